This is an optimization exercise on Yosys and OpenROAD, whose aim is small area, a short achievable clock period and few clock cycles per item, not a production implementation. RTL that was checked went through simulation tests only; none was proved equivalent to the original. The runs stand in the order in which they began. Some may have run side by side, so a run need not build on the results above it, and the first need not be the original design. The series may have gaps, and a smaller design here may also do less where the tests do not look. Function not checked in runs 8 to 14, 19, 20, 25, 29 and 31: the RTL went through the layout flow alone.

--- flow/run.sh ---
#!/bin/bash
# synth_recipe.tcl (not shown) runs the flow's synth.tcl, then flattens the netlist and writes it again
# the make line also repeats each setting of config.mk as NAME=value (left out here)
make -C /OpenROAD-flow-scripts/flow DESIGN_CONFIG=/design/flow/config.mk WORK_HOME=/design/flow/orfs CLKGATE_MAP_FILE= SYNTH_SCRIPT=/design/flow/synth_recipe.tcl finish
--- flow/config.mk ---
export PLATFORM = sky130hd
export DESIGN_NAME = fp_mul_sched_top
export DESIGN_NICKNAME = fp_mul_sched_top
export VERILOG_FILES = /design/flow/design.v
export SDC_FILE = /design/flow/constraint.sdc
export NUM_CORES = 4
export LEC_CHECK = 0
export CAP_MARGIN = 20
export CORE_MARGIN = 2
export CORE_UTILIZATION = 40
export SLEW_MARGIN = 20
--- flow/constraint.sdc ---
create_clock -name core_clock -period 10.5 [get_ports {clk}]
set_input_delay 2.1000 -clock core_clock [delete_from_list [all_inputs] [get_ports {clk}]]
set_output_delay 2.1000 -clock core_clock [all_outputs]
set_load 0.01 [all_outputs]
--- flow/design.v ---
package fp_mul_pkg;
    localparam int FP_EXP_DEF  = 8;
    localparam int FP_MAN_DEF  = 23;
    localparam int FP_BIAS_DEF = 2 ** (FP_EXP_DEF - 1) - 1;
    localparam int FLAGS_W     = 5;
endpackage
module fp_mul_mult (
    input  logic [22:0] x_m,
    input  logic [22:0] y_m,
    output logic [24:0] row_s,
    output logic [24:0] row_c,
    output logic        cin
);
    wire one1 = y_m[0] ^ 1'b0;
    wire two2 = (y_m[1] & ~y_m[0] & ~1'b0) | (~y_m[1] & y_m[0] & 1'b0);
    wire pp3 = ((x_m[0] & one1) | (1'b0 & two2)) ^ y_m[1];
    wire pp4 = ((x_m[1] & one1) | (x_m[0] & two2)) ^ y_m[1];
    wire pp5 = ((x_m[2] & one1) | (x_m[1] & two2)) ^ y_m[1];
    wire pp6 = ((x_m[3] & one1) | (x_m[2] & two2)) ^ y_m[1];
    wire pp7 = ((x_m[4] & one1) | (x_m[3] & two2)) ^ y_m[1];
    wire pp8 = ((x_m[5] & one1) | (x_m[4] & two2)) ^ y_m[1];
    wire pp9 = ((x_m[6] & one1) | (x_m[5] & two2)) ^ y_m[1];
    wire pp10 = ((x_m[7] & one1) | (x_m[6] & two2)) ^ y_m[1];
    wire pp11 = ((x_m[8] & one1) | (x_m[7] & two2)) ^ y_m[1];
    wire pp12 = ((x_m[9] & one1) | (x_m[8] & two2)) ^ y_m[1];
    wire pp13 = ((x_m[10] & one1) | (x_m[9] & two2)) ^ y_m[1];
    wire pp14 = ((x_m[11] & one1) | (x_m[10] & two2)) ^ y_m[1];
    wire pp15 = ((x_m[12] & one1) | (x_m[11] & two2)) ^ y_m[1];
    wire pp16 = ((x_m[13] & one1) | (x_m[12] & two2)) ^ y_m[1];
    wire pp17 = ((x_m[14] & one1) | (x_m[13] & two2)) ^ y_m[1];
    wire pp18 = ((x_m[15] & one1) | (x_m[14] & two2)) ^ y_m[1];
    wire pp19 = ((x_m[16] & one1) | (x_m[15] & two2)) ^ y_m[1];
    wire pp20 = ((x_m[17] & one1) | (x_m[16] & two2)) ^ y_m[1];
    wire pp21 = ((x_m[18] & one1) | (x_m[17] & two2)) ^ y_m[1];
    wire pp22 = ((x_m[19] & one1) | (x_m[18] & two2)) ^ y_m[1];
    wire pp23 = ((x_m[20] & one1) | (x_m[19] & two2)) ^ y_m[1];
    wire pp24 = ((x_m[21] & one1) | (x_m[20] & two2)) ^ y_m[1];
    wire pp25 = ((x_m[22] & one1) | (x_m[21] & two2)) ^ y_m[1];
    wire pp26 = ((1'b1 & one1) | (x_m[22] & two2)) ^ y_m[1];
    wire pp27 = ((1'b0 & one1) | (1'b1 & two2)) ^ y_m[1];
    wire sn28 = ~y_m[1];
    wire one29 = y_m[2] ^ y_m[1];
    wire two30 = (y_m[3] & ~y_m[2] & ~y_m[1]) | (~y_m[3] & y_m[2] & y_m[1]);
    wire pp31 = ((x_m[0] & one29) | (1'b0 & two30)) ^ y_m[3];
    wire pp32 = ((x_m[1] & one29) | (x_m[0] & two30)) ^ y_m[3];
    wire pp33 = ((x_m[2] & one29) | (x_m[1] & two30)) ^ y_m[3];
    wire pp34 = ((x_m[3] & one29) | (x_m[2] & two30)) ^ y_m[3];
    wire pp35 = ((x_m[4] & one29) | (x_m[3] & two30)) ^ y_m[3];
    wire pp36 = ((x_m[5] & one29) | (x_m[4] & two30)) ^ y_m[3];
    wire pp37 = ((x_m[6] & one29) | (x_m[5] & two30)) ^ y_m[3];
    wire pp38 = ((x_m[7] & one29) | (x_m[6] & two30)) ^ y_m[3];
    wire pp39 = ((x_m[8] & one29) | (x_m[7] & two30)) ^ y_m[3];
    wire pp40 = ((x_m[9] & one29) | (x_m[8] & two30)) ^ y_m[3];
    wire pp41 = ((x_m[10] & one29) | (x_m[9] & two30)) ^ y_m[3];
    wire pp42 = ((x_m[11] & one29) | (x_m[10] & two30)) ^ y_m[3];
    wire pp43 = ((x_m[12] & one29) | (x_m[11] & two30)) ^ y_m[3];
    wire pp44 = ((x_m[13] & one29) | (x_m[12] & two30)) ^ y_m[3];
    wire pp45 = ((x_m[14] & one29) | (x_m[13] & two30)) ^ y_m[3];
    wire pp46 = ((x_m[15] & one29) | (x_m[14] & two30)) ^ y_m[3];
    wire pp47 = ((x_m[16] & one29) | (x_m[15] & two30)) ^ y_m[3];
    wire pp48 = ((x_m[17] & one29) | (x_m[16] & two30)) ^ y_m[3];
    wire pp49 = ((x_m[18] & one29) | (x_m[17] & two30)) ^ y_m[3];
    wire pp50 = ((x_m[19] & one29) | (x_m[18] & two30)) ^ y_m[3];
    wire pp51 = ((x_m[20] & one29) | (x_m[19] & two30)) ^ y_m[3];
    wire pp52 = ((x_m[21] & one29) | (x_m[20] & two30)) ^ y_m[3];
    wire pp53 = ((x_m[22] & one29) | (x_m[21] & two30)) ^ y_m[3];
    wire pp54 = ((1'b1 & one29) | (x_m[22] & two30)) ^ y_m[3];
    wire pp55 = ((1'b0 & one29) | (1'b1 & two30)) ^ y_m[3];
    wire sn56 = ~y_m[3];
    wire one57 = y_m[4] ^ y_m[3];
    wire two58 = (y_m[5] & ~y_m[4] & ~y_m[3]) | (~y_m[5] & y_m[4] & y_m[3]);
    wire pp59 = ((x_m[0] & one57) | (1'b0 & two58)) ^ y_m[5];
    wire pp60 = ((x_m[1] & one57) | (x_m[0] & two58)) ^ y_m[5];
    wire pp61 = ((x_m[2] & one57) | (x_m[1] & two58)) ^ y_m[5];
    wire pp62 = ((x_m[3] & one57) | (x_m[2] & two58)) ^ y_m[5];
    wire pp63 = ((x_m[4] & one57) | (x_m[3] & two58)) ^ y_m[5];
    wire pp64 = ((x_m[5] & one57) | (x_m[4] & two58)) ^ y_m[5];
    wire pp65 = ((x_m[6] & one57) | (x_m[5] & two58)) ^ y_m[5];
    wire pp66 = ((x_m[7] & one57) | (x_m[6] & two58)) ^ y_m[5];
    wire pp67 = ((x_m[8] & one57) | (x_m[7] & two58)) ^ y_m[5];
    wire pp68 = ((x_m[9] & one57) | (x_m[8] & two58)) ^ y_m[5];
    wire pp69 = ((x_m[10] & one57) | (x_m[9] & two58)) ^ y_m[5];
    wire pp70 = ((x_m[11] & one57) | (x_m[10] & two58)) ^ y_m[5];
    wire pp71 = ((x_m[12] & one57) | (x_m[11] & two58)) ^ y_m[5];
    wire pp72 = ((x_m[13] & one57) | (x_m[12] & two58)) ^ y_m[5];
    wire pp73 = ((x_m[14] & one57) | (x_m[13] & two58)) ^ y_m[5];
    wire pp74 = ((x_m[15] & one57) | (x_m[14] & two58)) ^ y_m[5];
    wire pp75 = ((x_m[16] & one57) | (x_m[15] & two58)) ^ y_m[5];
    wire pp76 = ((x_m[17] & one57) | (x_m[16] & two58)) ^ y_m[5];
    wire pp77 = ((x_m[18] & one57) | (x_m[17] & two58)) ^ y_m[5];
    wire pp78 = ((x_m[19] & one57) | (x_m[18] & two58)) ^ y_m[5];
    wire pp79 = ((x_m[20] & one57) | (x_m[19] & two58)) ^ y_m[5];
    wire pp80 = ((x_m[21] & one57) | (x_m[20] & two58)) ^ y_m[5];
    wire pp81 = ((x_m[22] & one57) | (x_m[21] & two58)) ^ y_m[5];
    wire pp82 = ((1'b1 & one57) | (x_m[22] & two58)) ^ y_m[5];
    wire pp83 = ((1'b0 & one57) | (1'b1 & two58)) ^ y_m[5];
    wire sn84 = ~y_m[5];
    wire one85 = y_m[6] ^ y_m[5];
    wire two86 = (y_m[7] & ~y_m[6] & ~y_m[5]) | (~y_m[7] & y_m[6] & y_m[5]);
    wire pp87 = ((x_m[0] & one85) | (1'b0 & two86)) ^ y_m[7];
    wire pp88 = ((x_m[1] & one85) | (x_m[0] & two86)) ^ y_m[7];
    wire pp89 = ((x_m[2] & one85) | (x_m[1] & two86)) ^ y_m[7];
    wire pp90 = ((x_m[3] & one85) | (x_m[2] & two86)) ^ y_m[7];
    wire pp91 = ((x_m[4] & one85) | (x_m[3] & two86)) ^ y_m[7];
    wire pp92 = ((x_m[5] & one85) | (x_m[4] & two86)) ^ y_m[7];
    wire pp93 = ((x_m[6] & one85) | (x_m[5] & two86)) ^ y_m[7];
    wire pp94 = ((x_m[7] & one85) | (x_m[6] & two86)) ^ y_m[7];
    wire pp95 = ((x_m[8] & one85) | (x_m[7] & two86)) ^ y_m[7];
    wire pp96 = ((x_m[9] & one85) | (x_m[8] & two86)) ^ y_m[7];
    wire pp97 = ((x_m[10] & one85) | (x_m[9] & two86)) ^ y_m[7];
    wire pp98 = ((x_m[11] & one85) | (x_m[10] & two86)) ^ y_m[7];
    wire pp99 = ((x_m[12] & one85) | (x_m[11] & two86)) ^ y_m[7];
    wire pp100 = ((x_m[13] & one85) | (x_m[12] & two86)) ^ y_m[7];
    wire pp101 = ((x_m[14] & one85) | (x_m[13] & two86)) ^ y_m[7];
    wire pp102 = ((x_m[15] & one85) | (x_m[14] & two86)) ^ y_m[7];
    wire pp103 = ((x_m[16] & one85) | (x_m[15] & two86)) ^ y_m[7];
    wire pp104 = ((x_m[17] & one85) | (x_m[16] & two86)) ^ y_m[7];
    wire pp105 = ((x_m[18] & one85) | (x_m[17] & two86)) ^ y_m[7];
    wire pp106 = ((x_m[19] & one85) | (x_m[18] & two86)) ^ y_m[7];
    wire pp107 = ((x_m[20] & one85) | (x_m[19] & two86)) ^ y_m[7];
    wire pp108 = ((x_m[21] & one85) | (x_m[20] & two86)) ^ y_m[7];
    wire pp109 = ((x_m[22] & one85) | (x_m[21] & two86)) ^ y_m[7];
    wire pp110 = ((1'b1 & one85) | (x_m[22] & two86)) ^ y_m[7];
    wire pp111 = ((1'b0 & one85) | (1'b1 & two86)) ^ y_m[7];
    wire sn112 = ~y_m[7];
    wire one113 = y_m[8] ^ y_m[7];
    wire two114 = (y_m[9] & ~y_m[8] & ~y_m[7]) | (~y_m[9] & y_m[8] & y_m[7]);
    wire pp115 = ((x_m[0] & one113) | (1'b0 & two114)) ^ y_m[9];
    wire pp116 = ((x_m[1] & one113) | (x_m[0] & two114)) ^ y_m[9];
    wire pp117 = ((x_m[2] & one113) | (x_m[1] & two114)) ^ y_m[9];
    wire pp118 = ((x_m[3] & one113) | (x_m[2] & two114)) ^ y_m[9];
    wire pp119 = ((x_m[4] & one113) | (x_m[3] & two114)) ^ y_m[9];
    wire pp120 = ((x_m[5] & one113) | (x_m[4] & two114)) ^ y_m[9];
    wire pp121 = ((x_m[6] & one113) | (x_m[5] & two114)) ^ y_m[9];
    wire pp122 = ((x_m[7] & one113) | (x_m[6] & two114)) ^ y_m[9];
    wire pp123 = ((x_m[8] & one113) | (x_m[7] & two114)) ^ y_m[9];
    wire pp124 = ((x_m[9] & one113) | (x_m[8] & two114)) ^ y_m[9];
    wire pp125 = ((x_m[10] & one113) | (x_m[9] & two114)) ^ y_m[9];
    wire pp126 = ((x_m[11] & one113) | (x_m[10] & two114)) ^ y_m[9];
    wire pp127 = ((x_m[12] & one113) | (x_m[11] & two114)) ^ y_m[9];
    wire pp128 = ((x_m[13] & one113) | (x_m[12] & two114)) ^ y_m[9];
    wire pp129 = ((x_m[14] & one113) | (x_m[13] & two114)) ^ y_m[9];
    wire pp130 = ((x_m[15] & one113) | (x_m[14] & two114)) ^ y_m[9];
    wire pp131 = ((x_m[16] & one113) | (x_m[15] & two114)) ^ y_m[9];
    wire pp132 = ((x_m[17] & one113) | (x_m[16] & two114)) ^ y_m[9];
    wire pp133 = ((x_m[18] & one113) | (x_m[17] & two114)) ^ y_m[9];
    wire pp134 = ((x_m[19] & one113) | (x_m[18] & two114)) ^ y_m[9];
    wire pp135 = ((x_m[20] & one113) | (x_m[19] & two114)) ^ y_m[9];
    wire pp136 = ((x_m[21] & one113) | (x_m[20] & two114)) ^ y_m[9];
    wire pp137 = ((x_m[22] & one113) | (x_m[21] & two114)) ^ y_m[9];
    wire pp138 = ((1'b1 & one113) | (x_m[22] & two114)) ^ y_m[9];
    wire pp139 = ((1'b0 & one113) | (1'b1 & two114)) ^ y_m[9];
    wire sn140 = ~y_m[9];
    wire one141 = y_m[10] ^ y_m[9];
    wire two142 = (y_m[11] & ~y_m[10] & ~y_m[9]) | (~y_m[11] & y_m[10] & y_m[9]);
    wire pp143 = ((x_m[0] & one141) | (1'b0 & two142)) ^ y_m[11];
    wire pp144 = ((x_m[1] & one141) | (x_m[0] & two142)) ^ y_m[11];
    wire pp145 = ((x_m[2] & one141) | (x_m[1] & two142)) ^ y_m[11];
    wire pp146 = ((x_m[3] & one141) | (x_m[2] & two142)) ^ y_m[11];
    wire pp147 = ((x_m[4] & one141) | (x_m[3] & two142)) ^ y_m[11];
    wire pp148 = ((x_m[5] & one141) | (x_m[4] & two142)) ^ y_m[11];
    wire pp149 = ((x_m[6] & one141) | (x_m[5] & two142)) ^ y_m[11];
    wire pp150 = ((x_m[7] & one141) | (x_m[6] & two142)) ^ y_m[11];
    wire pp151 = ((x_m[8] & one141) | (x_m[7] & two142)) ^ y_m[11];
    wire pp152 = ((x_m[9] & one141) | (x_m[8] & two142)) ^ y_m[11];
    wire pp153 = ((x_m[10] & one141) | (x_m[9] & two142)) ^ y_m[11];
    wire pp154 = ((x_m[11] & one141) | (x_m[10] & two142)) ^ y_m[11];
    wire pp155 = ((x_m[12] & one141) | (x_m[11] & two142)) ^ y_m[11];
    wire pp156 = ((x_m[13] & one141) | (x_m[12] & two142)) ^ y_m[11];
    wire pp157 = ((x_m[14] & one141) | (x_m[13] & two142)) ^ y_m[11];
    wire pp158 = ((x_m[15] & one141) | (x_m[14] & two142)) ^ y_m[11];
    wire pp159 = ((x_m[16] & one141) | (x_m[15] & two142)) ^ y_m[11];
    wire pp160 = ((x_m[17] & one141) | (x_m[16] & two142)) ^ y_m[11];
    wire pp161 = ((x_m[18] & one141) | (x_m[17] & two142)) ^ y_m[11];
    wire pp162 = ((x_m[19] & one141) | (x_m[18] & two142)) ^ y_m[11];
    wire pp163 = ((x_m[20] & one141) | (x_m[19] & two142)) ^ y_m[11];
    wire pp164 = ((x_m[21] & one141) | (x_m[20] & two142)) ^ y_m[11];
    wire pp165 = ((x_m[22] & one141) | (x_m[21] & two142)) ^ y_m[11];
    wire pp166 = ((1'b1 & one141) | (x_m[22] & two142)) ^ y_m[11];
    wire pp167 = ((1'b0 & one141) | (1'b1 & two142)) ^ y_m[11];
    wire sn168 = ~y_m[11];
    wire one169 = y_m[12] ^ y_m[11];
    wire two170 = (y_m[13] & ~y_m[12] & ~y_m[11]) | (~y_m[13] & y_m[12] & y_m[11]);
    wire pp171 = ((x_m[0] & one169) | (1'b0 & two170)) ^ y_m[13];
    wire pp172 = ((x_m[1] & one169) | (x_m[0] & two170)) ^ y_m[13];
    wire pp173 = ((x_m[2] & one169) | (x_m[1] & two170)) ^ y_m[13];
    wire pp174 = ((x_m[3] & one169) | (x_m[2] & two170)) ^ y_m[13];
    wire pp175 = ((x_m[4] & one169) | (x_m[3] & two170)) ^ y_m[13];
    wire pp176 = ((x_m[5] & one169) | (x_m[4] & two170)) ^ y_m[13];
    wire pp177 = ((x_m[6] & one169) | (x_m[5] & two170)) ^ y_m[13];
    wire pp178 = ((x_m[7] & one169) | (x_m[6] & two170)) ^ y_m[13];
    wire pp179 = ((x_m[8] & one169) | (x_m[7] & two170)) ^ y_m[13];
    wire pp180 = ((x_m[9] & one169) | (x_m[8] & two170)) ^ y_m[13];
    wire pp181 = ((x_m[10] & one169) | (x_m[9] & two170)) ^ y_m[13];
    wire pp182 = ((x_m[11] & one169) | (x_m[10] & two170)) ^ y_m[13];
    wire pp183 = ((x_m[12] & one169) | (x_m[11] & two170)) ^ y_m[13];
    wire pp184 = ((x_m[13] & one169) | (x_m[12] & two170)) ^ y_m[13];
    wire pp185 = ((x_m[14] & one169) | (x_m[13] & two170)) ^ y_m[13];
    wire pp186 = ((x_m[15] & one169) | (x_m[14] & two170)) ^ y_m[13];
    wire pp187 = ((x_m[16] & one169) | (x_m[15] & two170)) ^ y_m[13];
    wire pp188 = ((x_m[17] & one169) | (x_m[16] & two170)) ^ y_m[13];
    wire pp189 = ((x_m[18] & one169) | (x_m[17] & two170)) ^ y_m[13];
    wire pp190 = ((x_m[19] & one169) | (x_m[18] & two170)) ^ y_m[13];
    wire pp191 = ((x_m[20] & one169) | (x_m[19] & two170)) ^ y_m[13];
    wire pp192 = ((x_m[21] & one169) | (x_m[20] & two170)) ^ y_m[13];
    wire pp193 = ((x_m[22] & one169) | (x_m[21] & two170)) ^ y_m[13];
    wire pp194 = ((1'b1 & one169) | (x_m[22] & two170)) ^ y_m[13];
    wire pp195 = ((1'b0 & one169) | (1'b1 & two170)) ^ y_m[13];
    wire sn196 = ~y_m[13];
    wire one197 = y_m[14] ^ y_m[13];
    wire two198 = (y_m[15] & ~y_m[14] & ~y_m[13]) | (~y_m[15] & y_m[14] & y_m[13]);
    wire pp199 = ((x_m[0] & one197) | (1'b0 & two198)) ^ y_m[15];
    wire pp200 = ((x_m[1] & one197) | (x_m[0] & two198)) ^ y_m[15];
    wire pp201 = ((x_m[2] & one197) | (x_m[1] & two198)) ^ y_m[15];
    wire pp202 = ((x_m[3] & one197) | (x_m[2] & two198)) ^ y_m[15];
    wire pp203 = ((x_m[4] & one197) | (x_m[3] & two198)) ^ y_m[15];
    wire pp204 = ((x_m[5] & one197) | (x_m[4] & two198)) ^ y_m[15];
    wire pp205 = ((x_m[6] & one197) | (x_m[5] & two198)) ^ y_m[15];
    wire pp206 = ((x_m[7] & one197) | (x_m[6] & two198)) ^ y_m[15];
    wire pp207 = ((x_m[8] & one197) | (x_m[7] & two198)) ^ y_m[15];
    wire pp208 = ((x_m[9] & one197) | (x_m[8] & two198)) ^ y_m[15];
    wire pp209 = ((x_m[10] & one197) | (x_m[9] & two198)) ^ y_m[15];
    wire pp210 = ((x_m[11] & one197) | (x_m[10] & two198)) ^ y_m[15];
    wire pp211 = ((x_m[12] & one197) | (x_m[11] & two198)) ^ y_m[15];
    wire pp212 = ((x_m[13] & one197) | (x_m[12] & two198)) ^ y_m[15];
    wire pp213 = ((x_m[14] & one197) | (x_m[13] & two198)) ^ y_m[15];
    wire pp214 = ((x_m[15] & one197) | (x_m[14] & two198)) ^ y_m[15];
    wire pp215 = ((x_m[16] & one197) | (x_m[15] & two198)) ^ y_m[15];
    wire pp216 = ((x_m[17] & one197) | (x_m[16] & two198)) ^ y_m[15];
    wire pp217 = ((x_m[18] & one197) | (x_m[17] & two198)) ^ y_m[15];
    wire pp218 = ((x_m[19] & one197) | (x_m[18] & two198)) ^ y_m[15];
    wire pp219 = ((x_m[20] & one197) | (x_m[19] & two198)) ^ y_m[15];
    wire pp220 = ((x_m[21] & one197) | (x_m[20] & two198)) ^ y_m[15];
    wire pp221 = ((x_m[22] & one197) | (x_m[21] & two198)) ^ y_m[15];
    wire pp222 = ((1'b1 & one197) | (x_m[22] & two198)) ^ y_m[15];
    wire pp223 = ((1'b0 & one197) | (1'b1 & two198)) ^ y_m[15];
    wire sn224 = ~y_m[15];
    wire one225 = y_m[16] ^ y_m[15];
    wire two226 = (y_m[17] & ~y_m[16] & ~y_m[15]) | (~y_m[17] & y_m[16] & y_m[15]);
    wire pp227 = ((x_m[0] & one225) | (1'b0 & two226)) ^ y_m[17];
    wire pp228 = ((x_m[1] & one225) | (x_m[0] & two226)) ^ y_m[17];
    wire pp229 = ((x_m[2] & one225) | (x_m[1] & two226)) ^ y_m[17];
    wire pp230 = ((x_m[3] & one225) | (x_m[2] & two226)) ^ y_m[17];
    wire pp231 = ((x_m[4] & one225) | (x_m[3] & two226)) ^ y_m[17];
    wire pp232 = ((x_m[5] & one225) | (x_m[4] & two226)) ^ y_m[17];
    wire pp233 = ((x_m[6] & one225) | (x_m[5] & two226)) ^ y_m[17];
    wire pp234 = ((x_m[7] & one225) | (x_m[6] & two226)) ^ y_m[17];
    wire pp235 = ((x_m[8] & one225) | (x_m[7] & two226)) ^ y_m[17];
    wire pp236 = ((x_m[9] & one225) | (x_m[8] & two226)) ^ y_m[17];
    wire pp237 = ((x_m[10] & one225) | (x_m[9] & two226)) ^ y_m[17];
    wire pp238 = ((x_m[11] & one225) | (x_m[10] & two226)) ^ y_m[17];
    wire pp239 = ((x_m[12] & one225) | (x_m[11] & two226)) ^ y_m[17];
    wire pp240 = ((x_m[13] & one225) | (x_m[12] & two226)) ^ y_m[17];
    wire pp241 = ((x_m[14] & one225) | (x_m[13] & two226)) ^ y_m[17];
    wire pp242 = ((x_m[15] & one225) | (x_m[14] & two226)) ^ y_m[17];
    wire pp243 = ((x_m[16] & one225) | (x_m[15] & two226)) ^ y_m[17];
    wire pp244 = ((x_m[17] & one225) | (x_m[16] & two226)) ^ y_m[17];
    wire pp245 = ((x_m[18] & one225) | (x_m[17] & two226)) ^ y_m[17];
    wire pp246 = ((x_m[19] & one225) | (x_m[18] & two226)) ^ y_m[17];
    wire pp247 = ((x_m[20] & one225) | (x_m[19] & two226)) ^ y_m[17];
    wire pp248 = ((x_m[21] & one225) | (x_m[20] & two226)) ^ y_m[17];
    wire pp249 = ((x_m[22] & one225) | (x_m[21] & two226)) ^ y_m[17];
    wire pp250 = ((1'b1 & one225) | (x_m[22] & two226)) ^ y_m[17];
    wire pp251 = ((1'b0 & one225) | (1'b1 & two226)) ^ y_m[17];
    wire sn252 = ~y_m[17];
    wire one253 = y_m[18] ^ y_m[17];
    wire two254 = (y_m[19] & ~y_m[18] & ~y_m[17]) | (~y_m[19] & y_m[18] & y_m[17]);
    wire pp255 = ((x_m[0] & one253) | (1'b0 & two254)) ^ y_m[19];
    wire pp256 = ((x_m[1] & one253) | (x_m[0] & two254)) ^ y_m[19];
    wire pp257 = ((x_m[2] & one253) | (x_m[1] & two254)) ^ y_m[19];
    wire pp258 = ((x_m[3] & one253) | (x_m[2] & two254)) ^ y_m[19];
    wire pp259 = ((x_m[4] & one253) | (x_m[3] & two254)) ^ y_m[19];
    wire pp260 = ((x_m[5] & one253) | (x_m[4] & two254)) ^ y_m[19];
    wire pp261 = ((x_m[6] & one253) | (x_m[5] & two254)) ^ y_m[19];
    wire pp262 = ((x_m[7] & one253) | (x_m[6] & two254)) ^ y_m[19];
    wire pp263 = ((x_m[8] & one253) | (x_m[7] & two254)) ^ y_m[19];
    wire pp264 = ((x_m[9] & one253) | (x_m[8] & two254)) ^ y_m[19];
    wire pp265 = ((x_m[10] & one253) | (x_m[9] & two254)) ^ y_m[19];
    wire pp266 = ((x_m[11] & one253) | (x_m[10] & two254)) ^ y_m[19];
    wire pp267 = ((x_m[12] & one253) | (x_m[11] & two254)) ^ y_m[19];
    wire pp268 = ((x_m[13] & one253) | (x_m[12] & two254)) ^ y_m[19];
    wire pp269 = ((x_m[14] & one253) | (x_m[13] & two254)) ^ y_m[19];
    wire pp270 = ((x_m[15] & one253) | (x_m[14] & two254)) ^ y_m[19];
    wire pp271 = ((x_m[16] & one253) | (x_m[15] & two254)) ^ y_m[19];
    wire pp272 = ((x_m[17] & one253) | (x_m[16] & two254)) ^ y_m[19];
    wire pp273 = ((x_m[18] & one253) | (x_m[17] & two254)) ^ y_m[19];
    wire pp274 = ((x_m[19] & one253) | (x_m[18] & two254)) ^ y_m[19];
    wire pp275 = ((x_m[20] & one253) | (x_m[19] & two254)) ^ y_m[19];
    wire pp276 = ((x_m[21] & one253) | (x_m[20] & two254)) ^ y_m[19];
    wire pp277 = ((x_m[22] & one253) | (x_m[21] & two254)) ^ y_m[19];
    wire pp278 = ((1'b1 & one253) | (x_m[22] & two254)) ^ y_m[19];
    wire pp279 = ((1'b0 & one253) | (1'b1 & two254)) ^ y_m[19];
    wire sn280 = ~y_m[19];
    wire one281 = y_m[20] ^ y_m[19];
    wire two282 = (y_m[21] & ~y_m[20] & ~y_m[19]) | (~y_m[21] & y_m[20] & y_m[19]);
    wire pp283 = ((x_m[0] & one281) | (1'b0 & two282)) ^ y_m[21];
    wire pp284 = ((x_m[1] & one281) | (x_m[0] & two282)) ^ y_m[21];
    wire pp285 = ((x_m[2] & one281) | (x_m[1] & two282)) ^ y_m[21];
    wire pp286 = ((x_m[3] & one281) | (x_m[2] & two282)) ^ y_m[21];
    wire pp287 = ((x_m[4] & one281) | (x_m[3] & two282)) ^ y_m[21];
    wire pp288 = ((x_m[5] & one281) | (x_m[4] & two282)) ^ y_m[21];
    wire pp289 = ((x_m[6] & one281) | (x_m[5] & two282)) ^ y_m[21];
    wire pp290 = ((x_m[7] & one281) | (x_m[6] & two282)) ^ y_m[21];
    wire pp291 = ((x_m[8] & one281) | (x_m[7] & two282)) ^ y_m[21];
    wire pp292 = ((x_m[9] & one281) | (x_m[8] & two282)) ^ y_m[21];
    wire pp293 = ((x_m[10] & one281) | (x_m[9] & two282)) ^ y_m[21];
    wire pp294 = ((x_m[11] & one281) | (x_m[10] & two282)) ^ y_m[21];
    wire pp295 = ((x_m[12] & one281) | (x_m[11] & two282)) ^ y_m[21];
    wire pp296 = ((x_m[13] & one281) | (x_m[12] & two282)) ^ y_m[21];
    wire pp297 = ((x_m[14] & one281) | (x_m[13] & two282)) ^ y_m[21];
    wire pp298 = ((x_m[15] & one281) | (x_m[14] & two282)) ^ y_m[21];
    wire pp299 = ((x_m[16] & one281) | (x_m[15] & two282)) ^ y_m[21];
    wire pp300 = ((x_m[17] & one281) | (x_m[16] & two282)) ^ y_m[21];
    wire pp301 = ((x_m[18] & one281) | (x_m[17] & two282)) ^ y_m[21];
    wire pp302 = ((x_m[19] & one281) | (x_m[18] & two282)) ^ y_m[21];
    wire pp303 = ((x_m[20] & one281) | (x_m[19] & two282)) ^ y_m[21];
    wire pp304 = ((x_m[21] & one281) | (x_m[20] & two282)) ^ y_m[21];
    wire pp305 = ((x_m[22] & one281) | (x_m[21] & two282)) ^ y_m[21];
    wire pp306 = ((1'b1 & one281) | (x_m[22] & two282)) ^ y_m[21];
    wire pp307 = ((1'b0 & one281) | (1'b1 & two282)) ^ y_m[21];
    wire sn308 = ~y_m[21];
    wire one309 = y_m[22] ^ y_m[21];
    wire two310 = (1'b1 & ~y_m[22] & ~y_m[21]) | (~1'b1 & y_m[22] & y_m[21]);
    wire pp311 = ((x_m[0] & one309) | (1'b0 & two310)) ^ 1'b1;
    wire pp312 = ((x_m[1] & one309) | (x_m[0] & two310)) ^ 1'b1;
    wire pp313 = ((x_m[2] & one309) | (x_m[1] & two310)) ^ 1'b1;
    wire pp314 = ((x_m[3] & one309) | (x_m[2] & two310)) ^ 1'b1;
    wire pp315 = ((x_m[4] & one309) | (x_m[3] & two310)) ^ 1'b1;
    wire pp316 = ((x_m[5] & one309) | (x_m[4] & two310)) ^ 1'b1;
    wire pp317 = ((x_m[6] & one309) | (x_m[5] & two310)) ^ 1'b1;
    wire pp318 = ((x_m[7] & one309) | (x_m[6] & two310)) ^ 1'b1;
    wire pp319 = ((x_m[8] & one309) | (x_m[7] & two310)) ^ 1'b1;
    wire pp320 = ((x_m[9] & one309) | (x_m[8] & two310)) ^ 1'b1;
    wire pp321 = ((x_m[10] & one309) | (x_m[9] & two310)) ^ 1'b1;
    wire pp322 = ((x_m[11] & one309) | (x_m[10] & two310)) ^ 1'b1;
    wire pp323 = ((x_m[12] & one309) | (x_m[11] & two310)) ^ 1'b1;
    wire pp324 = ((x_m[13] & one309) | (x_m[12] & two310)) ^ 1'b1;
    wire pp325 = ((x_m[14] & one309) | (x_m[13] & two310)) ^ 1'b1;
    wire pp326 = ((x_m[15] & one309) | (x_m[14] & two310)) ^ 1'b1;
    wire pp327 = ((x_m[16] & one309) | (x_m[15] & two310)) ^ 1'b1;
    wire pp328 = ((x_m[17] & one309) | (x_m[16] & two310)) ^ 1'b1;
    wire pp329 = ((x_m[18] & one309) | (x_m[17] & two310)) ^ 1'b1;
    wire pp330 = ((x_m[19] & one309) | (x_m[18] & two310)) ^ 1'b1;
    wire pp331 = ((x_m[20] & one309) | (x_m[19] & two310)) ^ 1'b1;
    wire pp332 = ((x_m[21] & one309) | (x_m[20] & two310)) ^ 1'b1;
    wire pp333 = ((x_m[22] & one309) | (x_m[21] & two310)) ^ 1'b1;
    wire pp334 = ((1'b1 & one309) | (x_m[22] & two310)) ^ 1'b1;
    wire pp335 = ((1'b0 & one309) | (1'b1 & two310)) ^ 1'b1;
    wire s336 = x_m[1] ^ 1'b1;
    wire c337 = x_m[1] & 1'b1;
    wire s338 = x_m[2] ^ 1'b1;
    wire c339 = x_m[2] & 1'b1;
    wire s340 = y_m[17] ^ pp19;
    wire c341 = y_m[17] & pp19;
    wire s342 = pp20 ^ pp46;
    wire c343 = pp20 & pp46;
    wire s344 = y_m[19] ^ pp21 ^ pp47;
    wire c345 = (y_m[19] & pp21) | (y_m[19] & pp47) | (pp21 & pp47);
    wire s346 = pp73 ^ pp99;
    wire c347 = pp73 & pp99;
    wire s348 = pp22 ^ pp48 ^ pp74;
    wire c349 = (pp22 & pp48) | (pp22 & pp74) | (pp48 & pp74);
    wire s350 = pp100 ^ pp126;
    wire c351 = pp100 & pp126;
    wire s352 = y_m[21] ^ pp23 ^ pp49;
    wire c353 = (y_m[21] & pp23) | (y_m[21] & pp49) | (pp23 & pp49);
    wire s354 = pp75 ^ pp101 ^ pp127;
    wire c355 = (pp75 & pp101) | (pp75 & pp127) | (pp101 & pp127);
    wire s356 = pp153 ^ pp179;
    wire c357 = pp153 & pp179;
    wire s358 = pp24 ^ pp50 ^ pp76;
    wire c359 = (pp24 & pp50) | (pp24 & pp76) | (pp50 & pp76);
    wire s360 = pp102 ^ pp128 ^ pp154;
    wire c361 = (pp102 & pp128) | (pp102 & pp154) | (pp128 & pp154);
    wire s362 = pp180 ^ pp206;
    wire c363 = pp180 & pp206;
    wire s364 = 1'b1 ^ pp25 ^ pp51;
    wire c365 = (1'b1 & pp25) | (1'b1 & pp51) | (pp25 & pp51);
    wire s366 = pp77 ^ pp103 ^ pp129;
    wire c367 = (pp77 & pp103) | (pp77 & pp129) | (pp103 & pp129);
    wire s368 = pp155 ^ pp181 ^ pp207;
    wire c369 = (pp155 & pp181) | (pp155 & pp207) | (pp181 & pp207);
    wire s370 = pp233 ^ pp259;
    wire c371 = pp233 & pp259;
    wire s372 = pp26 ^ pp52 ^ pp78;
    wire c373 = (pp26 & pp52) | (pp26 & pp78) | (pp52 & pp78);
    wire s374 = pp104 ^ pp130 ^ pp156;
    wire c375 = (pp104 & pp130) | (pp104 & pp156) | (pp130 & pp156);
    wire s376 = pp182 ^ pp208 ^ pp234;
    wire c377 = (pp182 & pp208) | (pp182 & pp234) | (pp208 & pp234);
    wire s378 = pp260 ^ pp286;
    wire c379 = pp260 & pp286;
    wire s380 = x_m[0] ^ pp27 ^ pp53;
    wire c381 = (x_m[0] & pp27) | (x_m[0] & pp53) | (pp27 & pp53);
    wire s382 = pp79 ^ pp105 ^ pp131;
    wire c383 = (pp79 & pp105) | (pp79 & pp131) | (pp105 & pp131);
    wire s384 = pp157 ^ pp183 ^ pp209;
    wire c385 = (pp157 & pp183) | (pp157 & pp209) | (pp183 & pp209);
    wire s386 = pp235 ^ pp261 ^ pp287;
    wire c387 = (pp235 & pp261) | (pp235 & pp287) | (pp261 & pp287);
    wire s388 = sn28 ^ s336 ^ pp54;
    wire c389 = (sn28 & s336) | (sn28 & pp54) | (s336 & pp54);
    wire s390 = pp80 ^ pp106 ^ pp132;
    wire c391 = (pp80 & pp106) | (pp80 & pp132) | (pp106 & pp132);
    wire s392 = pp158 ^ pp184 ^ pp210;
    wire c393 = (pp158 & pp184) | (pp158 & pp210) | (pp184 & pp210);
    wire s394 = pp236 ^ pp262 ^ pp288;
    wire c395 = (pp236 & pp262) | (pp236 & pp288) | (pp262 & pp288);
    wire s396 = c337 ^ s338 ^ pp55;
    wire c397 = (c337 & s338) | (c337 & pp55) | (s338 & pp55);
    wire s398 = pp81 ^ pp107 ^ pp133;
    wire c399 = (pp81 & pp107) | (pp81 & pp133) | (pp107 & pp133);
    wire s400 = pp159 ^ pp185 ^ pp211;
    wire c401 = (pp159 & pp185) | (pp159 & pp211) | (pp185 & pp211);
    wire s402 = pp237 ^ pp263 ^ pp289;
    wire c403 = (pp237 & pp263) | (pp237 & pp289) | (pp263 & pp289);
    wire s404 = x_m[3] ^ sn56 ^ c339;
    wire c405 = (x_m[3] & sn56) | (x_m[3] & c339) | (sn56 & c339);
    wire s406 = pp82 ^ pp108 ^ pp134;
    wire c407 = (pp82 & pp108) | (pp82 & pp134) | (pp108 & pp134);
    wire s408 = pp160 ^ pp186 ^ pp212;
    wire c409 = (pp160 & pp186) | (pp160 & pp212) | (pp186 & pp212);
    wire s410 = pp238 ^ pp264 ^ pp290;
    wire c411 = (pp238 & pp264) | (pp238 & pp290) | (pp264 & pp290);
    wire s412 = x_m[4] ^ 1'b1 ^ pp83;
    wire c413 = (x_m[4] & 1'b1) | (x_m[4] & pp83) | (1'b1 & pp83);
    wire s414 = pp109 ^ pp135 ^ pp161;
    wire c415 = (pp109 & pp135) | (pp109 & pp161) | (pp135 & pp161);
    wire s416 = pp187 ^ pp213 ^ pp239;
    wire c417 = (pp187 & pp213) | (pp187 & pp239) | (pp213 & pp239);
    wire s418 = pp265 ^ pp291;
    wire c419 = pp265 & pp291;
    wire s420 = x_m[5] ^ sn84 ^ pp110;
    wire c421 = (x_m[5] & sn84) | (x_m[5] & pp110) | (sn84 & pp110);
    wire s422 = pp136 ^ pp162 ^ pp188;
    wire c423 = (pp136 & pp162) | (pp136 & pp188) | (pp162 & pp188);
    wire s424 = pp214 ^ pp240 ^ pp266;
    wire c425 = (pp214 & pp240) | (pp214 & pp266) | (pp240 & pp266);
    wire s426 = x_m[6] ^ 1'b1 ^ pp111;
    wire c427 = (x_m[6] & 1'b1) | (x_m[6] & pp111) | (1'b1 & pp111);
    wire s428 = pp137 ^ pp163 ^ pp189;
    wire c429 = (pp137 & pp163) | (pp137 & pp189) | (pp163 & pp189);
    wire s430 = pp215 ^ pp241;
    wire c431 = pp215 & pp241;
    wire s432 = x_m[7] ^ sn112 ^ pp138;
    wire c433 = (x_m[7] & sn112) | (x_m[7] & pp138) | (sn112 & pp138);
    wire s434 = pp164 ^ pp190 ^ pp216;
    wire c435 = (pp164 & pp190) | (pp164 & pp216) | (pp190 & pp216);
    wire s436 = x_m[8] ^ 1'b1 ^ pp139;
    wire c437 = (x_m[8] & 1'b1) | (x_m[8] & pp139) | (1'b1 & pp139);
    wire s438 = pp165 ^ pp191;
    wire c439 = pp165 & pp191;
    wire s440 = x_m[9] ^ sn140 ^ pp166;
    wire c441 = (x_m[9] & sn140) | (x_m[9] & pp166) | (sn140 & pp166);
    wire s442 = x_m[10] ^ 1'b1;
    wire c443 = x_m[10] & 1'b1;
    wire s444 = y_m[11] ^ pp13;
    wire c445 = y_m[11] & pp13;
    wire s446 = pp14 ^ pp40;
    wire c447 = pp14 & pp40;
    wire s448 = y_m[13] ^ pp15 ^ pp41;
    wire c449 = (y_m[13] & pp15) | (y_m[13] & pp41) | (pp15 & pp41);
    wire s450 = pp67 ^ pp93;
    wire c451 = pp67 & pp93;
    wire s452 = pp16 ^ pp42 ^ pp68;
    wire c453 = (pp16 & pp42) | (pp16 & pp68) | (pp42 & pp68);
    wire s454 = pp94 ^ pp120;
    wire c455 = pp94 & pp120;
    wire s456 = y_m[15] ^ pp17 ^ pp43;
    wire c457 = (y_m[15] & pp17) | (y_m[15] & pp43) | (pp17 & pp43);
    wire s458 = pp69 ^ pp95 ^ pp121;
    wire c459 = (pp69 & pp95) | (pp69 & pp121) | (pp95 & pp121);
    wire s460 = pp147 ^ pp173;
    wire c461 = pp147 & pp173;
    wire s462 = pp18 ^ pp44 ^ pp70;
    wire c463 = (pp18 & pp44) | (pp18 & pp70) | (pp44 & pp70);
    wire s464 = pp96 ^ pp122 ^ pp148;
    wire c465 = (pp96 & pp122) | (pp96 & pp148) | (pp122 & pp148);
    wire s466 = pp174 ^ pp200;
    wire c467 = pp174 & pp200;
    wire s468 = pp45 ^ pp71 ^ pp97;
    wire c469 = (pp45 & pp71) | (pp45 & pp97) | (pp71 & pp97);
    wire s470 = pp123 ^ pp149 ^ pp175;
    wire c471 = (pp123 & pp149) | (pp123 & pp175) | (pp149 & pp175);
    wire s472 = pp201 ^ pp227 ^ s340;
    wire c473 = (pp201 & pp227) | (pp201 & s340) | (pp227 & s340);
    wire s474 = pp72 ^ pp98 ^ pp124;
    wire c475 = (pp72 & pp98) | (pp72 & pp124) | (pp98 & pp124);
    wire s476 = pp150 ^ pp176 ^ pp202;
    wire c477 = (pp150 & pp176) | (pp150 & pp202) | (pp176 & pp202);
    wire s478 = pp228 ^ c341 ^ s342;
    wire c479 = (pp228 & c341) | (pp228 & s342) | (c341 & s342);
    wire s480 = pp125 ^ pp151 ^ pp177;
    wire c481 = (pp125 & pp151) | (pp125 & pp177) | (pp151 & pp177);
    wire s482 = pp203 ^ pp229 ^ pp255;
    wire c483 = (pp203 & pp229) | (pp203 & pp255) | (pp229 & pp255);
    wire s484 = c343 ^ s346 ^ s344;
    wire c485 = (c343 & s346) | (c343 & s344) | (s346 & s344);
    wire s486 = pp152 ^ pp178 ^ pp204;
    wire c487 = (pp152 & pp178) | (pp152 & pp204) | (pp178 & pp204);
    wire s488 = pp230 ^ pp256 ^ c347;
    wire c489 = (pp230 & pp256) | (pp230 & c347) | (pp256 & c347);
    wire s490 = s350 ^ c345 ^ s348;
    wire c491 = (s350 & c345) | (s350 & s348) | (c345 & s348);
    wire s492 = pp205 ^ pp231 ^ pp257;
    wire c493 = (pp205 & pp231) | (pp205 & pp257) | (pp231 & pp257);
    wire s494 = pp283 ^ c351 ^ s356;
    wire c495 = (pp283 & c351) | (pp283 & s356) | (c351 & s356);
    wire s496 = c349 ^ s352 ^ s354;
    wire c497 = (c349 & s352) | (c349 & s354) | (s352 & s354);
    wire s498 = pp232 ^ pp258 ^ pp284;
    wire c499 = (pp232 & pp258) | (pp232 & pp284) | (pp258 & pp284);
    wire s500 = c357 ^ s362 ^ c353;
    wire c501 = (c357 & s362) | (c357 & c353) | (s362 & c353);
    wire s502 = c355 ^ s358 ^ s360;
    wire c503 = (c355 & s358) | (c355 & s360) | (s358 & s360);
    wire s504 = pp285 ^ pp311 ^ c363;
    wire c505 = (pp285 & pp311) | (pp285 & c363) | (pp311 & c363);
    wire s506 = s370 ^ c359 ^ c361;
    wire c507 = (s370 & c359) | (s370 & c361) | (c359 & c361);
    wire s508 = s364 ^ s366 ^ s368;
    wire c509 = (s364 & s366) | (s364 & s368) | (s366 & s368);
    wire s510 = pp312 ^ c371 ^ s378;
    wire c511 = (pp312 & c371) | (pp312 & s378) | (c371 & s378);
    wire s512 = c365 ^ c367 ^ c369;
    wire c513 = (c365 & c367) | (c365 & c369) | (c367 & c369);
    wire s514 = s372 ^ s374 ^ s376;
    wire c515 = (s372 & s374) | (s372 & s376) | (s374 & s376);
    wire s516 = pp313 ^ c379 ^ c373;
    wire c517 = (pp313 & c379) | (pp313 & c373) | (c379 & c373);
    wire s518 = c375 ^ c377 ^ s380;
    wire c519 = (c375 & c377) | (c375 & s380) | (c377 & s380);
    wire s520 = s382 ^ s384 ^ s386;
    wire c521 = (s382 & s384) | (s382 & s386) | (s384 & s386);
    wire s522 = pp314 ^ c381 ^ c383;
    wire c523 = (pp314 & c381) | (pp314 & c383) | (c381 & c383);
    wire s524 = c385 ^ c387 ^ s388;
    wire c525 = (c385 & c387) | (c385 & s388) | (c387 & s388);
    wire s526 = s390 ^ s392 ^ s394;
    wire c527 = (s390 & s392) | (s390 & s394) | (s392 & s394);
    wire s528 = pp315 ^ c389 ^ c391;
    wire c529 = (pp315 & c389) | (pp315 & c391) | (c389 & c391);
    wire s530 = c393 ^ c395 ^ s396;
    wire c531 = (c393 & c395) | (c393 & s396) | (c395 & s396);
    wire s532 = s398 ^ s400 ^ s402;
    wire c533 = (s398 & s400) | (s398 & s402) | (s400 & s402);
    wire s534 = pp316 ^ s404 ^ c397;
    wire c535 = (pp316 & s404) | (pp316 & c397) | (s404 & c397);
    wire s536 = c399 ^ c401 ^ c403;
    wire c537 = (c399 & c401) | (c399 & c403) | (c401 & c403);
    wire s538 = s406 ^ s408 ^ s410;
    wire c539 = (s406 & s408) | (s406 & s410) | (s408 & s410);
    wire s540 = pp317 ^ c405 ^ s418;
    wire c541 = (pp317 & c405) | (pp317 & s418) | (c405 & s418);
    wire s542 = c407 ^ c409 ^ c411;
    wire c543 = (c407 & c409) | (c407 & c411) | (c409 & c411);
    wire s544 = s412 ^ s414 ^ s416;
    wire c545 = (s412 & s414) | (s412 & s416) | (s414 & s416);
    wire s546 = pp292 ^ pp318 ^ c419;
    wire c547 = (pp292 & pp318) | (pp292 & c419) | (pp318 & c419);
    wire s548 = c413 ^ c415 ^ c417;
    wire c549 = (c413 & c415) | (c413 & c417) | (c415 & c417);
    wire s550 = s420 ^ s422 ^ s424;
    wire c551 = (s420 & s422) | (s420 & s424) | (s422 & s424);
    wire s552 = pp267 ^ pp293 ^ pp319;
    wire c553 = (pp267 & pp293) | (pp267 & pp319) | (pp293 & pp319);
    wire s554 = s430 ^ c421 ^ c423;
    wire c555 = (s430 & c421) | (s430 & c423) | (c421 & c423);
    wire s556 = c425 ^ s426 ^ s428;
    wire c557 = (c425 & s426) | (c425 & s428) | (s426 & s428);
    wire s558 = pp242 ^ pp268 ^ pp294;
    wire c559 = (pp242 & pp268) | (pp242 & pp294) | (pp268 & pp294);
    wire s560 = pp320 ^ c431 ^ c427;
    wire c561 = (pp320 & c431) | (pp320 & c427) | (c431 & c427);
    wire s562 = c429 ^ s432 ^ s434;
    wire c563 = (c429 & s432) | (c429 & s434) | (s432 & s434);
    wire s564 = pp217 ^ pp243 ^ pp269;
    wire c565 = (pp217 & pp243) | (pp217 & pp269) | (pp243 & pp269);
    wire s566 = pp295 ^ pp321 ^ s438;
    wire c567 = (pp295 & pp321) | (pp295 & s438) | (pp321 & s438);
    wire s568 = c433 ^ c435 ^ s436;
    wire c569 = (c433 & c435) | (c433 & s436) | (c435 & s436);
    wire s570 = pp192 ^ pp218 ^ pp244;
    wire c571 = (pp192 & pp218) | (pp192 & pp244) | (pp218 & pp244);
    wire s572 = pp270 ^ pp296 ^ pp322;
    wire c573 = (pp270 & pp296) | (pp270 & pp322) | (pp296 & pp322);
    wire s574 = c439 ^ c437 ^ s440;
    wire c575 = (c439 & c437) | (c439 & s440) | (c437 & s440);
    wire s576 = s442 ^ pp167 ^ pp193;
    wire c577 = (s442 & pp167) | (s442 & pp193) | (pp167 & pp193);
    wire s578 = pp219 ^ pp245 ^ pp271;
    wire c579 = (pp219 & pp245) | (pp219 & pp271) | (pp245 & pp271);
    wire s580 = pp297 ^ pp323 ^ c441;
    wire c581 = (pp297 & pp323) | (pp297 & c441) | (pp323 & c441);
    wire s582 = x_m[11] ^ sn168 ^ c443;
    wire c583 = (x_m[11] & sn168) | (x_m[11] & c443) | (sn168 & c443);
    wire s584 = pp194 ^ pp220 ^ pp246;
    wire c585 = (pp194 & pp220) | (pp194 & pp246) | (pp220 & pp246);
    wire s586 = pp272 ^ pp298 ^ pp324;
    wire c587 = (pp272 & pp298) | (pp272 & pp324) | (pp298 & pp324);
    wire s588 = x_m[12] ^ 1'b1 ^ pp195;
    wire c589 = (x_m[12] & 1'b1) | (x_m[12] & pp195) | (1'b1 & pp195);
    wire s590 = pp221 ^ pp247 ^ pp273;
    wire c591 = (pp221 & pp247) | (pp221 & pp273) | (pp247 & pp273);
    wire s592 = pp299 ^ pp325;
    wire c593 = pp299 & pp325;
    wire s594 = x_m[13] ^ sn196 ^ pp222;
    wire c595 = (x_m[13] & sn196) | (x_m[13] & pp222) | (sn196 & pp222);
    wire s596 = pp248 ^ pp274 ^ pp300;
    wire c597 = (pp248 & pp274) | (pp248 & pp300) | (pp274 & pp300);
    wire s598 = x_m[14] ^ 1'b1 ^ pp223;
    wire c599 = (x_m[14] & 1'b1) | (x_m[14] & pp223) | (1'b1 & pp223);
    wire s600 = pp249 ^ pp275;
    wire c601 = pp249 & pp275;
    wire s602 = x_m[15] ^ sn224 ^ pp250;
    wire c603 = (x_m[15] & sn224) | (x_m[15] & pp250) | (sn224 & pp250);
    wire s604 = x_m[16] ^ 1'b1;
    wire c605 = x_m[16] & 1'b1;
    wire s606 = y_m[7] ^ pp9;
    wire c607 = y_m[7] & pp9;
    wire s608 = pp10 ^ pp36;
    wire c609 = pp10 & pp36;
    wire s610 = y_m[9] ^ pp11 ^ pp37;
    wire c611 = (y_m[9] & pp11) | (y_m[9] & pp37) | (pp11 & pp37);
    wire s612 = pp63 ^ pp89;
    wire c613 = pp63 & pp89;
    wire s614 = pp12 ^ pp38 ^ pp64;
    wire c615 = (pp12 & pp38) | (pp12 & pp64) | (pp38 & pp64);
    wire s616 = pp90 ^ pp116;
    wire c617 = pp90 & pp116;
    wire s618 = pp39 ^ pp65 ^ pp91;
    wire c619 = (pp39 & pp65) | (pp39 & pp91) | (pp65 & pp91);
    wire s620 = pp117 ^ pp143 ^ s444;
    wire c621 = (pp117 & pp143) | (pp117 & s444) | (pp143 & s444);
    wire s622 = pp66 ^ pp92 ^ pp118;
    wire c623 = (pp66 & pp92) | (pp66 & pp118) | (pp92 & pp118);
    wire s624 = pp144 ^ c445 ^ s446;
    wire c625 = (pp144 & c445) | (pp144 & s446) | (c445 & s446);
    wire s626 = pp119 ^ pp145 ^ pp171;
    wire c627 = (pp119 & pp145) | (pp119 & pp171) | (pp145 & pp171);
    wire s628 = c447 ^ s450 ^ s448;
    wire c629 = (c447 & s450) | (c447 & s448) | (s450 & s448);
    wire s630 = pp146 ^ pp172 ^ c451;
    wire c631 = (pp146 & pp172) | (pp146 & c451) | (pp172 & c451);
    wire s632 = s454 ^ c449 ^ s452;
    wire c633 = (s454 & c449) | (s454 & s452) | (c449 & s452);
    wire s634 = pp199 ^ c455 ^ s460;
    wire c635 = (pp199 & c455) | (pp199 & s460) | (c455 & s460);
    wire s636 = c453 ^ s456 ^ s458;
    wire c637 = (c453 & s456) | (c453 & s458) | (s456 & s458);
    wire s638 = c461 ^ s466 ^ c457;
    wire c639 = (c461 & s466) | (c461 & c457) | (s466 & c457);
    wire s640 = c459 ^ s462 ^ s464;
    wire c641 = (c459 & s462) | (c459 & s464) | (s462 & s464);
    wire s642 = c467 ^ c463 ^ c465;
    wire c643 = (c467 & c463) | (c467 & c465) | (c463 & c465);
    wire s644 = s468 ^ s470 ^ s472;
    wire c645 = (s468 & s470) | (s468 & s472) | (s470 & s472);
    wire s646 = c469 ^ c471 ^ s474;
    wire c647 = (c469 & c471) | (c469 & s474) | (c471 & s474);
    wire s648 = s476 ^ c473 ^ s478;
    wire c649 = (s476 & c473) | (s476 & s478) | (c473 & s478);
    wire s650 = c475 ^ c477 ^ s480;
    wire c651 = (c475 & c477) | (c475 & s480) | (c477 & s480);
    wire s652 = s482 ^ c479 ^ s484;
    wire c653 = (s482 & c479) | (s482 & s484) | (c479 & s484);
    wire s654 = c481 ^ c483 ^ s486;
    wire c655 = (c481 & c483) | (c481 & s486) | (c483 & s486);
    wire s656 = s488 ^ c485 ^ s490;
    wire c657 = (s488 & c485) | (s488 & s490) | (c485 & s490);
    wire s658 = c487 ^ s492 ^ c489;
    wire c659 = (c487 & s492) | (c487 & c489) | (s492 & c489);
    wire s660 = s494 ^ c491 ^ s496;
    wire c661 = (s494 & c491) | (s494 & s496) | (c491 & s496);
    wire s662 = c493 ^ s498 ^ c495;
    wire c663 = (c493 & s498) | (c493 & c495) | (s498 & c495);
    wire s664 = c497 ^ s500 ^ s502;
    wire c665 = (c497 & s500) | (c497 & s502) | (s500 & s502);
    wire s666 = c499 ^ s504 ^ c501;
    wire c667 = (c499 & s504) | (c499 & c501) | (s504 & c501);
    wire s668 = c503 ^ s506 ^ s508;
    wire c669 = (c503 & s506) | (c503 & s508) | (s506 & s508);
    wire s670 = c505 ^ s510 ^ c507;
    wire c671 = (c505 & s510) | (c505 & c507) | (s510 & c507);
    wire s672 = c509 ^ s512 ^ s514;
    wire c673 = (c509 & s512) | (c509 & s514) | (s512 & s514);
    wire s674 = c511 ^ c513 ^ c515;
    wire c675 = (c511 & c513) | (c511 & c515) | (c513 & c515);
    wire s676 = s516 ^ s518 ^ s520;
    wire c677 = (s516 & s518) | (s516 & s520) | (s518 & s520);
    wire s678 = c517 ^ c519 ^ c521;
    wire c679 = (c517 & c519) | (c517 & c521) | (c519 & c521);
    wire s680 = s522 ^ s524 ^ s526;
    wire c681 = (s522 & s524) | (s522 & s526) | (s524 & s526);
    wire s682 = c523 ^ c525 ^ c527;
    wire c683 = (c523 & c525) | (c523 & c527) | (c525 & c527);
    wire s684 = s528 ^ s530 ^ s532;
    wire c685 = (s528 & s530) | (s528 & s532) | (s530 & s532);
    wire s686 = c529 ^ c531 ^ c533;
    wire c687 = (c529 & c531) | (c529 & c533) | (c531 & c533);
    wire s688 = s534 ^ s536 ^ s538;
    wire c689 = (s534 & s536) | (s534 & s538) | (s536 & s538);
    wire s690 = s540 ^ c535 ^ c537;
    wire c691 = (s540 & c535) | (s540 & c537) | (c535 & c537);
    wire s692 = c539 ^ s542 ^ s544;
    wire c693 = (c539 & s542) | (c539 & s544) | (s542 & s544);
    wire s694 = c541 ^ s546 ^ c543;
    wire c695 = (c541 & s546) | (c541 & c543) | (s546 & c543);
    wire s696 = c545 ^ s548 ^ s550;
    wire c697 = (c545 & s548) | (c545 & s550) | (s548 & s550);
    wire s698 = s552 ^ c547 ^ c549;
    wire c699 = (s552 & c547) | (s552 & c549) | (c547 & c549);
    wire s700 = c551 ^ s554 ^ s556;
    wire c701 = (c551 & s554) | (c551 & s556) | (s554 & s556);
    wire s702 = c553 ^ s558 ^ c555;
    wire c703 = (c553 & s558) | (c553 & c555) | (s558 & c555);
    wire s704 = c557 ^ s560 ^ s562;
    wire c705 = (c557 & s560) | (c557 & s562) | (s560 & s562);
    wire s706 = c559 ^ s564 ^ s566;
    wire c707 = (c559 & s564) | (c559 & s566) | (s564 & s566);
    wire s708 = c561 ^ c563 ^ s568;
    wire c709 = (c561 & c563) | (c561 & s568) | (c563 & s568);
    wire s710 = c565 ^ s570 ^ s572;
    wire c711 = (c565 & s570) | (c565 & s572) | (s570 & s572);
    wire s712 = c567 ^ c569 ^ s574;
    wire c713 = (c567 & c569) | (c567 & s574) | (c569 & s574);
    wire s714 = c571 ^ c573 ^ s576;
    wire c715 = (c571 & c573) | (c571 & s576) | (c573 & s576);
    wire s716 = s578 ^ c575 ^ s580;
    wire c717 = (s578 & c575) | (s578 & s580) | (c575 & s580);
    wire s718 = s582 ^ c577 ^ c579;
    wire c719 = (s582 & c577) | (s582 & c579) | (c577 & c579);
    wire s720 = s584 ^ s586 ^ c581;
    wire c721 = (s584 & s586) | (s584 & c581) | (s586 & c581);
    wire s722 = c583 ^ s592 ^ c585;
    wire c723 = (c583 & s592) | (c583 & c585) | (s592 & c585);
    wire s724 = c587 ^ s588 ^ s590;
    wire c725 = (c587 & s588) | (c587 & s590) | (s588 & s590);
    wire s726 = pp326 ^ c593 ^ c589;
    wire c727 = (pp326 & c593) | (pp326 & c589) | (c593 & c589);
    wire s728 = c591 ^ s594 ^ s596;
    wire c729 = (c591 & s594) | (c591 & s596) | (s594 & s596);
    wire s730 = pp301 ^ pp327 ^ s600;
    wire c731 = (pp301 & pp327) | (pp301 & s600) | (pp327 & s600);
    wire s732 = c595 ^ c597 ^ s598;
    wire c733 = (c595 & c597) | (c595 & s598) | (c597 & s598);
    wire s734 = pp276 ^ pp302 ^ pp328;
    wire c735 = (pp276 & pp302) | (pp276 & pp328) | (pp302 & pp328);
    wire s736 = c601 ^ c599 ^ s602;
    wire c737 = (c601 & c599) | (c601 & s602) | (c599 & s602);
    wire s738 = s604 ^ pp251 ^ pp277;
    wire c739 = (s604 & pp251) | (s604 & pp277) | (pp251 & pp277);
    wire s740 = pp303 ^ pp329 ^ c603;
    wire c741 = (pp303 & pp329) | (pp303 & c603) | (pp329 & c603);
    wire s742 = x_m[17] ^ sn252 ^ c605;
    wire c743 = (x_m[17] & sn252) | (x_m[17] & c605) | (sn252 & c605);
    wire s744 = pp278 ^ pp304 ^ pp330;
    wire c745 = (pp278 & pp304) | (pp278 & pp330) | (pp304 & pp330);
    wire s746 = x_m[18] ^ 1'b1 ^ pp279;
    wire c747 = (x_m[18] & 1'b1) | (x_m[18] & pp279) | (1'b1 & pp279);
    wire s748 = pp305 ^ pp331;
    wire c749 = pp305 & pp331;
    wire s750 = x_m[19] ^ sn280 ^ pp306;
    wire c751 = (x_m[19] & sn280) | (x_m[19] & pp306) | (sn280 & pp306);
    wire s752 = x_m[20] ^ 1'b1;
    wire c753 = x_m[20] & 1'b1;
    wire s754 = y_m[5] ^ pp7;
    wire c755 = y_m[5] & pp7;
    wire s756 = pp8 ^ pp34;
    wire c757 = pp8 & pp34;
    wire s758 = pp35 ^ pp61 ^ pp87;
    wire c759 = (pp35 & pp61) | (pp35 & pp87) | (pp61 & pp87);
    wire s760 = pp62 ^ pp88 ^ c607;
    wire c761 = (pp62 & pp88) | (pp62 & c607) | (pp88 & c607);
    wire s762 = pp115 ^ c609 ^ s612;
    wire c763 = (pp115 & c609) | (pp115 & s612) | (c609 & s612);
    wire s764 = c613 ^ s616 ^ c611;
    wire c765 = (c613 & s616) | (c613 & c611) | (s616 & c611);
    wire s766 = c617 ^ c615 ^ s618;
    wire c767 = (c617 & c615) | (c617 & s618) | (c615 & s618);
    wire s768 = c619 ^ s622 ^ c621;
    wire c769 = (c619 & s622) | (c619 & c621) | (s622 & c621);
    wire s770 = c623 ^ s626 ^ c625;
    wire c771 = (c623 & s626) | (c623 & c625) | (s626 & c625);
    wire s772 = c627 ^ s630 ^ c629;
    wire c773 = (c627 & s630) | (c627 & c629) | (s630 & c629);
    wire s774 = c631 ^ s634 ^ c633;
    wire c775 = (c631 & s634) | (c631 & c633) | (s634 & c633);
    wire s776 = c635 ^ c637 ^ s638;
    wire c777 = (c635 & c637) | (c635 & s638) | (c637 & s638);
    wire s778 = c639 ^ c641 ^ s642;
    wire c779 = (c639 & c641) | (c639 & s642) | (c641 & s642);
    wire s780 = c643 ^ s646 ^ c645;
    wire c781 = (c643 & s646) | (c643 & c645) | (s646 & c645);
    wire s782 = c647 ^ s650 ^ c649;
    wire c783 = (c647 & s650) | (c647 & c649) | (s650 & c649);
    wire s784 = c651 ^ s654 ^ c653;
    wire c785 = (c651 & s654) | (c651 & c653) | (s654 & c653);
    wire s786 = c655 ^ s658 ^ c657;
    wire c787 = (c655 & s658) | (c655 & c657) | (s658 & c657);
    wire s788 = c659 ^ s662 ^ c661;
    wire c789 = (c659 & s662) | (c659 & c661) | (s662 & c661);
    wire s790 = c663 ^ s666 ^ c665;
    wire c791 = (c663 & s666) | (c663 & c665) | (s666 & c665);
    wire s792 = c667 ^ s670 ^ c669;
    wire c793 = (c667 & s670) | (c667 & c669) | (s670 & c669);
    wire s794 = c671 ^ s674 ^ c673;
    wire c795 = (c671 & s674) | (c671 & c673) | (s674 & c673);
    wire s796 = c675 ^ s678 ^ c677;
    wire c797 = (c675 & s678) | (c675 & c677) | (s678 & c677);
    wire s798 = c679 ^ s682 ^ c681;
    wire c799 = (c679 & s682) | (c679 & c681) | (s682 & c681);
    wire s800 = c683 ^ s686 ^ c685;
    wire c801 = (c683 & s686) | (c683 & c685) | (s686 & c685);
    wire s802 = c687 ^ s690 ^ c689;
    wire c803 = (c687 & s690) | (c687 & c689) | (s690 & c689);
    wire s804 = c691 ^ s694 ^ c693;
    wire c805 = (c691 & s694) | (c691 & c693) | (s694 & c693);
    wire s806 = c695 ^ s698 ^ c697;
    wire c807 = (c695 & s698) | (c695 & c697) | (s698 & c697);
    wire s808 = c699 ^ s702 ^ c701;
    wire c809 = (c699 & s702) | (c699 & c701) | (s702 & c701);
    wire s810 = s706 ^ c703 ^ c705;
    wire c811 = (s706 & c703) | (s706 & c705) | (c703 & c705);
    wire s812 = s710 ^ c707 ^ c709;
    wire c813 = (s710 & c707) | (s710 & c709) | (c707 & c709);
    wire s814 = c711 ^ s714 ^ c713;
    wire c815 = (c711 & s714) | (c711 & c713) | (s714 & c713);
    wire s816 = c715 ^ s718 ^ s720;
    wire c817 = (c715 & s718) | (c715 & s720) | (s718 & s720);
    wire s818 = c719 ^ s722 ^ s724;
    wire c819 = (c719 & s722) | (c719 & s724) | (s722 & s724);
    wire s820 = c723 ^ c725 ^ s726;
    wire c821 = (c723 & c725) | (c723 & s726) | (c725 & s726);
    wire s822 = s730 ^ c727 ^ c729;
    wire c823 = (s730 & c727) | (s730 & c729) | (c727 & c729);
    wire s824 = s734 ^ c731 ^ c733;
    wire c825 = (s734 & c731) | (s734 & c733) | (c731 & c733);
    wire s826 = c735 ^ s738 ^ c737;
    wire c827 = (c735 & s738) | (c735 & c737) | (s738 & c737);
    wire s828 = s742 ^ c739 ^ s744;
    wire c829 = (s742 & c739) | (s742 & s744) | (c739 & s744);
    wire s830 = c743 ^ s748 ^ c745;
    wire c831 = (c743 & s748) | (c743 & c745) | (s748 & c745);
    wire s832 = pp332 ^ c749 ^ c747;
    wire c833 = (pp332 & c749) | (pp332 & c747) | (c749 & c747);
    wire s834 = s752 ^ pp307 ^ pp333;
    wire c835 = (s752 & pp307) | (s752 & pp333) | (pp307 & pp333);
    wire s836 = x_m[21] ^ sn308 ^ c753;
    wire c837 = (x_m[21] & sn308) | (x_m[21] & c753) | (sn308 & c753);
    wire s838 = x_m[22] ^ 1'b1;
    wire c839 = x_m[22] & 1'b1;
    wire s840 = y_m[3] ^ pp5;
    wire c841 = y_m[3] & pp5;
    wire s842 = pp6 ^ pp32;
    wire c843 = pp6 & pp32;
    wire s844 = pp33 ^ pp59 ^ s754;
    wire c845 = (pp33 & pp59) | (pp33 & s754) | (pp59 & s754);
    wire s846 = pp60 ^ c755 ^ s756;
    wire c847 = (pp60 & c755) | (pp60 & s756) | (c755 & s756);
    wire s848 = c757 ^ s606 ^ s758;
    wire c849 = (c757 & s606) | (c757 & s758) | (s606 & s758);
    wire s850 = s608 ^ c759 ^ s760;
    wire c851 = (s608 & c759) | (s608 & s760) | (c759 & s760);
    wire s852 = s610 ^ c761 ^ s762;
    wire c853 = (s610 & c761) | (s610 & s762) | (c761 & s762);
    wire s854 = s614 ^ c763 ^ s764;
    wire c855 = (s614 & c763) | (s614 & s764) | (c763 & s764);
    wire s856 = s620 ^ c765 ^ s766;
    wire c857 = (s620 & c765) | (s620 & s766) | (c765 & s766);
    wire s858 = s624 ^ c767 ^ s768;
    wire c859 = (s624 & c767) | (s624 & s768) | (c767 & s768);
    wire s860 = s628 ^ c769 ^ s770;
    wire c861 = (s628 & c769) | (s628 & s770) | (c769 & s770);
    wire s862 = s632 ^ c771 ^ s772;
    wire c863 = (s632 & c771) | (s632 & s772) | (c771 & s772);
    wire s864 = s636 ^ c773 ^ s774;
    wire c865 = (s636 & c773) | (s636 & s774) | (c773 & s774);
    wire s866 = s640 ^ c775 ^ s776;
    wire c867 = (s640 & c775) | (s640 & s776) | (c775 & s776);
    wire s868 = s644 ^ c777 ^ s778;
    wire c869 = (s644 & c777) | (s644 & s778) | (c777 & s778);
    wire s870 = s648 ^ c779 ^ s780;
    wire c871 = (s648 & c779) | (s648 & s780) | (c779 & s780);
    wire s872 = s652 ^ c781 ^ s782;
    wire c873 = (s652 & c781) | (s652 & s782) | (c781 & s782);
    wire s874 = s656 ^ c783 ^ s784;
    wire c875 = (s656 & c783) | (s656 & s784) | (c783 & s784);
    wire s876 = s660 ^ c785 ^ s786;
    wire c877 = (s660 & c785) | (s660 & s786) | (c785 & s786);
    wire s878 = s664 ^ c787 ^ s788;
    wire c879 = (s664 & c787) | (s664 & s788) | (c787 & s788);
    wire s880 = s668 ^ c789 ^ s790;
    wire c881 = (s668 & c789) | (s668 & s790) | (c789 & s790);
    wire s882 = s672 ^ c791 ^ s792;
    wire c883 = (s672 & c791) | (s672 & s792) | (c791 & s792);
    wire s884 = s676 ^ c793 ^ s794;
    wire c885 = (s676 & c793) | (s676 & s794) | (c793 & s794);
    wire s886 = s680 ^ c795 ^ s796;
    wire c887 = (s680 & c795) | (s680 & s796) | (c795 & s796);
    wire s888 = s684 ^ c797 ^ s798;
    wire c889 = (s684 & c797) | (s684 & s798) | (c797 & s798);
    wire s890 = s688 ^ c799 ^ s800;
    wire c891 = (s688 & c799) | (s688 & s800) | (c799 & s800);
    wire s892 = s692 ^ c801 ^ s802;
    wire c893 = (s692 & c801) | (s692 & s802) | (c801 & s802);
    wire s894 = s696 ^ c803 ^ s804;
    wire c895 = (s696 & c803) | (s696 & s804) | (c803 & s804);
    wire s896 = s700 ^ c805 ^ s806;
    wire c897 = (s700 & c805) | (s700 & s806) | (c805 & s806);
    wire s898 = s704 ^ c807 ^ s808;
    wire c899 = (s704 & c807) | (s704 & s808) | (c807 & s808);
    wire s900 = s708 ^ c809 ^ s810;
    wire c901 = (s708 & c809) | (s708 & s810) | (c809 & s810);
    wire s902 = s712 ^ c811 ^ s812;
    wire c903 = (s712 & c811) | (s712 & s812) | (c811 & s812);
    wire s904 = s716 ^ c813 ^ s814;
    wire c905 = (s716 & c813) | (s716 & s814) | (c813 & s814);
    wire s906 = c717 ^ s816 ^ c815;
    wire c907 = (c717 & s816) | (c717 & c815) | (s816 & c815);
    wire s908 = c721 ^ s818 ^ c817;
    wire c909 = (c721 & s818) | (c721 & c817) | (s818 & c817);
    wire s910 = s728 ^ c819 ^ s820;
    wire c911 = (s728 & c819) | (s728 & s820) | (c819 & s820);
    wire s912 = s732 ^ c821 ^ s822;
    wire c913 = (s732 & c821) | (s732 & s822) | (c821 & s822);
    wire s914 = s736 ^ c823 ^ s824;
    wire c915 = (s736 & c823) | (s736 & s824) | (c823 & s824);
    wire s916 = s740 ^ c825 ^ s826;
    wire c917 = (s740 & c825) | (s740 & s826) | (c825 & s826);
    wire s918 = c741 ^ s828 ^ c827;
    wire c919 = (c741 & s828) | (c741 & c827) | (s828 & c827);
    wire s920 = s746 ^ c829 ^ s830;
    wire c921 = (s746 & c829) | (s746 & s830) | (c829 & s830);
    wire s922 = s750 ^ c831 ^ s832;
    wire c923 = (s750 & c831) | (s750 & s832) | (c831 & s832);
    wire s924 = c751 ^ s834 ^ c833;
    wire c925 = (c751 & s834) | (c751 & c833) | (s834 & c833);
    wire s926 = pp334 ^ s836 ^ c835;
    wire c927 = (pp334 & s836) | (pp334 & c835) | (s836 & c835);
    wire s928 = s838 ^ pp335 ^ c837;
    wire c929 = (s838 & pp335) | (s838 & c837) | (pp335 & c837);
    wire s930 = 1'b1 ^ c839;
    wire c931 = 1'b1 & c839;
    wire [47:0] rs = {s930, s928, s926, s924, s922, s920, s918, s916, s914, s912, s910, s908, s906, s904, s902, s900, s898, s896, s894, s892, s890, s888, s886, s884, s882, s880, s878, s876, s874, s872, s870, s868, s866, s864, s862, s860, s858, s856, s854, s852, s850, s848, s846, s844, s842, pp31, pp4, y_m[1]};
    wire [47:0] rc = {c929, c927, c925, c923, c921, c919, c917, c915, c913, c911, c909, c907, c905, c903, c901, c899, c897, c895, c893, c891, c889, c887, c885, c883, c881, c879, c877, c875, c873, c871, c869, c867, c865, c863, c861, c859, c857, c855, c853, c851, c849, c847, c845, c843, c841, s840, 1'b0, pp3};
    wire [23:0] lo = {1'b0, rs[22:0]} + {1'b0, rc[22:0]};
    assign cin = lo[23];
    assign row_s = rs[47:23];
    assign row_c = rc[47:23];
endmodule
import fp_mul_pkg::*;
module fp_mul_sched (
    input  logic           clk,
    input  logic           reset_n,
    input  logic [3:0]     req_valid,
    input  logic [127:0]   req_x,
    input  logic [127:0]   req_y,
    output logic [3:0]     req_ready,
    output logic           res_valid,
    input  logic           res_ready,
    output logic [1:0]     res_id,
    output logic [31:0]    res_data,
    output logic [4:0]     res_flags,
    output logic           busy
);
    logic [3:0] last_q;           
    logic       v0_q, v1_q;       
    logic       ld1;              
    logic       en;               
    logic [3:0] first;            
    logic       gnt;
    assign ld1 = !v1_q || res_ready;
    assign en  = !v0_q || ld1;
    always_comb begin
        for (int i = 0; i < 4; i++) begin
            first[i] = req_valid[i] &
                       ( last_q[(i + 3) % 4]
                       | (last_q[(i + 2) % 4] & !req_valid[(i + 3) % 4])
                       | (last_q[(i + 1) % 4] & !req_valid[(i + 3) % 4] & !req_valid[(i + 2) % 4])
                       | (last_q[i] & !req_valid[(i + 3) % 4] & !req_valid[(i + 2) % 4]
                                    & !req_valid[(i + 1) % 4]) );
        end
    end
    assign req_ready = first & {4{en}};
    assign gnt       = |req_ready;
    always_ff @(posedge clk or negedge reset_n) begin
        if (!reset_n) begin
            last_q <= 4'b1000;
            v0_q   <= 1'b0;
            v1_q   <= 1'b0;
        end else begin
            if (gnt) last_q <= req_ready;
            v0_q <= gnt || (v0_q && !ld1);
            if (ld1) v1_q <= v0_q;
        end
    end
    logic [31:0] x0_q, y0_q, x0_d, y0_d;
    logic [1:0]  id0_q, id0_d;
    always_comb begin
        x0_d  = '0;
        y0_d  = '0;
        for (int i = 0; i < 4; i++) begin
            x0_d = x0_d | (req_x[32*i +: 32] & {32{first[i]}});
            y0_d = y0_d | (req_y[32*i +: 32] & {32{first[i]}});
        end
        id0_d = {first[3] | first[2], first[3] | first[1]};
    end
    always_ff @(posedge clk) begin
        if (en) begin
            x0_q  <= x0_d;
            y0_q  <= y0_d;
            id0_q <= id0_d;
        end
    end
    logic [24:0] row_s, row_c;
    logic        cin;
    fp_mul_mult u_mult (
        .x_m   (x0_q[22:0]),
        .y_m   (y0_q[22:0]),
        .row_s (row_s),
        .row_c (row_c),
        .cin   (cin)
    );
    logic [7:0] ex, ey;
    logic [9:0] e0_d;
    logic       zero_d, nan_d, inf_d;
    assign ex     = x0_q[30:23];
    assign ey     = y0_q[30:23];
    assign e0_d   = {2'b00, ex} + {2'b00, ey} - 10'd127;
    assign zero_d = (ex == 8'h00) || (ey == 8'h00);
    assign nan_d  = !zero_d && ((ex == 8'hFF && x0_q[22:0] != '0) || (ey == 8'hFF && y0_q[22:0] != '0));
    assign inf_d  = !zero_d && !nan_d && (ex == 8'hFF || ey == 8'hFF);
    logic [24:0] s1_q, c1_q;
    logic        cin1_q, sgn1_q, zero1_q, nan1_q, inf1_q;
    logic [9:0]  e1_q;
    logic [1:0]  id1_q;
    always_ff @(posedge clk) begin
        if (ld1) begin
            s1_q    <= row_s;
            c1_q    <= row_c;
            cin1_q  <= cin;
            sgn1_q  <= x0_q[31] ^ y0_q[31];
            e1_q    <= e0_d;
            zero1_q <= zero_d;
            nan1_q  <= nan_d;
            inf1_q  <= inf_d;
            id1_q   <= id0_q;
        end
    end
    logic [24:0] p_hi;
    logic        norm;
    logic [22:0] man;
    logic [7:0]  e_fin;
    logic        unf, ovf, spec, normal;
    assign p_hi   = s1_q + c1_q + {24'd0, cin1_q};
    assign norm   = p_hi[24];
    assign man    = norm ? p_hi[23:1] : p_hi[22:0];
    assign e_fin  = e1_q[7:0] + {7'd0, norm};
    assign unf    = e1_q[9] || (e1_q == 10'd0 && !norm);
    assign ovf    = !e1_q[9] && ((e1_q >= 10'd255) || (e1_q == 10'd254 && norm));
    assign spec   = zero1_q || nan1_q || inf1_q;
    assign normal = !spec && !unf && !ovf;
    assign res_valid = v1_q;
    assign res_id    = id1_q;
    assign res_flags = {inf1_q, nan1_q, zero1_q, !spec && !unf && ovf, !spec && unf};
    assign res_data  = normal ? {sgn1_q, e_fin, man}
                     : (nan1_q || inf1_q || (!zero1_q && !unf && ovf)) ? 32'h7F80_0000 : 32'h0;
    assign busy      = v0_q || v1_q;
endmodule
module fp_mul_sched_top (
    input  logic         clk,
    input  logic         reset_n,
    input  logic [3:0]   req_valid,
    input  logic [127:0] req_x,
    input  logic [127:0] req_y,
    output logic [3:0]   req_ready,
    output logic         res_valid,
    input  logic         res_ready,
    output logic [1:0]   res_id,
    output logic [31:0]  res_data,
    output logic [4:0]   res_flags,
    output logic         busy
);
    fp_mul_sched u_sched (
        .clk       (clk),
        .reset_n   (reset_n),
        .req_valid (req_valid),
        .req_x     (req_x),
        .req_y     (req_y),
        .req_ready (req_ready),
        .res_valid (res_valid),
        .res_ready (res_ready),
        .res_id    (res_id),
        .res_data  (res_data),
        .res_flags (res_flags),
        .busy      (busy)
    );
endmodule
==> results.txt, run 1 <==
initial antenna violation count=2; P&R area growth vs syn=16.4%; post-synthesis xor/xnor area fraction=between 2 and 3%; skew final=roughly 0.015 ns; dpl hpwl=just under 70 mm; max cap viols=0; Initial DRC Count=around 3100; overall routing resource usage=between 30% and 40%; #FFs+latches synth=about 140; placed instance area=0.0276 mm^2; Vias=24555; mux share of post-synthesis cell area=0.743%; total of warnings raised by yosys=1; share of layout cells above drive strength 1=4.40%; CTS buffer count=17; Post-CTS Setup Repair Bufs=0; Mapped Cells=just over 3000; crit share post-route=69.9%; critical path class=reg -> out; Initial Util=40.3%; Post-synth EDFFs=roughly 130; number of routed nets with antenna violations=0; post-cts resize count=0; status=complete, no violations; sequential area share after synthesis=between 10% and 20%; Netlist Area Pre-Place=between 0.02 and 0.025 mm^2; CTS Buffer Depth=2; ranking of synthesized cells by area=fa_1 21%, edfxtp_1 16%, inv_1 5.0%, a21oi_1 5.0%, ha_1 4.7%; clock latency on the worst-skew pair=about 0.44 ns; cts hold-fix bufs=0; final hold violations=0; num rows=90; largest family of logic cells by synthesized area=compound AO/OA/AOI/OAI gates; Slew Limit Headroom=a little over a fifth; Compound-Gate Fraction of Synth Area=~28%; fin nets=3734; CTS tree=done; clk slew on worst S/H paths=0.07 ns; Final Wtd Congestion=~0.97; Max Clk Rate=between 0.1 and 0.15 GHz; ys flop type=edfxtp_1; Distinct cells, synth=66; final instance area=about 0.028 mm^2; crit path DAT=5.24 ns; Crit Path Max Fanout=21; setup TNS=0 ns; CTS Root Cell=clkbuf_16; Post-synth ARST share=between 4 and 5%; clock sink count=approximately 140; CP Capture Type=output pin; Worst-Margin Slew=1.18 ns; top-count cell post-synth=inv_1; worst min path class=reg -> reg; WL final=slightly below 100 mm; routed length per placed instance=roughly 25 um; H-Tree Depth=4; Die H=around 250 um; Final setup viols=0; vias in the first global route=~24000; most instantiated cells after synthesis=321 x inv_1, 304 x nand2_1, 298 x nor2_1, 281 x clkbuf_1, 259 x fa_1; post-synthesis adder-cell area fraction=27.3%; share of the synthesized area in the top cell type=roughly a fifth; Die X=about 250 um; routed vias/inst=approximately 6.3; post-synthesis net count=~3700; # DRC=0; first-pass GRT wire length=~150 mm; GR Overflow Total=0; DR pass1 iterations=14; number of port buffers=~310; CP Data Required Time=about 8.4 ns; Tmin final=~7.3 ns; I/O Pins=308; Synth Area per Inst=7.93 um^2; Core ar.=~0.060 mm^2; max-slew violation count=0; unrepaired setup endpoints after global routing=no; largest net degree at the start of global routing=around 110; largest area contributor in the netlist=fa_1; die area=0.0626 mm^2; Simple-Gate Fraction of Synth Area=13.0%; CP Launch Type=flop
==> layout make-up <==
cell class	instances	area, um^2
diodes	1	2.50
clock buffers	17	425
clock inverters	15	191
fillers	5913	31900
inverters	328	1230
multi-input cells	2248	17600
flip-flops and latches	139	4150
well taps	782	978
repair buffers	386	3670
==> through the flow <==
step                std cells  setup WS, ns  hold slack, ns  util, %
floorplan                3060          3.93           0.400        -
global placement         3882          3.76           0.404     45.9
detailed placement       3882          3.63           0.417     45.9
CTS                      3914          3.12           0.424     47.0
global route             3915          2.83           0.430     47.0
finish                   3916          3.16           0.424     47.0
==> registers in the layout (all words and copies together), names as in the netlist <==
register,flops
u_sched.x0_q,32
u_sched.cin1_q,1
u_sched.sgn1_q,1
u_sched.v0_q,1
u_sched.zero1_q,1
u_sched.y0_q,32
u_sched.id1_q,2
u_sched.e1_q,10
u_sched.last_q,4
u_sched.id0_q,2
u_sched.v1_q,1
u_sched.nan1_q,1
u_sched.c1_q,25
u_sched.inf1_q,1
u_sched.s1_q,25
==> cell families (layout without fill, tap and decap cells) <==
family,count (synthesis),after routing
buf+inv,673,746
mux,18,18
fa+ha+maj,379,379
compound gates,1019,1019
simple gates,752,752
xor+xnor,80,80
flops,139,139
other cells,0,1
==> cell usage in the layout, fill, tap and decap left out, drive strengths merged, types with 25 or more instances in the layout <==
cell type / n
a21oi: 240
nor3: 40
o21ai: 188
xor2: 42
buf: 79
xnor2: 38
clkdlybuf4s50: 307
nor2: 299
ha: 92
edfxtp: 133
inv: 334
a22oi: 98
nand2: 304
a221oi: 83
o22ai: 62
o311a: 25
fa: 259
o31ai: 27
a211oi: 143
a222oi: 64
maj3: 28
==> final timing paths <==
kind                                  startpoint           endpoint  slack, ns  depth (start not counted)
worst max-delay path              u_sched.cin1_q       res_data[29]       3.16                         18
worst min-delay path            u_sched.id0_q[1]   u_sched.id1_q[1]       0.42                          0
worst max register to register   u_sched.y0_q[8]     u_sched.cin1_q       3.91                         16
worst min register to register  u_sched.id0_q[1]   u_sched.id1_q[1]       0.42                          0
max in group asynchronous                reset_n  u_sched.last_q[3]       8.26                          1
min in group asynchronous                reset_n  u_sched.last_q[1]       1.94                          1
==> critical path, stage by stage, from the launching register on <==
cell             delay, ns
edfxtp_1              0.36
fa_1                  0.23
inv_1                 0.08
fa_1                  0.44
nand2b_1              0.18
a211o_1               0.31
a211o_1               0.38
and4_4                0.23
nor3_2                0.31
nor2_2                0.08
buf_4                 0.23
inv_2                 0.23
ha_1                  0.22
ha_1                  0.18
and3_1                0.21
nand3_1               0.11
xor2_1                0.16
o21ai_0               0.26
clkdlybuf4s50_1       0.60
==> routing by layer <==
layer | GRT usage, % | wire length, um | vias up
met5 | 0 | 14 | -
met4 | 13.7 | 4620 | 2
met3 | 4.93 | 9360 | 284
met2 | 48.6 | 44500 | 1497
met1 | 40.2 | 39000 | 11842
li1 | - | - | 10930
Testbench counts, summed over its fixed seeds: cycles 2,064, items 2,048.
Power of run 1 is not shown: the default activity estimate is doubtful for this run.
==> inputs of run 2 (changes only) <==
--- a/flow/config.mk
+++ b/flow/config.mk
@@ -8,4 +8,5 @@
 export CAP_MARGIN = 20
 export CORE_MARGIN = 2
 export CORE_UTILIZATION = 40
+export SETUP_SLACK_MARGIN = 5
 export SLEW_MARGIN = 20
==> run 2 against run 1 <==
  * Still clean
  * Via count grew 5.5%
  * Synthesized cell count unchanged
  * Critical path depth decreased by 1
  * Die area unchanged
  * Non-clock buffer count is 147 higher
  * Flip-flop and latch count did not move
  * Final area up 8.8%
  * Sequential share of layout area shrank 1.2 points
  * Count of clock-buffer cells in the layout did not move
  * Global-route usage up 1.8 points
==> results.txt, run 2 <==
WP buf/inv=3; Post-synth ARST share=approximately 4.3%; Post-synth EDFFs=133; Max stage delay on crit path=0.37 ns; Final Wtd Congestion=around 0.96; P&R area growth vs syn=26.6%; CTS Root Cell=clkbuf_16; Die X=roughly 250 um; Distinct cells, synth=between 60 and 70; final hold violations=0; share of the synthesized area in the top cell type=a little over a fifth; worst min path class=reg -> reg; Initial Util=around two fifths; Crit Path Max Fanout=4; layout filler cell count=about 5700; critical path's slowest cell=edfxtp_1; routed vias/inst=6.37; GR Overflow Total=0; num rows=90; overall routing resource usage=32.1%; Max Clk Rate=0.168 GHz; crit share post-route=a little under three fifths; crit-path cells=fa_2 -> inv_2 -> fa_2 -> nand2b_4 -> a211o_1 -> a211o_1 -> and4_4 -> o21a_4 -> nor2_4 -> inv_6 -> ha_4 -> ha_4 -> and3_4 -> nand3_2 -> xor2_2 -> o21ai_2 -> buf_2; first-pass GRT wire length=about 150 mm; max cap viols=0; CTS Buffer Depth=2; CP Launch Type=flop; largest area contributor in the netlist=fa_1; max-slew violation count=0; ranking of synthesized cells by area=fa_1 21%, edfxtp_1 16%, inv_1 5.0%, a21oi_1 5.0%, ha_1 4.7%; Initial DRC Count=3466; Synth Area per Inst=7.93 um^2; WL final=107 mm; clk slew on worst S/H paths=0.08 ns; CP Capture Type=output pin; clock sink count=139; post-synthesis net count=about 3700; Final setup viols=0; routed length per placed instance=between 20 and 30 um; Vias=around 26000; critical path class=reg -> out; Netlist Area Pre-Place=roughly 0.024 mm^2; status=complete, no violations; most frequent cells in the layout=306 x inv_1, 299 x nand2_1, 283 x nor2_1; total of warnings raised by yosys=1; Mapped Cells=around 3000; Tmin final=roughly 6 ns; top-count cell post-synth=inv_1; number of port buffers=a little over 300; DR pass1 iterations=11; cts hold-fix bufs=0; ys flop type=edfxtp_1; vias in the first global route=roughly 24000; CP Data Required Time=8.40 ns; clock latency on the worst-skew pair=about 0.44 ns; Die H=250 um; CP delay by family, top=compound AO/OA/AOI/OAI gates; Slew Limit Headroom=33.2%; sequential area share after synthesis=17.1%; share of layout cells above drive strength 1=about an eighth; die area=between 0.06 and 0.07 mm^2; #FFs+latches synth=139; unrepaired setup endpoints after global routing=yes; skew final=0.0182 ns; commonest non-fill, non-tap cell in the layout=inv_1; CTS buffer count=17; dpl hpwl=around 70 mm; crit path DAT=approximately 3.8 ns; setup TNS=0 ns; Core ar.=between 0.06 and 0.07 mm^2; number of routed nets with antenna violations=0; hold_ws=~0.42 ns; Worst-Margin Slew=about 1 ns; CTS tree=done; most instantiated cells after synthesis=321 x inv_1, 304 x nand2_1, 298 x nor2_1, 281 x clkbuf_1, 259 x fa_1; largest net degree at the start of global routing=120; H-Tree Depth=4; # DRC=0; Regs by FF count=u_sched.x0_q (32), u_sched.y0_q (32); initial antenna violation count=1; I/O Pins=between 300 and 400; fin nets=around 4000
-- run 2: logic make-up after synthesis --
kind of cell	after synthesis	synth area share (%)
compound gates	1019	28.5
xor+xnor	80	2.89
fa+ha+maj	379	27.3
buf+inv	673	10.5
flops	139	17.1
mux	18	0.743
simple gates	752	13.0
-- run 2: path summary, 6_finish.rpt --
kind	to	depth (start not counted)	from	slack, ns
max in group asynchronous	u_sched.last_q[3]	1	reset_n	8.28
worst min register to register	u_sched.id1_q[1]	0	u_sched.id0_q[1]	0.42
worst max register to register	u_sched.cin1_q	18	u_sched.y0_q[7]	5.05
min in group asynchronous	u_sched.last_q[0]	1	reset_n	1.92
worst min-delay path	u_sched.id1_q[1]	0	u_sched.id0_q[1]	0.42
worst max-delay path	res_data[29]	17	u_sched.c1_q[0]	4.56
-- run 2: timing repair --
action / CTS / global route
setup endpoints to repair: 39 / 39
pin swaps: 41 / 27
gates cloned: 9 / 15
setup buffers: 73 / 51
resized for setup: 297 / 136
-- run 2: final cells by class --
cell class / instances / area [um^2] / area share [%]
antenna: 1 / 2.50 / 0.00814
clock buffer: 17 / 425 / 1.38
clock inverter: 15 / 171 / 0.558
inverter: 328 / 1300 / 4.24
multi-input combinational: 2253 / 18200 / 59.4
sequential: 139 / 4150 / 13.5
tap: 782 / 978 / 3.18
timing repair buffer: 533 / 5440 / 17.7
timing repair inverter: 1 / 7.51 / 0.0244
-- run 2: metrics by stage --
step,instances,instance area (um^2),util (%),setup slack (ns)
after global placement,3887,27700,46.1,3.71
after detailed placement,3887,27700,46.1,3.55
after floorplan,3060,24300,-,3.93
after global routing,4068,30700,51.1,4.45
after CTS,4001,29500,49.0,4.50
final,4069,30700,51.1,4.56
-- run 2: routing by layer --
| layer | GRT usage (%) | up-vias | part of all wire, % |
|---|---|---|---|
| met5 | 0 | - | 0 |
| met4 | 15.6 | 0 | 6.3 |
| met3 | 5.43 | 405 | 11 |
| met2 | 51.4 | 1826 | 45 |
| met1 | 42.1 | 12411 | 38 |
| li1 | - | 11264 | - |
-- run 2: worst register-to-register path: stages, from the launching register on --
cell        delay [ns]
edfxtp_1          0.60
clkinvlp_4        0.31
nor2_4            0.27
a21oi_1           0.11
o22ai_1           0.23
a21oi_2           0.09
ha_1              0.30
inv_1             0.05
fa_1              0.48
fa_2              0.36
inv_1             0.08
fa_1              0.45
fa_2              0.68
ha_4              0.23
a21o_1            0.25
a21o_1            0.21
a21o_1            0.18
a21oi_2           0.17
o31ai_4           0.14
Power of run 2 is not shown: the default activity estimate is doubtful for this run.
==> inputs of run 3 (changes only) <==
--- a/flow/config.mk
+++ b/flow/config.mk
@@ -5,6 +5,7 @@
 export SDC_FILE = /design/flow/constraint.sdc
 export NUM_CORES = 4
 export LEC_CHECK = 0
+export ABC_CLOCK_PERIOD_IN_PS = 4000
 export CAP_MARGIN = 20
 export CORE_MARGIN = 2
 export CORE_UTILIZATION = 40
==> run 3 against run 2 <==
  * Setup slack is the same
  * Core utilization did not move
  * Die area unchanged
  * Via count did not move
  * Register-to-register slack about the same
  * Clock skew is the same
  * Highest routed layer unchanged
  * Global-route usage unchanged
  * First-iteration DRC count unchanged
  * Hold slack unchanged
==> results.txt, run 3 <==
fin nets=between 3000 and 4000; max-slew violation count=0; Core ar.=between 0.06 and 0.07 mm^2; H-Tree Depth=4; met1 usage=42.1%; largest family of logic cells by synthesized area=compound AO/OA/AOI/OAI gates; post-synthesis adder-cell area fraction=27.3%; ys flop type=edfxtp_1; r2r setup slk=~5.1 ns; first-pass GRT wire length=154 mm; P&R area growth vs syn=26.6%; final hold violations=0; crit path DAT=between 3 and 4 ns; overall routing resource usage=32.1%; CTS buffer count=17; number of routed nets with antenna violations=0; number of cells on the worst reg-to-reg path=18; die area=roughly 0.063 mm^2; CTS Root Cell=clkbuf_16; CTS tree=done; number of port buffers=between 300 and 400; share of the synthesized area in the top cell type=a little over a fifth; DR pass1 iterations=11; num rows=90; worst hold path stage count=0; routed vias/inst=around 6.4; Initial Util=40.3%; CP Launch Type=flop; skew final=0.0182 ns; GR Overflow Total=0; ranking of synthesized cells by area=fa_1 21%, edfxtp_1 16%, inv_1 5.0%, a21oi_1 5.0%, ha_1 4.7%; Reg-to-Reg End=u_sched.cin1_q; Max Clk Rate=0.168 GHz; Max stage delay on crit path=between 0.3 and 0.4 ns; Worst-Margin Slew=between 1 and 1.5 ns; largest area contributor in the netlist=fa_1; Post-synth EDFFs=around 130; crit share post-route=approximately 57%; clock sink count=~140; I/O Pins=308; Regs by FF count=u_sched.x0_q (32), u_sched.y0_q (32); critical path class=reg -> out; clk slew on worst S/H paths=0.08 ns; met2 GRT Util=about half; Crit Path Max Fanout=4; Vias=about 26000; unrepaired setup endpoints after global routing=yes; Final Wtd Congestion=roughly 0.96; sequential area share after synthesis=between 15 and 20%; largest net degree at the start of global routing=120; Die X=around 250 um; share of layout cells above drive strength 1=13.4%; setup TNS=0 ns; clock latency on the worst-skew pair=0.44 ns; Synth Area per Inst=7.93 um^2; Worst R2R Start=u_sched.y0_q[7]; status=complete, no violations; commonest non-fill, non-tap cell in the layout=inv_1; max cap viols=0; cts hold-fix bufs=0; Compound-Gate Fraction of Synth Area=28.5%; #FFs+latches synth=139; Hold Startpoint=u_sched.id0_q[1]; # DRC=0; Worst Hold Endpoint=u_sched.id1_q[1]; CP Capture Type=output pin; vias in the first global route=roughly 24000; top-count cell post-synth=inv_1; most instantiated cells after synthesis=321 x inv_1, 304 x nand2_1, 298 x nor2_1, 281 x clkbuf_1, 259 x fa_1; Distinct cells, synth=66; Initial DRC Count=3466; post-synthesis xor/xnor area fraction=under 10%; worst min path class=reg -> reg; routed length per placed instance=between 20 and 30 um; Simple-Gate Fraction of Synth Area=13.0%; CTS Buffer Depth=2; layer with the highest usage=met2; Post-synth ARST share=between 4 and 5%; most frequent cells in the layout=306 x inv_1, 299 x nand2_1, 283 x nor2_1; Netlist Area Pre-Place=0.0243 mm^2; Slew Limit Headroom=33.2%; Tmin final=5.94 ns; dpl hpwl=just under 70 mm; WL final=around 110 mm; Die H=between 200 and 300 um; crit-path cells=fa_2 -> inv_2 -> fa_2 -> nand2b_4 -> a211o_1 -> a211o_1 -> and4_4 -> o21a_4 -> nor2_4 -> inv_6 -> ha_4 -> ha_4 -> and3_4 -> nand3_2 -> xor2_2 -> o21ai_2 -> buf_2; Mapped Cells=3060; CP Data Required Time=8.40 ns; total of warnings raised by yosys=1; mux share of post-synthesis cell area=less than 1%; Final setup viols=0; initial antenna violation count=1; met3 usage=under 10%; critical path's slowest cell=edfxtp_1; post-synthesis net count=around 3700
run 3: metal layers:
metal | up-vias | part of all wire, %
li1 | 11264 | -
met5 | - | 0
met2 | 1826 | 45
met1 | 12411 | 38
met4 | 0 | 6.3
met3 | 405 | 11
run 3: worst max-delay path by stage:
| stage | startpoint | endpoint | slack, ns | cells after the start |
|---|---|---|---|---|
| finish | u_sched.c1_q[0] | res_data[29] | 4.56 | 17 |
| global route | u_sched.c1_q[0] | res_data[29] | 4.45 | 17 |
| CTS | u_sched.cin1_q | res_data[29] | 4.50 | 17 |
| detailed placement | u_sched.s1_q[0] | res_flags[0] | 3.55 | 13 |
| global placement | u_sched.s1_q[0] | res_flags[0] | 3.71 | 13 |
| floorplan | res_ready | req_ready[0] | 3.93 | 3 |
run 3: cell families after synthesis:
group	Yosys count
adder cells (fa/ha/maj)	379
multiplexers	18
buffers and inverters	673
XOR/XNOR	80
AO/OA/AOI/OAI	1019
AND/OR/NAND/NOR	752
flip-flops	139
run 3: timing repair:
item / 4_1_cts / 5_1_grt
endpoints found under the hold margin: 0 / 0
setup buffers: 73 / 51
cloned: 9 / 15
pin swaps: 41 / 27
endpoints found under the setup margin: 39 / 39
gates resized for setup: 297 / 136
run 3: stage by stage:
step / instances / cell area, um^2 / setup WS, ns / utilization [%] / hold slack [ns]
4_1_cts: 4001 / 29500 / 4.50 / 49.0 / 0.410
2_1_floorplan: 3060 / 24300 / 3.93 / - / 0.400
6_report: 4069 / 30700 / 4.56 / 51.1 / 0.420
3_3_place_gp: 3887 / 27700 / 3.71 / 46.1 / 0.405
5_1_grt: 4068 / 30700 / 4.45 / 51.1 / 0.427
3_5_place_dp: 3887 / 27700 / 3.55 / 46.1 / 0.405
run 3: area by class of cell:
type	count	area [um^2]
repair inverters	1	7.51
repair buffers	533	5440
clock buffers	17	425
diodes	1	2.50
inverters	328	1300
multi-input cells	2253	18200
fillers	5662	29400
well taps	782	978
clock inverters	15	171
flip-flops and latches	139	4150
run 3: critical path, delay by kind of cell, from the launching register on:
kind                       cells  cell delay, ns
and+or+nand+nor                5            0.80
AOI/OAI and AO/OA              4            0.95
DFF                            1            0.37
xor gates and xnor gates       1            0.16
adders and majority gates      4            0.90
buffers and inverters          3            0.24
Power of run 3 is not shown: the default activity estimate is doubtful for this run.
==> inputs of run 4 (changes only) <==
--- a/flow/design.v
+++ b/flow/design.v
@@ -9,7 +9,9 @@
     input  logic [22:0] y_m,
     output logic [24:0] row_s,
     output logic [24:0] row_c,
-    output logic        cin
+    output logic        c_lo,    
+    output logic        g_mid,   
+    output logic        p_mid    
 );
     wire one1 = y_m[0] ^ 1'b0;
     wire two2 = (y_m[1] & ~y_m[0] & ~1'b0) | (~y_m[1] & y_m[0] & 1'b0);
@@ -944,8 +946,11 @@
     wire c931 = 1'b1 & c839;
     wire [47:0] rs = {s930, s928, s926, s924, s922, s920, s918, s916, s914, s912, s910, s908, s906, s904, s902, s900, s898, s896, s894, s892, s890, s888, s886, s884, s882, s880, s878, s876, s874, s872, s870, s868, s866, s864, s862, s860, s858, s856, s854, s852, s850, s848, s846, s844, s842, pp31, pp4, y_m[1]};
     wire [47:0] rc = {c929, c927, c925, c923, c921, c919, c917, c915, c913, c911, c909, c907, c905, c903, c901, c899, c897, c895, c893, c891, c889, c887, c885, c883, c881, c879, c877, c875, c873, c871, c869, c867, c865, c863, c861, c859, c857, c855, c853, c851, c849, c847, c845, c843, c841, s840, 1'b0, pp3};
-    wire [23:0] lo = {1'b0, rs[22:0]} + {1'b0, rc[22:0]};
-    assign cin = lo[23];
+    wire [17:0] lo = {1'b0, rs[16:0]} + {1'b0, rc[16:0]};
+    wire [6:0] mid = {1'b0, rs[22:17]} + {1'b0, rc[22:17]};
+    assign c_lo  = lo[17];
+    assign g_mid = mid[6];
+    assign p_mid = &(rs[22:17] ^ rc[22:17]);
     assign row_s = rs[47:23];
     assign row_c = rc[47:23];
 endmodule
@@ -964,14 +969,17 @@
     output logic [4:0]     res_flags,
     output logic           busy
 );
+    localparam logic [1:0] SP_NONE = 2'd0, SP_ZERO = 2'd1, SP_NAN = 2'd2, SP_INF = 2'd3;
     logic [3:0] last_q;           
     logic       v0_q, v1_q;       
     logic       ld1;              
+    logic       hold0;            
     logic       en;               
     logic [3:0] first;            
     logic       gnt;
-    assign ld1 = !v1_q || res_ready;
-    assign en  = !v0_q || ld1;
+    assign ld1   = !v1_q || res_ready;
+    assign hold0 = v0_q && !ld1;
+    assign en    = !hold0;
     always_comb begin
         for (int i = 0; i < 4; i++) begin
             first[i] = req_valid[i] &
@@ -991,81 +999,102 @@
             v1_q   <= 1'b0;
         end else begin
             if (gnt) last_q <= req_ready;
-            v0_q <= gnt || (v0_q && !ld1);
+            v0_q <= gnt || hold0;
             if (ld1) v1_q <= v0_q;
         end
     end
-    logic [31:0] x0_q, y0_q, x0_d, y0_d;
+    logic [31:0] x, y;
+    logic [22:0] xm0_q, ym0_q;
     logic [1:0]  id0_q, id0_d;
+    logic        sgn0_q;
+    logic [9:0]  e0_q, e0_d;
+    logic [1:0]  sp0_q, sp0_d;
+    logic        zero_d, nan_d, inf_d;
     always_comb begin
-        x0_d  = '0;
-        y0_d  = '0;
+        x = '0;
+        y = '0;
         for (int i = 0; i < 4; i++) begin
-            x0_d = x0_d | (req_x[32*i +: 32] & {32{first[i]}});
-            y0_d = y0_d | (req_y[32*i +: 32] & {32{first[i]}});
+            x = x | (req_x[32*i +: 32] & {32{req_ready[i]}});
+            y = y | (req_y[32*i +: 32] & {32{req_ready[i]}});
         end
         id0_d = {first[3] | first[2], first[3] | first[1]};
     end
+    assign e0_d   = {2'b00, x[30:23]} + {2'b00, y[30:23]} - 10'd127;
+    assign zero_d = (x[30:23] == 8'h00) || (y[30:23] == 8'h00);
+    assign nan_d  = (x[30:23] == 8'hFF && x[22:0] != '0) || (y[30:23] == 8'hFF && y[22:0] != '0);
+    assign inf_d  = (x[30:23] == 8'hFF) || (y[30:23] == 8'hFF);
+    assign sp0_d  = zero_d ? SP_ZERO : nan_d ? SP_NAN : inf_d ? SP_INF : SP_NONE;
     always_ff @(posedge clk) begin
-        if (en) begin
-            x0_q  <= x0_d;
-            y0_q  <= y0_d;
-            id0_q <= id0_d;
+        xm0_q <= x[22:0] | (xm0_q & {23{hold0}});
+        ym0_q <= y[22:0] | (ym0_q & {23{hold0}});
+    end
+    always_ff @(posedge clk) begin
+        if (!hold0) begin
+            id0_q  <= id0_d;
+            sgn0_q <= x[31] ^ y[31];
+            e0_q   <= e0_d;
+            sp0_q  <= sp0_d;
         end
     end
     logic [24:0] row_s, row_c;
-    logic        cin;
+    logic        c_lo, g_mid, p_mid;
     fp_mul_mult u_mult (
-        .x_m   (x0_q[22:0]),
-        .y_m   (y0_q[22:0]),
+        .x_m   (xm0_q),
+        .y_m   (ym0_q),
         .row_s (row_s),
         .row_c (row_c),
-        .cin   (cin)
+        .c_lo  (c_lo),
+        .g_mid (g_mid),
+        .p_mid (p_mid)
     );
-    logic [7:0] ex, ey;
-    logic [9:0] e0_d;
-    logic       zero_d, nan_d, inf_d;
-    assign ex     = x0_q[30:23];
-    assign ey     = y0_q[30:23];
-    assign e0_d   = {2'b00, ex} + {2'b00, ey} - 10'd127;
-    assign zero_d = (ex == 8'h00) || (ey == 8'h00);
-    assign nan_d  = !zero_d && ((ex == 8'hFF && x0_q[22:0] != '0) || (ey == 8'hFF && y0_q[22:0] != '0));
-    assign inf_d  = !zero_d && !nan_d && (ex == 8'hFF || ey == 8'hFF);
     logic [24:0] s1_q, c1_q;
-    logic        cin1_q, sgn1_q, zero1_q, nan1_q, inf1_q;
+    logic        clo1_q, gmid1_q, pmid1_q, sgn1_q;
     logic [9:0]  e1_q;
-    logic [1:0]  id1_q;
+    logic [1:0]  sp1_q, id1_q;
     always_ff @(posedge clk) begin
         if (ld1) begin
             s1_q    <= row_s;
             c1_q    <= row_c;
-            cin1_q  <= cin;
-            sgn1_q  <= x0_q[31] ^ y0_q[31];
-            e1_q    <= e0_d;
-            zero1_q <= zero_d;
-            nan1_q  <= nan_d;
-            inf1_q  <= inf_d;
+            clo1_q  <= c_lo;
+            gmid1_q <= g_mid;
+            pmid1_q <= p_mid;
+            sgn1_q  <= sgn0_q;
+            e1_q    <= e0_q;
+            sp1_q   <= sp0_q;
             id1_q   <= id0_q;
         end
     end
+    logic        cin;
+    logic [25:0] sum;
     logic [24:0] p_hi;
     logic        norm;
-    logic [22:0] man;
-    logic [7:0]  e_fin;
-    logic        unf, ovf, spec, normal;
-    assign p_hi   = s1_q + c1_q + {24'd0, cin1_q};
-    assign norm   = p_hi[24];
-    assign man    = norm ? p_hi[23:1] : p_hi[22:0];
-    assign e_fin  = e1_q[7:0] + {7'd0, norm};
-    assign unf    = e1_q[9] || (e1_q == 10'd0 && !norm);
-    assign ovf    = !e1_q[9] && ((e1_q >= 10'd255) || (e1_q == 10'd254 && norm));
-    assign spec   = zero1_q || nan1_q || inf1_q;
-    assign normal = !spec && !unf && !ovf;
+    logic [7:0]  e_inc;
+    logic        unf0, unf1, ovf0, ovf1, spec, inf_f, nan_f, zero_f;
+    logic        n0, n1, pinf0, pinf1, unf, ovf;
+    assign cin   = gmid1_q | (pmid1_q & clo1_q);
+    assign sum   = {s1_q, 1'b1} + {c1_q, cin};
+    assign p_hi  = sum[25:1];
+    assign norm  = p_hi[24];
+    assign e_inc = e1_q[7:0] + 8'd1;
+    assign unf0   = e1_q[9] || (e1_q == 10'd0);
+    assign unf1   = e1_q[9];
+    assign ovf0   = !e1_q[9] && (e1_q >= 10'd255);
+    assign ovf1   = !e1_q[9] && (e1_q >= 10'd254);
+    assign spec   = (sp1_q != SP_NONE);
+    assign zero_f = (sp1_q == SP_ZERO);
+    assign nan_f  = (sp1_q == SP_NAN);
+    assign inf_f  = (sp1_q == SP_INF);
+    assign n0     = !spec && !unf0 && !ovf0;
+    assign n1     = !spec && !unf1 && !ovf1;
+    assign pinf0  = nan_f || inf_f || (!spec && ovf0);
+    assign pinf1  = nan_f || inf_f || (!spec && ovf1);
+    assign unf    = !spec && (norm ? unf1 : unf0);
+    assign ovf    = !spec && (norm ? ovf1 : ovf0);
     assign res_valid = v1_q;
     assign res_id    = id1_q;
-    assign res_flags = {inf1_q, nan1_q, zero1_q, !spec && !unf && ovf, !spec && unf};
-    assign res_data  = normal ? {sgn1_q, e_fin, man}
-                     : (nan1_q || inf1_q || (!zero1_q && !unf && ovf)) ? 32'h7F80_0000 : 32'h0;
+    assign res_flags = {inf_f, nan_f, zero_f, ovf, unf};
+    assign res_data  = norm ? {n1 & sgn1_q, n1 ? e_inc : {8{pinf1}}, p_hi[23:1] & {23{n1}}}
+                            : {n0 & sgn1_q, n0 ? e1_q[7:0] : {8{pinf0}}, p_hi[22:0] & {23{n0}}};
     assign busy      = v0_q || v1_q;
 endmodule
 module fp_mul_sched_top (
--- a/flow/config.mk
+++ b/flow/config.mk
@@ -5,7 +5,6 @@
 export SDC_FILE = /design/flow/constraint.sdc
 export NUM_CORES = 4
 export LEC_CHECK = 0
-export ABC_CLOCK_PERIOD_IN_PS = 4000
 export CAP_MARGIN = 20
 export CORE_MARGIN = 2
 export CORE_UTILIZATION = 40
==> run 4 against run 3 <==
  * Sequential share of layout area down 2.0 points
  * Via count up 11%
  * Flip-flop and latch count down 4
  * Core utilization down 2.2 points
  * Synthesized area up 7.8%
  * Largest cell class unchanged
  * Fmax up 5.6%
  * Setup slack better by 0.32 ns
  * Global-route usage up 0.88 points
==> results.txt, run 4 <==
commonest non-fill, non-tap cell in the layout=a21oi_1; Post-synth EDFFs=83; skew final=0.0218 ns; WP buf/inv=4; Critical Path Start=u_sched.c1_q[11]; Vias=~29000; final instance area=roughly 0.032 mm^2; critical path class=reg -> out; GR Overflow Total=0; number of routed nets with antenna violations=0; CTS buffer count=17; max-slew violation count=0; Final Wtd Congestion=about 0.96; CP Capture Type=output pin; Max stage delay on crit path=approximately 0.42 ns; routed length per placed instance=25.5 um; r2r setup slk=approximately 5.0 ns; share of layout cells above drive strength 1=between 10% and 20%; Worst R2R Start=u_sched.xm0_q[6]; crit path DAT=between 3 and 4 ns; top-count cell post-synth=a21oi_1; clock latency on the worst-skew pair=~0.48 ns; Core ar.=~0.065 mm^2; Reg-to-Reg End=u_sched.gmid1_q; DR pass1 iterations=10; Max Clk Rate=0.178 GHz; CP delay by family, top=compound AO/OA/AOI/OAI gates; CTS tree=done; Regs by FF count=u_sched.c1_q (25), u_sched.s1_q (25); Netlist Area Pre-Place=around 0.026 mm^2; number of cells on the worst reg-to-reg path=21; overall routing resource usage=between 30% and 40%; number of port buffers=about 300; initial antenna violation count=11; clk slew on worst S/H paths=0.06 ns; clock sink count=~140; critical path's slowest cell=edfxtp_1; setup TNS=0 ns; crit-path cells=ha_4 -> nand4_1 -> a2111oi_4 -> o311a_4 -> o21a_4 -> o2111ai_4 -> o211ai_4 -> buf_12 -> and3_4 -> buf_6 -> buf_12 -> a21oi_2 -> o211ai_1 -> buf_2; # DRC=0; status=complete, no violations; layout filler cell count=6305; total of warnings raised by yosys=1; final hold violations=0; max cap viols=0; placed instance area=about 0.029 mm^2; ranking of synthesized cells by area=fa_1 20%, edfxtp_1 9.5%, a21oi_1 8.5%, nand2_1 6.2%, o21ai_0 5.6%; Die X=260 um; share of the synthesized area in the top cell type=between 10% and 20%; num rows=between 90 and 100; first-pass GRT wire length=between 150 and 200 mm; worst min path class=reg -> reg; most used cell, CP=buf_12; most instantiated cells after synthesis=446 x a21oi_1, 431 x nand2_1, 323 x inv_1, 296 x clkbuf_1, 293 x o21ai_0; CP Launch Type=flop; Slew Limit Headroom=25.4%; sequential area share after synthesis=between 10% and 20%; H-Tree Depth=4; Post-Place Worst Slack=~3.1 ns; crit share post-route=about 54%; fin nets=~4300; most frequent cells in the layout=436 x a21oi_1, 426 x nand2_1, 318 x inv_1; ys flop type=edfxtp_1; Final setup viols=0; post-synthesis net count=approximately 4200; largest net degree at the start of global routing=103; Crit path depth=14; crit path capture=res_data[28]; CP Data Required Time=around 8.4 ns; dpl hpwl=between 70 and 80 mm; Initial DRC Count=~4600; Post-synth ARST share=roughly 4.4%; CTS Buffer Depth=2; Die H=between 200 and 300 um; Synth Area per Inst=7.35 um^2; routed vias/inst=6.34; Tmin final=roughly 5.6 ns; worst hold path stage count=0; final core utilization=approximately 49%; Initial Util=40.5%; die area=between 0.06 and 0.07 mm^2; unrepaired setup endpoints after global routing=yes; P&R area growth vs syn=20.8%; WL final=approximately 120 mm; vias in the first global route=roughly 26000; Hold Startpoint=u_sched.e0_q[0]; #FFs+latches synth=around 140; Worst-Margin Slew=around 1.1 ns; Crit Path Max Fanout=7; largest area contributor in the netlist=fa_1; CTS Root Cell=clkbuf_16; I/O Pins=around 310; Distinct cells, synth=78; Mapped Cells=around 3600; Final Worst Setup Slack=4.87 ns
[run 4: repair_timing]
item | in CTS | in global routing
pin swaps | 37 | 45
endpoints found under the setup margin | 50 | 43
hold buffers | 0 | 0
cloned | 11 | 1
gates resized for setup | 252 | 72
setup buffers | 57 | 25
[run 4: metal layers]
metal	global-route usage (%)	vias up	share of wire, %
met5	0	-	0.033
met4	10.3	6	3.1
met3	6.61	235	11
met2	50.2	1867	44
met1	46.8	13758	41
li1	-	12842	-
[run 4: worst min-delay path by stage]
stage	end	slack (ns)
final	u_sched.e1_q[0]	0.41
after global routing	u_sched.sp1_q[0]	0.42
after CTS	u_sched.sp1_q[0]	0.42
after detailed placement	u_sched.e1_q[9]	0.41
after global placement	u_sched.sp1_q[1]	0.40
after floorplan	u_sched.e1_q[0]	0.40
[run 4: cell type report]
class | instances | area, um^2 | share of cell area [%]
timing repair buffer | 481 | 4560 | 14.4
antenna | 10 | 25.0 | 0.0792
clock buffer | 25 | 512 | 1.62
tap | 855 | 1070 | 3.39
clock inverter | 7 | 67.6 | 0.214
sequential | 135 | 3620 | 11.4
inverter | 333 | 1270 | 4.02
multi-input combinational | 2684 | 20500 | 64.8
[run 4: kinds of logic after synthesis]
group | share of synthesized area [%]
XOR/XNOR | 2.21
AND/OR/NAND/NOR | 13.5
AO/OA/AOI/OAI | 32.8
flip-flops | 13.6
multiplexers | 0.344
adder cells (fa/ha/maj) | 26.6
buffers and inverters | 10.9
[run 4: stage by stage]
step	std cells	hold WS (ns)
finish	4530	0.411
global route	4528	0.422
CTS	4494	0.418
detailed placement	4394	0.405
global placement	4394	0.403
floorplan	3561	0.400
Testbench counts for the RTL of run 4, summed over its fixed seeds: cycles 2,064, items 2,048.
Power of run 4 is left out: the tool's default activity adds up to more than one toggle a clock period on the data nets, which glitch-free logic cannot reach.
==> inputs of run 5 (changes only) <==
--- a/flow/config.mk
+++ b/flow/config.mk
@@ -5,6 +5,7 @@
 export SDC_FILE = /design/flow/constraint.sdc
 export NUM_CORES = 4
 export LEC_CHECK = 0
+export ABC_AREA = 1
 export CAP_MARGIN = 20
 export CORE_MARGIN = 2
 export CORE_UTILIZATION = 40
==> run 5 against run 4 <==
  * Setup slack better by 0.12 ns
  * Largest cell class unchanged
  * Critical endpoint is now req_ready[0]
  * Fmax up 2.2%
  * Core utilization up 1.3 points
  * Global-route usage down 4.2 points
  * Wire length down 29%
==> results.txt, run 5 <==
status=complete, no violations; die area=~0.055 mm^2; Final Worst Setup Slack=approximately 5.0 ns; critical path class=in -> out; largest area contributor in the netlist=fa_1; Sequential Area=about 0.0036 mm^2; Distinct cells, synth=52; Initial DRC Count=roughly 2100; CTS Buffer Depth=2; crit-path cells=clkdlybuf4s50_1 -> inv_2 -> nand3_4 -> nand2_1 -> inv_4 -> nand2_1 -> inv_2 -> buf_2; ranking of synthesized cells by area=fa_1 24%, xor2_1 12%, edfxtp_1 12%, o22ai_1 7.8%, inv_1 6.9%; Initial Util=between 40% and 50%; worst hold path stage count=0; I/O Pins=between 300 and 400; fin nets=3463; clk slew on worst S/H paths=approximately 0.060 ns; WL final=between 80 and 90 mm; most instantiated cells after synthesis=390 x inv_1, 327 x nand2_1, 287 x xor2_1, 265 x o22ai_1, 258 x fa_1; number of routed nets with antenna violations=0; Slew Limit Headroom=26.6%; largest net degree at the start of global routing=108; critical path's slowest cell=clkdlybuf4s50_1; Worst-Margin Slew=1.10 ns; clock latency on the worst-skew pair=0.45 ns; CP Launch Type=input pin; first-pass GRT wire length=roughly 120 mm; Post-Place Worst Slack=~3.6 ns; Final setup viols=0; commonest non-fill, non-tap cell in the layout=inv_1; Max stage delay on crit path=roughly 0.47 ns; Crit Path Max Fanout=5; P&R area growth vs syn=23.9%; clock sink count=approximately 140; vias in the first global route=between 20000 and 25000; max cap viols=0; worst min path class=reg -> reg; DR pass1 iterations=6; ys flop type=edfxtp_1; Max Clk Rate=0.182 GHz; final hold violations=0; H-Tree Depth=4; total of warnings raised by yosys=1; # DRC=0; initial antenna violation count=3; Post-synth EDFFs=just over 80; Mapped Cells=2615; most frequent cells in the layout=386 x inv_1, 315 x nand2_1, 290 x clkdlybuf4s50_1; Regs by FF count=u_sched.c1_q (25), u_sched.s1_q (25); Vias=approximately 20000; unrepaired setup endpoints after global routing=yes; crit path DAT=3.41 ns; Final Wtd Congestion=about 0.92; dpl hpwl=59.3 mm; Core ar.=roughly 0.053 mm^2; routed vias/inst=5.76; Tmin final=around 5.5 ns; Die X=235 um; max-slew violation count=0; setup TNS=0 ns; layout filler cell count=5005; Post-synth ARST share=roughly 4.4%; CTS buffer count=17; Netlist Area Pre-Place=0.0213 mm^2; number of cells on the worst reg-to-reg path=16; sequential area share after synthesis=16.7%; num rows=between 80 and 90; GR Overflow Total=0; Multi-input gate area=0.0157 mm^2; share of layout cells above drive strength 1=between 8 and 9%; CTS tree=done; routed length per placed instance=around 23 um; CP Capture Type=output pin; overall routing resource usage=about 29%; cts hold-fix bufs=0; hold_ws=about 0.41 ns; #FFs+latches synth=approximately 140; CTS Root Cell=clkbuf_16; post-synthesis net count=between 3000 and 4000; CP Data Required Time=8.40 ns; crit share post-route=a little over half; skew final=~0.014 ns; share of the synthesized area in the top cell type=approximately a quarter; number of port buffers=~300; Die H=about 230 um; Synth Area per Inst=just over 8 um^2; top-count cell post-synth=inv_1
[run 5: cell count changes in the layout (fill, tap and decap cells not counted), sizes merged, moves of 121 or more]
cell,previous run,this run
a21oi,448,54
xor2,29,287
o21ai,299,76
nand4,13,208
o22ai,116,265
a22oi,121,0
[run 5: timing repair]
action	CTS	global route
setup buffers	26	16
endpoints found under the setup margin	44	43
resized for setup	60	82
gates cloned	5	6
pin swaps	9	16
[run 5: final cells by class]
type | count | share of cell area (%)
Multi-Input combinational cell | 1860 | 59.4
Clock inverter | 14 | 0.465
Timing Repair Buffer | 405 | 15.4
Inverter | 429 | 6.23
Clock buffer | 18 | 1.66
Sequential cell | 135 | 13.5
Tap cell | 688 | 3.26
Antenna cell | 3 | 0.0285
[run 5: per-layer routing]
| metal | track usage, % | share of wire (%) | vias to the layer above |
|---|---|---|---|
| met5 | 0 | 0 | - |
| met4 | 9.92 | 3.7 | 0 |
| met3 | 5.40 | 9.3 | 186 |
| met2 | 47.4 | 47 | 1241 |
| met1 | 37.9 | 40 | 9855 |
| li1 | - | - | 9187 |
[run 5: final timing paths]
kind | startpoint | end | slack [ns]
setup / recovery | res_ready | req_ready[0] | 4.99
hold / removal | u_sched.e0_q[1] | u_sched.e1_q[1] | 0.41
setup reg to reg | u_sched.ym0_q[11] | u_sched.gmid1_q | 5.22
hold reg to reg | u_sched.e0_q[1] | u_sched.e1_q[1] | 0.41
max in group asynchronous | reset_n | u_sched.last_q[3] | 8.30
min in group asynchronous | reset_n | u_sched.v0_q | 1.91
[run 5: metrics by stage]
step	area, um^2	cells	utilization [%]
6_report	26400	3552	50.2
5_1_grt	26400	3552	50.2
4_1_cts	25800	3526	49.1
3_5_place_dp	24800	3463	47.2
3_3_place_gp	24800	3463	47.2
2_1_floorplan	21300	2615	-
[run 5: cells by family after synthesis]
logic type | synth area share [%]
xor+xnor | 12.4
flops | 16.7
fa+ha+maj | 29.8
buf+inv | 11.4
compound gates | 13.2
simple gates | 16.5
[run 5: critical path: cells and delay by family]
kind / cells / cell delay [ns]
AND/OR/NAND/NOR: 3 / 0.31
buffers and inverters: 5 / 0.98
Power of run 5 is left out for the same reason.
==> inputs of run 6 (changes only) <==
==> flow/flow/run.sh (new file) <==
#!/bin/bash
# Own layout flow: the standard synthesis and ORFS layout, with tighter timing repair
# and the smallest buffer on the ports. Each tool's output goes to a log file of its own.
set -euo pipefail
MARGIN=5.7
bash standard.sh synth > synth.log 2>&1
bash standard.sh "SETUP_SLACK_MARGIN=$MARGIN" \
    "BUFFER_PORTS_ARGS=-buffer_cell sky130_fd_sc_hd__buf_1" finish > layout.log 2>&1
==> flow/standard.sh (new file) <==
#!/bin/bash
# synth_recipe.tcl (not shown) runs the flow's synth.tcl, then flattens the netlist and writes it again
# the make line also repeats each setting of config.mk as NAME=value (left out here)
make -C /OpenROAD-flow-scripts/flow DESIGN_CONFIG=/design/flow/config.mk WORK_HOME=/design/flow/orfs CLKGATE_MAP_FILE= SYNTH_SCRIPT=/design/flow/synth_recipe.tcl "${@:-finish}"
--- a/flow/config.mk
+++ b/flow/config.mk
@@ -9,5 +9,4 @@
 export CAP_MARGIN = 20
 export CORE_MARGIN = 2
 export CORE_UTILIZATION = 40
-export SETUP_SLACK_MARGIN = 5
 export SLEW_MARGIN = 20
removed: flow/run.sh
==> run 6 against run 5 <==
  * Still clean
  * Clock skew hardly changed
  * Count of clock-buffer cells in the layout stayed put
  * Setup slack better by 0.24 ns
  * Die area stayed put
  * Final area is 0.97% lower
  * Sequential share of layout area is 0.17 points higher
  * Via count is 2.4% higher
  * Critical path depth stayed put
  * Synthesized cell count stayed put
  * Register-to-register slack better by 0.57 ns
  * Core utilization is 0.49 points lower
  * Wire length is 1.0% higher
  * Critical path type unchanged
  * Critical endpoint is now req_ready[3]
==> results.txt, run 6 <==
Slew Limit Headroom=between 30% and 40%; CP Capture Type=output pin; CTS tree=done; final hold violations=0; Netlist Area Pre-Place=approximately 0.021 mm^2; worst min path class=reg -> reg; fin nets=about 3500; Initial DRC Count=around 2000; Vias=~21000; largest net degree at the start of global routing=70; Final Wtd Congestion=0.991; unrepaired setup endpoints after global routing=yes; #FFs+latches synth=about 140; routed length per placed instance=22.9 um; share of the synthesized area in the top cell type=between 20 and 25%; Initial Util=about two fifths; Distinct cells, synth=52; total of warnings raised by yosys=1; CP Launch Type=input pin; overall routing resource usage=28.8%; most instantiated cells after synthesis=390 x inv_1, 327 x nand2_1, 287 x xor2_1, 265 x o22ai_1, 258 x fa_1; setup TNS=0 ns; Worst-Margin Slew=~0.93 ns; Tmin final=between 5 and 6 ns; Post-synth EDFFs=83; DR pass1 iterations=7; crit share post-route=50.2%; Die H=235 um; top-count cell post-synth=inv_1; CTS Root Cell=clkbuf_16; status=complete, no violations; Core ar.=0.0526 mm^2; post-synthesis net count=approximately 3200; I/O Pins=308; num rows=84; initial antenna violation count=1; first-pass GRT wire length=124 mm; clock sink count=about 140; dpl hpwl=~58 mm; # DRC=0; H-Tree Depth=4; GR Overflow Total=0; commonest non-fill, non-tap cell in the layout=inv_1; Die X=~230 um; Crit Path Max Fanout=6; clk slew on worst S/H paths=0.07 ns; sequential area share after synthesis=between 10% and 20%; ys flop type=edfxtp_1; share of layout cells above drive strength 1=between 10 and 15%; WL final=~83 mm; largest area contributor in the netlist=fa_1; Regs by FF count=u_sched.c1_q (25), u_sched.s1_q (25); max-slew violation count=0; most frequent cells in the layout=382 x inv_1, 283 x xor2_1, 270 x nand2_1; CTS Buffer Depth=2; clock latency on the worst-skew pair=roughly 0.45 ns; vias in the first global route=20979; skew final=about 0.015 ns; Max Clk Rate=between 0.15 and 0.2 GHz; crit path DAT=roughly 3.2 ns; die area=approximately 0.055 mm^2; CP Data Required Time=roughly 8.4 ns; cts hold-fix bufs=0; CTS buffer count=17; Final setup viols=0; max cap viols=0; number of port buffers=between 300 and 400; routed vias/inst=5.82; Synth Area per Inst=about 8 um^2; number of routed nets with antenna violations=0; Post-synth ARST share=~4.4%; Mapped Cells=around 2600; ranking of synthesized cells by area=fa_1 24%, xor2_1 12%, edfxtp_1 12%, o22ai_1 7.8%, inv_1 6.9%; P&R area growth vs syn=22.7%; critical path class=in -> out; diodes inserted=0
==> run 6: cell counts after synthesis <==
Identical to the previous run, type by type.
==> run 6: area by class of cell <==
| cell class | instances | area [um^2] |
|---|---|---|
| clock buffer | 18 | 429 |
| clock inverter | 14 | 183 |
| fill | 5082 | 26400 |
| inverter | 429 | 1730 |
| multi-input combinational | 1861 | 16300 |
| sequential | 135 | 3580 |
| tap | 688 | 861 |
| timing repair buffer | 457 | 3040 |
| timing repair inverter | 1 | 16.3 |
==> run 6: path summary, 6_finish.rpt <==
path	slack, ns	endpoint	depth (start not counted)	startpoint
max	5.23	req_ready[3]	8	req_valid[1]
max reg2reg	5.79	u_sched.gmid1_q	15	u_sched.ym0_q[3]
max in group asynchronous	8.61	u_sched.last_q[3]	1	reset_n
min	0.42	u_sched.sp1_q[0]	0	u_sched.sp0_q[0]
min reg2reg	0.42	u_sched.sp1_q[0]	0	u_sched.sp0_q[0]
min in group asynchronous	1.56	u_sched.last_q[1]	1	reset_n
==> run 6: logic make-up (layout without fill, tap and decap cells) <==
family | Yosys count | in the layout | synth area share [%]
and+or+nand+nor | 742 | 747 | 16.5
buffers and inverters | 624 | 919 | 11.4
AOI/OAI and AO/OA | 461 | 461 | 13.2
adders and majority gates | 352 | 352 | 29.8
xor gates and xnor gates | 301 | 301 | 12.4
DFF | 135 | 135 | 16.7
==> run 6: per-stage QoR <==
stage	cell area [um^2]	setup slack, ns	utilization (%)	hold WS [ns]	cells
4_1_cts	25200	5.31	47.9	0.418	3565
2_1_floorplan	21400	5.58	-	0.400	2615
3_5_place_dp	22900	3.90	43.6	0.406	3465
6_report	26100	5.23	49.7	0.420	3603
5_1_grt	26100	5.19	49.7	0.429	3603
3_3_place_gp	22900	4.00	43.6	0.406	3465
==> run 6: metal layers <==
layer  vias to the layer above  part of all wire (%)  global-route usage [%]
li1                       9319                     -                       -
met1                     10144                    40                    36.6
met2                      1265                    46                    46.6
met3                       233                   9.5                    6.33
met4                         2                   5.0                    13.3
met5                         -                 0.016                       0
==> run 6: worst max-delay path, stage by stage <==
cell,delay (ns)
clkbuf_16,0.12
buf_12,0.13
inv_8,0.06
nand4_1,0.17
nand3_4,0.18
nand2_4,0.07
nor2_4,0.19
buf_6,0.13
==> run 6: what timing repair did <==
item                                    CTS  global route
endpoints found under the setup margin  110            46
resized for setup                       222           158
setup buffers                            52            32
pin swaps                                47            51
gates cloned                             16             6
Power of run 6 is left out for the same reason.
==> inputs of run 7 (changes only) <==
==> flow/flow/fapol.py (new file) <==
#!/usr/bin/env python3
"""Full-adder polarity pass on a flat Yosys netlist (write_verilog -noattr).

A full adder is self-dual: FA(~a, ~b, ~c) = (~cout, ~sum). Synthesis leaves many inverters
between full adders; this pass chooses for every full adder whether it works on true or
complemented signals so that as few inverters as possible are needed, then rebuilds the
inverters. Only combinational inverter cells are removed or added; every other cell, every
register and every port keep their names and connections.

usage: fapol.py IN.v OUT.v
"""
import re
import sys
from collections import defaultdict

INV_RE = re.compile(r'^sky130_fd_sc_hd__(inv|clkinv)_\d+$')
FA_RE = re.compile(r'^sky130_fd_sc_hd__fa_\d+$')
OUT_PINS = {'X', 'Y', 'SUM', 'COUT', 'Q', 'Q_N', 'HI', 'LO'}

src = open(sys.argv[1]).read()

# ---- split the single module into header, declarations, assigns and cells ----
m = re.search(r'\bmodule\s+(\S+)\s*\((.*?)\);', src, re.S)
start = m.end()
end = src.rindex('endmodule')
body = src[start:end]

stmts = []
buf = ''
for line in body.split('\n'):
    buf += line + '\n'
    if line.rstrip().endswith(';'):
        stmts.append(buf)
        buf = ''
tail_ws = buf

cell_re = re.compile(r'^\s*(\S+)\s+(\S+)\s*\((.*)\)\s*;\s*$', re.S)
pin_re = re.compile(r'\.(\w+)\s*\(\s*(.*?)\s*\)\s*(?:,|$)', re.S)

items = []          # ('raw', text) or ('cell', type, name, [(pin, net)])
for s in stmts:
    st = s.strip()
    first = st.split(None, 1)[0] if st else ''
    if first in ('input', 'output', 'inout', 'wire', 'reg', 'assign', 'supply0', 'supply1') or not st:
        items.append(('raw', s))
        continue
    cm = cell_re.match(st)
    if not cm:
        items.append(('raw', s))
        continue
    typ, name, pins = cm.group(1), cm.group(2), cm.group(3)
    pl = [(p, n.strip()) for p, n in pin_re.findall(pins)]
    items.append(('cell', typ, name, pl))

ports = set()
for d in re.findall(r'^\s*(?:input|output|inout)\s+(?:\[[^\]]*\]\s*)?(.*?);', body, re.M):
    for n in d.split(','):
        ports.add(n.strip())
# nets used in assign statements are left alone
assign_nets = set()
for it in items:
    if it[0] == 'raw' and it[1].strip().startswith('assign'):
        for tok in re.findall(r'(\\\S+|[A-Za-z_][\w$]*(?:\s*\[\d+\])?)', it[1][it[1].index('assign') + 6:]):
            assign_nets.add(tok.strip())


def base(net):
    return re.sub(r'\s*\[\d+\]$', '', net)


def is_port(net):
    return net in ports or base(net) in ports


def fixed(net):
    return is_port(net) or net in assign_nets or base(net) in assign_nets or net.startswith("1'b") or net == ''


# ---- inverters that may be rebuilt: input and output both internal nets ----
inv_of = {}         # output net -> input net
inv_cells = set()
for i, it in enumerate(items):
    if it[0] == 'cell' and INV_RE.match(it[1]):
        pins = dict(it[3])
        a, y = pins.get('A'), pins.get('Y')
        if a and y and not fixed(a) and not fixed(y):
            inv_of[y] = a
            inv_cells.add(i)


def root(net):
    p = 0
    seen = 0
    while net in inv_of and seen < 100:
        net = inv_of[net]
        p ^= 1
        seen += 1
    return net, p


# loads: every input pin of a kept cell; for each, (root, logical parity)
fa_idx = [i for i, it in enumerate(items) if it[0] == 'cell' and FA_RE.match(it[1])]
fa_set = set(fa_idx)
driver_fa = {}      # root net -> fa item index (its SUM or COUT)
for i in fa_idx:
    for p, n in items[i][3]:
        if p in ('SUM', 'COUT'):
            driver_fa[n] = i

loads = []          # (item index, pin, root, parity)
for i, it in enumerate(items):
    if it[0] != 'cell' or i in inv_cells:
        continue
    for p, n in it[3]:
        if p in OUT_PINS or not n:
            continue
        r, par = root(n)
        loads.append((i, p, r, par))

# inverters that stay (port-facing) keep their input as a load
flip = defaultdict(int)


def cost_of_root(r, ldl):
    # physical polarity of r is flip of its driving FA (if any)
    dp = flip[driver_fa[r]] if r in driver_fa else 0
    need = set()
    for (i, p, par) in ldl:
        q = par ^ (flip[i] if i in fa_set else 0)
        need.add(q ^ dp)
    return 1 if 1 in need else 0


by_root = defaultdict(list)
for (i, p, r, par) in loads:
    by_root[r].append((i, p, par))
fa_roots = defaultdict(set)
for r, ldl in by_root.items():
    for (i, p, par) in ldl:
        if i in fa_set:
            fa_roots[i].add(r)
    if r in driver_fa:
        fa_roots[driver_fa[r]].add(r)

nofl = set()
for i in fa_idx:
    for p, n in items[i][3]:
        if p in ('SUM', 'COUT') and fixed(n):
            nofl.add(i)

total = sum(cost_of_root(r, l) for r, l in by_root.items())
before = total
improved = True
passes = 0
while improved and passes < 50:
    improved = False
    passes += 1
    for f in fa_idx:
        if f in nofl:
            continue
        rs = fa_roots[f]
        old = sum(cost_of_root(r, by_root[r]) for r in rs)
        flip[f] ^= 1
        new = sum(cost_of_root(r, by_root[r]) for r in rs)
        if new < old:
            total += new - old
            improved = True
        else:
            flip[f] ^= 1

# ---- rebuild ----
inv_net = {}        # root -> net carrying its physical complement
new_cells = []
counter = [0]


def complement(r):
    if r not in inv_net:
        counter[0] += 1
        n = f"fapol_n{counter[0]}"
        inv_net[r] = n
        new_cells.append((n, r))
    return inv_net[r]


out = []
out.append(src[:start])
for i, it in enumerate(items):
    if it[0] == 'raw':
        out.append(it[1])
        continue
    if i in inv_cells:
        continue
    typ, name, pl = it[1], it[2], it[3]
    newpl = []
    for p, n in pl:
        if p in OUT_PINS or not n:
            newpl.append((p, n))
            continue
        r, par = root(n)
        q = par ^ (flip[i] if i in fa_set else 0)
        dp = flip[driver_fa[r]] if r in driver_fa else 0
        newpl.append((p, r if q == dp else complement(r)))
    conn = ',\n    '.join(f'.{p}({n} )' for p, n in newpl)
    out.append(f"  {typ} {name} (\n    {conn}\n  );\n")
for k, (n, r) in enumerate(new_cells):
    out.append(f"  wire {n};\n")
    out.append(f"  sky130_fd_sc_hd__inv_1 fapol_inv{k + 1} (\n    .A({r} ),\n    .Y({n})\n  );\n")
out.append(tail_ws)
out.append(src[end:])
open(sys.argv[2], 'w').write(''.join(out))
sys.stderr.write(f"fapol: {len(fa_idx)} full adders, {sum(flip[f] for f in fa_idx)} flipped, "
                 f"{len(inv_cells)} inverters removed, {len(new_cells)} added "
                 f"(cost {before} -> {total})\n")
==> run 7 against run 6 <==
  * First-iteration DRC count did not move
  * Setup slack did not move
  * Critical endpoint unchanged
  * Still clean
  * Fmax did not move
  * Critical path type unchanged
  * Via count did not move
  * Core utilization did not move
  * Critical path depth did not move
  * Synthesized cell count did not move
  * Non-clock buffer count did not move
  * Flip-flop and latch count did not move
  * Sequential share of layout area did not move
  * Final area did not move
  * Hold slack did not move
==> results.txt, run 7 <==
Sequential Area=between 0.003 and 0.004 mm^2; Die H=235 um; largest area contributor in the netlist=fa_1; Post-synth ARST share=4.44%; die area=0.0551 mm^2; most instantiated cells after synthesis=390 x inv_1, 327 x nand2_1, 287 x xor2_1, 265 x o22ai_1, 258 x fa_1; P&R area growth vs syn=22.7%; CP Launch Type=input pin; number of routed nets with antenna violations=0; # DRC=0; Max stage delay on crit path=0.19 ns; commonest non-fill, non-tap cell in the layout=inv_1; critical path class=in -> out; Post-synth EDFFs=a little over 80; WP buf/inv=4; Simple-Gate Fraction of Synth Area=16.5%; post-synthesis xor/xnor area fraction=between 10% and 20%; ys flop type=edfxtp_1; crit-path cells=clkbuf_16 -> buf_12 -> inv_8 -> nand4_1 -> nand3_4 -> nand2_4 -> nor2_4 -> buf_6; max cap viols=0; GR Overflow Total=0; final hold violations=0; number of cells on the worst reg-to-reg path=15; cts hold-fix bufs=0; Final setup viols=0; number of port buffers=307; max-slew violation count=0; Crit path depth=8; largest family of logic cells by synthesized area=adder cells; Compound-Gate Fraction of Synth Area=13.2%; Finished Layout Cells=~3600; worst hold path stage count=0; Vias=roughly 21000; clock latency on the worst-skew pair=~0.45 ns; Synth Area per Inst=8.14 um^2; overall routing resource usage=roughly 29%; layout filler cell count=5082; first-pass GRT wire length=~120 mm; Netlist Area Pre-Place=0.0213 mm^2; top-count cell post-synth=inv_1; Distinct cells, synth=52; CP Data Required Time=~8.4 ns; fin nets=roughly 3500; largest net degree at the start of global routing=70; Tmin final=roughly 5.3 ns; Final Wtd Congestion=between 0.9 and 1; worst min path class=reg -> reg; Mapped Cells=2615; Max Clk Rate=0.190 GHz; Core ar.=roughly 0.053 mm^2; share of the synthesized area in the top cell type=24.3%; setup TNS=0 ns; Placed Cells=roughly 3500; Initial DRC Count=2009; most frequent cells in the layout=382 x inv_1, 283 x xor2_1, 270 x nand2_1; dpl hpwl=around 58 mm; critical path's slowest cell=nor2_4; CTS buffer count=17; ranking of synthesized cells by area=fa_1 24%, xor2_1 12%, edfxtp_1 12%, o22ai_1 7.8%, inv_1 6.9%; H-Tree Depth=4; I/O Pins=a little over 300; #FFs+latches synth=between 100 and 150; Die X=around 230 um; WL final=82.6 mm; Crit Path Max Fanout=6; Regs by FF count=u_sched.c1_q (25), u_sched.s1_q (25); vias in the first global route=about 21000; Multi-input gate area=0.0163 mm^2; clk slew on worst S/H paths=around 0.070 ns; crit path DAT=3.17 ns; Worst-Margin Slew=about 0.93 ns; post-synthesis adder-cell area fraction=about 30%; Slew Limit Headroom=a little under two fifths; DR pass1 iterations=7; post-synthesis net count=approximately 3200; unrepaired setup endpoints after global routing=yes; crit share post-route=between 50% and 60%; num rows=84; clock sink count=between 100 and 150; CTS Root Cell=clkbuf_16; initial antenna violation count=1; CP Capture Type=output pin; sequential area share after synthesis=between 10% and 20%; skew final=approximately 0.015 ns; share of layout cells above drive strength 1=roughly 15%; routed vias/inst=roughly 5.8; status=complete, no violations; diodes inserted=0; routed length per placed instance=approximately 23 um; mux share of post-synthesis cell area=0%; CTS tree=done; CTS Buffer Depth=2; CP delay by family, top=simple AND/OR/NAND/NOR gates; Initial Util=about two fifths; total of warnings raised by yosys=1
-- run 7: cell counts in the layout (fill, tap and decap cells not counted) --
Identical to the previous run, type by type.
-- run 7: timing repair --
action	4_1_cts	5_1_grt
hold endpoints to repair	0	0
gates resized for setup	222	158
setup endpoints to repair	110	46
cloned	16	6
pin swaps	47	51
setup buffers	52	32
-- run 7: metal layers --
metal | GRT usage, % | up-vias | share of wire, %
met3 | 6.33 | 233 | 9.5
met4 | 13.3 | 2 | 5.0
met1 | 36.6 | 10144 | 40
met5 | 0 | - | 0.016
met2 | 46.6 | 1265 | 46
li1 | - | 9319 | -
-- run 7: path summary, 6_finish.rpt --
path / start / endpoint / slack [ns]
min reg2reg: u_sched.sp0_q[0] / u_sched.sp1_q[0] / 0.42
max: req_valid[1] / req_ready[3] / 5.23
max in group asynchronous: reset_n / u_sched.last_q[3] / 8.61
max reg2reg: u_sched.ym0_q[3] / u_sched.gmid1_q / 5.79
min: u_sched.sp0_q[0] / u_sched.sp1_q[0] / 0.42
min in group asynchronous: reset_n / u_sched.last_q[1] / 1.56
-- run 7: metrics by stage --
stage	area, um^2	hold slack (ns)	setup WS (ns)	util (%)
2_1_floorplan	21400	0.400	5.58	-
3_3_place_gp	22900	0.406	4.00	43.6
3_5_place_dp	22900	0.406	3.90	43.6
4_1_cts	25200	0.418	5.31	47.9
5_1_grt	26100	0.429	5.19	49.7
6_report	26100	0.420	5.23	49.7
-- run 7: cells by family after synthesis --
family	after synthesis
AND/OR/NAND/NOR	742
buffers and inverters	624
AO/OA/AOI/OAI	461
adder cells (fa/ha/maj)	352
XOR/XNOR	301
flip-flops	135
-- run 7: area by class of cell --
cell class,instances,area share (%)
flip-flops and latches,135,13.7
clock buffers,18,1.64
well taps,688,3.29
repair buffers,457,11.6
multi-input cells,1861,62.4
repair inverters,1,0.0623
inverters,429,6.62
clock inverters,14,0.699
Power of run 7 is left out for the same reason.
==> inputs of run 8 (changes only) <==
--- a/flow/design.v
+++ b/flow/design.v
@@ -970,7 +970,7 @@
     output logic           busy
 );
     localparam logic [1:0] SP_NONE = 2'd0, SP_ZERO = 2'd1, SP_NAN = 2'd2, SP_INF = 2'd3;
-    logic [3:0] last_q;           
+    logic [3:0][3:0] prio_q, prio_d;
     logic       v0_q, v1_q;       
     logic       ld1;              
     logic       hold0;            
@@ -982,24 +982,35 @@
     assign en    = !hold0;
     always_comb begin
         for (int i = 0; i < 4; i++) begin
-            first[i] = req_valid[i] &
-                       ( last_q[(i + 3) % 4]
-                       | (last_q[(i + 2) % 4] & !req_valid[(i + 3) % 4])
-                       | (last_q[(i + 1) % 4] & !req_valid[(i + 3) % 4] & !req_valid[(i + 2) % 4])
-                       | (last_q[i] & !req_valid[(i + 3) % 4] & !req_valid[(i + 2) % 4]
-                                    & !req_valid[(i + 1) % 4]) );
+            first[i] = req_valid[i] && !(|(req_valid & prio_q[i]));
         end
     end
     assign req_ready = first & {4{en}};
     assign gnt       = |req_ready;
+    always_comb begin
+        prio_d = prio_q;
+        for (int g = 0; g < 4; g++) begin
+            if (req_ready[g]) begin
+                for (int i = 0; i < 4; i++) begin
+                    for (int j = 0; j < 4; j++) begin
+                        prio_d[i][j] = (j != i) && (((j - g + 3) % 4) < ((i - g + 3) % 4));
+                    end
+                end
+            end
+        end
+    end
     always_ff @(posedge clk or negedge reset_n) begin
         if (!reset_n) begin
-            last_q <= 4'b1000;
+            for (int i = 0; i < 4; i++) begin
+                for (int j = 0; j < 4; j++) begin
+                    prio_q[i][j] <= (j < i);
+                end
+            end
             v0_q   <= 1'b0;
             v1_q   <= 1'b0;
         end else begin
-            if (gnt) last_q <= req_ready;
-            v0_q <= gnt || hold0;
+            prio_q <= prio_d;
+            v0_q   <= gnt || hold0;
             if (ld1) v1_q <= v0_q;
         end
     end
==> flow/flow/run.sh (replaced) <==
#!/bin/bash
# Own layout flow: the standard synthesis, a full-adder polarity pass on its netlist
# (removes inverters between full adders; registers and ports untouched), then the ORFS
# layout with tighter timing repair and the smallest buffer on the ports.
# Each tool's output goes to a log file of its own in this folder.
set -euo pipefail
MARGIN=5.7
RES=orfs/results/sky130hd/fp_mul_sched_top/base
bash standard.sh synth > synth.log 2>&1
cp $RES/1_2_yosys.v 1_2_yosys.std.v
python3 flow/fapol.py 1_2_yosys.std.v $RES/1_2_yosys.v > fapol.log 2>&1
rm -f $RES/1_synth.odb $RES/1_synth.sdc
bash standard.sh "SETUP_SLACK_MARGIN=$MARGIN" \
    "BUFFER_PORTS_ARGS=-buffer_cell sky130_fd_sc_hd__buf_1" finish > layout.log 2>&1
==> run 8 against run 7 <==
  * Flip-flop and latch count rose by 8
  * Count of clock-buffer cells in the layout up 6
  * First-iteration DRC count grew 0.65%
  * Largest cell class unchanged
  * Core utilization fell by 0.11 points
  * Critical endpoint is now req_ready[2]
  * Hold slack improved by 0.0018 ns
==> results.txt, run 8 <==
status=complete, no violations; GR Overflow Total=0; Tmin final=between 5 and 6 ns; Initial DRC Count=about 2000; # DRC=0; Final setup viols=0; setup TNS=0 ns; total of warnings raised by yosys=1; critical path class=in -> out; CP Capture Type=output pin; Vias=between 20000 and 25000; Netlist Area Pre-Place=between 0.02 and 0.025 mm^2; Regs by FF count=u_sched.c1_q (25), u_sched.s1_q (25); P&R area growth vs syn=23.2%; H-Tree Depth=4; commonest non-fill, non-tap cell in the layout=nand2_1; diodes inserted=0; max-slew violation count=0; Slew Limit Headroom=roughly 30%; max cap viols=0; DR pass1 iterations=6; Core ar.=between 0.05 and 0.06 mm^2; CP Data Required Time=8.40 ns; number of port buffers=307; CP Launch Type=input pin; unrepaired setup endpoints after global routing=yes; Initial Util=between 40 and 50%; I/O Pins=roughly 300; layout filler cell count=slightly below 5000; Crit Path Max Fanout=6; Mapped Cells=2599; fin nets=3535; cts hold-fix bufs=0; clock latency on the worst-skew pair=approximately 0.45 ns; clk slew on worst S/H paths=roughly 0.060 ns; most frequent cells in the layout=340 x nand2_1, 291 x inv_1, 276 x xor2_1; Die H=between 200 and 250 um; final hold violations=0; skew final=around 0.013 ns; overall routing resource usage=about 28%; Die X=234 um; first-pass GRT wire length=about 120 mm; CTS tree=done; share of layout cells above drive strength 1=between 15 and 20%; Max Clk Rate=between 0.15 and 0.2 GHz; CTS buffer count=17; vias in the first global route=around 20000; worst min path class=reg -> reg; WL final=between 70 and 80 mm; clock sink count=about 140; crit share post-route=about half; CTS Buffer Depth=2; Synth Area per Inst=between 8 and 9 um^2; Final Wtd Congestion=approximately 0.97; die area=~0.055 mm^2; num rows=84; largest net degree at the start of global routing=110; CTS Root Cell=clkbuf_16; number of routed nets with antenna violations=0; crit path DAT=a little under 3 ns; post-synthesis net count=approximately 3200; routed vias/inst=5.74; routed length per placed instance=roughly 22 um; dpl hpwl=approximately 56 mm; initial antenna violation count=0; Worst-Margin Slew=1.05 ns
-- run 8: per-layer routing --
metal	track usage [%]	share of wire, %	routed length, um	up-vias
li1	-	-	-	9272
met2	43.7	45	35800	1228
met5	0	0	0	-
met1	38.2	41	32800	10046
met4	9.97	4.1	3240	0
met3	6.01	9.9	7880	225
-- run 8: final cells by class --
class / count / area, um^2 / area share (%)
timing repair buffer: 477 / 3010 / 11.6
clock inverter: 8 / 80.1 / 0.308
inverter: 315 / 1250 / 4.81
sequential: 143 / 3780 / 14.6
clock buffer: 24 / 494 / 1.90
multi-input combinational: 1963 / 16500 / 63.4
timing repair inverter: 3 / 15.0 / 0.0578
tap: 688 / 861 / 3.32
-- run 8: path summary, 6_finish.rpt --
kind | from | endpoint | slack [ns] | cells past startpoint
setup reg to reg | u_sched.ym0_q[21] | u_sched.s1_q[9] | 5.86 | 10
setup / recovery | res_ready | req_ready[2] | 5.43 | 7
hold reg to reg | u_sched.sp0_q[0] | u_sched.sp1_q[0] | 0.42 | 0
min in group asynchronous | reset_n | u_sched.v1_q | 1.72 | 1
max in group asynchronous | reset_n | u_sched.prio_q[1] | 8.27 | 1
hold / removal | u_sched.sp0_q[0] | u_sched.sp1_q[0] | 0.42 | 0
-- run 8: worst max-delay path: stages --
cell        delay, ns
buf_6            0.10
clkinvlp_4       0.08
nand3_4          0.12
buf_12           0.18
nand2_8          0.05
clkinvlp_4       0.16
buf_6            0.17
-- run 8: repair_timing --
action,CTS,global route
setup buffers,56,41
pin swaps,37,74
cloned,13,8
resized for setup,180,231
endpoints found under the setup margin,74,67
-- run 8: stage by stage --
step / setup slack (ns) / area, um^2 / utilization, % / cells / hold WS (ns)
6_report: 5.43 / 26000 / 49.6 / 3621 / 0.422
5_1_grt: 5.40 / 26000 / 49.6 / 3621 / 0.425
4_1_cts: 5.46 / 24800 / 47.3 / 3572 / 0.421
3_5_place_dp: 3.97 / 22800 / 43.5 / 3471 / 0.406
3_3_place_gp: 4.05 / 22800 / 43.5 / 3471 / 0.408
2_1_floorplan: 5.69 / 21100 / - / 2599 / 0.400
Power of run 8 is left out for the same reason.
==> inputs of run 9 (changes only) <==
--- a/flow/flow/run.sh
+++ b/flow/flow/run.sh
@@ -4,7 +4,7 @@
 # layout with tighter timing repair and the smallest buffer on the ports.
 # Each tool's output goes to a log file of its own in this folder.
 set -euo pipefail
-MARGIN=5.7
+MARGIN=5.0
 RES=orfs/results/sky130hd/fp_mul_sched_top/base
 bash standard.sh synth > synth.log 2>&1
 cp $RES/1_2_yosys.v 1_2_yosys.std.v
--- a/flow/flow/fapol.py
+++ b/flow/flow/fapol.py
@@ -9,12 +9,14 @@
 
 usage: fapol.py IN.v OUT.v
 """
+import random
 import re
 import sys
 from collections import defaultdict
 
 INV_RE = re.compile(r'^sky130_fd_sc_hd__(inv|clkinv)_\d+$')
 FA_RE = re.compile(r'^sky130_fd_sc_hd__fa_\d+$')
+XOR_RE = re.compile(r'^sky130_fd_sc_hd__(xor2|xnor2)_(\d+)$')
 OUT_PINS = {'X', 'Y', 'SUM', 'COUT', 'Q', 'Q_N', 'HI', 'LO'}
 
 src = open(sys.argv[1]).read()
@@ -101,10 +103,16 @@
 # loads: every input pin of a kept cell; for each, (root, logical parity)
 fa_idx = [i for i, it in enumerate(items) if it[0] == 'cell' and FA_RE.match(it[1])]
 fa_set = set(fa_idx)
-driver_fa = {}      # root net -> fa item index (its SUM or COUT)
+xor_idx = [i for i, it in enumerate(items) if it[0] == 'cell' and XOR_RE.match(it[1])]
+xor_set = set(xor_idx)
+driver_fa = {}      # root net -> index of the flippable cell driving it (FA SUM/COUT, XOR X)
 for i in fa_idx:
     for p, n in items[i][3]:
         if p in ('SUM', 'COUT'):
+            driver_fa[n] = i
+for i in xor_idx:
+    for p, n in items[i][3]:
+        if p in ('X', 'Y'):
             driver_fa[n] = i
 
 loads = []          # (item index, pin, root, parity)
@@ -126,6 +134,8 @@
     dp = flip[driver_fa[r]] if r in driver_fa else 0
     need = set()
     for (i, p, par) in ldl:
+        if i in xor_set:
+            continue        # an XOR absorbs an inverted input by swapping XOR / XNOR
         q = par ^ (flip[i] if i in fa_set else 0)
         need.add(q ^ dp)
     return 1 if 1 in need else 0
@@ -137,36 +147,59 @@
 fa_roots = defaultdict(set)
 for r, ldl in by_root.items():
     for (i, p, par) in ldl:
-        if i in fa_set:
+        if i in fa_set or i in xor_set:
             fa_roots[i].add(r)
     if r in driver_fa:
         fa_roots[driver_fa[r]].add(r)
 
 nofl = set()
-for i in fa_idx:
+for i in fa_idx + xor_idx:
     for p, n in items[i][3]:
-        if p in ('SUM', 'COUT') and fixed(n):
+        if p in ('SUM', 'COUT', 'X', 'Y') and fixed(n):
             nofl.add(i)
-
-total = sum(cost_of_root(r, l) for r, l in by_root.items())
-before = total
-improved = True
-passes = 0
-while improved and passes < 50:
-    improved = False
-    passes += 1
-    for f in fa_idx:
-        if f in nofl:
-            continue
-        rs = fa_roots[f]
-        old = sum(cost_of_root(r, by_root[r]) for r in rs)
+fa_idx = fa_idx + xor_idx
+
+def local_search():
+    improved = True
+    passes = 0
+    while improved and passes < 50:
+        improved = False
+        passes += 1
+        for f in fa_idx:
+            if f in nofl:
+                continue
+            rs = fa_roots[f]
+            old = sum(cost_of_root(r, by_root[r]) for r in rs)
+            flip[f] ^= 1
+            new = sum(cost_of_root(r, by_root[r]) for r in rs)
+            if new >= old:
+                flip[f] ^= 1
+
+
+def total_cost():
+    return sum(cost_of_root(r, l) for r, l in by_root.items())
+
+
+before = total_cost()
+local_search()
+best = total_cost()
+best_flip = dict(flip)
+# iterated local search: kick a few full adders and descend again (fixed seed, deterministic)
+rng = random.Random(1)
+movable = [f for f in fa_idx if f not in nofl]
+for it in range(300):
+    flip.clear()
+    flip.update(best_flip)
+    for f in rng.sample(movable, min(len(movable), 8)):
         flip[f] ^= 1
-        new = sum(cost_of_root(r, by_root[r]) for r in rs)
-        if new < old:
-            total += new - old
-            improved = True
-        else:
-            flip[f] ^= 1
+    local_search()
+    c = total_cost()
+    if c < best:
+        best = c
+        best_flip = dict(flip)
+flip.clear()
+flip.update(best_flip)
+total = best
 
 # ---- rebuild ----
 inv_net = {}        # root -> net carrying its physical complement
@@ -193,14 +226,24 @@
         continue
     typ, name, pl = it[1], it[2], it[3]
     newpl = []
+    swap = flip[i] if i in xor_set else 0
     for p, n in pl:
         if p in OUT_PINS or not n:
             newpl.append((p, n))
             continue
         r, par = root(n)
+        dp = flip[driver_fa[r]] if r in driver_fa else 0
+        if i in xor_set:
+            swap ^= par ^ dp
+            newpl.append((p, r))
+            continue
         q = par ^ (flip[i] if i in fa_set else 0)
-        dp = flip[driver_fa[r]] if r in driver_fa else 0
         newpl.append((p, r if q == dp else complement(r)))
+    if swap:
+        xm = XOR_RE.match(typ)
+        typ = f"sky130_fd_sc_hd__{'xnor2' if xm.group(1) == 'xor2' else 'xor2'}_{xm.group(2)}"
+        # xor2 drives X, xnor2 drives Y
+        newpl = [({'X': 'Y', 'Y': 'X'}.get(p, p), n) for p, n in newpl]
     conn = ',\n    '.join(f'.{p}({n} )' for p, n in newpl)
     out.append(f"  {typ} {name} (\n    {conn}\n  );\n")
 for k, (n, r) in enumerate(new_cells):
@@ -209,6 +252,6 @@
 out.append(tail_ws)
 out.append(src[end:])
 open(sys.argv[2], 'w').write(''.join(out))
-sys.stderr.write(f"fapol: {len(fa_idx)} full adders, {sum(flip[f] for f in fa_idx)} flipped, "
+sys.stderr.write(f"fapol: {len(fa_idx)} full adders and XORs, {sum(flip[f] for f in fa_idx)} flipped, "
                  f"{len(inv_cells)} inverters removed, {len(new_cells)} added "
                  f"(cost {before} -> {total})\n")
==> run 9 against run 8 <==
  * Critical endpoint is now req_ready[1]
  * Die area decreased by 0.96%
  * Final cell count fell by 4.5%
  * Wire length decreased by 5.5%
  * Non-clock buffer count decreased by 97
  * Sequential share of layout area grew 1.6 points
  * Final area down 9.9%
  * Synthesized area is 0.98% lower
  * Clock skew grew 0.00063 ns
  * Critical path depth stayed put
  * Core utilization fell by 4.1 points
  * Fmax decreased by 6.1%
  * Synthesized cell count decreased by 2.1%
==> results.txt, run 9 <==
fin nets=around 3400; total of warnings raised by yosys=1; initial antenna violation count=0; # DRC=0; CTS Root Cell=clkbuf_16; crit-path cells=buf_1 -> inv_4 -> nand3_4 -> buf_16 -> nand2_8 -> clkinvlp_4 -> buf_1; Netlist Area Pre-Place=approximately 0.021 mm^2; Regs by FF count=u_sched.c1_q (25), u_sched.s1_q (25); Worst-Margin Slew=between 1 and 1.5 ns; largest net degree at the start of global routing=roughly 100; overall routing resource usage=between 20% and 30%; post-synthesis net count=about 3200; WP buf/inv=5; critical path class=in -> out; unrepaired setup endpoints after global routing=no; r2r setup slk=5.29 ns; num rows=83; WL final=approximately 75 mm; CP Data Required Time=about 8.4 ns; clk slew on worst S/H paths=around 0.060 ns; skew final=~0.014 ns; CP Capture Type=output pin; Slew Limit Headroom=roughly 29%; routed vias/inst=between 5 and 6; Core ar.=0.0514 mm^2; worst min path class=reg -> reg; Tmin final=about 5.4 ns; met3 WL=roughly 8 mm; max cap viols=0; Final Wtd Congestion=around 0.92; DRT met1 WL=between 30 and 40 mm; Mapped Cells=about 2500; Final Worst Setup Slack=between 5 and 6 ns; routed length per placed instance=roughly 22 um; Die X=approximately 230 um; Top Layer Used=met4; final instance area=approximately 0.023 mm^2; first-pass GRT wire length=between 100 and 150 mm; clock latency on the worst-skew pair=0.45 ns; GR Overflow Total=0; CTS Buffer Depth=2; Crit Path Max Fanout=36; CP Launch Type=input pin; crit share post-route=51.4%; Final setup viols=0; max-slew violation count=0; layout filler cell count=5171; number of port buffers=around 310; H-Tree Depth=4; placed instance area=0.0225 mm^2; CTS tree=done; clock sink count=143; vias in the first global route=around 20000; I/O Pins=approximately 310; P&R area growth vs syn=12.1%; Die H=approximately 230 um; critical path's slowest cell=buf_16; setup TNS=0 ns; Vias=~20000; dpl hpwl=around 55 mm; final hold violations=0; number of routed nets with antenna violations=0; share of layout cells above drive strength 1=about 5.5%; Max stage delay on crit path=approximately 0.25 ns; most frequent cells in the layout=382 x nand2_1, 307 x buf_1, 263 x o22ai_1; CP delay by family, top=buffers and inverters; commonest non-fill, non-tap cell in the layout=nand2_1; most used cell, CP=buf_1; Post-Place Worst Slack=approximately 3.7 ns; CTS buffer count=17; Max Clk Rate=approximately 0.19 GHz; DR pass1 iterations=6; status=complete, no violations; Initial Util=between 40% and 50%; crit path DAT=3.30 ns; Initial DRC Count=roughly 2100; Synth Area per Inst=just over 8 um^2; die area=about 0.054 mm^2; met2 WL=between 30 and 40 mm
-- run 9: cell count changes in the layout (fill, tap and decap cells not counted), moves of 24 or more --
| cell | change |
|---|---|
| nand2_1 | +42 |
| buf_1 | +43 |
| o21ai_0 | +35 |
| buf_2 | -34 |
| inv_1 | -37 |
| ha_1 | +24 |
| xor2_1 | -69 |
| buf_4 | -51 |
| xnor2_1 | +71 |
-- run 9: layer usage --
metal	up-vias	GRT usage [%]
li1	8951	-
met1	9496	37.3
met4	0	11.4
met5	-	0
met2	1178	41.5
met3	189	6.99
-- run 9: final cells by class --
| cell class | count | area (um^2) | share of cell area (%) |
|---|---|---|---|
| clock inverters | 14 | 130 | 0.556 |
| repair buffers | 380 | 1750 | 7.48 |
| inverters | 260 | 997 | 4.26 |
| well taps | 680 | 851 | 3.64 |
| flip-flops and latches | 143 | 3770 | 16.1 |
| clock buffers | 18 | 450 | 1.93 |
| diodes | 1 | 2.50 | 0.0107 |
| repair inverters | 1 | 5.00 | 0.0214 |
| multi-input cells | 1962 | 15400 | 66.0 |
-- run 9: worst reg2reg max path, cell delays in order (launching register included) --
cell and delay, ns:
dfxtp_1 0.31, buf_4 0.40, nand2_1 0.67, o22ai_1 0.41, xor2_1 0.27, fa_1 0.45
fa_1 0.45, fa_1 0.46, fa_1 0.51, fa_1 0.43, ha_1 0.30, nand2_1 0.06
inv_1 0.04, o21ai_0 0.07, o211ai_1 0.12
-- run 9: repair_timing --
| action | CTS | global route |
|---|---|---|
| pin swaps | 1 | 2 |
| resized for setup | 15 | 11 |
| cloned | 6 | 1 |
| hold buffers | 0 | 0 |
| setup buffers | 7 | 6 |
| setup endpoints to repair | 23 | 26 |
-- run 9: worst paths after layout --
kind / from / end / cells after the start
setup / recovery: res_ready / req_ready[1] / 7
min in group asynchronous: reset_n / u_sched.prio_q[2] / 1
hold / removal: u_sched.e0_q[8] / u_sched.e1_q[8] / 0
max in group asynchronous: reset_n / u_sched.v1_q / 1
setup reg to reg: u_sched.ym0_q[1] / u_sched.gmid1_q / 14
hold reg to reg: u_sched.e0_q[8] / u_sched.e1_q[8] / 0
-- run 9: stage by stage --
stage	hold WS, ns	util [%]	cells
3_5_place_dp	0.410	43.8	3405
5_1_grt	0.440	45.5	3458
4_1_cts	0.427	45.3	3450
6_report	0.425	45.5	3459
2_1_floorplan	0.400	-	2544
3_3_place_gp	0.411	43.8	3405
Power of run 9 is left out for the same reason.
==> inputs of run 10 (changes only) <==
--- a/flow/flow/run.sh
+++ b/flow/flow/run.sh
@@ -4,7 +4,7 @@
 # layout with tighter timing repair and the smallest buffer on the ports.
 # Each tool's output goes to a log file of its own in this folder.
 set -euo pipefail
-MARGIN=5.0
+MARGIN=5.7
 RES=orfs/results/sky130hd/fp_mul_sched_top/base
 bash standard.sh synth > synth.log 2>&1
 cp $RES/1_2_yosys.v 1_2_yosys.std.v
==> run 10 against run 9 <==
  * Largest cell class unchanged
  * Sequential share of layout area is 1.6 points lower
  * Final cell count is 3.4% higher
  * Via count up 4.8%
  * Synthesized cell count stayed put
==> results.txt, run 10 <==
status=complete, no violations; Die H=approximately 230 um; die area=between 0.05 and 0.06 mm^2; clk slew on worst S/H paths=roughly 0.07 ns; Post-Place Worst Slack=4.01 ns; WL final=81.1 mm; Initial DRC Count=2092; CP Capture Type=output pin; CP Launch Type=input pin; Worst-Margin Slew=between 1 and 1.5 ns; Worst Hold Endpoint=u_sched.e1_q[0]; CTS tree=done; num rows=a little over 80; number of cells on the worst reg-to-reg path=9; number of routed nets with antenna violations=0; Slew Limit Headroom=between 30% and 40%; Netlist Area Pre-Place=0.0209 mm^2; skew final=between 0.01 and 0.015 ns; critical path class=in -> out; Tmin final=about 5 ns; # DRC=0; CTS buffer count=17; CTS Buffer Depth=2; Initial Util=around 41%; worst min path class=reg -> reg; first-pass GRT wire length=approximately 120 mm; unrepaired setup endpoints after global routing=yes; Core ar.=~0.051 mm^2; crit share post-route=a little under half; final hold violations=0; commonest non-fill, non-tap cell in the layout=nand2_1; DR pass1 iterations=6; Hold Startpoint=u_sched.e0_q[0]; Synth Area per Inst=slightly above 8 um^2; Final Wtd Congestion=around 0.97; CP Data Required Time=between 8 and 9 ns; Max Clk Rate=0.200 GHz; Vias=between 20000 and 25000; layout filler cell count=between 4000 and 5000; CTS Root Cell=clkbuf_16; max-slew violation count=0; initial antenna violation count=3; vias in the first global route=slightly above 20000; Mapped Cells=approximately 2500; P&R area growth vs syn=25.2%; routed vias/inst=between 5 and 6; r2r setup slk=5.77 ns; routed length per placed instance=roughly 23 um; setup TNS=0 ns; post-synthesis net count=between 3000 and 4000; total of warnings raised by yosys=1; crit path DAT=roughly 2.9 ns; GR Overflow Total=0; worst hold path stage count=0; Regs by FF count=u_sched.c1_q (25), u_sched.s1_q (25); clock latency on the worst-skew pair=between 0.4 and 0.5 ns; Final Worst Setup Slack=about 5.5 ns; largest net degree at the start of global routing=91; share of layout cells above drive strength 1=16.9%; clock sink count=about 140; number of port buffers=307; most frequent cells in the layout=333 x nand2_1, 264 x buf_1, 260 x o22ai_1; Reg-to-Reg End=u_sched.s1_q[1]; Final setup viols=0; Crit Path Max Fanout=6; Worst R2R Start=u_sched.xm0_q[9]; max cap viols=0; hold_ws=0.415 ns; H-Tree Depth=4; overall routing resource usage=28.3%; Die X=between 200 and 250 um; I/O Pins=308; dpl hpwl=between 50 and 60 mm; fin nets=3496
==> run 10: what timing repair did <==
action,in CTS,in global routing
setup buffers,58,53
pin swaps,27,76
resized for setup,193,257
setup endpoints to repair,63,71
hold buffers,0,0
cloned,12,16
==> run 10: stage by stage <==
| stage | instances | utilization (%) | area [um^2] |
|---|---|---|---|
| finish | 3577 | 50.8 | 26100 |
| global route | 3577 | 50.8 | 26100 |
| CTS | 3505 | 47.7 | 24500 |
| floorplan | 2544 | - | 20900 |
| detailed placement | 3403 | 43.8 | 22500 |
| global placement | 3403 | 43.8 | 22500 |
==> run 10: per-layer routing <==
layer,track usage [%],up-vias,wire (um)
met1,37.4,9937,32500
met4,10.9,0,3730
met5,0,-,0
met2,44.4,1336,36300
met3,7.13,292,8550
li1,-,9197,-
==> run 10: critical path: stages <==
cell        delay (ns)
buf_6             0.09
clkinvlp_4        0.07
nand3_4           0.14
buf_6             0.20
nand2_8           0.06
clkinvlp_4        0.11
buf_6             0.14
==> run 10: layout make-up <==
class | instances | area, um^2 | area share, %
multi-input combinational | 1966 | 16600 | 63.7
sequential | 143 | 3790 | 14.5
timing repair buffer | 490 | 3200 | 12.2
inverter | 260 | 1070 | 4.09
tap | 680 | 851 | 3.26
clock buffer | 19 | 447 | 1.71
clock inverter | 13 | 123 | 0.469
timing repair inverter | 3 | 15.0 | 0.0575
antenna | 3 | 7.51 | 0.0287
==> run 10: worst max-delay path by stage <==
stage,cells past startpoint,start,slack (ns),to
2_1_floorplan,6,res_ready,5.69,req_ready[3]
3_3_place_gp,7,res_ready,4.07,req_ready[3]
3_5_place_dp,7,res_ready,4.01,req_ready[3]
4_1_cts,7,res_ready,5.51,req_ready[2]
5_1_grt,7,res_ready,5.46,req_ready[2]
6_report,7,res_ready,5.49,req_ready[2]
Power of run 10 is left out for the same reason.
==> inputs of run 11 (changes only) <==
--- a/flow/design.v
+++ b/flow/design.v
@@ -7,8 +7,9 @@
 module fp_mul_mult (
     input  logic [22:0] x_m,
     input  logic [22:0] y_m,
-    output logic [24:0] row_s,
-    output logic [24:0] row_c,
+    output logic [12:0] row_s,    
+    output logic [12:0] row_c,
+    output logic [11:0] top,      
     output logic        c_lo,    
     output logic        g_mid,   
     output logic        p_mid    
@@ -951,8 +952,9 @@
     assign c_lo  = lo[17];
     assign g_mid = mid[6];
     assign p_mid = &(rs[22:17] ^ rc[22:17]);
-    assign row_s = rs[47:23];
-    assign row_c = rc[47:23];
+    assign row_s = rs[35:23];
+    assign row_c = rc[35:23];
+    assign top   = rs[47:36] + rc[47:36];
 endmodule
 import fp_mul_pkg::*;
 module fp_mul_sched (
@@ -1018,9 +1020,9 @@
     logic [22:0] xm0_q, ym0_q;
     logic [1:0]  id0_q, id0_d;
     logic        sgn0_q;
-    logic [9:0]  e0_q, e0_d;
-    logic [1:0]  sp0_q, sp0_d;
-    logic        zero_d, nan_d, inf_d;
+    logic [8:0]  es0_q;           
+    logic        zero0_q;         
+    logic        xmax0_q, ymax0_q;    
     always_comb begin
         x = '0;
         y = '0;
@@ -1030,35 +1032,42 @@
         end
         id0_d = {first[3] | first[2], first[3] | first[1]};
     end
-    assign e0_d   = {2'b00, x[30:23]} + {2'b00, y[30:23]} - 10'd127;
-    assign zero_d = (x[30:23] == 8'h00) || (y[30:23] == 8'h00);
-    assign nan_d  = (x[30:23] == 8'hFF && x[22:0] != '0) || (y[30:23] == 8'hFF && y[22:0] != '0);
-    assign inf_d  = (x[30:23] == 8'hFF) || (y[30:23] == 8'hFF);
-    assign sp0_d  = zero_d ? SP_ZERO : nan_d ? SP_NAN : inf_d ? SP_INF : SP_NONE;
     always_ff @(posedge clk) begin
         xm0_q <= x[22:0] | (xm0_q & {23{hold0}});
         ym0_q <= y[22:0] | (ym0_q & {23{hold0}});
     end
     always_ff @(posedge clk) begin
         if (!hold0) begin
-            id0_q  <= id0_d;
-            sgn0_q <= x[31] ^ y[31];
-            e0_q   <= e0_d;
-            sp0_q  <= sp0_d;
+            id0_q   <= id0_d;
+            sgn0_q  <= x[31] ^ y[31];
+            es0_q   <= {1'b0, x[30:23]} + {1'b0, y[30:23]};
+            zero0_q <= (x[30:23] == 8'h00) || (y[30:23] == 8'h00);
+            xmax0_q <= (x[30:23] == 8'hFF);
+            ymax0_q <= (y[30:23] == 8'hFF);
         end
     end
-    logic [24:0] row_s, row_c;
+    logic [9:0] e0;
+    logic       nan0, inf0;
+    logic [1:0] sp0;
+    assign e0   = {1'b0, es0_q} - 10'd127;
+    assign nan0 = (xmax0_q && xm0_q != '0) || (ymax0_q && ym0_q != '0);
+    assign inf0 = xmax0_q || ymax0_q;
+    assign sp0  = zero0_q ? SP_ZERO : nan0 ? SP_NAN : inf0 ? SP_INF : SP_NONE;
+    logic [12:0] row_s, row_c;
+    logic [11:0] top;
     logic        c_lo, g_mid, p_mid;
     fp_mul_mult u_mult (
         .x_m   (xm0_q),
         .y_m   (ym0_q),
         .row_s (row_s),
         .row_c (row_c),
+        .top   (top),
         .c_lo  (c_lo),
         .g_mid (g_mid),
         .p_mid (p_mid)
     );
-    logic [24:0] s1_q, c1_q;
+    logic [12:0] s1_q, c1_q;      
+    logic [11:0] top1_q;          
     logic        clo1_q, gmid1_q, pmid1_q, sgn1_q;
     logic [9:0]  e1_q;
     logic [1:0]  sp1_q, id1_q;
@@ -1066,25 +1075,26 @@
         if (ld1) begin
             s1_q    <= row_s;
             c1_q    <= row_c;
+            top1_q  <= top;
             clo1_q  <= c_lo;
             gmid1_q <= g_mid;
             pmid1_q <= p_mid;
             sgn1_q  <= sgn0_q;
-            e1_q    <= e0_q;
-            sp1_q   <= sp0_q;
+            e1_q    <= e0;
+            sp1_q   <= sp0;
             id1_q   <= id0_q;
         end
     end
     logic        cin;
-    logic [25:0] sum;
+    logic [14:0] sum;
     logic [24:0] p_hi;
     logic        norm;
     logic [7:0]  e_inc;
     logic        unf0, unf1, ovf0, ovf1, spec, inf_f, nan_f, zero_f;
     logic        n0, n1, pinf0, pinf1, unf, ovf;
     assign cin   = gmid1_q | (pmid1_q & clo1_q);
-    assign sum   = {s1_q, 1'b1} + {c1_q, cin};
-    assign p_hi  = sum[25:1];
+    assign sum   = {1'b0, s1_q, 1'b1} + {1'b0, c1_q, cin};
+    assign p_hi  = {top1_q + {11'd0, sum[14]}, sum[13:1]};
     assign norm  = p_hi[24];
     assign e_inc = e1_q[7:0] + 8'd1;
     assign unf0   = e1_q[9] || (e1_q == 10'd0);
--- a/flow/flow/run.sh
+++ b/flow/flow/run.sh
@@ -4,7 +4,7 @@
 # layout with tighter timing repair and the smallest buffer on the ports.
 # Each tool's output goes to a log file of its own in this folder.
 set -euo pipefail
-MARGIN=5.7
+MARGIN=5.0
 RES=orfs/results/sky130hd/fp_mul_sched_top/base
 bash standard.sh synth > synth.log 2>&1
 cp $RES/1_2_yosys.v 1_2_yosys.std.v
==> run 11 against run 10 <==
  * Flip-flop and latch count decreased by 12
  * Fmax decreased by 6.4%
  * Core utilization down 5.0 points
  * First-iteration DRC count is 5.5% lower
  * Critical path depth shrank 1
  * Die area down 3.4%
  * Critical endpoint is now req_ready[3]
==> results.txt, run 11 <==
status=complete, no violations; Critical Path Start=req_valid[3]; CP Capture Type=output pin; WL final=approximately 73 mm; Initial Util=40.3%; Hold Startpoint=u_sched.id0_q[0]; Post-Place Worst Slack=around 4.4 ns; CTS tree=done; CP Data Required Time=about 8.4 ns; vias in the first global route=approximately 19000; number of routed nets with antenna violations=0; overall routing resource usage=between 20% and 30%; Netlist Area Pre-Place=roughly 0.020 mm^2; final instance area=around 0.023 mm^2; layout filler cell count=between 4000 and 5000; post-synthesis net count=approximately 3000; CTS Root Cell=clkbuf_16; worst min path class=reg -> reg; Placed Cells=~3300; first-pass GRT wire length=112 mm; clk slew on worst S/H paths=0.06 ns; share of layout cells above drive strength 1=between 8 and 9%; dpl hpwl=~53 mm; fin nets=around 3300; unrepaired setup endpoints after global routing=no; DR pass1 iterations=7; Multi-input gate area=0.0153 mm^2; placed instance area=between 0.02 and 0.025 mm^2; H-Tree Depth=4; CP Launch Type=input pin; total of warnings raised by yosys=1; Final setup viols=0; P&R area growth vs syn=13.7%; num rows=82; most frequent cells in the layout=428 x nand2_1, 298 x buf_1, 270 x o22ai_1; Slew Limit Headroom=~37%; Mapped Cells=roughly 2400; CTS Buffer Depth=2; setup TNS=0 ns; Tmin final=5.35 ns; Max Clk Rate=0.187 GHz; initial antenna violation count=1; commonest non-fill, non-tap cell in the layout=nand2_1; number of port buffers=around 300; max cap viols=0; crit share post-route=about half; clock sink count=131; final hold violations=0; Worst R2R Start=u_sched.ym0_q[7]; # DRC=0; I/O Pins=between 300 and 400; Initial DRC Count=1977; Core ar.=0.0500 mm^2; clock latency on the worst-skew pair=~0.45 ns; skew final=roughly 0.024 ns; Die X=228 um; routed vias/inst=5.74; Synth Area per Inst=8.37 um^2; GR Overflow Total=0; routed length per placed instance=between 20 and 25 um; Sequential Area=~0.0034 mm^2; crit path DAT=roughly 3.3 ns; Finished Layout Cells=~3300; Final Wtd Congestion=around 0.99; Final Worst Setup Slack=just over 5 ns; critical path class=in -> out; die area=approximately 0.052 mm^2; Die H=around 230 um; largest net degree at the start of global routing=57; CTS buffer count=17; Worst-Margin Slew=around 0.95 ns; Crit Path Max Fanout=18; Vias=19188; max-slew violation count=0; Regs by FF count=u_sched.xm0_q (23), u_sched.ym0_q (23)
[run 11: area by class of cell]
type,instances,share of cell area (%)
repair inverters,6,0.142
clock buffers,18,1.87
flip-flops and latches,131,14.9
repair buffers,391,8.16
well taps,672,3.67
diodes,1,0.0109
inverters,218,3.80
multi-input cells,1893,66.8
clock inverters,14,0.666
[run 11: worst paths after layout]
kind                                          end  cells after the start  slack, ns
max in group asynchronous            u_sched.v0_q                      1       8.33
worst min register to register   u_sched.id1_q[0]                      0       0.42
worst min-delay path             u_sched.id1_q[0]                      0       0.42
min in group asynchronous       u_sched.prio_q[3]                      1       1.70
worst max register to register    u_sched.s1_q[4]                     12       5.21
worst max-delay path                 req_ready[3]                      6       5.15
[run 11: per-layer routing]
layer	vias to the layer above	GRT usage (%)	share of wire, %	wire length [um]
li1	8579	-	-	-
met1	9177	36.9	41	30000
met2	1234	42.0	44	32000
met3	198	7.83	12	8560
met4	0	9.82	3.5	2600
met5	-	0	0	0
[run 11: metrics by stage]
| stage | hold WS (ns) | util [%] |
|---|---|---|
| after floorplan | 0.400 | - |
| after global placement | 0.408 | 43.4 |
| after detailed placement | 0.416 | 43.4 |
| after CTS | 0.429 | 45.2 |
| after global routing | 0.429 | 45.9 |
| final | 0.423 | 45.9 |
[run 11: repair_timing]
item,4_1_cts,5_1_grt
cloned,5,5
hold buffers,0,0
setup endpoints to repair,51,49
setup buffers,19,14
pin swaps,5,13
gates resized for setup,39,47
[run 11: worst max-delay path: stages]
cell,delay [ns]
buf_1,0.20
nand2_1,0.13
nor2_4,0.41
nand2_2,0.15
inv_2,0.10
buf_1,0.16
Power of run 11 is left out for the same reason.
==> inputs of run 12 (changes only) <==
--- a/flow/flow/run.sh
+++ b/flow/flow/run.sh
@@ -4,7 +4,7 @@
 # layout with tighter timing repair and the smallest buffer on the ports.
 # Each tool's output goes to a log file of its own in this folder.
 set -euo pipefail
-MARGIN=5.0
+MARGIN=5.35
 RES=orfs/results/sky130hd/fp_mul_sched_top/base
 bash standard.sh synth > synth.log 2>&1
 cp $RES/1_2_yosys.v 1_2_yosys.std.v
==> run 12 against run 11 <==
  * Still clean on timing, DRC and antenna
  * Fmax up 1.3%
  * Final cell count rose by 0.96%
  * Flip-flop and latch count stayed put
  * Hold slack improved by 0.00065 ns
  * Count of clock-buffer cells in the layout stayed put
  * First-iteration DRC count rose by 14%
  * Critical path depth grew 9
  * Highest routed layer is now met5
  * Synthesized cell count did not move
  * Setup slack better by 0.071 ns
==> results.txt, run 12 <==
status=complete, no violations; num rows=roughly 80; CTS buffer count=17; DR pass1 iterations=5; routed vias/inst=5.72; commonest non-fill, non-tap cell in the layout=nand2_1; skew final=roughly 0.022 ns; P&R area growth vs syn=17.3%; die area=roughly 0.052 mm^2; clock sink count=about 130; initial antenna violation count=3; worst hold path stage count=0; largest net degree at the start of global routing=57; Crit Path Max Fanout=7; I/O Pins=a little over 300; critical path's slowest cell=edfxtp_1; Worst-Margin Slew=0.964 ns; total of warnings raised by yosys=1; Core ar.=0.0500 mm^2; final core utilization=a little under half; most frequent cells in the layout=417 x nand2_1, 274 x buf_1, 269 x o22ai_1; CP delay by family, top=compound AO/OA/AOI/OAI gates; Initial Util=approximately two fifths; Tmin final=approximately 5.3 ns; Final setup viols=0; Slew Limit Headroom=between 30% and 40%; dpl hpwl=52.6 mm; Finished Layout Cells=3376; max-slew violation count=0; Final Wtd Congestion=roughly 0.99; most used cell, CP=nor2_4; Mapped Cells=around 2400; max cap viols=0; Max Clk Rate=0.189 GHz; unrepaired setup endpoints after global routing=yes; fin nets=roughly 3300; number of port buffers=~310; Regs by FF count=u_sched.xm0_q (23), u_sched.ym0_q (23); Max stage delay on crit path=about 0.36 ns; overall routing resource usage=between 20 and 30%; Placed Cells=between 3000 and 4000; # DRC=0; Die H=228 um; routed length per placed instance=22.3 um; CP Capture Type=output pin; Crit path depth=15; post-synthesis net count=slightly above 3000; critical path class=reg -> out; WP buf/inv=3; H-Tree Depth=4; WL final=roughly 75 mm; Synth Area per Inst=about 8.4 um^2; vias in the first global route=19494; first-pass GRT wire length=between 100 and 150 mm; final hold violations=0; Initial DRC Count=2248; share of layout cells above drive strength 1=between 10% and 20%; cts hold-fix bufs=0; crit-path cells=a21o_1 -> fa_2 -> nand3_2 -> nand2_2 -> a21oi_2 -> o2111ai_1 -> ha_2 -> inv_2 -> nor2_4 -> nand4_1 -> nand2_4 -> nor2_4 -> clkinvlp_4 -> o22ai_2 -> buf_2; clk slew on worst S/H paths=0.06 ns; clock latency on the worst-skew pair=around 0.45 ns; GR Overflow Total=0; Die X=228 um; number of cells on the worst reg-to-reg path=17; setup TNS=0 ns; CP Data Required Time=about 8.4 ns; CP Launch Type=flop; CTS tree=done; CTS Buffer Depth=2; CTS Root Cell=clkbuf_16; number of routed nets with antenna violations=0; crit share post-route=50.3%; Netlist Area Pre-Place=roughly 0.020 mm^2; crit path DAT=3.18 ns; worst min path class=reg -> reg; Vias=between 15000 and 20000
## run 12: area by class of cell
cell class / instances / area [um^2]
Fill cell: 4884 / 26300
Timing Repair inverter: 9 / 56.3
Sequential cell: 131 / 3420
Clock buffer: 18 / 429
Antenna cell: 1 / 2.50
Clock inverter: 14 / 153
Tap cell: 672 / 841
Timing Repair Buffer: 418 / 2280
Multi-Input combinational cell: 1895 / 15600
Inverter: 218 / 876
## run 12: what timing repair did
item,CTS,global route
setup buffers,42,12
gates cloned,13,8
gates resized for setup,132,76
pin swaps,30,18
setup endpoints to repair,64,48
## run 12: final timing paths
path	startpoint	to	slack, ns
max	u_sched.clo1_q	res_data[0]	5.22
min	u_sched.id0_q[0]	u_sched.id1_q[0]	0.42
max reg2reg	u_sched.ym0_q[11]	u_sched.top1_q[8]	5.41
min reg2reg	u_sched.id0_q[0]	u_sched.id1_q[0]	0.42
max in group asynchronous	reset_n	u_sched.prio_q[6]	8.31
min in group asynchronous	reset_n	u_sched.prio_q[2]	1.71
## run 12: routing by layer
layer | track usage [%] | wire, um
met3 | 8.37 | 8640
met4 | 10.0 | 2700
met1 | 37.3 | 30500
met2 | 43.2 | 33400
met5 | 0 | 34
## run 12: metrics by stage
step	instance area, um^2	setup WS, ns	hold slack [ns]
after detailed placement	21700	4.43	0.416
final	23600	5.22	0.424
after global placement	21700	4.50	0.408
after global routing	23600	5.10	0.429
after CTS	23200	5.21	0.429
after floorplan	20200	5.39	0.400
## run 12: worst register-to-register path, cell delays in order (launching register included)
cell,delay [ns]
dfxtp_2,0.41
buf_12,0.18
clkinvlp_4,0.16
o21ai_4,0.24
buf_8,0.17
o21ai_1,0.08
xor2_1,0.20
fa_1,0.57
inv_1,0.06
fa_1,0.45
fa_1,0.40
fa_1,0.39
fa_1,0.38
ha_1,0.27
fa_2,0.42
a21oi_2,0.18
o21ai_0,0.12
xor2_1,0.16
Power of run 12 is left out for the same reason.
==> inputs of run 13 (changes only) <==
--- a/flow/flow/run.sh
+++ b/flow/flow/run.sh
@@ -4,7 +4,7 @@
 # layout with tighter timing repair and the smallest buffer on the ports.
 # Each tool's output goes to a log file of its own in this folder.
 set -euo pipefail
-MARGIN=5.35
+MARGIN=5.0
 RES=orfs/results/sky130hd/fp_mul_sched_top/base
 bash standard.sh synth > synth.log 2>&1
 cp $RES/1_2_yosys.v 1_2_yosys.std.v
--- a/flow/config.mk
+++ b/flow/config.mk
@@ -8,5 +8,5 @@
 export ABC_AREA = 1
 export CAP_MARGIN = 20
 export CORE_MARGIN = 2
-export CORE_UTILIZATION = 40
+export CORE_UTILIZATION = 60
 export SLEW_MARGIN = 20
==> run 13 against run 12 <==
  * Die area shrank 33%
  * Core utilization is 21 points higher
  * Largest cell class unchanged
  * Count of clock-buffer cells in the layout is 1 lower
  * Fmax fell by 4.0%
  * Synthesized area stayed put
  * Final area shrank 4.5%
  * Critical path depth unchanged
  * Global-route usage rose by 13 points
==> results.txt, run 13 <==
commonest non-fill, non-tap cell in the layout=nand2_1; met2 WL=approximately 34 mm; clock sink count=around 130; Synth Area per Inst=between 8 and 9 um^2; Mapped Cells=between 2000 and 2500; Initial Util=~61%; Max Clk Rate=around 0.18 GHz; # DRC=0; critical path class=reg -> out; DRT met1 WL=roughly 26 mm; final hold violations=0; total of warnings raised by yosys=1; clk slew on worst S/H paths=0.09 ns; CTS buffer count=17; Post-Place Worst Slack=just under 4 ns; P&R area growth vs syn=12.1%; worst min path class=reg -> reg; H-Tree Depth=4; largest net degree at the start of global routing=between 50 and 60; CP Data Required Time=approximately 8.4 ns; Crit Path Max Fanout=7; most frequent cells in the layout=424 x nand2_1, 292 x buf_1, 267 x o22ai_1; num rows=67; cts hold-fix bufs=0; CTS tree=done; vias in the first global route=between 15000 and 20000; routed vias/inst=6.35; first-pass GRT wire length=between 100 and 150 mm; WL final=around 74 mm; Die X=187 um; CP Capture Type=output pin; status=complete, no violations; max cap viols=0; CTS Buffer Depth=2; met3 WL=9.54 mm; Tmin final=between 5 and 6 ns; Core ar.=0.0333 mm^2; Final Worst Setup Slack=around 5.0 ns; Final Wtd Congestion=1.02; Die H=around 190 um; clock latency on the worst-skew pair=roughly 0.46 ns; share of layout cells above drive strength 1=approximately 7.8%; routed length per placed instance=about 24 um; die area=between 0.03 and 0.04 mm^2; Top Layer Used=met5; CTS Root Cell=clkbuf_16; GR Overflow Total=0; Worst-Margin Slew=approximately 1.2 ns; unrepaired setup endpoints after global routing=yes; skew final=between 0.02 and 0.025 ns; post-synthesis net count=around 3000; CP Launch Type=flop; number of routed nets with antenna violations=0; Regs by FF count=u_sched.xm0_q (23), u_sched.ym0_q (23); max-slew violation count=0; crit path DAT=roughly 3.4 ns; DR pass1 iterations=10; layout filler cell count=approximately 2900; I/O Pins=around 310; Vias=19801; overall routing resource usage=between 40% and 50%; setup TNS=0 ns; Final setup viols=0; initial antenna violation count=6; Sequential Area=0.00342 mm^2; number of port buffers=between 300 and 400; Netlist Area Pre-Place=between 0.02 and 0.025 mm^2; Initial DRC Count=2022; fin nets=approximately 3300; dpl hpwl=approximately 53 mm; Slew Limit Headroom=about a fifth; Multi-input gate area=between 0.015 and 0.02 mm^2; crit share post-route=52.4%
[run 13: cell type report]
| class | count | share of cell area, % |
|---|---|---|
| Antenna cell | 8 | 0.0886 |
| Clock buffer | 17 | 1.88 |
| Clock inverter | 15 | 0.814 |
| Inverter | 218 | 3.84 |
| Multi-Input combinational cell | 1892 | 67.6 |
| Sequential cell | 131 | 15.1 |
| Tap cell | 448 | 2.48 |
| Timing Repair Buffer | 386 | 8.08 |
| Timing Repair inverter | 4 | 0.0997 |
[run 13: worst max-delay path, stage by stage (launching register included)]
cell and delay, ns:
edfxtp_1 0.50, a21o_4 0.27, fa_2 0.36, nand3_2 0.07, nand2_2 0.07, a21oi_4 0.17, o2111ai_2 0.16, ha_2 0.22
inv_2 0.08, nor2_4 0.04, nand4_1 0.13, nand2_4 0.11, nor2_4 0.19, clkinvlp_4 0.21, o22ai_2 0.20, buf_2 0.15
[run 13: metrics by stage]
stage | util [%] | cells | cell area (um^2) | hold WS, ns
3_3_place_gp | 64.1 | 3035 | 21300 | 0.404
6_report | 67.9 | 3119 | 22600 | 0.426
5_1_grt | 67.8 | 3116 | 22600 | 0.429
2_1_floorplan | - | 2409 | 20200 | 0.400
3_5_place_dp | 64.1 | 3035 | 21300 | 0.410
4_1_cts | 67.0 | 3090 | 22300 | 0.425
[run 13: repair_timing]
action / CTS / global route
gates cloned: 6 / 2
pin swaps: 14 / 7
endpoints found under the hold margin: 0 / 0
endpoints found under the setup margin: 75 / 38
resized for setup: 54 / 37
setup buffers: 17 / 19
[run 13: final timing paths]
check / slack (ns) / start / cells past startpoint / to
hold reg to reg: 0.43 / u_sched.id0_q[1] / 0 / u_sched.id1_q[1]
setup reg to reg: 5.16 / u_sched.ym0_q[17] / 16 / u_sched.top1_q[9]
max in group asynchronous: 8.33 / reset_n / 1 / u_sched.prio_q[6]
min in group asynchronous: 1.70 / reset_n / 1 / u_sched.v0_q
setup / recovery: 5.00 / u_sched.clo1_q / 15 / res_data[16]
hold / removal: 0.43 / u_sched.id0_q[1] / 0 / u_sched.id1_q[1]
[run 13: routing by layer]
layer	vias up	global-route usage, %
met4	2	20.8
met5	-	0
met1	9437	50.8
met2	1455	66.3
li1	8576	-
met3	331	12.6
Power of run 13 is left out for the same reason.
==> inputs of run 14 (changes only) <==
--- a/flow/config.mk
+++ b/flow/config.mk
@@ -8,5 +8,5 @@
 export ABC_AREA = 1
 export CAP_MARGIN = 20
 export CORE_MARGIN = 2
-export CORE_UTILIZATION = 60
+export CORE_UTILIZATION = 70
 export SLEW_MARGIN = 20
==> run 14 against run 13 <==
  * Sequential share of layout area up 0.18 points
  * Critical path depth up 3
  * Synthesized cell count did not move
  * Fmax increased by 0.87%
  * Setup slack better by 0.047 ns
  * First-iteration DRC count up 24%
  * Count of clock-buffer cells in the layout unchanged
  * Clock skew grew 0.00076 ns
  * Synthesized area stayed put
  * Highest routed layer unchanged
==> results.txt, run 14 <==
met3 WL=approximately 10 mm; overall routing resource usage=about 47%; CP Capture Type=flop; worst min path class=reg -> reg; die area=a little over 0.03 mm^2; share of layout cells above drive strength 1=around 7.0%; met2 WL=~32 mm; Tmin final=roughly 5.5 ns; DR pass1 iterations=7; CP delay by family, top=adder cells; CTS Root Cell=clkbuf_16; r2r setup slk=5.05 ns; CP Data Required Time=10.64 ns; Regs by FF count=u_sched.xm0_q (23), u_sched.ym0_q (23); commonest non-fill, non-tap cell in the layout=nand2_1; Initial Util=a little over two thirds; WL final=between 70 and 80 mm; final hold violations=0; most used cell, CP=fa_1; WP buf/inv=2; critical path class=reg -> reg; max-slew violation count=0; hold_ws=roughly 0.43 ns; most frequent cells in the layout=423 x nand2_1, 298 x buf_1, 273 x o22ai_1; crit-path cells=buf_4 -> nor2_1 -> inv_1 -> nand2_1 -> nand2_2 -> o22ai_1 -> xnor2_1 -> fa_1 -> fa_1 -> fa_1 -> fa_1 -> ha_1 -> nand2_1 -> nor2_1 -> a211oi_1 -> o21ai_0 -> a21oi_1 -> nand2_1; unrepaired setup endpoints after global routing=yes; I/O Pins=just over 300; Die X=around 170 um; CP Launch Type=flop; Final setup viols=0; clock sink count=roughly 130; max cap viols=0; first-pass GRT wire length=between 100 and 150 mm; number of routed nets with antenna violations=0; routed length per placed instance=around 24 um; Netlist Area Pre-Place=slightly above 0.02 mm^2; dpl hpwl=52.2 mm; crit share post-route=roughly half; DRT met1 WL=roughly 24 mm; CTS Buffer Depth=2; Core ar.=~0.029 mm^2; clock latency on the worst-skew pair=0.45 ns; CTS buffer count=17; total of warnings raised by yosys=1; num rows=62; Max stage delay on crit path=approximately 0.54 ns; setup TNS=0 ns; routed vias/inst=6.71; vias in the first global route=approximately 20000; clk slew on worst S/H paths=approximately 0.08 ns; number of port buffers=307; cts hold-fix bufs=0; Initial DRC Count=approximately 2500; critical path's slowest cell=fa_1; P&R area growth vs syn=10.7%; skew final=roughly 0.021 ns; Top Layer Used=met5; initial antenna violation count=6; Placed Cells=~3000; Finished Layout Cells=approximately 3000; H-Tree Depth=4; fin nets=roughly 3300; crit path DAT=~5.6 ns; Worst-Margin Slew=~1.2 ns; Synth Area per Inst=roughly 8.4 um^2; Mapped Cells=approximately 2400; status=complete, no violations; Final Wtd Congestion=around 1.0; Crit Path Max Fanout=30; Vias=~20000; # DRC=0; post-synthesis net count=3027; Slew Limit Headroom=approximately a fifth; CTS tree=done; GR Overflow Total=0; Max Clk Rate=0.183 GHz; Die H=about 170 um; largest net degree at the start of global routing=between 80 and 90
-- run 14: worst paths after layout --
kind / start / end / cells after the start
worst min-delay path: u_sched.id0_q[1] / u_sched.id1_q[1] / 0
worst min register to register: u_sched.id0_q[1] / u_sched.id1_q[1] / 0
worst max register to register: u_sched.ym0_q[1] / u_sched.clo1_q / 18
min in group asynchronous: reset_n / u_sched.v1_q / 1
max in group asynchronous: reset_n / u_sched.prio_q[6] / 1
worst max-delay path: u_sched.ym0_q[1] / u_sched.clo1_q / 18
-- run 14: cell type report --
type                    instances  area [um^2]
repair buffers                371         1670
clock buffers                  17          425
well taps                     384          480
flip-flops and latches        131         3420
clock inverters                15          163
diodes                          6         15.0
repair inverters                5         27.5
multi-input cells            1890        15200
fillers                      2017         6230
inverters                     218          876
-- run 14: stage by stage --
stage | instance area (um^2) | setup WS [ns] | utilization, %
floorplan | 20200 | 5.39 | -
CTS | 22000 | 4.97 | 77.1
global placement | 21200 | 4.60 | 74.3
global route | 22300 | 4.99 | 78.1
detailed placement | 21200 | 4.46 | 74.3
finish | 22300 | 5.05 | 78.2
-- run 14: worst register-to-register path, delay by kind of cell, from the launching register on --
kind	cells	cell delay [ns]
AND/OR/NAND/NOR	6	1.08
AO/OA/AOI/OAI	4	0.67
buffers and inverters	2	0.57
XOR/XNOR	1	0.27
flip-flops	1	0.32
adder cells (fa/ha/maj)	5	2.23
-- run 14: timing repair --
item / CTS / global route
setup endpoints to repair: 49 / 46
gates cloned: 2 / 4
setup buffers: 10 / 16
pin swaps: 5 / 6
gates resized for setup: 40 / 41
-- run 14: metal layers --
metal / track usage [%] / vias up
met5: 1.28 / -
li1: - / 8535
met1: 56.4 / 9432
met2: 73.2 / 1846
met3: 15.0 / 558
met4: 31.9 / 4
Power of run 14 is left out for the same reason.
==> inputs of run 15 (changes only) <==
--- a/flow/design.v
+++ b/flow/design.v
@@ -1018,11 +1018,9 @@
     end
     logic [31:0] x, y;
     logic [22:0] xm0_q, ym0_q;
-    logic [1:0]  id0_q, id0_d;
+    logic [1:0]  id0_q;
     logic        sgn0_q;
     logic [8:0]  es0_q;           
-    logic        zero0_q;         
-    logic        xmax0_q, ymax0_q;    
     always_comb begin
         x = '0;
         y = '0;
@@ -1030,21 +1028,22 @@
             x = x | (req_x[32*i +: 32] & {32{req_ready[i]}});
             y = y | (req_y[32*i +: 32] & {32{req_ready[i]}});
         end
-        id0_d = {first[3] | first[2], first[3] | first[1]};
     end
+    logic       nz_d, xmax_d, ymax_d;
+    logic       nz0_q;            
+    logic       xmax0_q, ymax0_q;    
+    assign nz_d   = (x[30:23] != 8'h00) && (y[30:23] != 8'h00);
+    assign xmax_d = (x[30:23] == 8'hFF);
+    assign ymax_d = (y[30:23] == 8'hFF);
     always_ff @(posedge clk) begin
-        xm0_q <= x[22:0] | (xm0_q & {23{hold0}});
-        ym0_q <= y[22:0] | (ym0_q & {23{hold0}});
-    end
-    always_ff @(posedge clk) begin
-        if (!hold0) begin
-            id0_q   <= id0_d;
-            sgn0_q  <= x[31] ^ y[31];
-            es0_q   <= {1'b0, x[30:23]} + {1'b0, y[30:23]};
-            zero0_q <= (x[30:23] == 8'h00) || (y[30:23] == 8'h00);
-            xmax0_q <= (x[30:23] == 8'hFF);
-            ymax0_q <= (y[30:23] == 8'hFF);
-        end
+        xm0_q   <= x[22:0] | (xm0_q & {23{hold0}});
+        ym0_q   <= y[22:0] | (ym0_q & {23{hold0}});
+        id0_q   <= {req_ready[3] | req_ready[2], req_ready[3] | req_ready[1]} | (id0_q & {2{hold0}});
+        sgn0_q  <= (x[31] ^ y[31]) | (sgn0_q & hold0);
+        es0_q   <= ({1'b0, x[30:23]} + {1'b0, y[30:23]}) | (es0_q & {9{hold0}});
+        nz0_q   <= nz_d | (nz0_q & hold0);
+        xmax0_q <= xmax_d | (xmax0_q & hold0);
+        ymax0_q <= ymax_d | (ymax0_q & hold0);
     end
     logic [9:0] e0;
     logic       nan0, inf0;
@@ -1052,7 +1051,7 @@
     assign e0   = {1'b0, es0_q} - 10'd127;
     assign nan0 = (xmax0_q && xm0_q != '0) || (ymax0_q && ym0_q != '0);
     assign inf0 = xmax0_q || ymax0_q;
-    assign sp0  = zero0_q ? SP_ZERO : nan0 ? SP_NAN : inf0 ? SP_INF : SP_NONE;
+    assign sp0  = !nz0_q ? SP_ZERO : nan0 ? SP_NAN : inf0 ? SP_INF : SP_NONE;
     logic [12:0] row_s, row_c;
     logic [11:0] top;
     logic        c_lo, g_mid, p_mid;
@@ -1068,7 +1067,7 @@
     );
     logic [12:0] s1_q, c1_q;      
     logic [11:0] top1_q;          
-    logic        clo1_q, gmid1_q, pmid1_q, sgn1_q;
+    logic        cin1_q, sgn1_q;
     logic [9:0]  e1_q;
     logic [1:0]  sp1_q, id1_q;
     always_ff @(posedge clk) begin
@@ -1076,9 +1075,7 @@
             s1_q    <= row_s;
             c1_q    <= row_c;
             top1_q  <= top;
-            clo1_q  <= c_lo;
-            gmid1_q <= g_mid;
-            pmid1_q <= p_mid;
+            cin1_q  <= g_mid | (p_mid & c_lo);
             sgn1_q  <= sgn0_q;
             e1_q    <= e0;
             sp1_q   <= sp0;
@@ -1092,7 +1089,7 @@
     logic [7:0]  e_inc;
     logic        unf0, unf1, ovf0, ovf1, spec, inf_f, nan_f, zero_f;
     logic        n0, n1, pinf0, pinf1, unf, ovf;
-    assign cin   = gmid1_q | (pmid1_q & clo1_q);
+    assign cin   = cin1_q;
     assign sum   = {1'b0, s1_q, 1'b1} + {1'b0, c1_q, cin};
     assign p_hi  = {top1_q + {11'd0, sum[14]}, sum[13:1]};
     assign norm  = p_hi[24];
--- a/flow/config.mk
+++ b/flow/config.mk
@@ -8,5 +8,5 @@
 export ABC_AREA = 1
 export CAP_MARGIN = 20
 export CORE_MARGIN = 2
-export CORE_UTILIZATION = 70
+export CORE_UTILIZATION = 40
 export SLEW_MARGIN = 20
==> run 15 against run 14 <==
  * Critical path type is now in -> out
  * Core utilization fell by 32 points
  * Still clean
  * Clock skew grew 0.00092 ns
  * Fmax up 1.1%
  * Final area grew 2.0%
  * Critical endpoint is now req_ready[3]
  * Non-clock buffer count grew 23
==> results.txt, run 15 <==
CP Capture Type=output pin; most frequent cells in the layout=360 x nand2_1, 300 x buf_1, 277 x o22ai_1; num rows=just over 80; Synth Area per Inst=between 8 and 9 um^2; crit path DAT=~3.3 ns; Max Clk Rate=about 0.19 GHz; Netlist Area Pre-Place=between 0.015 and 0.02 mm^2; CTS tree=done; Final Wtd Congestion=between 0.9 and 1; Vias=between 15000 and 20000; CTS Root Cell=clkbuf_16; Placed Cells=3204; crit share post-route=between 50% and 60%; Initial DRC Count=1757; setup TNS=0 ns; initial antenna violation count=1; fin nets=between 3000 and 4000; max cap viols=0; routed vias/inst=between 5 and 6; clock latency on the worst-skew pair=0.46 ns; Regs by FF count=u_sched.xm0_q (23), u_sched.ym0_q (23); routed length per placed instance=approximately 21 um; share of layout cells above drive strength 1=8.37%; critical path class=in -> out; Initial Util=approximately 40%; largest net degree at the start of global routing=56; number of routed nets with antenna violations=0; Slew Limit Headroom=25.2%; # DRC=0; CP Launch Type=input pin; CTS buffer count=17; post-synthesis net count=between 2000 and 3000; cts hold-fix bufs=0; commonest non-fill, non-tap cell in the layout=nand2_1; dpl hpwl=50.3 mm; total of warnings raised by yosys=1; Mapped Cells=~2400; P&R area growth vs syn=14.8%; number of port buffers=slightly above 300; clk slew on worst S/H paths=0.06 ns; status=complete, no violations; Crit Path Max Fanout=13; I/O Pins=~310; final core utilization=between 40% and 50%; final hold violations=0; Core ar.=roughly 0.05 mm^2; vias in the first global route=around 19000; overall routing resource usage=between 20% and 30%; skew final=0.0222 ns; WL final=between 60 and 70 mm; worst min path class=reg -> reg; DR pass1 iterations=6; Die H=between 200 and 250 um; Die X=227 um; first-pass GRT wire length=~110 mm; Tmin final=around 5.4 ns; Worst-Margin Slew=1.12 ns; CTS Buffer Depth=2; clock sink count=around 130; unrepaired setup endpoints after global routing=yes; CP Data Required Time=between 8 and 9 ns; Final setup viols=0; H-Tree Depth=4; Finished Layout Cells=around 3300; die area=0.0514 mm^2; GR Overflow Total=0; hold_ws=between 0.4 and 0.5 ns; max-slew violation count=0
## run 15: cell types whose count changed in the layout (fill, tap and decap cells not counted), sizes merged, moves of 7 or more
cell    delta
a21oi      -7
nand2     -61
buf       +20
xor2       -9
edfxtp    -17
dfxtp     +15
a22o      +46
o211ai    -18
clkbuf     +7
inv       -13
o21ai     -28
## run 15: metal layers
layer	global-route usage, %	vias to the layer above	routed length, um
met3	8.18	190	7760
met4	11.9	0	2820
met5	0	-	0
met1	33.9	8827	27300
li1	-	8449	-
met2	43.0	1090	31100
## run 15: area by class of cell
type                    instances  area [um^2]
clock inverters                11          138
inverters                     210          845
multi-input cells            1848        15400
diodes                          1         2.50
well taps                     664          831
flip-flops and latches        129         3200
fillers                      4785        26200
repair buffers                394         1880
clock buffers                  21          483
repair inverters                4         22.5
## run 15: path summary, 6_finish.rpt
| kind | endpoint | depth (start not counted) | slack (ns) | start |
|---|---|---|---|---|
| max | req_ready[3] | 7 | 5.11 | req_valid[1] |
| max in group asynchronous | u_sched.prio_q[11] | 1 | 8.25 | reset_n |
| max reg2reg | u_sched.top1_q[8] | 16 | 5.23 | u_sched.ym0_q[9] |
| min in group asynchronous | u_sched.v1_q | 1 | 1.73 | reset_n |
| min reg2reg | u_sched.id1_q[1] | 0 | 0.44 | u_sched.id0_q[1] |
| min | u_sched.id1_q[1] | 0 | 0.44 | u_sched.id0_q[1] |
## run 15: through the flow
stage / instance area, um^2 / setup WS, ns
floorplan: 19800 / 5.36
global placement: 21400 / 4.50
detailed placement: 21400 / 4.45
CTS: 22300 / 4.99
global route: 22800 / 5.00
finish: 22800 / 5.11
## run 15: timing repair
item                       4_1_cts  5_1_grt
gates resized for setup         40       59
setup buffers                   12       27
setup endpoints to repair       48       47
gates cloned                     4        2
pin swaps                        6       19
## run 15: worst max-delay path, stage by stage
cell,delay (ns)
buf_1,0.15
nand2_1,0.10
nand2_1,0.09
nor2_4,0.31
nand2_2,0.25
inv_1,0.13
buf_1,0.16
Testbench counts for the RTL of run 15, summed over its fixed seeds: cycles 2,064, items 2,048.
Power of run 15 is left out for the same reason.
==> inputs of run 16 (changes only) <==
--- a/flow/config.mk
+++ b/flow/config.mk
@@ -9,4 +9,5 @@
 export CAP_MARGIN = 20
 export CORE_MARGIN = 2
 export CORE_UTILIZATION = 40
+export CTS_BUF_LIST = sky130_fd_sc_hd__clkbuf_8
 export SLEW_MARGIN = 20
==> run 16 against run 15 <==
  * Still clean
  * Hold slack gained 0.0050 ns
  * Register-to-register slack barely moved
  * Count of clock-buffer cells in the layout decreased by 4
  * Largest cell class unchanged
==> results.txt, run 16 <==
Hold Startpoint=u_sched.id0_q[1]; Final Worst Setup Slack=slightly above 5 ns; Final setup viols=0; number of routed nets with antenna violations=0; CP Launch Type=flop; Finished Layout Cells=around 3300; largest net degree at the start of global routing=56; first-pass GRT wire length=106 mm; CP Data Required Time=around 8.4 ns; Die X=about 230 um; Vias=~19000; Placed Cells=~3200; CTS tree=done; die area=about 0.051 mm^2; total of warnings raised by yosys=1; skew final=about 0.031 ns; post-synthesis net count=approximately 3000; unrepaired setup endpoints after global routing=yes; CTS Root Cell=clkbuf_8; r2r setup slk=5.22 ns; dpl hpwl=slightly above 50 mm; Synth Area per Inst=8.41 um^2; CTS Buffer Depth=2; worst hold path stage count=0; crit share post-route=between 50% and 60%; Reg-to-Reg End=u_sched.cin1_q; overall routing resource usage=a little over a quarter; most frequent cells in the layout=360 x nand2_1, 284 x buf_1, 276 x o22ai_1; num rows=81; Initial Util=around 40%; setup TNS=0 ns; number of port buffers=just over 300; max cap viols=0; routed vias/inst=around 5.6; status=complete, no violations; Die H=about 230 um; number of cells on the worst reg-to-reg path=17; vias in the first global route=roughly 19000; Mapped Cells=2356; initial antenna violation count=3; Max Clk Rate=between 0.15 and 0.2 GHz; CP Capture Type=output pin; Worst R2R Start=u_sched.ym0_q[1]; CTS buffer count=17; share of layout cells above drive strength 1=under 10%; Netlist Area Pre-Place=0.0198 mm^2; max-slew violation count=0; cts hold-fix bufs=0; commonest non-fill, non-tap cell in the layout=nand2_1; P&R area growth vs syn=14.1%; clock latency on the worst-skew pair=between 0.5 and 0.6 ns; Worst-Margin Slew=approximately 1.1 ns; routed length per placed instance=approximately 21 um; DR pass1 iterations=6; Initial DRC Count=about 1600; Final Wtd Congestion=0.966; final hold violations=0; GR Overflow Total=0; Post-Place Worst Slack=~4.5 ns; Regs by FF count=u_sched.xm0_q (23), u_sched.ym0_q (23); worst min path class=reg -> reg; Worst Hold Endpoint=u_sched.id1_q[1]; Crit Path Max Fanout=12; crit path DAT=3.32 ns; Core ar.=0.0490 mm^2; critical path class=reg -> out; fin nets=around 3200; H-Tree Depth=4; Tmin final=5.42 ns; clk slew on worst S/H paths=around 0.10 ns; Slew Limit Headroom=26.7%; WL final=around 69 mm; clock sink count=129; # DRC=0; I/O Pins=roughly 310
-- run 16: stage by stage --
| step | hold WS (ns) | utilization, % | area, um^2 |
|---|---|---|---|
| 5_1_grt | 0.478 | 46.2 | 22600 |
| 2_1_floorplan | 0.409 | - | 19800 |
| 6_report | 0.443 | 46.2 | 22600 |
| 4_1_cts | 0.448 | 45.3 | 22200 |
| 3_5_place_dp | 0.428 | 43.7 | 21400 |
| 3_3_place_gp | 0.419 | 43.7 | 21400 |
-- run 16: how the worst max path moves through the flow --
stage | startpoint | end | slack (ns)
floorplan | req_valid[1] | req_ready[3] | 5.36
global placement | u_sched.ym0_q[5] | u_sched.cin1_q | 4.50
detailed placement | u_sched.ym0_q[11] | u_sched.top1_q[8] | 4.45
CTS | u_sched.c1_q[7] | res_data[13] | 5.00
global route | u_sched.c1_q[1] | res_data[19] | 4.87
finish | u_sched.c1_q[1] | res_data[19] | 5.08
-- run 16: critical path, stage by stage (launching register included) --
cell and delay [ns]:
edfxtp_1 0.44, ha_4 0.32, nand2_1 0.06, nor2_1 0.16, nand3_2 0.10, nand3_2 0.09, nand4_1 0.10, nand3_2 0.12
ha_4 0.16, and3_4 0.21, nand4_1 0.21, nand2_8 0.18, nand2_8 0.11, buf_4 0.19, o22ai_1 0.18, buf_2 0.17
-- run 16: layout make-up --
| class | count | area [um^2] |
|---|---|---|
| antenna | 3 | 7.51 |
| timing repair inverter | 4 | 25.0 |
| inverter | 210 | 845 |
| clock buffer | 17 | 234 |
| sequential | 129 | 3200 |
| timing repair buffer | 396 | 1900 |
| clock inverter | 15 | 205 |
| fill | 4810 | 26300 |
| tap | 664 | 831 |
| multi-input combinational | 1848 | 15400 |
-- run 16: per-layer routing --
metal	GRT usage (%)	vias to the layer above	wire, um
li1	-	8450	-
met1	34.1	8826	27200
met4	12.0	0	2980
met2	42.7	1089	31100
met5	0	-	0
met3	7.58	180	7630
-- run 16: repair_timing --
item / in CTS / in global routing
setup endpoints to repair: 49 / 47
cloned: 4 / 2
setup buffers: 12 / 29
resized for setup: 44 / 83
pin swaps: 7 / 22
Power of run 16 is left out for the same reason.
==> inputs of run 17 (changes only) <==
--- a/flow/flow/run.sh
+++ b/flow/flow/run.sh
@@ -4,7 +4,7 @@
 # layout with tighter timing repair and the smallest buffer on the ports.
 # Each tool's output goes to a log file of its own in this folder.
 set -euo pipefail
-MARGIN=5.0
+MARGIN=4.8
 RES=orfs/results/sky130hd/fp_mul_sched_top/base
 bash standard.sh synth > synth.log 2>&1
 cp $RES/1_2_yosys.v 1_2_yosys.std.v
--- a/flow/config.mk
+++ b/flow/config.mk
@@ -9,5 +9,4 @@
 export CAP_MARGIN = 20
 export CORE_MARGIN = 2
 export CORE_UTILIZATION = 40
-export CTS_BUF_LIST = sky130_fd_sc_hd__clkbuf_8
 export SLEW_MARGIN = 20
==> run 17 against run 16 <==
  * Register-to-register slack worse by 0.21 ns
  * Core utilization down 0.42 points
  * Final cell count down 0.79%
  * Count of clock-buffer cells in the layout up 4
  * Via count down 0.35%
  * Flip-flop and latch count unchanged
  * First-iteration DRC count up 15%
  * Synthesized area unchanged
  * Non-clock buffer count down 23
  * Die area unchanged
  * Hold slack worse by 0.0038 ns
==> results.txt, run 17 <==
max cap viols=0; CP Launch Type=flop; first-pass GRT wire length=around 110 mm; CP Data Required Time=around 11 ns; Max Clk Rate=approximately 0.18 GHz; vias in the first global route=about 19000; P&R area growth vs syn=13.1%; CP Capture Type=flop; final hold violations=0; max-slew violation count=0; most used cell, CP=fa_1; share of layout cells above drive strength 1=between 6 and 7%; largest net degree at the start of global routing=56; routed length per placed instance=around 21 um; # DRC=0; clk slew on worst S/H paths=roughly 0.060 ns; crit path DAT=around 5.7 ns; Core ar.=roughly 0.049 mm^2; Max stage delay on crit path=0.52 ns; Synth Area per Inst=~8.4 um^2; CTS tree=done; initial antenna violation count=2; met3 WL=7.52 mm; WL final=a little under 70 mm; Die X=~230 um; WP buf/inv=2; H-Tree Depth=4; Netlist Area Pre-Place=0.0198 mm^2; die area=between 0.05 and 0.06 mm^2; Initial DRC Count=1811; worst min path class=reg -> reg; r2r setup slk=between 5 and 6 ns; critical path class=reg -> reg; Slew Limit Headroom=a little under a quarter; unrepaired setup endpoints after global routing=no; post-synthesis net count=just under 3000; GR Overflow Total=0; CP delay by family, top=adder cells; crit share post-route=between 50% and 60%; number of port buffers=~300; CTS Buffer Depth=2; Top Layer Used=met4; fin nets=3200; CTS Root Cell=clkbuf_16; Tmin final=approximately 5.5 ns; DR pass1 iterations=6; CTS buffer count=17; Regs by FF count=u_sched.xm0_q (23), u_sched.ym0_q (23); Initial Util=about 40%; clock latency on the worst-skew pair=between 0.4 and 0.5 ns; Reg-to-Reg End=u_sched.top1_q[8]; Hold Startpoint=u_sched.id0_q[1]; DRT met1 WL=27.5 mm; Vias=18480; Final setup viols=0; cts hold-fix bufs=0; number of cells on the worst reg-to-reg path=17; Mapped Cells=around 2400; met2 WL=between 30 and 40 mm; number of routed nets with antenna violations=0; commonest non-fill, non-tap cell in the layout=nand2_1; Die H=roughly 230 um; setup TNS=0 ns; critical path's slowest cell=fa_1; I/O Pins=approximately 310; clock sink count=roughly 130; Crit Path Max Fanout=23; dpl hpwl=between 50 and 60 mm; worst hold path stage count=0; Worst Hold Endpoint=u_sched.id1_q[1]; num rows=81; most frequent cells in the layout=367 x nand2_1, 304 x buf_1, 277 x o22ai_1; crit-path cells=buf_4 -> clkinvlp_4 -> nand2_1 -> nand2_2 -> o21ai_0 -> xnor2_1 -> fa_1 -> fa_1 -> fa_1 -> fa_1 -> fa_1 -> ha_1 -> fa_1 -> a21oi_1 -> nor2_1 -> nor2_1 -> xnor2_1; status=complete, no violations; Critical Path Start=u_sched.ym0_q[11]; Worst R2R Start=u_sched.ym0_q[11]; overall routing resource usage=27.0%; total of warnings raised by yosys=1; skew final=roughly 0.024 ns; routed vias/inst=approximately 5.7; Final Wtd Congestion=slightly below 1; Worst-Margin Slew=1.15 ns
==> run 17: repair_timing <==
action                                  CTS  global route
gates cloned                              3             2
setup buffers                             5            13
pin swaps                                 2             5
endpoints found under the setup margin   36            44
resized for setup                        19            33
==> run 17: per-stage QoR <==
stage | setup WS (ns) | instance area (um^2) | instances | util [%] | hold WS (ns)
finish | 5.01 | 22400 | 3260 | 45.8 | 0.439
global route | 4.81 | 22400 | 3260 | 45.8 | 0.471
CTS | 4.80 | 22100 | 3244 | 45.2 | 0.443
detailed placement | 4.45 | 21400 | 3204 | 43.7 | 0.428
global placement | 4.50 | 21400 | 3203 | 43.7 | 0.419
floorplan | 5.36 | 19800 | 2356 | - | 0.409
==> run 17: routing by layer <==
metal  GRT usage (%)  up-vias
li1                -     8402
met1            34.0     8775
met2            42.7     1098
met3            8.10      205
met4            11.7        0
met5               0        -
==> run 17: final cells by class <==
type / count / area [um^2]
Antenna cell: 1 / 2.50
Clock buffer: 21 / 483
Clock inverter: 11 / 138
Fill cell: 4800 / 26500
Inverter: 210 / 830
Multi-Input combinational cell: 1848 / 15200
Sequential cell: 129 / 3200
Tap cell: 664 / 831
Timing Repair Buffer: 373 / 1680
Timing Repair inverter: 3 / 15.0
==> run 17: how the worst max path moves through the flow <==
stage | to | cells past startpoint
floorplan | req_ready[3] | 7
global placement | u_sched.cin1_q | 17
detailed placement | u_sched.top1_q[8] | 17
CTS | req_ready[0] | 7
global route | u_sched.top1_q[8] | 17
finish | u_sched.top1_q[8] | 17
Power of run 17 is left out for the same reason.
==> inputs of run 18 (changes only) <==
--- a/flow/flow/run.sh
+++ b/flow/flow/run.sh
@@ -4,7 +4,7 @@
 # layout with tighter timing repair and the smallest buffer on the ports.
 # Each tool's output goes to a log file of its own in this folder.
 set -euo pipefail
-MARGIN=4.8
+MARGIN=5.15
 RES=orfs/results/sky130hd/fp_mul_sched_top/base
 bash standard.sh synth > synth.log 2>&1
 cp $RES/1_2_yosys.v 1_2_yosys.std.v
==> run 18 against run 17 <==
  * Fmax grew 2.9%
  * Non-clock buffer count is 31 higher
  * Via count rose by 1.3%
  * Synthesized cell count did not move
  * Sequential share of layout area is 0.38 points lower
  * Critical path depth fell by 2
  * Critical endpoint is now res_data[19]
  * Highest routed layer unchanged
  * Wire length increased by 2.8%
  * Core utilization increased by 1.3 points
  * Clock skew hardly changed
  * Final area up 2.9%
  * Final cell count up 1.1%
==> results.txt, run 18 <==
status=complete, no violations; routed vias/inst=5.68; Final setup viols=0; max cap viols=0; DR pass1 iterations=7; total of warnings raised by yosys=1; final hold violations=0; num rows=slightly above 80; Final Worst Setup Slack=5.16 ns; WP buf/inv=2; CTS tree=done; Crit Path Max Fanout=6; Initial Util=40.5%; hold_ws=around 0.44 ns; crit path DAT=approximately 3.2 ns; clock sink count=approximately 130; Regs by FF count=u_sched.xm0_q (23), u_sched.ym0_q (23); CP delay by family, top=simple AND/OR/NAND/NOR gates; Synth Area per Inst=between 8 and 9 um^2; vias in the first global route=between 15000 and 20000; routed length per placed instance=between 20 and 25 um; most frequent cells in the layout=360 x nand2_1, 274 x o22ai_1, 273 x buf_1; Die X=227 um; unrepaired setup endpoints after global routing=yes; die area=around 0.051 mm^2; H-Tree Depth=4; P&R area growth vs syn=16.4%; first-pass GRT wire length=between 100 and 150 mm; Worst-Margin Slew=1.12 ns; Vias=around 19000; critical path's slowest cell=edfxtp_1; Max Clk Rate=around 0.19 GHz; CP Data Required Time=8.40 ns; Mapped Cells=2356; WL final=just over 70 mm; CTS Root Cell=clkbuf_16; GR Overflow Total=0; clock latency on the worst-skew pair=~0.46 ns; crit-path cells=ha_4 -> a21oi_4 -> o21ai_2 -> nand2_1 -> nand3_2 -> nand4_1 -> nand3_2 -> ha_4 -> and3_4 -> nand4_1 -> nand2_8 -> nand2_8 -> buf_4 -> o22ai_1 -> clkbuf_2; Post-Place Worst Slack=about 4.5 ns; Netlist Area Pre-Place=approximately 0.02 mm^2; Final Wtd Congestion=between 0.9 and 1; worst min path class=reg -> reg; initial antenna violation count=3; CP Capture Type=output pin; clk slew on worst S/H paths=0.07 ns; CTS Buffer Depth=2; skew final=~0.024 ns; crit share post-route=50.8%; Tmin final=5.34 ns; CTS buffer count=17; Core ar.=about 0.049 mm^2; max-slew violation count=0; CP Launch Type=flop; number of port buffers=roughly 310; Slew Limit Headroom=roughly a quarter; # DRC=0; share of layout cells above drive strength 1=between 10% and 20%; dpl hpwl=50.3 mm; largest net degree at the start of global routing=56; commonest non-fill, non-tap cell in the layout=nand2_1; Die H=between 200 and 250 um; critical path class=reg -> out; fin nets=between 3000 and 4000; setup TNS=0 ns; number of routed nets with antenna violations=0; overall routing resource usage=between 20 and 30%; post-synthesis net count=between 2000 and 3000; I/O Pins=between 300 and 400; Initial DRC Count=~1800; Max stage delay on crit path=roughly 0.42 ns
==> run 18: final timing paths <==
kind | to | slack [ns] | from | depth (start not counted)
min | u_sched.id1_q[1] | 0.44 | u_sched.id0_q[1] | 0
max reg2reg | u_sched.top1_q[8] | 5.34 | u_sched.ym0_q[11] | 17
max in group asynchronous | u_sched.prio_q[3] | 8.25 | reset_n | 1
min in group asynchronous | u_sched.v1_q | 1.73 | reset_n | 1
max | res_data[19] | 5.16 | u_sched.c1_q[2] | 15
min reg2reg | u_sched.id1_q[1] | 0.44 | u_sched.id0_q[1] | 0
==> run 18: timing repair <==
action	4_1_cts	5_1_grt
cloned	5	5
resized for setup	62	111
setup endpoints to repair	57	45
setup buffers	18	28
hold buffers	0	0
pin swaps	10	30
==> run 18: layout make-up <==
class,count,area (um^2)
fill,4759,25900
multi-input combinational,1849,15400
sequential,129,3210
timing repair buffer,404,2090
inverter,210,847
tap,664,831
clock buffer,21,483
clock inverter,11,138
timing repair inverter,4,25.0
antenna,3,7.51
==> run 18: stage by stage <==
| stage | cells | util [%] | cell area, um^2 |
|---|---|---|---|
| floorplan | 2356 | - | 19800 |
| global placement | 3203 | 43.7 | 21400 |
| detailed placement | 3204 | 43.7 | 21400 |
| CTS | 3259 | 45.9 | 22500 |
| global route | 3293 | 47.1 | 23100 |
| finish | 3295 | 47.1 | 23100 |
==> run 18: routing by layer <==
metal	GRT usage (%)	up-vias	wire length (um)
li1	-	8482	-
met1	34.0	8965	28000
met2	43.5	1058	32500
met3	8.28	208	7250
met4	11.0	0	2790
met5	0	-	0
Power of run 18 is left out for the same reason.
==> inputs of run 19 (changes only) <==
--- a/flow/design.v
+++ b/flow/design.v
@@ -1018,9 +1018,9 @@
     end
     logic [31:0] x, y;
     logic [22:0] xm0_q, ym0_q;
+    logic [7:0]  xe0_q, ye0_q;
     logic [1:0]  id0_q;
     logic        sgn0_q;
-    logic [8:0]  es0_q;           
     always_comb begin
         x = '0;
         y = '0;
@@ -1029,29 +1029,30 @@
             y = y | (req_y[32*i +: 32] & {32{req_ready[i]}});
         end
     end
-    logic       nz_d, xmax_d, ymax_d;
-    logic       nz0_q;            
-    logic       xmax0_q, ymax0_q;    
-    assign nz_d   = (x[30:23] != 8'h00) && (y[30:23] != 8'h00);
-    assign xmax_d = (x[30:23] == 8'hFF);
-    assign ymax_d = (y[30:23] == 8'hFF);
     always_ff @(posedge clk) begin
-        xm0_q   <= x[22:0] | (xm0_q & {23{hold0}});
-        ym0_q   <= y[22:0] | (ym0_q & {23{hold0}});
-        id0_q   <= {req_ready[3] | req_ready[2], req_ready[3] | req_ready[1]} | (id0_q & {2{hold0}});
-        sgn0_q  <= (x[31] ^ y[31]) | (sgn0_q & hold0);
-        es0_q   <= ({1'b0, x[30:23]} + {1'b0, y[30:23]}) | (es0_q & {9{hold0}});
-        nz0_q   <= nz_d | (nz0_q & hold0);
-        xmax0_q <= xmax_d | (xmax0_q & hold0);
-        ymax0_q <= ymax_d | (ymax0_q & hold0);
+        xm0_q  <= x[22:0] | (xm0_q & {23{hold0}});
+        ym0_q  <= y[22:0] | (ym0_q & {23{hold0}});
+        xe0_q  <= x[30:23] | (xe0_q & {8{hold0}});
+        ye0_q  <= y[30:23] | (ye0_q & {8{hold0}});
+        id0_q  <= {req_ready[3] | req_ready[2], req_ready[3] | req_ready[1]} | (id0_q & {2{hold0}});
+        sgn0_q <= (x[31] ^ y[31]) | (sgn0_q & hold0);
     end
+    logic [8:0] ec;               
+    logic [8:0] es1;              
     logic [9:0] e0;
-    logic       nan0, inf0;
+    logic       nan0, inf0, zero0;
     logic [1:0] sp0;
-    assign e0   = {1'b0, es0_q} - 10'd127;
-    assign nan0 = (xmax0_q && xm0_q != '0) || (ymax0_q && ym0_q != '0);
-    assign inf0 = xmax0_q || ymax0_q;
-    assign sp0  = !nz0_q ? SP_ZERO : nan0 ? SP_NAN : inf0 ? SP_INF : SP_NONE;
+    assign ec[0] = 1'b1;
+    for (genvar i = 0; i < 8; i++) begin : g_eadd
+        assign es1[i]  = xe0_q[i] ^ ye0_q[i] ^ ec[i];
+        assign ec[i+1] = (xe0_q[i] & ye0_q[i]) | (xe0_q[i] & ec[i]) | (ye0_q[i] & ec[i]);
+    end
+    assign es1[8] = ec[8];
+    assign e0     = {es1[8:7] == 2'b00 ? 3'b111 : {1'b0, es1[8:7] - 2'd1}, es1[6:0]};
+    assign zero0 = (xe0_q == 8'h00) || (ye0_q == 8'h00);
+    assign nan0  = (xe0_q == 8'hFF && xm0_q != '0) || (ye0_q == 8'hFF && ym0_q != '0);
+    assign inf0  = (xe0_q == 8'hFF) || (ye0_q == 8'hFF);
+    assign sp0   = zero0 ? SP_ZERO : nan0 ? SP_NAN : inf0 ? SP_INF : SP_NONE;
     logic [12:0] row_s, row_c;
     logic [11:0] top;
     logic        c_lo, g_mid, p_mid;
--- a/flow/flow/run.sh
+++ b/flow/flow/run.sh
@@ -4,7 +4,7 @@
 # layout with tighter timing repair and the smallest buffer on the ports.
 # Each tool's output goes to a log file of its own in this folder.
 set -euo pipefail
-MARGIN=5.15
+MARGIN=5.0
 RES=orfs/results/sky130hd/fp_mul_sched_top/base
 bash standard.sh synth > synth.log 2>&1
 cp $RES/1_2_yosys.v 1_2_yosys.std.v
--- a/flow/config.mk
+++ b/flow/config.mk
@@ -9,4 +9,5 @@
 export CAP_MARGIN = 20
 export CORE_MARGIN = 2
 export CORE_UTILIZATION = 40
+export CTS_BUF_LIST = sky130_fd_sc_hd__clkbuf_8
 export SLEW_MARGIN = 20
==> run 19 against run 18 <==
  * Sequential share of layout area increased by 0.57 points
  * Hold slack improved by 0.011 ns
  * Clock skew decreased by 0.0060 ns
==> results.txt, run 19 <==
status=complete, no violations; Initial DRC Count=1847; vias in the first global route=about 19000; Final Wtd Congestion=0.976; largest net degree at the start of global routing=between 60 and 70; clock latency on the worst-skew pair=roughly 0.5 ns; # DRC=0; Slew Limit Headroom=27.4%; Netlist Area Pre-Place=a little over 0.02 mm^2; I/O Pins=between 300 and 400; layout filler cell count=about 5000; Core ar.=roughly 0.05 mm^2; worst min path class=reg -> reg; CP Data Required Time=between 8 and 9 ns; Sequential Area=0.00328 mm^2; total of warnings raised by yosys=1; CP Launch Type=input pin; H-Tree Depth=4; Mapped Cells=2436; Initial Util=about two fifths; fin nets=around 3300; Max Clk Rate=about 0.19 GHz; Multi-input gate area=between 0.015 and 0.02 mm^2; crit path DAT=around 3.3 ns; Tmin final=~5.4 ns; first-pass GRT wire length=roughly 110 mm; crit share post-route=between 50% and 60%; share of layout cells above drive strength 1=under 10%; routed length per placed instance=approximately 21 um; unrepaired setup endpoints after global routing=no; setup TNS=0 ns; skew final=around 0.018 ns; die area=around 0.052 mm^2; Die H=between 200 and 250 um; routed vias/inst=~5.6; commonest non-fill, non-tap cell in the layout=nand2_1; P&R area growth vs syn=12.5%; number of port buffers=307; Regs by FF count=u_sched.xm0_q (23), u_sched.ym0_q (23); DR pass1 iterations=7; WL final=between 70 and 80 mm; overall routing resource usage=a little over a quarter; Final setup viols=0; number of routed nets with antenna violations=0; Die X=228 um; CTS Buffer Depth=2; final hold violations=0; CP Capture Type=output pin; CTS Root Cell=clkbuf_8; Worst-Margin Slew=around 1.1 ns; CTS tree=done; most frequent cells in the layout=583 x nand2_1, 306 x buf_1, 265 x o22ai_1; Vias=18731; critical path class=in -> out; clock sink count=~130; clk slew on worst S/H paths=approximately 0.080 ns; num rows=82; Crit Path Max Fanout=65; dpl hpwl=approximately 52 mm; initial antenna violation count=3; GR Overflow Total=0; post-synthesis net count=3053; CTS buffer count=17; Synth Area per Inst=roughly 8.3 um^2; max-slew violation count=0; max cap viols=0
-- run 19: what timing repair did --
item	4_1_cts	5_1_grt
pin swaps	2	18
endpoints found under the setup margin	33	43
gates resized for setup	29	47
setup buffers	9	26
gates cloned	1	1
hold buffers	0	0
-- run 19: worst max-delay path, stage by stage --
cell     delay [ns]
buf_1          0.16
nand2_1        0.07
nor2_1         0.19
nand2_1        0.21
inv_8          0.36
buf_1          0.20
-- run 19: final timing paths --
check | start | to | slack (ns) | cells past startpoint
max | req_valid[1] | req_ready[1] | 5.10 | 6
min | u_sched.id0_q[0] | u_sched.id1_q[0] | 0.46 | 0
max reg2reg | u_sched.ym0_q[17] | u_sched.top1_q[8] | 5.22 | 18
min reg2reg | u_sched.id0_q[0] | u_sched.id1_q[0] | 0.46 | 0
max in group asynchronous | reset_n | u_sched.prio_q[6] | 8.35 | 1
min in group asynchronous | reset_n | u_sched.v1_q | 1.66 | 1
-- run 19: layout make-up --
cell class / instances / area share, %
inverter: 204 / 3.64
antenna: 2 / 0.0221
timing repair buffer: 394 / 8.21
multi-input combinational: 1929 / 68.2
clock inverter: 15 / 0.679
timing repair inverter: 1 / 0.0331
tap: 672 / 3.71
sequential: 133 / 14.5
clock buffer: 17 / 1.03
-- run 19: metrics by stage --
stage          worst slack, ns  cell area [um^2]  util, %  std cells  hold WS [ns]
2_1_floorplan             5.51             20100        -       2436         0.409
3_3_place_gp              4.70             21600     43.2       3295         0.417
3_5_place_dp              4.65             21600     43.2       3295         0.440
4_1_cts                   5.00             22200     44.5       3337         0.455
5_1_grt                   4.96             22700     45.4       3367         0.453
6_report                  5.10             22700     45.4       3367         0.455
-- run 19: metal layers --
| layer | global-route usage (%) | wire length, um | vias to the layer above |
|---|---|---|---|
| met3 | 6.31 | 6780 | 205 |
| met1 | 36.4 | 29900 | 8979 |
| met2 | 41.9 | 31400 | 1048 |
| met5 | 0 | 0 | - |
| li1 | - | - | 8499 |
| met4 | 9.44 | 2830 | 0 |
Power of run 19 is left out for the same reason.
==> inputs of run 20 (changes only) <==
==> flow/flow/run.sh (replaced) <==
#!/bin/bash
# Own layout flow:
#  2. full-adder polarity pass (fapol.py), then the combinational logic between the full
#     adders and registers mapped again by ABC (resyn.tcl), then the polarity pass again;
#     full/half adders, registers, ports and tie cells are kept
#  3. the ORFS layout with tighter timing repair and the smallest buffer on the ports
# Each tool's output goes to a log file of its own in this folder.
set -euo pipefail
MARGIN=5.0
RES=orfs/results/sky130hd/fp_mul_sched_top/base
LIB=$FLOW_HOME/platforms/sky130hd/lib/sky130_fd_sc_hd__tt_025C_1v80.lib
bash standard.sh synth > synth.log 2>&1
cp $RES/1_2_yosys.v 1_2_yosys.std.v
python3 flow/fapol.py 1_2_yosys.std.v fapol1.v > fapol1.log 2>&1
FLOW_LIB_FILE=$LIB RESYN_IN=fapol1.v RESYN_OUT=resyn.v RESYN_ABC=flow/resyn.abc FLOW_TOP=$FLOW_TOP \
    yosys -c flow/resyn.tcl > resyn.log 2>&1
python3 flow/fapol.py resyn.v $RES/1_2_yosys.v > fapol2.log 2>&1
rm -f $RES/1_synth.odb $RES/1_synth.sdc
bash standard.sh "SETUP_SLACK_MARGIN=$MARGIN" \
    "BUFFER_PORTS_ARGS=-buffer_cell sky130_fd_sc_hd__buf_1" finish > layout.log 2>&1
--- a/flow/flow/fapol.py
+++ b/flow/flow/fapol.py
@@ -205,12 +205,17 @@
 inv_net = {}        # root -> net carrying its physical complement
 new_cells = []
 counter = [0]
+# a prefix for the new nets and cells that the netlist does not use yet
+tag = 1
+while f"fapol{tag}_" in src:
+    tag += 1
+PFX = f"fapol{tag}_"
 
 
 def complement(r):
     if r not in inv_net:
         counter[0] += 1
-        n = f"fapol_n{counter[0]}"
+        n = f"{PFX}n{counter[0]}"
         inv_net[r] = n
         new_cells.append((n, r))
     return inv_net[r]
@@ -248,7 +253,7 @@
     out.append(f"  {typ} {name} (\n    {conn}\n  );\n")
 for k, (n, r) in enumerate(new_cells):
     out.append(f"  wire {n};\n")
-    out.append(f"  sky130_fd_sc_hd__inv_1 fapol_inv{k + 1} (\n    .A({r} ),\n    .Y({n})\n  );\n")
+    out.append(f"  sky130_fd_sc_hd__inv_1 {PFX}inv{k + 1} (\n    .A({r} ),\n    .Y({n})\n  );\n")
 out.append(tail_ws)
 out.append(src[end:])
 open(sys.argv[2], 'w').write(''.join(out))
==> flow/flow/resyn.abc (new file) <==
&get -n
&st
&dch
&nf
&put
topo
stime -c
buffer -c
upsize -c
dnsize -c
==> flow/flow/resyn.tcl (new file) <==
yosys -import
set lib $::env(FLOW_LIB_FILE)
read_liberty -ignore_miss_func $lib
read_verilog $::env(RESYN_IN)
hierarchy -top $::env(FLOW_TOP)
set keep {sky130_fd_sc_hd__fa_* sky130_fd_sc_hd__ha_* sky130_fd_sc_hd__df* sky130_fd_sc_hd__edf* sky130_fd_sc_hd__conb_*}
setattr -mod -set keep_hierarchy 1 {*}$keep
# the cells to be inlined get private names, so that the wires made for their pins do not
# take over the netlist's own net names
select -set kept {*}[lmap k $keep {string cat t:$k}]
yosys rename -hide $::env(FLOW_TOP)/c:* @kept %d
select -clear
flatten
opt_clean
abc -script $::env(RESYN_ABC) -liberty $lib  -dont_use sky130_fd_sc_hd__probe_p_8 -dont_use sky130_fd_sc_hd__probec_p_8 -dont_use sky130_fd_sc_hd__lpflow_bleeder_1 -dont_use sky130_fd_sc_hd__lpflow_clkbufkapwr_1 -dont_use sky130_fd_sc_hd__lpflow_clkbufkapwr_16 -dont_use sky130_fd_sc_hd__lpflow_clkbufkapwr_2 -dont_use sky130_fd_sc_hd__lpflow_clkbufkapwr_4 -dont_use sky130_fd_sc_hd__lpflow_clkbufkapwr_8 -dont_use sky130_fd_sc_hd__lpflow_clkinvkapwr_1 -dont_use sky130_fd_sc_hd__lpflow_clkinvkapwr_16 -dont_use sky130_fd_sc_hd__lpflow_clkinvkapwr_2 -dont_use sky130_fd_sc_hd__lpflow_clkinvkapwr_4 -dont_use sky130_fd_sc_hd__lpflow_clkinvkapwr_8 -dont_use sky130_fd_sc_hd__lpflow_decapkapwr_12 -dont_use sky130_fd_sc_hd__lpflow_decapkapwr_3 -dont_use sky130_fd_sc_hd__lpflow_decapkapwr_4 -dont_use sky130_fd_sc_hd__lpflow_decapkapwr_6 -dont_use sky130_fd_sc_hd__lpflow_decapkapwr_8 -dont_use sky130_fd_sc_hd__lpflow_inputiso0n_1 -dont_use sky130_fd_sc_hd__lpflow_inputiso0p_1 -dont_use sky130_fd_sc_hd__lpflow_inputiso1n_1 -dont_use sky130_fd_sc_hd__lpflow_inputiso1p_1 -dont_use sky130_fd_sc_hd__lpflow_inputisolatch_1 -dont_use sky130_fd_sc_hd__lpflow_isobufsrc_1 -dont_use sky130_fd_sc_hd__lpflow_isobufsrc_16 -dont_use sky130_fd_sc_hd__lpflow_isobufsrc_2 -dont_use sky130_fd_sc_hd__lpflow_isobufsrc_4 -dont_use sky130_fd_sc_hd__lpflow_isobufsrc_8 -dont_use sky130_fd_sc_hd__lpflow_isobufsrckapwr_16 -dont_use sky130_fd_sc_hd__lpflow_lsbuf_lh_hl_isowell_tap_1 -dont_use sky130_fd_sc_hd__lpflow_lsbuf_lh_hl_isowell_tap_2 -dont_use sky130_fd_sc_hd__lpflow_lsbuf_lh_hl_isowell_tap_4 -dont_use sky130_fd_sc_hd__lpflow_lsbuf_lh_isowell_4 -dont_use sky130_fd_sc_hd__lpflow_lsbuf_lh_isowell_tap_1 -dont_use sky130_fd_sc_hd__lpflow_lsbuf_lh_isowell_tap_2 -dont_use sky130_fd_sc_hd__lpflow_lsbuf_lh_isowell_tap_4
opt_clean
setundef -zero
splitnets
opt_clean -purge
select -module $::env(FLOW_TOP)
stat -liberty $lib
write_verilog -noattr -nohex -nodec -selected $::env(RESYN_OUT)
==> run 20 against run 19 <==
  * Still clean on timing, DRC and antenna
  * Final area shrank 3.3%
  * Wire length shrank 4.1%
  * Critical endpoint is now res_data[15]
  * Largest cell class unchanged
  * First-iteration DRC count grew 12%
  * Count of clock-buffer cells in the layout is the same
  * Highest routed layer unchanged
  * Critical path depth grew 11
==> results.txt, run 20 <==
Initial DRC Count=approximately 2100; Worst R2R Start=u_sched.ym0_q[1]; initial antenna violation count=1; crit path DAT=roughly 3.4 ns; clock latency on the worst-skew pair=0.48 ns; Regs by FF count=u_sched.xm0_q (23), u_sched.ym0_q (23); Final Worst Setup Slack=about 5.0 ns; most frequent cells in the layout=319 x a22oi_1, 276 x buf_1, 262 x fa_1; CP Data Required Time=8.40 ns; final hold violations=0; num rows=about 80; status=complete, no violations; # DRC=0; Max stage delay on crit path=~0.43 ns; crit share post-route=52.5%; Core ar.=around 0.045 mm^2; GR Overflow Total=0; overall routing resource usage=27.8%; Mapped Cells=between 1500 and 2000; CP Launch Type=flop; Synth Area per Inst=about 10 um^2; crit-path cells=fa_2 -> nand3_2 -> nand2_2 -> a41oi_2 -> o21ai_2 -> nand3_1 -> nand2_2 -> ha_4 -> nand3_4 -> nor3_2 -> xor2_1 -> buf_6 -> buf_4 -> buf_8 -> nand2b_4 -> o22ai_2 -> clkbuf_2; Vias=roughly 17000; Reg-to-Reg End=u_sched.cin1_q; commonest non-fill, non-tap cell in the layout=a22oi_1; vias in the first global route=16872; P&R area growth vs syn=18.9%; max cap viols=0; clk slew on worst S/H paths=roughly 0.090 ns; Hold Startpoint=u_sched.id0_q[1]; CTS buffer count=17; CP Capture Type=output pin; Placed Cells=around 2700; I/O Pins=roughly 300; H-Tree Depth=4; die area=~0.048 mm^2; placed instance area=~0.020 mm^2; worst min path class=reg -> reg; routed vias/inst=between 6 and 7; total of warnings raised by yosys=1; skew final=between 0.03 and 0.04 ns; Post-Place Worst Slack=around 4.2 ns; r2r setup slk=5.17 ns; CTS Buffer Depth=2; routed length per placed instance=approximately 25 um; Worst-Margin Slew=between 0.8 and 0.9 ns; cts hold-fix bufs=0; crit path capture=res_data[15]; layout filler cell count=between 4000 and 5000; unrepaired setup endpoints after global routing=yes; clock sink count=between 100 and 150; Critical Path Start=u_sched.cin1_q; first-pass GRT wire length=slightly above 100 mm; Die X=~220 um; Multi-input gate area=about 0.015 mm^2; Max Clk Rate=~0.18 GHz; CTS Root Cell=clkbuf_8; Netlist Area Pre-Place=about 0.018 mm^2; worst hold path stage count=2; share of layout cells above drive strength 1=approximately an eighth; setup TNS=0 ns; number of routed nets with antenna violations=0; CTS tree=done; Initial Util=about two fifths; Slew Limit Headroom=42.3%; DR pass1 iterations=10; Sequential Area=0.00331 mm^2; largest net degree at the start of global routing=between 70 and 80; Crit Path Max Fanout=6; post-synthesis net count=about 2400; Final setup viols=0; dpl hpwl=45.7 mm; max-slew violation count=0; critical path class=reg -> out; critical path's slowest cell=edfxtp_1; Final Wtd Congestion=approximately 0.9; Tmin final=5.51 ns; Die H=approximately 220 um; WL final=between 60 and 70 mm; most used cell, CP=nand2_2; final instance area=~0.022 mm^2; number of port buffers=between 300 and 400; number of cells on the worst reg-to-reg path=18; fin nets=2771; Finished Layout Cells=about 2800
run 20: worst max-delay path: cells and delay by family (launching register included):
kind            cells  cell delay [ns]
compound gates      3             0.53
xor+xnor            1             0.15
fa+ha+maj           2             0.61
buf+inv             4             0.56
flops               1             0.43
simple gates        7             0.67
run 20: what timing repair did:
action                     CTS  global route
pin swaps                   13            29
setup endpoints to repair   40            39
gates resized for setup     57           100
setup buffers               19            24
gates cloned                 6             5
run 20: final cells by class:
type,instances,area share (%)
inverters,94,1.61
well taps,600,3.43
clock buffers,17,1.07
flip-flops and latches,133,15.1
multi-input cells,1492,68.0
repair buffers,416,10.1
clock inverters,15,0.696
diodes,1,0.0114
run 20: worst min path at each step:
stage                             endpoint  slack (ns)
after floorplan           u_sched.id1_q[1]        0.41
after global placement    u_sched.id1_q[1]        0.41
after detailed placement  u_sched.id1_q[1]        0.42
after CTS                 u_sched.id1_q[1]        0.44
after global routing      u_sched.id1_q[0]        0.45
final                     u_sched.id0_q[1]        0.45
run 20: through the flow:
stage,hold slack (ns),util [%]
final,0.450,48.2
after global placement,0.415,45.0
after CTS,0.444,46.9
after global routing,0.455,48.2
after detailed placement,0.422,45.0
after floorplan,0.408,-
run 20: routing by layer:
| layer | up-vias | wire, um | track usage (%) |
|---|---|---|---|
| met3 | 156 | 6980 | 5.93 |
| met2 | 1079 | 30800 | 43.1 |
| met5 | - | 0 | 0 |
| met1 | 8466 | 28300 | 38.8 |
| met4 | 0 | 2090 | 8.51 |
| li1 | 7358 | - | - |
Power of run 20 is left out for the same reason.
==> inputs of run 21 (changes only) <==
==> flow/design.v: back to that of run 15 <==
==> run 21 against run 20 <==
  * Via count increased by 3.7%
  * Setup slack got worse by 0.75 ns
  * Fmax decreased by 12%
  * Critical path type unchanged
  * Final area up 2.9%
  * Register-to-register slack hardly changed
  * Largest cell class unchanged
  * Highest routed layer is now met5
  * Die area grew 0.41%
  * Synthesized area up 0.42%
  * Global-route usage is 1.3 points higher
  * Hold slack worse by 0.0050 ns
==> results.txt, run 21 <==
Synth Area per Inst=roughly 10 um^2; CP Data Required Time=~8.4 ns; Regs by FF count=u_sched.xm0_q (23), u_sched.ym0_q (23); final hold violations=0; Slew Limit Headroom=roughly 37%; Die H=219 um; CP Capture Type=output pin; most frequent cells in the layout=317 x a22oi_1, 274 x buf_1, 256 x fa_1; Mapped Cells=roughly 1800; crit share post-route=approximately 60%; Hold Startpoint=u_sched.id0_q[0]; Tmin final=6.27 ns; P&R area growth vs syn=21.9%; Initial DRC Count=2218; first-pass GRT wire length=about 110 mm; max-slew violation count=0; I/O Pins=slightly above 300; number of port buffers=roughly 310; Critical Path Start=u_sched.s1_q[1]; Worst-Margin Slew=between 0.9 and 1 ns; Netlist Area Pre-Place=around 0.019 mm^2; Vias=between 15000 and 20000; Final Wtd Congestion=about 0.94; total of warnings raised by yosys=1; worst min path class=reg -> reg; routed vias/inst=6.26; status=complete, no violations; DR pass1 iterations=9; GR Overflow Total=0; Max Clk Rate=0.160 GHz; clk slew on worst S/H paths=approximately 0.090 ns; critical path class=reg -> out; CTS buffer count=17; num rows=between 70 and 80; # DRC=0; number of routed nets with antenna violations=0; share of layout cells above drive strength 1=between 10 and 15%; CP Launch Type=flop; crit path DAT=between 4 and 5 ns; CTS Root Cell=clkbuf_8; clock sink count=129; clock latency on the worst-skew pair=~0.49 ns; skew final=approximately 0.030 ns; CTS tree=done; hold_ws=roughly 0.44 ns; Worst R2R Start=u_sched.ym0_q[15]; Final setup viols=0; Crit Path Max Fanout=7; commonest non-fill, non-tap cell in the layout=a22oi_1; setup TNS=0 ns; H-Tree Depth=4; initial antenna violation count=2; max cap viols=0; fin nets=2828; routed length per placed instance=25.5 um; cts hold-fix bufs=0; CTS Buffer Depth=2; unrepaired setup endpoints after global routing=yes; Core ar.=0.0455 mm^2; post-synthesis net count=between 2000 and 2500; Initial Util=40.7%; vias in the first global route=17543; WL final=72.1 mm; dpl hpwl=between 40 and 50 mm; die area=0.0480 mm^2; overall routing resource usage=around 29%; Die X=219 um; largest net degree at the start of global routing=56
## run 21: layout make-up
type,count,area [um^2]
clock buffer,17,234
tap,600,751
sequential,129,3240
antenna,3,7.51
fill,4325,22900
timing repair buffer,440,2560
inverter,100,387
clock inverter,15,133
multi-input combinational,1522,15200
## run 21: timing repair
| action | 4_1_cts | 5_1_grt |
|---|---|---|
| gates resized for setup | 109 | 71 |
| gates cloned | 12 | 9 |
| setup endpoints to repair | 48 | 41 |
| setup buffers | 34 | 31 |
| pin swaps | 30 | 31 |
## run 21: final timing paths
check | endpoint | slack, ns | depth (start not counted)
max | res_data[27] | 4.23 | 20
min | u_sched.id1_q[0] | 0.44 | 0
max reg2reg | u_sched.top1_q[10] | 5.16 | 19
min reg2reg | u_sched.id1_q[0] | 0.44 | 0
max in group asynchronous | u_sched.prio_q[1] | 8.35 | 1
min in group asynchronous | u_sched.v1_q | 1.65 | 1
## run 21: critical path, stage by stage, from the launching register on
cell	delay, ns
edfxtp_1	0.43
ha_4	0.30
a21o_1	0.13
a21oi_2	0.06
o21a_1	0.21
o31a_1	0.28
o21ai_2	0.14
nand3_1	0.08
nand2_1	0.10
ha_2	0.18
and3_4	0.20
nand3_4	0.10
nor3_4	0.25
xor2_4	0.19
buf_12	0.17
buf_12	0.12
buf_8	0.12
buf_6	0.11
o21ai_4	0.21
o211ai_1	0.12
buf_2	0.16
## run 21: metal layers
layer	track usage [%]	share of wire [%]
met1	38.9	39
met2	45.8	46
met3	6.72	11
met4	11.5	3.9
met5	0	0.025
## run 21: through the flow
| stage | util [%] | area, um^2 | cells | setup WS [ns] |
|---|---|---|---|---|
| floorplan | - | 18700 | 1832 | 5.00 |
| global placement | 45.4 | 20600 | 2705 | 4.06 |
| detailed placement | 45.4 | 20600 | 2705 | 3.98 |
| CTS | 48.0 | 21800 | 2783 | 4.06 |
| global route | 49.6 | 22500 | 2823 | 4.02 |
| finish | 49.6 | 22600 | 2826 | 4.23 |
Testbench counts for the RTL of run 21, summed over its fixed seeds: cycles 2,064, items 2,048.
Power of run 21 is left out for the same reason.
==> inputs of run 22 (changes only) <==
--- a/flow/design.v
+++ b/flow/design.v
@@ -1018,9 +1018,9 @@
     end
     logic [31:0] x, y;
     logic [22:0] xm0_q, ym0_q;
+    logic [7:0]  xe0_q, ye0_q;
     logic [1:0]  id0_q;
     logic        sgn0_q;
-    logic [8:0]  es0_q;           
     always_comb begin
         x = '0;
         y = '0;
@@ -1029,29 +1029,30 @@
             y = y | (req_y[32*i +: 32] & {32{req_ready[i]}});
         end
     end
-    logic       nz_d, xmax_d, ymax_d;
-    logic       nz0_q;            
-    logic       xmax0_q, ymax0_q;    
-    assign nz_d   = (x[30:23] != 8'h00) && (y[30:23] != 8'h00);
-    assign xmax_d = (x[30:23] == 8'hFF);
-    assign ymax_d = (y[30:23] == 8'hFF);
     always_ff @(posedge clk) begin
-        xm0_q   <= x[22:0] | (xm0_q & {23{hold0}});
-        ym0_q   <= y[22:0] | (ym0_q & {23{hold0}});
-        id0_q   <= {req_ready[3] | req_ready[2], req_ready[3] | req_ready[1]} | (id0_q & {2{hold0}});
-        sgn0_q  <= (x[31] ^ y[31]) | (sgn0_q & hold0);
-        es0_q   <= ({1'b0, x[30:23]} + {1'b0, y[30:23]}) | (es0_q & {9{hold0}});
-        nz0_q   <= nz_d | (nz0_q & hold0);
-        xmax0_q <= xmax_d | (xmax0_q & hold0);
-        ymax0_q <= ymax_d | (ymax0_q & hold0);
+        xm0_q  <= x[22:0] | (xm0_q & {23{hold0}});
+        ym0_q  <= y[22:0] | (ym0_q & {23{hold0}});
+        xe0_q  <= x[30:23] | (xe0_q & {8{hold0}});
+        ye0_q  <= y[30:23] | (ye0_q & {8{hold0}});
+        id0_q  <= {req_ready[3] | req_ready[2], req_ready[3] | req_ready[1]} | (id0_q & {2{hold0}});
+        sgn0_q <= (x[31] ^ y[31]) | (sgn0_q & hold0);
     end
+    logic [8:0] ec;               
+    logic [8:0] es1;              
     logic [9:0] e0;
-    logic       nan0, inf0;
+    logic       nan0, inf0, zero0;
     logic [1:0] sp0;
-    assign e0   = {1'b0, es0_q} - 10'd127;
-    assign nan0 = (xmax0_q && xm0_q != '0) || (ymax0_q && ym0_q != '0);
-    assign inf0 = xmax0_q || ymax0_q;
-    assign sp0  = !nz0_q ? SP_ZERO : nan0 ? SP_NAN : inf0 ? SP_INF : SP_NONE;
+    assign ec[0] = 1'b1;
+    for (genvar i = 0; i < 8; i++) begin : g_eadd
+        assign es1[i]  = xe0_q[i] ^ ye0_q[i] ^ ec[i];
+        assign ec[i+1] = (xe0_q[i] & ye0_q[i]) | (xe0_q[i] & ec[i]) | (ye0_q[i] & ec[i]);
+    end
+    assign es1[8] = ec[8];
+    assign e0     = {es1[8:7] == 2'b00 ? 3'b111 : {1'b0, es1[8:7] - 2'd1}, es1[6:0]};
+    assign zero0 = (xe0_q == 8'h00) || (ye0_q == 8'h00);
+    assign nan0  = (xe0_q == 8'hFF && xm0_q != '0) || (ye0_q == 8'hFF && ym0_q != '0);
+    assign inf0  = (xe0_q == 8'hFF) || (ye0_q == 8'hFF);
+    assign sp0   = zero0 ? SP_ZERO : nan0 ? SP_NAN : inf0 ? SP_INF : SP_NONE;
     logic [12:0] row_s, row_c;
     logic [11:0] top;
     logic        c_lo, g_mid, p_mid;
@@ -1091,8 +1092,10 @@
     logic        n0, n1, pinf0, pinf1, unf, ovf;
     assign cin   = cin1_q;
     assign sum   = {1'b0, s1_q, 1'b1} + {1'b0, c1_q, cin};
-    assign p_hi  = {top1_q + {11'd0, sum[14]}, sum[13:1]};
-    assign norm  = p_hi[24];
+    logic [11:0] top_inc;
+    assign top_inc = top1_q + 12'd1;
+    assign p_hi  = {sum[14] ? top_inc : top1_q, sum[13:1]};
+    assign norm  = sum[14] ? top_inc[11] : top1_q[11];
     assign e_inc = e1_q[7:0] + 8'd1;
     assign unf0   = e1_q[9] || (e1_q == 10'd0);
     assign unf1   = e1_q[9];
==> flow/flow/run.sh (replaced) <==
#!/bin/bash
# Own layout flow: the standard synthesis, a full-adder polarity pass on its netlist
# (removes inverters between full adders; registers and ports untouched), then the ORFS
# layout with tighter timing repair and the smallest buffer on the ports.
# Each tool's output goes to a log file of its own in this folder.
set -euo pipefail
MARGIN=5.0
RES=orfs/results/sky130hd/fp_mul_sched_top/base
bash standard.sh synth > synth.log 2>&1
cp $RES/1_2_yosys.v 1_2_yosys.std.v
python3 flow/fapol.py 1_2_yosys.std.v $RES/1_2_yosys.v > fapol.log 2>&1
rm -f $RES/1_synth.odb $RES/1_synth.sdc
bash standard.sh "SETUP_SLACK_MARGIN=$MARGIN" \
    "BUFFER_PORTS_ARGS=-buffer_cell sky130_fd_sc_hd__buf_1" finish > layout.log 2>&1
--- a/flow/flow/fapol.py
+++ b/flow/flow/fapol.py
@@ -205,17 +205,12 @@
 inv_net = {}        # root -> net carrying its physical complement
 new_cells = []
 counter = [0]
-# a prefix for the new nets and cells that the netlist does not use yet
-tag = 1
-while f"fapol{tag}_" in src:
-    tag += 1
-PFX = f"fapol{tag}_"
 
 
 def complement(r):
     if r not in inv_net:
         counter[0] += 1
-        n = f"{PFX}n{counter[0]}"
+        n = f"fapol_n{counter[0]}"
         inv_net[r] = n
         new_cells.append((n, r))
     return inv_net[r]
@@ -253,7 +248,7 @@
     out.append(f"  {typ} {name} (\n    {conn}\n  );\n")
 for k, (n, r) in enumerate(new_cells):
     out.append(f"  wire {n};\n")
-    out.append(f"  sky130_fd_sc_hd__inv_1 {PFX}inv{k + 1} (\n    .A({r} ),\n    .Y({n})\n  );\n")
+    out.append(f"  sky130_fd_sc_hd__inv_1 fapol_inv{k + 1} (\n    .A({r} ),\n    .Y({n})\n  );\n")
 out.append(tail_ws)
 out.append(src[end:])
 open(sys.argv[2], 'w').write(''.join(out))
removed: flow/flow/resyn.abc
removed: flow/flow/resyn.tcl
==> run 22 against run 21 <==
  * Still clean
  * Core utilization decreased by 4.0 points
  * Critical path depth decreased by 3
  * Final area decreased by 0.75%
  * Clock skew decreased by 0.017 ns
  * Critical path type is now reg -> reg
==> results.txt, run 22 <==
final hold violations=0; number of cells on the worst reg-to-reg path=17; r2r setup slk=approximately 5 ns; number of routed nets with antenna violations=0; clk slew on worst S/H paths=0.08 ns; Max stage delay on crit path=around 0.52 ns; num rows=81; number of port buffers=approximately 310; unrepaired setup endpoints after global routing=no; Post-Place Worst Slack=4.35 ns; Multi-input gate area=between 0.015 and 0.02 mm^2; routed length per placed instance=~22 um; Initial DRC Count=between 1500 and 2000; post-synthesis net count=~3000; CTS Buffer Depth=2; I/O Pins=between 300 and 400; max cap viols=0; CP Capture Type=flop; Worst-Margin Slew=0.821 ns; Initial Util=between 40% and 50%; critical path's slowest cell=fa_1; die area=about 0.052 mm^2; Regs by FF count=u_sched.xm0_q (23), u_sched.ym0_q (23); crit path DAT=roughly 5.6 ns; clock sink count=133; crit-path cells=buf_8 -> clkinvlp_4 -> o21ai_1 -> buf_6 -> o22ai_1 -> xor2_1 -> fa_1 -> inv_1 -> fa_1 -> fa_1 -> fa_1 -> fa_1 -> ha_1 -> nand2_1 -> nor2_1 -> a2111oi_1 -> nand2_1; WP buf/inv=4; GR Overflow Total=0; Finished Layout Cells=roughly 3400; largest net degree at the start of global routing=approximately 70; CP delay by family, top=adder cells; Max Clk Rate=~0.19 GHz; initial antenna violation count=2; skew final=0.0132 ns; Reg-to-Reg End=u_sched.cin1_q; Die X=227 um; layout filler cell count=~5000; WL final=between 70 and 80 mm; fin nets=around 3300; Netlist Area Pre-Place=about 0.02 mm^2; overall routing resource usage=29.1%; CTS buffer count=17; crit path capture=u_sched.cin1_q; Vias=~19000; # DRC=0; worst min path class=reg -> reg; status=complete, no violations; routed vias/inst=between 5 and 6; first-pass GRT wire length=approximately 110 mm; Crit path depth=17; Synth Area per Inst=8.16 um^2; critical path class=reg -> reg; Sequential Area=0.00329 mm^2; CTS Root Cell=clkbuf_8; Critical Path Start=u_sched.ym0_q[7]; DR pass1 iterations=5; most used cell, CP=fa_1; Placed Cells=3294; most frequent cells in the layout=591 x nand2_1, 307 x buf_1, 265 x fa_1; hold_ws=0.457 ns; CTS tree=done; Worst R2R Start=u_sched.ym0_q[7]; Slew Limit Headroom=45.2%; Crit Path Max Fanout=21; commonest non-fill, non-tap cell in the layout=nand2_1; max-slew violation count=0; CP Launch Type=flop; Core ar.=between 0.04 and 0.05 mm^2; Final setup viols=0; vias in the first global route=~19000; Final Worst Setup Slack=around 5.1 ns; total of warnings raised by yosys=1; clock latency on the worst-skew pair=between 0.4 and 0.5 ns; share of layout cells above drive strength 1=approximately 6.1%; Tmin final=about 5.4 ns; Final Wtd Congestion=1.01; setup TNS=0 ns; Die H=roughly 230 um; CP Data Required Time=10.70 ns; cts hold-fix bufs=0; H-Tree Depth=4; P&R area growth vs syn=12.2%; crit share post-route=about half; Mapped Cells=approximately 2400; dpl hpwl=between 50 and 60 mm
run 22: repair_timing:
item,CTS,global route
setup buffers,8,9
gates cloned,5,3
endpoints found under the setup margin,42,35
pin swaps,2,1
resized for setup,26,25
run 22: area by class of cell:
cell class,instances,area share [%]
Antenna cell,2,0.0224
Clock buffer,20,1.23
Clock inverter,12,0.676
Inverter,215,3.77
Multi-Input combinational cell,1921,67.7
Sequential cell,133,14.7
Tap cell,664,3.71
Timing Repair Buffer,383,8.11
Timing Repair inverter,3,0.0782
run 22: how the worst min path moves through the flow:
stage / from / to / cells past startpoint
after CTS: u_sched.id0_q[1] / u_sched.id1_q[1] / 0
after floorplan: u_sched.id0_q[0] / u_sched.id1_q[0] / 0
after global routing: u_sched.id0_q[1] / u_sched.id1_q[1] / 0
after detailed placement: u_sched.id0_q[1] / u_sched.id1_q[1] / 0
final: u_sched.id0_q[0] / u_sched.id1_q[0] / 0
after global placement: u_sched.id0_q[0] / u_sched.id1_q[0] / 0
run 22: layer usage:
metal	global-route usage, %	vias to the layer above	share of wire, %
met5	0	-	0
met4	13.6	0	4.8
met3	6.52	239	10
met2	45.9	1078	45
met1	38.1	9265	40
li1	-	8510	-
run 22: stage by stage:
stage	util [%]	instance area (um^2)
after CTS	45.3	22200
after detailed placement	43.9	21600
after global placement	43.9	21600
final	45.6	22400
after global routing	45.6	22400
after floorplan	-	20000
Testbench counts for the RTL of run 22, summed over its fixed seeds: cycles 2,064, items 2,048.
Power of run 22 is left out for the same reason.
==> inputs of run 23 (changes only) <==
==> flow/flow/run.sh (replaced) <==
#!/bin/bash
# Own layout flow:
#  2. full-adder polarity pass (fapol.py), then the combinational logic between the full
#     adders and registers mapped again by ABC (resyn.tcl), then the polarity pass again;
#     full/half adders, registers, ports and tie cells are kept
#  3. the ORFS layout with tighter timing repair and the smallest buffer on the ports
# Each tool's output goes to a log file of its own in this folder.
set -euo pipefail
MARGIN=5.0
RES=orfs/results/sky130hd/fp_mul_sched_top/base
LIB=$FLOW_HOME/platforms/sky130hd/lib/sky130_fd_sc_hd__tt_025C_1v80.lib
bash standard.sh synth > synth.log 2>&1
cp $RES/1_2_yosys.v 1_2_yosys.std.v
python3 flow/fapol.py 1_2_yosys.std.v fapol1.v > fapol1.log 2>&1
FLOW_LIB_FILE=$LIB RESYN_IN=fapol1.v RESYN_OUT=resyn.v RESYN_ABC=flow/resyn.abc FLOW_TOP=$FLOW_TOP \
    yosys -c flow/resyn.tcl > resyn.log 2>&1
python3 flow/fapol.py resyn.v $RES/1_2_yosys.v > fapol2.log 2>&1
rm -f $RES/1_synth.odb $RES/1_synth.sdc
bash standard.sh "SETUP_SLACK_MARGIN=$MARGIN" \
    "BUFFER_PORTS_ARGS=-buffer_cell sky130_fd_sc_hd__buf_1" finish > layout.log 2>&1
--- a/flow/flow/fapol.py
+++ b/flow/flow/fapol.py
@@ -205,12 +205,17 @@
 inv_net = {}        # root -> net carrying its physical complement
 new_cells = []
 counter = [0]
+# a prefix for the new nets and cells that the netlist does not use yet
+tag = 1
+while f"fapol{tag}_" in src:
+    tag += 1
+PFX = f"fapol{tag}_"
 
 
 def complement(r):
     if r not in inv_net:
         counter[0] += 1
-        n = f"fapol_n{counter[0]}"
+        n = f"{PFX}n{counter[0]}"
         inv_net[r] = n
         new_cells.append((n, r))
     return inv_net[r]
@@ -248,7 +253,7 @@
     out.append(f"  {typ} {name} (\n    {conn}\n  );\n")
 for k, (n, r) in enumerate(new_cells):
     out.append(f"  wire {n};\n")
-    out.append(f"  sky130_fd_sc_hd__inv_1 fapol_inv{k + 1} (\n    .A({r} ),\n    .Y({n})\n  );\n")
+    out.append(f"  sky130_fd_sc_hd__inv_1 {PFX}inv{k + 1} (\n    .A({r} ),\n    .Y({n})\n  );\n")
 out.append(tail_ws)
 out.append(src[end:])
 open(sys.argv[2], 'w').write(''.join(out))
==> flow/flow/resyn.abc (new file) <==
&get -n
&st
&dch
&nf
&put
topo
stime -c
buffer -c
upsize -c
dnsize -c
==> flow/flow/resyn.tcl: back to that of run 20 <==
==> run 23 against run 22 <==
  * Synthesized cell count fell by 25%
  * Count of clock-buffer cells in the layout is 3 lower
  * Global-route usage shrank 0.68 points
  * Synthesized area shrank 6.8%
  * Critical path depth is 1 higher
  * Die area down 6.7%
  * Sequential share of layout area up 0.75 points
  * Critical path type unchanged
  * Largest cell class unchanged
  * Highest routed layer unchanged
==> results.txt, run 23 <==
Die X=~220 um; Netlist Area Pre-Place=between 0.015 and 0.02 mm^2; Initial Util=40.2%; max cap viols=0; crit-path cells=buf_8 -> or2_2 -> a21oi_4 -> buf_6 -> a21oi_1 -> xnor2_1 -> fa_1 -> fa_1 -> fa_1 -> fa_1 -> fa_1 -> ha_1 -> a21o_1 -> a21oi_2 -> nand3b_1 -> o21a_1 -> o21ai_0 -> xor2_1; Hold Startpoint=u_sched.id0_q[0]; # DRC=0; clock sink count=133; crit path DAT=~5.6 ns; routed vias/inst=a little over 6; unrepaired setup endpoints after global routing=yes; Tmin final=5.34 ns; cts hold-fix bufs=0; final hold violations=0; number of routed nets with antenna violations=0; commonest non-fill, non-tap cell in the layout=a22oi_1; crit share post-route=between 50% and 60%; Final Wtd Congestion=~0.93; CTS buffer count=17; critical path class=reg -> reg; Max Clk Rate=0.187 GHz; Final setup viols=0; clk slew on worst S/H paths=roughly 0.08 ns; Max stage delay on crit path=between 0.4 and 0.5 ns; status=complete, no violations; first-pass GRT wire length=a little over 100 mm; I/O Pins=308; post-synthesis net count=approximately 2500; Vias=about 17000; number of port buffers=307; Initial DRC Count=~2000; most frequent cells in the layout=325 x a22oi_1, 307 x buf_1, 264 x fa_1; num rows=between 70 and 80; Worst R2R Start=u_sched.ym0_q[9]; Multi-input gate area=~0.015 mm^2; CTS tree=done; initial antenna violation count=1; share of layout cells above drive strength 1=between 7 and 8%; Synth Area per Inst=roughly 10 um^2; hold_ws=about 0.44 ns; number of cells on the worst reg-to-reg path=18; WL final=between 60 and 70 mm; worst min path class=reg -> reg; largest net degree at the start of global routing=70; total of warnings raised by yosys=1; layout filler cell count=4422; GR Overflow Total=0; dpl hpwl=around 47 mm; clock latency on the worst-skew pair=0.50 ns; Reg-to-Reg End=u_sched.top1_q[9]; Critical Path Start=u_sched.ym0_q[9]; Crit Path Max Fanout=34; CTS Root Cell=clkbuf_8; routed length per placed instance=around 25 um; P&R area growth vs syn=15.0%; CTS Buffer Depth=2; fin nets=roughly 2800; die area=between 0.04 and 0.05 mm^2; overall routing resource usage=between 20% and 30%; H-Tree Depth=4; max-slew violation count=0; r2r setup slk=slightly above 5 ns; most used cell, CP=fa_1; Post-Place Worst Slack=4.77 ns; Regs by FF count=u_sched.xm0_q (23), u_sched.ym0_q (23); setup TNS=0 ns; CP Capture Type=flop; Worst Hold Endpoint=u_sched.id1_q[0]; worst hold path stage count=0; critical path's slowest cell=fa_1; Final Worst Setup Slack=between 5 and 6 ns; Mapped Cells=about 1800; Slew Limit Headroom=39.1%; Core ar.=0.0463 mm^2; Sequential Area=between 0.003 and 0.004 mm^2; vias in the first global route=~17000; skew final=0.0309 ns; Worst-Margin Slew=slightly above 0.9 ns; CP Launch Type=flop; CP Data Required Time=about 11 ns; DR pass1 iterations=9; Die H=220 um
==> run 23: worst max path at each step <==
stage                          to
3_3_place_gp    u_sched.top1_q[9]
2_1_floorplan        req_ready[0]
3_5_place_dp   u_sched.top1_q[11]
5_1_grt            u_sched.cin1_q
6_report        u_sched.top1_q[9]
4_1_cts         u_sched.top1_q[9]
==> run 23: critical path, delay by kind of cell (launching register included) <==
family | cells | cell delay [ns]
XOR/XNOR | 2 | 0.32
AO/OA/AOI/OAI | 6 | 0.94
buffers and inverters | 2 | 0.35
flip-flops | 1 | 0.33
AND/OR/NAND/NOR | 2 | 0.55
adder cells (fa/ha/maj) | 6 | 2.51
==> run 23: what timing repair did <==
item,in CTS,in global routing
setup endpoints to repair,39,41
setup buffers,7,3
gates resized for setup,18,30
pin swaps,4,5
cloned,1,3
==> run 23: through the flow <==
stage	util, %	std cells	instance area [um^2]
after floorplan	-	1837	18600
final	46.2	2766	21400
after global routing	46.2	2765	21400
after CTS	45.8	2759	21200
after detailed placement	44.6	2719	20600
after global placement	44.6	2719	20600
==> run 23: layout make-up <==
type	instances	share of cell area, %
diodes	1	0.0117
flip-flops and latches	133	15.4
clock inverters	15	0.907
repair buffers	380	8.46
clock buffers	17	1.09
multi-input cells	1515	68.8
well taps	607	3.55
inverters	98	1.74
==> run 23: layer usage <==
layer	vias up	share of wire (%)	global-route usage (%)
met4	0	3.8	12.9
met3	184	11	6.68
met2	1134	45	44.7
li1	7364	-	-
met5	-	0	0
met1	8445	40	37.2
Power of run 23 is left out for the same reason.
==> inputs of run 24 (changes only) <==
==> flow/flow/resyn.abc (replaced) <==
&get -n
&st
&dch
&nf
&put
strash
dch
map -a
topo
stime -c
buffer -c
upsize -c
dnsize -c
==> run 24 against run 23 <==
  * Die area is essentially flat
  * Synthesized area is essentially flat
  * Via count grew 2.6%
  * Flip-flop and latch count is the same
  * Global-route usage grew 1.1 points
  * Core utilization grew 2.0 points
  * First-iteration DRC count shrank 9.5%
  * Synthesized cell count grew 8.4%
  * Fmax shrank 4.4%
  * Wire length grew 5.2%
==> results.txt, run 24 <==
Mapped Cells=around 2000; Core ar.=0.0456 mm^2; Final Wtd Congestion=~0.96; number of port buffers=slightly above 300; share of layout cells above drive strength 1=a little over an eighth; CTS tree=done; CP Capture Type=output pin; Die H=roughly 220 um; Worst-Margin Slew=1.12 ns; layout filler cell count=approximately 4400; largest net degree at the start of global routing=71; Synth Area per Inst=a little over 9 um^2; status=complete, no violations; CTS Root Cell=clkbuf_8; Regs by FF count=u_sched.xm0_q (23), u_sched.ym0_q (23); skew final=between 0.03 and 0.04 ns; H-Tree Depth=4; clk slew on worst S/H paths=approximately 0.12 ns; num rows=78; initial antenna violation count=1; # DRC=0; CP Launch Type=flop; commonest non-fill, non-tap cell in the layout=buf_1; Final Worst Setup Slack=4.91 ns; CTS buffer count=17; crit-path cells=fa_2 -> a21oi_4 -> o21ai_4 -> nand3_2 -> a2111oi_4 -> nor3_2 -> or3_4 -> nand2_4 -> clkinvlp_4 -> nor2_4 -> buf_12 -> clkinvlp_4 -> o22ai_2 -> buf_2; most used cell, CP=clkinvlp_4; Max Clk Rate=0.179 GHz; Initial DRC Count=about 1800; DR pass1 iterations=5; crit path capture=res_data[19]; clock sink count=133; number of cells on the worst reg-to-reg path=22; post-synthesis net count=approximately 2600; Reg-to-Reg End=u_sched.top1_q[11]; vias in the first global route=17812; die area=roughly 0.048 mm^2; crit share post-route=a little over half; critical path's slowest cell=edfxtp_1; Slew Limit Headroom=about a quarter; P&R area growth vs syn=18.2%; Critical Path Start=u_sched.cin1_q; r2r setup slk=~5 ns; setup TNS=0 ns; number of routed nets with antenna violations=0; Final setup viols=0; CP Data Required Time=8.40 ns; Worst R2R Start=u_sched.ym0_q[9]; WL final=~70 mm; Vias=17565; first-pass GRT wire length=about 110 mm; worst min path class=reg -> reg; Netlist Area Pre-Place=about 0.019 mm^2; routed vias/inst=roughly 6.0; clock latency on the worst-skew pair=between 0.5 and 0.6 ns; total of warnings raised by yosys=1; routed length per placed instance=about 25 um; max-slew violation count=0; Crit Path Max Fanout=5; cts hold-fix bufs=0; Post-Place Worst Slack=between 4 and 5 ns; Tmin final=about 5.6 ns; CTS Buffer Depth=2; dpl hpwl=a little under 50 mm; max cap viols=0; overall routing resource usage=29.5%; I/O Pins=between 300 and 400; most frequent cells in the layout=274 x buf_1, 258 x fa_1, 254 x o22ai_1; Die X=roughly 220 um; crit path DAT=between 3 and 4 ns; final core utilization=between 40 and 50%; final hold violations=0; unrepaired setup endpoints after global routing=yes; GR Overflow Total=0; Max stage delay on crit path=0.47 ns; fin nets=~2900; Initial Util=between 40 and 50%; critical path class=reg -> out
==> run 24: worst min path at each step <==
stage                                start               end  slack, ns  cells after the start
after detailed placement  u_sched.id0_q[0]  u_sched.id1_q[0]       0.42                      0
after global routing      u_sched.id0_q[1]  u_sched.id1_q[1]       0.44                      0
after global placement    u_sched.id0_q[1]  u_sched.id1_q[1]       0.42                      0
after floorplan           u_sched.id0_q[0]  u_sched.id1_q[0]       0.41                      0
after CTS                 u_sched.id0_q[1]  u_sched.id1_q[1]       0.42                      0
final                     u_sched.id0_q[1]  u_sched.id1_q[1]       0.41                      0
==> run 24: timing repair <==
item,4_1_cts,5_1_grt
gates cloned,7,4
endpoints found under the hold margin,0,0
pin swaps,10,22
resized for setup,91,89
setup endpoints to repair,40,42
setup buffers,49,17
==> run 24: stage by stage <==
stage / hold WS [ns] / cell area (um^2) / cells
6_report: 0.414 / 22000 / 2907
4_1_cts: 0.422 / 21500 / 2885
2_1_floorplan: 0.409 / 18600 / 1991
3_5_place_dp: 0.419 / 20300 / 2797
5_1_grt: 0.439 / 22000 / 2906
3_3_place_gp: 0.415 / 20300 / 2797
==> run 24: critical path: cells and delay by family (launching register included) <==
| family | cells | cell delay (ns) |
|---|---|---|
| compound gates | 4 | 0.74 |
| flops | 1 | 0.47 |
| buf+inv | 4 | 0.61 |
| fa+ha+maj | 1 | 0.29 |
| simple gates | 5 | 0.84 |
==> run 24: layout make-up <==
type | instances | area, um^2 | area share [%]
multi-input combinational | 1546 | 14600 | 66.6
sequential | 133 | 3320 | 15.1
timing repair buffer | 413 | 2130 | 9.71
tap | 600 | 751 | 3.42
inverter | 177 | 717 | 3.26
clock buffer | 17 | 234 | 1.07
clock inverter | 15 | 150 | 0.684
timing repair inverter | 5 | 32.5 | 0.148
antenna | 1 | 2.50 | 0.0114
==> run 24: layer usage <==
| metal | share of wire, % | vias up | global-route usage, % | wire (um) |
|---|---|---|---|---|
| li1 | - | 7608 | - | - |
| met1 | 39 | 8623 | 38.3 | 27700 |
| met2 | 46 | 1123 | 46.5 | 32700 |
| met3 | 11 | 211 | 7.95 | 8160 |
| met4 | 4.2 | 0 | 12.3 | 2980 |
| met5 | 0 | - | 0 | 0 |
Power of run 24 is left out for the same reason.
==> inputs of run 25 (changes only) <==
--- a/flow/design.v
+++ b/flow/design.v
@@ -7,9 +7,9 @@
 module fp_mul_mult (
     input  logic [22:0] x_m,
     input  logic [22:0] y_m,
-    output logic [12:0] row_s,    
-    output logic [12:0] row_c,
-    output logic [11:0] top,      
+    output logic [14:0] row_s,    
+    output logic [14:0] row_c,
+    output logic [9:0] top,      
     output logic        c_lo,    
     output logic        g_mid,   
     output logic        p_mid    
@@ -952,9 +952,9 @@
     assign c_lo  = lo[17];
     assign g_mid = mid[6];
     assign p_mid = &(rs[22:17] ^ rc[22:17]);
-    assign row_s = rs[35:23];
-    assign row_c = rc[35:23];
-    assign top   = rs[47:36] + rc[47:36];
+    assign row_s = rs[37:23];
+    assign row_c = rc[37:23];
+    assign top   = rs[47:38] + rc[47:38];
 endmodule
 import fp_mul_pkg::*;
 module fp_mul_sched (
@@ -1053,8 +1053,8 @@
     assign nan0  = (xe0_q == 8'hFF && xm0_q != '0) || (ye0_q == 8'hFF && ym0_q != '0);
     assign inf0  = (xe0_q == 8'hFF) || (ye0_q == 8'hFF);
     assign sp0   = zero0 ? SP_ZERO : nan0 ? SP_NAN : inf0 ? SP_INF : SP_NONE;
-    logic [12:0] row_s, row_c;
-    logic [11:0] top;
+    logic [14:0] row_s, row_c;
+    logic [9:0]  top;
     logic        c_lo, g_mid, p_mid;
     fp_mul_mult u_mult (
         .x_m   (xm0_q),
@@ -1066,9 +1066,9 @@
         .g_mid (g_mid),
         .p_mid (p_mid)
     );
-    logic [12:0] s1_q, c1_q;      
-    logic [11:0] top1_q;          
-    logic        cin1_q, sgn1_q;
+    logic [14:0] s1_q, c1_q;      
+    logic [9:0]  top1_q;          
+    logic        clo1_q, gmid1_q, pmid1_q, sgn1_q;
     logic [9:0]  e1_q;
     logic [1:0]  sp1_q, id1_q;
     always_ff @(posedge clk) begin
@@ -1076,7 +1076,9 @@
             s1_q    <= row_s;
             c1_q    <= row_c;
             top1_q  <= top;
-            cin1_q  <= g_mid | (p_mid & c_lo);
+            clo1_q  <= c_lo;
+            gmid1_q <= g_mid;
+            pmid1_q <= p_mid;
             sgn1_q  <= sgn0_q;
             e1_q    <= e0;
             sp1_q   <= sp0;
@@ -1084,18 +1086,18 @@
         end
     end
     logic        cin;
-    logic [14:0] sum;
+    logic [16:0] sum;
     logic [24:0] p_hi;
     logic        norm;
     logic [7:0]  e_inc;
     logic        unf0, unf1, ovf0, ovf1, spec, inf_f, nan_f, zero_f;
     logic        n0, n1, pinf0, pinf1, unf, ovf;
-    assign cin   = cin1_q;
+    assign cin   = gmid1_q | (pmid1_q & clo1_q);
     assign sum   = {1'b0, s1_q, 1'b1} + {1'b0, c1_q, cin};
-    logic [11:0] top_inc;
-    assign top_inc = top1_q + 12'd1;
-    assign p_hi  = {sum[14] ? top_inc : top1_q, sum[13:1]};
-    assign norm  = sum[14] ? top_inc[11] : top1_q[11];
+    logic [9:0] top_inc;
+    assign top_inc = top1_q + 10'd1;
+    assign p_hi  = {sum[16] ? top_inc : top1_q, sum[15:1]};
+    assign norm  = sum[16] ? top_inc[9] : top1_q[9];
     assign e_inc = e1_q[7:0] + 8'd1;
     assign unf0   = e1_q[9] || (e1_q == 10'd0);
     assign unf1   = e1_q[9];
==> flow/flow/resyn.abc (replaced) <==
&get -n
&st
&dch
&nf -R 100
&put
topo
stime -c
buffer -c
upsize -c
dnsize -c
--- a/flow/flow/resyn.tcl
+++ b/flow/flow/resyn.tcl
@@ -1,9 +1,12 @@
+# Re-map the combinational logic of the synthesized netlist with ABC (script in resyn.abc).
+# Full/half adders, flip-flops, tie cells and the o22ai Booth selectors keep their instances
+# and names; every other cell is read as its liberty function and mapped again.
 yosys -import
 set lib $::env(FLOW_LIB_FILE)
 read_liberty -ignore_miss_func $lib
 read_verilog $::env(RESYN_IN)
 hierarchy -top $::env(FLOW_TOP)
-set keep {sky130_fd_sc_hd__fa_* sky130_fd_sc_hd__ha_* sky130_fd_sc_hd__df* sky130_fd_sc_hd__edf* sky130_fd_sc_hd__conb_*}
+set keep {sky130_fd_sc_hd__fa_* sky130_fd_sc_hd__ha_* sky130_fd_sc_hd__df* sky130_fd_sc_hd__edf* sky130_fd_sc_hd__conb_* sky130_fd_sc_hd__o22ai_*}
 setattr -mod -set keep_hierarchy 1 {*}$keep
 # the cells to be inlined get private names, so that the wires made for their pins do not
 # take over the netlist's own net names
==> run 25 against run 24 <==
  * Final cell count shrank 3.7%
  * Still clean on timing, DRC and antenna
  * Hold slack better by 0.037 ns
  * Largest cell class unchanged
  * Clock skew fell by 0.013 ns
  * Core utilization is 0.88 points lower
  * Register-to-register slack improved by 0.04 ns
  * Fmax increased by 2.5%
  * Die area decreased by 0.85%
  * Flip-flop and latch count grew 4
  * Critical path type is now in -> out
  * Via count is 0.23% lower
==> results.txt, run 25 <==
Worst-Margin Slew=between 1 and 1.5 ns; number of cells on the worst reg-to-reg path=19; CTS buffer count=17; routed length per placed instance=around 25 um; CP delay by family, top=buffers and inverters; total of warnings raised by yosys=1; cts hold-fix bufs=0; Hold Startpoint=u_sched.id0_q[0]; Die H=around 220 um; Tmin final=between 5 and 6 ns; Slew Limit Headroom=roughly 24%; num rows=78; fin nets=2799; GR Overflow Total=0; crit-path cells=buf_2 -> nand2b_4 -> nor2_4 -> buf_12 -> a221oi_1 -> and3_2 -> buf_1; # DRC=0; CP Data Required Time=8.40 ns; Worst Hold Endpoint=u_sched.id1_q[0]; Vias=~18000; Final Wtd Congestion=approximately 0.94; CP Launch Type=input pin; worst hold path stage count=0; crit path DAT=around 3.4 ns; first-pass GRT wire length=108 mm; CTS tree=done; final hold violations=0; Synth Area per Inst=10.1 um^2; critical path's slowest cell=a221oi_1; clock latency on the worst-skew pair=0.49 ns; unrepaired setup endpoints after global routing=yes; dpl hpwl=between 40 and 50 mm; overall routing resource usage=29.9%; WP buf/inv=3; number of routed nets with antenna violations=0; initial antenna violation count=4; share of layout cells above drive strength 1=under 10%; CTS Root Cell=clkbuf_8; most frequent cells in the layout=304 x buf_1, 284 x o22ai_1, 263 x fa_1; clock sink count=between 100 and 150; die area=roughly 0.048 mm^2; number of port buffers=307; max cap viols=0; status=complete, no violations; Max Clk Rate=~0.18 GHz; Netlist Area Pre-Place=0.0184 mm^2; max-slew violation count=0; I/O Pins=308; Initial DRC Count=~2000; largest net degree at the start of global routing=between 70 and 80; Crit Path Max Fanout=69; crit share post-route=51.9%; worst min path class=reg -> reg; clk slew on worst S/H paths=~0.090 ns; Die X=approximately 220 um; CP Capture Type=output pin; Max stage delay on crit path=0.22 ns; commonest non-fill, non-tap cell in the layout=buf_1; DR pass1 iterations=10; critical path class=in -> out; Core ar.=approximately 0.045 mm^2; Worst R2R Start=u_sched.ym0_q[22]; final core utilization=between 40% and 50%; WL final=between 70 and 80 mm; setup TNS=0 ns; P&R area growth vs syn=16.5%; Initial Util=40.6%; r2r setup slk=roughly 5.2 ns; Reg-to-Reg End=u_sched.top1_q[8]; skew final=roughly 0.024 ns; post-synthesis net count=2439; vias in the first global route=~18000; routed vias/inst=6.26; Regs by FF count=u_sched.xm0_q (23), u_sched.ym0_q (23); CTS Buffer Depth=2; Mapped Cells=1823; Final setup viols=0; H-Tree Depth=4
[run 25: what timing repair did]
item,4_1_cts,5_1_grt
pin swaps,3,4
gates resized for setup,24,44
setup endpoints to repair,44,41
setup buffers,12,8
gates cloned,4,4
[run 25: worst max path at each step]
stage,startpoint,cells after the start,endpoint,slack (ns)
finish,res_ready,7,req_ready[2],5.05
CTS,u_sched.ym0_q[7],15,u_sched.gmid1_q,4.94
detailed placement,res_ready,7,req_ready[2],4.31
floorplan,res_ready,7,req_ready[2],4.88
global placement,res_ready,7,req_ready[2],4.37
global route,u_sched.s1_q[6],11,res_data[31],4.94
[run 25: worst register-to-register path: stages (launching register included)]
cell	delay (ns)
dfxtp_1	0.45
inv_1	0.07
ha_1	0.40
clkinvlp_4	0.50
o22ai_1	0.37
inv_1	0.07
ha_1	0.27
inv_1	0.05
fa_1	0.42
fa_1	0.42
inv_1	0.08
fa_1	0.43
ha_1	0.23
fa_1	0.41
a21o_1	0.18
a21oi_2	0.18
o21ai_1	0.12
a21o_1	0.19
a21oi_1	0.17
xnor2_1	0.08
[run 25: layer usage]
| metal | GRT usage [%] | part of all wire, % |
|---|---|---|
| met5 | 0 | 0 |
| met4 | 14.9 | 5.4 |
| met3 | 6.01 | 9.6 |
| met2 | 47.9 | 46 |
| met1 | 38.3 | 39 |
[run 25: per-stage QoR]
step	worst slack [ns]	std cells	cell area (um^2)	hold slack, ns
after detailed placement	4.31	2736	20500	0.427
after global placement	4.37	2736	20500	0.415
after CTS	4.94	2784	21200	0.448
after global routing	4.94	2799	21500	0.454
after floorplan	4.88	1823	18500	0.408
final	5.05	2799	21500	0.452
[run 25: layout make-up]
type | instances | area [um^2]
tap | 600 | 751
sequential | 137 | 3410
fill | 4365 | 23900
clock buffer | 17 | 234
timing repair inverter | 6 | 37.5
clock inverter | 15 | 168
antenna | 3 | 7.51
timing repair buffer | 378 | 1800
multi-input combinational | 1498 | 14500
inverter | 145 | 574
Power of run 25 is left out for the same reason.
==> inputs of run 26 (changes only) <==
==> flow/design.v: back to that of run 22 <==
==> run 26 against run 25 <==
  * Critical path depth rose by 4
  * Sequential share of layout area fell by 0.45 points
  * Count of clock-buffer cells in the layout rose by 1
  * Fmax rose by 1.2%
  * Non-clock buffer count rose by 13
  * First-iteration DRC count rose by 12%
  * Critical path type is now reg -> out
  * Critical endpoint is now res_data[29]
  * Highest routed layer is now met5
==> results.txt, run 26 <==
status=complete, no violations; Reg-to-Reg End=u_sched.top1_q[10]; Critical Path Start=u_sched.cin1_q; Netlist Area Pre-Place=~0.018 mm^2; Worst-Margin Slew=between 1 and 1.5 ns; P&R area growth vs syn=17.9%; clock sink count=~130; routed length per placed instance=approximately 25 um; share of layout cells above drive strength 1=about a tenth; WL final=70.7 mm; fin nets=2796; CTS tree=done; CP Capture Type=output pin; unrepaired setup endpoints after global routing=yes; final hold violations=0; GR Overflow Total=0; die area=0.0471 mm^2; clock latency on the worst-skew pair=between 0.5 and 0.6 ns; r2r setup slk=around 5.2 ns; Slew Limit Headroom=30.5%; critical path class=reg -> out; Core ar.=~0.045 mm^2; Final setup viols=0; largest net degree at the start of global routing=72; Synth Area per Inst=between 10 and 15 um^2; H-Tree Depth=4; skew final=~0.043 ns; DR pass1 iterations=13; most frequent cells in the layout=302 x buf_1, 273 x o22ai_1, 262 x fa_1; post-synthesis net count=2420; max-slew violation count=0; number of cells on the worst reg-to-reg path=20; Final Wtd Congestion=roughly 0.91; Initial DRC Count=about 2200; I/O Pins=308; cts hold-fix bufs=0; Worst R2R Start=u_sched.ym0_q[9]; CTS Buffer Depth=2; num rows=just under 80; dpl hpwl=between 50 and 60 mm; Max Clk Rate=0.186 GHz; Vias=17314; Regs by FF count=u_sched.xm0_q (23), u_sched.ym0_q (23); met2 GRT Util=47.6%; met1 usage=a little under two fifths; overall routing resource usage=between 20% and 30%; CP Data Required Time=between 8 and 9 ns; Mapped Cells=around 1800; clk slew on worst S/H paths=about 0.12 ns; routed vias/inst=about 6.2; Tmin final=5.38 ns; vias in the first global route=17372; Worst Hold Endpoint=u_sched.id1_q[1]; CTS Root Cell=clkbuf_8; worst min path class=reg -> reg; first-pass GRT wire length=approximately 110 mm; initial antenna violation count=7; CTS buffer count=17; crit path DAT=3.28 ns; met3 usage=about 7%; crit share post-route=just over 50%; commonest non-fill, non-tap cell in the layout=buf_1; CP Launch Type=flop; max cap viols=0; Hold Startpoint=u_sched.id0_q[1]; layer with the highest usage=met2; Initial Util=40.3%; setup TNS=0 ns; total of warnings raised by yosys=1; Die H=around 220 um; number of port buffers=approximately 310; Die X=217 um; number of routed nets with antenna violations=0; # DRC=0; worst hold path stage count=0; Crit Path Max Fanout=8
## run 26: critical path: stages, from the launching register on
cell,delay [ns]
edfxtp_1,0.48
fa_2,0.39
a211oi_2,0.22
nor2_2,0.09
a31oi_4,0.29
nor4_4,0.09
buf_4,0.16
buf_4,0.13
o31a_4,0.33
nor3_4,0.30
a22oi_1,0.15
buf_1,0.15
## run 26: final cells by class
class,instances,area [um^2]
clock inverters,14,140
diodes,8,20.0
well taps,600,751
multi-input cells,1501,14400
clock buffers,18,248
fillers,4360,23700
inverters,129,510
repair inverters,7,35.0
repair buffers,391,1950
flip-flops and latches,133,3310
## run 26: routing by layer
| layer | vias to the layer above | routed length [um] |
|---|---|---|
| li1 | 7438 | - |
| met1 | 8558 | 27100 |
| met2 | 1144 | 32900 |
| met3 | 172 | 7820 |
| met4 | 2 | 2980 |
| met5 | - | 11 |
## run 26: worst max-delay path by stage
| stage | end | cells past startpoint |
|---|---|---|
| global route | u_sched.top1_q[10] | 20 |
| detailed placement | u_sched.top1_q[10] | 19 |
| global placement | u_sched.top1_q[10] | 19 |
| floorplan | req_ready[1] | 7 |
| finish | res_data[29] | 11 |
| CTS | u_sched.top1_q[10] | 20 |
## run 26: per-stage QoR
stage | cell area, um^2 | setup WS (ns) | util [%] | instances | hold WS, ns
after floorplan | 18300 | 4.90 | - | 1804 | 0.408
after global placement | 20300 | 4.59 | 45.0 | 2715 | 0.417
after detailed placement | 20300 | 4.56 | 45.0 | 2715 | 0.429
after CTS | 21100 | 5.01 | 46.7 | 2776 | 0.428
after global routing | 21400 | 4.97 | 47.5 | 2799 | 0.449
final | 21400 | 5.12 | 47.5 | 2801 | 0.427
## run 26: timing repair
action | CTS | global route
cloned | 8 | 4
setup endpoints to repair | 45 | 36
resized for setup | 41 | 44
setup buffers | 21 | 13
pin swaps | 3 | 10
Testbench counts for the RTL of run 26, summed over its fixed seeds: cycles 2,064, items 2,048.
Power of run 26 is left out for the same reason.
==> inputs of run 27 (changes only) <==
--- a/flow/flow/run.sh
+++ b/flow/flow/run.sh
@@ -6,7 +6,7 @@
 #  3. the ORFS layout with tighter timing repair and the smallest buffer on the ports
 # Each tool's output goes to a log file of its own in this folder.
 set -euo pipefail
-MARGIN=5.0
+MARGIN=5.15
 RES=orfs/results/sky130hd/fp_mul_sched_top/base
 LIB=$FLOW_HOME/platforms/sky130hd/lib/sky130_fd_sc_hd__tt_025C_1v80.lib
 bash standard.sh synth > synth.log 2>&1
==> flow/flow/resyn.abc (replaced) <==
&get -n
&st
&dc2
&dch
&nf -R 100
&put
topo
stime -c
buffer -c
upsize -c
dnsize -c
==> run 27 against run 26 <==
  * Flip-flop and latch count unchanged
  * Die area decreased by 0.84%
  * Final area up 2.9%
  * Via count up 0.75%
  * Hold slack gained 0.0084 ns
  * Count of clock-buffer cells in the layout unchanged
  * Register-to-register slack about the same
  * Global-route usage rose by 1.2 points
==> results.txt, run 27 <==
crit path DAT=between 3 and 4 ns; # DRC=0; Initial Util=roughly two fifths; H-Tree Depth=4; P&R area growth vs syn=22.3%; unrepaired setup endpoints after global routing=yes; Synth Area per Inst=10.1 um^2; Initial DRC Count=about 2100; number of port buffers=a little over 300; Die H=roughly 220 um; Final setup viols=0; CP Launch Type=flop; max cap viols=0; max-slew violation count=0; critical path's slowest cell=edfxtp_1; commonest non-fill, non-tap cell in the layout=buf_1; initial antenna violation count=1; Regs by FF count=u_sched.xm0_q (23), u_sched.ym0_q (23); Max Clk Rate=0.175 GHz; I/O Pins=roughly 300; WP buf/inv=2; num rows=slightly below 80; placed instance area=0.0201 mm^2; fin nets=between 2000 and 3000; clk slew on worst S/H paths=roughly 0.10 ns; final hold violations=0; crit share post-route=54.3%; CP Capture Type=output pin; routed vias/inst=6.25; WL final=between 70 and 80 mm; status=complete, no violations; routed length per placed instance=around 26 um; GR Overflow Total=0; overall routing resource usage=30.9%; post-synthesis net count=2394; CTS Buffer Depth=2; critical path class=reg -> out; final instance area=roughly 0.022 mm^2; Mapped Cells=1778; cts hold-fix bufs=0; worst min path class=reg -> reg; Die X=~220 um; CP delay by family, top=simple AND/OR/NAND/NOR gates; Netlist Area Pre-Place=about 0.018 mm^2; first-pass GRT wire length=109 mm; CP Data Required Time=roughly 8.4 ns; Worst-Margin Slew=1.13 ns; CTS buffer count=17; share of layout cells above drive strength 1=14.9%; clock latency on the worst-skew pair=between 0.5 and 0.6 ns; Final Worst Setup Slack=~4.8 ns; most used cell, CP=or3_4; die area=between 0.04 and 0.05 mm^2; most frequent cells in the layout=276 x buf_1, 261 x o22ai_1, 255 x fa_1; crit-path cells=fa_2 -> a21o_1 -> a21oi_2 -> nor2_2 -> nor2b_2 -> nor3_2 -> or3_4 -> nand4_4 -> xor2_4 -> inv_2 -> or3_4 -> o21ai_4 -> o211ai_1 -> buf_2; final core utilization=49.7%; Tmin final=~5.7 ns; number of routed nets with antenna violations=0; Final Wtd Congestion=about 0.92; CTS tree=done; total of warnings raised by yosys=1; dpl hpwl=around 48 mm; DR pass1 iterations=10; vias in the first global route=17648; largest net degree at the start of global routing=71; setup TNS=0 ns; skew final=0.0317 ns; Post-Place Worst Slack=around 4.1 ns; Core ar.=0.0443 mm^2; Slew Limit Headroom=24.7%; CTS Root Cell=clkbuf_8; Crit Path Max Fanout=8; Vias=roughly 17000; Max stage delay on crit path=approximately 0.52 ns; clock sink count=about 130
run 27: through the flow:
step / cells / hold slack, ns
3_5_place_dp: 2668 / 0.427
6_report: 2791 / 0.435
4_1_cts: 2775 / 0.433
5_1_grt: 2790 / 0.446
2_1_floorplan: 1778 / 0.408
3_3_place_gp: 2668 / 0.418
run 27: repair_timing:
action                     4_1_cts  5_1_grt
cloned                          14        3
pin swaps                       29       14
setup endpoints to repair       47       42
gates resized for setup        101       76
setup buffers                   61       12
run 27: path summary, 6_finish.rpt:
check                                           to              start  slack (ns)  depth (start not counted)
max in group asynchronous             u_sched.v1_q            reset_n        8.38                          1
worst min-delay path              u_sched.id1_q[0]   u_sched.id0_q[0]        0.43                          0
worst max-delay path                  res_data[30]     u_sched.cin1_q        4.80                         14
min in group asynchronous             u_sched.v0_q            reset_n        1.64                          1
worst min register to register    u_sched.id1_q[0]   u_sched.id0_q[0]        0.43                          0
worst max register to register  u_sched.top1_q[10]  u_sched.ym0_q[15]        5.18                         19
run 27: layout make-up:
class | count | area (um^2)
Antenna cell | 1 | 2.50
Clock buffer | 18 | 248
Clock inverter | 14 | 188
Fill cell | 4179 | 22300
Inverter | 129 | 554
Multi-Input combinational cell | 1478 | 14700
Sequential cell | 133 | 3330
Tap cell | 592 | 741
Timing Repair Buffer | 417 | 2260
Timing Repair inverter | 9 | 51.3
run 27: layer usage:
metal / GRT usage (%) / vias up / wire length [um]
li1: - / 7412 / -
met3: 7.27 / 247 / 8010
met2: 48.5 / 1195 / 32700
met1: 40.0 / 8588 / 28200
met5: 0 / - / 59
met4: 15.3 / 2 / 4260
Power of run 27 is left out for the same reason.
==> inputs of run 28 (changes only) <==
==> flow/flow/resyn.abc (replaced) <==
&get -n
&st
&dch
&nf
&put
topo
stime -c
buffer -c
upsize -c
dnsize -c
--- a/flow/flow/resyn.tcl
+++ b/flow/flow/resyn.tcl
@@ -1,12 +1,9 @@
-# Re-map the combinational logic of the synthesized netlist with ABC (script in resyn.abc).
-# Full/half adders, flip-flops, tie cells and the o22ai Booth selectors keep their instances
-# and names; every other cell is read as its liberty function and mapped again.
 yosys -import
 set lib $::env(FLOW_LIB_FILE)
 read_liberty -ignore_miss_func $lib
 read_verilog $::env(RESYN_IN)
 hierarchy -top $::env(FLOW_TOP)
-set keep {sky130_fd_sc_hd__fa_* sky130_fd_sc_hd__ha_* sky130_fd_sc_hd__df* sky130_fd_sc_hd__edf* sky130_fd_sc_hd__conb_* sky130_fd_sc_hd__o22ai_*}
+set keep {sky130_fd_sc_hd__fa_* sky130_fd_sc_hd__ha_* sky130_fd_sc_hd__df* sky130_fd_sc_hd__edf* sky130_fd_sc_hd__conb_*}
 setattr -mod -set keep_hierarchy 1 {*}$keep
 # the cells to be inlined get private names, so that the wires made for their pins do not
 # take over the netlist's own net names
==> run 28 against run 27 <==
  * Flip-flop and latch count unchanged
  * Register-to-register slack improved by 0.11 ns
  * Non-clock buffer count decreased by 20
  * Count of clock-buffer cells in the layout decreased by 1
  * Sequential share of layout area increased by 0.14 points
  * Final cell count decreased by 0.14%
  * Largest cell class unchanged
  * Fmax increased by 8.2%
  * Die area increased by 3.3%
  * Wire length decreased by 5.4%
==> results.txt, run 28 <==
CP Data Required Time=8.40 ns; routed vias/inst=between 6 and 7; Final setup viols=0; unrepaired setup endpoints after global routing=yes; most frequent cells in the layout=317 x a22oi_1, 298 x buf_1, 262 x fa_1; I/O Pins=308; Final Wtd Congestion=about 0.93; Max Clk Rate=roughly 0.19 GHz; num rows=79; worst min path class=reg -> reg; CP Launch Type=input pin; Vias=between 15000 and 20000; Synth Area per Inst=between 10 and 15 um^2; number of cells on the worst reg-to-reg path=15; status=complete, no violations; commonest non-fill, non-tap cell in the layout=a22oi_1; worst hold path stage count=0; clock sink count=133; skew final=~0.022 ns; P&R area growth vs syn=16.5%; WL final=69.2 mm; Worst R2R Start=u_sched.ym0_q[0]; first-pass GRT wire length=about 100 mm; clock latency on the worst-skew pair=0.50 ns; number of routed nets with antenna violations=0; # DRC=0; Mapped Cells=1837; Initial DRC Count=2005; crit share post-route=50.2%; hold_ws=0.430 ns; clk slew on worst S/H paths=0.09 ns; routed length per placed instance=between 20 and 25 um; Slew Limit Headroom=between 20% and 30%; Initial Util=between 40 and 50%; Core ar.=between 0.04 and 0.05 mm^2; Tmin final=5.27 ns; cts hold-fix bufs=0; initial antenna violation count=3; crit path capture=req_ready[0]; number of port buffers=307; DR pass1 iterations=9; setup TNS=0 ns; Regs by FF count=u_sched.xm0_q (23), u_sched.ym0_q (23); Crit Path Max Fanout=between 60 and 70; fin nets=2781; CTS buffer count=17; r2r setup slk=about 5.3 ns; CTS tree=done; crit path DAT=approximately 3.2 ns; total of warnings raised by yosys=1; die area=0.0482 mm^2; Die X=around 220 um; CTS Root Cell=clkbuf_8; dpl hpwl=between 40 and 50 mm; overall routing resource usage=about 28%; Die H=between 200 and 250 um; Netlist Area Pre-Place=roughly 0.019 mm^2; Critical Path Start=res_ready; max cap viols=0; vias in the first global route=between 15000 and 20000; CP Capture Type=output pin; post-synthesis net count=~2500; largest net degree at the start of global routing=70; Worst-Margin Slew=~1.1 ns; H-Tree Depth=4; GR Overflow Total=0; share of layout cells above drive strength 1=a little under a tenth; critical path class=in -> out; CTS Buffer Depth=2; max-slew violation count=0; final hold violations=0; Reg-to-Reg End=u_sched.cin1_q
==> run 28: area by class of cell <==
class | instances | area [um^2]
Clock inverter | 15 | 136
Multi-Input combinational cell | 1518 | 14800
Tap cell | 607 | 759
Timing Repair Buffer | 397 | 2020
Sequential cell | 133 | 3300
Fill cell | 4499 | 24600
Inverter | 98 | 375
Antenna cell | 2 | 5.00
Clock buffer | 17 | 234
==> run 28: worst min path at each step <==
stage,startpoint,endpoint,slack [ns]
CTS,u_sched.id0_q[1],u_sched.id1_q[1],0.43
global placement,u_sched.id0_q[0],u_sched.id1_q[0],0.42
finish,u_sched.id0_q[1],u_sched.id1_q[1],0.43
global route,u_sched.id0_q[1],u_sched.id1_q[1],0.45
detailed placement,u_sched.id0_q[0],u_sched.id1_q[0],0.43
floorplan,u_sched.id0_q[1],u_sched.id1_q[1],0.41
==> run 28: metal layers <==
layer,GRT usage [%],routed length [um],vias up
li1,-,-,7423
met1,36.9,27200,8546
met2,45.1,31300,1122
met3,7.56,8060,196
met4,10.9,2690,2
met5,0,16,-
==> run 28: what timing repair did <==
item | in CTS | in global routing
gates resized for setup | 30 | 70
cloned | 3 | 6
setup endpoints to repair | 45 | 36
setup buffers | 11 | 10
pin swaps | 7 | 13
==> run 28: through the flow <==
step                instance area, um^2  util, %  instances  setup WS (ns)
finish                            21700     46.8       2787           5.23
detailed placement                20700     44.6       2723           4.58
global placement                  20700     44.6       2723           4.63
CTS                               21300     46.0       2769           5.12
floorplan                         18600        -       1837           4.94
global route                      21700     46.8       2787           5.09
==> run 28: critical path, cell delays in order <==
cell      delay, ns
buf_2          0.18
nand2b_4       0.18
nor2_4         0.11
buf_8          0.38
nor2_4         0.07
buf_1          0.14
Power of run 28 is left out for the same reason.
==> inputs of run 29 (changes only) <==
--- a/flow/design.v
+++ b/flow/design.v
@@ -972,7 +972,8 @@
     output logic           busy
 );
     localparam logic [1:0] SP_NONE = 2'd0, SP_ZERO = 2'd1, SP_NAN = 2'd2, SP_INF = 2'd3;
-    logic [3:0][3:0] prio_q, prio_d;
+    logic [3:0][3:0] before_q, before_d;
+    logic [3:0][3:0] prio;        
     logic       v0_q, v1_q;       
     logic       ld1;              
     logic       hold0;            
@@ -984,18 +985,23 @@
     assign en    = !hold0;
     always_comb begin
         for (int i = 0; i < 4; i++) begin
-            first[i] = req_valid[i] && !(|(req_valid & prio_q[i]));
+            for (int j = 0; j < 4; j++) begin
+                prio[i][j] = (j < i) ? before_q[i][j] : (j > i) ? !before_q[j][i] : 1'b0;
+            end
+        end
+        for (int i = 0; i < 4; i++) begin
+            first[i] = req_valid[i] && !(|(req_valid & prio[i]));
         end
     end
     assign req_ready = first & {4{en}};
     assign gnt       = |req_ready;
     always_comb begin
-        prio_d = prio_q;
+        before_d = before_q;
         for (int g = 0; g < 4; g++) begin
             if (req_ready[g]) begin
                 for (int i = 0; i < 4; i++) begin
-                    for (int j = 0; j < 4; j++) begin
-                        prio_d[i][j] = (j != i) && (((j - g + 3) % 4) < ((i - g + 3) % 4));
+                    for (int j = 0; j < i; j++) begin
+                        before_d[i][j] = ((j - g + 3) % 4) < ((i - g + 3) % 4);
                     end
                 end
             end
@@ -1004,15 +1010,19 @@
     always_ff @(posedge clk or negedge reset_n) begin
         if (!reset_n) begin
             for (int i = 0; i < 4; i++) begin
-                for (int j = 0; j < 4; j++) begin
-                    prio_q[i][j] <= (j < i);
+                for (int j = 0; j < i; j++) begin
+                    before_q[i][j] <= 1'b1;
                 end
             end
-            v0_q   <= 1'b0;
-            v1_q   <= 1'b0;
+            v0_q <= 1'b0;
+            v1_q <= 1'b0;
         end else begin
-            prio_q <= prio_d;
-            v0_q   <= gnt || hold0;
+            for (int i = 0; i < 4; i++) begin
+                for (int j = 0; j < i; j++) begin
+                    before_q[i][j] <= before_d[i][j];
+                end
+            end
+            v0_q <= gnt || hold0;
             if (ld1) v1_q <= v0_q;
         end
     end
==> run 29 against run 28 <==
  * Die area decreased by 1.1%
  * Register-to-register slack got worse by 0.04 ns
  * Flip-flop and latch count decreased by 6
  * Hold slack improved by 0.020 ns
  * First-iteration DRC count increased by 9.7%
  * Critical endpoint is now res_data[18]
==> results.txt, run 29 <==
setup TNS=0 ns; routed vias/inst=roughly 6.3; commonest non-fill, non-tap cell in the layout=a22oi_1; WL final=between 70 and 80 mm; status=complete, no violations; Netlist Area Pre-Place=about 0.018 mm^2; critical path class=reg -> out; unrepaired setup endpoints after global routing=yes; final hold violations=0; CP Launch Type=flop; max-slew violation count=0; CP Data Required Time=about 8.4 ns; # DRC=0; Initial Util=40.5%; Max Clk Rate=about 0.19 GHz; clock sink count=between 100 and 150; largest net degree at the start of global routing=70; final instance area=approximately 0.022 mm^2; CTS Buffer Depth=2; met1 usage=approximately 38%; met3 usage=under 10%; number of port buffers=between 300 and 400; Initial DRC Count=2200; cts hold-fix bufs=0; Tmin final=5.34 ns; DR pass1 iterations=10; Worst Hold Endpoint=u_sched.id1_q[1]; crit path DAT=approximately 3.2 ns; Crit Path Max Fanout=6; Slew Limit Headroom=34.3%; Reg-to-Reg End=u_sched.cin1_q; share of layout cells above drive strength 1=11.8%; number of routed nets with antenna violations=0; routed length per placed instance=~26 um; P&R area growth vs syn=19.0%; met2 GRT Util=between 40% and 50%; num rows=slightly below 80; Regs by FF count=u_sched.xm0_q (23), u_sched.ym0_q (23); vias in the first global route=17592; worst hold path stage count=0; max cap viols=0; CTS Root Cell=clkbuf_8; die area=0.0477 mm^2; GR Overflow Total=0; post-synthesis net count=2422; Synth Area per Inst=between 10 and 15 um^2; skew final=0.0348 ns; Hold Startpoint=u_sched.id0_q[1]; Final setup viols=0; diodes inserted=0; fin nets=2765; CTS tree=done; Die H=~220 um; worst min path class=reg -> reg; overall routing resource usage=roughly 29%; Mapped Cells=between 1500 and 2000; clock latency on the worst-skew pair=0.50 ns; Die X=218 um; Worst-Margin Slew=around 1 ns; r2r setup slk=roughly 5.3 ns; number of cells on the worst reg-to-reg path=16; crit share post-route=50.9%; dpl hpwl=roughly 47 mm; Vias=approximately 17000; I/O Pins=308; Core ar.=0.0454 mm^2; layer with the highest usage=met2; layout filler cell count=roughly 4300; H-Tree Depth=4; most frequent cells in the layout=320 x a22oi_1, 274 x buf_1, 264 x fa_1; first-pass GRT wire length=105 mm; initial antenna violation count=0; CP Capture Type=output pin; Final Wtd Congestion=between 0.9 and 1; clk slew on worst S/H paths=about 0.10 ns; placed instance area=0.0204 mm^2; Worst R2R Start=u_sched.ym0_q[5]; CTS buffer count=17; total of warnings raised by yosys=1
## run 29: area by class of cell
class	instances	area (um^2)	share of cell area, %
multi-input combinational	1499	15000	68.5
inverter	95	368	1.68
sequential	127	3160	14.4
clock buffer	19	262	1.20
clock inverter	13	121	0.555
tap	600	751	3.43
timing repair buffer	409	2240	10.2
## run 29: repair_timing
item,4_1_cts,5_1_grt
pin swaps,35,16
endpoints found under the setup margin,50,42
hold endpoints to repair,0,0
cloned,8,6
gates resized for setup,89,54
setup buffers,16,22
## run 29: stage by stage
stage          instances  hold slack (ns)  util [%]  worst slack, ns
2_1_floorplan       1806            0.408         -             5.13
3_3_place_gp        2678            0.415      45.0             4.36
3_5_place_dp        2678            0.423      45.0             4.32
4_1_cts             2734            0.435      47.1             5.04
5_1_grt             2762            0.452      48.2             5.05
6_report            2762            0.450      48.2             5.16
## run 29: how the worst max path moves through the flow
stage | startpoint | end | slack (ns) | cells past startpoint
after floorplan | res_ready | req_ready[1] | 5.13 | 5
after global placement | u_sched.ym0_q[17] | u_sched.top1_q[11] | 4.36 | 16
after detailed placement | u_sched.ym0_q[17] | u_sched.top1_q[9] | 4.32 | 16
after CTS | u_sched.cin1_q | res_data[31] | 5.04 | 8
after global routing | u_sched.ym0_q[3] | u_sched.cin1_q | 5.05 | 16
final | u_sched.cin1_q | res_data[18] | 5.16 | 8
## run 29: metal layers
layer	routed length [um]	vias to the layer above
li1	-	7371
met2	32200	1206
met5	0	-
met3	8170	220
met4	2930	0
met1	27600	8496
## run 29: critical path, stage by stage (launching register included)
cell and delay, ns:
edfxtp_1 0.52, fa_2 0.39, a211o_1 0.32, a41oi_4 0.31, nor3_4 0.12, or3_4 0.43
a21bo_4 0.30, o22ai_2 0.18, buf_2 0.17
Power of run 29 is left out for the same reason.
==> inputs of run 30 (changes only) <==
--- a/flow/design.v
+++ b/flow/design.v
@@ -972,8 +972,7 @@
     output logic           busy
 );
     localparam logic [1:0] SP_NONE = 2'd0, SP_ZERO = 2'd1, SP_NAN = 2'd2, SP_INF = 2'd3;
-    logic [3:0][3:0] before_q, before_d;
-    logic [3:0][3:0] prio;        
+    logic [3:0][3:0] prio_q, prio_d;
     logic       v0_q, v1_q;       
     logic       ld1;              
     logic       hold0;            
@@ -985,23 +984,18 @@
     assign en    = !hold0;
     always_comb begin
         for (int i = 0; i < 4; i++) begin
-            for (int j = 0; j < 4; j++) begin
-                prio[i][j] = (j < i) ? before_q[i][j] : (j > i) ? !before_q[j][i] : 1'b0;
-            end
-        end
-        for (int i = 0; i < 4; i++) begin
-            first[i] = req_valid[i] && !(|(req_valid & prio[i]));
+            first[i] = req_valid[i] && !(|(req_valid & prio_q[i]));
         end
     end
     assign req_ready = first & {4{en}};
     assign gnt       = |req_ready;
     always_comb begin
-        before_d = before_q;
+        prio_d = prio_q;
         for (int g = 0; g < 4; g++) begin
             if (req_ready[g]) begin
                 for (int i = 0; i < 4; i++) begin
-                    for (int j = 0; j < i; j++) begin
-                        before_d[i][j] = ((j - g + 3) % 4) < ((i - g + 3) % 4);
+                    for (int j = 0; j < 4; j++) begin
+                        prio_d[i][j] = (j != i) && (((j - g + 3) % 4) < ((i - g + 3) % 4));
                     end
                 end
             end
@@ -1010,19 +1004,15 @@
     always_ff @(posedge clk or negedge reset_n) begin
         if (!reset_n) begin
             for (int i = 0; i < 4; i++) begin
-                for (int j = 0; j < i; j++) begin
-                    before_q[i][j] <= 1'b1;
+                for (int j = 0; j < 4; j++) begin
+                    prio_q[i][j] <= (j < i);
                 end
             end
-            v0_q <= 1'b0;
-            v1_q <= 1'b0;
+            v0_q   <= 1'b0;
+            v1_q   <= 1'b0;
         end else begin
-            for (int i = 0; i < 4; i++) begin
-                for (int j = 0; j < i; j++) begin
-                    before_q[i][j] <= before_d[i][j];
-                end
-            end
-            v0_q <= gnt || hold0;
+            prio_q <= prio_d;
+            v0_q   <= gnt || hold0;
             if (ld1) v1_q <= v0_q;
         end
     end
==> flow/flow/resyn.abc (replaced) <==
&get -n
&st
&dch
&nf -R 100
&put
topo
stime -c
buffer -c
upsize -c
dnsize -c
--- a/flow/flow/resyn.tcl
+++ b/flow/flow/resyn.tcl
@@ -1,9 +1,12 @@
+# Re-map the combinational logic of the synthesized netlist with ABC (script in resyn.abc).
+# Full/half adders, flip-flops, tie cells and the o22ai Booth selectors keep their instances
+# and names; every other cell is read as its liberty function and mapped again.
 yosys -import
 set lib $::env(FLOW_LIB_FILE)
 read_liberty -ignore_miss_func $lib
 read_verilog $::env(RESYN_IN)
 hierarchy -top $::env(FLOW_TOP)
-set keep {sky130_fd_sc_hd__fa_* sky130_fd_sc_hd__ha_* sky130_fd_sc_hd__df* sky130_fd_sc_hd__edf* sky130_fd_sc_hd__conb_*}
+set keep {sky130_fd_sc_hd__fa_* sky130_fd_sc_hd__ha_* sky130_fd_sc_hd__df* sky130_fd_sc_hd__edf* sky130_fd_sc_hd__conb_* sky130_fd_sc_hd__o22ai_*}
 setattr -mod -set keep_hierarchy 1 {*}$keep
 # the cells to be inlined get private names, so that the wires made for their pins do not
 # take over the netlist's own net names
==> run 30 against run 29 <==
  * Still clean
  * Hold slack worse by 0.0065 ns
  * Fmax grew 1.1%
  * Clock skew is 0.016 ns lower
  * Critical endpoint is now req_ready[2]
==> results.txt, run 30 <==
Final Worst Setup Slack=~5.2 ns; clock sink count=approximately 130; P&R area growth vs syn=20.0%; H-Tree Depth=4; clock latency on the worst-skew pair=approximately 0.48 ns; CP Launch Type=input pin; Die X=217 um; crit path DAT=3.18 ns; GR Overflow Total=0; die area=between 0.04 and 0.05 mm^2; Regs by FF count=u_sched.xm0_q (23), u_sched.ym0_q (23); WL final=69.7 mm; Initial Util=40.3%; share of layout cells above drive strength 1=around 12%; Final setup viols=0; Slew Limit Headroom=between 20% and 30%; final hold violations=0; routed vias/inst=between 6 and 7; dpl hpwl=~48 mm; max cap viols=0; CP Capture Type=output pin; Critical Path Start=res_ready; DR pass1 iterations=13; fin nets=2816; CP Data Required Time=8.40 ns; number of port buffers=~310; setup TNS=0 ns; post-synthesis net count=2420; Final Wtd Congestion=between 0.9 and 1; critical path class=in -> out; Mapped Cells=1804; CTS tree=done; unrepaired setup endpoints after global routing=yes; Die H=217 um; Worst R2R Start=u_sched.ym0_q[1]; total of warnings raised by yosys=1; Sequential Area=~0.0033 mm^2; commonest non-fill, non-tap cell in the layout=buf_1; Multi-input gate area=approximately 0.015 mm^2; Hold Startpoint=u_sched.id0_q[1]; Worst-Margin Slew=1.10 ns; CTS Root Cell=clkbuf_8; crit share post-route=approximately half; skew final=0.0192 ns; CTS buffer count=17; number of routed nets with antenna violations=0; initial antenna violation count=2; Netlist Area Pre-Place=0.0182 mm^2; Tmin final=5.28 ns; status=complete, no violations; layout filler cell count=4282; I/O Pins=308; Post-Place Worst Slack=between 3 and 4 ns; num rows=78; most frequent cells in the layout=296 x buf_1, 276 x o22ai_1, 261 x fa_1; Crit Path Max Fanout=37; Core ar.=~0.045 mm^2; cts hold-fix bufs=0; vias in the first global route=17333; Synth Area per Inst=10.1 um^2; largest net degree at the start of global routing=between 70 and 80; first-pass GRT wire length=around 100 mm; overall routing resource usage=between 20% and 30%; CTS Buffer Depth=2; Vias=17253; max-slew violation count=0; Max Clk Rate=about 0.19 GHz; # DRC=0; routed length per placed instance=24.7 um; clk slew on worst S/H paths=approximately 0.080 ns; worst min path class=reg -> reg; Initial DRC Count=roughly 2200
## run 30: layout make-up
type,instances,share of cell area (%)
Antenna cell,2,0.0230
Clock buffer,19,1.20
Clock inverter,13,0.620
Inverter,129,2.45
Multi-Input combinational cell,1502,66.7
Sequential cell,133,15.3
Tap cell,600,3.45
Timing Repair Buffer,408,10.1
Timing Repair inverter,9,0.218
## run 30: metal layers
metal	vias up	routed length [um]	track usage, %
li1	7476	-	-
met1	8527	28000	38.9
met2	1045	31400	46.0
met3	205	6880	6.42
met4	0	3360	12.2
met5	-	0	0
## run 30: path summary, 6_finish.rpt
path / endpoint / slack [ns] / cells past startpoint
setup / recovery: req_ready[2] / 5.22 / 7
hold reg to reg: u_sched.id1_q[1] / 0.44 / 0
max in group asynchronous: u_sched.prio_q[6] / 8.35 / 1
setup reg to reg: u_sched.cin1_q / 5.30 / 19
hold / removal: u_sched.id1_q[1] / 0.44 / 0
min in group asynchronous: u_sched.prio_q[1] / 1.66 / 1
## run 30: what timing repair did
action                                  4_1_cts  5_1_grt
gates cloned                                 12        4
endpoints found under the setup margin       48       35
resized for setup                            57       64
pin swaps                                     7       13
setup buffers                                38       17
## run 30: critical path: stages
cell and delay [ns]:
buf_4 0.15, nand2b_4 0.17, nor2_4 0.06, buf_12 0.18, a221oi_2 0.17, and3_2 0.21, clkbuf_2 0.13
## run 30: per-stage QoR
step	util (%)	cells	hold WS [ns]	cell area, um^2
6_report	48.3	2815	0.443	21800
3_3_place_gp	45.1	2710	0.415	20300
4_1_cts	47.4	2792	0.443	21400
2_1_floorplan	-	1804	0.408	18300
3_5_place_dp	45.1	2710	0.423	20300
5_1_grt	48.3	2814	0.455	21800
Testbench counts for the RTL of run 30, summed over its fixed seeds: cycles 2,064, items 2,048.
Power of run 30 is left out for the same reason.
==> inputs of run 31 (changes only) <==
--- a/flow/design.v
+++ b/flow/design.v
@@ -972,7 +972,8 @@
     output logic           busy
 );
     localparam logic [1:0] SP_NONE = 2'd0, SP_ZERO = 2'd1, SP_NAN = 2'd2, SP_INF = 2'd3;
-    logic [3:0][3:0] prio_q, prio_d;
+    logic [3:0][3:0] before_q, before_d;
+    logic [3:0][3:0] prio;        
     logic       v0_q, v1_q;       
     logic       ld1;              
     logic       hold0;            
@@ -984,18 +985,23 @@
     assign en    = !hold0;
     always_comb begin
         for (int i = 0; i < 4; i++) begin
-            first[i] = req_valid[i] && !(|(req_valid & prio_q[i]));
+            for (int j = 0; j < 4; j++) begin
+                prio[i][j] = (j < i) ? before_q[i][j] : (j > i) ? !before_q[j][i] : 1'b0;
+            end
+        end
+        for (int i = 0; i < 4; i++) begin
+            first[i] = req_valid[i] && !(|(req_valid & prio[i]));
         end
     end
     assign req_ready = first & {4{en}};
     assign gnt       = |req_ready;
     always_comb begin
-        prio_d = prio_q;
+        before_d = before_q;
         for (int g = 0; g < 4; g++) begin
             if (req_ready[g]) begin
                 for (int i = 0; i < 4; i++) begin
-                    for (int j = 0; j < 4; j++) begin
-                        prio_d[i][j] = (j != i) && (((j - g + 3) % 4) < ((i - g + 3) % 4));
+                    for (int j = 0; j < i; j++) begin
+                        before_d[i][j] = ((j - g + 3) % 4) < ((i - g + 3) % 4);
                     end
                 end
             end
@@ -1004,15 +1010,19 @@
     always_ff @(posedge clk or negedge reset_n) begin
         if (!reset_n) begin
             for (int i = 0; i < 4; i++) begin
-                for (int j = 0; j < 4; j++) begin
-                    prio_q[i][j] <= (j < i);
+                for (int j = 0; j < i; j++) begin
+                    before_q[i][j] <= 1'b1;
                 end
             end
-            v0_q   <= 1'b0;
-            v1_q   <= 1'b0;
+            v0_q <= 1'b0;
+            v1_q <= 1'b0;
         end else begin
-            prio_q <= prio_d;
-            v0_q   <= gnt || hold0;
+            for (int i = 0; i < 4; i++) begin
+                for (int j = 0; j < i; j++) begin
+                    before_q[i][j] <= before_d[i][j];
+                end
+            end
+            v0_q <= gnt || hold0;
             if (ld1) v1_q <= v0_q;
         end
     end
==> run 31 against run 30 <==
  * Still clean
  * Sequential share of layout area shrank 0.79 points
  * Setup slack worse by 0.067 ns
  * Synthesized cell count is 1.3% lower
  * Die area fell by 0.96%
  * Critical path depth decreased by 1
  * First-iteration DRC count is 6.0% higher
  * Global-route usage rose by 0.81 points
  * Hold slack better by 0.0063 ns
  * Register-to-register slack got worse by 0.03 ns
  * Highest routed layer unchanged
==> results.txt, run 31 <==
CTS Root Cell=clkbuf_8; clock latency on the worst-skew pair=around 0.5 ns; crit path capture=req_ready[0]; Initial DRC Count=2290; Worst-Margin Slew=1.17 ns; CTS buffer count=17; Synth Area per Inst=slightly above 10 um^2; Slew Limit Headroom=22.0%; number of routed nets with antenna violations=0; CP Data Required Time=around 8.4 ns; WP buf/inv=3; routed vias/inst=between 6 and 7; routed length per placed instance=roughly 26 um; largest net degree at the start of global routing=70; cts hold-fix bufs=0; crit path DAT=3.25 ns; Multi-input gate area=around 0.015 mm^2; Sequential Area=0.00318 mm^2; setup TNS=0 ns; CP delay by family, top=buffers and inverters; Die H=around 220 um; crit share post-route=between 50% and 60%; Die X=about 220 um; first-pass GRT wire length=between 100 and 150 mm; layout filler cell count=between 4000 and 5000; critical path class=in -> out; clk slew on worst S/H paths=~0.09 ns; CTS tree=done; Reg-to-Reg End=u_sched.top1_q[10]; initial antenna violation count=2; max cap viols=0; WL final=~72 mm; share of layout cells above drive strength 1=between 10% and 20%; Tmin final=between 5 and 6 ns; fin nets=2821; final hold violations=0; overall routing resource usage=30.0%; commonest non-fill, non-tap cell in the layout=buf_1; clock sink count=between 100 and 150; P&R area growth vs syn=22.1%; dpl hpwl=47.0 mm; DR pass1 iterations=9; Final Wtd Congestion=0.933; I/O Pins=308; Core ar.=roughly 0.044 mm^2; GR Overflow Total=0; Final setup viols=0; total of warnings raised by yosys=1; H-Tree Depth=4; r2r setup slk=5.27 ns; CP Launch Type=input pin; # DRC=0; Mapped Cells=1781; Max stage delay on crit path=0.26 ns; Vias=roughly 17000; Critical Path Start=res_ready; skew final=0.0251 ns; Max Clk Rate=around 0.19 GHz; num rows=between 70 and 80; number of cells on the worst reg-to-reg path=16; Regs by FF count=u_sched.xm0_q (23), u_sched.ym0_q (23); post-synthesis net count=2397; crit-path cells=clkbuf_4 -> nand2b_4 -> nor2_4 -> buf_12 -> nor3_4 -> buf_1; die area=between 0.04 and 0.05 mm^2; Netlist Area Pre-Place=around 0.018 mm^2; Crit Path Max Fanout=35; Worst R2R Start=u_sched.xm0_q[21]; Initial Util=around 41%; worst min path class=reg -> reg; vias in the first global route=17370; Crit path depth=6; critical path's slowest cell=nor2_4; number of port buffers=about 310; unrepaired setup endpoints after global routing=yes; most frequent cells in the layout=298 x buf_1, 284 x o22ai_1, 263 x fa_1; CTS Buffer Depth=2; status=complete, no violations; CP Capture Type=output pin; max-slew violation count=0
run 31: worst register-to-register path: stages (launching register included):
cell	delay, ns
dfxtp_2	0.58
clkinvlp_4	0.47
o22ai_1	0.31
xor2_1	0.23
fa_1	0.48
fa_1	0.57
fa_1	0.43
fa_1	0.42
ha_2	0.23
fa_2	0.36
nand3_1	0.08
nand2_1	0.12
a31oi_4	0.18
o21ai_1	0.11
a21o_1	0.20
a21oi_2	0.14
xnor2_1	0.07
run 31: repair_timing:
item,4_1_cts,5_1_grt
setup buffers,53,30
cloned,23,7
setup endpoints to repair,44,36
pin swaps,6,7
resized for setup,60,54
run 31: area by class of cell:
type	count	share of cell area [%]
Timing Repair Buffer	426	10.9
Timing Repair inverter	15	0.399
Sequential cell	127	14.5
Clock inverter	15	0.878
Tap cell	592	3.37
Inverter	137	2.62
Multi-Input combinational cell	1481	66.3
Clock buffer	17	1.07
Antenna cell	2	0.0228
run 31: worst min-delay path by stage:
| stage | from | cells after the start | slack (ns) | to |
|---|---|---|---|---|
| 5_1_grt | u_sched.id0_q[0] | 0 | 0.47 | u_sched.id1_q[0] |
| 2_1_floorplan | u_sched.sgn0_q | 0 | 0.41 | u_sched.sgn1_q |
| 4_1_cts | u_sched.id0_q[1] | 0 | 0.45 | u_sched.id1_q[1] |
| 3_3_place_gp | u_sched.id0_q[0] | 0 | 0.42 | u_sched.id1_q[0] |
| 6_report | u_sched.id0_q[0] | 0 | 0.45 | u_sched.id1_q[0] |
| 3_5_place_dp | u_sched.id0_q[1] | 0 | 0.43 | u_sched.id1_q[1] |
run 31: per-layer routing:
| layer | share of wire (%) | vias to the layer above | routed length [um] | global-route usage, % |
|---|---|---|---|---|
| li1 | - | 7452 | - | - |
| met1 | 38 | 8557 | 27200 | 37.5 |
| met2 | 46 | 1181 | 32900 | 48.0 |
| met3 | 11 | 254 | 8120 | 8.63 |
| met4 | 5.5 | 0 | 3940 | 14.0 |
| met5 | 0 | - | 0 | 0 |
run 31: through the flow:
stage          utilization [%]  instance area (um^2)  cells  setup slack (ns)  hold slack [ns]
2_1_floorplan                -                 18100   1781              4.89            0.408
3_3_place_gp              45.1                 20000   2665              4.30            0.415
3_5_place_dp              45.1                 20000   2665              4.26            0.425
4_1_cts                   48.3                 21400   2773              5.13            0.449
5_1_grt                   49.5                 21900   2811              5.10            0.465
6_report                  49.5                 21900   2812              5.15            0.450
Power of run 31 is left out for the same reason.
==> inputs of run 32 (changes only) <==
--- a/flow/design.v
+++ b/flow/design.v
@@ -972,8 +972,7 @@
     output logic           busy
 );
     localparam logic [1:0] SP_NONE = 2'd0, SP_ZERO = 2'd1, SP_NAN = 2'd2, SP_INF = 2'd3;
-    logic [3:0][3:0] before_q, before_d;
-    logic [3:0][3:0] prio;        
+    logic [3:0][3:0] prio_q, prio_d;
     logic       v0_q, v1_q;       
     logic       ld1;              
     logic       hold0;            
@@ -985,23 +984,18 @@
     assign en    = !hold0;
     always_comb begin
         for (int i = 0; i < 4; i++) begin
-            for (int j = 0; j < 4; j++) begin
-                prio[i][j] = (j < i) ? before_q[i][j] : (j > i) ? !before_q[j][i] : 1'b0;
-            end
-        end
-        for (int i = 0; i < 4; i++) begin
-            first[i] = req_valid[i] && !(|(req_valid & prio[i]));
+            first[i] = req_valid[i] && !(|(req_valid & prio_q[i]));
         end
     end
     assign req_ready = first & {4{en}};
     assign gnt       = |req_ready;
     always_comb begin
-        before_d = before_q;
+        prio_d = prio_q;
         for (int g = 0; g < 4; g++) begin
             if (req_ready[g]) begin
                 for (int i = 0; i < 4; i++) begin
-                    for (int j = 0; j < i; j++) begin
-                        before_d[i][j] = ((j - g + 3) % 4) < ((i - g + 3) % 4);
+                    for (int j = 0; j < 4; j++) begin
+                        prio_d[i][j] = (j != i) && (((j - g + 3) % 4) < ((i - g + 3) % 4));
                     end
                 end
             end
@@ -1010,19 +1004,15 @@
     always_ff @(posedge clk or negedge reset_n) begin
         if (!reset_n) begin
             for (int i = 0; i < 4; i++) begin
-                for (int j = 0; j < i; j++) begin
-                    before_q[i][j] <= 1'b1;
+                for (int j = 0; j < 4; j++) begin
+                    prio_q[i][j] <= (j < i);
                 end
             end
-            v0_q <= 1'b0;
-            v1_q <= 1'b0;
+            v0_q   <= 1'b0;
+            v1_q   <= 1'b0;
         end else begin
-            for (int i = 0; i < 4; i++) begin
-                for (int j = 0; j < i; j++) begin
-                    before_q[i][j] <= before_d[i][j];
-                end
-            end
-            v0_q <= gnt || hold0;
+            prio_q <= prio_d;
+            v0_q   <= gnt || hold0;
             if (ld1) v1_q <= v0_q;
         end
     end
--- a/flow/flow/run.sh
+++ b/flow/flow/run.sh
@@ -6,7 +6,7 @@
 #  3. the ORFS layout with tighter timing repair and the smallest buffer on the ports
 # Each tool's output goes to a log file of its own in this folder.
 set -euo pipefail
-MARGIN=5.15
+MARGIN=5.3
 RES=orfs/results/sky130hd/fp_mul_sched_top/base
 LIB=$FLOW_HOME/platforms/sky130hd/lib/sky130_fd_sc_hd__tt_025C_1v80.lib
 bash standard.sh synth > synth.log 2>&1
==> flow/flow/resyn.abc (replaced) <==
&get -n
&st
&dch
&nf
&put
topo
stime -c
buffer -c
upsize -c
dnsize -c
--- a/flow/flow/resyn.tcl
+++ b/flow/flow/resyn.tcl
@@ -1,12 +1,9 @@
-# Re-map the combinational logic of the synthesized netlist with ABC (script in resyn.abc).
-# Full/half adders, flip-flops, tie cells and the o22ai Booth selectors keep their instances
-# and names; every other cell is read as its liberty function and mapped again.
 yosys -import
 set lib $::env(FLOW_LIB_FILE)
 read_liberty -ignore_miss_func $lib
 read_verilog $::env(RESYN_IN)
 hierarchy -top $::env(FLOW_TOP)
-set keep {sky130_fd_sc_hd__fa_* sky130_fd_sc_hd__ha_* sky130_fd_sc_hd__df* sky130_fd_sc_hd__edf* sky130_fd_sc_hd__conb_* sky130_fd_sc_hd__o22ai_*}
+set keep {sky130_fd_sc_hd__fa_* sky130_fd_sc_hd__ha_* sky130_fd_sc_hd__df* sky130_fd_sc_hd__edf* sky130_fd_sc_hd__conb_*}
 setattr -mod -set keep_hierarchy 1 {*}$keep
 # the cells to be inlined get private names, so that the wires made for their pins do not
 # take over the netlist's own net names
==> run 32 against run 31 <==
  * Still clean
  * Critical path depth increased by 4
  * Hold slack got worse by 0.0071 ns
  * Global-route usage is 1.4 points lower
  * Sequential share of layout area is 0.50 points higher
  * Final area increased by 1.1%
  * Critical path type is now reg -> out
  * Critical endpoint is now res_data[30]
==> results.txt, run 32 <==
routed vias/inst=roughly 6.2; Slew Limit Headroom=around 29%; commonest non-fill, non-tap cell in the layout=a22oi_1; unrepaired setup endpoints after global routing=yes; vias in the first global route=about 17000; critical path class=reg -> out; met2 WL=31.8 mm; worst min path class=reg -> reg; overall routing resource usage=28.6%; CP Capture Type=output pin; DR pass1 iterations=12; dpl hpwl=~47 mm; Vias=around 18000; CTS buffer count=17; r2r setup slk=between 5 and 6 ns; num rows=between 70 and 80; Post-Place Worst Slack=4.78 ns; Initial Util=between 40% and 50%; crit share post-route=roughly half; clk slew on worst S/H paths=0.10 ns; layout filler cell count=~4400; Netlist Area Pre-Place=~0.019 mm^2; post-synthesis net count=roughly 2500; Tmin final=5.22 ns; first-pass GRT wire length=104 mm; final hold violations=0; P&R area growth vs syn=19.3%; Initial DRC Count=about 2400; crit path DAT=3.12 ns; initial antenna violation count=0; skew final=0.0338 ns; Regs by FF count=u_sched.xm0_q (23), u_sched.ym0_q (23); diodes inserted=0; Synth Area per Inst=10.1 um^2; Max Clk Rate=between 0.15 and 0.2 GHz; status=complete, no violations; CTS Buffer Depth=2; Crit Path Max Fanout=4; CTS tree=done; total of warnings raised by yosys=1; Die X=about 220 um; die area=just under 0.05 mm^2; met3 WL=about 8.5 mm; max-slew violation count=0; H-Tree Depth=4; Mapped Cells=approximately 1800; CP Data Required Time=around 8.4 ns; max cap viols=0; largest net degree at the start of global routing=~70; fin nets=about 2800; Final setup viols=0; routed length per placed instance=between 20 and 30 um; CTS Root Cell=clkbuf_8; Worst-Margin Slew=between 1 and 1.5 ns; Final Worst Setup Slack=around 5.3 ns; I/O Pins=between 300 and 400; GR Overflow Total=0; number of routed nets with antenna violations=0; number of port buffers=307; # DRC=0; Top Layer Used=met4; Die H=around 220 um; DRT met1 WL=about 27 mm; Final Wtd Congestion=~0.93; clock latency on the worst-skew pair=0.50 ns; share of layout cells above drive strength 1=about an eighth; setup TNS=0 ns; WL final=70.3 mm; CP Launch Type=flop; clock sink count=roughly 130; Core ar.=between 0.04 and 0.05 mm^2; most frequent cells in the layout=325 x a22oi_1, 280 x buf_1, 263 x fa_1
-- run 32: repair_timing --
action | in CTS | in global routing
gates cloned | 4 | 9
pin swaps | 8 | 10
setup endpoints to repair | 46 | 40
setup buffers | 29 | 22
hold buffers | 0 | 0
resized for setup | 35 | 100
-- run 32: metrics by stage --
stage / std cells / cell area [um^2] / hold slack (ns) / utilization, %
6_report: 2810 / 22200 / 0.443 / 48.0
5_1_grt: 2810 / 22200 / 0.460 / 48.0
4_1_cts: 2779 / 21600 / 0.443 / 46.6
3_5_place_dp: 2714 / 20600 / 0.414 / 44.5
3_3_place_gp: 2714 / 20600 / 0.417 / 44.5
2_1_floorplan: 1837 / 18700 / 0.408 / -
-- run 32: critical path, stage by stage, from the launching register on --
cell and delay [ns]:
edfxtp_1 0.49, fa_2 0.39, a211oi_2 0.22, o31a_1 0.27, o211ai_1 0.16, a32oi_4 0.31
buf_12 0.17, nor3b_4 0.18, buf_4 0.16, a22oi_1 0.11, buf_1 0.16
-- run 32: final cells by class --
type / instances / area, um^2 / share of cell area [%]
multi-input combinational: 1521 / 15000 / 67.7
sequential: 133 / 3320 / 15.0
timing repair buffer: 419 / 2270 / 10.2
tap: 607 / 759 / 3.42
inverter: 98 / 375 / 1.69
clock buffer: 17 / 234 / 1.05
clock inverter: 15 / 201 / 0.908
-- run 32: path summary, 6_finish.rpt --
kind | startpoint | to | cells after the start
setup reg to reg | u_sched.ym0_q[7] | u_sched.cin1_q | 16
min in group asynchronous | reset_n | u_sched.v1_q | 1
max in group asynchronous | reset_n | u_sched.prio_q[3] | 1
hold reg to reg | u_sched.id0_q[1] | u_sched.id1_q[1] | 0
setup / recovery | u_sched.cin1_q | res_data[30] | 10
hold / removal | u_sched.id0_q[1] | u_sched.id1_q[1] | 0
-- run 32: layer usage --
layer / GRT usage [%] / vias up
met5: 0 / -
met4: 10.3 / 0
met3: 7.48 / 209
met2: 44.5 / 1244
met1: 38.5 / 8592
li1: - / 7472
Testbench counts for the RTL of run 32, summed over its fixed seeds: cycles 2,064, items 2,048.
Power of run 32 is left out for the same reason.
==> inputs of run 33 (changes only) <==
--- a/flow/flow/run.sh
+++ b/flow/flow/run.sh
@@ -6,7 +6,7 @@
 #  3. the ORFS layout with tighter timing repair and the smallest buffer on the ports
 # Each tool's output goes to a log file of its own in this folder.
 set -euo pipefail
-MARGIN=5.3
+MARGIN=5.45
 RES=orfs/results/sky130hd/fp_mul_sched_top/base
 LIB=$FLOW_HOME/platforms/sky130hd/lib/sky130_fd_sc_hd__tt_025C_1v80.lib
 bash standard.sh synth > synth.log 2>&1
==> run 33 against run 32 <==
  * Still clean on timing, DRC and antenna
  * Non-clock buffer count rose by 37
  * Setup slack got worse by 0.019 ns
  * Synthesized area did not move
  * Count of clock-buffer cells in the layout did not move
  * Synthesized cell count did not move
  * Fmax fell by 0.36%
  * Hold slack improved by 0.0020 ns
==> results.txt, run 33 <==
crit share post-route=between 40 and 50%; Initial Util=between 40% and 50%; Core ar.=0.0463 mm^2; setup TNS=0 ns; WL final=approximately 73 mm; Slew Limit Headroom=about two fifths; Final Worst Setup Slack=5.27 ns; routed length per placed instance=about 26 um; worst min path class=reg -> reg; status=complete, no violations; max-slew violation count=0; share of layout cells above drive strength 1=15.1%; crit path DAT=roughly 3.1 ns; overall routing resource usage=29.6%; Die H=220 um; Tmin final=approximately 5.2 ns; critical path's slowest cell=ha_2; I/O Pins=roughly 300; crit-path cells=ha_2 -> nand2_2 -> o31a_1 -> or3_4 -> a32oi_4 -> buf_12 -> nor3b_4 -> buf_6 -> a22oi_1 -> buf_1; number of port buffers=307; most frequent cells in the layout=323 x a22oi_1, 272 x buf_1, 254 x fa_1; critical path class=reg -> out; routed vias/inst=a little over 6; WP buf/inv=3; Vias=approximately 18000; # DRC=0; Netlist Area Pre-Place=0.0186 mm^2; max cap viols=0; CTS buffer count=17; num rows=79; CP delay by family, top=compound AO/OA/AOI/OAI gates; P&R area growth vs syn=22.8%; largest net degree at the start of global routing=between 70 and 80; fin nets=around 2800; DR pass1 iterations=10; clk slew on worst S/H paths=~0.090 ns; die area=between 0.04 and 0.05 mm^2; CTS Root Cell=clkbuf_8; skew final=approximately 0.024 ns; post-synthesis net count=2453; GR Overflow Total=0; Placed Cells=about 2700; H-Tree Depth=4; Crit Path Max Fanout=8; dpl hpwl=47.1 mm; cts hold-fix bufs=0; Worst-Margin Slew=slightly below 0.9 ns; commonest non-fill, non-tap cell in the layout=a22oi_1; layout filler cell count=between 4000 and 5000; Max stage delay on crit path=0.40 ns; Die X=between 200 and 250 um; Mapped Cells=roughly 1800; Finished Layout Cells=approximately 2800; CP Capture Type=output pin; Initial DRC Count=roughly 2200; Final setup viols=0; first-pass GRT wire length=106 mm; CP Launch Type=flop; Synth Area per Inst=between 10 and 15 um^2; Post-Place Worst Slack=roughly 4.6 ns; number of routed nets with antenna violations=0; initial antenna violation count=2; final hold violations=0; total of warnings raised by yosys=1; Max Clk Rate=roughly 0.19 GHz; Regs by FF count=u_sched.xm0_q (23), u_sched.ym0_q (23); unrepaired setup endpoints after global routing=yes; CP Data Required Time=~8.4 ns; Final Wtd Congestion=0.931; r2r setup slk=5.57 ns; clock sink count=133; CTS tree=done; vias in the first global route=between 15000 and 20000; CTS Buffer Depth=2; clock latency on the worst-skew pair=roughly 0.5 ns
[run 33: metal layers]
metal	global-route usage [%]	up-vias	wire length [um]
met1	38.0	8705	28200
met5	0	-	0
li1	-	7553	-
met2	46.1	1244	32900
met4	14.0	0	3450
met3	8.23	200	8830
[run 33: area by class of cell]
| type | instances | area (um^2) | area share, % |
|---|---|---|---|
| Antenna cell | 2 | 5.00 | 0.0219 |
| Clock buffer | 17 | 234 | 1.02 |
| Clock inverter | 15 | 168 | 0.734 |
| Inverter | 98 | 375 | 1.64 |
| Multi-Input combinational cell | 1521 | 15200 | 66.4 |
| Sequential cell | 133 | 3330 | 14.6 |
| Tap cell | 607 | 759 | 3.33 |
| Timing Repair Buffer | 456 | 2800 | 12.3 |
[run 33: repair_timing]
item                       CTS  global route
resized for setup           87            97
cloned                       7            12
pin swaps                   19            47
setup buffers               46            39
setup endpoints to repair   49            47
[run 33: final timing paths]
path / from / endpoint / depth (start not counted)
setup reg to reg: u_sched.ym0_q[9] / u_sched.top1_q[7] / 19
hold reg to reg: u_sched.id0_q[0] / u_sched.id1_q[0] / 0
setup / recovery: u_sched.s1_q[4] / res_data[28] / 10
max in group asynchronous: reset_n / u_sched.v0_q / 1
hold / removal: u_sched.id0_q[0] / u_sched.id1_q[0] / 0
min in group asynchronous: reset_n / u_sched.prio_q[11] / 1
[run 33: worst reg2reg max path: cells and delay by family (launching register included)]
family	cells	cell delay, ns
compound gates	5	0.76
fa+ha+maj	6	2.36
buf+inv	4	0.52
xor+xnor	2	0.23
flops	1	0.40
simple gates	2	0.39
[run 33: per-stage QoR]
step	hold WS, ns	area (um^2)	util, %
global route	0.464	22800	49.4
floorplan	0.408	18700	-
finish	0.445	22800	49.4
CTS	0.444	22000	47.5
global placement	0.418	20600	44.5
detailed placement	0.420	20600	44.5
Power of run 33 is left out for the same reason.
==> inputs of run 34 (changes only) <==
--- a/flow/flow/run.sh
+++ b/flow/flow/run.sh
@@ -6,7 +6,7 @@
 #  3. the ORFS layout with tighter timing repair and the smallest buffer on the ports
 # Each tool's output goes to a log file of its own in this folder.
 set -euo pipefail
-MARGIN=5.45
+MARGIN=5.15
 RES=orfs/results/sky130hd/fp_mul_sched_top/base
 LIB=$FLOW_HOME/platforms/sky130hd/lib/sky130_fd_sc_hd__tt_025C_1v80.lib
 bash standard.sh synth > synth.log 2>&1
--- a/flow/config.mk
+++ b/flow/config.mk
@@ -11,3 +11,4 @@
 export CORE_UTILIZATION = 40
 export CTS_BUF_LIST = sky130_fd_sc_hd__clkbuf_8
 export SLEW_MARGIN = 20
+export TNS_END_PERCENT = 30
==> run 34 against run 33 <==
  * Highest routed layer unchanged
  * Largest cell class unchanged
  * Flip-flop and latch count is the same
  * Count of clock-buffer cells in the layout unchanged
  * Still clean
  * Synthesized area unchanged
  * Final cell count fell by 2.7%
==> results.txt, run 34 <==
worst min path class=reg -> reg; CTS Root Cell=clkbuf_8; clock sink count=about 130; CP Launch Type=input pin; Final Wtd Congestion=around 0.93; num rows=79; Reg-to-Reg End=u_sched.cin1_q; met2 GRT Util=44.9%; Final setup viols=0; r2r setup slk=5.26 ns; Mapped Cells=1837; Max Clk Rate=roughly 0.19 GHz; first-pass GRT wire length=104 mm; post-synthesis net count=about 2500; CTS buffer count=17; Tmin final=5.33 ns; status=complete, no violations; met1 usage=37.4%; Core ar.=0.0463 mm^2; I/O Pins=308; commonest non-fill, non-tap cell in the layout=a22oi_1; unrepaired setup endpoints after global routing=yes; total of warnings raised by yosys=1; Regs by FF count=u_sched.xm0_q (23), u_sched.ym0_q (23); share of layout cells above drive strength 1=~8.3%; Slew Limit Headroom=between 40% and 50%; Initial Util=40.2%; crit share post-route=around 51%; H-Tree Depth=4; skew final=0.0327 ns; Vias=about 17000; max cap viols=0; P&R area growth vs syn=15.8%; GR Overflow Total=0; CP Data Required Time=8.40 ns; final hold violations=0; most frequent cells in the layout=323 x a22oi_1, 301 x buf_1, 264 x fa_1; overall routing resource usage=about 29%; max-slew violation count=0; layer with the highest usage=met2; diodes inserted=0; Crit Path Max Fanout=56; initial antenna violation count=1; CP Capture Type=output pin; die area=just under 0.05 mm^2; Die X=220 um; Initial DRC Count=between 2000 and 2500; vias in the first global route=about 17000; largest net degree at the start of global routing=70; number of port buffers=307; number of cells on the worst reg-to-reg path=17; Worst R2R Start=u_sched.ym0_q[3]; crit path DAT=3.23 ns; DR pass1 iterations=12; Synth Area per Inst=~10 um^2; clk slew on worst S/H paths=0.07 ns; WL final=between 60 and 70 mm; dpl hpwl=around 47 mm; routed vias/inst=approximately 6.2; CTS tree=done; Die H=~220 um; setup TNS=0 ns; Worst-Margin Slew=roughly 0.88 ns; fin nets=between 2000 and 3000; crit path capture=req_ready[0]; routed length per placed instance=between 20 and 25 um; met3 usage=between 6 and 7%; CTS Buffer Depth=2; clock latency on the worst-skew pair=around 0.5 ns; Critical Path Start=res_ready; number of routed nets with antenna violations=0; # DRC=0; Netlist Area Pre-Place=between 0.015 and 0.02 mm^2; critical path class=in -> out
==> run 34: how the worst min path moves through the flow <==
stage	startpoint	to	depth (start not counted)
2_1_floorplan	u_sched.id0_q[1]	u_sched.id1_q[1]	0
3_3_place_gp	u_sched.id0_q[0]	u_sched.id1_q[0]	0
3_5_place_dp	u_sched.id0_q[0]	u_sched.id1_q[0]	0
4_1_cts	u_sched.id0_q[0]	u_sched.id1_q[0]	0
5_1_grt	u_sched.id0_q[1]	u_sched.id1_q[1]	0
6_report	u_sched.id0_q[0]	u_sched.id1_q[0]	0
==> run 34: layout make-up <==
cell class,count,area [um^2]
clock buffer,17,234
clock inverter,15,194
fill,4407,24700
inverter,98,372
multi-input combinational,1516,14800
sequential,133,3300
tap,607,759
timing repair buffer,387,1920
==> run 34: per-stage QoR <==
stage / hold slack, ns / cells / cell area, um^2 / utilization [%] / worst slack [ns]
2_1_floorplan: 0.408 / 1837 / 18600 / - / 4.94
3_3_place_gp: 0.416 / 2719 / 20600 / 44.6 / 4.65
3_5_place_dp: 0.429 / 2719 / 20600 / 44.6 / 4.77
4_1_cts: 0.442 / 2764 / 21300 / 46.0 / 5.13
5_1_grt: 0.468 / 2773 / 21500 / 46.6 / 5.03
6_report: 0.445 / 2773 / 21500 / 46.6 / 5.17
==> run 34: timing repair <==
| item | 4_1_cts | 5_1_grt |
|---|---|---|
| pin swaps | 7 | 9 |
| gates cloned | 1 | 6 |
| hold buffers | 0 | 0 |
| gates resized for setup | 22 | 57 |
| setup endpoints to repair | 44 | 42 |
| setup buffers | 12 | 3 |
==> run 34: layer usage <==
layer  routed length (um)  vias to the layer above  share of wire (%)
met5                    0                        -                  0
met4                 2900                        0                4.2
met3                 7410                      210                 11
met2                31100                     1138                 45
met1                27400                     8542                 40
li1                     -                     7375                  -
==> run 34: worst max-delay path, stage by stage <==
cell	delay, ns
buf_1	0.09
nand2b_4	0.66
nor2_4	0.06
nor2_4	0.15
buf_1	0.16
Power of run 34 is left out for the same reason.
==> inputs of run 35 (changes only) <==
--- a/flow/flow/run.sh
+++ b/flow/flow/run.sh
@@ -2,7 +2,7 @@
 # Own layout flow:
 #  2. full-adder polarity pass (fapol.py), then the combinational logic between the full
 #     adders and registers mapped again by ABC (resyn.tcl), then the polarity pass again;
-#     full/half adders, registers, ports and tie cells are kept
+#     full adders, registers, ports, tie cells and o22ai Booth selectors are kept
 #  3. the ORFS layout with tighter timing repair and the smallest buffer on the ports
 # Each tool's output goes to a log file of its own in this folder.
 set -euo pipefail
==> flow/flow/resyn.abc (replaced) <==
&get -n
&st
&dch
&nf -R 100
&put
topo
stime -c
buffer -c
upsize -c
dnsize -c
--- a/flow/flow/resyn.tcl
+++ b/flow/flow/resyn.tcl
@@ -1,9 +1,12 @@
+# Re-map the combinational logic of the synthesized netlist with ABC (script in resyn.abc).
+# Full adders, flip-flops, tie cells and the o22ai Booth selectors keep their instances
+# and names; every other cell is read as its liberty function and mapped again.
 yosys -import
 set lib $::env(FLOW_LIB_FILE)
 read_liberty -ignore_miss_func $lib
 read_verilog $::env(RESYN_IN)
 hierarchy -top $::env(FLOW_TOP)
-set keep {sky130_fd_sc_hd__fa_* sky130_fd_sc_hd__ha_* sky130_fd_sc_hd__df* sky130_fd_sc_hd__edf* sky130_fd_sc_hd__conb_*}
+set keep {sky130_fd_sc_hd__fa_* sky130_fd_sc_hd__df* sky130_fd_sc_hd__edf* sky130_fd_sc_hd__conb_* sky130_fd_sc_hd__o22ai_*}
 setattr -mod -set keep_hierarchy 1 {*}$keep
 # the cells to be inlined get private names, so that the wires made for their pins do not
 # take over the netlist's own net names
--- a/flow/config.mk
+++ b/flow/config.mk
@@ -11,4 +11,3 @@
 export CORE_UTILIZATION = 40
 export CTS_BUF_LIST = sky130_fd_sc_hd__clkbuf_8
 export SLEW_MARGIN = 20
-export TNS_END_PERCENT = 30
==> run 35 against run 34 <==
  * Die area is 4.3% lower
  * Fmax is 5.5% lower
  * Critical endpoint is now res_data[16]
  * Setup slack worse by 0.31 ns
  * First-iteration DRC count is 14% higher
  * Count of clock-buffer cells in the layout stayed put
  * Core utilization is 4.1 points higher
  * Final area is 3.6% higher
==> results.txt, run 35 <==
status=complete, no violations; largest net degree at the start of global routing=72; Slew Limit Headroom=approximately 28%; Initial Util=40.4%; total of warnings raised by yosys=1; WL final=about 74 mm; CTS Buffer Depth=2; Tmin final=5.64 ns; Finished Layout Cells=2857; CP Data Required Time=8.40 ns; number of port buffers=slightly above 300; critical path class=reg -> out; commonest non-fill, non-tap cell in the layout=buf_1; routed length per placed instance=around 26 um; skew final=roughly 0.035 ns; Crit Path Max Fanout=10; Final setup viols=0; fin nets=2778; clk slew on worst S/H paths=around 0.10 ns; share of layout cells above drive strength 1=between 15 and 20%; P&R area growth vs syn=25.6%; overall routing resource usage=a little under a third; CP Capture Type=output pin; CP Launch Type=flop; Worst R2R Start=u_sched.ym0_q[9]; Vias=around 18000; cts hold-fix bufs=0; Die X=approximately 210 um; post-synthesis net count=2345; dpl hpwl=between 40 and 50 mm; crit share post-route=53.7%; setup TNS=0 ns; CTS buffer count=17; Netlist Area Pre-Place=~0.018 mm^2; Initial DRC Count=~2300; Critical Path Start=u_sched.sp1_q[0]; number of cells on the worst reg-to-reg path=23; r2r setup slk=5.18 ns; Max Clk Rate=between 0.15 and 0.2 GHz; Synth Area per Inst=between 9 and 10 um^2; Die H=~210 um; worst min path class=reg -> reg; CTS tree=done; H-Tree Depth=4; number of routed nets with antenna violations=0; crit path capture=res_data[16]; crit path DAT=around 3.5 ns; # DRC=0; Reg-to-Reg End=u_sched.top1_q[11]; Final Wtd Congestion=around 0.94; max cap viols=0; unrepaired setup endpoints after global routing=yes; max-slew violation count=0; final hold violations=0; first-pass GRT wire length=roughly 110 mm; Mapped Cells=approximately 1800; initial antenna violation count=2; Placed Cells=between 2000 and 3000; I/O Pins=between 300 and 400; vias in the first global route=roughly 18000; clock sink count=133; num rows=between 70 and 80; most frequent cells in the layout=272 x buf_1, 269 x o22ai_1, 254 x fa_1; CTS Root Cell=clkbuf_8; clock latency on the worst-skew pair=approximately 0.5 ns; GR Overflow Total=0; routed vias/inst=6.35; Regs by FF count=u_sched.xm0_q (23), u_sched.ym0_q (23); Worst-Margin Slew=between 1 and 1.5 ns; die area=0.0462 mm^2; hold_ws=around 0.44 ns; DR pass1 iterations=14; Core ar.=0.0440 mm^2
[run 35: per-stage QoR]
| step | setup WS, ns | cell area [um^2] | utilization (%) |
|---|---|---|---|
| 3_3_place_gp | 4.32 | 19900 | 45.2 |
| 5_1_grt | 4.75 | 22300 | 50.7 |
| 3_5_place_dp | 4.29 | 19900 | 45.2 |
| 6_report | 4.86 | 22300 | 50.7 |
| 4_1_cts | 4.85 | 21500 | 48.8 |
| 2_1_floorplan | 4.89 | 18000 | - |
[run 35: what timing repair did]
| item | 4_1_cts | 5_1_grt |
|---|---|---|
| hold endpoints to repair | 0 | 0 |
| setup endpoints to repair | 45 | 43 |
| cloned | 13 | 8 |
| setup buffers | 67 | 26 |
| gates resized for setup | 131 | 115 |
| pin swaps | 27 | 36 |
[run 35: worst max-delay path: stages (launching register included)]
cell and delay (ns):
edfxtp_1 0.52, nor2_1 0.85, nand4_1 0.66, or2_4 0.50, buf_12 0.18, o22ai_4 0.18, buf_2 0.15
[run 35: final cells by class]
cell class / instances / area (um^2)
fillers: 4060 / 21700
multi-input cells: 1535 / 14700
flip-flops and latches: 133 / 3330
repair buffers: 440 / 2540
well taps: 592 / 741
inverters: 113 / 527
clock buffers: 17 / 234
clock inverters: 15 / 196
repair inverters: 10 / 63.8
diodes: 2 / 5.00
[run 35: how the worst min path moves through the flow]
stage	cells after the start	startpoint	endpoint
6_report	0	u_sched.id0_q[1]	u_sched.id1_q[1]
4_1_cts	0	u_sched.id0_q[1]	u_sched.id1_q[1]
2_1_floorplan	0	u_sched.id0_q[1]	u_sched.id1_q[1]
3_5_place_dp	0	u_sched.id0_q[1]	u_sched.id1_q[1]
5_1_grt	0	u_sched.id0_q[1]	u_sched.id1_q[1]
3_3_place_gp	0	u_sched.id0_q[1]	u_sched.id1_q[1]
[run 35: metal layers]
layer	global-route usage [%]	wire, um	up-vias
li1	-	-	7585
met1	38.3	26900	8882
met2	49.2	33300	1366
met3	7.94	8740	312
met4	18.3	5310	0
met5	0	0	-
Power of run 35 is left out for the same reason.
==> inputs of run 36 (changes only) <==
==> flow/flow/resyn.abc (replaced) <==
&get -n
&st
&dch
&nf
&put
topo
stime -c
buffer -c
upsize -c
dnsize -c
==> run 36 against run 35 <==
  * Still clean
  * Critical path depth is 14 higher
  * Synthesized area is 1.4% higher
  * Final cell count is 1.6% higher
  * Global-route usage is 0.36 points lower
  * Clock skew is 0.0073 ns lower
  * Count of clock-buffer cells in the layout stayed put
  * Hold slack better by 0.0048 ns
  * Sequential share of layout area hardly changed
  * Core utilization is 0.32 points lower
  * Critical endpoint is now u_sched.top1_q[10]
  * Highest routed layer is now met5
==> results.txt, run 36 <==
max-slew violation count=0; final hold violations=0; routed length per placed instance=roughly 25 um; clock sink count=between 100 and 150; Mapped Cells=~1900; clock latency on the worst-skew pair=0.49 ns; post-synthesis net count=around 2400; dpl hpwl=48.1 mm; worst min path class=reg -> reg; Regs by FF count=u_sched.xm0_q (23), u_sched.ym0_q (23); CP Capture Type=flop; total of warnings raised by yosys=1; Slew Limit Headroom=between 20% and 30%; CTS Root Cell=clkbuf_8; worst hold path stage count=0; unrepaired setup endpoints after global routing=yes; DR pass1 iterations=7; largest net degree at the start of global routing=a little over 70; Synth Area per Inst=between 9 and 10 um^2; CTS buffer count=17; Initial DRC Count=roughly 2500; clk slew on worst S/H paths=around 0.10 ns; most frequent cells in the layout=284 x o22ai_1, 282 x buf_1, 257 x fa_1; commonest non-fill, non-tap cell in the layout=o22ai_1; number of port buffers=about 300; Vias=roughly 18000; Final Wtd Congestion=between 0.8 and 0.9; Tmin final=5.35 ns; initial antenna violation count=3; routed vias/inst=~6.2; overall routing resource usage=a little under a third; fin nets=2821; max cap viols=0; critical path class=reg -> reg; Netlist Area Pre-Place=0.0180 mm^2; Worst-Margin Slew=1.06 ns; skew final=roughly 0.028 ns; share of layout cells above drive strength 1=between 10% and 20%; Max Clk Rate=0.187 GHz; number of cells on the worst reg-to-reg path=20; WL final=74.0 mm; CTS tree=done; CTS Buffer Depth=2; GR Overflow Total=0; Initial Util=about 41%; Die H=approximately 220 um; Core ar.=approximately 0.044 mm^2; CP Launch Type=flop; number of routed nets with antenna violations=0; P&R area growth vs syn=23.8%; crit path DAT=~5.6 ns; setup TNS=0 ns; Final setup viols=0; status=complete, no violations; H-Tree Depth=4; cts hold-fix bufs=0; num rows=77; crit share post-route=between 50 and 60%; Die X=216 um; die area=0.0468 mm^2; Crit Path Max Fanout=5; first-pass GRT wire length=~110 mm; I/O Pins=approximately 310; vias in the first global route=18062; CP Data Required Time=10.74 ns; # DRC=0
-- run 36: routing by layer --
layer	global-route usage [%]	routed length, um	vias up
li1	-	-	7734
met1	40.1	28700	8887
met2	47.9	33200	1280
met3	8.01	8230	233
met4	13.7	3740	2
met5	0	38	-
-- run 36: final timing paths --
kind | from | to | slack, ns
min in group asynchronous | reset_n | u_sched.prio_q[6] | 1.66
worst max-delay path | u_sched.ym0_q[9] | u_sched.top1_q[10] | 5.15
worst min register to register | u_sched.id0_q[0] | u_sched.id1_q[0] | 0.45
worst min-delay path | u_sched.id0_q[0] | u_sched.id1_q[0] | 0.45
max in group asynchronous | reset_n | u_sched.prio_q[11] | 8.36
worst max register to register | u_sched.ym0_q[9] | u_sched.top1_q[10] | 5.15
-- run 36: layout make-up --
cell class / count / area, um^2
diodes: 4 / 10.0
multi-input cells: 1575 / 14700
fillers: 4189 / 22000
inverters: 109 / 489
clock inverters: 15 / 179
repair buffers: 450 / 2600
well taps: 592 / 741
flip-flops and latches: 133 / 3320
repair inverters: 7 / 43.8
clock buffers: 17 / 234
-- run 36: worst max-delay path, cell delays in order, from the launching register on --
cell	delay, ns
dfxtp_4	0.38
or2_4	0.26
nand2_4	0.07
o21ai_4	0.06
buf_12	0.13
o21a_1	0.19
xnor2_2	0.14
fa_2	0.54
fa_1	0.46
fa_2	0.37
fa_2	0.35
fa_2	0.37
and2_4	0.15
fa_2	0.34
maj3_2	0.31
a21oi_2	0.18
nor2_2	0.07
o221a_2	0.26
o211ai_1	0.21
a31oi_1	0.13
xnor2_1	0.14
-- run 36: metrics by stage --
| stage | hold WS, ns | worst slack, ns | utilization (%) | instance area [um^2] | cells |
|---|---|---|---|---|---|
| after floorplan | 0.408 | 4.93 | - | 18300 | 1854 |
| after global placement | 0.420 | 3.89 | 45.7 | 20200 | 2745 |
| after detailed placement | 0.421 | 3.82 | 45.7 | 20200 | 2745 |
| after CTS | 0.447 | 5.11 | 49.3 | 21800 | 2869 |
| after global routing | 0.458 | 5.05 | 50.4 | 22300 | 2901 |
| final | 0.446 | 5.15 | 50.4 | 22300 | 2902 |
-- run 36: repair_timing --
item                       4_1_cts  5_1_grt
resized for setup               89       55
setup buffers                   72       26
pin swaps                       35       28
gates cloned                    20        3
setup endpoints to repair       45       41
Power of run 36 is left out for the same reason.
==> inputs of run 37 (changes only) <==
--- a/flow/flow/run.sh
+++ b/flow/flow/run.sh
@@ -2,7 +2,7 @@
 # Own layout flow:
 #  2. full-adder polarity pass (fapol.py), then the combinational logic between the full
 #     adders and registers mapped again by ABC (resyn.tcl), then the polarity pass again;
-#     full adders, registers, ports, tie cells and o22ai Booth selectors are kept
+#     full/half adders, registers, ports and tie cells are kept
 #  3. the ORFS layout with tighter timing repair and the smallest buffer on the ports
 # Each tool's output goes to a log file of its own in this folder.
 set -euo pipefail
--- a/flow/flow/resyn.tcl
+++ b/flow/flow/resyn.tcl
@@ -1,12 +1,9 @@
-# Re-map the combinational logic of the synthesized netlist with ABC (script in resyn.abc).
-# Full adders, flip-flops, tie cells and the o22ai Booth selectors keep their instances
-# and names; every other cell is read as its liberty function and mapped again.
 yosys -import
 set lib $::env(FLOW_LIB_FILE)
 read_liberty -ignore_miss_func $lib
 read_verilog $::env(RESYN_IN)
 hierarchy -top $::env(FLOW_TOP)
-set keep {sky130_fd_sc_hd__fa_* sky130_fd_sc_hd__df* sky130_fd_sc_hd__edf* sky130_fd_sc_hd__conb_* sky130_fd_sc_hd__o22ai_*}
+set keep {sky130_fd_sc_hd__fa_* sky130_fd_sc_hd__ha_* sky130_fd_sc_hd__df* sky130_fd_sc_hd__edf* sky130_fd_sc_hd__conb_*}
 setattr -mod -set keep_hierarchy 1 {*}$keep
 # the cells to be inlined get private names, so that the wires made for their pins do not
 # take over the netlist's own net names
--- a/flow/config.mk
+++ b/flow/config.mk
@@ -6,8 +6,8 @@
 export NUM_CORES = 4
 export LEC_CHECK = 0
 export ABC_AREA = 1
-export CAP_MARGIN = 20
+export CAP_MARGIN = 0
 export CORE_MARGIN = 2
 export CORE_UTILIZATION = 40
 export CTS_BUF_LIST = sky130_fd_sc_hd__clkbuf_8
-export SLEW_MARGIN = 20
+export SLEW_MARGIN = 0
==> run 37 against run 36 <==
  * Still clean on timing, DRC and antenna
  * First-iteration DRC count decreased by 19%
  * Non-clock buffer count decreased by 53
  * Wire length is 6.4% lower
  * Core utilization fell by 3.6 points
  * Synthesized cell count shrank 0.92%
==> results.txt, run 37 <==
P&R area growth vs syn=16.5%; dpl hpwl=between 40 and 50 mm; clock sink count=133; number of port buffers=slightly above 300; CP Launch Type=input pin; Max Clk Rate=roughly 0.19 GHz; WL final=69.2 mm; routed length per placed instance=roughly 25 um; Regs by FF count=u_sched.xm0_q (23), u_sched.ym0_q (23); max-slew violation count=0; clock latency on the worst-skew pair=~0.50 ns; setup TNS=0 ns; crit path DAT=3.17 ns; total of warnings raised by yosys=1; Worst-Margin Slew=approximately 1.1 ns; die area=around 0.048 mm^2; Die H=about 220 um; CTS tree=done; Final setup viols=0; num rows=between 70 and 80; DRT met1 WL=27.2 mm; worst min path class=reg -> reg; Top Layer Used=met5; Slew Limit Headroom=28.6%; CTS Buffer Depth=2; CTS buffer count=17; routed vias/inst=between 6 and 7; Vias=17289; final hold violations=0; number of routed nets with antenna violations=0; most frequent cells in the layout=317 x a22oi_1, 298 x buf_1, 262 x fa_1; H-Tree Depth=4; crit share post-route=around half; fin nets=roughly 2800; critical path class=in -> out; largest net degree at the start of global routing=70; met3 WL=roughly 8 mm; CTS Root Cell=clkbuf_8; unrepaired setup endpoints after global routing=yes; clk slew on worst S/H paths=0.09 ns; post-synthesis net count=approximately 2500; CP Capture Type=output pin; overall routing resource usage=between 20% and 30%; Core ar.=0.0463 mm^2; met2 WL=between 30 and 40 mm; share of layout cells above drive strength 1=a little under a tenth; I/O Pins=308; commonest non-fill, non-tap cell in the layout=a22oi_1; Mapped Cells=1837; Initial Util=~40%; Netlist Area Pre-Place=0.0186 mm^2; Crit Path Max Fanout=between 60 and 70; Synth Area per Inst=10.1 um^2; Tmin final=roughly 5.3 ns; Final Wtd Congestion=~0.93; cts hold-fix bufs=0; skew final=roughly 0.022 ns; # DRC=0; DR pass1 iterations=9; initial antenna violation count=3; first-pass GRT wire length=slightly above 100 mm; status=complete, no violations; GR Overflow Total=0; max cap viols=0; Initial DRC Count=~2000; Die X=220 um; vias in the first global route=between 15000 and 20000; CP Data Required Time=approximately 8.4 ns
[run 37: cell count changes in the layout (fill, tap and decap cells not counted), moves of 11 or more]
cell,delta
o22ai_1,-268
a22oi_1,+242
xor2_1,-99
ha_1,+86
xnor2_1,+58
nor2_1,-54
buf_4,-49
nand2_1,+17
buf_1,+16
o21ai_0,+16
a21oi_1,+15
buf_2,-13
xnor2_2,-11
[run 37: repair_timing]
action / CTS / global route
setup buffers: 11 / 10
resized for setup: 30 / 70
gates cloned: 3 / 6
pin swaps: 7 / 13
setup endpoints to repair: 45 / 36
[run 37: final timing paths]
check | slack (ns) | start | endpoint | depth (start not counted)
max | 5.23 | res_ready | req_ready[0] | 6
min | 0.43 | u_sched.id0_q[1] | u_sched.id1_q[1] | 0
max reg2reg | 5.29 | u_sched.ym0_q[0] | u_sched.cin1_q | 15
min reg2reg | 0.43 | u_sched.id0_q[1] | u_sched.id1_q[1] | 0
max in group asynchronous | 8.38 | reset_n | u_sched.prio_q[2] | 1
min in group asynchronous | 1.64 | reset_n | u_sched.prio_q[6] | 1
[run 37: critical path, stage by stage]
cell	delay (ns)
buf_2	0.18
nand2b_4	0.18
nor2_4	0.11
buf_8	0.38
nor2_4	0.07
buf_1	0.14
[run 37: final cells by class]
| type | instances | area [um^2] |
|---|---|---|
| antenna | 2 | 5.00 |
| timing repair buffer | 397 | 2020 |
| clock buffer | 17 | 234 |
| multi-input combinational | 1518 | 14800 |
| tap | 607 | 759 |
| fill | 4499 | 24600 |
| inverter | 98 | 375 |
| clock inverter | 15 | 136 |
| sequential | 133 | 3300 |
[run 37: metrics by stage]
stage | worst slack [ns] | cells | utilization (%) | instance area, um^2 | hold WS [ns]
2_1_floorplan | 4.94 | 1837 | - | 18600 | 0.408
3_3_place_gp | 4.63 | 2723 | 44.6 | 20700 | 0.421
3_5_place_dp | 4.58 | 2723 | 44.6 | 20700 | 0.428
4_1_cts | 5.12 | 2769 | 46.0 | 21300 | 0.428
5_1_grt | 5.09 | 2787 | 46.8 | 21700 | 0.445
6_report | 5.23 | 2787 | 46.8 | 21700 | 0.430
[run 37: per-layer routing]
layer / vias to the layer above / track usage (%)
met5: - / 0
met3: 196 / 7.56
met1: 8546 / 36.9
met4: 2 / 10.9
li1: 7423 / -
met2: 1122 / 45.1
Power of run 37 is left out for the same reason.
==> inputs of run 38 (changes only) <==
--- a/flow/config.mk
+++ b/flow/config.mk
@@ -6,8 +6,8 @@
 export NUM_CORES = 4
 export LEC_CHECK = 0
 export ABC_AREA = 1
-export CAP_MARGIN = 0
+export CAP_MARGIN = 8
 export CORE_MARGIN = 2
 export CORE_UTILIZATION = 40
 export CTS_BUF_LIST = sky130_fd_sc_hd__clkbuf_8
-export SLEW_MARGIN = 0
+export SLEW_MARGIN = 8
==> run 38 against run 37 <==
  * Still clean
  * Setup slack did not move
  * Critical path depth did not move
  * Count of clock-buffer cells in the layout did not move
  * Via count did not move
  * Die area did not move
  * First-iteration DRC count did not move
  * Flip-flop and latch count did not move
  * Synthesized cell count did not move
  * Largest cell class unchanged
  * Highest routed layer unchanged
==> results.txt, run 38 <==
Initial Util=around 40%; commonest non-fill, non-tap cell in the layout=a22oi_1; P&R area growth vs syn=16.5%; Core ar.=between 0.04 and 0.05 mm^2; setup TNS=0 ns; max cap viols=0; clock sink count=around 130; Netlist Area Pre-Place=0.0186 mm^2; final instance area=between 0.02 and 0.025 mm^2; routed length per placed instance=between 20 and 25 um; r2r setup slk=5.29 ns; Worst R2R Start=u_sched.ym0_q[0]; largest net degree at the start of global routing=70; worst hold path stage count=0; DR pass1 iterations=9; placed instance area=between 0.02 and 0.025 mm^2; worst min path class=reg -> reg; Final setup viols=0; final hold violations=0; Regs by FF count=u_sched.xm0_q (23), u_sched.ym0_q (23); total of warnings raised by yosys=1; num rows=around 80; layout filler cell count=~4500; Mapped Cells=between 1500 and 2000; first-pass GRT wire length=between 100 and 150 mm; initial antenna violation count=3; Multi-input gate area=0.0148 mm^2; crit path DAT=3.17 ns; I/O Pins=308; number of cells on the worst reg-to-reg path=15; Sequential Area=between 0.003 and 0.004 mm^2; routed vias/inst=approximately 6.2; unrepaired setup endpoints after global routing=yes; max-slew violation count=0; Initial DRC Count=about 2000; CTS Buffer Depth=2; Worst-Margin Slew=around 1.1 ns; vias in the first global route=about 18000; CP Launch Type=input pin; share of layout cells above drive strength 1=about a tenth; Slew Limit Headroom=approximately 29%; GR Overflow Total=0; Crit Path Max Fanout=67; CTS buffer count=17; crit share post-route=between 50% and 60%; CP Data Required Time=8.40 ns; dpl hpwl=~48 mm; critical path class=in -> out; Hold Startpoint=u_sched.id0_q[1]; die area=0.0482 mm^2; most frequent cells in the layout=317 x a22oi_1, 298 x buf_1, 262 x fa_1; H-Tree Depth=4; status=complete, no violations; Worst Hold Endpoint=u_sched.id1_q[1]; CTS Root Cell=clkbuf_8; CTS tree=done; number of routed nets with antenna violations=0; Vias=17289; skew final=0.0221 ns; fin nets=around 2800; number of port buffers=307; Synth Area per Inst=just over 10 um^2; # DRC=0; Reg-to-Reg End=u_sched.cin1_q; clk slew on worst S/H paths=approximately 0.090 ns; post-synthesis net count=around 2500; CP Capture Type=output pin; WL final=about 69 mm; Max Clk Rate=about 0.19 GHz; overall routing resource usage=between 20 and 30%; Tmin final=~5.3 ns; clock latency on the worst-skew pair=0.50 ns; Final Wtd Congestion=a little over 0.9; Die X=roughly 220 um; Die H=~220 um
run 38: stage by stage:
step                std cells  util (%)  hold WS (ns)  setup slack [ns]
global placement         2723      44.6         0.421              4.63
global route             2787      46.8         0.445              5.09
CTS                      2769      46.0         0.428              5.12
finish                   2787      46.8         0.430              5.23
detailed placement       2723      44.6         0.428              4.58
floorplan                1837         -         0.408              4.94
run 38: layer usage:
| layer | global-route usage, % | up-vias | wire [um] |
|---|---|---|---|
| met5 | 0 | - | 16 |
| met2 | 45.1 | 1122 | 31300 |
| met3 | 7.56 | 196 | 8060 |
| met1 | 36.9 | 8546 | 27200 |
| li1 | - | 7423 | - |
| met4 | 10.9 | 2 | 2690 |
run 38: critical path, cell delays in order:
cell and delay [ns]:
buf_2 0.18, nand2b_4 0.18, nor2_4 0.11, buf_8 0.38, nor2_4 0.07, buf_1 0.14
run 38: cell type report:
class	count	share of cell area, %
multi-input combinational	1518	68.4
inverter	98	1.73
timing repair buffer	397	9.34
tap	607	3.51
sequential	133	15.3
clock inverter	15	0.630
antenna	2	0.0231
clock buffer	17	1.08
run 38: timing repair:
item                                    CTS  global route
hold buffers                              0             0
endpoints found under the setup margin   45            36
pin swaps                                 7            13
resized for setup                        30            70
setup buffers                            11            10
cloned                                    3             6
run 38: worst max-delay path by stage:
| stage | startpoint | end | cells after the start | slack (ns) |
|---|---|---|---|---|
| 2_1_floorplan | res_ready | req_ready[0] | 5 | 4.94 |
| 3_3_place_gp | res_ready | req_ready[0] | 6 | 4.63 |
| 3_5_place_dp | res_ready | req_ready[0] | 6 | 4.58 |
| 4_1_cts | u_sched.cin1_q | res_data[26] | 11 | 5.12 |
| 5_1_grt | u_sched.ym0_q[3] | u_sched.cin1_q | 17 | 5.09 |
| 6_report | res_ready | req_ready[0] | 6 | 5.23 |
Power of run 38 is left out for the same reason.

static timing again, ports no longer ideal:
No port has a modelled driver above. Below, the same layouts with a new extraction and two added sets of constraints. Step 1 (the two cells are an assumption about what drives the block):
set clk [get_ports {clk}]
set_driving_cell -lib_cell sky130_fd_sc_hd__clkbuf_16 $clk
set_driving_cell -lib_cell sky130_fd_sc_hd__buf_2 [delete_from_list [all_inputs] $clk]
Step 2 also shifts input and output timing later by t, the mid clock arrival at the registers, as if the neighbouring blocks saw the same clock. a / b / c = ideal / step 1 / step 2; a / b = the first two.
| run | t, ns | setup slack, ns | worst setup path after step 2 | pins driven straight from the clock port |
|---|---|---|---|---|
| run 1 | 0.481 | 3.157 / 3.103 / 3.584 | register to output | 1 |
| run 2 | 0.486 | 4.557 / 4.505 / 4.991 | register to output | 1 |
| run 3 | 0.486 | 4.557 / 4.505 / 4.991 | register to output | 1 |
| run 4 | 0.527 | 4.874 / 4.817 / 4.620 | input to register | 1 |
| run 5 | 0.502 | 4.993 / 4.957 / 4.581 | input to register | 1 |
| run 6 | 0.494 | 5.234 / 5.185 / 5.035 | input to register | 1 |
| run 7 | 0.494 | 5.234 / 5.185 / 5.035 | input to register | 1 |
| run 8 | 0.496 | 5.432 / 5.371 / 5.077 | input to register | 1 |
| run 9 | 0.496 | 5.105 / 5.077 / 4.895 | input to register | 1 |
| run 10 | 0.508 | 5.490 / 5.434 / 5.224 | input to register | 1 |
| run 11 | 0.496 | 5.151 / 5.102 / 5.102 | input to output | 1 |
| run 12 | 0.494 | 5.222 / 5.166 / 5.413 | register to register | 1 |
| run 13 | 0.496 | 5.002 / 4.949 / 5.034 | input to output | 1 |
| run 14 | 0.495 | 5.049 / 5.023 / 5.023 | input to output | 1 |
| run 15 | 0.500 | 5.109 / 5.085 / 5.085 | input to output | 1 |
| run 16 | 0.548 | 5.083 / 5.034 / 5.082 | input to output | 1 |
| run 17 | 0.505 | 5.011 / 4.987 / 5.011 | register to register | 1 |
| run 18 | 0.502 | 5.163 / 5.110 / 5.214 | input to output | 1 |
| run 19 | 0.521 | 5.102 / 5.070 / 5.070 | input to output | 1 |
| run 20 | 0.518 | 4.986 / 4.938 / 5.004 | input to output | 1 |
| run 21 | 0.519 | 4.233 / 4.191 / 4.710 | register to output | 1 |
| run 22 | 0.504 | 5.122 / 5.122 / 5.122 | register to register | 1 |
| run 23 | 0.539 | 5.163 / 5.135 / 5.135 | input to output | 1 |
| run 24 | 0.555 | 4.915 / 4.862 / 5.120 | input to output | 1 |
| run 25 | 0.539 | 5.052 / 5.005 / 5.005 | input to output | 1 |
| run 26 | 0.550 | 5.119 / 5.067 / 5.166 | register to register | 1 |
| run 27 | 0.552 | 4.795 / 4.742 / 5.149 | input to output | 1 |
| run 28 | 0.544 | 5.228 / 5.192 / 5.201 | input to output | 1 |
| run 29 | 0.522 | 5.158 / 5.117 / 5.192 | input to output | 1 |
| run 30 | 0.525 | 5.218 / 5.168 / 5.179 | input to output | 1 |
| run 31 | 0.553 | 5.151 / 5.124 / 5.124 | input to output | 1 |
| run 32 | 0.536 | 5.284 / 5.228 / 5.350 | input to output | 1 |
| run 33 | 0.550 | 5.266 / 5.213 / 5.380 | input to output | 1 |
| run 34 | 0.538 | 5.169 / 5.115 / 5.134 | input to output | 1 |
| run 35 | 0.526 | 4.857 / 4.805 / 5.164 | input to output | 1 |
| run 36 | 0.531 | 5.147 / 5.147 / 5.147 | register to register | 1 |
| run 37 | 0.544 | 5.228 / 5.192 / 5.201 | input to output | 1 |
| run 38 | 0.544 | 5.228 / 5.192 / 5.201 | input to output | 1 |
After both steps every run listed still meets setup and hold. The setup slack of run 5, which loses most, moves by -0.036 ns with the drivers and by -0.412 ns with both steps.
